What follows belongs to an exercise in optimizing a design on an open flow for small area and a short achievable clock period; a production flow would make more cautious choices.
Where RTL was checked, it was by simulation tests only, not by an equivalence proof against the original.
Runs are listed by start time; runs that overlapped did not see each other's results, and the first one shown may already differ from the original design.
The series may have gaps, and a smaller design here may also do less where the tests do not look.
Function not checked in runs 1 to 7, 20, 21 and 24: the RTL went through the layout flow alone.
Power and IR drop assume default switching activity.

--- flow/run.sh ---
#!/bin/bash
# synth_recipe.tcl (not shown) runs the flow's synth.tcl, then flattens the netlist and writes it again
# the make line also repeats each setting of config.mk as NAME=value (left out here)
make -C /OpenROAD-flow-scripts/flow DESIGN_CONFIG=/design/flow/config.mk WORK_HOME=/design/flow/orfs CLKGATE_MAP_FILE= SYNTH_SCRIPT=/design/flow/synth_recipe.tcl finish
--- flow/config.mk ---
export PLATFORM = sky130hd
export DESIGN_NAME = adder_tree_25
export DESIGN_NICKNAME = adder_tree_25
export VERILOG_FILES = /design/flow/design.v
export SDC_FILE = /design/flow/constraint.sdc
export NUM_CORES = 4
export LEC_CHECK = 0
export CAP_MARGIN = 20
export CORE_MARGIN = 2
export CORE_UTILIZATION = 40
export SLEW_MARGIN = 20
--- flow/constraint.sdc ---
create_clock -name core_clock -period 3.0 [get_ports {clk}]
set_input_delay 0.6000 -clock core_clock [delete_from_list [all_inputs] [get_ports {clk}]]
set_output_delay 0.6000 -clock core_clock [all_outputs]
set_load 0.01 [all_outputs]
--- flow/design.v ---
`timescale 1ns/10ps
module adder_tree_25 (
    input  logic         clk,
    input  logic         rst,
    input  logic         in_valid,
    input  logic [399:0] in_data,
    output logic         res_valid,
    output logic [15:0]  res
);
    wire s1;
    wire c2;
    wire s3;
    wire c4;
    wire s5;
    wire c6;
    wire s7;
    wire c8;
    wire s9;
    wire c10;
    wire s11;
    wire c12;
    wire s13;
    wire c14;
    wire s15;
    wire c16;
    wire s17;
    wire c18;
    wire s19;
    wire c20;
    wire s21;
    wire c22;
    wire s23;
    wire c24;
    wire s25;
    wire c26;
    wire s27;
    wire c28;
    wire s29;
    wire c30;
    wire s31;
    wire c32;
    wire s33;
    wire c34;
    wire s35;
    wire c36;
    wire s37;
    wire c38;
    wire s39;
    wire c40;
    wire s41;
    wire c42;
    wire s43;
    wire c44;
    wire s45;
    wire c46;
    wire s47;
    wire c48;
    wire s49;
    wire c50;
    wire s51;
    wire c52;
    wire s53;
    wire c54;
    wire s55;
    wire c56;
    wire s57;
    wire c58;
    wire s59;
    wire c60;
    wire s61;
    wire c62;
    wire s63;
    wire c64;
    wire s65;
    wire c66;
    wire s67;
    wire c68;
    wire s69;
    wire c70;
    wire s71;
    wire c72;
    wire s73;
    wire c74;
    wire s75;
    wire c76;
    wire s77;
    wire c78;
    wire s79;
    wire c80;
    wire s81;
    wire c82;
    wire s83;
    wire c84;
    wire s85;
    wire c86;
    wire s87;
    wire c88;
    wire s89;
    wire c90;
    wire s91;
    wire c92;
    wire s93;
    wire c94;
    wire s95;
    wire c96;
    wire s97;
    wire c98;
    wire s99;
    wire c100;
    wire s101;
    wire c102;
    wire s103;
    wire c104;
    wire s105;
    wire c106;
    wire s107;
    wire c108;
    wire s109;
    wire c110;
    wire s111;
    wire c112;
    wire s113;
    wire c114;
    wire s115;
    wire c116;
    wire s117;
    wire c118;
    wire s119;
    wire c120;
    wire s121;
    wire c122;
    wire s123;
    wire c124;
    wire s125;
    wire c126;
    wire s127;
    wire c128;
    wire s129;
    wire c130;
    wire s131;
    wire c132;
    wire s133;
    wire c134;
    wire s135;
    wire c136;
    wire s137;
    wire c138;
    wire s139;
    wire c140;
    wire s141;
    wire c142;
    wire s143;
    wire c144;
    wire s145;
    wire c146;
    wire s147;
    wire c148;
    wire s149;
    wire c150;
    wire s151;
    wire c152;
    wire s153;
    wire c154;
    wire s155;
    wire c156;
    wire s157;
    wire c158;
    wire s159;
    wire c160;
    wire s161;
    wire c162;
    wire s163;
    wire c164;
    wire s165;
    wire c166;
    wire s167;
    wire c168;
    wire s169;
    wire c170;
    wire s171;
    wire c172;
    wire s173;
    wire c174;
    wire s175;
    wire c176;
    wire s177;
    wire c178;
    wire s179;
    wire c180;
    wire s181;
    wire c182;
    wire s183;
    wire c184;
    wire s185;
    wire c186;
    wire s187;
    wire c188;
    wire s189;
    wire c190;
    wire s191;
    wire c192;
    wire s193;
    wire c194;
    wire s195;
    wire c196;
    wire s197;
    wire c198;
    wire s199;
    wire c200;
    wire s201;
    wire c202;
    wire s203;
    wire c204;
    wire s205;
    wire c206;
    wire s207;
    wire c208;
    wire s209;
    wire c210;
    wire s211;
    wire c212;
    wire s213;
    wire c214;
    wire s215;
    wire c216;
    wire s217;
    wire c218;
    wire s219;
    wire c220;
    wire s221;
    wire c222;
    wire s223;
    wire c224;
    wire s225;
    wire c226;
    wire s227;
    wire c228;
    wire s229;
    wire c230;
    wire s231;
    wire c232;
    wire s233;
    wire c234;
    wire s235;
    wire c236;
    wire s237;
    wire c238;
    wire s239;
    wire c240;
    wire s241;
    wire s243;
    wire s245;
    wire s247;
    wire s249;
    wire s251;
    wire s253;
    wire s255;
    wire s257;
    wire c258;
    wire s259;
    wire c260;
    wire s261;
    wire c262;
    wire s263;
    wire c264;
    wire s265;
    wire c266;
    wire s267;
    wire c268;
    wire s269;
    wire c270;
    wire s271;
    wire c272;
    wire s273;
    wire c274;
    wire s275;
    wire c276;
    wire s277;
    wire c278;
    wire s279;
    wire c280;
    wire s281;
    wire c282;
    wire s283;
    wire c284;
    wire s285;
    wire c286;
    wire s287;
    wire c288;
    wire s289;
    wire c290;
    wire s291;
    wire c292;
    wire s293;
    wire c294;
    wire s295;
    wire c296;
    wire s297;
    wire c298;
    wire s299;
    wire c300;
    wire s301;
    wire c302;
    wire s303;
    wire c304;
    wire s305;
    wire c306;
    wire s307;
    wire c308;
    wire s309;
    wire c310;
    wire s311;
    wire c312;
    wire s313;
    wire c314;
    wire s315;
    wire c316;
    wire s317;
    wire c318;
    wire s319;
    wire c320;
    wire s321;
    wire c322;
    wire s323;
    wire c324;
    wire s325;
    wire c326;
    wire s327;
    wire c328;
    wire s329;
    wire c330;
    wire s331;
    wire c332;
    wire s333;
    wire c334;
    wire s335;
    wire c336;
    wire s337;
    wire c338;
    wire s339;
    wire c340;
    wire s341;
    wire c342;
    wire s343;
    wire c344;
    wire s345;
    wire c346;
    wire s347;
    wire c348;
    wire s349;
    wire c350;
    wire s351;
    wire c352;
    wire s353;
    wire c354;
    wire s355;
    wire c356;
    wire s357;
    wire c358;
    wire s359;
    wire c360;
    wire s361;
    wire c362;
    wire s363;
    wire c364;
    wire s365;
    wire c366;
    wire s367;
    wire c368;
    wire s369;
    wire c370;
    wire s371;
    wire c372;
    wire s373;
    wire c374;
    wire s375;
    wire c376;
    wire s377;
    wire c378;
    wire s379;
    wire c380;
    wire s381;
    wire c382;
    wire s383;
    wire c384;
    wire s385;
    wire c386;
    wire s387;
    wire c388;
    wire s389;
    wire c390;
    wire s391;
    wire c392;
    wire s393;
    wire c394;
    wire s395;
    wire c396;
    wire s397;
    wire c398;
    wire s399;
    wire c400;
    wire s401;
    wire c402;
    wire s403;
    wire s405;
    wire s407;
    wire s409;
    wire s411;
    wire s413;
    wire c414;
    wire s415;
    wire c416;
    wire s417;
    wire c418;
    wire s419;
    wire c420;
    wire s421;
    wire c422;
    wire s423;
    wire c424;
    wire s425;
    wire c426;
    wire s427;
    wire c428;
    wire s429;
    wire c430;
    wire s431;
    wire c432;
    wire s433;
    wire c434;
    wire s435;
    wire c436;
    wire s437;
    wire c438;
    wire s439;
    wire c440;
    wire s441;
    wire c442;
    wire s443;
    wire c444;
    wire s445;
    wire c446;
    wire s447;
    wire c448;
    wire s449;
    wire c450;
    wire s451;
    wire c452;
    wire s453;
    wire c454;
    wire s455;
    wire c456;
    wire s457;
    wire c458;
    wire s459;
    wire c460;
    wire s461;
    wire c462;
    wire s463;
    wire c464;
    wire s465;
    wire c466;
    wire s467;
    wire c468;
    wire s469;
    wire c470;
    wire s471;
    wire c472;
    wire s473;
    wire c474;
    wire s475;
    wire c476;
    wire s477;
    wire c478;
    wire s479;
    wire c480;
    wire s481;
    wire c482;
    wire s483;
    wire c484;
    wire s485;
    wire c486;
    wire s487;
    wire c488;
    wire s489;
    wire c490;
    wire s491;
    wire c492;
    wire s493;
    wire c494;
    wire s495;
    wire c496;
    wire s497;
    wire c498;
    wire s499;
    wire c500;
    wire s501;
    wire c502;
    wire s503;
    wire c504;
    wire s505;
    wire c506;
    wire s507;
    wire c508;
    wire s509;
    wire c510;
    wire s511;
    wire c512;
    wire s513;
    wire c514;
    wire s515;
    wire c516;
    wire s517;
    wire c518;
    wire s519;
    wire c520;
    wire s521;
    wire c522;
    wire s523;
    wire c524;
    wire s525;
    wire s527;
    wire s529;
    wire s531;
    logic p1_c0_0;
    logic p1_c1_0;
    logic p1_c1_1;
    logic p1_c1_2;
    logic p1_c1_3;
    logic p1_c1_4;
    logic p1_c2_0;
    logic p1_c2_1;
    logic p1_c2_2;
    logic p1_c2_3;
    logic p1_c2_4;
    logic p1_c2_5;
    logic p1_c2_6;
    logic p1_c3_0;
    logic p1_c3_1;
    logic p1_c3_2;
    logic p1_c3_3;
    logic p1_c3_4;
    logic p1_c3_5;
    logic p1_c3_6;
    logic p1_c3_7;
    logic p1_c4_0;
    logic p1_c4_1;
    logic p1_c4_2;
    logic p1_c4_3;
    logic p1_c4_4;
    logic p1_c4_5;
    logic p1_c4_6;
    logic p1_c4_7;
    logic p1_c5_0;
    logic p1_c5_1;
    logic p1_c5_2;
    logic p1_c5_3;
    logic p1_c5_4;
    logic p1_c5_5;
    logic p1_c5_6;
    logic p1_c5_7;
    logic p1_c6_0;
    logic p1_c6_1;
    logic p1_c6_2;
    logic p1_c6_3;
    logic p1_c6_4;
    logic p1_c6_5;
    logic p1_c6_6;
    logic p1_c6_7;
    logic p1_c7_0;
    logic p1_c7_1;
    logic p1_c7_2;
    logic p1_c7_3;
    logic p1_c7_4;
    logic p1_c7_5;
    logic p1_c7_6;
    logic p1_c7_7;
    logic p1_c8_0;
    logic p1_c8_1;
    logic p1_c8_2;
    logic p1_c8_3;
    logic p1_c8_4;
    logic p1_c8_5;
    logic p1_c8_6;
    logic p1_c8_7;
    logic p1_c9_0;
    logic p1_c9_1;
    logic p1_c9_2;
    logic p1_c9_3;
    logic p1_c9_4;
    logic p1_c9_5;
    logic p1_c9_6;
    logic p1_c9_7;
    logic p1_c10_0;
    logic p1_c10_1;
    logic p1_c10_2;
    logic p1_c10_3;
    logic p1_c10_4;
    logic p1_c10_5;
    logic p1_c10_6;
    logic p1_c10_7;
    logic p1_c11_0;
    logic p1_c11_1;
    logic p1_c11_2;
    logic p1_c11_3;
    logic p1_c11_4;
    logic p1_c11_5;
    logic p1_c11_6;
    logic p1_c11_7;
    logic p1_c12_0;
    logic p1_c12_1;
    logic p1_c12_2;
    logic p1_c12_3;
    logic p1_c12_4;
    logic p1_c12_5;
    logic p1_c12_6;
    logic p1_c12_7;
    logic p1_c13_0;
    logic p1_c13_1;
    logic p1_c13_2;
    logic p1_c13_3;
    logic p1_c13_4;
    logic p1_c13_5;
    logic p1_c13_6;
    logic p1_c13_7;
    logic p1_c14_0;
    logic p1_c14_1;
    logic p1_c14_2;
    logic p1_c14_3;
    logic p1_c14_4;
    logic p1_c14_5;
    logic p1_c14_6;
    logic p1_c14_7;
    logic p1_c15_0;
    logic p1_c15_1;
    logic p1_c15_2;
    logic p1_c15_3;
    logic p1_c15_4;
    logic p1_c15_5;
    logic p1_c15_6;
    logic p1_c15_7;
    wire s533;
    wire c534;
    wire s535;
    wire c536;
    wire s537;
    wire c538;
    wire s539;
    wire c540;
    wire s541;
    wire c542;
    wire s543;
    wire c544;
    wire s545;
    wire c546;
    wire s547;
    wire c548;
    wire s549;
    wire c550;
    wire s551;
    wire c552;
    wire s553;
    wire c554;
    wire s555;
    wire c556;
    wire s557;
    wire c558;
    wire s559;
    wire c560;
    wire s561;
    wire c562;
    wire s563;
    wire c564;
    wire s565;
    wire c566;
    wire s567;
    wire c568;
    wire s569;
    wire c570;
    wire s571;
    wire c572;
    wire s573;
    wire c574;
    wire s575;
    wire c576;
    wire s577;
    wire c578;
    wire s579;
    wire c580;
    wire s581;
    wire c582;
    wire s583;
    wire c584;
    wire s585;
    wire c586;
    wire s587;
    wire s589;
    wire s591;
    wire c592;
    wire s593;
    wire c594;
    wire s595;
    wire c596;
    wire s597;
    wire c598;
    wire s599;
    wire c600;
    wire s601;
    wire c602;
    wire s603;
    wire c604;
    wire s605;
    wire c606;
    wire s607;
    wire c608;
    wire s609;
    wire c610;
    wire s611;
    wire c612;
    wire s613;
    wire c614;
    wire s615;
    wire c616;
    wire s617;
    wire c618;
    wire s619;
    wire c620;
    wire s621;
    wire c622;
    wire s623;
    wire c624;
    wire s625;
    wire c626;
    wire s627;
    wire c628;
    wire s629;
    wire c630;
    wire s631;
    wire c632;
    wire s633;
    wire c634;
    wire s635;
    wire c636;
    wire s637;
    wire c638;
    wire s639;
    wire c640;
    wire s641;
    wire c642;
    wire s643;
    wire s645;
    wire s647;
    wire c648;
    wire s649;
    wire c650;
    wire s651;
    wire c652;
    wire s653;
    wire c654;
    wire s655;
    wire c656;
    wire s657;
    wire c658;
    wire s659;
    wire c660;
    wire s661;
    wire c662;
    wire s663;
    wire c664;
    wire s665;
    wire c666;
    wire s667;
    wire c668;
    wire s669;
    wire c670;
    wire s671;
    wire c672;
    wire s673;
    logic p2_c0_0;
    logic p2_c1_0;
    logic p2_c2_0;
    logic p2_c3_0;
    logic p2_c3_1;
    logic p2_c4_0;
    logic p2_c4_1;
    logic p2_c4_2;
    logic p2_c5_0;
    logic p2_c5_1;
    logic p2_c5_2;
    logic p2_c6_0;
    logic p2_c6_1;
    logic p2_c6_2;
    logic p2_c7_0;
    logic p2_c7_1;
    logic p2_c7_2;
    logic p2_c8_0;
    logic p2_c8_1;
    logic p2_c8_2;
    logic p2_c9_0;
    logic p2_c9_1;
    logic p2_c9_2;
    logic p2_c10_0;
    logic p2_c10_1;
    logic p2_c10_2;
    logic p2_c11_0;
    logic p2_c11_1;
    logic p2_c11_2;
    logic p2_c12_0;
    logic p2_c12_1;
    logic p2_c12_2;
    logic p2_c13_0;
    logic p2_c13_1;
    logic p2_c13_2;
    logic p2_c14_0;
    logic p2_c14_1;
    logic p2_c14_2;
    logic p2_c15_0;
    logic p2_c15_1;
    logic p2_c15_2;
    wire s675;
    wire c676;
    wire s677;
    wire c678;
    wire s679;
    wire c680;
    wire s681;
    wire c682;
    wire s683;
    wire c684;
    wire s685;
    wire c686;
    wire s687;
    wire c688;
    wire s689;
    wire c690;
    wire s691;
    wire c692;
    wire s693;
    wire c694;
    wire s695;
    wire c696;
    wire s697;
    logic [15:0] row_a, row_b;
    logic [15:0] sum;
    assign s1 = in_data[0] ^ in_data[16] ^ in_data[32];
    assign c2 = (in_data[0] & in_data[16]) | (in_data[0] & in_data[32]) | (in_data[16] & in_data[32]);
    assign s3 = in_data[48] ^ in_data[64] ^ in_data[80];
    assign c4 = (in_data[48] & in_data[64]) | (in_data[48] & in_data[80]) | (in_data[64] & in_data[80]);
    assign s5 = in_data[96] ^ in_data[112] ^ in_data[128];
    assign c6 = (in_data[96] & in_data[112]) | (in_data[96] & in_data[128]) | (in_data[112] & in_data[128]);
    assign s7 = in_data[144] ^ in_data[160] ^ in_data[176];
    assign c8 = (in_data[144] & in_data[160]) | (in_data[144] & in_data[176]) | (in_data[160] & in_data[176]);
    assign s9 = in_data[192] ^ in_data[208] ^ in_data[224];
    assign c10 = (in_data[192] & in_data[208]) | (in_data[192] & in_data[224]) | (in_data[208] & in_data[224]);
    assign s11 = in_data[240] ^ in_data[256] ^ in_data[272];
    assign c12 = (in_data[240] & in_data[256]) | (in_data[240] & in_data[272]) | (in_data[256] & in_data[272]);
    assign s13 = in_data[288] ^ in_data[304] ^ in_data[320];
    assign c14 = (in_data[288] & in_data[304]) | (in_data[288] & in_data[320]) | (in_data[304] & in_data[320]);
    assign s15 = in_data[336] ^ in_data[352] ^ in_data[368];
    assign c16 = (in_data[336] & in_data[352]) | (in_data[336] & in_data[368]) | (in_data[352] & in_data[368]);
    assign s17 = in_data[1] ^ in_data[17] ^ in_data[33];
    assign c18 = (in_data[1] & in_data[17]) | (in_data[1] & in_data[33]) | (in_data[17] & in_data[33]);
    assign s19 = in_data[49] ^ in_data[65] ^ in_data[81];
    assign c20 = (in_data[49] & in_data[65]) | (in_data[49] & in_data[81]) | (in_data[65] & in_data[81]);
    assign s21 = in_data[97] ^ in_data[113] ^ in_data[129];
    assign c22 = (in_data[97] & in_data[113]) | (in_data[97] & in_data[129]) | (in_data[113] & in_data[129]);
    assign s23 = in_data[145] ^ in_data[161] ^ in_data[177];
    assign c24 = (in_data[145] & in_data[161]) | (in_data[145] & in_data[177]) | (in_data[161] & in_data[177]);
    assign s25 = in_data[193] ^ in_data[209] ^ in_data[225];
    assign c26 = (in_data[193] & in_data[209]) | (in_data[193] & in_data[225]) | (in_data[209] & in_data[225]);
    assign s27 = in_data[241] ^ in_data[257] ^ in_data[273];
    assign c28 = (in_data[241] & in_data[257]) | (in_data[241] & in_data[273]) | (in_data[257] & in_data[273]);
    assign s29 = in_data[289] ^ in_data[305] ^ in_data[321];
    assign c30 = (in_data[289] & in_data[305]) | (in_data[289] & in_data[321]) | (in_data[305] & in_data[321]);
    assign s31 = in_data[337] ^ in_data[353] ^ in_data[369];
    assign c32 = (in_data[337] & in_data[353]) | (in_data[337] & in_data[369]) | (in_data[353] & in_data[369]);
    assign s33 = in_data[2] ^ in_data[18] ^ in_data[34];
    assign c34 = (in_data[2] & in_data[18]) | (in_data[2] & in_data[34]) | (in_data[18] & in_data[34]);
    assign s35 = in_data[50] ^ in_data[66] ^ in_data[82];
    assign c36 = (in_data[50] & in_data[66]) | (in_data[50] & in_data[82]) | (in_data[66] & in_data[82]);
    assign s37 = in_data[98] ^ in_data[114] ^ in_data[130];
    assign c38 = (in_data[98] & in_data[114]) | (in_data[98] & in_data[130]) | (in_data[114] & in_data[130]);
    assign s39 = in_data[146] ^ in_data[162] ^ in_data[178];
    assign c40 = (in_data[146] & in_data[162]) | (in_data[146] & in_data[178]) | (in_data[162] & in_data[178]);
    assign s41 = in_data[194] ^ in_data[210] ^ in_data[226];
    assign c42 = (in_data[194] & in_data[210]) | (in_data[194] & in_data[226]) | (in_data[210] & in_data[226]);
    assign s43 = in_data[242] ^ in_data[258] ^ in_data[274];
    assign c44 = (in_data[242] & in_data[258]) | (in_data[242] & in_data[274]) | (in_data[258] & in_data[274]);
    assign s45 = in_data[290] ^ in_data[306] ^ in_data[322];
    assign c46 = (in_data[290] & in_data[306]) | (in_data[290] & in_data[322]) | (in_data[306] & in_data[322]);
    assign s47 = in_data[338] ^ in_data[354] ^ in_data[370];
    assign c48 = (in_data[338] & in_data[354]) | (in_data[338] & in_data[370]) | (in_data[354] & in_data[370]);
    assign s49 = in_data[3] ^ in_data[19] ^ in_data[35];
    assign c50 = (in_data[3] & in_data[19]) | (in_data[3] & in_data[35]) | (in_data[19] & in_data[35]);
    assign s51 = in_data[51] ^ in_data[67] ^ in_data[83];
    assign c52 = (in_data[51] & in_data[67]) | (in_data[51] & in_data[83]) | (in_data[67] & in_data[83]);
    assign s53 = in_data[99] ^ in_data[115] ^ in_data[131];
    assign c54 = (in_data[99] & in_data[115]) | (in_data[99] & in_data[131]) | (in_data[115] & in_data[131]);
    assign s55 = in_data[147] ^ in_data[163] ^ in_data[179];
    assign c56 = (in_data[147] & in_data[163]) | (in_data[147] & in_data[179]) | (in_data[163] & in_data[179]);
    assign s57 = in_data[195] ^ in_data[211] ^ in_data[227];
    assign c58 = (in_data[195] & in_data[211]) | (in_data[195] & in_data[227]) | (in_data[211] & in_data[227]);
    assign s59 = in_data[243] ^ in_data[259] ^ in_data[275];
    assign c60 = (in_data[243] & in_data[259]) | (in_data[243] & in_data[275]) | (in_data[259] & in_data[275]);
    assign s61 = in_data[291] ^ in_data[307] ^ in_data[323];
    assign c62 = (in_data[291] & in_data[307]) | (in_data[291] & in_data[323]) | (in_data[307] & in_data[323]);
    assign s63 = in_data[339] ^ in_data[355] ^ in_data[371];
    assign c64 = (in_data[339] & in_data[355]) | (in_data[339] & in_data[371]) | (in_data[355] & in_data[371]);
    assign s65 = in_data[4] ^ in_data[20] ^ in_data[36];
    assign c66 = (in_data[4] & in_data[20]) | (in_data[4] & in_data[36]) | (in_data[20] & in_data[36]);
    assign s67 = in_data[52] ^ in_data[68] ^ in_data[84];
    assign c68 = (in_data[52] & in_data[68]) | (in_data[52] & in_data[84]) | (in_data[68] & in_data[84]);
    assign s69 = in_data[100] ^ in_data[116] ^ in_data[132];
    assign c70 = (in_data[100] & in_data[116]) | (in_data[100] & in_data[132]) | (in_data[116] & in_data[132]);
    assign s71 = in_data[148] ^ in_data[164] ^ in_data[180];
    assign c72 = (in_data[148] & in_data[164]) | (in_data[148] & in_data[180]) | (in_data[164] & in_data[180]);
    assign s73 = in_data[196] ^ in_data[212] ^ in_data[228];
    assign c74 = (in_data[196] & in_data[212]) | (in_data[196] & in_data[228]) | (in_data[212] & in_data[228]);
    assign s75 = in_data[244] ^ in_data[260] ^ in_data[276];
    assign c76 = (in_data[244] & in_data[260]) | (in_data[244] & in_data[276]) | (in_data[260] & in_data[276]);
    assign s77 = in_data[292] ^ in_data[308] ^ in_data[324];
    assign c78 = (in_data[292] & in_data[308]) | (in_data[292] & in_data[324]) | (in_data[308] & in_data[324]);
    assign s79 = in_data[340] ^ in_data[356] ^ in_data[372];
    assign c80 = (in_data[340] & in_data[356]) | (in_data[340] & in_data[372]) | (in_data[356] & in_data[372]);
    assign s81 = in_data[5] ^ in_data[21] ^ in_data[37];
    assign c82 = (in_data[5] & in_data[21]) | (in_data[5] & in_data[37]) | (in_data[21] & in_data[37]);
    assign s83 = in_data[53] ^ in_data[69] ^ in_data[85];
    assign c84 = (in_data[53] & in_data[69]) | (in_data[53] & in_data[85]) | (in_data[69] & in_data[85]);
    assign s85 = in_data[101] ^ in_data[117] ^ in_data[133];
    assign c86 = (in_data[101] & in_data[117]) | (in_data[101] & in_data[133]) | (in_data[117] & in_data[133]);
    assign s87 = in_data[149] ^ in_data[165] ^ in_data[181];
    assign c88 = (in_data[149] & in_data[165]) | (in_data[149] & in_data[181]) | (in_data[165] & in_data[181]);
    assign s89 = in_data[197] ^ in_data[213] ^ in_data[229];
    assign c90 = (in_data[197] & in_data[213]) | (in_data[197] & in_data[229]) | (in_data[213] & in_data[229]);
    assign s91 = in_data[245] ^ in_data[261] ^ in_data[277];
    assign c92 = (in_data[245] & in_data[261]) | (in_data[245] & in_data[277]) | (in_data[261] & in_data[277]);
    assign s93 = in_data[293] ^ in_data[309] ^ in_data[325];
    assign c94 = (in_data[293] & in_data[309]) | (in_data[293] & in_data[325]) | (in_data[309] & in_data[325]);
    assign s95 = in_data[341] ^ in_data[357] ^ in_data[373];
    assign c96 = (in_data[341] & in_data[357]) | (in_data[341] & in_data[373]) | (in_data[357] & in_data[373]);
    assign s97 = in_data[6] ^ in_data[22] ^ in_data[38];
    assign c98 = (in_data[6] & in_data[22]) | (in_data[6] & in_data[38]) | (in_data[22] & in_data[38]);
    assign s99 = in_data[54] ^ in_data[70] ^ in_data[86];
    assign c100 = (in_data[54] & in_data[70]) | (in_data[54] & in_data[86]) | (in_data[70] & in_data[86]);
    assign s101 = in_data[102] ^ in_data[118] ^ in_data[134];
    assign c102 = (in_data[102] & in_data[118]) | (in_data[102] & in_data[134]) | (in_data[118] & in_data[134]);
    assign s103 = in_data[150] ^ in_data[166] ^ in_data[182];
    assign c104 = (in_data[150] & in_data[166]) | (in_data[150] & in_data[182]) | (in_data[166] & in_data[182]);
    assign s105 = in_data[198] ^ in_data[214] ^ in_data[230];
    assign c106 = (in_data[198] & in_data[214]) | (in_data[198] & in_data[230]) | (in_data[214] & in_data[230]);
    assign s107 = in_data[246] ^ in_data[262] ^ in_data[278];
    assign c108 = (in_data[246] & in_data[262]) | (in_data[246] & in_data[278]) | (in_data[262] & in_data[278]);
    assign s109 = in_data[294] ^ in_data[310] ^ in_data[326];
    assign c110 = (in_data[294] & in_data[310]) | (in_data[294] & in_data[326]) | (in_data[310] & in_data[326]);
    assign s111 = in_data[342] ^ in_data[358] ^ in_data[374];
    assign c112 = (in_data[342] & in_data[358]) | (in_data[342] & in_data[374]) | (in_data[358] & in_data[374]);
    assign s113 = in_data[7] ^ in_data[23] ^ in_data[39];
    assign c114 = (in_data[7] & in_data[23]) | (in_data[7] & in_data[39]) | (in_data[23] & in_data[39]);
    assign s115 = in_data[55] ^ in_data[71] ^ in_data[87];
    assign c116 = (in_data[55] & in_data[71]) | (in_data[55] & in_data[87]) | (in_data[71] & in_data[87]);
    assign s117 = in_data[103] ^ in_data[119] ^ in_data[135];
    assign c118 = (in_data[103] & in_data[119]) | (in_data[103] & in_data[135]) | (in_data[119] & in_data[135]);
    assign s119 = in_data[151] ^ in_data[167] ^ in_data[183];
    assign c120 = (in_data[151] & in_data[167]) | (in_data[151] & in_data[183]) | (in_data[167] & in_data[183]);
    assign s121 = in_data[199] ^ in_data[215] ^ in_data[231];
    assign c122 = (in_data[199] & in_data[215]) | (in_data[199] & in_data[231]) | (in_data[215] & in_data[231]);
    assign s123 = in_data[247] ^ in_data[263] ^ in_data[279];
    assign c124 = (in_data[247] & in_data[263]) | (in_data[247] & in_data[279]) | (in_data[263] & in_data[279]);
    assign s125 = in_data[295] ^ in_data[311] ^ in_data[327];
    assign c126 = (in_data[295] & in_data[311]) | (in_data[295] & in_data[327]) | (in_data[311] & in_data[327]);
    assign s127 = in_data[343] ^ in_data[359] ^ in_data[375];
    assign c128 = (in_data[343] & in_data[359]) | (in_data[343] & in_data[375]) | (in_data[359] & in_data[375]);
    assign s129 = in_data[8] ^ in_data[24] ^ in_data[40];
    assign c130 = (in_data[8] & in_data[24]) | (in_data[8] & in_data[40]) | (in_data[24] & in_data[40]);
    assign s131 = in_data[56] ^ in_data[72] ^ in_data[88];
    assign c132 = (in_data[56] & in_data[72]) | (in_data[56] & in_data[88]) | (in_data[72] & in_data[88]);
    assign s133 = in_data[104] ^ in_data[120] ^ in_data[136];
    assign c134 = (in_data[104] & in_data[120]) | (in_data[104] & in_data[136]) | (in_data[120] & in_data[136]);
    assign s135 = in_data[152] ^ in_data[168] ^ in_data[184];
    assign c136 = (in_data[152] & in_data[168]) | (in_data[152] & in_data[184]) | (in_data[168] & in_data[184]);
    assign s137 = in_data[200] ^ in_data[216] ^ in_data[232];
    assign c138 = (in_data[200] & in_data[216]) | (in_data[200] & in_data[232]) | (in_data[216] & in_data[232]);
    assign s139 = in_data[248] ^ in_data[264] ^ in_data[280];
    assign c140 = (in_data[248] & in_data[264]) | (in_data[248] & in_data[280]) | (in_data[264] & in_data[280]);
    assign s141 = in_data[296] ^ in_data[312] ^ in_data[328];
    assign c142 = (in_data[296] & in_data[312]) | (in_data[296] & in_data[328]) | (in_data[312] & in_data[328]);
    assign s143 = in_data[344] ^ in_data[360] ^ in_data[376];
    assign c144 = (in_data[344] & in_data[360]) | (in_data[344] & in_data[376]) | (in_data[360] & in_data[376]);
    assign s145 = in_data[9] ^ in_data[25] ^ in_data[41];
    assign c146 = (in_data[9] & in_data[25]) | (in_data[9] & in_data[41]) | (in_data[25] & in_data[41]);
    assign s147 = in_data[57] ^ in_data[73] ^ in_data[89];
    assign c148 = (in_data[57] & in_data[73]) | (in_data[57] & in_data[89]) | (in_data[73] & in_data[89]);
    assign s149 = in_data[105] ^ in_data[121] ^ in_data[137];
    assign c150 = (in_data[105] & in_data[121]) | (in_data[105] & in_data[137]) | (in_data[121] & in_data[137]);
    assign s151 = in_data[153] ^ in_data[169] ^ in_data[185];
    assign c152 = (in_data[153] & in_data[169]) | (in_data[153] & in_data[185]) | (in_data[169] & in_data[185]);
    assign s153 = in_data[201] ^ in_data[217] ^ in_data[233];
    assign c154 = (in_data[201] & in_data[217]) | (in_data[201] & in_data[233]) | (in_data[217] & in_data[233]);
    assign s155 = in_data[249] ^ in_data[265] ^ in_data[281];
    assign c156 = (in_data[249] & in_data[265]) | (in_data[249] & in_data[281]) | (in_data[265] & in_data[281]);
    assign s157 = in_data[297] ^ in_data[313] ^ in_data[329];
    assign c158 = (in_data[297] & in_data[313]) | (in_data[297] & in_data[329]) | (in_data[313] & in_data[329]);
    assign s159 = in_data[345] ^ in_data[361] ^ in_data[377];
    assign c160 = (in_data[345] & in_data[361]) | (in_data[345] & in_data[377]) | (in_data[361] & in_data[377]);
    assign s161 = in_data[10] ^ in_data[26] ^ in_data[42];
    assign c162 = (in_data[10] & in_data[26]) | (in_data[10] & in_data[42]) | (in_data[26] & in_data[42]);
    assign s163 = in_data[58] ^ in_data[74] ^ in_data[90];
    assign c164 = (in_data[58] & in_data[74]) | (in_data[58] & in_data[90]) | (in_data[74] & in_data[90]);
    assign s165 = in_data[106] ^ in_data[122] ^ in_data[138];
    assign c166 = (in_data[106] & in_data[122]) | (in_data[106] & in_data[138]) | (in_data[122] & in_data[138]);
    assign s167 = in_data[154] ^ in_data[170] ^ in_data[186];
    assign c168 = (in_data[154] & in_data[170]) | (in_data[154] & in_data[186]) | (in_data[170] & in_data[186]);
    assign s169 = in_data[202] ^ in_data[218] ^ in_data[234];
    assign c170 = (in_data[202] & in_data[218]) | (in_data[202] & in_data[234]) | (in_data[218] & in_data[234]);
    assign s171 = in_data[250] ^ in_data[266] ^ in_data[282];
    assign c172 = (in_data[250] & in_data[266]) | (in_data[250] & in_data[282]) | (in_data[266] & in_data[282]);
    assign s173 = in_data[298] ^ in_data[314] ^ in_data[330];
    assign c174 = (in_data[298] & in_data[314]) | (in_data[298] & in_data[330]) | (in_data[314] & in_data[330]);
    assign s175 = in_data[346] ^ in_data[362] ^ in_data[378];
    assign c176 = (in_data[346] & in_data[362]) | (in_data[346] & in_data[378]) | (in_data[362] & in_data[378]);
    assign s177 = in_data[11] ^ in_data[27] ^ in_data[43];
    assign c178 = (in_data[11] & in_data[27]) | (in_data[11] & in_data[43]) | (in_data[27] & in_data[43]);
    assign s179 = in_data[59] ^ in_data[75] ^ in_data[91];
    assign c180 = (in_data[59] & in_data[75]) | (in_data[59] & in_data[91]) | (in_data[75] & in_data[91]);
    assign s181 = in_data[107] ^ in_data[123] ^ in_data[139];
    assign c182 = (in_data[107] & in_data[123]) | (in_data[107] & in_data[139]) | (in_data[123] & in_data[139]);
    assign s183 = in_data[155] ^ in_data[171] ^ in_data[187];
    assign c184 = (in_data[155] & in_data[171]) | (in_data[155] & in_data[187]) | (in_data[171] & in_data[187]);
    assign s185 = in_data[203] ^ in_data[219] ^ in_data[235];
    assign c186 = (in_data[203] & in_data[219]) | (in_data[203] & in_data[235]) | (in_data[219] & in_data[235]);
    assign s187 = in_data[251] ^ in_data[267] ^ in_data[283];
    assign c188 = (in_data[251] & in_data[267]) | (in_data[251] & in_data[283]) | (in_data[267] & in_data[283]);
    assign s189 = in_data[299] ^ in_data[315] ^ in_data[331];
    assign c190 = (in_data[299] & in_data[315]) | (in_data[299] & in_data[331]) | (in_data[315] & in_data[331]);
    assign s191 = in_data[347] ^ in_data[363] ^ in_data[379];
    assign c192 = (in_data[347] & in_data[363]) | (in_data[347] & in_data[379]) | (in_data[363] & in_data[379]);
    assign s193 = in_data[12] ^ in_data[28] ^ in_data[44];
    assign c194 = (in_data[12] & in_data[28]) | (in_data[12] & in_data[44]) | (in_data[28] & in_data[44]);
    assign s195 = in_data[60] ^ in_data[76] ^ in_data[92];
    assign c196 = (in_data[60] & in_data[76]) | (in_data[60] & in_data[92]) | (in_data[76] & in_data[92]);
    assign s197 = in_data[108] ^ in_data[124] ^ in_data[140];
    assign c198 = (in_data[108] & in_data[124]) | (in_data[108] & in_data[140]) | (in_data[124] & in_data[140]);
    assign s199 = in_data[156] ^ in_data[172] ^ in_data[188];
    assign c200 = (in_data[156] & in_data[172]) | (in_data[156] & in_data[188]) | (in_data[172] & in_data[188]);
    assign s201 = in_data[204] ^ in_data[220] ^ in_data[236];
    assign c202 = (in_data[204] & in_data[220]) | (in_data[204] & in_data[236]) | (in_data[220] & in_data[236]);
    assign s203 = in_data[252] ^ in_data[268] ^ in_data[284];
    assign c204 = (in_data[252] & in_data[268]) | (in_data[252] & in_data[284]) | (in_data[268] & in_data[284]);
    assign s205 = in_data[300] ^ in_data[316] ^ in_data[332];
    assign c206 = (in_data[300] & in_data[316]) | (in_data[300] & in_data[332]) | (in_data[316] & in_data[332]);
    assign s207 = in_data[348] ^ in_data[364] ^ in_data[380];
    assign c208 = (in_data[348] & in_data[364]) | (in_data[348] & in_data[380]) | (in_data[364] & in_data[380]);
    assign s209 = in_data[13] ^ in_data[29] ^ in_data[45];
    assign c210 = (in_data[13] & in_data[29]) | (in_data[13] & in_data[45]) | (in_data[29] & in_data[45]);
    assign s211 = in_data[61] ^ in_data[77] ^ in_data[93];
    assign c212 = (in_data[61] & in_data[77]) | (in_data[61] & in_data[93]) | (in_data[77] & in_data[93]);
    assign s213 = in_data[109] ^ in_data[125] ^ in_data[141];
    assign c214 = (in_data[109] & in_data[125]) | (in_data[109] & in_data[141]) | (in_data[125] & in_data[141]);
    assign s215 = in_data[157] ^ in_data[173] ^ in_data[189];
    assign c216 = (in_data[157] & in_data[173]) | (in_data[157] & in_data[189]) | (in_data[173] & in_data[189]);
    assign s217 = in_data[205] ^ in_data[221] ^ in_data[237];
    assign c218 = (in_data[205] & in_data[221]) | (in_data[205] & in_data[237]) | (in_data[221] & in_data[237]);
    assign s219 = in_data[253] ^ in_data[269] ^ in_data[285];
    assign c220 = (in_data[253] & in_data[269]) | (in_data[253] & in_data[285]) | (in_data[269] & in_data[285]);
    assign s221 = in_data[301] ^ in_data[317] ^ in_data[333];
    assign c222 = (in_data[301] & in_data[317]) | (in_data[301] & in_data[333]) | (in_data[317] & in_data[333]);
    assign s223 = in_data[349] ^ in_data[365] ^ in_data[381];
    assign c224 = (in_data[349] & in_data[365]) | (in_data[349] & in_data[381]) | (in_data[365] & in_data[381]);
    assign s225 = in_data[14] ^ in_data[30] ^ in_data[46];
    assign c226 = (in_data[14] & in_data[30]) | (in_data[14] & in_data[46]) | (in_data[30] & in_data[46]);
    assign s227 = in_data[62] ^ in_data[78] ^ in_data[94];
    assign c228 = (in_data[62] & in_data[78]) | (in_data[62] & in_data[94]) | (in_data[78] & in_data[94]);
    assign s229 = in_data[110] ^ in_data[126] ^ in_data[142];
    assign c230 = (in_data[110] & in_data[126]) | (in_data[110] & in_data[142]) | (in_data[126] & in_data[142]);
    assign s231 = in_data[158] ^ in_data[174] ^ in_data[190];
    assign c232 = (in_data[158] & in_data[174]) | (in_data[158] & in_data[190]) | (in_data[174] & in_data[190]);
    assign s233 = in_data[206] ^ in_data[222] ^ in_data[238];
    assign c234 = (in_data[206] & in_data[222]) | (in_data[206] & in_data[238]) | (in_data[222] & in_data[238]);
    assign s235 = in_data[254] ^ in_data[270] ^ in_data[286];
    assign c236 = (in_data[254] & in_data[270]) | (in_data[254] & in_data[286]) | (in_data[270] & in_data[286]);
    assign s237 = in_data[302] ^ in_data[318] ^ in_data[334];
    assign c238 = (in_data[302] & in_data[318]) | (in_data[302] & in_data[334]) | (in_data[318] & in_data[334]);
    assign s239 = in_data[350] ^ in_data[366] ^ in_data[382];
    assign c240 = (in_data[350] & in_data[366]) | (in_data[350] & in_data[382]) | (in_data[366] & in_data[382]);
    assign s241 = in_data[15] ^ in_data[31] ^ in_data[47];
    assign s243 = in_data[63] ^ in_data[79] ^ in_data[95];
    assign s245 = in_data[111] ^ in_data[127] ^ in_data[143];
    assign s247 = in_data[159] ^ in_data[175] ^ in_data[191];
    assign s249 = in_data[207] ^ in_data[223] ^ in_data[239];
    assign s251 = in_data[255] ^ in_data[271] ^ in_data[287];
    assign s253 = in_data[303] ^ in_data[319] ^ in_data[335];
    assign s255 = in_data[351] ^ in_data[367] ^ in_data[383];
    assign s257 = in_data[384] ^ s1 ^ s3;
    assign c258 = (in_data[384] & s1) | (in_data[384] & s3) | (s1 & s3);
    assign s259 = s5 ^ s7 ^ s9;
    assign c260 = (s5 & s7) | (s5 & s9) | (s7 & s9);
    assign s261 = s11 ^ s13 ^ s15;
    assign c262 = (s11 & s13) | (s11 & s15) | (s13 & s15);
    assign s263 = in_data[385] ^ c2 ^ c4;
    assign c264 = (in_data[385] & c2) | (in_data[385] & c4) | (c2 & c4);
    assign s265 = c6 ^ c8 ^ c10;
    assign c266 = (c6 & c8) | (c6 & c10) | (c8 & c10);
    assign s267 = c12 ^ c14 ^ c16;
    assign c268 = (c12 & c14) | (c12 & c16) | (c14 & c16);
    assign s269 = s17 ^ s19 ^ s21;
    assign c270 = (s17 & s19) | (s17 & s21) | (s19 & s21);
    assign s271 = s23 ^ s25 ^ s27;
    assign c272 = (s23 & s25) | (s23 & s27) | (s25 & s27);
    assign s273 = in_data[386] ^ c18 ^ c20;
    assign c274 = (in_data[386] & c18) | (in_data[386] & c20) | (c18 & c20);
    assign s275 = c22 ^ c24 ^ c26;
    assign c276 = (c22 & c24) | (c22 & c26) | (c24 & c26);
    assign s277 = c28 ^ c30 ^ c32;
    assign c278 = (c28 & c30) | (c28 & c32) | (c30 & c32);
    assign s279 = s33 ^ s35 ^ s37;
    assign c280 = (s33 & s35) | (s33 & s37) | (s35 & s37);
    assign s281 = s39 ^ s41 ^ s43;
    assign c282 = (s39 & s41) | (s39 & s43) | (s41 & s43);
    assign s283 = in_data[387] ^ c34 ^ c36;
    assign c284 = (in_data[387] & c34) | (in_data[387] & c36) | (c34 & c36);
    assign s285 = c38 ^ c40 ^ c42;
    assign c286 = (c38 & c40) | (c38 & c42) | (c40 & c42);
    assign s287 = c44 ^ c46 ^ c48;
    assign c288 = (c44 & c46) | (c44 & c48) | (c46 & c48);
    assign s289 = s49 ^ s51 ^ s53;
    assign c290 = (s49 & s51) | (s49 & s53) | (s51 & s53);
    assign s291 = s55 ^ s57 ^ s59;
    assign c292 = (s55 & s57) | (s55 & s59) | (s57 & s59);
    assign s293 = in_data[388] ^ c50 ^ c52;
    assign c294 = (in_data[388] & c50) | (in_data[388] & c52) | (c50 & c52);
    assign s295 = c54 ^ c56 ^ c58;
    assign c296 = (c54 & c56) | (c54 & c58) | (c56 & c58);
    assign s297 = c60 ^ c62 ^ c64;
    assign c298 = (c60 & c62) | (c60 & c64) | (c62 & c64);
    assign s299 = s65 ^ s67 ^ s69;
    assign c300 = (s65 & s67) | (s65 & s69) | (s67 & s69);
    assign s301 = s71 ^ s73 ^ s75;
    assign c302 = (s71 & s73) | (s71 & s75) | (s73 & s75);
    assign s303 = in_data[389] ^ c66 ^ c68;
    assign c304 = (in_data[389] & c66) | (in_data[389] & c68) | (c66 & c68);
    assign s305 = c70 ^ c72 ^ c74;
    assign c306 = (c70 & c72) | (c70 & c74) | (c72 & c74);
    assign s307 = c76 ^ c78 ^ c80;
    assign c308 = (c76 & c78) | (c76 & c80) | (c78 & c80);
    assign s309 = s81 ^ s83 ^ s85;
    assign c310 = (s81 & s83) | (s81 & s85) | (s83 & s85);
    assign s311 = s87 ^ s89 ^ s91;
    assign c312 = (s87 & s89) | (s87 & s91) | (s89 & s91);
    assign s313 = in_data[390] ^ c82 ^ c84;
    assign c314 = (in_data[390] & c82) | (in_data[390] & c84) | (c82 & c84);
    assign s315 = c86 ^ c88 ^ c90;
    assign c316 = (c86 & c88) | (c86 & c90) | (c88 & c90);
    assign s317 = c92 ^ c94 ^ c96;
    assign c318 = (c92 & c94) | (c92 & c96) | (c94 & c96);
    assign s319 = s97 ^ s99 ^ s101;
    assign c320 = (s97 & s99) | (s97 & s101) | (s99 & s101);
    assign s321 = s103 ^ s105 ^ s107;
    assign c322 = (s103 & s105) | (s103 & s107) | (s105 & s107);
    assign s323 = in_data[391] ^ c98 ^ c100;
    assign c324 = (in_data[391] & c98) | (in_data[391] & c100) | (c98 & c100);
    assign s325 = c102 ^ c104 ^ c106;
    assign c326 = (c102 & c104) | (c102 & c106) | (c104 & c106);
    assign s327 = c108 ^ c110 ^ c112;
    assign c328 = (c108 & c110) | (c108 & c112) | (c110 & c112);
    assign s329 = s113 ^ s115 ^ s117;
    assign c330 = (s113 & s115) | (s113 & s117) | (s115 & s117);
    assign s331 = s119 ^ s121 ^ s123;
    assign c332 = (s119 & s121) | (s119 & s123) | (s121 & s123);
    assign s333 = in_data[392] ^ c114 ^ c116;
    assign c334 = (in_data[392] & c114) | (in_data[392] & c116) | (c114 & c116);
    assign s335 = c118 ^ c120 ^ c122;
    assign c336 = (c118 & c120) | (c118 & c122) | (c120 & c122);
    assign s337 = c124 ^ c126 ^ c128;
    assign c338 = (c124 & c126) | (c124 & c128) | (c126 & c128);
    assign s339 = s129 ^ s131 ^ s133;
    assign c340 = (s129 & s131) | (s129 & s133) | (s131 & s133);
    assign s341 = s135 ^ s137 ^ s139;
    assign c342 = (s135 & s137) | (s135 & s139) | (s137 & s139);
    assign s343 = in_data[393] ^ c130 ^ c132;
    assign c344 = (in_data[393] & c130) | (in_data[393] & c132) | (c130 & c132);
    assign s345 = c134 ^ c136 ^ c138;
    assign c346 = (c134 & c136) | (c134 & c138) | (c136 & c138);
    assign s347 = c140 ^ c142 ^ c144;
    assign c348 = (c140 & c142) | (c140 & c144) | (c142 & c144);
    assign s349 = s145 ^ s147 ^ s149;
    assign c350 = (s145 & s147) | (s145 & s149) | (s147 & s149);
    assign s351 = s151 ^ s153 ^ s155;
    assign c352 = (s151 & s153) | (s151 & s155) | (s153 & s155);
    assign s353 = in_data[394] ^ c146 ^ c148;
    assign c354 = (in_data[394] & c146) | (in_data[394] & c148) | (c146 & c148);
    assign s355 = c150 ^ c152 ^ c154;
    assign c356 = (c150 & c152) | (c150 & c154) | (c152 & c154);
    assign s357 = c156 ^ c158 ^ c160;
    assign c358 = (c156 & c158) | (c156 & c160) | (c158 & c160);
    assign s359 = s161 ^ s163 ^ s165;
    assign c360 = (s161 & s163) | (s161 & s165) | (s163 & s165);
    assign s361 = s167 ^ s169 ^ s171;
    assign c362 = (s167 & s169) | (s167 & s171) | (s169 & s171);
    assign s363 = in_data[395] ^ c162 ^ c164;
    assign c364 = (in_data[395] & c162) | (in_data[395] & c164) | (c162 & c164);
    assign s365 = c166 ^ c168 ^ c170;
    assign c366 = (c166 & c168) | (c166 & c170) | (c168 & c170);
    assign s367 = c172 ^ c174 ^ c176;
    assign c368 = (c172 & c174) | (c172 & c176) | (c174 & c176);
    assign s369 = s177 ^ s179 ^ s181;
    assign c370 = (s177 & s179) | (s177 & s181) | (s179 & s181);
    assign s371 = s183 ^ s185 ^ s187;
    assign c372 = (s183 & s185) | (s183 & s187) | (s185 & s187);
    assign s373 = in_data[396] ^ c178 ^ c180;
    assign c374 = (in_data[396] & c178) | (in_data[396] & c180) | (c178 & c180);
    assign s375 = c182 ^ c184 ^ c186;
    assign c376 = (c182 & c184) | (c182 & c186) | (c184 & c186);
    assign s377 = c188 ^ c190 ^ c192;
    assign c378 = (c188 & c190) | (c188 & c192) | (c190 & c192);
    assign s379 = s193 ^ s195 ^ s197;
    assign c380 = (s193 & s195) | (s193 & s197) | (s195 & s197);
    assign s381 = s199 ^ s201 ^ s203;
    assign c382 = (s199 & s201) | (s199 & s203) | (s201 & s203);
    assign s383 = in_data[397] ^ c194 ^ c196;
    assign c384 = (in_data[397] & c194) | (in_data[397] & c196) | (c194 & c196);
    assign s385 = c198 ^ c200 ^ c202;
    assign c386 = (c198 & c200) | (c198 & c202) | (c200 & c202);
    assign s387 = c204 ^ c206 ^ c208;
    assign c388 = (c204 & c206) | (c204 & c208) | (c206 & c208);
    assign s389 = s209 ^ s211 ^ s213;
    assign c390 = (s209 & s211) | (s209 & s213) | (s211 & s213);
    assign s391 = s215 ^ s217 ^ s219;
    assign c392 = (s215 & s217) | (s215 & s219) | (s217 & s219);
    assign s393 = in_data[398] ^ c210 ^ c212;
    assign c394 = (in_data[398] & c210) | (in_data[398] & c212) | (c210 & c212);
    assign s395 = c214 ^ c216 ^ c218;
    assign c396 = (c214 & c216) | (c214 & c218) | (c216 & c218);
    assign s397 = c220 ^ c222 ^ c224;
    assign c398 = (c220 & c222) | (c220 & c224) | (c222 & c224);
    assign s399 = s225 ^ s227 ^ s229;
    assign c400 = (s225 & s227) | (s225 & s229) | (s227 & s229);
    assign s401 = s231 ^ s233 ^ s235;
    assign c402 = (s231 & s233) | (s231 & s235) | (s233 & s235);
    assign s403 = in_data[399] ^ c226 ^ c228;
    assign s405 = c230 ^ c232 ^ c234;
    assign s407 = c236 ^ c238 ^ c240;
    assign s409 = s241 ^ s243 ^ s245;
    assign s411 = s247 ^ s249 ^ s251;
    assign s413 = s257 ^ s259 ^ s261;
    assign c414 = (s257 & s259) | (s257 & s261) | (s259 & s261);
    assign s415 = s29 ^ s31 ^ c258;
    assign c416 = (s29 & s31) | (s29 & c258) | (s31 & c258);
    assign s417 = c260 ^ c262 ^ s263;
    assign c418 = (c260 & c262) | (c260 & s263) | (c262 & s263);
    assign s419 = s265 ^ s267 ^ s269;
    assign c420 = (s265 & s267) | (s265 & s269) | (s267 & s269);
    assign s421 = s45 ^ s47 ^ c264;
    assign c422 = (s45 & s47) | (s45 & c264) | (s47 & c264);
    assign s423 = c266 ^ c268 ^ c270;
    assign c424 = (c266 & c268) | (c266 & c270) | (c268 & c270);
    assign s425 = c272 ^ s273 ^ s275;
    assign c426 = (c272 & s273) | (c272 & s275) | (s273 & s275);
    assign s427 = s277 ^ s279 ^ s281;
    assign c428 = (s277 & s279) | (s277 & s281) | (s279 & s281);
    assign s429 = s61 ^ s63 ^ c274;
    assign c430 = (s61 & s63) | (s61 & c274) | (s63 & c274);
    assign s431 = c276 ^ c278 ^ c280;
    assign c432 = (c276 & c278) | (c276 & c280) | (c278 & c280);
    assign s433 = c282 ^ s283 ^ s285;
    assign c434 = (c282 & s283) | (c282 & s285) | (s283 & s285);
    assign s435 = s287 ^ s289 ^ s291;
    assign c436 = (s287 & s289) | (s287 & s291) | (s289 & s291);
    assign s437 = s77 ^ s79 ^ c284;
    assign c438 = (s77 & s79) | (s77 & c284) | (s79 & c284);
    assign s439 = c286 ^ c288 ^ c290;
    assign c440 = (c286 & c288) | (c286 & c290) | (c288 & c290);
    assign s441 = c292 ^ s293 ^ s295;
    assign c442 = (c292 & s293) | (c292 & s295) | (s293 & s295);
    assign s443 = s297 ^ s299 ^ s301;
    assign c444 = (s297 & s299) | (s297 & s301) | (s299 & s301);
    assign s445 = s93 ^ s95 ^ c294;
    assign c446 = (s93 & s95) | (s93 & c294) | (s95 & c294);
    assign s447 = c296 ^ c298 ^ c300;
    assign c448 = (c296 & c298) | (c296 & c300) | (c298 & c300);
    assign s449 = c302 ^ s303 ^ s305;
    assign c450 = (c302 & s303) | (c302 & s305) | (s303 & s305);
    assign s451 = s307 ^ s309 ^ s311;
    assign c452 = (s307 & s309) | (s307 & s311) | (s309 & s311);
    assign s453 = s109 ^ s111 ^ c304;
    assign c454 = (s109 & s111) | (s109 & c304) | (s111 & c304);
    assign s455 = c306 ^ c308 ^ c310;
    assign c456 = (c306 & c308) | (c306 & c310) | (c308 & c310);
    assign s457 = c312 ^ s313 ^ s315;
    assign c458 = (c312 & s313) | (c312 & s315) | (s313 & s315);
    assign s459 = s317 ^ s319 ^ s321;
    assign c460 = (s317 & s319) | (s317 & s321) | (s319 & s321);
    assign s461 = s125 ^ s127 ^ c314;
    assign c462 = (s125 & s127) | (s125 & c314) | (s127 & c314);
    assign s463 = c316 ^ c318 ^ c320;
    assign c464 = (c316 & c318) | (c316 & c320) | (c318 & c320);
    assign s465 = c322 ^ s323 ^ s325;
    assign c466 = (c322 & s323) | (c322 & s325) | (s323 & s325);
    assign s467 = s327 ^ s329 ^ s331;
    assign c468 = (s327 & s329) | (s327 & s331) | (s329 & s331);
    assign s469 = s141 ^ s143 ^ c324;
    assign c470 = (s141 & s143) | (s141 & c324) | (s143 & c324);
    assign s471 = c326 ^ c328 ^ c330;
    assign c472 = (c326 & c328) | (c326 & c330) | (c328 & c330);
    assign s473 = c332 ^ s333 ^ s335;
    assign c474 = (c332 & s333) | (c332 & s335) | (s333 & s335);
    assign s475 = s337 ^ s339 ^ s341;
    assign c476 = (s337 & s339) | (s337 & s341) | (s339 & s341);
    assign s477 = s157 ^ s159 ^ c334;
    assign c478 = (s157 & s159) | (s157 & c334) | (s159 & c334);
    assign s479 = c336 ^ c338 ^ c340;
    assign c480 = (c336 & c338) | (c336 & c340) | (c338 & c340);
    assign s481 = c342 ^ s343 ^ s345;
    assign c482 = (c342 & s343) | (c342 & s345) | (s343 & s345);
    assign s483 = s347 ^ s349 ^ s351;
    assign c484 = (s347 & s349) | (s347 & s351) | (s349 & s351);
    assign s485 = s173 ^ s175 ^ c344;
    assign c486 = (s173 & s175) | (s173 & c344) | (s175 & c344);
    assign s487 = c346 ^ c348 ^ c350;
    assign c488 = (c346 & c348) | (c346 & c350) | (c348 & c350);
    assign s489 = c352 ^ s353 ^ s355;
    assign c490 = (c352 & s353) | (c352 & s355) | (s353 & s355);
    assign s491 = s357 ^ s359 ^ s361;
    assign c492 = (s357 & s359) | (s357 & s361) | (s359 & s361);
    assign s493 = s189 ^ s191 ^ c354;
    assign c494 = (s189 & s191) | (s189 & c354) | (s191 & c354);
    assign s495 = c356 ^ c358 ^ c360;
    assign c496 = (c356 & c358) | (c356 & c360) | (c358 & c360);
    assign s497 = c362 ^ s363 ^ s365;
    assign c498 = (c362 & s363) | (c362 & s365) | (s363 & s365);
    assign s499 = s367 ^ s369 ^ s371;
    assign c500 = (s367 & s369) | (s367 & s371) | (s369 & s371);
    assign s501 = s205 ^ s207 ^ c364;
    assign c502 = (s205 & s207) | (s205 & c364) | (s207 & c364);
    assign s503 = c366 ^ c368 ^ c370;
    assign c504 = (c366 & c368) | (c366 & c370) | (c368 & c370);
    assign s505 = c372 ^ s373 ^ s375;
    assign c506 = (c372 & s373) | (c372 & s375) | (s373 & s375);
    assign s507 = s377 ^ s379 ^ s381;
    assign c508 = (s377 & s379) | (s377 & s381) | (s379 & s381);
    assign s509 = s221 ^ s223 ^ c374;
    assign c510 = (s221 & s223) | (s221 & c374) | (s223 & c374);
    assign s511 = c376 ^ c378 ^ c380;
    assign c512 = (c376 & c378) | (c376 & c380) | (c378 & c380);
    assign s513 = c382 ^ s383 ^ s385;
    assign c514 = (c382 & s383) | (c382 & s385) | (s383 & s385);
    assign s515 = s387 ^ s389 ^ s391;
    assign c516 = (s387 & s389) | (s387 & s391) | (s389 & s391);
    assign s517 = s237 ^ s239 ^ c384;
    assign c518 = (s237 & s239) | (s237 & c384) | (s239 & c384);
    assign s519 = c386 ^ c388 ^ c390;
    assign c520 = (c386 & c388) | (c386 & c390) | (c388 & c390);
    assign s521 = c392 ^ s393 ^ s395;
    assign c522 = (c392 & s393) | (c392 & s395) | (s393 & s395);
    assign s523 = s397 ^ s399 ^ s401;
    assign c524 = (s397 & s399) | (s397 & s401) | (s399 & s401);
    assign s525 = s253 ^ s255 ^ c394;
    assign s527 = c396 ^ c398 ^ c400;
    assign s529 = c402 ^ s403 ^ s405;
    assign s531 = s407 ^ s409 ^ s411;
    assign s533 = p1_c1_0 ^ p1_c1_1 ^ p1_c1_2;
    assign c534 = (p1_c1_0 & p1_c1_1) | (p1_c1_0 & p1_c1_2) | (p1_c1_1 & p1_c1_2);
    assign s535 = p1_c2_0 ^ p1_c2_1 ^ p1_c2_2;
    assign c536 = (p1_c2_0 & p1_c2_1) | (p1_c2_0 & p1_c2_2) | (p1_c2_1 & p1_c2_2);
    assign s537 = p1_c2_3 ^ p1_c2_4 ^ p1_c2_5;
    assign c538 = (p1_c2_3 & p1_c2_4) | (p1_c2_3 & p1_c2_5) | (p1_c2_4 & p1_c2_5);
    assign s539 = p1_c3_0 ^ p1_c3_1 ^ p1_c3_2;
    assign c540 = (p1_c3_0 & p1_c3_1) | (p1_c3_0 & p1_c3_2) | (p1_c3_1 & p1_c3_2);
    assign s541 = p1_c3_3 ^ p1_c3_4 ^ p1_c3_5;
    assign c542 = (p1_c3_3 & p1_c3_4) | (p1_c3_3 & p1_c3_5) | (p1_c3_4 & p1_c3_5);
    assign s543 = p1_c4_0 ^ p1_c4_1 ^ p1_c4_2;
    assign c544 = (p1_c4_0 & p1_c4_1) | (p1_c4_0 & p1_c4_2) | (p1_c4_1 & p1_c4_2);
    assign s545 = p1_c4_3 ^ p1_c4_4 ^ p1_c4_5;
    assign c546 = (p1_c4_3 & p1_c4_4) | (p1_c4_3 & p1_c4_5) | (p1_c4_4 & p1_c4_5);
    assign s547 = p1_c5_0 ^ p1_c5_1 ^ p1_c5_2;
    assign c548 = (p1_c5_0 & p1_c5_1) | (p1_c5_0 & p1_c5_2) | (p1_c5_1 & p1_c5_2);
    assign s549 = p1_c5_3 ^ p1_c5_4 ^ p1_c5_5;
    assign c550 = (p1_c5_3 & p1_c5_4) | (p1_c5_3 & p1_c5_5) | (p1_c5_4 & p1_c5_5);
    assign s551 = p1_c6_0 ^ p1_c6_1 ^ p1_c6_2;
    assign c552 = (p1_c6_0 & p1_c6_1) | (p1_c6_0 & p1_c6_2) | (p1_c6_1 & p1_c6_2);
    assign s553 = p1_c6_3 ^ p1_c6_4 ^ p1_c6_5;
    assign c554 = (p1_c6_3 & p1_c6_4) | (p1_c6_3 & p1_c6_5) | (p1_c6_4 & p1_c6_5);
    assign s555 = p1_c7_0 ^ p1_c7_1 ^ p1_c7_2;
    assign c556 = (p1_c7_0 & p1_c7_1) | (p1_c7_0 & p1_c7_2) | (p1_c7_1 & p1_c7_2);
    assign s557 = p1_c7_3 ^ p1_c7_4 ^ p1_c7_5;
    assign c558 = (p1_c7_3 & p1_c7_4) | (p1_c7_3 & p1_c7_5) | (p1_c7_4 & p1_c7_5);
    assign s559 = p1_c8_0 ^ p1_c8_1 ^ p1_c8_2;
    assign c560 = (p1_c8_0 & p1_c8_1) | (p1_c8_0 & p1_c8_2) | (p1_c8_1 & p1_c8_2);
    assign s561 = p1_c8_3 ^ p1_c8_4 ^ p1_c8_5;
    assign c562 = (p1_c8_3 & p1_c8_4) | (p1_c8_3 & p1_c8_5) | (p1_c8_4 & p1_c8_5);
    assign s563 = p1_c9_0 ^ p1_c9_1 ^ p1_c9_2;
    assign c564 = (p1_c9_0 & p1_c9_1) | (p1_c9_0 & p1_c9_2) | (p1_c9_1 & p1_c9_2);
    assign s565 = p1_c9_3 ^ p1_c9_4 ^ p1_c9_5;
    assign c566 = (p1_c9_3 & p1_c9_4) | (p1_c9_3 & p1_c9_5) | (p1_c9_4 & p1_c9_5);
    assign s567 = p1_c10_0 ^ p1_c10_1 ^ p1_c10_2;
    assign c568 = (p1_c10_0 & p1_c10_1) | (p1_c10_0 & p1_c10_2) | (p1_c10_1 & p1_c10_2);
    assign s569 = p1_c10_3 ^ p1_c10_4 ^ p1_c10_5;
    assign c570 = (p1_c10_3 & p1_c10_4) | (p1_c10_3 & p1_c10_5) | (p1_c10_4 & p1_c10_5);
    assign s571 = p1_c11_0 ^ p1_c11_1 ^ p1_c11_2;
    assign c572 = (p1_c11_0 & p1_c11_1) | (p1_c11_0 & p1_c11_2) | (p1_c11_1 & p1_c11_2);
    assign s573 = p1_c11_3 ^ p1_c11_4 ^ p1_c11_5;
    assign c574 = (p1_c11_3 & p1_c11_4) | (p1_c11_3 & p1_c11_5) | (p1_c11_4 & p1_c11_5);
    assign s575 = p1_c12_0 ^ p1_c12_1 ^ p1_c12_2;
    assign c576 = (p1_c12_0 & p1_c12_1) | (p1_c12_0 & p1_c12_2) | (p1_c12_1 & p1_c12_2);
    assign s577 = p1_c12_3 ^ p1_c12_4 ^ p1_c12_5;
    assign c578 = (p1_c12_3 & p1_c12_4) | (p1_c12_3 & p1_c12_5) | (p1_c12_4 & p1_c12_5);
    assign s579 = p1_c13_0 ^ p1_c13_1 ^ p1_c13_2;
    assign c580 = (p1_c13_0 & p1_c13_1) | (p1_c13_0 & p1_c13_2) | (p1_c13_1 & p1_c13_2);
    assign s581 = p1_c13_3 ^ p1_c13_4 ^ p1_c13_5;
    assign c582 = (p1_c13_3 & p1_c13_4) | (p1_c13_3 & p1_c13_5) | (p1_c13_4 & p1_c13_5);
    assign s583 = p1_c14_0 ^ p1_c14_1 ^ p1_c14_2;
    assign c584 = (p1_c14_0 & p1_c14_1) | (p1_c14_0 & p1_c14_2) | (p1_c14_1 & p1_c14_2);
    assign s585 = p1_c14_3 ^ p1_c14_4 ^ p1_c14_5;
    assign c586 = (p1_c14_3 & p1_c14_4) | (p1_c14_3 & p1_c14_5) | (p1_c14_4 & p1_c14_5);
    assign s587 = p1_c15_0 ^ p1_c15_1 ^ p1_c15_2;
    assign s589 = p1_c15_3 ^ p1_c15_4 ^ p1_c15_5;
    assign s591 = p1_c1_3 ^ p1_c1_4 ^ s533;
    assign c592 = (p1_c1_3 & p1_c1_4) | (p1_c1_3 & s533) | (p1_c1_4 & s533);
    assign s593 = p1_c2_6 ^ c534 ^ s535;
    assign c594 = (p1_c2_6 & c534) | (p1_c2_6 & s535) | (c534 & s535);
    assign s595 = p1_c3_6 ^ p1_c3_7 ^ c536;
    assign c596 = (p1_c3_6 & p1_c3_7) | (p1_c3_6 & c536) | (p1_c3_7 & c536);
    assign s597 = c538 ^ s539 ^ s541;
    assign c598 = (c538 & s539) | (c538 & s541) | (s539 & s541);
    assign s599 = p1_c4_6 ^ p1_c4_7 ^ c540;
    assign c600 = (p1_c4_6 & p1_c4_7) | (p1_c4_6 & c540) | (p1_c4_7 & c540);
    assign s601 = c542 ^ s543 ^ s545;
    assign c602 = (c542 & s543) | (c542 & s545) | (s543 & s545);
    assign s603 = p1_c5_6 ^ p1_c5_7 ^ c544;
    assign c604 = (p1_c5_6 & p1_c5_7) | (p1_c5_6 & c544) | (p1_c5_7 & c544);
    assign s605 = c546 ^ s547 ^ s549;
    assign c606 = (c546 & s547) | (c546 & s549) | (s547 & s549);
    assign s607 = p1_c6_6 ^ p1_c6_7 ^ c548;
    assign c608 = (p1_c6_6 & p1_c6_7) | (p1_c6_6 & c548) | (p1_c6_7 & c548);
    assign s609 = c550 ^ s551 ^ s553;
    assign c610 = (c550 & s551) | (c550 & s553) | (s551 & s553);
    assign s611 = p1_c7_6 ^ p1_c7_7 ^ c552;
    assign c612 = (p1_c7_6 & p1_c7_7) | (p1_c7_6 & c552) | (p1_c7_7 & c552);
    assign s613 = c554 ^ s555 ^ s557;
    assign c614 = (c554 & s555) | (c554 & s557) | (s555 & s557);
    assign s615 = p1_c8_6 ^ p1_c8_7 ^ c556;
    assign c616 = (p1_c8_6 & p1_c8_7) | (p1_c8_6 & c556) | (p1_c8_7 & c556);
    assign s617 = c558 ^ s559 ^ s561;
    assign c618 = (c558 & s559) | (c558 & s561) | (s559 & s561);
    assign s619 = p1_c9_6 ^ p1_c9_7 ^ c560;
    assign c620 = (p1_c9_6 & p1_c9_7) | (p1_c9_6 & c560) | (p1_c9_7 & c560);
    assign s621 = c562 ^ s563 ^ s565;
    assign c622 = (c562 & s563) | (c562 & s565) | (s563 & s565);
    assign s623 = p1_c10_6 ^ p1_c10_7 ^ c564;
    assign c624 = (p1_c10_6 & p1_c10_7) | (p1_c10_6 & c564) | (p1_c10_7 & c564);
    assign s625 = c566 ^ s567 ^ s569;
    assign c626 = (c566 & s567) | (c566 & s569) | (s567 & s569);
    assign s627 = p1_c11_6 ^ p1_c11_7 ^ c568;
    assign c628 = (p1_c11_6 & p1_c11_7) | (p1_c11_6 & c568) | (p1_c11_7 & c568);
    assign s629 = c570 ^ s571 ^ s573;
    assign c630 = (c570 & s571) | (c570 & s573) | (s571 & s573);
    assign s631 = p1_c12_6 ^ p1_c12_7 ^ c572;
    assign c632 = (p1_c12_6 & p1_c12_7) | (p1_c12_6 & c572) | (p1_c12_7 & c572);
    assign s633 = c574 ^ s575 ^ s577;
    assign c634 = (c574 & s575) | (c574 & s577) | (s575 & s577);
    assign s635 = p1_c13_6 ^ p1_c13_7 ^ c576;
    assign c636 = (p1_c13_6 & p1_c13_7) | (p1_c13_6 & c576) | (p1_c13_7 & c576);
    assign s637 = c578 ^ s579 ^ s581;
    assign c638 = (c578 & s579) | (c578 & s581) | (s579 & s581);
    assign s639 = p1_c14_6 ^ p1_c14_7 ^ c580;
    assign c640 = (p1_c14_6 & p1_c14_7) | (p1_c14_6 & c580) | (p1_c14_7 & c580);
    assign s641 = c582 ^ s583 ^ s585;
    assign c642 = (c582 & s583) | (c582 & s585) | (s583 & s585);
    assign s643 = p1_c15_6 ^ p1_c15_7 ^ c584;
    assign s645 = c586 ^ s587 ^ s589;
    assign s647 = s537 ^ c592 ^ s593;
    assign c648 = (s537 & c592) | (s537 & s593) | (c592 & s593);
    assign s649 = c594 ^ s595 ^ s597;
    assign c650 = (c594 & s595) | (c594 & s597) | (s595 & s597);
    assign s651 = c596 ^ c598 ^ s599;
    assign c652 = (c596 & c598) | (c596 & s599) | (c598 & s599);
    assign s653 = c600 ^ c602 ^ s603;
    assign c654 = (c600 & c602) | (c600 & s603) | (c602 & s603);
    assign s655 = c604 ^ c606 ^ s607;
    assign c656 = (c604 & c606) | (c604 & s607) | (c606 & s607);
    assign s657 = c608 ^ c610 ^ s611;
    assign c658 = (c608 & c610) | (c608 & s611) | (c610 & s611);
    assign s659 = c612 ^ c614 ^ s615;
    assign c660 = (c612 & c614) | (c612 & s615) | (c614 & s615);
    assign s661 = c616 ^ c618 ^ s619;
    assign c662 = (c616 & c618) | (c616 & s619) | (c618 & s619);
    assign s663 = c620 ^ c622 ^ s623;
    assign c664 = (c620 & c622) | (c620 & s623) | (c622 & s623);
    assign s665 = c624 ^ c626 ^ s627;
    assign c666 = (c624 & c626) | (c624 & s627) | (c626 & s627);
    assign s667 = c628 ^ c630 ^ s631;
    assign c668 = (c628 & c630) | (c628 & s631) | (c630 & s631);
    assign s669 = c632 ^ c634 ^ s635;
    assign c670 = (c632 & c634) | (c632 & s635) | (c634 & s635);
    assign s671 = c636 ^ c638 ^ s639;
    assign c672 = (c636 & c638) | (c636 & s639) | (c638 & s639);
    assign s673 = c640 ^ c642 ^ s643;
    assign s675 = p2_c4_0 ^ p2_c4_1 ^ p2_c4_2;
    assign c676 = (p2_c4_0 & p2_c4_1) | (p2_c4_0 & p2_c4_2) | (p2_c4_1 & p2_c4_2);
    assign s677 = p2_c5_0 ^ p2_c5_1 ^ p2_c5_2;
    assign c678 = (p2_c5_0 & p2_c5_1) | (p2_c5_0 & p2_c5_2) | (p2_c5_1 & p2_c5_2);
    assign s679 = p2_c6_0 ^ p2_c6_1 ^ p2_c6_2;
    assign c680 = (p2_c6_0 & p2_c6_1) | (p2_c6_0 & p2_c6_2) | (p2_c6_1 & p2_c6_2);
    assign s681 = p2_c7_0 ^ p2_c7_1 ^ p2_c7_2;
    assign c682 = (p2_c7_0 & p2_c7_1) | (p2_c7_0 & p2_c7_2) | (p2_c7_1 & p2_c7_2);
    assign s683 = p2_c8_0 ^ p2_c8_1 ^ p2_c8_2;
    assign c684 = (p2_c8_0 & p2_c8_1) | (p2_c8_0 & p2_c8_2) | (p2_c8_1 & p2_c8_2);
    assign s685 = p2_c9_0 ^ p2_c9_1 ^ p2_c9_2;
    assign c686 = (p2_c9_0 & p2_c9_1) | (p2_c9_0 & p2_c9_2) | (p2_c9_1 & p2_c9_2);
    assign s687 = p2_c10_0 ^ p2_c10_1 ^ p2_c10_2;
    assign c688 = (p2_c10_0 & p2_c10_1) | (p2_c10_0 & p2_c10_2) | (p2_c10_1 & p2_c10_2);
    assign s689 = p2_c11_0 ^ p2_c11_1 ^ p2_c11_2;
    assign c690 = (p2_c11_0 & p2_c11_1) | (p2_c11_0 & p2_c11_2) | (p2_c11_1 & p2_c11_2);
    assign s691 = p2_c12_0 ^ p2_c12_1 ^ p2_c12_2;
    assign c692 = (p2_c12_0 & p2_c12_1) | (p2_c12_0 & p2_c12_2) | (p2_c12_1 & p2_c12_2);
    assign s693 = p2_c13_0 ^ p2_c13_1 ^ p2_c13_2;
    assign c694 = (p2_c13_0 & p2_c13_1) | (p2_c13_0 & p2_c13_2) | (p2_c13_1 & p2_c13_2);
    assign s695 = p2_c14_0 ^ p2_c14_1 ^ p2_c14_2;
    assign c696 = (p2_c14_0 & p2_c14_1) | (p2_c14_0 & p2_c14_2) | (p2_c14_1 & p2_c14_2);
    assign s697 = p2_c15_0 ^ p2_c15_1 ^ p2_c15_2;
    assign row_a = {c696, c694, c692, c690, c688, c686, c684, c682, c680, c678, c676, s675, p2_c3_0, p2_c2_0, p2_c1_0, p2_c0_0};
    assign row_b = {s697, s695, s693, s691, s689, s687, s685, s683, s681, s679, s677, 1'b0, p2_c3_1, 1'b0, 1'b0, 1'b0};
    assign sum = row_a + row_b;
    always_ff @(posedge clk) begin
        p1_c0_0 <= s413;
        p1_c1_0 <= s271;
        p1_c1_1 <= c414;
        p1_c1_2 <= s415;
        p1_c1_3 <= s417;
        p1_c1_4 <= s419;
        p1_c2_0 <= c416;
        p1_c2_1 <= c418;
        p1_c2_2 <= c420;
        p1_c2_3 <= s421;
        p1_c2_4 <= s423;
        p1_c2_5 <= s425;
        p1_c2_6 <= s427;
        p1_c3_0 <= c422;
        p1_c3_1 <= c424;
        p1_c3_2 <= c426;
        p1_c3_3 <= c428;
        p1_c3_4 <= s429;
        p1_c3_5 <= s431;
        p1_c3_6 <= s433;
        p1_c3_7 <= s435;
        p1_c4_0 <= c430;
        p1_c4_1 <= c432;
        p1_c4_2 <= c434;
        p1_c4_3 <= c436;
        p1_c4_4 <= s437;
        p1_c4_5 <= s439;
        p1_c4_6 <= s441;
        p1_c4_7 <= s443;
        p1_c5_0 <= c438;
        p1_c5_1 <= c440;
        p1_c5_2 <= c442;
        p1_c5_3 <= c444;
        p1_c5_4 <= s445;
        p1_c5_5 <= s447;
        p1_c5_6 <= s449;
        p1_c5_7 <= s451;
        p1_c6_0 <= c446;
        p1_c6_1 <= c448;
        p1_c6_2 <= c450;
        p1_c6_3 <= c452;
        p1_c6_4 <= s453;
        p1_c6_5 <= s455;
        p1_c6_6 <= s457;
        p1_c6_7 <= s459;
        p1_c7_0 <= c454;
        p1_c7_1 <= c456;
        p1_c7_2 <= c458;
        p1_c7_3 <= c460;
        p1_c7_4 <= s461;
        p1_c7_5 <= s463;
        p1_c7_6 <= s465;
        p1_c7_7 <= s467;
        p1_c8_0 <= c462;
        p1_c8_1 <= c464;
        p1_c8_2 <= c466;
        p1_c8_3 <= c468;
        p1_c8_4 <= s469;
        p1_c8_5 <= s471;
        p1_c8_6 <= s473;
        p1_c8_7 <= s475;
        p1_c9_0 <= c470;
        p1_c9_1 <= c472;
        p1_c9_2 <= c474;
        p1_c9_3 <= c476;
        p1_c9_4 <= s477;
        p1_c9_5 <= s479;
        p1_c9_6 <= s481;
        p1_c9_7 <= s483;
        p1_c10_0 <= c478;
        p1_c10_1 <= c480;
        p1_c10_2 <= c482;
        p1_c10_3 <= c484;
        p1_c10_4 <= s485;
        p1_c10_5 <= s487;
        p1_c10_6 <= s489;
        p1_c10_7 <= s491;
        p1_c11_0 <= c486;
        p1_c11_1 <= c488;
        p1_c11_2 <= c490;
        p1_c11_3 <= c492;
        p1_c11_4 <= s493;
        p1_c11_5 <= s495;
        p1_c11_6 <= s497;
        p1_c11_7 <= s499;
        p1_c12_0 <= c494;
        p1_c12_1 <= c496;
        p1_c12_2 <= c498;
        p1_c12_3 <= c500;
        p1_c12_4 <= s501;
        p1_c12_5 <= s503;
        p1_c12_6 <= s505;
        p1_c12_7 <= s507;
        p1_c13_0 <= c502;
        p1_c13_1 <= c504;
        p1_c13_2 <= c506;
        p1_c13_3 <= c508;
        p1_c13_4 <= s509;
        p1_c13_5 <= s511;
        p1_c13_6 <= s513;
        p1_c13_7 <= s515;
        p1_c14_0 <= c510;
        p1_c14_1 <= c512;
        p1_c14_2 <= c514;
        p1_c14_3 <= c516;
        p1_c14_4 <= s517;
        p1_c14_5 <= s519;
        p1_c14_6 <= s521;
        p1_c14_7 <= s523;
        p1_c15_0 <= c518;
        p1_c15_1 <= c520;
        p1_c15_2 <= c522;
        p1_c15_3 <= c524;
        p1_c15_4 <= s525;
        p1_c15_5 <= s527;
        p1_c15_6 <= s529;
        p1_c15_7 <= s531;
        p2_c0_0 <= p1_c0_0;
        p2_c1_0 <= s591;
        p2_c2_0 <= s647;
        p2_c3_0 <= c648;
        p2_c3_1 <= s649;
        p2_c4_0 <= s601;
        p2_c4_1 <= c650;
        p2_c4_2 <= s651;
        p2_c5_0 <= s605;
        p2_c5_1 <= c652;
        p2_c5_2 <= s653;
        p2_c6_0 <= s609;
        p2_c6_1 <= c654;
        p2_c6_2 <= s655;
        p2_c7_0 <= s613;
        p2_c7_1 <= c656;
        p2_c7_2 <= s657;
        p2_c8_0 <= s617;
        p2_c8_1 <= c658;
        p2_c8_2 <= s659;
        p2_c9_0 <= s621;
        p2_c9_1 <= c660;
        p2_c9_2 <= s661;
        p2_c10_0 <= s625;
        p2_c10_1 <= c662;
        p2_c10_2 <= s663;
        p2_c11_0 <= s629;
        p2_c11_1 <= c664;
        p2_c11_2 <= s665;
        p2_c12_0 <= s633;
        p2_c12_1 <= c666;
        p2_c12_2 <= s667;
        p2_c13_0 <= s637;
        p2_c13_1 <= c668;
        p2_c13_2 <= s669;
        p2_c14_0 <= s641;
        p2_c14_1 <= c670;
        p2_c14_2 <= s671;
        p2_c15_0 <= s645;
        p2_c15_1 <= c672;
        p2_c15_2 <= s673;
    end
    logic [1:0] vpipe;
    always_ff @(posedge clk) begin
        if (!rst) begin
            vpipe <= '0;
        end else begin
            vpipe <= {vpipe[0:0], in_valid};
        end
    end
    always_ff @(posedge clk) begin
        if (!rst) begin
            res_valid <= 1'b0;
            res       <= '0;
        end else begin
            res_valid <= vpipe[1];
            if (vpipe[1]) begin
                res <= sum;
            end
        end
    end
endmodule
==> results.py, run 1 <==
metrics = {
    "synthesis": {
        "synth_area_um2": 12880,
        "syn_inst": 1079,
        "synth_common_cells": "inv_1, fa_1, dfxtp_1",
        "synth_flop_cell": "dfxtp_1",
        "ys_types": 43,
        "ys_seq_elements": 177,
        "synth_edf_count": 0,
        "ys_seq_area_frac": 0.2752,
        "post-synth-top-count-cell": "inv_1",
        "yosysTopAreaCellShare": 0.5068,
        "synth-async-reset-ratio": 0,
        "ys_warn_count": 1,
        "synthesis.nets": 1820,
        "yosysTopAreaCell": "fa_1",
        "synth_area_leaders": "fa_1, dfxtp_1, inv_1",
        "postSynthAreaPerCell_um2": 11.93,
    },
    "global_routing": {
        "grtUsageMet3": 0.04437,
        "grt_use_total": 0.1810,
        "grt_pass1_vias": 9425,
        "grtUsageMet1": 0.2044,
        "grt.busiest_layer": "met2",
        "antenna_found_initial": 0,
        "grt-ovfl-total": 0,
        "grt_util_met2": 0.3455,
        "grt_first_pass_wirelength_um": 46300,
        "grt_max_degree": 17,
    },
    "clock_tree": {
        "clock_latency_ns": 0.43,
        "cts_resized": 0,
        "cts_tree": "built",
        "cts_root_buf": "clkbuf_16",
        "clk_pin_slew_ns": 0.07,
        "cts_setup_buffers": 0,
        "cts_max_path_buffers": 2,
        "numCtsBuffers": 17,
        "htree_levels": 4,
        "postCtsHoldBufs": 0,
        "clock_sinks": 177,
    },
    "die": {
        "ios": 420,
        "dieArea_um2": 33640,
        "die_x_um": 183.4,
        "rows": 65,
        "fp.dieH_um": 183.4,
        "core_um2": 31640,
        "start_util": 0.4070,
    },
    "cells_and_area": {
        "stdcell_area_um2": 18150,
        "layout-drive-gt1-share": 0.02681,
        "nNetsFinal": 2257,
        "reg.largest.list": "res: 16 flops, vpipe: 2 flops",
        "seqCellArea_um2": 3543,
        "fill_cells": 2765,
        "multi_input_area_um2": 7699,
        "syn2layout_area_growth_pct": 40.98,
        "top_register": "res",
        "antenna_cells": 0,
        "largest_reg_flops": 16,
        "final_util": 0.5739,
    },
    "routing": {
        "drt_iter0_markers": 151,
        "vias_per_cell": 4.113,
        "routed_wl_um": 28640,
        "drc": 0,
        "vias": 7943,
        "first_pass_iters": 5,
        "ant_nets": 0,
        "wl_per_cell_um": 14.83,
    },
    "sta": {
        "finClkSkew_ns": 0.01161,
        "min_period_ns": 2.598,
        "fin_tns_setup_ns": 0,
        "max_freq_mhz": 384.9,
        "slew_violations": 0,
        "period_share": 0.8660,
        "final_hold_viol_count": 0,
        "relSlewSlack": 0.7440,
        "rsz0062_at_grt": "false",
        "setup_viol": 0,
        "worst_pin_slew_ns": 0.3804,
    },
    "place": {
        "numPortBuffers": 419,
        "hpwl_um": 26740,
        "dpl_cell_area_um2": 17580,
        "gp_congestion": 0.8167,
    },
    "critical_path": {
        "worstSetupPathType": "register to register",
        "crit_fanout": 3,
        "cp-end-kind": "register",
        "crit_start": "p2_c5_0",
        "cp_data_required_time_ns": 3.30,
        "r2r_start": "p2_c5_0",
        "cp.arrival_ns": 2.90,
        "cp-start-kind": "register",
    },
    "power_and_ir_drop": {
        "vdd_ir_drop_max_mv": 0.6392,
        "power.density_nw_per_um2": 791.7,
        "p_leak_nw": 8.493,
        "totalPowerFinal_mw": 14.37,
    },
    "run": {
        "cap_violations": 0,
    },
    "min_path": {
        "min_path_type": "register to register",
        "worstHoldStart": "p1_c0_0",
    },
    "outcome": {
        "status": "timing/DRC/antenna clean",
    },
}
where the power goes:
group          leakage [nW]  internal [mW]  switching [mW]  total (mW)
Sequential             1.49           3.53           0.472        4.01
Combinational          6.72           3.94            4.27        8.21
Clock                 0.281           1.20           0.956        2.16
per-layer routing:
metal | routed length (um) | vias to the layer above
met5 | 0 | -
met4 | 295 | 0
met3 | 1923 | 23
met2 | 15520 | 259
met1 | 10910 | 3868
li1 | - | 3793
per-stage QoR:
| step | setup slack, ns | cells | hold WS, ns |
|---|---|---|---|
| floorplan | 0.5624 | 1079 | 0.3096 |
| finish | 0.4020 | 1931 | 0.3659 |
| global route | 0.2325 | 1931 | 0.3785 |
| detailed placement | 0.1363 | 1899 | 0.3483 |
| global placement | 0.1614 | 1899 | 0.3651 |
| CTS | 0.3902 | 1931 | 0.3716 |
worst max-delay path, cell delays in order, from the launching register on:
cell       delay (ns)
dfxtp_1          0.32
inv_1            0.05
fa_1             0.52
inv_1            0.04
ha_1             0.33
a21o_2           0.26
a221oi_2         0.29
o21ai_1          0.21
a2111oi_2        0.36
a211oi_1         0.08
final timing paths:
path / end / slack, ns / cells after the start
worst max-delay path: res[15] / 0.40 / 9
worst min-delay path: p2_c0_0 / 0.37 / 0
worst max register to register: res[15] / 0.40 / 9
worst min register to register: p2_c0_0 / 0.37 / 0
layout make-up:
| cell class | instances | area share |
|---|---|---|
| clock buffers | 19 | 0.02495 |
| clock inverters | 13 | 0.006892 |
| inverters | 432 | 0.08939 |
| multi-input cells | 467 | 0.4241 |
| flip-flops and latches | 177 | 0.1952 |
| well taps | 402 | 0.02771 |
| repair buffers | 421 | 0.2318 |
layout by cell type, fill, tap and decap left out, drive strengths merged, types with 10 or more instances in the layout:
cell	synthesis	routed
clkbuf	2	19
clkdlybuf4s50	0	419
dfxtp	177	177
fa	326	326
ha	12	12
inv	431	436
mux2i	10	10
nor2b	10	10
xnor2	44	44
logic make-up after synthesis:
kind of cell / share of synthesized area
buf+inv: 0.1270
mux: 0.007773
compound gates: 0.02118
simple gates: 0.01438
flops: 0.2752
xor+xnor: 0.03605
fa+ha+maj: 0.5185
==> run 2, diff against run 1 <==
==> flow/flow/run.sh (new file) <==
#!/bin/bash
# Own layout flow: the standard flow (standard.sh) with two changes.
#  1. After the standard synthesis, fapol.py re-chooses the polarity of the
#     full-adder cells so that the inverters extract_fa leaves around them go;
#     a Yosys equivalence proof against the standard netlist must pass, else
#     the standard netlist is kept.
#  2. Port buffers are sky130_fd_sc_hd__buf_1 (every port still gets one).
# Each tool writes its full output to a log file of its own in this folder.
set -uo pipefail
export BUFFER_PORTS_ARGS="-buffer_cell sky130_fd_sc_hd__buf_1"
HERE=$(pwd)
bash standard.sh synth > synth.log 2>&1 || exit 1
NET=$HERE/orfs/results/sky130hd/adder_tree_25/base/1_2_yosys.v
cp "$NET" "$HERE/netlist_standard.v"
if python3 "$HERE/flow/fapol.py" "$HERE/netlist_standard.v" "$HERE/netlist_fapol.v" > fapol.log 2>&1; then
  cat > equiv.ys <<EOT
read_liberty -ignore_miss_func $FLOW_HOME/platforms/sky130hd/lib/sky130_fd_sc_hd__tt_025C_1v80.lib
read_verilog $HERE/netlist_standard.v
rename $FLOW_TOP gold
read_verilog $HERE/netlist_fapol.v
rename $FLOW_TOP gate
setattr -mod -unset top gold gate
flatten gold gate
rename -hide gold/w:_* gate/w:_*
equiv_make gold gate eq
hierarchy -top eq
equiv_simple -seq 0
equiv_induct
equiv_status -assert
EOT
  if yosys -s equiv.ys > equiv.log 2>&1; then
    cp "$HERE/netlist_fapol.v" "$NET"
    touch "$NET"
    echo "fapol netlist used" >> fapol.log
  else
    echo "equivalence failed: standard netlist kept" >> fapol.log
  fi
fi
bash standard.sh finish > finish.log 2>&1
==> flow/flow/fapol.py (new file) <==
#!/usr/bin/env python3
"""Choose the polarity of every full-adder cell in a mapped sky130 netlist so
that as few inverters as possible remain.

A full adder is self-dual: FA(~a, ~b, ~c) = (~cout, ~sum).  Yosys's extract_fa
often builds full adders with all inputs and outputs inverted, which leaves an
inverter on many full-adder pins.  This pass removes every inverter, picks for
each full adder whether it computes the true or the complemented function, and
then puts back one inverter per net that some pin needs in the other polarity.

usage: fapol.py IN.v OUT.v
The netlist must be flat, with one module and no assign statements; if it is
not, the input is copied unchanged.
"""
import re
import sys
import random
import shutil

OUT_PINS = {"X", "Y", "Q", "Q_N", "SUM", "COUT", "HI", "LO"}
INV_RE = re.compile(r"^sky130_fd_sc_hd__(inv|clkinv)_\d+$")
FA_RE = re.compile(r"^sky130_fd_sc_hd__fa_\d+$")
INST_RE = re.compile(r"^\s*(sky130_fd_sc_hd__\w+)\s+(\\\S+|\w+)\s*\((.*?)\);\s*$", re.S | re.M)
PIN_RE = re.compile(r"\.(\w+)\(\s*([^()]*?)\s*\)")


def main():
    src, dst = sys.argv[1], sys.argv[2]
    text = open(src).read()
    if re.search(r"^\s*assign\s", text, re.M) or text.count("endmodule") != 1:
        print("fapol: netlist has assigns or several modules; left unchanged")
        shutil.copy(src, dst)
        return
    insts = []
    for m in INST_RE.finditer(text):
        pins = dict(PIN_RE.findall(m.group(3)))
        insts.append({"type": m.group(1), "name": m.group(2), "pins": pins,
                      "span": m.span()})
    # ports
    outports = set()
    for m in re.finditer(r"^\s*output\s+(\[(\d+):(\d+)\]\s*)?(\S+)\s*;", text, re.M):
        name = m.group(4)
        if m.group(1):
            hi, lo = int(m.group(2)), int(m.group(3))
            for i in range(min(hi, lo), max(hi, lo) + 1):
                outports.add(f"{name}[{i}]")
        else:
            outports.add(name)
    driver = {}
    for idx, ins in enumerate(insts):
        for p, n in ins["pins"].items():
            if p in OUT_PINS and n:
                driver[n] = (idx, p)
    # inverters that may go: output not a port
    removable = set()
    for idx, ins in enumerate(insts):
        if INV_RE.match(ins["type"]) and ins["pins"].get("Y") not in outports:
            removable.add(idx)

    def resolve(net):
        pol = 0
        seen = 0
        while net in driver and driver[net][0] in removable:
            net = insts[driver[net][0]]["pins"]["A"]
            pol ^= 1
            seen += 1
            if seen > 1000:
                raise SystemExit("inverter loop")
        return net, pol

    fas = [i for i, ins in enumerate(insts) if FA_RE.match(ins["type"])]
    fa_index = {i: k for k, i in enumerate(fas)}
    # consumers: (inst, pin, root, pol) for every non-removable instance input
    consumers = []
    for idx, ins in enumerate(insts):
        if idx in removable:
            continue
        for p, n in ins["pins"].items():
            if p in OUT_PINS or not n:
                continue
            if re.match(r"^\d+'[bh]", n):
                continue
            r, pol = resolve(n)
            consumers.append((idx, p, r, pol))
    # output ports driven through removable inverters would lose their
    # driver; there are none by construction (their inverter is kept)
    # root owner: FA output roots flip with their FA
    root_fa = {}
    for i in fas:
        for p in ("SUM", "COUT"):
            n = insts[i]["pins"].get(p)
            if n:
                root_fa[n] = fa_index[i]
    flip = [0] * len(fas)
    # per root: list of consumer ids
    by_root = {}
    for cid, (idx, p, r, pol) in enumerate(consumers):
        by_root.setdefault(r, []).append(cid)
    fa_cons = {}  # fa k -> consumer ids on its inputs
    for cid, (idx, p, r, pol) in enumerate(consumers):
        if idx in fa_index:
            fa_cons.setdefault(fa_index[idx], []).append(cid)

    def need(cid):
        # polarity (relative to the root's logical value) the pin must see
        idx, p, r, pol = consumers[cid]
        if idx in fa_index and flip[fa_index[idx]]:
            pol ^= 1
        return pol

    def phys(r):
        k = root_fa.get(r)
        return flip[k] if k is not None else 0

    def root_cost(r):
        ph = phys(r)
        return 1 if any(need(c) != ph for c in by_root.get(r, [])) else 0

    def roots_of_fa(k):
        i = fas[k]
        rs = set()
        for p in ("SUM", "COUT"):
            n = insts[i]["pins"].get(p)
            if n:
                rs.add(n)
        for c in fa_cons.get(k, []):
            rs.add(consumers[c][2])
        return rs

    total = sum(root_cost(r) for r in by_root)
    start = sum(1 for i in removable)
    improved = True
    rounds = 0
    while improved and rounds < 50:
        improved = False
        rounds += 1
        for k in range(len(fas)):
            rs = roots_of_fa(k)
            before = sum(root_cost(r) for r in rs)
            flip[k] ^= 1
            after = sum(root_cost(r) for r in rs)
            if after < before:
                total += after - before
                improved = True
            else:
                flip[k] ^= 1
    # rewrite
    inv_net = {}
    new_insts = []
    for r in sorted(by_root):
        if root_cost(r):
            nn = f"_fapol_n{len(inv_net)}_"
            inv_net[r] = nn
            new_insts.append((nn, r))
    conn = {}
    for cid, (idx, p, r, pol) in enumerate(consumers):
        conn[(idx, p)] = r if need(cid) == phys(r) else inv_net[r]
    out = []
    pos = 0
    for idx, ins in enumerate(insts):
        a, b = ins["span"]
        out.append(text[pos:a])
        pos = b
        if idx in removable:
            continue
        pins = dict(ins["pins"])
        if idx in fa_index and flip[fa_index[idx]]:
            pass  # outputs keep their nets, which now carry the complement
        for p in pins:
            if (idx, p) in conn:
                pins[p] = conn[(idx, p)]
        body = ",\n".join(f"    .{p}({n}{' ' if n.startswith(chr(92)) else ''})" for p, n in pins.items())
        out.append(f"  {ins['type']} {ins['name']} (\n{body}\n  );")
    tail = text[pos:]
    k = tail.rfind("endmodule")
    decl = "".join(f"  wire {nn};\n" for nn, r in new_insts)
    cells = "".join(f"  sky130_fd_sc_hd__inv_1 {nn}inv (\n    .A({r}{' ' if r.startswith(chr(92)) else ''}),\n    .Y({nn})\n  );\n"
                    for nn, r in new_insts)
    out.append(tail[:k] + decl + cells + tail[k:])
    res = "".join(out)
    # the new wires must be declared before use for some readers: move decls up
    mod = re.search(r"^\s*module\s.*?;\s*$", res, re.M | re.S)
    res = res.replace(decl, "", 1)
    res = res[:mod.end()] + "\n" + decl + res[mod.end():]
    open(dst, "w").write(res)
    print(f"fapol: {len(fas)} full adders, {sum(flip)} flipped, inverters {start} -> {len(new_insts)}")


if __name__ == "__main__":
    main()
==> flow/standard.sh (new file) <==
#!/bin/bash
# synth_recipe.tcl (not shown) runs the flow's synth.tcl, then flattens the netlist and writes it again
# the make line also repeats each setting of config.mk as NAME=value (left out here)
make -C /OpenROAD-flow-scripts/flow DESIGN_CONFIG=/design/flow/config.mk WORK_HOME=/design/flow/orfs CLKGATE_MAP_FILE= SYNTH_SCRIPT=/design/flow/synth_recipe.tcl "${@:-finish}"
removed: flow/run.sh
==> run 2 against run 1 <==
Net effect:
- still clean on timing, DRC and antenna
- sequential share of layout area increased by 5.9 points
- clock skew about the same
- synthesized cell count is 39% lower
- via count fell by 19%
- fmax increased by 5.7%
- die area fell by 12%
- clock-buffer cell count increased by 1
- combinational power decreased by 12%
- final area fell by 23%
- cell count fell by 23%
- flip-flop and latch count is the same
- critical endpoint unchanged
==> results.py, run 2 <==
metrics = {
    "outcome": {
        "status": "timing/DRC/antenna clean",
    },
    "synthesis": {
        "synth_area_um2": 11310,
        "syn_inst": 661,
        "ys_warn_count": 1,
        "postSynthAreaPerCell_um2": 17.11,
        "synthesis.nets": 1402,
    },
    "cells_and_area": {
        "top_register": "res",
        "stdcell_area_um2": 13950,
        "final_util": 0.5023,
        "reg.largest.list": "res: 16 flops, vpipe: 2 flops",
        "final_common_cell": "buf_1",
        "nNetsFinal": 1839,
        "antenna_cells": 0,
        "seqCellArea_um2": 3543,
        "largest_reg_flops": 16,
        "fill_cells": 2468,
        "layout-drive-gt1-share": 0.03420,
        "multi_input_area_um2": 7699,
        "layout_common_cells": "buf_1, fa_1, dfxtp_1",
        "syn2layout_area_growth_pct": 23.40,
        "stdcell_count": 1489,
    },
    "place": {
        "gp_congestion": 0.8281,
        "placedCellCount": 1457,
        "pre_cts_ws_ns": 0.5111,
        "hpwl_um": 21270,
        "numPortBuffers": 419,
        "dpl_cell_area_um2": 13360,
    },
    "power_and_ir_drop": {
        "p_leak_nw": 5.135,
        "vdd_ir_drop_max_mv": 0.5331,
        "power.density_nw_per_um2": 972.4,
        "totalPowerFinal_mw": 13.57,
    },
    "sta": {
        "fin_tns_setup_ns": 0,
        "rsz0062_at_grt": "false",
        "worst_pin_slew_ns": 0.3881,
        "finClkSkew_ns": 0.01135,
        "min_period_ns": 2.458,
        "setup_ws_ns": 0.5418,
        "relSlewSlack": 0.7389,
        "period_share": 0.8194,
        "slew_violations": 0,
        "final_hold_viol_count": 0,
        "setup_viol": 0,
        "hold_slack_ns": 0.3546,
        "max_freq_mhz": 406.8,
    },
    "critical_path": {
        "cp_num_cells": 7,
        "cp.arrival_ns": 2.75,
        "cp_slowest_cell": "fa_1",
        "critPathCapture": "res[15]",
        "timing.rr.end": "res[15]",
        "critical_path_buf_inv_count": 0,
        "cp_data_required_time_ns": 3.29,
        "cpLargestDelayFamily": "compound AO/OA/AOI/OAI gates",
        "critPathMaxStageDelay_ns": 0.47,
        "crit_start": "p2_c8_0",
        "cp-start-kind": "register",
        "crit_fanout": 6,
        "r2r_start": "p2_c8_0",
        "cp_cell_sequence": "fa_1, ha_1, and3_1, a221oi_2, o21ai_1, a2111oi_2, a211oi_1",
        "worstSetupPathType": "register to register",
        "ff2ff_setup_slack_ns": 0.54,
        "cp-end-kind": "register",
        "worstRegToRegCells": 7,
    },
    "global_routing": {
        "grt_pass1_vias": 7527,
        "grt_use_total": 0.1626,
        "grt-ovfl-total": 0,
        "antenna_found_initial": 0,
        "grt_max_degree": 18,
        "grt_first_pass_wirelength_um": 36050,
    },
    "clock_tree": {
        "htree_levels": 4,
        "cts_root_buf": "clkbuf_16",
        "clock_sinks": 177,
        "clk_pin_slew_ns": 0.06,
        "cts_setup_buffers": 0,
        "numCtsBuffers": 17,
        "cts_max_path_buffers": 2,
        "cts_tree": "built",
        "clock_latency_ns": 0.42,
        "postCtsHoldBufs": 0,
        "cts_resized": 0,
    },
    "die": {
        "die_x_um": 172.1,
        "rows": 61,
        "dieArea_um2": 29630,
        "core_um2": 27780,
        "start_util": 0.4070,
        "ios": 420,
        "fp.dieH_um": 172.1,
    },
    "routing": {
        "routed_wl_um": 22860,
        "drt_iter0_markers": 139,
        "ant_nets": 0,
        "drc": 0,
        "vias": 6449,
        "wl_per_cell_um": 15.35,
        "vias_per_cell": 4.331,
        "first_pass_iters": 4,
    },
    "min_path": {
        "min_path_type": "register to register",
    },
    "run": {
        "cap_violations": 0,
    },
}
## run 2: how the worst min path moves through the flow
stage | to | from | cells past startpoint
6_report | p2_c0_0 | p1_c0_0 | 0
5_1_grt | p2_c0_0 | p1_c0_0 | 0
4_1_cts | p2_c0_0 | p1_c0_0 | 0
3_5_place_dp | p2_c0_0 | p1_c0_0 | 0
3_3_place_gp | p2_c0_0 | p1_c0_0 | 0
2_1_floorplan | p2_c0_0 | p1_c0_0 | 0
## run 2: routing by layer
layer | track usage | part of all wire | vias up
met5 | 0 | 0 | -
li1 | - | - | 2951
met4 | 0.04056 | 0.015 | 0
met2 | 0.2848 | 0.54 | 213
met3 | 0.03525 | 0.052 | 16
met1 | 0.2063 | 0.40 | 3269
## run 2: where the power goes
group / leakage (nW) / total (mW) / internal, mW / switching [mW]
Clock: 0.286 / 2.21 / 1.27 / 0.938
Sequential: 1.49 / 4.10 / 3.54 / 0.560
Combinational: 3.36 / 7.26 / 3.48 / 3.78
Total: 5.14 / 13.6 / 8.29 / 5.28
## run 2: layout make-up
type | instances | area share
inverter | 14 | 0.003766
tap | 378 | 0.03390
timing repair buffer | 421 | 0.1138
multi-input combinational | 467 | 0.5517
sequential | 177 | 0.2539
clock inverter | 12 | 0.01085
clock buffer | 20 | 0.03201
## run 2: worst register-to-register path, stage by stage (launching register included)
cell and delay, ns:
dfxtp_1 0.32, fa_1 0.47, ha_1 0.37, and3_1 0.24, a221oi_2 0.32, o21ai_1 0.20
a2111oi_2 0.33, a211oi_1 0.08
==> run 3, diff against run 2 <==
--- a/flow/config.mk
+++ b/flow/config.mk
@@ -5,6 +5,7 @@
 export SDC_FILE = /design/flow/constraint.sdc
 export NUM_CORES = 4
 export LEC_CHECK = 0
+export ABC_CLOCK_PERIOD_IN_PS = 1000
 export CAP_MARGIN = 20
 export CORE_MARGIN = 2
 export CORE_UTILIZATION = 40
==> run 3 against run 2 <==
Net effect:
- via count did not move
- largest cell class unchanged
- synthesized cell count did not move
- final area did not move
- cell count did not move
- sequential power barely moved
- fmax did not move
- sequential share of layout area did not move
==> results.py, run 3 <==
metrics = {
    "outcome": {
        "status": "timing/DRC/antenna clean",
    },
    "sta": {
        "min_period_ns": 2.458,
        "finClkSkew_ns": 0.01135,
        "rsz0062_at_grt": "false",
        "relSlewSlack": 0.7389,
        "max_freq_mhz": 406.8,
        "period_share": 0.8194,
        "worst_pin_slew_ns": 0.3881,
        "final_hold_viol_count": 0,
        "slew_violations": 0,
        "fin_tns_setup_ns": 0,
        "setup_viol": 0,
    },
    "power_and_ir_drop": {
        "p_leak_nw": 5.135,
        "power_switching_mw": 5.276,
        "power_frac_comb": 0.535,
        "pwr-share-seq": 0.302,
        "power.internal_mw": 8.292,
        "totalPowerFinal_mw": 13.57,
        "vdd_ir_drop_max_mv": 0.5331,
        "clockPowerShare": 0.163,
        "swShare": 0.3889,
        "power.density_nw_per_um2": 972.4,
    },
    "routing": {
        "drt_iter0_markers": 139,
        "wl_per_cell_um": 15.35,
        "vias": 6449,
        "ant_nets": 0,
        "top_layer": "met4",
        "met3_length_um": 1181,
        "met1_length_um": 9037,
        "vias_per_cell": 4.331,
        "wl_met2_um": 12310,
        "routed_wl_um": 22860,
        "first_pass_iters": 4,
        "drc": 0,
    },
    "cells_and_area": {
        "multi_input_area_um2": 7699,
        "antenna_cells": 0,
        "syn2layout_area_growth_pct": 23.40,
        "nNetsFinal": 1839,
        "top_register": "res",
        "layout_common_cells": "buf_1, fa_1, dfxtp_1",
        "final_common_cell": "buf_1",
        "fill_cells": 2468,
        "layout-drive-gt1-share": 0.03420,
        "seqCellArea_um2": 3543,
        "reg.largest.list": "res: 16 flops, vpipe: 2 flops",
        "largest_reg_flops": 16,
    },
    "clock_tree": {
        "cts_resized": 0,
        "cts_setup_buffers": 0,
        "numCtsBuffers": 17,
        "cts_root_buf": "clkbuf_16",
        "cts_max_path_buffers": 2,
        "clock_sinks": 177,
        "postCtsHoldBufs": 0,
        "htree_levels": 4,
        "clock_latency_ns": 0.42,
        "cts_tree": "built",
        "clk_pin_slew_ns": 0.06,
    },
    "synthesis": {
        "syn_inst": 661,
        "synthesis.nets": 1402,
        "synth_area_um2": 11310,
        "ys_warn_count": 1,
        "postSynthAreaPerCell_um2": 17.11,
    },
    "critical_path": {
        "critPathMaxStageDelay_ns": 0.47,
        "crit_start": "p2_c8_0",
        "cp-end-kind": "register",
        "r2r_start": "p2_c8_0",
        "cp_cell_sequence": "fa_1, ha_1, and3_1, a221oi_2, o21ai_1, a2111oi_2, a211oi_1",
        "cp_data_required_time_ns": 3.29,
        "worstSetupPathType": "register to register",
        "cp_slowest_cell": "fa_1",
        "cp-start-kind": "register",
        "crit_fanout": 6,
        "cp.arrival_ns": 2.75,
    },
    "global_routing": {
        "grt-ovfl-total": 0,
        "antenna_found_initial": 0,
        "grt_max_degree": 18,
        "grt_pass1_vias": 7527,
        "grt_use_total": 0.1626,
        "grt_first_pass_wirelength_um": 36050,
    },
    "place": {
        "numPortBuffers": 419,
        "gp_congestion": 0.8281,
        "hpwl_um": 21270,
    },
    "die": {
        "die_x_um": 172.1,
        "start_util": 0.4070,
        "dieArea_um2": 29630,
        "core_um2": 27780,
        "rows": 61,
        "ios": 420,
        "fp.dieH_um": 172.1,
    },
    "min_path": {
        "min_path_type": "register to register",
        "worstHoldStart": "p1_c0_0",
    },
    "run": {
        "cap_violations": 0,
    },
}
## run 3: final timing paths
kind,end,slack (ns),cells after the start
max,res[15],0.54,7
min,p2_c0_0,0.35,0
max reg2reg,res[15],0.54,7
min reg2reg,p2_c0_0,0.35,0
## run 3: final cells by class
class                   count  area share
multi-input cells         467      0.5517
repair buffers            421      0.1138
clock buffers              20     0.03201
inverters                  14    0.003766
well taps                 378     0.03390
clock inverters            12     0.01085
flip-flops and latches    177      0.2539
## run 3: per-stage QoR
| step | utilization | cells | area [um^2] | setup slack (ns) | hold WS, ns |
|---|---|---|---|---|---|
| after floorplan | - | 661 | 11310 | 0.6735 | 0.3096 |
| after global placement | 0.4807 | 1457 | 13360 | 0.5090 | 0.3588 |
| after detailed placement | 0.4807 | 1457 | 13360 | 0.5111 | 0.3304 |
| after CTS | 0.5023 | 1489 | 13950 | 0.5135 | 0.3594 |
| after global routing | 0.5023 | 1489 | 13950 | 0.3857 | 0.3582 |
| final | 0.5023 | 1489 | 13950 | 0.5418 | 0.3546 |
## run 3: routing by layer
metal,track usage,vias up
met1,0.2063,3269
met4,0.04056,0
met3,0.03525,16
met2,0.2848,213
met5,0,-
li1,-,2951
## run 3: power groups by stage
stage	clock, mW	combinational (mW)	sequential [mW]
finish	2.21	7.26	4.10
global route	2.39	8.62	4.23
CTS	2.29	7.61	4.13
detailed placement	0	7.52	4.18
global placement	0	7.47	4.16
floorplan	0	5.28	4.05
## run 3: worst max-delay path, delay by kind of cell, from the launching register on
| family | cells | cell delay, ns |
|---|---|---|
| AO/OA/AOI/OAI | 4 | 0.93 |
| adder cells (fa/ha/maj) | 2 | 0.84 |
| flip-flops | 1 | 0.32 |
| AND/OR/NAND/NOR | 1 | 0.24 |
==> run 4, diff against run 3 <==
--- a/flow/config.mk
+++ b/flow/config.mk
@@ -8,5 +8,5 @@
 export ABC_CLOCK_PERIOD_IN_PS = 1000
 export CAP_MARGIN = 20
 export CORE_MARGIN = 2
-export CORE_UTILIZATION = 40
+export CORE_UTILIZATION = 60
 export SLEW_MARGIN = 20
==> run 4 against run 3 <==
Net effect:
- cell count shrank 9.7%
- sequential share of layout area grew 0.36 points
- clock skew is 0.0034 ns lower
- flip-flop and latch count did not move
- routed wire length up 2.6%
- global-route usage up 8.8 points
- fmax down 0.25%
- via count grew 0.90%
- synthesized cell count is the same
==> results.py, run 4 <==
metrics = {
    "cells_and_area": {
        "nNetsFinal": 1838,
        "stdcell_count": 1344,
        "layout_common_cells": "buf_1, fa_1, dfxtp_1",
        "syn2layout_area_growth_pct": 21.70,
        "antenna_cells": 0,
        "reg.largest.list": "res: 16 flops, vpipe: 2 flops",
        "final_common_cell": "buf_1",
        "final_util": 0.7406,
        "largest_reg_flops": 16,
        "layout-drive-gt1-share": 0.03333,
        "top_register": "res",
    },
    "routing": {
        "first_pass_iters": 4,
        "vias": 6507,
        "wl_per_cell_um": 17.45,
        "routed_wl_um": 23460,
        "wl_met2_um": 12460,
        "met3_length_um": 1197,
        "drt_iter0_markers": 159,
        "met1_length_um": 9375,
        "drc": 0,
        "ant_nets": 0,
        "top_layer": "met4",
        "vias_per_cell": 4.842,
    },
    "critical_path": {
        "critical_path_buf_inv_count": 0,
        "timing.rr.end": "res[15]",
        "cp_num_cells": 7,
        "cp-start-kind": "register",
        "critPathMaxStageDelay_ns": 0.49,
        "worstSetupPathType": "register to register",
        "cp_cell_sequence": "fa_1, ha_1, and3_1, a221oi_2, o21ai_1, a2111oi_2, a211oi_1",
        "crit_start": "p2_c8_0",
        "worstRegToRegCells": 7,
        "cpLargestDelayFamily": "compound AO/OA/AOI/OAI gates",
        "r2r_start": "p2_c8_0",
        "crit_fanout": 6,
        "cp_slowest_cell": "fa_1",
        "critPathCapture": "res[15]",
        "cp_data_required_time_ns": 3.29,
        "cp.arrival_ns": 2.76,
        "cp-end-kind": "register",
        "ff2ff_setup_slack_ns": 0.54,
    },
    "global_routing": {
        "grt_pass1_vias": 7647,
        "grt_max_degree": 18,
        "antenna_found_initial": 0,
        "grt-ovfl-total": 0,
        "grt_first_pass_wirelength_um": 36920,
        "grt_use_total": 0.2509,
    },
    "sta": {
        "fin_tns_setup_ns": 0,
        "max_freq_mhz": 405.8,
        "rsz0062_at_grt": "false",
        "slew_violations": 0,
        "hold_slack_ns": 0.3372,
        "setup_viol": 0,
        "min_period_ns": 2.464,
        "finClkSkew_ns": 0.007961,
        "period_share": 0.8214,
        "worst_pin_slew_ns": 0.5915,
        "final_hold_viol_count": 0,
        "relSlewSlack": 0.6057,
    },
    "clock_tree": {
        "clock_latency_ns": 0.42,
        "postCtsHoldBufs": 0,
        "clk_pin_slew_ns": 0.06,
        "cts_setup_buffers": 0,
        "clock_sinks": 177,
        "cts_resized": 0,
        "cts_root_buf": "clkbuf_16",
        "cts_tree": "built",
        "numCtsBuffers": 17,
        "htree_levels": 4,
        "cts_max_path_buffers": 2,
    },
    "place": {
        "hpwl_um": 21030,
        "placedCellCount": 1312,
        "numPortBuffers": 419,
        "gp_congestion": 0.8557,
    },
    "power_and_ir_drop": {
        "power.density_nw_per_um2": 1003,
        "vdd_ir_drop_max_mv": 0.6347,
        "p_leak_nw": 5.132,
    },
    "synthesis": {
        "syn_inst": 661,
        "ys_warn_count": 1,
        "synth_area_um2": 11310,
        "postSynthAreaPerCell_um2": 17.11,
        "synthesis.nets": 1402,
    },
    "run": {
        "cap_violations": 0,
    },
    "die": {
        "dieArea_um2": 19960,
        "start_util": 0.6086,
        "core_um2": 18580,
        "die_x_um": 141.3,
        "ios": 420,
        "rows": 50,
        "fp.dieH_um": 141.3,
    },
    "min_path": {
        "min_path_type": "register to register",
    },
    "outcome": {
        "status": "timing/DRC/antenna clean",
    },
}
==> run 4: changes by cell type in the layout (fill, tap and decap cells not counted) <==
cell	before	now
inv_8	1	0
bufinv_16	2	3
clkinv_4	3	2
clkinv_2	1	4
clkinv_8	1	0
buf_4	2	1
clkbuf_8	1	0
==> run 4: worst min-delay path by stage <==
stage,from,cells past startpoint,to,slack (ns)
floorplan,p1_c0_0,0,p2_c0_0,0.31
global placement,p1_c0_0,0,p2_c0_0,0.34
detailed placement,p1_c0_0,0,p2_c0_0,0.33
CTS,p1_c0_0,0,p2_c0_0,0.34
global route,p1_c0_0,0,p2_c0_0,0.35
finish,p1_c0_0,0,p2_c0_0,0.34
==> run 4: per-layer routing <==
metal | vias up | track usage
met3 | 27 | 0.05062
li1 | 2950 | -
met1 | 3293 | 0.3307
met2 | 237 | 0.4338
met4 | 0 | 0.06684
met5 | - | 0
==> run 4: through the flow <==
step | instance area, um^2 | setup WS (ns) | power (mW)
floorplan | 11310 | 0.6735 | 9.325
global placement | 13170 | 0.5355 | 11.42
CTS | 13760 | 0.5254 | 14.00
global route | 13760 | 0.3628 | 15.23
finish | 13760 | 0.5358 | 13.80
detailed placement | 13170 | 0.5424 | 11.69
==> run 4: layout make-up <==
type                            count  area [um^2]
Sequential cell                   177         3543
Inverter                           14        52.55
Timing Repair Buffer              420         1580
Multi-Input combinational cell    467         7699
Clock buffer                       19        432.9
Tap cell                          234        292.8
Fill cell                        1258         4820
Clock inverter                     13        160.2
==> run 4: power by group <==
group | internal (mW) | switching [mW] | total (mW)
logic | 3.53 | 3.95 | 7.48
registers | 3.54 | 0.568 | 4.11
clock network | 1.31 | 0.903 | 2.21
total | 8.38 | 5.43 | 13.8
==> run 5, diff against run 4 <==
--- a/flow/config.mk
+++ b/flow/config.mk
@@ -5,8 +5,8 @@
 export SDC_FILE = /design/flow/constraint.sdc
 export NUM_CORES = 4
 export LEC_CHECK = 0
-export ABC_CLOCK_PERIOD_IN_PS = 1000
 export CAP_MARGIN = 20
 export CORE_MARGIN = 2
-export CORE_UTILIZATION = 60
+export CORE_UTILIZATION = 40
+export SETUP_SLACK_MARGIN = 0.8
 export SLEW_MARGIN = 20
==> run 5 against run 4 <==
Net effect:
- final area grew 2.6%
- sequential power is essentially flat
- largest power group unchanged
- worst setup slack gained 0.12 ns
- sequential share of layout area shrank 0.64 points
- core utilization shrank 23 points
- global-route usage shrank 8.1 points
- clock skew grew 0.0062 ns
- critical path type unchanged
- cell count grew 11%
- flip-flop and latch count is the same
- register-to-register slack gained 0.12 ns
- still clean on timing, DRC and antenna
==> results.py, run 5 <==
metrics = {
    "die": {
        "die_x_um": 172.1,
        "start_util": 0.4070,
        "rows": 61,
        "dieArea_um2": 29630,
        "fp.dieH_um": 172.1,
        "ios": 420,
        "core_um2": 27780,
    },
    "run": {
        "cap_violations": 0,
    },
    "power_and_ir_drop": {
        "vdd_ir_drop_max_mv": 0.6364,
        "pwr-share-seq": 0.285,
        "p_leak_nw": 5.177,
        "power_frac_comb": 0.563,
        "power.density_nw_per_um2": 1021,
        "swShare": 0.3942,
        "power_switching_mw": 5.684,
        "power.internal_mw": 8.736,
        "clockPowerShare": 0.152,
    },
    "critical_path": {
        "cp-end-kind": "register",
        "cp-start-kind": "register",
        "cp.arrival_ns": 2.67,
        "cp_data_required_time_ns": 3.32,
        "crit_fanout": 3,
        "worstSetupPathType": "register to register",
    },
    "routing": {
        "drt_iter0_markers": 155,
        "drc": 0,
        "vias": 6514,
        "first_pass_iters": 4,
        "routed_wl_um": 23700,
        "vias_per_cell": 4.357,
        "wl_per_cell_um": 15.85,
        "ant_nets": 0,
    },
    "clock_tree": {
        "htree_levels": 4,
        "clock_sinks": 177,
        "numCtsBuffers": 17,
        "cts_max_path_buffers": 2,
        "clk_pin_slew_ns": 0.07,
        "cts_root_buf": "clkbuf_16",
        "clock_latency_ns": 0.43,
        "cts_tree": "built",
    },
    "global_routing": {
        "antenna_found_initial": 2,
        "grt_first_pass_wirelength_um": 37500,
        "grt_max_degree": 20,
        "grt_use_total": 0.1698,
        "grt-ovfl-total": 0,
        "grt_pass1_vias": 7758,
    },
    "place": {
        "hpwl_um": 21830,
        "numPortBuffers": 419,
        "gp_congestion": 0.8531,
    },
    "cells_and_area": {
        "layout_common_cells": "buf_1, fa_1, dfxtp_1",
        "largest_reg_flops": 16,
        "syn2layout_area_growth_pct": 24.85,
        "top_register": "res",
        "reg.largest.list": "res: 16 flops, vpipe: 2 flops",
        "final_common_cell": "buf_1",
        "layout-drive-gt1-share": 0.05112,
        "nNetsFinal": 1843,
    },
    "sta": {
        "fin_tns_setup_ns": 0,
        "final_hold_viol_count": 0,
        "max_freq_mhz": 425.9,
        "worst_pin_slew_ns": 0.5232,
        "rsz0062_at_grt": "true",
        "finClkSkew_ns": 0.01418,
        "slew_violations": 0,
        "hold_slack_ns": 0.3731,
        "period_share": 0.7827,
        "min_period_ns": 2.348,
        "relSlewSlack": 0.6512,
        "setup_viol": 0,
    },
    "synthesis": {
        "syn_inst": 661,
        "postSynthAreaPerCell_um2": 17.11,
        "synthesis.nets": 1402,
        "synth_area_um2": 11310,
        "ys_warn_count": 1,
    },
    "outcome": {
        "status": "timing/DRC/antenna clean",
    },
    "min_path": {
        "min_path_type": "register to register",
    },
}
run 5: cell types whose count changed in the layout (fill, tap and decap cells not counted), moves of 4 or more:
cell / before / now
buf_4: 1 / 6
inv_8: 0 / 5
ha_1: 12 / 7
clkinv_2: 4 / 0
ha_4: 0 / 5
run 5: area by class of cell:
cell class,instances,area (um^2)
Clock inverter,14,157.7
Antenna cell,2,5.005
Multi-Input combinational cell,467,7828
Tap cell,378,473.0
Inverter,14,52.55
Timing Repair Buffer,425,1618
Clock buffer,18,439.2
Fill cell,2470,13660
Sequential cell,177,3545
run 5: path summary, 6_finish.rpt:
check	slack, ns	endpoint	startpoint	cells after the start
setup / recovery	0.65	res[12]	p2_c5_0	7
hold / removal	0.37	p2_c0_0	p1_c0_0	0
setup reg to reg	0.65	res[12]	p2_c5_0	7
hold reg to reg	0.37	p2_c0_0	p1_c0_0	0
run 5: per-stage QoR:
step	util	instance area (um^2)	total power, mW	cells	setup slack (ns)
6_report	0.5082	14120	14.42	1495	0.6518
5_1_grt	0.5082	14120	15.99	1495	0.5734
4_1_cts	0.5058	14050	14.47	1490	0.6273
3_5_place_dp	0.4833	13430	11.99	1457	0.5769
3_3_place_gp	0.4833	13430	11.95	1457	0.5843
2_1_floorplan	-	11380	9.741	661	0.7631
run 5: power groups by stage:
stage / registers, mW / logic, mW / clock network [mW]
5_1_grt: 4.25 / 9.37 / 2.37
3_3_place_gp: 4.17 / 7.78 / 0
2_1_floorplan: 4.05 / 5.69 / 0
6_report: 4.11 / 8.11 / 2.20
4_1_cts: 4.14 / 8.06 / 2.27
3_5_place_dp: 4.18 / 7.81 / 0
run 5: metal layers:
metal | global-route usage | share of wire | wire length, um | vias up
met2 | 0.3227 | 0.55 | 12970 | 259
met4 | 0.05079 | 0.021 | 503 | 0
li1 | - | - | - | 2970
met1 | 0.1939 | 0.37 | 8785 | 3259
met3 | 0.03044 | 0.061 | 1443 | 26
met5 | 0 | 0 | 0 | -
run 5: worst max-delay path, stage by stage (launching register included):
cell and delay, ns:
dfxtp_2 0.33, fa_1 0.57, ha_4 0.22, a31oi_4 0.21, nor4_4 0.08, o31a_1 0.29, or3_1 0.30, a32o_1 0.24
run 5: timing repair:
action,CTS,global route
cloned,0,0
hold buffers,0,0
setup buffers,1,3
pin swaps,4,2
endpoints found under the setup margin,4,6
resized for setup,2,6
==> run 6, diff against run 5 <==
--- a/flow/config.mk
+++ b/flow/config.mk
@@ -8,5 +8,5 @@
 export CAP_MARGIN = 20
 export CORE_MARGIN = 2
 export CORE_UTILIZATION = 40
-export SETUP_SLACK_MARGIN = 0.8
+export SETUP_SLACK_MARGIN = 1.1
 export SLEW_MARGIN = 20
==> run 6 against run 5 <==
Net effect:
- largest power group unchanged
- still clean
- critical path depth did not move
- clock-buffer cell count rose by 1
- die area did not move
- combinational power rose by 15%
- largest cell class unchanged
- sequential power barely moved
==> results.py, run 6 <==
metrics = {
    "cells_and_area": {
        "stdcell_count": 1499,
        "fill_cells": 2404,
        "nNetsFinal": 1849,
        "multi_input_area_um2": 8431,
        "reg.largest.list": "res: 16 flops, vpipe: 2 flops",
        "top_register": "res",
        "syn2layout_area_growth_pct": 31.75,
        "largest_reg_flops": 16,
        "layout-drive-gt1-share": 0.2756,
        "antenna_cells": 0,
        "final_common_cell": "buf_1",
        "seqCellArea_um2": 3551,
        "layout_common_cells": "buf_1, fa_2, dfxtp_1",
        "final_util": 0.5362,
    },
    "synthesis": {
        "synthesis.nets": 1402,
        "syn_inst": 661,
        "ys_warn_count": 1,
        "synth_area_um2": 11310,
        "postSynthAreaPerCell_um2": 17.11,
    },
    "critical_path": {
        "cp_data_required_time_ns": 3.31,
        "cp.arrival_ns": 2.66,
        "ff2ff_setup_slack_ns": 0.65,
        "cpLargestDelayFamily": "adder cells",
        "cp_slowest_cell": "fa_1",
        "cp_cell_sequence": "fa_1, ha_4, a31oi_4, nor4_4, o31a_1, or3_1, a32o_1",
        "cp_num_cells": 7,
        "cp-start-kind": "register",
        "crit_fanout": 3,
        "critical_path_buf_inv_count": 0,
        "cp-end-kind": "register",
        "critPathMaxStageDelay_ns": 0.57,
        "worstSetupPathType": "register to register",
        "worstRegToRegCells": 7,
    },
    "die": {
        "die_x_um": 172.1,
        "fp.dieH_um": 172.1,
        "rows": 61,
        "core_um2": 27780,
        "dieArea_um2": 29630,
        "ios": 420,
        "start_util": 0.4070,
    },
    "clock_tree": {
        "clock_latency_ns": 0.43,
        "numCtsBuffers": 17,
        "clock_sinks": 177,
        "cts_root_buf": "clkbuf_16",
        "clk_pin_slew_ns": 0.07,
        "htree_levels": 4,
        "postCtsHoldBufs": 0,
        "cts_max_path_buffers": 2,
        "cts_tree": "built",
    },
    "sta": {
        "worst_pin_slew_ns": 0.6555,
        "period_share": 0.7824,
        "max_freq_mhz": 426.0,
        "slew_violations": 0,
        "relSlewSlack": 0.5630,
        "fin_tns_setup_ns": 0,
        "min_period_ns": 2.347,
        "final_hold_viol_count": 0,
        "setup_viol": 0,
        "finClkSkew_ns": 0.008255,
        "rsz0062_at_grt": "true",
        "setup_ws_ns": 0.6527,
    },
    "global_routing": {
        "grt_use_total": 0.1723,
        "grt_first_pass_wirelength_um": 37870,
        "grt-ovfl-total": 0,
        "grt_max_degree": 18,
        "antenna_found_initial": 0,
        "grt_pass1_vias": 7724,
    },
    "min_path": {
        "whs_path_depth": 2,
        "min_path_type": "input port to register",
    },
    "routing": {
        "vias": 6530,
        "ant_nets": 0,
        "wl_per_cell_um": 16.14,
        "vias_per_cell": 4.356,
        "drc": 0,
        "routed_wl_um": 24190,
        "drt_iter0_markers": 144,
        "first_pass_iters": 4,
    },
    "run": {
        "cap_violations": 0,
    },
    "power_and_ir_drop": {
        "vdd_ir_drop_max_mv": 0.6958,
        "p_leak_nw": 5.209,
        "power.density_nw_per_um2": 1057,
        "totalPowerFinal_mw": 15.74,
    },
    "place": {
        "hpwl_um": 22120,
        "gp_congestion": 0.8121,
        "numPortBuffers": 419,
        "placedCellCount": 1456,
        "pre_cts_ws_ns": 0.5984,
    },
    "outcome": {
        "status": "timing/DRC/antenna clean",
    },
}
-- run 6: worst paths after layout --
| check | end | from |
|---|---|---|
| min reg2reg | p2_c0_0 | p1_c0_0 |
| max reg2reg | res[12] | p2_c5_0 |
| min | vpipe[0] | in_valid |
| max | res[12] | p2_c5_0 |
-- run 6: cell type report --
cell class              instances  area share
multi-input cells             467      0.5659
clock buffers                  19     0.02973
clock inverters                13     0.01142
flip-flops and latches        177      0.2384
repair buffers                431      0.1193
inverters                      14    0.003528
well taps                     378     0.03175
-- run 6: power breakdown --
part / internal (mW) / switching, mW
Sequential: 3.55 / 0.557
Combinational: 4.86 / 4.50
Clock: 1.29 / 0.994
Total: 9.69 / 6.05
-- run 6: per-layer routing --
layer  GRT usage  up-vias  part of all wire
met1      0.1942     3259              0.36
met4     0.04457        0             0.016
li1            -     2977                 -
met2      0.3309      274              0.56
met5           0        -                 0
met3     0.03456       20             0.064
-- run 6: per-stage QoR --
step	area, um^2	hold slack [ns]
final	14900	0.3689
after global routing	14900	0.3653
after CTS	14650	0.3474
after detailed placement	13880	0.3617
after global placement	13880	0.3724
after floorplan	11840	0.3096
-- run 6: worst register-to-register path, delay by kind of cell (launching register included) --
family / cells / cell delay [ns]
AO/OA/AOI/OAI: 3 / 0.74
adder cells (fa/ha/maj): 2 / 0.79
flip-flops: 1 / 0.33
AND/OR/NAND/NOR: 2 / 0.39
-- run 6: timing repair --
action	4_1_cts	5_1_grt
pin swaps	35	80
hold endpoints to repair	0	0
setup endpoints to repair	25	35
gates resized for setup	21	76
setup buffers	9	2
==> run 7, diff against run 6 <==
--- a/flow/design.v
+++ b/flow/design.v
@@ -841,6 +841,8 @@
     wire c696;
     wire s697;
     logic [15:0] row_a, row_b;
+    logic [8:0] lo_sum, lo_q;
+    logic [7:0] hi_a_q, hi_b_q;
     logic [15:0] sum;
     assign s1 = in_data[0] ^ in_data[16] ^ in_data[32];
     assign c2 = (in_data[0] & in_data[16]) | (in_data[0] & in_data[32]) | (in_data[16] & in_data[32]);
@@ -1519,7 +1521,8 @@
     assign s697 = p2_c15_0 ^ p2_c15_1 ^ p2_c15_2;
     assign row_a = {c696, c694, c692, c690, c688, c686, c684, c682, c680, c678, c676, s675, p2_c3_0, p2_c2_0, p2_c1_0, p2_c0_0};
     assign row_b = {s697, s695, s693, s691, s689, s687, s685, s683, s681, s679, s677, 1'b0, p2_c3_1, 1'b0, 1'b0, 1'b0};
-    assign sum = row_a + row_b;
+    assign lo_sum = {1'b0, row_a[7:0]} + {1'b0, row_b[7:0]};
+    assign sum = {hi_a_q + hi_b_q + {7'd0, lo_q[8]}, lo_q[7:0]};
     always_ff @(posedge clk) begin
         p1_c0_0 <= s413;
         p1_c1_0 <= s271;
@@ -1679,13 +1682,16 @@
         p2_c15_0 <= s645;
         p2_c15_1 <= c672;
         p2_c15_2 <= s673;
+        lo_q <= lo_sum;
+        hi_a_q <= row_a[15:8];
+        hi_b_q <= row_b[15:8];
     end
-    logic [1:0] vpipe;
+    logic [2:0] vpipe;
     always_ff @(posedge clk) begin
         if (!rst) begin
             vpipe <= '0;
         end else begin
-            vpipe <= {vpipe[0:0], in_valid};
+            vpipe <= {vpipe[1:0], in_valid};
         end
     end
     always_ff @(posedge clk) begin
@@ -1693,8 +1699,8 @@
             res_valid <= 1'b0;
             res       <= '0;
         end else begin
-            res_valid <= vpipe[1];
-            if (vpipe[1]) begin
+            res_valid <= vpipe[2];
+            if (vpipe[2]) begin
                 res <= sum;
             end
         end
--- a/flow/config.mk
+++ b/flow/config.mk
@@ -8,5 +8,5 @@
 export CAP_MARGIN = 20
 export CORE_MARGIN = 2
 export CORE_UTILIZATION = 40
-export SETUP_SLACK_MARGIN = 1.1
+export SETUP_SLACK_MARGIN = 0.8
 export SLEW_MARGIN = 20
==> run 7 against run 6 <==
Net effect:
- still clean on timing, DRC and antenna
- fmax increased by 14%
- synthesized cell count grew 2.3%
- final area is 2.7% lower
- core utilization decreased by 3.2 points
- first-iteration DRC count fell by 2.8%
- die area rose by 3.7%
- clock skew rose by 0.013 ns
- global-route usage decreased by 1.3 points
- sequential power grew 15%
- clock-buffer cell count is 13 higher
- critical path type unchanged
==> results.py, run 7 <==
metrics = {
    "cells_and_area": {
        "layout-drive-gt1-share": 0.03183,
        "syn2layout_area_growth_pct": 23.53,
        "stdcell_count": 1515,
        "multi_input_area_um2": 7607,
        "seqCellArea_um2": 4064,
        "final_common_cell": "buf_1",
        "nNetsFinal": 1859,
        "largest_reg_flops": 16,
        "final_util": 0.5038,
        "reg.largest.list": "res: 16 flops, lo_q: 9 flops",
        "layout_common_cells": "buf_1, fa_1, dfxtp_1",
        "stdcell_area_um2": 14500,
        "top_register": "res",
        "antenna_cells": 0,
        "fill_cells": 2536,
    },
    "global_routing": {
        "antenna_found_initial": 0,
        "grt_pass1_vias": 7811,
        "grt_max_degree": 17,
        "grt_use_total": 0.1593,
        "grt-ovfl-total": 0,
        "grt_first_pass_wirelength_um": 38340,
    },
    "power_and_ir_drop": {
        "vdd_ir_drop_max_mv": 0.3483,
        "p_leak_nw": 5.386,
        "power.density_nw_per_um2": 889.5,
        "swShare": 0.3456,
        "totalPowerFinal_mw": 12.90,
        "pwr-share-seq": 0.365,
        "power.internal_mw": 8.439,
        "power_switching_mw": 4.457,
        "power_frac_comb": 0.432,
        "clockPowerShare": 0.203,
    },
    "routing": {
        "wl_per_cell_um": 15.23,
        "first_pass_iters": 4,
        "vias_per_cell": 4.302,
        "ant_nets": 0,
        "drt_iter0_markers": 140,
        "routed_wl_um": 23070,
        "vias": 6517,
        "drc": 0,
    },
    "sta": {
        "final_hold_viol_count": 0,
        "rsz0062_at_grt": "false",
        "period_share": 0.6843,
        "relSlewSlack": 0.6393,
        "max_freq_mhz": 487.1,
        "setup_ws_ns": 0.9471,
        "slew_violations": 0,
        "finClkSkew_ns": 0.02081,
        "setup_viol": 0,
        "fin_tns_setup_ns": 0,
        "min_period_ns": 2.053,
        "hold_slack_ns": 0.3089,
        "worst_pin_slew_ns": 0.5410,
    },
    "place": {
        "placedCellCount": 1477,
        "hpwl_um": 20940,
        "dpl_cell_area_um2": 13790,
        "gp_congestion": 0.8097,
        "pre_cts_ws_ns": 0.6126,
        "numPortBuffers": 419,
    },
    "critical_path": {
        "cp_data_required_time_ns": 3.40,
        "critical_path_buf_inv_count": 1,
        "worstSetupPathType": "register to register",
        "critPathCapture": "res[12]",
        "r2r_start": "lo_q[8]",
        "timing.rr.end": "res[12]",
        "cp-start-kind": "register",
        "cp-end-kind": "register",
        "crit_fanout": 2,
        "worstRegToRegCells": 8,
        "cp_slowest_cell": "fa_1",
        "critPathMaxStageDelay_ns": 0.46,
        "cpLargestDelayFamily": "adder cells",
        "crit_start": "lo_q[8]",
        "cp_common_cell": "fa_1",
        "ff2ff_setup_slack_ns": 0.95,
        "cp.arrival_ns": 2.45,
        "cp_num_cells": 8,
        "cp_cell_sequence": "fa_1, fa_1, inv_1, nor2b_1, o21ai_1, nor3b_1, o31ai_1, and2_1",
    },
    "clock_tree": {
        "cts_resized": 0,
        "cts_root_buf": "clkbuf_16",
        "htree_levels": 1,
        "clock_sinks": 203,
        "clock_latency_ns": 0.50,
        "clk_pin_slew_ns": 0.06,
        "cts_max_path_buffers": 3,
        "numCtsBuffers": 22,
        "cts_setup_buffers": 0,
        "cts_tree": "built",
        "postCtsHoldBufs": 0,
    },
    "die": {
        "core_um2": 28780,
        "start_util": 0.4078,
        "die_x_um": 175.3,
        "dieArea_um2": 30730,
        "ios": 420,
        "fp.dieH_um": 175.3,
        "rows": 62,
    },
    "min_path": {
        "min_path_type": "input port to register",
    },
    "synthesis": {
        "postSynthAreaPerCell_um2": 17.36,
        "ys_warn_count": 1,
        "syn_inst": 676,
        "synth_area_um2": 11740,
        "synthesis.nets": 1418,
    },
    "outcome": {
        "status": "timing/DRC/antenna clean",
    },
    "run": {
        "cap_violations": 0,
    },
}
run 7: changes by cell type in the layout (fill, tap and decap cells not counted), sizes merged, moves of 3 or more:
cell,change
buf,+14
clkbuf,-11
dfxtp,+26
inv,-8
nand2,-4
nor2b,+4
o21ai,-3
run 7: cell type report:
class | count | share of cell area
multi-input cells | 456 | 0.5247
flip-flops and latches | 203 | 0.2803
repair buffers | 421 | 0.1095
clock buffers | 32 | 0.04401
well taps | 384 | 0.03314
clock inverters | 6 | 0.005005
inverters | 13 | 0.003366
run 7: power groups by stage:
stage          Sequential (mW)  Clock, mW  Combinational [mW]
2_1_floorplan             4.61          0                3.98
3_3_place_gp              4.77          0                5.77
3_5_place_dp              4.79          0                5.84
4_1_cts                   4.75       2.72                5.90
5_1_grt                   4.85       2.83                6.79
6_report                  4.70       2.62                5.58
run 7: how the worst min path moves through the flow:
stage / start / endpoint / slack (ns) / depth (start not counted)
5_1_grt: in_valid / vpipe[0] / 0.31 / 2
6_report: in_valid / vpipe[0] / 0.31 / 2
4_1_cts: in_valid / vpipe[0] / 0.29 / 2
3_5_place_dp: p2_c2_0 / lo_q[2] / 0.31 / 0
2_1_floorplan: p2_c0_0 / lo_q[0] / 0.31 / 0
3_3_place_gp: p2_c2_0 / lo_q[2] / 0.31 / 0
run 7: per-layer routing:
layer,wire length [um],share of wire,GRT usage
met5,0,0,0
met4,510,0.022,0.03750
met3,1221,0.053,0.02316
met2,12480,0.54,0.2928
met1,8864,0.38,0.1983
==> run 8, diff against run 7 <==
--- a/flow/design.v
+++ b/flow/design.v
@@ -841,8 +841,8 @@
     wire c696;
     wire s697;
     logic [15:0] row_a, row_b;
-    logic [8:0] lo_sum, lo_q;
-    logic [7:0] hi_a_q, hi_b_q;
+    logic [10:0] lo_sum, lo_q;
+    logic [5:0] hi_a_q, hi_b_q;
     logic [15:0] sum;
     assign s1 = in_data[0] ^ in_data[16] ^ in_data[32];
     assign c2 = (in_data[0] & in_data[16]) | (in_data[0] & in_data[32]) | (in_data[16] & in_data[32]);
@@ -1521,8 +1521,8 @@
     assign s697 = p2_c15_0 ^ p2_c15_1 ^ p2_c15_2;
     assign row_a = {c696, c694, c692, c690, c688, c686, c684, c682, c680, c678, c676, s675, p2_c3_0, p2_c2_0, p2_c1_0, p2_c0_0};
     assign row_b = {s697, s695, s693, s691, s689, s687, s685, s683, s681, s679, s677, 1'b0, p2_c3_1, 1'b0, 1'b0, 1'b0};
-    assign lo_sum = {1'b0, row_a[7:0]} + {1'b0, row_b[7:0]};
-    assign sum = {hi_a_q + hi_b_q + {7'd0, lo_q[8]}, lo_q[7:0]};
+    assign lo_sum = {1'b0, row_a[9:0]} + {1'b0, row_b[9:0]};
+    assign sum = {hi_a_q + hi_b_q + {5'd0, lo_q[10]}, lo_q[9:0]};
     always_ff @(posedge clk) begin
         p1_c0_0 <= s413;
         p1_c1_0 <= s271;
@@ -1683,8 +1683,8 @@
         p2_c15_1 <= c672;
         p2_c15_2 <= s673;
         lo_q <= lo_sum;
-        hi_a_q <= row_a[15:8];
-        hi_b_q <= row_b[15:8];
+        hi_a_q <= row_a[15:10];
+        hi_b_q <= row_b[15:10];
     end
     logic [2:0] vpipe;
     always_ff @(posedge clk) begin
==> run 8 against run 7 <==
Net effect:
- clock-buffer cell count shrank 1
- critical path depth shrank 1
- global-route usage grew 0.64 points
- fmax grew 0.80%
- hold slack lost 0.0089 ns
- combinational power grew 4.1%
- sequential share of layout area shrank 0.24 points
- flip-flop and latch count shrank 2
- core utilization grew 0.066 points
- clock power grew 3%
- still clean on timing, DRC and antenna
- worst setup slack gained 0.016 ns
- critical path type unchanged
- power grew 1.7%
==> results.py, run 8 <==
metrics = {
    "outcome": {
        "status": "timing/DRC/antenna clean",
    },
    "clock_tree": {
        "cts_resized": 0,
        "clk_pin_slew_ns": 0.06,
        "cts_max_path_buffers": 3,
        "postCtsHoldBufs": 0,
        "numCtsBuffers": 22,
        "cts_setup_buffers": 0,
        "htree_levels": 1,
        "cts_tree": "built",
        "clock_latency_ns": 0.50,
        "clock_sinks": 201,
        "cts_root_buf": "clkbuf_16",
    },
    "routing": {
        "wl_met2_um": 13350,
        "ant_nets": 0,
        "met1_length_um": 8493,
        "drt_iter0_markers": 125,
        "vias_per_cell": 4.296,
        "top_layer": "met4",
        "first_pass_iters": 4,
        "routed_wl_um": 23990,
        "vias": 6496,
        "met3_length_um": 1705,
        "drc": 0,
        "wl_per_cell_um": 15.87,
    },
    "power_and_ir_drop": {
        "power.density_nw_per_um2": 906.3,
        "power.internal_mw": 8.592,
        "clockPowerShare": 0.205,
        "pwr-share-seq": 0.352,
        "p_leak_nw": 5.365,
        "power_frac_comb": 0.443,
        "vdd_ir_drop_max_mv": 0.3912,
        "swShare": 0.3452,
        "power_switching_mw": 4.530,
    },
    "critical_path": {
        "cp_cell_sequence": "fa_1, ha_1, a21o_1, a21oi_1, o21bai_1, a21oi_1, xnor2_1",
        "cp_data_required_time_ns": 3.42,
        "worstRegToRegCells": 7,
        "cp_slowest_cell": "fa_1",
        "critical_path_buf_inv_count": 0,
        "critPathMaxStageDelay_ns": 0.51,
        "cp_num_cells": 7,
        "worstSetupPathType": "register to register",
        "crit_fanout": 3,
        "cpLargestDelayFamily": "adder cells",
        "cp-start-kind": "register",
        "cp-end-kind": "register",
        "cp.arrival_ns": 2.45,
        "cp_common_cell": "a21oi_1",
    },
    "die": {
        "die_x_um": 174.9,
        "core_um2": 28700,
        "dieArea_um2": 30600,
        "fp.dieH_um": 174.9,
        "rows": 62,
        "start_util": 0.4071,
        "ios": 420,
    },
    "synthesis": {
        "ys_warn_count": 1,
        "syn_inst": 670,
        "postSynthAreaPerCell_um2": 17.44,
        "synthesis.nets": 1412,
        "synth_area_um2": 11690,
    },
    "place": {
        "numPortBuffers": 419,
        "hpwl_um": 21920,
        "placedCellCount": 1471,
        "gp_congestion": 0.8593,
    },
    "sta": {
        "min_period_ns": 2.037,
        "final_hold_viol_count": 0,
        "rsz0062_at_grt": "false",
        "finClkSkew_ns": 0.01917,
        "relSlewSlack": 0.6851,
        "period_share": 0.6789,
        "worst_pin_slew_ns": 0.4717,
        "max_freq_mhz": 491.0,
        "slew_violations": 0,
        "setup_viol": 0,
        "fin_tns_setup_ns": 0,
    },
    "cells_and_area": {
        "top_register": "res",
        "layout_common_cells": "buf_1, fa_1, dfxtp_1",
        "multi_input_area_um2": 7596,
        "stdcell_count": 1512,
        "seqCellArea_um2": 4024,
        "reg.largest.list": "res: 16 flops, lo_q: 11 flops",
        "fill_cells": 2503,
        "largest_reg_flops": 16,
        "nNetsFinal": 1853,
        "layout-drive-gt1-share": 0.03372,
        "final_common_cell": "buf_1",
        "syn2layout_area_growth_pct": 23.90,
    },
    "global_routing": {
        "grt_max_degree": 21,
        "grt_pass1_vias": 7839,
        "grt-ovfl-total": 0,
        "grt_use_total": 0.1658,
        "grt_first_pass_wirelength_um": 39040,
        "antenna_found_initial": 1,
    },
    "min_path": {
        "whs_path_depth": 2,
        "min_path_type": "input port to register",
    },
    "run": {
        "cap_violations": 0,
    },
}
run 8: cell types whose count changed in the layout (fill, tap and decap cells not counted), moves of 2 or more:
cell	before	now
a31oi_1	2	0
a21o_1	5	2
o21a_1	3	1
nand2_1	5	3
a21oi_1	3	6
dfxtp_1	203	201
mux2i_1	10	13
nor3_1	3	1
run 8: area by class of cell:
class	count	area share
Clock inverter	9	0.007950
Tap cell	384	0.03318
Multi-Input combinational cell	452	0.5246
Timing Repair Buffer	421	0.1097
Inverter	13	0.003370
Sequential cell	201	0.2779
Clock buffer	31	0.04312
Antenna cell	1	0.0001728
run 8: worst paths after layout:
path / from / end / slack (ns)
max reg2reg: p2_c5_0 / lo_q[9] / 0.96
min: in_valid / vpipe[0] / 0.30
max: p2_c5_0 / lo_q[9] / 0.96
min reg2reg: p2_c0_0 / lo_q[0] / 0.33
run 8: metrics by stage:
step	utilization	area [um^2]	worst slack (ns)	power (mW)	hold slack (ns)
after floorplan	-	11690	0.8029	8.708	0.3096
after global placement	0.4786	13740	0.5513	10.63	0.3126
after detailed placement	0.4786	13740	0.5606	10.71	0.3204
after CTS	0.5044	14480	0.9476	13.55	0.2853
after global routing	0.5044	14480	0.8027	14.70	0.2931
final	0.5044	14480	0.9633	13.12	0.3000
run 8: power groups by stage:
stage	registers (mW)	clock network (mW)	logic [mW]
5_1_grt	4.77	2.90	7.03
3_5_place_dp	4.72	0	6.00
3_3_place_gp	4.70	0	5.93
6_report	4.62	2.69	5.81
2_1_floorplan	4.57	0	4.14
4_1_cts	4.66	2.78	6.11
run 8: worst reg2reg max path, cell delays in order (launching register included):
cell and delay, ns:
dfxtp_1 0.32, fa_1 0.51, ha_1 0.33, a21o_1 0.19, a21oi_1 0.22, o21bai_1 0.09, a21oi_1 0.17, xnor2_1 0.14
run 8: metal layers:
metal / vias up / track usage
met5: - / 0
met4: 0 / 0.03299
met3: 26 / 0.03394
met2: 277 / 0.3169
met1: 3242 / 0.1914
li1: 2951 / -
==> run 9, diff against run 8 <==
--- a/flow/config.mk
+++ b/flow/config.mk
@@ -8,5 +8,5 @@
 export CAP_MARGIN = 20
 export CORE_MARGIN = 2
 export CORE_UTILIZATION = 40
-export SETUP_SLACK_MARGIN = 0.8
+export SETUP_SLACK_MARGIN = 1.3
 export SLEW_MARGIN = 20
==> run 9 against run 8 <==
Net effect:
- critical endpoint is now p2_c3_1
- largest cell class unchanged
- hold slack improved by 0.027 ns
- area after synthesis is the same
- synthesized cell count stayed put
- non-clock buffer count grew 3
- cell count stayed put
- clock skew down 0.011 ns
- routed wire length is 2.4% higher
- sequential share of layout area down 2.2 points
- largest power group unchanged
- combinational power increased by 18%
- clock power up 4%
- clock-buffer cell count stayed put
==> results.py, run 9 <==
metrics = {
    "outcome": {
        "status": "timing/DRC/antenna clean",
    },
    "routing": {
        "first_pass_iters": 4,
        "ant_nets": 0,
        "drc": 0,
        "wl_per_cell_um": 16.25,
        "routed_wl_um": 24560,
        "drt_iter0_markers": 125,
        "vias_per_cell": 4.342,
        "vias": 6565,
    },
    "sta": {
        "slew_violations": 0,
        "rsz0062_at_grt": "true",
        "min_period_ns": 1.941,
        "setup_viol": 0,
        "worst_pin_slew_ns": 1.045,
        "hold_slack_ns": 0.3266,
        "finClkSkew_ns": 0.008611,
        "final_hold_viol_count": 0,
        "max_freq_mhz": 515.1,
        "relSlewSlack": 0.3026,
        "fin_tns_setup_ns": 0,
        "period_share": 0.6471,
    },
    "critical_path": {
        "cp_slowest_cell": "fa_2",
        "cp_cell_sequence": "fa_2, fa_2, fa_2",
        "cp_common_cell": "fa_2",
        "cp-start-kind": "register",
        "critPathMaxStageDelay_ns": 0.58,
        "cp.arrival_ns": 2.38,
        "cp_data_required_time_ns": 3.43,
        "cp-end-kind": "register",
        "crit_fanout": 1,
        "worstSetupPathType": "register to register",
        "ff2ff_setup_slack_ns": 1.06,
    },
    "cells_and_area": {
        "layout_common_cells": "buf_1, fa_2, dfxtp_1",
        "largest_reg_flops": 16,
        "nNetsFinal": 1856,
        "top_register": "res",
        "layout-drive-gt1-share": 0.3768,
        "antenna_cells": 0,
        "syn2layout_area_growth_pct": 36.02,
        "final_common_cell": "buf_1",
        "reg.largest.list": "res: 16 flops, lo_q: 11 flops",
        "fill_cells": 2351,
    },
    "power_and_ir_drop": {
        "vdd_ir_drop_max_mv": 0.4768,
        "power.density_nw_per_um2": 902.9,
        "p_leak_nw": 5.758,
    },
    "clock_tree": {
        "postCtsHoldBufs": 0,
        "cts_max_path_buffers": 3,
        "cts_root_buf": "clkbuf_16",
        "htree_levels": 1,
        "cts_tree": "built",
        "clk_pin_slew_ns": 0.06,
        "clock_sinks": 201,
        "numCtsBuffers": 22,
        "clock_latency_ns": 0.49,
    },
    "die": {
        "ios": 420,
        "dieArea_um2": 30600,
        "fp.dieH_um": 174.9,
        "start_util": 0.4071,
        "die_x_um": 174.9,
        "rows": 62,
        "core_um2": 28700,
    },
    "synthesis": {
        "syn_inst": 670,
        "ys_warn_count": 1,
        "synth_area_um2": 11690,
        "postSynthAreaPerCell_um2": 17.44,
        "synthesis.nets": 1412,
    },
    "global_routing": {
        "grt-ovfl-total": 0,
        "grt_max_degree": 22,
        "grt_first_pass_wirelength_um": 39990,
        "antenna_found_initial": 0,
        "grt_use_total": 0.1676,
        "grt_pass1_vias": 8116,
    },
    "place": {
        "gp_congestion": 0.8426,
        "hpwl_um": 21390,
        "numPortBuffers": 419,
    },
    "min_path": {
        "min_path_type": "register to register",
    },
    "run": {
        "cap_violations": 0,
    },
}
-- run 9: changes by cell type in the layout (fill, tap and decap cells not counted), sizes merged --
| cell | delta |
|---|---|
| buf | -22 |
| inv | +2 |
| clkinv | -2 |
| clkinvlp | -2 |
| clkbuf | +25 |
| diode | -1 |
-- run 9: critical path, delay by kind of cell, from the launching register on --
family                   cells  cell delay (ns)
flip-flops                   1             0.33
adder cells (fa/ha/maj)      3             1.56
-- run 9: cell type report --
type | instances | area [um^2] | share of cell area
repair buffers | 424 | 2305 | 0.1450
inverters | 13 | 48.80 | 0.003070
flip-flops and latches | 201 | 4066 | 0.2558
clock inverters | 7 | 92.59 | 0.005825
multi-input cells | 452 | 8227 | 0.5176
well taps | 384 | 480.5 | 0.03023
clock buffers | 31 | 675.6 | 0.04251
-- run 9: where the power goes --
group          switching [mW]  total, mW  leakage [nW]  internal (mW)
registers               0.638       4.71          1.69           4.07
logic                    3.19       6.83          3.68           3.64
clock network            1.07       2.81         0.384           1.74
-- run 9: worst paths after layout --
kind | start | endpoint | cells past startpoint
hold reg to reg | p2_c0_0 | lo_q[0] | 0
hold / removal | p2_c0_0 | lo_q[0] | 0
setup / recovery | p1_c3_0 | p2_c3_1 | 3
setup reg to reg | p1_c3_0 | p2_c3_1 | 3
-- run 9: what timing repair did --
item / 4_1_cts / 5_1_grt
setup buffers: 2 / 2
gates resized for setup: 182 / 162
setup endpoints to repair: 93 / 98
pin swaps: 182 / 138
-- run 9: per-layer routing --
metal / track usage / share of wire
met1: 0.2073 / 0.38
met5: 0 / 0
met3: 0.02807 / 0.055
met2: 0.3055 / 0.54
met4: 0.04236 / 0.024
-- run 9: metrics by stage --
stage	power [mW]	instance area (um^2)	setup WS [ns]	std cells	utilization
6_report	14.35	15900	1.059	1512	0.5538
5_1_grt	15.94	15900	1.026	1512	0.5538
4_1_cts	14.38	15430	1.046	1510	0.5378
3_5_place_dp	11.21	14130	0.5773	1470	0.4925
3_3_place_gp	11.12	14130	0.6151	1470	0.4925
2_1_floorplan	9.053	12090	0.8080	670	-
==> run 10, diff against run 9 <==
--- a/flow/config.mk
+++ b/flow/config.mk
@@ -8,5 +8,5 @@
 export CAP_MARGIN = 20
 export CORE_MARGIN = 2
 export CORE_UTILIZATION = 40
-export SETUP_SLACK_MARGIN = 1.3
+export SETUP_SLACK_MARGIN = 1.5
 export SLEW_MARGIN = 20
==> run 10 against run 9 <==
Net effect:
- still clean
- flip-flop and latch count unchanged
- combinational power up 4.4%
- core utilization is 1.6 points higher
- power rose by 1.7%
- non-clock buffer count rose by 8
- synthesized cell count stayed put
- fmax decreased by 0.32%
- clock skew is 0.0023 ns higher
- routed wire length fell by 1.4%
- via count up 0.30%
==> results.py, run 10 <==
metrics = {
    "clock_tree": {
        "postCtsHoldBufs": 0,
        "cts_max_path_buffers": 3,
        "clock_latency_ns": 0.49,
        "clk_pin_slew_ns": 0.06,
        "cts_tree": "built",
        "clock_sinks": 201,
        "htree_levels": 1,
        "cts_root_buf": "clkbuf_16",
        "numCtsBuffers": 22,
    },
    "cells_and_area": {
        "layout_common_cells": "buf_1, fa_2, dfxtp_1",
        "nNetsFinal": 1864,
        "largest_reg_flops": 16,
        "antenna_cells": 0,
        "final_common_cell": "buf_1",
        "layout-drive-gt1-share": 0.4719,
        "syn2layout_area_growth_pct": 40.06,
        "fill_cells": 2275,
        "top_register": "res",
        "reg.largest.list": "res: 16 flops, lo_q: 11 flops",
        "stdcell_count": 1522,
        "final_util": 0.5703,
    },
    "die": {
        "fp.dieH_um": 174.9,
        "core_um2": 28700,
        "rows": 62,
        "die_x_um": 174.9,
        "start_util": 0.4071,
        "ios": 420,
        "dieArea_um2": 30600,
    },
    "sta": {
        "finClkSkew_ns": 0.01093,
        "worst_pin_slew_ns": 0.7336,
        "slew_violations": 0,
        "min_period_ns": 1.947,
        "fin_tns_setup_ns": 0,
        "hold_slack_ns": 0.3311,
        "period_share": 0.6492,
        "max_freq_mhz": 513.5,
        "setup_viol": 0,
        "rsz0062_at_grt": "true",
        "final_hold_viol_count": 0,
        "relSlewSlack": 0.5109,
    },
    "global_routing": {
        "antenna_found_initial": 0,
        "grt_use_total": 0.1655,
        "grt_util_met2": 0.3109,
        "grt.busiest_layer": "met2",
        "grt_max_degree": 21,
        "grt_first_pass_wirelength_um": 39740,
        "grtUsageMet3": 0.02546,
        "grt_pass1_vias": 8163,
        "grt-ovfl-total": 0,
        "grtUsageMet1": 0.2024,
    },
    "critical_path": {
        "cp-end-kind": "register",
        "cp_data_required_time_ns": 3.43,
        "worstRegToRegCells": 3,
        "cp.arrival_ns": 2.38,
        "crit_fanout": 1,
        "worstSetupPathType": "register to register",
        "r2r_start": "p1_c3_5",
        "cp-start-kind": "register",
        "ff2ff_setup_slack_ns": 1.05,
        "timing.rr.end": "p2_c3_1",
    },
    "synthesis": {
        "syn_inst": 670,
        "synthesis.nets": 1412,
        "ys_warn_count": 1,
        "postSynthAreaPerCell_um2": 17.44,
        "synth_area_um2": 11690,
    },
    "outcome": {
        "status": "timing/DRC/antenna clean",
    },
    "min_path": {
        "worstHoldStart": "p2_c1_0",
        "min_to": "lo_q[1]",
        "min_path_type": "register to register",
        "whs_path_depth": 0,
    },
    "routing": {
        "wl_per_cell_um": 15.91,
        "first_pass_iters": 4,
        "vias": 6585,
        "drt_iter0_markers": 125,
        "ant_nets": 0,
        "routed_wl_um": 24220,
        "drc": 0,
        "vias_per_cell": 4.327,
    },
    "power_and_ir_drop": {
        "power.density_nw_per_um2": 891.7,
        "p_leak_nw": 5.949,
        "vdd_ir_drop_max_mv": 0.5037,
    },
    "place": {
        "hpwl_um": 21290,
        "placedCellCount": 1470,
        "numPortBuffers": 419,
        "gp_congestion": 0.8106,
    },
    "run": {
        "cap_violations": 0,
    },
}
[run 10: worst max-delay path, stage by stage (launching register included)]
cell and delay [ns]:
dfxtp_2 0.33, fa_2 0.58, fa_2 0.44, fa_2 0.54
[run 10: layout make-up]
type                    instances  area (um^2)  area share
repair buffers                432         2596      0.1586
inverters                      13        48.80    0.002981
clock buffers                  32        669.4     0.04090
multi-input cells             452         8393      0.5128
flip-flops and latches        201         4086      0.2497
well taps                     384        480.5     0.02935
clock inverters                 8        93.84    0.005733
[run 10: per-stage QoR]
| step | power (mW) | area [um^2] | worst slack, ns |
|---|---|---|---|
| floorplan | 9.224 | 12150 | 0.8080 |
| global placement | 11.31 | 14200 | 0.5552 |
| detailed placement | 11.44 | 14200 | 0.5481 |
| CTS | 14.81 | 15930 | 1.034 |
| global route | 16.15 | 16370 | 1.021 |
| finish | 14.60 | 16370 | 1.053 |
[run 10: routing by layer]
metal	vias to the layer above	wire [um]
li1	2967	-
met2	243	13520
met1	3339	8985
met4	0	454
met5	-	0
met3	36	1259
[run 10: what timing repair did]
item                                    CTS  global route
endpoints found under the setup margin  162           158
pin swaps                               195           131
hold endpoints to repair                  0             0
setup buffers                             8             4
gates resized for setup                 315           141
[run 10: worst max path at each step]
| stage | endpoint | start | slack (ns) | depth (start not counted) |
|---|---|---|---|---|
| 2_1_floorplan | p1_c0_0 | in_data[192] | 0.81 | 3 |
| 3_3_place_gp | p1_c10_7 | in_data[122] | 0.56 | 4 |
| 3_5_place_dp | p1_c10_7 | in_data[122] | 0.55 | 4 |
| 4_1_cts | p2_c3_1 | p1_c3_5 | 1.03 | 3 |
| 5_1_grt | p2_c3_1 | p1_c3_5 | 1.02 | 3 |
| 6_report | p2_c3_1 | p1_c3_5 | 1.05 | 3 |
[run 10: where the power goes]
| group | switching, mW | leakage (nW) | internal (mW) |
|---|---|---|---|
| combinational | 3.27 | 3.87 | 3.86 |
| clock | 1.04 | 0.382 | 1.72 |
| sequential | 0.635 | 1.70 | 4.08 |
| total | 4.94 | 5.95 | 9.66 |
==> run 11, diff against run 10 <==
--- a/flow/config.mk
+++ b/flow/config.mk
@@ -8,5 +8,6 @@
 export CAP_MARGIN = 20
 export CORE_MARGIN = 2
 export CORE_UTILIZATION = 40
-export SETUP_SLACK_MARGIN = 1.5
+export CTS_BUF_LIST = sky130_fd_sc_hd__clkbuf_4 sky130_fd_sc_hd__clkbuf_8
+export SETUP_SLACK_MARGIN = 1.1
 export SLEW_MARGIN = 20
==> run 11 against run 10 <==
Net effect:
- largest cell class unchanged
- power down 7.6%
- critical path type unchanged
- combinational power down 12%
- clock-buffer cell count up 22
- first-iteration DRC count down 1.6%
- clock power down 7%
- highest routed layer unchanged
- final area down 9.4%
- global-route usage down 0.10 points
- sequential share of layout area up 2.2 points
==> results.py, run 11 <==
metrics = {
    "outcome": {
        "status": "timing/DRC/antenna clean",
    },
    "die": {
        "ios": 420,
        "start_util": 0.4071,
        "rows": 62,
        "core_um2": 28700,
        "die_x_um": 174.9,
        "fp.dieH_um": 174.9,
        "dieArea_um2": 30600,
    },
    "power_and_ir_drop": {
        "p_leak_nw": 5.313,
        "power_switching_mw": 4.733,
        "power.internal_mw": 8.759,
        "vdd_ir_drop_max_mv": 0.6108,
        "totalPowerFinal_mw": 13.49,
        "pwr-share-seq": 0.345,
        "clockPowerShare": 0.191,
        "swShare": 0.3508,
        "power_frac_comb": 0.464,
        "power.density_nw_per_um2": 909.6,
    },
    "critical_path": {
        "cp_slowest_cell": "fa_1",
        "critPathMaxStageDelay_ns": 0.56,
        "cp_cell_sequence": "fa_1, fa_1, fa_1",
        "cp_data_required_time_ns": 3.37,
        "cp_common_cell": "fa_1",
        "worstRegToRegCells": 3,
        "cp-end-kind": "register",
        "worstSetupPathType": "register to register",
        "crit_fanout": 1,
        "cp.arrival_ns": 2.28,
        "cp-start-kind": "register",
    },
    "sta": {
        "min_period_ns": 1.905,
        "slew_violations": 0,
        "setup_viol": 0,
        "period_share": 0.6351,
        "final_hold_viol_count": 0,
        "rsz0062_at_grt": "true",
        "relSlewSlack": 0.4965,
        "max_freq_mhz": 524.8,
        "fin_tns_setup_ns": 0,
        "hold_slack_ns": 0.3125,
        "finClkSkew_ns": 0.01936,
        "worst_pin_slew_ns": 0.7553,
    },
    "clock_tree": {
        "htree_levels": 2,
        "cts_max_path_buffers": 3,
        "cts_root_buf": "clkbuf_8",
        "numCtsBuffers": 35,
        "cts_tree": "built",
        "clock_latency_ns": 0.51,
        "clk_pin_slew_ns": 0.06,
        "clock_sinks": 201,
        "postCtsHoldBufs": 0,
    },
    "global_routing": {
        "grt_pass1_vias": 8141,
        "grt_first_pass_wirelength_um": 39140,
        "grt_max_degree": 23,
        "grt_use_total": 0.1645,
        "grt-ovfl-total": 0,
        "antenna_found_initial": 0,
    },
    "synthesis": {
        "synthesis.nets": 1412,
        "postSynthAreaPerCell_um2": 17.44,
        "syn_inst": 670,
        "ys_warn_count": 1,
        "synth_area_um2": 11690,
    },
    "cells_and_area": {
        "antenna_cells": 0,
        "syn2layout_area_growth_pct": 26.93,
        "top_register": "res",
        "layout-drive-gt1-share": 0.1746,
        "stdcell_area_um2": 14830,
        "largest_reg_flops": 16,
        "reg.largest.list": "res: 16 flops, lo_q: 11 flops",
        "layout_common_cells": "buf_1, fa_1, dfxtp_1",
        "nNetsFinal": 1866,
        "final_common_cell": "buf_1",
        "fill_cells": 2501,
    },
    "run": {
        "cap_violations": 0,
    },
    "routing": {
        "drt_iter0_markers": 123,
        "routed_wl_um": 23470,
        "vias_per_cell": 4.246,
        "first_pass_iters": 4,
        "drc": 0,
        "ant_nets": 0,
        "wl_per_cell_um": 15.29,
        "vias": 6517,
    },
    "min_path": {
        "min_path_type": "input port to register",
        "whs_path_depth": 2,
    },
    "place": {
        "dpl_cell_area_um2": 13990,
        "hpwl_um": 21170,
        "numPortBuffers": 419,
        "gp_congestion": 0.7978,
    },
}
[run 11: changes by cell type in the layout (fill, tap and decap cells not counted), moves of 8 or more]
cell,change
buf_1,+148
buf_2,-10
buf_4,-8
buf_6,-118
clkbuf_16,-23
clkbuf_2,-22
clkbuf_4,+13
clkbuf_8,+35
dfxtp_1,+45
dfxtp_2,-45
fa_1,+142
fa_2,-142
[run 11: metrics by stage]
stage                       util  instances  setup slack, ns
after floorplan                -        670           0.8080
after global placement    0.4874       1469           0.5940
after detailed placement  0.4874       1469           0.5939
after CTS                 0.5146       1534            1.034
after global routing      0.5168       1535            1.019
final                     0.5168       1535            1.095
[run 11: path summary, 6_finish.rpt]
check | startpoint | to | slack (ns)
worst max-delay path | p1_c3_5 | p2_c3_1 | 1.09
worst min-delay path | in_valid | vpipe[0] | 0.31
worst max register to register | p1_c3_5 | p2_c3_1 | 1.09
worst min register to register | p2_c0_0 | lo_q[0] | 0.32
[run 11: what timing repair did]
| item | 4_1_cts | 5_1_grt |
|---|---|---|
| resized for setup | 9 | 19 |
| setup buffers | 1 | 1 |
| pin swaps | 10 | 16 |
| endpoints found under the setup margin | 9 | 15 |
[run 11: power by group through the flow]
| stage | clock network, mW | logic (mW) | registers (mW) |
|---|---|---|---|
| finish | 2.57 | 6.26 | 4.66 |
| global route | 2.80 | 7.43 | 4.83 |
| CTS | 2.67 | 6.34 | 4.70 |
| detailed placement | 0 | 6.12 | 4.74 |
| global placement | 0 | 6.04 | 4.72 |
| floorplan | 0 | 4.22 | 4.57 |
[run 11: worst max-delay path, delay by kind of cell, from the launching register on]
kind | cells | cell delay [ns]
adder cells (fa/ha/maj) | 3 | 1.44
flip-flops | 1 | 0.32
[run 11: layout make-up]
class	instances	area, um^2	share of cell area
clock buffers	54	661.9	0.04462
well taps	384	480.5	0.03239
flip-flops and latches	201	4030	0.2717
inverters	13	48.80	0.003290
clock inverters	10	81.33	0.005483
repair buffers	421	1588	0.1070
multi-input cells	452	7943	0.5355
[run 11: layer usage]
layer  vias to the layer above  GRT usage  share of wire
met3                        50    0.03394          0.061
met2                       265     0.2941           0.54
met4                         0    0.05694          0.026
li1                       2985          -              -
met5                         -          0              0
met1                      3217     0.1977           0.37
==> run 12, diff against run 11 <==
--- a/flow/config.mk
+++ b/flow/config.mk
@@ -9,5 +9,6 @@
 export CORE_MARGIN = 2
 export CORE_UTILIZATION = 40
 export CTS_BUF_LIST = sky130_fd_sc_hd__clkbuf_4 sky130_fd_sc_hd__clkbuf_8
+export CTS_CLUSTER_SIZE = 40
 export SETUP_SLACK_MARGIN = 1.1
 export SLEW_MARGIN = 20
==> run 12 against run 11 <==
Net effect:
- flip-flop and latch count unchanged
- sequential power about the same
- final area unchanged
- first-iteration DRC count fell by 1.6%
- clock skew grew 0.0032 ns
- sequential share of layout area did not move
- core utilization stayed put
- power is essentially flat
- critical path type unchanged
==> results.py, run 12 <==
metrics = {
    "routing": {
        "ant_nets": 0,
        "wl_per_cell_um": 15.30,
        "routed_wl_um": 23490,
        "first_pass_iters": 4,
        "drc": 0,
        "vias": 6509,
        "vias_per_cell": 4.240,
        "drt_iter0_markers": 121,
    },
    "place": {
        "gp_congestion": 0.7978,
        "dpl_cell_area_um2": 13990,
        "numPortBuffers": 419,
        "hpwl_um": 21170,
    },
    "die": {
        "dieArea_um2": 30600,
        "core_um2": 28700,
        "fp.dieH_um": 174.9,
        "ios": 420,
        "rows": 62,
        "start_util": 0.4071,
        "die_x_um": 174.9,
    },
    "run": {
        "cap_violations": 0,
    },
    "cells_and_area": {
        "reg.largest.list": "res: 16 flops, lo_q: 11 flops",
        "nNetsFinal": 1866,
        "stdcell_area_um2": 14830,
        "layout_common_cells": "buf_1, fa_1, dfxtp_1",
        "largest_reg_flops": 16,
        "layout-drive-gt1-share": 0.1746,
        "fill_cells": 2501,
        "top_register": "res",
        "syn2layout_area_growth_pct": 26.93,
        "final_common_cell": "buf_1",
        "antenna_cells": 0,
    },
    "synthesis": {
        "syn_inst": 670,
        "synthesis.nets": 1412,
        "postSynthAreaPerCell_um2": 17.44,
        "ys_warn_count": 1,
        "synth_area_um2": 11690,
    },
    "critical_path": {
        "cp.arrival_ns": 2.28,
        "worstSetupPathType": "register to register",
        "cp-end-kind": "register",
        "cp_slowest_cell": "fa_1",
        "cp_cell_sequence": "fa_1, fa_1, fa_1",
        "cp_common_cell": "fa_1",
        "cp_data_required_time_ns": 3.37,
        "cp-start-kind": "register",
        "critPathMaxStageDelay_ns": 0.56,
        "crit_fanout": 1,
    },
    "sta": {
        "fin_tns_setup_ns": 0,
        "period_share": 0.6351,
        "rsz0062_at_grt": "true",
        "min_period_ns": 1.905,
        "slew_violations": 0,
        "max_freq_mhz": 524.8,
        "worst_pin_slew_ns": 0.7553,
        "finClkSkew_ns": 0.02255,
        "final_hold_viol_count": 0,
        "setup_viol": 0,
        "relSlewSlack": 0.4964,
    },
    "min_path": {
        "min_path_type": "input port to register",
    },
    "global_routing": {
        "grt-ovfl-total": 0,
        "grt_first_pass_wirelength_um": 39190,
        "grt_use_total": 0.1648,
        "grtUsageMet3": 0.03438,
        "antenna_found_initial": 0,
        "grtUsageMet1": 0.1983,
        "grt_util_met2": 0.2945,
        "grt_pass1_vias": 8130,
        "grt.busiest_layer": "met2",
        "grt_max_degree": 23,
    },
    "clock_tree": {
        "htree_levels": 2,
        "postCtsHoldBufs": 0,
        "clock_latency_ns": 0.51,
        "clk_pin_slew_ns": 0.06,
        "cts_tree": "built",
        "cts_max_path_buffers": 3,
        "cts_root_buf": "clkbuf_8",
        "clock_sinks": 201,
        "numCtsBuffers": 35,
    },
    "power_and_ir_drop": {
        "p_leak_nw": 5.313,
        "vdd_ir_drop_max_mv": 0.6105,
        "power.density_nw_per_um2": 910.0,
    },
    "outcome": {
        "status": "timing/DRC/antenna clean",
    },
}
run 12: final cells by class:
class | count | area (um^2) | share of cell area
timing repair buffer | 421 | 1588 | 0.1070
clock inverter | 10 | 81.33 | 0.005483
tap | 384 | 480.5 | 0.03239
multi-input combinational | 452 | 7943 | 0.5355
clock buffer | 54 | 661.9 | 0.04462
sequential | 201 | 4030 | 0.2717
inverter | 13 | 48.80 | 0.003290
run 12: what timing repair did:
action	4_1_cts	5_1_grt
setup endpoints to repair	9	15
setup buffers	1	1
pin swaps	10	13
endpoints found under the hold margin	0	0
gates resized for setup	9	19
cloned	0	0
run 12: report_power, final:
part           switching [mW]  leakage (nW)  internal [mW]
registers               0.618          1.69           4.04
clock network            1.08         0.401           1.50
logic                    3.05          3.22           3.21
total                    4.74          5.31           8.76
run 12: worst paths after layout:
path,from,to,slack [ns],cells past startpoint
worst max-delay path,p1_c3_5,p2_c3_1,1.09,3
worst min-delay path,in_valid,vpipe[0],0.31,2
worst min register to register,p2_c0_0,lo_q[0],0.32,0
worst max register to register,p1_c3_5,p2_c3_1,1.09,3
run 12: critical path, delay by kind of cell, from the launching register on:
| kind | cells | cell delay [ns] |
|---|---|---|
| DFF | 1 | 0.32 |
| adders and majority gates | 3 | 1.44 |
run 12: metal layers:
layer	vias to the layer above	wire length [um]
met2	264	12660
li1	2984	-
met4	0	605
met1	3212	8782
met5	-	0
met3	49	1445
run 12: metrics by stage:
step / hold WS (ns) / instances / util / setup slack [ns] / power, mW
3_3_place_gp: 0.3133 / 1469 / 0.4874 / 0.5940 / 10.77
4_1_cts: 0.2786 / 1534 / 0.5146 / 1.034 / 13.71
2_1_floorplan: 0.3096 / 670 / - / 0.8080 / 8.787
6_report: 0.3123 / 1535 / 0.5168 / 1.095 / 13.50
5_1_grt: 0.2947 / 1535 / 0.5168 / 1.019 / 15.06
3_5_place_dp: 0.3147 / 1469 / 0.4874 / 0.5939 / 10.86
==> run 13, diff against run 12 <==
--- a/flow/config.mk
+++ b/flow/config.mk
@@ -7,8 +7,6 @@
 export LEC_CHECK = 0
 export CAP_MARGIN = 20
 export CORE_MARGIN = 2
-export CORE_UTILIZATION = 40
-export CTS_BUF_LIST = sky130_fd_sc_hd__clkbuf_4 sky130_fd_sc_hd__clkbuf_8
-export CTS_CLUSTER_SIZE = 40
+export CORE_UTILIZATION = 60
 export SETUP_SLACK_MARGIN = 1.1
 export SLEW_MARGIN = 20
==> run 13 against run 12 <==
Net effect:
- fmax fell by 2.8%
- first-iteration DRC count fell by 2.5%
- critical endpoint unchanged
- register-to-register slack got worse by 0.05 ns
- hold slack improved by 0.020 ns
- flip-flop and latch count did not move
- combinational power rose by 3%
- still clean
- largest power group unchanged
==> results.py, run 13 <==
metrics = {
    "global_routing": {
        "grt-ovfl-total": 0,
        "grt_use_total": 0.2254,
        "antenna_found_initial": 0,
        "grt_pass1_vias": 7600,
        "grt_max_degree": 21,
        "grt_first_pass_wirelength_um": 35200,
    },
    "clock_tree": {
        "numCtsBuffers": 21,
        "cts_tree": "built",
        "postCtsHoldBufs": 0,
        "cts_root_buf": "clkbuf_16",
        "clock_sinks": 201,
        "clock_latency_ns": 0.49,
        "htree_levels": 1,
        "cts_max_path_buffers": 3,
        "clk_pin_slew_ns": 0.06,
    },
    "routing": {
        "vias": 6498,
        "first_pass_iters": 4,
        "met1_length_um": 8291,
        "met3_length_um": 1110,
        "ant_nets": 0,
        "routed_wl_um": 22260,
        "wl_met2_um": 12480,
        "vias_per_cell": 4.682,
        "drt_iter0_markers": 118,
        "drc": 0,
        "wl_per_cell_um": 16.04,
        "top_layer": "met4",
    },
    "critical_path": {
        "cp.arrival_ns": 2.31,
        "cp-start-kind": "register",
        "cp-end-kind": "register",
        "crit_fanout": 1,
        "cp_data_required_time_ns": 3.35,
        "worstSetupPathType": "register to register",
        "worstRegToRegCells": 3,
    },
    "cells_and_area": {
        "fill_cells": 1286,
        "stdcell_count": 1388,
        "seqCellArea_um2": 4029,
        "final_common_cell": "buf_1",
        "stdcell_area_um2": 14620,
        "final_util": 0.7585,
        "nNetsFinal": 1852,
        "top_register": "res",
        "reg.largest.list": "res: 16 flops, lo_q: 11 flops",
        "largest_reg_flops": 16,
        "antenna_cells": 0,
        "layout_common_cells": "buf_1, fa_1, dfxtp_1",
        "syn2layout_area_growth_pct": 25.09,
        "layout-drive-gt1-share": 0.1496,
        "multi_input_area_um2": 7953,
    },
    "power_and_ir_drop": {
        "vdd_ir_drop_max_mv": 0.4092,
        "power.density_nw_per_um2": 928.7,
        "p_leak_nw": 5.246,
        "totalPowerFinal_mw": 13.58,
    },
    "die": {
        "die_x_um": 143.6,
        "fp.dieH_um": 143.6,
        "rows": 51,
        "ios": 420,
        "dieArea_um2": 20610,
        "core_um2": 19270,
        "start_util": 0.6064,
    },
    "outcome": {
        "status": "timing/DRC/antenna clean",
    },
    "synthesis": {
        "synth_area_um2": 11690,
        "ys_warn_count": 1,
        "syn_inst": 670,
        "synthesis.nets": 1412,
        "postSynthAreaPerCell_um2": 17.44,
    },
    "sta": {
        "setup_viol": 0,
        "min_period_ns": 1.960,
        "rsz0062_at_grt": "true",
        "finClkSkew_ns": 0.007071,
        "slew_violations": 0,
        "worst_pin_slew_ns": 0.7270,
        "max_freq_mhz": 510.2,
        "hold_slack_ns": 0.3323,
        "fin_tns_setup_ns": 0,
        "final_hold_viol_count": 0,
        "period_share": 0.6533,
        "relSlewSlack": 0.5153,
        "setup_ws_ns": 1.040,
    },
    "place": {
        "gp_congestion": 0.8074,
        "placedCellCount": 1351,
        "dpl_cell_area_um2": 13850,
        "numPortBuffers": 419,
        "pre_cts_ws_ns": 0.6349,
        "hpwl_um": 19610,
    },
    "min_path": {
        "whs_path_depth": 2,
        "min_path_type": "input port to register",
    },
    "run": {
        "cap_violations": 0,
    },
}
[run 13: timing repair]
action / CTS / global route
endpoints found under the setup margin: 15 / 16
pin swaps: 12 / 20
gates resized for setup: 15 / 15
setup buffers: 1 / 0
gates cloned: 0 / 0
[run 13: layout make-up]
cell class / instances / area share
Clock buffer: 29 / 0.03937
Clock inverter: 7 / 0.006334
Inverter: 13 / 0.003338
Multi-Input combinational cell: 452 / 0.5440
Sequential cell: 201 / 0.2756
Tap cell: 265 / 0.02268
Timing Repair Buffer: 421 / 0.1086
[run 13: layer usage]
metal | up-vias | track usage
li1 | 2949 | -
met2 | 231 | 0.4231
met1 | 3290 | 0.2792
met5 | - | 0
met3 | 28 | 0.03266
met4 | 0 | 0.04592
[run 13: final timing paths]
kind	from	endpoint	slack (ns)
setup / recovery	p1_c3_3	p2_c3_1	1.04
hold / removal	in_valid	vpipe[0]	0.33
setup reg to reg	p1_c3_3	p2_c3_1	1.04
hold reg to reg	p2_c1_0	lo_q[1]	0.33
[run 13: report_power, final]
part	internal [mW]	switching, mW	total [mW]
Clock	1.51	0.981	2.50
Combinational	3.29	3.12	6.42
Sequential	4.04	0.619	4.66
[run 13: critical path, cell delays in order, from the launching register on]
cell	delay, ns
dfxtp_2	0.33
fa_1	0.59
fa_1	0.44
fa_1	0.47
==> run 14, diff against run 13 <==
--- a/flow/config.mk
+++ b/flow/config.mk
@@ -7,6 +7,6 @@
 export LEC_CHECK = 0
 export CAP_MARGIN = 20
 export CORE_MARGIN = 2
-export CORE_UTILIZATION = 60
+export CORE_UTILIZATION = 75
 export SETUP_SLACK_MARGIN = 1.1
 export SLEW_MARGIN = 20
==> run 14 against run 13 <==
Net effect:
- the flow now stops in clock tree synthesis (4_1_cts)
- synthesized cell count did not move
- area after synthesis is the same
==> results.py, run 14 <==
metrics = {
    "outcome": {
        "status": "stopped before the end",
        "lastStage": "clock tree synthesis (4_1_cts)",
        "tool.error": "[ERROR DPL-0033] detailed placement checks failed during check placement.",
    },
    "synthesis": {
        "synthesis.nets": 1412,
        "ys_warn_count": 1,
        "syn_inst": 670,
        "synth_area_um2": 11690,
        "postSynthAreaPerCell_um2": 17.44,
    },
    "place": {
        "numPortBuffers": 419,
        "gp_congestion": 0.8798,
        "hpwl_um": 29000,
        "dpl_cell_area_um2": 13740,
        "placedCellCount": 1273,
    },
    "clock_tree": {
        "cts_resized": 53,
        "postCtsHoldBufs": 0,
        "htree_levels": 1,
        "cts_setup_buffers": 2,
        "numCtsBuffers": 21,
        "cts_max_path_buffers": 3,
        "cts_root_buf": "clkbuf_16",
    },
    "die": {
        "ios": 420,
        "die_x_um": 128.8,
        "start_util": 0.7687,
        "rows": 45,
        "fp.dieH_um": 128.8,
    },
}
run 14: power groups by stage:
stage | clock network [mW] | registers [mW] | logic, mW
floorplan | 0 | 4.57 | 4.22
detailed placement | 0 | 4.79 | 6.56
global placement | 0 | 4.69 | 5.71
run 14: how the worst min path moves through the flow:
| stage | to | slack [ns] |
|---|---|---|
| 2_1_floorplan | lo_q[0] | 0.31 |
| 3_3_place_gp | lo_q[1] | 0.31 |
| 3_5_place_dp | lo_q[0] | 0.32 |
run 14: through the flow:
step / worst slack (ns) / hold WS, ns / util
detailed placement: 0.5430 / 0.3219 / 0.9041
global placement: 0.5331 / 0.3120 / 0.9041
floorplan: 0.8080 / 0.3096 / -
==> run 15, diff against run 14 <==
--- a/flow/config.mk
+++ b/flow/config.mk
@@ -7,6 +7,6 @@
 export LEC_CHECK = 0
 export CAP_MARGIN = 20
 export CORE_MARGIN = 2
-export CORE_UTILIZATION = 75
+export CORE_UTILIZATION = 40
 export SETUP_SLACK_MARGIN = 1.1
 export SLEW_MARGIN = 20
==> run 15 against run 14 <==
Net effect:
- now clean on timing, DRC and antenna
- synthesized cell count did not move
- area after synthesis stayed put
==> results.py, run 15 <==
metrics = {
    "outcome": {
        "status": "timing/DRC/antenna clean",
    },
    "sta": {
        "slew_violations": 0,
        "worst_pin_slew_ns": 0.7609,
        "relSlewSlack": 0.4927,
        "rsz0062_at_grt": "true",
        "fin_tns_setup_ns": 0,
        "min_period_ns": 1.911,
        "setup_viol": 0,
        "max_freq_mhz": 523.4,
        "period_share": 0.6369,
        "finClkSkew_ns": 0.01457,
        "final_hold_viol_count": 0,
    },
    "cells_and_area": {
        "antenna_cells": 0,
        "stdcell_area_um2": 14850,
        "top_register": "res",
        "stdcell_count": 1509,
        "reg.largest.list": "res: 16 flops, lo_q: 11 flops",
        "layout-drive-gt1-share": 0.1547,
        "final_common_cell": "buf_1",
        "syn2layout_area_growth_pct": 27.06,
        "largest_reg_flops": 16,
        "nNetsFinal": 1852,
        "layout_common_cells": "buf_1, fa_1, dfxtp_1",
    },
    "die": {
        "dieArea_um2": 30600,
        "rows": 62,
        "fp.dieH_um": 174.9,
        "core_um2": 28700,
        "ios": 420,
        "die_x_um": 174.9,
        "start_util": 0.4071,
    },
    "routing": {
        "first_pass_iters": 4,
        "ant_nets": 0,
        "vias_per_cell": 4.263,
        "drt_iter0_markers": 112,
        "wl_per_cell_um": 15.37,
        "vias": 6433,
        "routed_wl_um": 23190,
        "drc": 0,
    },
    "critical_path": {
        "cp-end-kind": "register",
        "cp_common_cell": "fa_1",
        "cp_data_required_time_ns": 3.36,
        "r2r_start": "p1_c3_5",
        "cp_slowest_cell": "fa_1",
        "timing.rr.end": "p2_c3_1",
        "critPathMaxStageDelay_ns": 0.56,
        "ff2ff_setup_slack_ns": 1.09,
        "worstSetupPathType": "register to register",
        "crit_start": "p1_c3_5",
        "cp_cell_sequence": "fa_1, fa_1, fa_1",
        "cp-start-kind": "register",
        "crit_fanout": 1,
        "worstRegToRegCells": 3,
        "cp.arrival_ns": 2.27,
    },
    "global_routing": {
        "grt_pass1_vias": 7977,
        "grt_max_degree": 23,
        "grt_use_total": 0.1618,
        "grt-ovfl-total": 0,
        "antenna_found_initial": 0,
        "grt_first_pass_wirelength_um": 38830,
    },
    "synthesis": {
        "syn_inst": 670,
        "synth_area_um2": 11690,
        "postSynthAreaPerCell_um2": 17.44,
        "ys_warn_count": 1,
        "synthesis.nets": 1412,
    },
    "clock_tree": {
        "htree_levels": 1,
        "clk_pin_slew_ns": 0.06,
        "cts_root_buf": "clkbuf_16",
        "numCtsBuffers": 22,
        "clock_sinks": 201,
        "cts_max_path_buffers": 3,
        "clock_latency_ns": 0.50,
        "cts_tree": "built",
    },
    "power_and_ir_drop": {
        "p_leak_nw": 5.281,
        "power.density_nw_per_um2": 917.5,
        "vdd_ir_drop_max_mv": 0.4458,
    },
    "place": {
        "placedCellCount": 1469,
        "dpl_cell_area_um2": 13990,
        "gp_congestion": 0.7978,
        "hpwl_um": 21170,
        "numPortBuffers": 419,
    },
    "min_path": {
        "worstHoldStart": "in_valid",
        "min_to": "vpipe[0]",
        "whs_path_depth": 2,
        "min_path_type": "input port to register",
    },
    "run": {
        "cap_violations": 0,
    },
}
==> run 15: final cells by class <==
class / count / area, um^2
fill: 2484 / 13850
clock buffer: 25 / 581.8
multi-input combinational: 452 / 7934
timing repair buffer: 420 / 1582
clock inverter: 14 / 192.7
tap: 384 / 480.5
inverter: 13 / 48.80
sequential: 201 / 4029
==> run 15: power breakdown <==
group / switching (mW) / internal, mW
combinational: 3.01 / 3.15
sequential: 0.615 / 4.04
clock: 1.07 / 1.74
==> run 15: worst max-delay path by stage <==
stage                     to  slack, ns  cells past startpoint
floorplan            p1_c0_0       0.81                      3
global placement    p1_c10_7       0.59                      4
detailed placement  p1_c10_7       0.59                      4
CTS                  p2_c2_0       1.05                      3
global route         p2_c2_0       1.05                      3
finish               p2_c3_1       1.09                      3
==> run 15: metal layers <==
metal / vias to the layer above / track usage / routed length [um]
met4: 0 / 0.04271 / 573
met1: 3192 / 0.2000 / 8855
met2: 247 / 0.2946 / 12510
li1: 2951 / - / -
met5: - / 0 / 0
met3: 43 / 0.02633 / 1254
==> run 15: stage by stage <==
step | setup slack (ns) | utilization | power, mW | hold slack, ns
detailed placement | 0.5939 | 0.4874 | 10.86 | 0.3147
global route | 1.051 | 0.5173 | 15.15 | 0.3054
finish | 1.089 | 0.5173 | 13.62 | 0.3079
global placement | 0.5940 | 0.4874 | 10.77 | 0.3133
CTS | 1.046 | 0.5154 | 13.91 | 0.2901
floorplan | 0.8080 | - | 8.787 | 0.3096
==> run 15: worst max-delay path: cells and delay by family (launching register included) <==
family / cells / cell delay, ns
DFF: 1 / 0.32
adders and majority gates: 3 / 1.45
==> run 15: timing repair <==
item | in CTS | in global routing
endpoints found under the setup margin | 9 | 17
gates resized for setup | 9 | 18
pin swaps | 10 | 10
setup buffers | 0 | 1
gates cloned | 0 | 0
hold buffers | 0 | 0
==> run 16, diff against run 15 <==
--- a/flow/config.mk
+++ b/flow/config.mk
@@ -8,5 +8,8 @@
 export CAP_MARGIN = 20
 export CORE_MARGIN = 2
 export CORE_UTILIZATION = 40
+export CTS_BUF_LIST = sky130_fd_sc_hd__clkbuf_8
+export CTS_CLUSTER_DIAMETER = 60
+export CTS_CLUSTER_SIZE = 20
 export SETUP_SLACK_MARGIN = 1.1
 export SLEW_MARGIN = 20
==> run 16 against run 15 <==
Net effect:
- register-to-register slack about the same
- cell count down 0.80%
- synthesized cell count unchanged
- power down 8.9%
- via count down 1.3%
- critical path type unchanged
- fmax down 0.50%
- flip-flop and latch count unchanged
- critical path depth unchanged
- largest cell class unchanged
==> results.py, run 16 <==
metrics = {
    "outcome": {
        "status": "timing/DRC/antenna clean",
    },
    "clock_tree": {
        "postCtsHoldBufs": 0,
        "htree_levels": 1,
        "clock_latency_ns": 0.50,
        "cts_max_path_buffers": 3,
        "numCtsBuffers": 16,
        "clock_sinks": 201,
        "cts_root_buf": "clkbuf_8",
        "clk_pin_slew_ns": 0.11,
        "cts_tree": "built",
    },
    "cells_and_area": {
        "layout_common_cells": "buf_1, fa_1, dfxtp_1",
        "nNetsFinal": 1848,
        "top_register": "res",
        "stdcell_area_um2": 14410,
        "syn2layout_area_growth_pct": 23.33,
        "antenna_cells": 0,
        "final_common_cell": "buf_1",
        "layout-drive-gt1-share": 0.1482,
        "largest_reg_flops": 16,
        "reg.largest.list": "res: 16 flops, lo_q: 11 flops",
    },
    "die": {
        "dieArea_um2": 30600,
        "fp.dieH_um": 174.9,
        "start_util": 0.4071,
        "die_x_um": 174.9,
        "rows": 62,
        "core_um2": 28700,
        "ios": 420,
    },
    "power_and_ir_drop": {
        "power_switching_mw": 4.577,
        "clockPowerShare": 0.120,
        "swShare": 0.3687,
        "power_frac_comb": 0.505,
        "power.internal_mw": 7.838,
        "power.density_nw_per_um2": 861.4,
        "vdd_ir_drop_max_mv": 0.4461,
        "pwr-share-seq": 0.375,
        "p_leak_nw": 5.085,
    },
    "sta": {
        "setup_ws_ns": 1.080,
        "setup_viol": 0,
        "worst_pin_slew_ns": 0.7742,
        "period_share": 0.6400,
        "finClkSkew_ns": 0.02626,
        "relSlewSlack": 0.4838,
        "final_hold_viol_count": 0,
        "min_period_ns": 1.920,
        "fin_tns_setup_ns": 0,
        "max_freq_mhz": 520.8,
        "rsz0062_at_grt": "true",
        "slew_violations": 0,
    },
    "critical_path": {
        "cp_slowest_cell": "fa_1",
        "cp.arrival_ns": 2.29,
        "cp-start-kind": "register",
        "cp-end-kind": "register",
        "cp_data_required_time_ns": 3.37,
        "worstSetupPathType": "register to register",
        "crit_fanout": 1,
        "critPathMaxStageDelay_ns": 0.55,
        "cp_cell_sequence": "fa_1, fa_1, fa_1",
        "cp_common_cell": "fa_1",
    },
    "global_routing": {
        "antenna_found_initial": 0,
        "grt-ovfl-total": 0,
        "grt_max_degree": 23,
        "grt_use_total": 0.1608,
        "grt_pass1_vias": 7922,
        "grt_first_pass_wirelength_um": 38530,
    },
    "place": {
        "dpl_cell_area_um2": 13990,
        "hpwl_um": 21170,
        "gp_congestion": 0.7978,
        "numPortBuffers": 419,
        "pre_cts_ws_ns": 0.5939,
    },
    "run": {
        "cap_violations": 0,
    },
    "synthesis": {
        "ys_warn_count": 1,
        "postSynthAreaPerCell_um2": 17.44,
        "syn_inst": 670,
        "synth_area_um2": 11690,
        "synthesis.nets": 1412,
    },
    "routing": {
        "drc": 0,
        "drt_iter0_markers": 121,
        "vias": 6349,
        "routed_wl_um": 23060,
        "vias_per_cell": 4.241,
        "first_pass_iters": 4,
        "wl_per_cell_um": 15.41,
        "ant_nets": 0,
    },
    "min_path": {
        "min_path_type": "input port to register",
    },
}
==> run 16: power groups by stage <==
stage	Sequential [mW]	Combinational [mW]	Clock, mW
2_1_floorplan	4.57	4.22	0
3_3_place_gp	4.72	6.04	0
3_5_place_dp	4.74	6.12	0
4_1_cts	4.69	6.33	1.59
5_1_grt	4.82	7.43	1.68
6_report	4.65	6.27	1.50
==> run 16: worst paths after layout <==
path / start / endpoint / slack [ns] / cells after the start
setup / recovery: p1_c2_2 / p2_c2_0 / 1.08 / 3
hold / removal: in_valid / vpipe[0] / 0.30 / 2
setup reg to reg: p1_c2_2 / p2_c2_0 / 1.08 / 3
hold reg to reg: p2_c0_0 / lo_q[0] / 0.34 / 0
==> run 16: repair_timing <==
item | in CTS | in global routing
endpoints found under the setup margin | 9 | 15
pin swaps | 11 | 14
gates resized for setup | 10 | 22
gates cloned | 0 | 0
setup buffers | 1 | 2
==> run 16: per-layer routing <==
metal | GRT usage | vias up | share of wire | wire length, um
met5 | 0 | - | 0 | 0
met4 | 0.04028 | 0 | 0.024 | 547
met3 | 0.02850 | 38 | 0.056 | 1284
met2 | 0.2918 | 242 | 0.54 | 12460
met1 | 0.1989 | 3142 | 0.38 | 8768
li1 | - | 2927 | - | -
==> run 16: layout make-up <==
type,count,area [um^2]
Inverter,13,48.80
Multi-Input combinational cell,452,7943
Timing Repair Buffer,422,1595
Fill cell,2541,14290
Sequential cell,201,4035
Clock inverter,8,76.32
Tap cell,384,480.5
Clock buffer,17,234.0
==> run 16: critical path, delay by kind of cell (launching register included) <==
kind	cells	cell delay, ns
adder cells (fa/ha/maj)	3	1.46
flip-flops	1	0.33
==> run 16: stage by stage <==
stage | util | instances | power (mW) | hold WS, ns
floorplan | - | 670 | 8.787 | 0.3096
CTS | 0.4996 | 1495 | 12.61 | 0.2623
global placement | 0.4874 | 1469 | 10.77 | 0.3133
finish | 0.5021 | 1497 | 12.41 | 0.2962
detailed placement | 0.4874 | 1469 | 10.86 | 0.3147
global route | 0.5021 | 1497 | 13.93 | 0.2693
==> run 17, diff against run 16 <==
--- a/flow/config.mk
+++ b/flow/config.mk
@@ -8,8 +8,8 @@
 export CAP_MARGIN = 20
 export CORE_MARGIN = 2
 export CORE_UTILIZATION = 40
-export CTS_BUF_LIST = sky130_fd_sc_hd__clkbuf_8
-export CTS_CLUSTER_DIAMETER = 60
-export CTS_CLUSTER_SIZE = 20
+export CTS_BUF_LIST = sky130_fd_sc_hd__clkbuf_4 sky130_fd_sc_hd__clkbuf_8
+export CTS_CLUSTER_DIAMETER = 40
+export CTS_CLUSTER_SIZE = 12
 export SETUP_SLACK_MARGIN = 1.1
 export SLEW_MARGIN = 20
==> run 17 against run 16 <==
Net effect:
- still clean
- fmax increased by 0.75%
- clock skew down 0.0098 ns
- register-to-register slack hardly changed
- routed wire length up 0.82%
- global-route usage up 0.11 points
- hold slack worse by 0.040 ns
- flip-flop and latch count unchanged
- worst setup slack improved by 0.014 ns
- die area did not move
- synthesized cell count is the same
- cell count grew 1.9%
- clock-buffer cell count grew 17
==> results.py, run 17 <==
metrics = {
    "global_routing": {
        "grt-ovfl-total": 0,
        "antenna_found_initial": 0,
        "grt_max_degree": 23,
        "grt_pass1_vias": 8087,
        "grt_use_total": 0.1619,
        "grt_first_pass_wirelength_um": 38960,
    },
    "power_and_ir_drop": {
        "power_switching_mw": 4.800,
        "swShare": 0.3595,
        "p_leak_nw": 5.257,
        "pwr-share-seq": 0.349,
        "power.internal_mw": 8.551,
        "power_frac_comb": 0.470,
        "power.density_nw_per_um2": 903.8,
        "clockPowerShare": 0.181,
        "vdd_ir_drop_max_mv": 0.4226,
        "totalPowerFinal_mw": 13.35,
    },
    "routing": {
        "met3_length_um": 1394,
        "vias_per_cell": 4.233,
        "drt_iter0_markers": 95,
        "vias": 6456,
        "first_pass_iters": 4,
        "ant_nets": 0,
        "top_layer": "met4",
        "routed_wl_um": 23250,
        "wl_met2_um": 12540,
        "wl_per_cell_um": 15.25,
        "met1_length_um": 8751,
        "drc": 0,
    },
    "die": {
        "rows": 62,
        "ios": 420,
        "dieArea_um2": 30600,
        "die_x_um": 174.9,
        "core_um2": 28700,
        "start_util": 0.4071,
        "fp.dieH_um": 174.9,
    },
    "critical_path": {
        "cp_cell_sequence": "fa_1, fa_1, fa_1",
        "cp-start-kind": "register",
        "cp-end-kind": "register",
        "worstRegToRegCells": 3,
        "crit_start": "p1_c2_2",
        "worstSetupPathType": "register to register",
        "cp.arrival_ns": 2.31,
        "r2r_start": "p1_c2_2",
        "crit_fanout": 1,
        "cp_data_required_time_ns": 3.41,
        "ff2ff_setup_slack_ns": 1.09,
        "critPathMaxStageDelay_ns": 0.55,
        "cp_common_cell": "fa_1",
        "cp_slowest_cell": "fa_1",
        "critPathCapture": "p2_c2_0",
        "timing.rr.end": "p2_c2_0",
    },
    "clock_tree": {
        "postCtsHoldBufs": 0,
        "clk_pin_slew_ns": 0.08,
        "cts_root_buf": "clkbuf_8",
        "clock_sinks": 201,
        "cts_tree": "built",
        "cts_max_path_buffers": 3,
        "htree_levels": 1,
        "clock_latency_ns": 0.54,
        "numCtsBuffers": 30,
    },
    "place": {
        "numPortBuffers": 419,
        "pre_cts_ws_ns": 0.5939,
        "hpwl_um": 21170,
        "placedCellCount": 1469,
        "gp_congestion": 0.7978,
    },
    "cells_and_area": {
        "fill_cells": 2497,
        "antenna_cells": 0,
        "final_common_cell": "buf_1",
        "multi_input_area_um2": 7948,
        "seqCellArea_um2": 4031,
        "layout-drive-gt1-share": 0.1700,
        "syn2layout_area_growth_pct": 26.40,
        "top_register": "res",
        "layout_common_cells": "buf_1, fa_1, dfxtp_1",
        "stdcell_count": 1525,
        "reg.largest.list": "res: 16 flops, lo_q: 11 flops",
        "nNetsFinal": 1862,
        "largest_reg_flops": 16,
    },
    "synthesis": {
        "synthesis.nets": 1412,
        "syn_inst": 670,
        "synth_area_um2": 11690,
        "postSynthAreaPerCell_um2": 17.44,
        "ys_warn_count": 1,
    },
    "sta": {
        "fin_tns_setup_ns": 0,
        "setup_ws_ns": 1.094,
        "worst_pin_slew_ns": 0.7933,
        "hold_slack_ns": 0.2559,
        "finClkSkew_ns": 0.01644,
        "period_share": 0.6353,
        "final_hold_viol_count": 0,
        "relSlewSlack": 0.4711,
        "min_period_ns": 1.906,
        "setup_viol": 0,
        "slew_violations": 0,
        "rsz0062_at_grt": "true",
        "max_freq_mhz": 524.7,
    },
    "outcome": {
        "status": "timing/DRC/antenna clean",
    },
    "min_path": {
        "min_path_type": "input port to register",
        "worstHoldStart": "in_valid",
    },
    "run": {
        "cap_violations": 0,
    },
}
-- run 17: worst max-delay path: cells and delay by family, from the launching register on --
family,cells,cell delay [ns]
adder cells (fa/ha/maj),3,1.46
flip-flops,1,0.32
-- run 17: through the flow --
step                  util  instance area, um^2
CTS                 0.5121                14700
floorplan                -                11950
global placement    0.4874                13990
global route        0.5146                14770
detailed placement  0.4874                13990
finish              0.5146                14770
-- run 17: repair_timing --
action                                  in CTS  in global routing
resized for setup                           10                 21
pin swaps                                   12                 17
endpoints found under the setup margin      10                 14
setup buffers                                1                  2
-- run 17: worst min path at each step --
stage / to / slack, ns / cells after the start
final: vpipe[0] / 0.26 / 2
after global routing: vpipe[0] / 0.23 / 2
after CTS: vpipe[0] / 0.22 / 2
after detailed placement: lo_q[0] / 0.31 / 0
after global placement: lo_q[0] / 0.31 / 0
after floorplan: lo_q[0] / 0.31 / 0
-- run 17: cell type report --
class	count	area share
multi-input cells	452	0.5380
repair buffers	422	0.1080
clock buffers	34	0.03168
inverters	13	0.003303
clock inverters	19	0.01355
well taps	384	0.03253
flip-flops and latches	201	0.2729
-- run 17: per-layer routing --
| metal | track usage | vias to the layer above |
|---|---|---|
| met3 | 0.03068 | 46 |
| met2 | 0.2946 | 255 |
| met4 | 0.04340 | 0 |
| li1 | - | 2974 |
| met5 | 0 | - |
| met1 | 0.1971 | 3181 |
-- run 17: power groups by stage --
stage | Sequential [mW] | Clock (mW) | Combinational (mW)
global placement | 4.72 | 0 | 6.04
detailed placement | 4.74 | 0 | 6.12
finish | 4.66 | 2.42 | 6.27
CTS | 4.70 | 2.51 | 6.35
global route | 4.82 | 2.63 | 7.45
floorplan | 4.57 | 0 | 4.22
==> run 18, diff against run 17 <==
--- a/flow/config.mk
+++ b/flow/config.mk
@@ -8,8 +8,8 @@
 export CAP_MARGIN = 20
 export CORE_MARGIN = 2
 export CORE_UTILIZATION = 40
-export CTS_BUF_LIST = sky130_fd_sc_hd__clkbuf_4 sky130_fd_sc_hd__clkbuf_8
-export CTS_CLUSTER_DIAMETER = 40
-export CTS_CLUSTER_SIZE = 12
+export CTS_BUF_LIST = sky130_fd_sc_hd__clkbuf_8
+export CTS_CLUSTER_DIAMETER = 50
+export CTS_CLUSTER_SIZE = 14
 export SETUP_SLACK_MARGIN = 1.1
 export SLEW_MARGIN = 20
==> run 18 against run 17 <==
Net effect:
- global-route usage is 0.072 points lower
- area after synthesis is the same
- final area is 1.4% lower
- flip-flop and latch count stayed put
- sequential share of layout area increased by 0.36 points
- critical path type unchanged
- first-iteration DRC count shrank 11%
==> results.py, run 18 <==
metrics = {
    "global_routing": {
        "grt_first_pass_wirelength_um": 38670,
        "antenna_found_initial": 0,
        "grt_pass1_vias": 7948,
        "grt-ovfl-total": 0,
        "grt_util_met2": 0.2905,
        "grt_max_degree": 23,
        "grt.busiest_layer": "met2",
        "grtUsageMet1": 0.1988,
        "grtUsageMet3": 0.02850,
        "grt_use_total": 0.1612,
    },
    "sta": {
        "final_hold_viol_count": 0,
        "fin_tns_setup_ns": 0,
        "period_share": 0.6342,
        "min_period_ns": 1.903,
        "finClkSkew_ns": 0.01369,
        "max_freq_mhz": 525.6,
        "worst_pin_slew_ns": 0.7683,
        "setup_viol": 0,
        "relSlewSlack": 0.4878,
        "slew_violations": 0,
        "rsz0062_at_grt": "true",
    },
    "critical_path": {
        "cp_num_cells": 3,
        "crit_fanout": 1,
        "critPathMaxStageDelay_ns": 0.53,
        "timing.rr.end": "p2_c3_1",
        "cp_slowest_cell": "fa_1",
        "cp-start-kind": "register",
        "crit_start": "p1_c3_2",
        "ff2ff_setup_slack_ns": 1.10,
        "critPathCapture": "p2_c3_1",
        "worstSetupPathType": "register to register",
        "cp-end-kind": "register",
        "cp_common_cell": "fa_1",
        "r2r_start": "p1_c3_2",
        "worstRegToRegCells": 3,
        "cp_data_required_time_ns": 3.40,
        "cp.arrival_ns": 2.30,
        "cpLargestDelayFamily": "adder cells",
        "cp_cell_sequence": "fa_1, fa_1, fa_1",
        "critical_path_buf_inv_count": 0,
    },
    "routing": {
        "drc": 0,
        "wl_per_cell_um": 15.37,
        "ant_nets": 0,
        "first_pass_iters": 4,
        "drt_iter0_markers": 85,
        "vias_per_cell": 4.245,
        "routed_wl_um": 23180,
        "vias": 6401,
    },
    "clock_tree": {
        "numCtsBuffers": 23,
        "htree_levels": 1,
        "clock_sinks": 201,
        "clk_pin_slew_ns": 0.08,
        "cts_tree": "built",
        "cts_root_buf": "clkbuf_8",
        "cts_max_path_buffers": 3,
        "clock_latency_ns": 0.52,
    },
    "power_and_ir_drop": {
        "p_leak_nw": 5.160,
        "vdd_ir_drop_max_mv": 0.4579,
        "swShare": 0.3635,
        "clockPowerShare": 0.150,
        "pwr-share-seq": 0.363,
        "power.density_nw_per_um2": 879.7,
        "power_frac_comb": 0.488,
        "power_switching_mw": 4.658,
        "totalPowerFinal_mw": 12.82,
        "power.internal_mw": 8.157,
    },
    "die": {
        "dieArea_um2": 30600,
        "die_x_um": 174.9,
        "fp.dieH_um": 174.9,
        "ios": 420,
        "start_util": 0.4071,
        "rows": 62,
        "core_um2": 28700,
    },
    "cells_and_area": {
        "fill_cells": 2520,
        "layout-drive-gt1-share": 0.1548,
        "nNetsFinal": 1855,
        "layout_common_cells": "buf_1, fa_1, dfxtp_1",
        "final_common_cell": "buf_1",
        "largest_reg_flops": 16,
        "reg.largest.list": "res: 16 flops, lo_q: 11 flops",
        "stdcell_area_um2": 14570,
        "top_register": "res",
        "syn2layout_area_growth_pct": 24.66,
        "antenna_cells": 0,
    },
    "place": {
        "hpwl_um": 21170,
        "numPortBuffers": 419,
        "dpl_cell_area_um2": 13990,
        "gp_congestion": 0.7978,
    },
    "synthesis": {
        "synth_area_um2": 11690,
        "syn_inst": 670,
        "synthesis.nets": 1412,
        "postSynthAreaPerCell_um2": 17.44,
        "ys_warn_count": 1,
    },
    "outcome": {
        "status": "timing/DRC/antenna clean",
    },
    "run": {
        "cap_violations": 0,
    },
    "min_path": {
        "min_path_type": "input port to register",
    },
}
run 18: cell type report:
cell class                 instances  area (um^2)  share of cell area
multi-input combinational        452         7945              0.5454
sequential                       201         4029              0.2766
timing repair buffer             422         1595              0.1095
tap                              384        480.5             0.03298
clock buffer                      25        344.1             0.02362
clock inverter                    11        125.1            0.008589
inverter                          13        48.80            0.003350
run 18: power by group through the flow:
stage / Sequential [mW] / Clock, mW / Combinational (mW)
floorplan: 4.57 / 0 / 4.22
global placement: 4.72 / 0 / 6.04
detailed placement: 4.74 / 0 / 6.12
CTS: 4.69 / 2.02 / 6.33
global route: 4.82 / 2.13 / 7.43
finish: 4.65 / 1.92 / 6.25
run 18: per-stage QoR:
| step | util | instances | setup WS (ns) | hold WS (ns) |
|---|---|---|---|---|
| 2_1_floorplan | - | 670 | 0.8080 | 0.3096 |
| 3_3_place_gp | 0.4874 | 1469 | 0.5940 | 0.3133 |
| 3_5_place_dp | 0.4874 | 1469 | 0.5939 | 0.3147 |
| 4_1_cts | 0.5051 | 1506 | 1.038 | 0.2287 |
| 5_1_grt | 0.5075 | 1508 | 1.045 | 0.2444 |
| 6_report | 0.5075 | 1508 | 1.097 | 0.2785 |
run 18: how the worst min path moves through the flow:
stage	slack (ns)	end	cells past startpoint	startpoint
floorplan	0.31	lo_q[0]	0	p2_c0_0
global placement	0.31	lo_q[0]	0	p2_c0_0
detailed placement	0.31	lo_q[0]	0	p2_c0_0
CTS	0.23	vpipe[0]	2	in_valid
global route	0.24	vpipe[0]	2	in_valid
finish	0.28	vpipe[0]	2	in_valid
run 18: per-layer routing:
| layer | vias to the layer above | wire length (um) |
|---|---|---|
| met3 | 47 | 1341 |
| met2 | 250 | 12430 |
| li1 | 2947 | - |
| met5 | - | 0 |
| met1 | 3157 | 8797 |
| met4 | 0 | 615 |
run 18: timing repair:
action	CTS	global route
setup buffers	1	2
pin swaps	11	11
hold endpoints to repair	0	0
hold buffers	0	0
resized for setup	9	19
setup endpoints to repair	8	14
==> run 19, diff against run 18 <==
--- a/flow/config.mk
+++ b/flow/config.mk
@@ -11,5 +11,6 @@
 export CTS_BUF_LIST = sky130_fd_sc_hd__clkbuf_8
 export CTS_CLUSTER_DIAMETER = 50
 export CTS_CLUSTER_SIZE = 14
+export PLACE_DENSITY = 0.7
 export SETUP_SLACK_MARGIN = 1.1
 export SLEW_MARGIN = 20
==> run 19 against run 18 <==
Net effect:
- worst setup slack worse by 0.029 ns
- clock-buffer cell count is 2 lower
- global-route usage is 1.5 points higher
- flip-flop and latch count stayed put
- highest routed layer unchanged
- still clean on timing, DRC and antenna
- critical endpoint unchanged
==> results.py, run 19 <==
metrics = {
    "synthesis": {
        "syn_inst": 670,
        "postSynthAreaPerCell_um2": 17.44,
        "ys_warn_count": 1,
        "synth_area_um2": 11690,
        "synthesis.nets": 1412,
    },
    "routing": {
        "routed_wl_um": 25440,
        "drc": 0,
        "drt_iter0_markers": 195,
        "wl_per_cell_um": 16.94,
        "vias": 6512,
        "vias_per_cell": 4.336,
        "ant_nets": 0,
        "first_pass_iters": 4,
    },
    "clock_tree": {
        "numCtsBuffers": 22,
        "clk_pin_slew_ns": 0.08,
        "postCtsHoldBufs": 0,
        "clock_latency_ns": 0.54,
        "cts_root_buf": "clkbuf_8",
        "cts_tree": "built",
        "clock_sinks": 201,
        "htree_levels": 1,
        "cts_max_path_buffers": 3,
    },
    "place": {
        "hpwl_um": 23460,
        "pre_cts_ws_ns": 0.5529,
        "gp_congestion": 0.9566,
        "numPortBuffers": 419,
    },
    "sta": {
        "worst_pin_slew_ns": 1.081,
        "fin_tns_setup_ns": 0,
        "slew_violations": 0,
        "finClkSkew_ns": 0.02590,
        "relSlewSlack": 0.2781,
        "min_period_ns": 1.931,
        "rsz0062_at_grt": "true",
        "setup_viol": 0,
        "period_share": 0.6437,
        "final_hold_viol_count": 0,
        "max_freq_mhz": 517.8,
        "setup_ws_ns": 1.069,
    },
    "cells_and_area": {
        "syn2layout_area_growth_pct": 23.88,
        "final_common_cell": "buf_1",
        "layout_common_cells": "buf_1, fa_1, dfxtp_1",
        "antenna_cells": 0,
        "layout-drive-gt1-share": 0.1503,
        "largest_reg_flops": 16,
        "top_register": "res",
        "reg.largest.list": "res: 16 flops, lo_q: 11 flops",
        "nNetsFinal": 1851,
    },
    "min_path": {
        "min_path_type": "input port to register",
    },
    "die": {
        "ios": 420,
        "core_um2": 28700,
        "fp.dieH_um": 174.9,
        "start_util": 0.4071,
        "rows": 62,
        "die_x_um": 174.9,
        "dieArea_um2": 30600,
    },
    "global_routing": {
        "grt_max_degree": 23,
        "antenna_found_initial": 0,
        "grt_pass1_vias": 7999,
        "grt_first_pass_wirelength_um": 40990,
        "grt-ovfl-total": 0,
        "grt_use_total": 0.1763,
    },
    "critical_path": {
        "cp_slowest_cell": "fa_2",
        "worstSetupPathType": "register to register",
        "cp_common_cell": "fa_1",
        "crit_fanout": 1,
        "cp-end-kind": "register",
        "cp_cell_sequence": "fa_1, fa_2, fa_1",
        "cp_data_required_time_ns": 3.41,
        "critPathMaxStageDelay_ns": 0.56,
        "cp-start-kind": "register",
        "cp.arrival_ns": 2.35,
    },
    "power_and_ir_drop": {
        "power.density_nw_per_um2": 874.2,
        "vdd_ir_drop_max_mv": 0.5553,
        "p_leak_nw": 5.107,
    },
    "outcome": {
        "status": "timing/DRC/antenna clean",
    },
    "run": {
        "cap_violations": 0,
    },
}
run 19: layout make-up:
| cell class | instances | area (um^2) |
|---|---|---|
| multi-input combinational | 452 | 7935 |
| clock buffer | 23 | 316.6 |
| tap | 384 | 480.5 |
| clock inverter | 10 | 91.34 |
| inverter | 13 | 48.80 |
| fill | 2464 | 14230 |
| timing repair buffer | 419 | 1574 |
| sequential | 201 | 4030 |
run 19: critical path: cells and delay by family (launching register included):
| kind | cells | cell delay [ns] |
|---|---|---|
| fa+ha+maj | 3 | 1.50 |
| flops | 1 | 0.32 |
run 19: stage by stage:
stage               cell area, um^2  power, mW  utilization  hold WS [ns]  instances
finish                        14480      12.66       0.5044        0.2735       1502
global route                  14480      14.10       0.5044        0.2533       1502
CTS                           14440      12.94       0.5031        0.2318       1502
detailed placement            13990      10.99       0.4874        0.3179       1469
global placement              13990      10.77       0.4874        0.3113       1469
floorplan                     11950      8.787            -        0.3096        670
run 19: per-layer routing:
metal	vias up	track usage	part of all wire	routed length [um]
met2	259	0.3407	0.57	14520
li1	2941	-	-	-
met5	-	0	0	0
met1	3273	0.2008	0.35	8849
met4	0	0.04132	0.022	560
met3	39	0.03155	0.060	1517
run 19: worst paths after layout:
path         startpoint  endpoint  slack, ns  cells past startpoint
max reg2reg     p1_c3_2   p2_c3_1       1.07                      3
min            in_valid  vpipe[0]       0.27                      2
max             p1_c3_2   p2_c3_1       1.07                      3
min reg2reg     p2_c0_0   lo_q[0]       0.34                      0
run 19: timing repair:
item                                    CTS  global route
endpoints found under the setup margin   10            17
setup buffers                             0             0
resized for setup                        12            16
pin swaps                                15            10
run 19: report_power, final:
group	leakage, nW	internal, mW	switching (mW)
Combinational	3.22	3.21	3.07
Sequential	1.69	4.04	0.610
Clock	0.199	0.747	0.982
==> run 20, diff against run 19 <==
--- a/flow/design.v
+++ b/flow/design.v
@@ -406,128 +406,19 @@
     wire s407;
     wire s409;
     wire s411;
-    wire s413;
-    wire c414;
-    wire s415;
-    wire c416;
-    wire s417;
-    wire c418;
-    wire s419;
-    wire c420;
-    wire s421;
-    wire c422;
-    wire s423;
-    wire c424;
-    wire s425;
-    wire c426;
-    wire s427;
-    wire c428;
-    wire s429;
-    wire c430;
-    wire s431;
-    wire c432;
-    wire s433;
-    wire c434;
-    wire s435;
-    wire c436;
-    wire s437;
-    wire c438;
-    wire s439;
-    wire c440;
-    wire s441;
-    wire c442;
-    wire s443;
-    wire c444;
-    wire s445;
-    wire c446;
-    wire s447;
-    wire c448;
-    wire s449;
-    wire c450;
-    wire s451;
-    wire c452;
-    wire s453;
-    wire c454;
-    wire s455;
-    wire c456;
-    wire s457;
-    wire c458;
-    wire s459;
-    wire c460;
-    wire s461;
-    wire c462;
-    wire s463;
-    wire c464;
-    wire s465;
-    wire c466;
-    wire s467;
-    wire c468;
-    wire s469;
-    wire c470;
-    wire s471;
-    wire c472;
-    wire s473;
-    wire c474;
-    wire s475;
-    wire c476;
-    wire s477;
-    wire c478;
-    wire s479;
-    wire c480;
-    wire s481;
-    wire c482;
-    wire s483;
-    wire c484;
-    wire s485;
-    wire c486;
-    wire s487;
-    wire c488;
-    wire s489;
-    wire c490;
-    wire s491;
-    wire c492;
-    wire s493;
-    wire c494;
-    wire s495;
-    wire c496;
-    wire s497;
-    wire c498;
-    wire s499;
-    wire c500;
-    wire s501;
-    wire c502;
-    wire s503;
-    wire c504;
-    wire s505;
-    wire c506;
-    wire s507;
-    wire c508;
-    wire s509;
-    wire c510;
-    wire s511;
-    wire c512;
-    wire s513;
-    wire c514;
-    wire s515;
-    wire c516;
-    wire s517;
-    wire c518;
-    wire s519;
-    wire c520;
-    wire s521;
-    wire c522;
-    wire s523;
-    wire c524;
-    wire s525;
-    wire s527;
-    wire s529;
-    wire s531;
     logic p1_c0_0;
+    logic p1_c0_1;
+    logic p1_c0_2;
     logic p1_c1_0;
     logic p1_c1_1;
     logic p1_c1_2;
     logic p1_c1_3;
     logic p1_c1_4;
+    logic p1_c1_5;
+    logic p1_c1_6;
+    logic p1_c1_7;
+    logic p1_c1_8;
+    logic p1_c1_9;
     logic p1_c2_0;
     logic p1_c2_1;
     logic p1_c2_2;
@@ -535,6 +426,11 @@
     logic p1_c2_4;
     logic p1_c2_5;
     logic p1_c2_6;
+    logic p1_c2_7;
+    logic p1_c2_8;
+    logic p1_c2_9;
+    logic p1_c2_10;
+    logic p1_c2_11;
     logic p1_c3_0;
     logic p1_c3_1;
     logic p1_c3_2;
@@ -543,6 +439,10 @@
     logic p1_c3_5;
     logic p1_c3_6;
     logic p1_c3_7;
+    logic p1_c3_8;
+    logic p1_c3_9;
+    logic p1_c3_10;
+    logic p1_c3_11;
     logic p1_c4_0;
     logic p1_c4_1;
     logic p1_c4_2;
@@ -551,6 +451,10 @@
     logic p1_c4_5;
     logic p1_c4_6;
     logic p1_c4_7;
+    logic p1_c4_8;
+    logic p1_c4_9;
+    logic p1_c4_10;
+    logic p1_c4_11;
     logic p1_c5_0;
     logic p1_c5_1;
     logic p1_c5_2;
@@ -559,6 +463,10 @@
     logic p1_c5_5;
     logic p1_c5_6;
     logic p1_c5_7;
+    logic p1_c5_8;
+    logic p1_c5_9;
+    logic p1_c5_10;
+    logic p1_c5_11;
     logic p1_c6_0;
     logic p1_c6_1;
     logic p1_c6_2;
@@ -567,6 +475,10 @@
     logic p1_c6_5;
     logic p1_c6_6;
     logic p1_c6_7;
+    logic p1_c6_8;
+    logic p1_c6_9;
+    logic p1_c6_10;
+    logic p1_c6_11;
     logic p1_c7_0;
     logic p1_c7_1;
     logic p1_c7_2;
@@ -575,6 +487,10 @@
     logic p1_c7_5;
     logic p1_c7_6;
     logic p1_c7_7;
+    logic p1_c7_8;
+    logic p1_c7_9;
+    logic p1_c7_10;
+    logic p1_c7_11;
     logic p1_c8_0;
     logic p1_c8_1;
     logic p1_c8_2;
@@ -583,6 +499,10 @@
     logic p1_c8_5;
     logic p1_c8_6;
     logic p1_c8_7;
+    logic p1_c8_8;
+    logic p1_c8_9;
+    logic p1_c8_10;
+    logic p1_c8_11;
     logic p1_c9_0;
     logic p1_c9_1;
     logic p1_c9_2;
@@ -591,6 +511,10 @@
     logic p1_c9_5;
     logic p1_c9_6;
     logic p1_c9_7;
+    logic p1_c9_8;
+    logic p1_c9_9;
+    logic p1_c9_10;
+    logic p1_c9_11;
     logic p1_c10_0;
     logic p1_c10_1;
     logic p1_c10_2;
@@ -599,6 +523,10 @@
     logic p1_c10_5;
     logic p1_c10_6;
     logic p1_c10_7;
+    logic p1_c10_8;
+    logic p1_c10_9;
+    logic p1_c10_10;
+    logic p1_c10_11;
     logic p1_c11_0;
     logic p1_c11_1;
     logic p1_c11_2;
@@ -607,6 +535,10 @@
     logic p1_c11_5;
     logic p1_c11_6;
     logic p1_c11_7;
+    logic p1_c11_8;
+    logic p1_c11_9;
+    logic p1_c11_10;
+    logic p1_c11_11;
     logic p1_c12_0;
     logic p1_c12_1;
     logic p1_c12_2;
@@ -615,6 +547,10 @@
     logic p1_c12_5;
     logic p1_c12_6;
     logic p1_c12_7;
+    logic p1_c12_8;
+    logic p1_c12_9;
+    logic p1_c12_10;
+    logic p1_c12_11;
     logic p1_c13_0;
     logic p1_c13_1;
     logic p1_c13_2;
@@ -623,6 +559,10 @@
     logic p1_c13_5;
     logic p1_c13_6;
     logic p1_c13_7;
+    logic p1_c13_8;
+    logic p1_c13_9;
+    logic p1_c13_10;
+    logic p1_c13_11;
     logic p1_c14_0;
     logic p1_c14_1;
     logic p1_c14_2;
@@ -631,6 +571,10 @@
     logic p1_c14_5;
     logic p1_c14_6;
     logic p1_c14_7;
+    logic p1_c14_8;
+    logic p1_c14_9;
+    logic p1_c14_10;
+    logic p1_c14_11;
     logic p1_c15_0;
     logic p1_c15_1;
     logic p1_c15_2;
@@ -639,6 +583,126 @@
     logic p1_c15_5;
     logic p1_c15_6;
     logic p1_c15_7;
+    logic p1_c15_8;
+    logic p1_c15_9;
+    logic p1_c15_10;
+    logic p1_c15_11;
+    wire s413;
+    wire c414;
+    wire s415;
+    wire c416;
+    wire s417;
+    wire c418;
+    wire s419;
+    wire c420;
+    wire s421;
+    wire c422;
+    wire s423;
+    wire c424;
+    wire s425;
+    wire c426;
+    wire s427;
+    wire c428;
+    wire s429;
+    wire c430;
+    wire s431;
+    wire c432;
+    wire s433;
+    wire c434;
+    wire s435;
+    wire c436;
+    wire s437;
+    wire c438;
+    wire s439;
+    wire c440;
+    wire s441;
+    wire c442;
+    wire s443;
+    wire c444;
+    wire s445;
+    wire c446;
+    wire s447;
+    wire c448;
+    wire s449;
+    wire c450;
+    wire s451;
+    wire c452;
+    wire s453;
+    wire c454;
+    wire s455;
+    wire c456;
+    wire s457;
+    wire c458;
+    wire s459;
+    wire c460;
+    wire s461;
+    wire c462;
+    wire s463;
+    wire c464;
+    wire s465;
+    wire c466;
+    wire s467;
+    wire c468;
+    wire s469;
+    wire c470;
+    wire s471;
+    wire c472;
+    wire s473;
+    wire c474;
+    wire s475;
+    wire c476;
+    wire s477;
+    wire c478;
+    wire s479;
+    wire c480;
+    wire s481;
+    wire c482;
+    wire s483;
+    wire c484;
+    wire s485;
+    wire c486;
+    wire s487;
+    wire c488;
+    wire s489;
+    wire c490;
+    wire s491;
+    wire c492;
+    wire s493;
+    wire c494;
+    wire s495;
+    wire c496;
+    wire s497;
+    wire c498;
+    wire s499;
+    wire c500;
+    wire s501;
+    wire c502;
+    wire s503;
+    wire c504;
+    wire s505;
+    wire c506;
+    wire s507;
+    wire c508;
+    wire s509;
+    wire c510;
+    wire s511;
+    wire c512;
+    wire s513;
+    wire c514;
+    wire s515;
+    wire c516;
+    wire s517;
+    wire c518;
+    wire s519;
+    wire c520;
+    wire s521;
+    wire c522;
+    wire s523;
+    wire c524;
+    wire s525;
+    wire s527;
+    wire s529;
+    wire s531;
     wire s533;
     wire c534;
     wire s535;
@@ -695,6 +759,92 @@
     wire c586;
     wire s587;
     wire s589;
+    logic p2_c0_0;
+    logic p2_c1_0;
+    logic p2_c1_1;
+    logic p2_c1_2;
+    logic p2_c2_0;
+    logic p2_c2_1;
+    logic p2_c2_2;
+    logic p2_c2_3;
+    logic p2_c3_0;
+    logic p2_c3_1;
+    logic p2_c3_2;
+    logic p2_c3_3;
+    logic p2_c3_4;
+    logic p2_c3_5;
+    logic p2_c4_0;
+    logic p2_c4_1;
+    logic p2_c4_2;
+    logic p2_c4_3;
+    logic p2_c4_4;
+    logic p2_c4_5;
+    logic p2_c5_0;
+    logic p2_c5_1;
+    logic p2_c5_2;
+    logic p2_c5_3;
+    logic p2_c5_4;
+    logic p2_c5_5;
+    logic p2_c6_0;
+    logic p2_c6_1;
+    logic p2_c6_2;
+    logic p2_c6_3;
+    logic p2_c6_4;
+    logic p2_c6_5;
+    logic p2_c7_0;
+    logic p2_c7_1;
+    logic p2_c7_2;
+    logic p2_c7_3;
+    logic p2_c7_4;
+    logic p2_c7_5;
+    logic p2_c8_0;
+    logic p2_c8_1;
+    logic p2_c8_2;
+    logic p2_c8_3;
+    logic p2_c8_4;
+    logic p2_c8_5;
+    logic p2_c9_0;
+    logic p2_c9_1;
+    logic p2_c9_2;
+    logic p2_c9_3;
+    logic p2_c9_4;
+    logic p2_c9_5;
+    logic p2_c10_0;
+    logic p2_c10_1;
+    logic p2_c10_2;
+    logic p2_c10_3;
+    logic p2_c10_4;
+    logic p2_c10_5;
+    logic p2_c11_0;
+    logic p2_c11_1;
+    logic p2_c11_2;
+    logic p2_c11_3;
+    logic p2_c11_4;
+    logic p2_c11_5;
+    logic p2_c12_0;
+    logic p2_c12_1;
+    logic p2_c12_2;
+    logic p2_c12_3;
+    logic p2_c12_4;
+    logic p2_c12_5;
+    logic p2_c13_0;
+    logic p2_c13_1;
+    logic p2_c13_2;
+    logic p2_c13_3;
+    logic p2_c13_4;
+    logic p2_c13_5;
+    logic p2_c14_0;
+    logic p2_c14_1;
+    logic p2_c14_2;
+    logic p2_c14_3;
+    logic p2_c14_4;
+    logic p2_c14_5;
+    logic p2_c15_0;
+    logic p2_c15_1;
+    logic p2_c15_2;
+    logic p2_c15_3;
+    logic p2_c15_4;
+    logic p2_c15_5;
     wire s591;
     wire c592;
     wire s593;
@@ -776,47 +926,47 @@
     wire s671;
     wire c672;
     wire s673;
-    logic p2_c0_0;
-    logic p2_c1_0;
-    logic p2_c2_0;
-    logic p2_c3_0;
-    logic p2_c3_1;
-    logic p2_c4_0;
-    logic p2_c4_1;
-    logic p2_c4_2;
-    logic p2_c5_0;
-    logic p2_c5_1;
-    logic p2_c5_2;
-    logic p2_c6_0;
-    logic p2_c6_1;
-    logic p2_c6_2;
-    logic p2_c7_0;
-    logic p2_c7_1;
-    logic p2_c7_2;
-    logic p2_c8_0;
-    logic p2_c8_1;
-    logic p2_c8_2;
-    logic p2_c9_0;
-    logic p2_c9_1;
-    logic p2_c9_2;
-    logic p2_c10_0;
-    logic p2_c10_1;
-    logic p2_c10_2;
-    logic p2_c11_0;
-    logic p2_c11_1;
-    logic p2_c11_2;
-    logic p2_c12_0;
-    logic p2_c12_1;
-    logic p2_c12_2;
-    logic p2_c13_0;
-    logic p2_c13_1;
-    logic p2_c13_2;
-    logic p2_c14_0;
-    logic p2_c14_1;
-    logic p2_c14_2;
-    logic p2_c15_0;
-    logic p2_c15_1;
-    logic p2_c15_2;
+    logic p3_c0_0;
+    logic p3_c1_0;
+    logic p3_c2_0;
+    logic p3_c3_0;
+    logic p3_c3_1;
+    logic p3_c4_0;
+    logic p3_c4_1;
+    logic p3_c4_2;
+    logic p3_c5_0;
+    logic p3_c5_1;
+    logic p3_c5_2;
+    logic p3_c6_0;
+    logic p3_c6_1;
+    logic p3_c6_2;
+    logic p3_c7_0;
+    logic p3_c7_1;
+    logic p3_c7_2;
+    logic p3_c8_0;
+    logic p3_c8_1;
+    logic p3_c8_2;
+    logic p3_c9_0;
+    logic p3_c9_1;
+    logic p3_c9_2;
+    logic p3_c10_0;
+    logic p3_c10_1;
+    logic p3_c10_2;
+    logic p3_c11_0;
+    logic p3_c11_1;
+    logic p3_c11_2;
+    logic p3_c12_0;
+    logic p3_c12_1;
+    logic p3_c12_2;
+    logic p3_c13_0;
+    logic p3_c13_1;
+    logic p3_c13_2;
+    logic p3_c14_0;
+    logic p3_c14_1;
+    logic p3_c14_2;
+    logic p3_c15_0;
+    logic p3_c15_1;
+    logic p3_c15_2;
     wire s675;
     wire c676;
     wire s677;
@@ -841,8 +991,15 @@
     wire c696;
     wire s697;
     logic [15:0] row_a, row_b;
-    logic [10:0] lo_sum, lo_q;
-    logic [5:0] hi_a_q, hi_b_q;
+    logic [4:0] ch0;
+    logic [3:0] q0_sum;
+    logic q0_c;
+    logic [11:0] q0_a, q0_b;
+    logic [6:0] ch1;
+    logic [9:0] q1_sum;
+    logic q1_c;
+    logic [5:0] q1_a, q1_b;
+    logic [6:0] ch2;
     logic [15:0] sum;
     assign s1 = in_data[0] ^ in_data[16] ^ in_data[32];
     assign c2 = (in_data[0] & in_data[16]) | (in_data[0] & in_data[32]) | (in_data[16] & in_data[32]);
@@ -1243,234 +1400,234 @@
     assign s407 = c236 ^ c238 ^ c240;
     assign s409 = s241 ^ s243 ^ s245;
     assign s411 = s247 ^ s249 ^ s251;
-    assign s413 = s257 ^ s259 ^ s261;
-    assign c414 = (s257 & s259) | (s257 & s261) | (s259 & s261);
-    assign s415 = s29 ^ s31 ^ c258;
-    assign c416 = (s29 & s31) | (s29 & c258) | (s31 & c258);
-    assign s417 = c260 ^ c262 ^ s263;
-    assign c418 = (c260 & c262) | (c260 & s263) | (c262 & s263);
-    assign s419 = s265 ^ s267 ^ s269;
-    assign c420 = (s265 & s267) | (s265 & s269) | (s267 & s269);
-    assign s421 = s45 ^ s47 ^ c264;
-    assign c422 = (s45 & s47) | (s45 & c264) | (s47 & c264);
-    assign s423 = c266 ^ c268 ^ c270;
-    assign c424 = (c266 & c268) | (c266 & c270) | (c268 & c270);
-    assign s425 = c272 ^ s273 ^ s275;
-    assign c426 = (c272 & s273) | (c272 & s275) | (s273 & s275);
-    assign s427 = s277 ^ s279 ^ s281;
-    assign c428 = (s277 & s279) | (s277 & s281) | (s279 & s281);
-    assign s429 = s61 ^ s63 ^ c274;
-    assign c430 = (s61 & s63) | (s61 & c274) | (s63 & c274);
-    assign s431 = c276 ^ c278 ^ c280;
-    assign c432 = (c276 & c278) | (c276 & c280) | (c278 & c280);
-    assign s433 = c282 ^ s283 ^ s285;
-    assign c434 = (c282 & s283) | (c282 & s285) | (s283 & s285);
-    assign s435 = s287 ^ s289 ^ s291;
-    assign c436 = (s287 & s289) | (s287 & s291) | (s289 & s291);
-    assign s437 = s77 ^ s79 ^ c284;
-    assign c438 = (s77 & s79) | (s77 & c284) | (s79 & c284);
-    assign s439 = c286 ^ c288 ^ c290;
-    assign c440 = (c286 & c288) | (c286 & c290) | (c288 & c290);
-    assign s441 = c292 ^ s293 ^ s295;
-    assign c442 = (c292 & s293) | (c292 & s295) | (s293 & s295);
-    assign s443 = s297 ^ s299 ^ s301;
-    assign c444 = (s297 & s299) | (s297 & s301) | (s299 & s301);
-    assign s445 = s93 ^ s95 ^ c294;
-    assign c446 = (s93 & s95) | (s93 & c294) | (s95 & c294);
-    assign s447 = c296 ^ c298 ^ c300;
-    assign c448 = (c296 & c298) | (c296 & c300) | (c298 & c300);
-    assign s449 = c302 ^ s303 ^ s305;
-    assign c450 = (c302 & s303) | (c302 & s305) | (s303 & s305);
-    assign s451 = s307 ^ s309 ^ s311;
-    assign c452 = (s307 & s309) | (s307 & s311) | (s309 & s311);
-    assign s453 = s109 ^ s111 ^ c304;
-    assign c454 = (s109 & s111) | (s109 & c304) | (s111 & c304);
-    assign s455 = c306 ^ c308 ^ c310;
-    assign c456 = (c306 & c308) | (c306 & c310) | (c308 & c310);
-    assign s457 = c312 ^ s313 ^ s315;
-    assign c458 = (c312 & s313) | (c312 & s315) | (s313 & s315);
-    assign s459 = s317 ^ s319 ^ s321;
-    assign c460 = (s317 & s319) | (s317 & s321) | (s319 & s321);
-    assign s461 = s125 ^ s127 ^ c314;
-    assign c462 = (s125 & s127) | (s125 & c314) | (s127 & c314);
-    assign s463 = c316 ^ c318 ^ c320;
-    assign c464 = (c316 & c318) | (c316 & c320) | (c318 & c320);
-    assign s465 = c322 ^ s323 ^ s325;
-    assign c466 = (c322 & s323) | (c322 & s325) | (s323 & s325);
-    assign s467 = s327 ^ s329 ^ s331;
-    assign c468 = (s327 & s329) | (s327 & s331) | (s329 & s331);
-    assign s469 = s141 ^ s143 ^ c324;
-    assign c470 = (s141 & s143) | (s141 & c324) | (s143 & c324);
-    assign s471 = c326 ^ c328 ^ c330;
-    assign c472 = (c326 & c328) | (c326 & c330) | (c328 & c330);
-    assign s473 = c332 ^ s333 ^ s335;
-    assign c474 = (c332 & s333) | (c332 & s335) | (s333 & s335);
-    assign s475 = s337 ^ s339 ^ s341;
-    assign c476 = (s337 & s339) | (s337 & s341) | (s339 & s341);
-    assign s477 = s157 ^ s159 ^ c334;
-    assign c478 = (s157 & s159) | (s157 & c334) | (s159 & c334);
-    assign s479 = c336 ^ c338 ^ c340;
-    assign c480 = (c336 & c338) | (c336 & c340) | (c338 & c340);
-    assign s481 = c342 ^ s343 ^ s345;
-    assign c482 = (c342 & s343) | (c342 & s345) | (s343 & s345);
-    assign s483 = s347 ^ s349 ^ s351;
-    assign c484 = (s347 & s349) | (s347 & s351) | (s349 & s351);
-    assign s485 = s173 ^ s175 ^ c344;
-    assign c486 = (s173 & s175) | (s173 & c344) | (s175 & c344);
-    assign s487 = c346 ^ c348 ^ c350;
-    assign c488 = (c346 & c348) | (c346 & c350) | (c348 & c350);
-    assign s489 = c352 ^ s353 ^ s355;
-    assign c490 = (c352 & s353) | (c352 & s355) | (s353 & s355);
-    assign s491 = s357 ^ s359 ^ s361;
-    assign c492 = (s357 & s359) | (s357 & s361) | (s359 & s361);
-    assign s493 = s189 ^ s191 ^ c354;
-    assign c494 = (s189 & s191) | (s189 & c354) | (s191 & c354);
-    assign s495 = c356 ^ c358 ^ c360;
-    assign c496 = (c356 & c358) | (c356 & c360) | (c358 & c360);
-    assign s497 = c362 ^ s363 ^ s365;
-    assign c498 = (c362 & s363) | (c362 & s365) | (s363 & s365);
-    assign s499 = s367 ^ s369 ^ s371;
-    assign c500 = (s367 & s369) | (s367 & s371) | (s369 & s371);
-    assign s501 = s205 ^ s207 ^ c364;
-    assign c502 = (s205 & s207) | (s205 & c364) | (s207 & c364);
-    assign s503 = c366 ^ c368 ^ c370;
-    assign c504 = (c366 & c368) | (c366 & c370) | (c368 & c370);
-    assign s505 = c372 ^ s373 ^ s375;
-    assign c506 = (c372 & s373) | (c372 & s375) | (s373 & s375);
-    assign s507 = s377 ^ s379 ^ s381;
-    assign c508 = (s377 & s379) | (s377 & s381) | (s379 & s381);
-    assign s509 = s221 ^ s223 ^ c374;
-    assign c510 = (s221 & s223) | (s221 & c374) | (s223 & c374);
-    assign s511 = c376 ^ c378 ^ c380;
-    assign c512 = (c376 & c378) | (c376 & c380) | (c378 & c380);
-    assign s513 = c382 ^ s383 ^ s385;
-    assign c514 = (c382 & s383) | (c382 & s385) | (s383 & s385);
-    assign s515 = s387 ^ s389 ^ s391;
-    assign c516 = (s387 & s389) | (s387 & s391) | (s389 & s391);
-    assign s517 = s237 ^ s239 ^ c384;
-    assign c518 = (s237 & s239) | (s237 & c384) | (s239 & c384);
-    assign s519 = c386 ^ c388 ^ c390;
-    assign c520 = (c386 & c388) | (c386 & c390) | (c388 & c390);
-    assign s521 = c392 ^ s393 ^ s395;
-    assign c522 = (c392 & s393) | (c392 & s395) | (s393 & s395);
-    assign s523 = s397 ^ s399 ^ s401;
-    assign c524 = (s397 & s399) | (s397 & s401) | (s399 & s401);
-    assign s525 = s253 ^ s255 ^ c394;
-    assign s527 = c396 ^ c398 ^ c400;
-    assign s529 = c402 ^ s403 ^ s405;
-    assign s531 = s407 ^ s409 ^ s411;
-    assign s533 = p1_c1_0 ^ p1_c1_1 ^ p1_c1_2;
-    assign c534 = (p1_c1_0 & p1_c1_1) | (p1_c1_0 & p1_c1_2) | (p1_c1_1 & p1_c1_2);
-    assign s535 = p1_c2_0 ^ p1_c2_1 ^ p1_c2_2;
-    assign c536 = (p1_c2_0 & p1_c2_1) | (p1_c2_0 & p1_c2_2) | (p1_c2_1 & p1_c2_2);
-    assign s537 = p1_c2_3 ^ p1_c2_4 ^ p1_c2_5;
-    assign c538 = (p1_c2_3 & p1_c2_4) | (p1_c2_3 & p1_c2_5) | (p1_c2_4 & p1_c2_5);
-    assign s539 = p1_c3_0 ^ p1_c3_1 ^ p1_c3_2;
-    assign c540 = (p1_c3_0 & p1_c3_1) | (p1_c3_0 & p1_c3_2) | (p1_c3_1 & p1_c3_2);
-    assign s541 = p1_c3_3 ^ p1_c3_4 ^ p1_c3_5;
-    assign c542 = (p1_c3_3 & p1_c3_4) | (p1_c3_3 & p1_c3_5) | (p1_c3_4 & p1_c3_5);
-    assign s543 = p1_c4_0 ^ p1_c4_1 ^ p1_c4_2;
-    assign c544 = (p1_c4_0 & p1_c4_1) | (p1_c4_0 & p1_c4_2) | (p1_c4_1 & p1_c4_2);
-    assign s545 = p1_c4_3 ^ p1_c4_4 ^ p1_c4_5;
-    assign c546 = (p1_c4_3 & p1_c4_4) | (p1_c4_3 & p1_c4_5) | (p1_c4_4 & p1_c4_5);
-    assign s547 = p1_c5_0 ^ p1_c5_1 ^ p1_c5_2;
-    assign c548 = (p1_c5_0 & p1_c5_1) | (p1_c5_0 & p1_c5_2) | (p1_c5_1 & p1_c5_2);
-    assign s549 = p1_c5_3 ^ p1_c5_4 ^ p1_c5_5;
-    assign c550 = (p1_c5_3 & p1_c5_4) | (p1_c5_3 & p1_c5_5) | (p1_c5_4 & p1_c5_5);
-    assign s551 = p1_c6_0 ^ p1_c6_1 ^ p1_c6_2;
-    assign c552 = (p1_c6_0 & p1_c6_1) | (p1_c6_0 & p1_c6_2) | (p1_c6_1 & p1_c6_2);
-    assign s553 = p1_c6_3 ^ p1_c6_4 ^ p1_c6_5;
-    assign c554 = (p1_c6_3 & p1_c6_4) | (p1_c6_3 & p1_c6_5) | (p1_c6_4 & p1_c6_5);
-    assign s555 = p1_c7_0 ^ p1_c7_1 ^ p1_c7_2;
-    assign c556 = (p1_c7_0 & p1_c7_1) | (p1_c7_0 & p1_c7_2) | (p1_c7_1 & p1_c7_2);
-    assign s557 = p1_c7_3 ^ p1_c7_4 ^ p1_c7_5;
-    assign c558 = (p1_c7_3 & p1_c7_4) | (p1_c7_3 & p1_c7_5) | (p1_c7_4 & p1_c7_5);
-    assign s559 = p1_c8_0 ^ p1_c8_1 ^ p1_c8_2;
-    assign c560 = (p1_c8_0 & p1_c8_1) | (p1_c8_0 & p1_c8_2) | (p1_c8_1 & p1_c8_2);
-    assign s561 = p1_c8_3 ^ p1_c8_4 ^ p1_c8_5;
-    assign c562 = (p1_c8_3 & p1_c8_4) | (p1_c8_3 & p1_c8_5) | (p1_c8_4 & p1_c8_5);
-    assign s563 = p1_c9_0 ^ p1_c9_1 ^ p1_c9_2;
-    assign c564 = (p1_c9_0 & p1_c9_1) | (p1_c9_0 & p1_c9_2) | (p1_c9_1 & p1_c9_2);
-    assign s565 = p1_c9_3 ^ p1_c9_4 ^ p1_c9_5;
-    assign c566 = (p1_c9_3 & p1_c9_4) | (p1_c9_3 & p1_c9_5) | (p1_c9_4 & p1_c9_5);
-    assign s567 = p1_c10_0 ^ p1_c10_1 ^ p1_c10_2;
-    assign c568 = (p1_c10_0 & p1_c10_1) | (p1_c10_0 & p1_c10_2) | (p1_c10_1 & p1_c10_2);
-    assign s569 = p1_c10_3 ^ p1_c10_4 ^ p1_c10_5;
-    assign c570 = (p1_c10_3 & p1_c10_4) | (p1_c10_3 & p1_c10_5) | (p1_c10_4 & p1_c10_5);
-    assign s571 = p1_c11_0 ^ p1_c11_1 ^ p1_c11_2;
-    assign c572 = (p1_c11_0 & p1_c11_1) | (p1_c11_0 & p1_c11_2) | (p1_c11_1 & p1_c11_2);
-    assign s573 = p1_c11_3 ^ p1_c11_4 ^ p1_c11_5;
-    assign c574 = (p1_c11_3 & p1_c11_4) | (p1_c11_3 & p1_c11_5) | (p1_c11_4 & p1_c11_5);
-    assign s575 = p1_c12_0 ^ p1_c12_1 ^ p1_c12_2;
-    assign c576 = (p1_c12_0 & p1_c12_1) | (p1_c12_0 & p1_c12_2) | (p1_c12_1 & p1_c12_2);
-    assign s577 = p1_c12_3 ^ p1_c12_4 ^ p1_c12_5;
-    assign c578 = (p1_c12_3 & p1_c12_4) | (p1_c12_3 & p1_c12_5) | (p1_c12_4 & p1_c12_5);
-    assign s579 = p1_c13_0 ^ p1_c13_1 ^ p1_c13_2;
-    assign c580 = (p1_c13_0 & p1_c13_1) | (p1_c13_0 & p1_c13_2) | (p1_c13_1 & p1_c13_2);
-    assign s581 = p1_c13_3 ^ p1_c13_4 ^ p1_c13_5;
-    assign c582 = (p1_c13_3 & p1_c13_4) | (p1_c13_3 & p1_c13_5) | (p1_c13_4 & p1_c13_5);
-    assign s583 = p1_c14_0 ^ p1_c14_1 ^ p1_c14_2;
-    assign c584 = (p1_c14_0 & p1_c14_1) | (p1_c14_0 & p1_c14_2) | (p1_c14_1 & p1_c14_2);
-    assign s585 = p1_c14_3 ^ p1_c14_4 ^ p1_c14_5;
-    assign c586 = (p1_c14_3 & p1_c14_4) | (p1_c14_3 & p1_c14_5) | (p1_c14_4 & p1_c14_5);
-    assign s587 = p1_c15_0 ^ p1_c15_1 ^ p1_c15_2;
-    assign s589 = p1_c15_3 ^ p1_c15_4 ^ p1_c15_5;
-    assign s591 = p1_c1_3 ^ p1_c1_4 ^ s533;
-    assign c592 = (p1_c1_3 & p1_c1_4) | (p1_c1_3 & s533) | (p1_c1_4 & s533);
-    assign s593 = p1_c2_6 ^ c534 ^ s535;
-    assign c594 = (p1_c2_6 & c534) | (p1_c2_6 & s535) | (c534 & s535);
-    assign s595 = p1_c3_6 ^ p1_c3_7 ^ c536;
-    assign c596 = (p1_c3_6 & p1_c3_7) | (p1_c3_6 & c536) | (p1_c3_7 & c536);
-    assign s597 = c538 ^ s539 ^ s541;
-    assign c598 = (c538 & s539) | (c538 & s541) | (s539 & s541);
-    assign s599 = p1_c4_6 ^ p1_c4_7 ^ c540;
-    assign c600 = (p1_c4_6 & p1_c4_7) | (p1_c4_6 & c540) | (p1_c4_7 & c540);
-    assign s601 = c542 ^ s543 ^ s545;
-    assign c602 = (c542 & s543) | (c542 & s545) | (s543 & s545);
-    assign s603 = p1_c5_6 ^ p1_c5_7 ^ c544;
-    assign c604 = (p1_c5_6 & p1_c5_7) | (p1_c5_6 & c544) | (p1_c5_7 & c544);
-    assign s605 = c546 ^ s547 ^ s549;
-    assign c606 = (c546 & s547) | (c546 & s549) | (s547 & s549);
-    assign s607 = p1_c6_6 ^ p1_c6_7 ^ c548;
-    assign c608 = (p1_c6_6 & p1_c6_7) | (p1_c6_6 & c548) | (p1_c6_7 & c548);
-    assign s609 = c550 ^ s551 ^ s553;
-    assign c610 = (c550 & s551) | (c550 & s553) | (s551 & s553);
-    assign s611 = p1_c7_6 ^ p1_c7_7 ^ c552;
-    assign c612 = (p1_c7_6 & p1_c7_7) | (p1_c7_6 & c552) | (p1_c7_7 & c552);
-    assign s613 = c554 ^ s555 ^ s557;
-    assign c614 = (c554 & s555) | (c554 & s557) | (s555 & s557);
-    assign s615 = p1_c8_6 ^ p1_c8_7 ^ c556;
-    assign c616 = (p1_c8_6 & p1_c8_7) | (p1_c8_6 & c556) | (p1_c8_7 & c556);
-    assign s617 = c558 ^ s559 ^ s561;
-    assign c618 = (c558 & s559) | (c558 & s561) | (s559 & s561);
-    assign s619 = p1_c9_6 ^ p1_c9_7 ^ c560;
-    assign c620 = (p1_c9_6 & p1_c9_7) | (p1_c9_6 & c560) | (p1_c9_7 & c560);
-    assign s621 = c562 ^ s563 ^ s565;
-    assign c622 = (c562 & s563) | (c562 & s565) | (s563 & s565);
-    assign s623 = p1_c10_6 ^ p1_c10_7 ^ c564;
-    assign c624 = (p1_c10_6 & p1_c10_7) | (p1_c10_6 & c564) | (p1_c10_7 & c564);
-    assign s625 = c566 ^ s567 ^ s569;
-    assign c626 = (c566 & s567) | (c566 & s569) | (s567 & s569);
-    assign s627 = p1_c11_6 ^ p1_c11_7 ^ c568;
-    assign c628 = (p1_c11_6 & p1_c11_7) | (p1_c11_6 & c568) | (p1_c11_7 & c568);
-    assign s629 = c570 ^ s571 ^ s573;
-    assign c630 = (c570 & s571) | (c570 & s573) | (s571 & s573);
-    assign s631 = p1_c12_6 ^ p1_c12_7 ^ c572;
-    assign c632 = (p1_c12_6 & p1_c12_7) | (p1_c12_6 & c572) | (p1_c12_7 & c572);
-    assign s633 = c574 ^ s575 ^ s577;
-    assign c634 = (c574 & s575) | (c574 & s577) | (s575 & s577);
-    assign s635 = p1_c13_6 ^ p1_c13_7 ^ c576;
-    assign c636 = (p1_c13_6 & p1_c13_7) | (p1_c13_6 & c576) | (p1_c13_7 & c576);
-    assign s637 = c578 ^ s579 ^ s581;
-    assign c638 = (c578 & s579) | (c578 & s581) | (s579 & s581);
-    assign s639 = p1_c14_6 ^ p1_c14_7 ^ c580;
-    assign c640 = (p1_c14_6 & p1_c14_7) | (p1_c14_6 & c580) | (p1_c14_7 & c580);
-    assign s641 = c582 ^ s583 ^ s585;
-    assign c642 = (c582 & s583) | (c582 & s585) | (s583 & s585);
-    assign s643 = p1_c15_6 ^ p1_c15_7 ^ c584;
-    assign s645 = c586 ^ s587 ^ s589;
-    assign s647 = s537 ^ c592 ^ s593;
-    assign c648 = (s537 & c592) | (s537 & s593) | (c592 & s593);
+    assign s413 = p1_c0_0 ^ p1_c0_1 ^ p1_c0_2;
+    assign c414 = (p1_c0_0 & p1_c0_1) | (p1_c0_0 & p1_c0_2) | (p1_c0_1 & p1_c0_2);
+    assign s415 = p1_c1_0 ^ p1_c1_1 ^ p1_c1_2;
+    assign c416 = (p1_c1_0 & p1_c1_1) | (p1_c1_0 & p1_c1_2) | (p1_c1_1 & p1_c1_2);
+    assign s417 = p1_c1_3 ^ p1_c1_4 ^ p1_c1_5;
+    assign c418 = (p1_c1_3 & p1_c1_4) | (p1_c1_3 & p1_c1_5) | (p1_c1_4 & p1_c1_5);
+    assign s419 = p1_c1_6 ^ p1_c1_7 ^ p1_c1_8;
+    assign c420 = (p1_c1_6 & p1_c1_7) | (p1_c1_6 & p1_c1_8) | (p1_c1_7 & p1_c1_8);
+    assign s421 = p1_c2_0 ^ p1_c2_1 ^ p1_c2_2;
+    assign c422 = (p1_c2_0 & p1_c2_1) | (p1_c2_0 & p1_c2_2) | (p1_c2_1 & p1_c2_2);
+    assign s423 = p1_c2_3 ^ p1_c2_4 ^ p1_c2_5;
+    assign c424 = (p1_c2_3 & p1_c2_4) | (p1_c2_3 & p1_c2_5) | (p1_c2_4 & p1_c2_5);
+    assign s425 = p1_c2_6 ^ p1_c2_7 ^ p1_c2_8;
+    assign c426 = (p1_c2_6 & p1_c2_7) | (p1_c2_6 & p1_c2_8) | (p1_c2_7 & p1_c2_8);
+    assign s427 = p1_c2_9 ^ p1_c2_10 ^ p1_c2_11;
+    assign c428 = (p1_c2_9 & p1_c2_10) | (p1_c2_9 & p1_c2_11) | (p1_c2_10 & p1_c2_11);
+    assign s429 = p1_c3_0 ^ p1_c3_1 ^ p1_c3_2;
+    assign c430 = (p1_c3_0 & p1_c3_1) | (p1_c3_0 & p1_c3_2) | (p1_c3_1 & p1_c3_2);
+    assign s431 = p1_c3_3 ^ p1_c3_4 ^ p1_c3_5;
+    assign c432 = (p1_c3_3 & p1_c3_4) | (p1_c3_3 & p1_c3_5) | (p1_c3_4 & p1_c3_5);
+    assign s433 = p1_c3_6 ^ p1_c3_7 ^ p1_c3_8;
+    assign c434 = (p1_c3_6 & p1_c3_7) | (p1_c3_6 & p1_c3_8) | (p1_c3_7 & p1_c3_8);
+    assign s435 = p1_c3_9 ^ p1_c3_10 ^ p1_c3_11;
+    assign c436 = (p1_c3_9 & p1_c3_10) | (p1_c3_9 & p1_c3_11) | (p1_c3_10 & p1_c3_11);
+    assign s437 = p1_c4_0 ^ p1_c4_1 ^ p1_c4_2;
+    assign c438 = (p1_c4_0 & p1_c4_1) | (p1_c4_0 & p1_c4_2) | (p1_c4_1 & p1_c4_2);
+    assign s439 = p1_c4_3 ^ p1_c4_4 ^ p1_c4_5;
+    assign c440 = (p1_c4_3 & p1_c4_4) | (p1_c4_3 & p1_c4_5) | (p1_c4_4 & p1_c4_5);
+    assign s441 = p1_c4_6 ^ p1_c4_7 ^ p1_c4_8;
+    assign c442 = (p1_c4_6 & p1_c4_7) | (p1_c4_6 & p1_c4_8) | (p1_c4_7 & p1_c4_8);
+    assign s443 = p1_c4_9 ^ p1_c4_10 ^ p1_c4_11;
+    assign c444 = (p1_c4_9 & p1_c4_10) | (p1_c4_9 & p1_c4_11) | (p1_c4_10 & p1_c4_11);
+    assign s445 = p1_c5_0 ^ p1_c5_1 ^ p1_c5_2;
+    assign c446 = (p1_c5_0 & p1_c5_1) | (p1_c5_0 & p1_c5_2) | (p1_c5_1 & p1_c5_2);
+    assign s447 = p1_c5_3 ^ p1_c5_4 ^ p1_c5_5;
+    assign c448 = (p1_c5_3 & p1_c5_4) | (p1_c5_3 & p1_c5_5) | (p1_c5_4 & p1_c5_5);
+    assign s449 = p1_c5_6 ^ p1_c5_7 ^ p1_c5_8;
+    assign c450 = (p1_c5_6 & p1_c5_7) | (p1_c5_6 & p1_c5_8) | (p1_c5_7 & p1_c5_8);
+    assign s451 = p1_c5_9 ^ p1_c5_10 ^ p1_c5_11;
+    assign c452 = (p1_c5_9 & p1_c5_10) | (p1_c5_9 & p1_c5_11) | (p1_c5_10 & p1_c5_11);
+    assign s453 = p1_c6_0 ^ p1_c6_1 ^ p1_c6_2;
+    assign c454 = (p1_c6_0 & p1_c6_1) | (p1_c6_0 & p1_c6_2) | (p1_c6_1 & p1_c6_2);
+    assign s455 = p1_c6_3 ^ p1_c6_4 ^ p1_c6_5;
+    assign c456 = (p1_c6_3 & p1_c6_4) | (p1_c6_3 & p1_c6_5) | (p1_c6_4 & p1_c6_5);
+    assign s457 = p1_c6_6 ^ p1_c6_7 ^ p1_c6_8;
+    assign c458 = (p1_c6_6 & p1_c6_7) | (p1_c6_6 & p1_c6_8) | (p1_c6_7 & p1_c6_8);
+    assign s459 = p1_c6_9 ^ p1_c6_10 ^ p1_c6_11;
+    assign c460 = (p1_c6_9 & p1_c6_10) | (p1_c6_9 & p1_c6_11) | (p1_c6_10 & p1_c6_11);
+    assign s461 = p1_c7_0 ^ p1_c7_1 ^ p1_c7_2;
+    assign c462 = (p1_c7_0 & p1_c7_1) | (p1_c7_0 & p1_c7_2) | (p1_c7_1 & p1_c7_2);
+    assign s463 = p1_c7_3 ^ p1_c7_4 ^ p1_c7_5;
+    assign c464 = (p1_c7_3 & p1_c7_4) | (p1_c7_3 & p1_c7_5) | (p1_c7_4 & p1_c7_5);
+    assign s465 = p1_c7_6 ^ p1_c7_7 ^ p1_c7_8;
+    assign c466 = (p1_c7_6 & p1_c7_7) | (p1_c7_6 & p1_c7_8) | (p1_c7_7 & p1_c7_8);
+    assign s467 = p1_c7_9 ^ p1_c7_10 ^ p1_c7_11;
+    assign c468 = (p1_c7_9 & p1_c7_10) | (p1_c7_9 & p1_c7_11) | (p1_c7_10 & p1_c7_11);
+    assign s469 = p1_c8_0 ^ p1_c8_1 ^ p1_c8_2;
+    assign c470 = (p1_c8_0 & p1_c8_1) | (p1_c8_0 & p1_c8_2) | (p1_c8_1 & p1_c8_2);
+    assign s471 = p1_c8_3 ^ p1_c8_4 ^ p1_c8_5;
+    assign c472 = (p1_c8_3 & p1_c8_4) | (p1_c8_3 & p1_c8_5) | (p1_c8_4 & p1_c8_5);
+    assign s473 = p1_c8_6 ^ p1_c8_7 ^ p1_c8_8;
+    assign c474 = (p1_c8_6 & p1_c8_7) | (p1_c8_6 & p1_c8_8) | (p1_c8_7 & p1_c8_8);
+    assign s475 = p1_c8_9 ^ p1_c8_10 ^ p1_c8_11;
+    assign c476 = (p1_c8_9 & p1_c8_10) | (p1_c8_9 & p1_c8_11) | (p1_c8_10 & p1_c8_11);
+    assign s477 = p1_c9_0 ^ p1_c9_1 ^ p1_c9_2;
+    assign c478 = (p1_c9_0 & p1_c9_1) | (p1_c9_0 & p1_c9_2) | (p1_c9_1 & p1_c9_2);
+    assign s479 = p1_c9_3 ^ p1_c9_4 ^ p1_c9_5;
+    assign c480 = (p1_c9_3 & p1_c9_4) | (p1_c9_3 & p1_c9_5) | (p1_c9_4 & p1_c9_5);
+    assign s481 = p1_c9_6 ^ p1_c9_7 ^ p1_c9_8;
+    assign c482 = (p1_c9_6 & p1_c9_7) | (p1_c9_6 & p1_c9_8) | (p1_c9_7 & p1_c9_8);
+    assign s483 = p1_c9_9 ^ p1_c9_10 ^ p1_c9_11;
+    assign c484 = (p1_c9_9 & p1_c9_10) | (p1_c9_9 & p1_c9_11) | (p1_c9_10 & p1_c9_11);
+    assign s485 = p1_c10_0 ^ p1_c10_1 ^ p1_c10_2;
+    assign c486 = (p1_c10_0 & p1_c10_1) | (p1_c10_0 & p1_c10_2) | (p1_c10_1 & p1_c10_2);
+    assign s487 = p1_c10_3 ^ p1_c10_4 ^ p1_c10_5;
+    assign c488 = (p1_c10_3 & p1_c10_4) | (p1_c10_3 & p1_c10_5) | (p1_c10_4 & p1_c10_5);
+    assign s489 = p1_c10_6 ^ p1_c10_7 ^ p1_c10_8;
+    assign c490 = (p1_c10_6 & p1_c10_7) | (p1_c10_6 & p1_c10_8) | (p1_c10_7 & p1_c10_8);
+    assign s491 = p1_c10_9 ^ p1_c10_10 ^ p1_c10_11;
+    assign c492 = (p1_c10_9 & p1_c10_10) | (p1_c10_9 & p1_c10_11) | (p1_c10_10 & p1_c10_11);
+    assign s493 = p1_c11_0 ^ p1_c11_1 ^ p1_c11_2;
+    assign c494 = (p1_c11_0 & p1_c11_1) | (p1_c11_0 & p1_c11_2) | (p1_c11_1 & p1_c11_2);
+    assign s495 = p1_c11_3 ^ p1_c11_4 ^ p1_c11_5;
+    assign c496 = (p1_c11_3 & p1_c11_4) | (p1_c11_3 & p1_c11_5) | (p1_c11_4 & p1_c11_5);
+    assign s497 = p1_c11_6 ^ p1_c11_7 ^ p1_c11_8;
+    assign c498 = (p1_c11_6 & p1_c11_7) | (p1_c11_6 & p1_c11_8) | (p1_c11_7 & p1_c11_8);
+    assign s499 = p1_c11_9 ^ p1_c11_10 ^ p1_c11_11;
+    assign c500 = (p1_c11_9 & p1_c11_10) | (p1_c11_9 & p1_c11_11) | (p1_c11_10 & p1_c11_11);
+    assign s501 = p1_c12_0 ^ p1_c12_1 ^ p1_c12_2;
+    assign c502 = (p1_c12_0 & p1_c12_1) | (p1_c12_0 & p1_c12_2) | (p1_c12_1 & p1_c12_2);
+    assign s503 = p1_c12_3 ^ p1_c12_4 ^ p1_c12_5;
+    assign c504 = (p1_c12_3 & p1_c12_4) | (p1_c12_3 & p1_c12_5) | (p1_c12_4 & p1_c12_5);
+    assign s505 = p1_c12_6 ^ p1_c12_7 ^ p1_c12_8;
+    assign c506 = (p1_c12_6 & p1_c12_7) | (p1_c12_6 & p1_c12_8) | (p1_c12_7 & p1_c12_8);
+    assign s507 = p1_c12_9 ^ p1_c12_10 ^ p1_c12_11;
+    assign c508 = (p1_c12_9 & p1_c12_10) | (p1_c12_9 & p1_c12_11) | (p1_c12_10 & p1_c12_11);
+    assign s509 = p1_c13_0 ^ p1_c13_1 ^ p1_c13_2;
+    assign c510 = (p1_c13_0 & p1_c13_1) | (p1_c13_0 & p1_c13_2) | (p1_c13_1 & p1_c13_2);
+    assign s511 = p1_c13_3 ^ p1_c13_4 ^ p1_c13_5;
+    assign c512 = (p1_c13_3 & p1_c13_4) | (p1_c13_3 & p1_c13_5) | (p1_c13_4 & p1_c13_5);
+    assign s513 = p1_c13_6 ^ p1_c13_7 ^ p1_c13_8;
+    assign c514 = (p1_c13_6 & p1_c13_7) | (p1_c13_6 & p1_c13_8) | (p1_c13_7 & p1_c13_8);
+    assign s515 = p1_c13_9 ^ p1_c13_10 ^ p1_c13_11;
+    assign c516 = (p1_c13_9 & p1_c13_10) | (p1_c13_9 & p1_c13_11) | (p1_c13_10 & p1_c13_11);
+    assign s517 = p1_c14_0 ^ p1_c14_1 ^ p1_c14_2;
+    assign c518 = (p1_c14_0 & p1_c14_1) | (p1_c14_0 & p1_c14_2) | (p1_c14_1 & p1_c14_2);
+    assign s519 = p1_c14_3 ^ p1_c14_4 ^ p1_c14_5;
+    assign c520 = (p1_c14_3 & p1_c14_4) | (p1_c14_3 & p1_c14_5) | (p1_c14_4 & p1_c14_5);
+    assign s521 = p1_c14_6 ^ p1_c14_7 ^ p1_c14_8;
+    assign c522 = (p1_c14_6 & p1_c14_7) | (p1_c14_6 & p1_c14_8) | (p1_c14_7 & p1_c14_8);
+    assign s523 = p1_c14_9 ^ p1_c14_10 ^ p1_c14_11;
+    assign c524 = (p1_c14_9 & p1_c14_10) | (p1_c14_9 & p1_c14_11) | (p1_c14_10 & p1_c14_11);
+    assign s525 = p1_c15_0 ^ p1_c15_1 ^ p1_c15_2;
+    assign s527 = p1_c15_3 ^ p1_c15_4 ^ p1_c15_5;
+    assign s529 = p1_c15_6 ^ p1_c15_7 ^ p1_c15_8;
+    assign s531 = p1_c15_9 ^ p1_c15_10 ^ p1_c15_11;
+    assign s533 = p1_c1_9 ^ c414 ^ s415;
+    assign c534 = (p1_c1_9 & c414) | (p1_c1_9 & s415) | (c414 & s415);
+    assign s535 = c416 ^ c418 ^ c420;
+    assign c536 = (c416 & c418) | (c416 & c420) | (c418 & c420);
+    assign s537 = s421 ^ s423 ^ s425;
+    assign c538 = (s421 & s423) | (s421 & s425) | (s423 & s425);
+    assign s539 = c422 ^ c424 ^ c426;
+    assign c540 = (c422 & c424) | (c422 & c426) | (c424 & c426);
+    assign s541 = c428 ^ s429 ^ s431;
+    assign c542 = (c428 & s429) | (c428 & s431) | (s429 & s431);
+    assign s543 = c430 ^ c432 ^ c434;
+    assign c544 = (c430 & c432) | (c430 & c434) | (c432 & c434);
+    assign s545 = c436 ^ s437 ^ s439;
+    assign c546 = (c436 & s437) | (c436 & s439) | (s437 & s439);
+    assign s547 = c438 ^ c440 ^ c442;
+    assign c548 = (c438 & c440) | (c438 & c442) | (c440 & c442);
+    assign s549 = c444 ^ s445 ^ s447;
+    assign c550 = (c444 & s445) | (c444 & s447) | (s445 & s447);
+    assign s551 = c446 ^ c448 ^ c450;
+    assign c552 = (c446 & c448) | (c446 & c450) | (c448 & c450);
+    assign s553 = c452 ^ s453 ^ s455;
+    assign c554 = (c452 & s453) | (c452 & s455) | (s453 & s455);
+    assign s555 = c454 ^ c456 ^ c458;
+    assign c556 = (c454 & c456) | (c454 & c458) | (c456 & c458);
+    assign s557 = c460 ^ s461 ^ s463;
+    assign c558 = (c460 & s461) | (c460 & s463) | (s461 & s463);
+    assign s559 = c462 ^ c464 ^ c466;
+    assign c560 = (c462 & c464) | (c462 & c466) | (c464 & c466);
+    assign s561 = c468 ^ s469 ^ s471;
+    assign c562 = (c468 & s469) | (c468 & s471) | (s469 & s471);
+    assign s563 = c470 ^ c472 ^ c474;
+    assign c564 = (c470 & c472) | (c470 & c474) | (c472 & c474);
+    assign s565 = c476 ^ s477 ^ s479;
+    assign c566 = (c476 & s477) | (c476 & s479) | (s477 & s479);
+    assign s567 = c478 ^ c480 ^ c482;
+    assign c568 = (c478 & c480) | (c478 & c482) | (c480 & c482);
+    assign s569 = c484 ^ s485 ^ s487;
+    assign c570 = (c484 & s485) | (c484 & s487) | (s485 & s487);
+    assign s571 = c486 ^ c488 ^ c490;
+    assign c572 = (c486 & c488) | (c486 & c490) | (c488 & c490);
+    assign s573 = c492 ^ s493 ^ s495;
+    assign c574 = (c492 & s493) | (c492 & s495) | (s493 & s495);
+    assign s575 = c494 ^ c496 ^ c498;
+    assign c576 = (c494 & c496) | (c494 & c498) | (c496 & c498);
+    assign s577 = c500 ^ s501 ^ s503;
+    assign c578 = (c500 & s501) | (c500 & s503) | (s501 & s503);
+    assign s579 = c502 ^ c504 ^ c506;
+    assign c580 = (c502 & c504) | (c502 & c506) | (c504 & c506);
+    assign s581 = c508 ^ s509 ^ s511;
+    assign c582 = (c508 & s509) | (c508 & s511) | (s509 & s511);
+    assign s583 = c510 ^ c512 ^ c514;
+    assign c584 = (c510 & c512) | (c510 & c514) | (c512 & c514);
+    assign s585 = c516 ^ s517 ^ s519;
+    assign c586 = (c516 & s517) | (c516 & s519) | (s517 & s519);
+    assign s587 = c518 ^ c520 ^ c522;
+    assign s589 = c524 ^ s525 ^ s527;
+    assign s591 = p2_c1_0 ^ p2_c1_1 ^ p2_c1_2;
+    assign c592 = (p2_c1_0 & p2_c1_1) | (p2_c1_0 & p2_c1_2) | (p2_c1_1 & p2_c1_2);
+    assign s593 = p2_c2_0 ^ p2_c2_1 ^ p2_c2_2;
+    assign c594 = (p2_c2_0 & p2_c2_1) | (p2_c2_0 & p2_c2_2) | (p2_c2_1 & p2_c2_2);
+    assign s595 = p2_c3_0 ^ p2_c3_1 ^ p2_c3_2;
+    assign c596 = (p2_c3_0 & p2_c3_1) | (p2_c3_0 & p2_c3_2) | (p2_c3_1 & p2_c3_2);
+    assign s597 = p2_c3_3 ^ p2_c3_4 ^ p2_c3_5;
+    assign c598 = (p2_c3_3 & p2_c3_4) | (p2_c3_3 & p2_c3_5) | (p2_c3_4 & p2_c3_5);
+    assign s599 = p2_c4_0 ^ p2_c4_1 ^ p2_c4_2;
+    assign c600 = (p2_c4_0 & p2_c4_1) | (p2_c4_0 & p2_c4_2) | (p2_c4_1 & p2_c4_2);
+    assign s601 = p2_c4_3 ^ p2_c4_4 ^ p2_c4_5;
+    assign c602 = (p2_c4_3 & p2_c4_4) | (p2_c4_3 & p2_c4_5) | (p2_c4_4 & p2_c4_5);
+    assign s603 = p2_c5_0 ^ p2_c5_1 ^ p2_c5_2;
+    assign c604 = (p2_c5_0 & p2_c5_1) | (p2_c5_0 & p2_c5_2) | (p2_c5_1 & p2_c5_2);
+    assign s605 = p2_c5_3 ^ p2_c5_4 ^ p2_c5_5;
+    assign c606 = (p2_c5_3 & p2_c5_4) | (p2_c5_3 & p2_c5_5) | (p2_c5_4 & p2_c5_5);
+    assign s607 = p2_c6_0 ^ p2_c6_1 ^ p2_c6_2;
+    assign c608 = (p2_c6_0 & p2_c6_1) | (p2_c6_0 & p2_c6_2) | (p2_c6_1 & p2_c6_2);
+    assign s609 = p2_c6_3 ^ p2_c6_4 ^ p2_c6_5;
+    assign c610 = (p2_c6_3 & p2_c6_4) | (p2_c6_3 & p2_c6_5) | (p2_c6_4 & p2_c6_5);
+    assign s611 = p2_c7_0 ^ p2_c7_1 ^ p2_c7_2;
+    assign c612 = (p2_c7_0 & p2_c7_1) | (p2_c7_0 & p2_c7_2) | (p2_c7_1 & p2_c7_2);
+    assign s613 = p2_c7_3 ^ p2_c7_4 ^ p2_c7_5;
+    assign c614 = (p2_c7_3 & p2_c7_4) | (p2_c7_3 & p2_c7_5) | (p2_c7_4 & p2_c7_5);
+    assign s615 = p2_c8_0 ^ p2_c8_1 ^ p2_c8_2;
+    assign c616 = (p2_c8_0 & p2_c8_1) | (p2_c8_0 & p2_c8_2) | (p2_c8_1 & p2_c8_2);
+    assign s617 = p2_c8_3 ^ p2_c8_4 ^ p2_c8_5;
+    assign c618 = (p2_c8_3 & p2_c8_4) | (p2_c8_3 & p2_c8_5) | (p2_c8_4 & p2_c8_5);
+    assign s619 = p2_c9_0 ^ p2_c9_1 ^ p2_c9_2;
+    assign c620 = (p2_c9_0 & p2_c9_1) | (p2_c9_0 & p2_c9_2) | (p2_c9_1 & p2_c9_2);
+    assign s621 = p2_c9_3 ^ p2_c9_4 ^ p2_c9_5;
+    assign c622 = (p2_c9_3 & p2_c9_4) | (p2_c9_3 & p2_c9_5) | (p2_c9_4 & p2_c9_5);
+    assign s623 = p2_c10_0 ^ p2_c10_1 ^ p2_c10_2;
+    assign c624 = (p2_c10_0 & p2_c10_1) | (p2_c10_0 & p2_c10_2) | (p2_c10_1 & p2_c10_2);
+    assign s625 = p2_c10_3 ^ p2_c10_4 ^ p2_c10_5;
+    assign c626 = (p2_c10_3 & p2_c10_4) | (p2_c10_3 & p2_c10_5) | (p2_c10_4 & p2_c10_5);
+    assign s627 = p2_c11_0 ^ p2_c11_1 ^ p2_c11_2;
+    assign c628 = (p2_c11_0 & p2_c11_1) | (p2_c11_0 & p2_c11_2) | (p2_c11_1 & p2_c11_2);
+    assign s629 = p2_c11_3 ^ p2_c11_4 ^ p2_c11_5;
+    assign c630 = (p2_c11_3 & p2_c11_4) | (p2_c11_3 & p2_c11_5) | (p2_c11_4 & p2_c11_5);
+    assign s631 = p2_c12_0 ^ p2_c12_1 ^ p2_c12_2;
+    assign c632 = (p2_c12_0 & p2_c12_1) | (p2_c12_0 & p2_c12_2) | (p2_c12_1 & p2_c12_2);
+    assign s633 = p2_c12_3 ^ p2_c12_4 ^ p2_c12_5;
+    assign c634 = (p2_c12_3 & p2_c12_4) | (p2_c12_3 & p2_c12_5) | (p2_c12_4 & p2_c12_5);
+    assign s635 = p2_c13_0 ^ p2_c13_1 ^ p2_c13_2;
+    assign c636 = (p2_c13_0 & p2_c13_1) | (p2_c13_0 & p2_c13_2) | (p2_c13_1 & p2_c13_2);
+    assign s637 = p2_c13_3 ^ p2_c13_4 ^ p2_c13_5;
+    assign c638 = (p2_c13_3 & p2_c13_4) | (p2_c13_3 & p2_c13_5) | (p2_c13_4 & p2_c13_5);
+    assign s639 = p2_c14_0 ^ p2_c14_1 ^ p2_c14_2;
+    assign c640 = (p2_c14_0 & p2_c14_1) | (p2_c14_0 & p2_c14_2) | (p2_c14_1 & p2_c14_2);
+    assign s641 = p2_c14_3 ^ p2_c14_4 ^ p2_c14_5;
+    assign c642 = (p2_c14_3 & p2_c14_4) | (p2_c14_3 & p2_c14_5) | (p2_c14_4 & p2_c14_5);
+    assign s643 = p2_c15_0 ^ p2_c15_1 ^ p2_c15_2;
+    assign s645 = p2_c15_3 ^ p2_c15_4 ^ p2_c15_5;
+    assign s647 = p2_c2_3 ^ c592 ^ s593;
+    assign c648 = (p2_c2_3 & c592) | (p2_c2_3 & s593) | (c592 & s593);
     assign s649 = c594 ^ s595 ^ s597;
     assign c650 = (c594 & s595) | (c594 & s597) | (s595 & s597);
     assign s651 = c596 ^ c598 ^ s599;
@@ -1496,202 +1653,359 @@
     assign s671 = c636 ^ c638 ^ s639;
     assign c672 = (c636 & c638) | (c636 & s639) | (c638 & s639);
     assign s673 = c640 ^ c642 ^ s643;
-    assign s675 = p2_c4_0 ^ p2_c4_1 ^ p2_c4_2;
-    assign c676 = (p2_c4_0 & p2_c4_1) | (p2_c4_0 & p2_c4_2) | (p2_c4_1 & p2_c4_2);
-    assign s677 = p2_c5_0 ^ p2_c5_1 ^ p2_c5_2;
-    assign c678 = (p2_c5_0 & p2_c5_1) | (p2_c5_0 & p2_c5_2) | (p2_c5_1 & p2_c5_2);
-    assign s679 = p2_c6_0 ^ p2_c6_1 ^ p2_c6_2;
-    assign c680 = (p2_c6_0 & p2_c6_1) | (p2_c6_0 & p2_c6_2) | (p2_c6_1 & p2_c6_2);
-    assign s681 = p2_c7_0 ^ p2_c7_1 ^ p2_c7_2;
-    assign c682 = (p2_c7_0 & p2_c7_1) | (p2_c7_0 & p2_c7_2) | (p2_c7_1 & p2_c7_2);
-    assign s683 = p2_c8_0 ^ p2_c8_1 ^ p2_c8_2;
-    assign c684 = (p2_c8_0 & p2_c8_1) | (p2_c8_0 & p2_c8_2) | (p2_c8_1 & p2_c8_2);
-    assign s685 = p2_c9_0 ^ p2_c9_1 ^ p2_c9_2;
-    assign c686 = (p2_c9_0 & p2_c9_1) | (p2_c9_0 & p2_c9_2) | (p2_c9_1 & p2_c9_2);
-    assign s687 = p2_c10_0 ^ p2_c10_1 ^ p2_c10_2;
-    assign c688 = (p2_c10_0 & p2_c10_1) | (p2_c10_0 & p2_c10_2) | (p2_c10_1 & p2_c10_2);
-    assign s689 = p2_c11_0 ^ p2_c11_1 ^ p2_c11_2;
-    assign c690 = (p2_c11_0 & p2_c11_1) | (p2_c11_0 & p2_c11_2) | (p2_c11_1 & p2_c11_2);
-    assign s691 = p2_c12_0 ^ p2_c12_1 ^ p2_c12_2;
-    assign c692 = (p2_c12_0 & p2_c12_1) | (p2_c12_0 & p2_c12_2) | (p2_c12_1 & p2_c12_2);
-    assign s693 = p2_c13_0 ^ p2_c13_1 ^ p2_c13_2;
-    assign c694 = (p2_c13_0 & p2_c13_1) | (p2_c13_0 & p2_c13_2) | (p2_c13_1 & p2_c13_2);
-    assign s695 = p2_c14_0 ^ p2_c14_1 ^ p2_c14_2;
-    assign c696 = (p2_c14_0 & p2_c14_1) | (p2_c14_0 & p2_c14_2) | (p2_c14_1 & p2_c14_2);
-    assign s697 = p2_c15_0 ^ p2_c15_1 ^ p2_c15_2;
-    assign row_a = {c696, c694, c692, c690, c688, c686, c684, c682, c680, c678, c676, s675, p2_c3_0, p2_c2_0, p2_c1_0, p2_c0_0};
-    assign row_b = {s697, s695, s693, s691, s689, s687, s685, s683, s681, s679, s677, 1'b0, p2_c3_1, 1'b0, 1'b0, 1'b0};
-    assign lo_sum = {1'b0, row_a[9:0]} + {1'b0, row_b[9:0]};
-    assign sum = {hi_a_q + hi_b_q + {5'd0, lo_q[10]}, lo_q[9:0]};
+    assign s675 = p3_c4_0 ^ p3_c4_1 ^ p3_c4_2;
+    assign c676 = (p3_c4_0 & p3_c4_1) | (p3_c4_0 & p3_c4_2) | (p3_c4_1 & p3_c4_2);
+    assign s677 = p3_c5_0 ^ p3_c5_1 ^ p3_c5_2;
+    assign c678 = (p3_c5_0 & p3_c5_1) | (p3_c5_0 & p3_c5_2) | (p3_c5_1 & p3_c5_2);
+    assign s679 = p3_c6_0 ^ p3_c6_1 ^ p3_c6_2;
+    assign c680 = (p3_c6_0 & p3_c6_1) | (p3_c6_0 & p3_c6_2) | (p3_c6_1 & p3_c6_2);
+    assign s681 = p3_c7_0 ^ p3_c7_1 ^ p3_c7_2;
+    assign c682 = (p3_c7_0 & p3_c7_1) | (p3_c7_0 & p3_c7_2) | (p3_c7_1 & p3_c7_2);
+    assign s683 = p3_c8_0 ^ p3_c8_1 ^ p3_c8_2;
+    assign c684 = (p3_c8_0 & p3_c8_1) | (p3_c8_0 & p3_c8_2) | (p3_c8_1 & p3_c8_2);
+    assign s685 = p3_c9_0 ^ p3_c9_1 ^ p3_c9_2;
+    assign c686 = (p3_c9_0 & p3_c9_1) | (p3_c9_0 & p3_c9_2) | (p3_c9_1 & p3_c9_2);
+    assign s687 = p3_c10_0 ^ p3_c10_1 ^ p3_c10_2;
+    assign c688 = (p3_c10_0 & p3_c10_1) | (p3_c10_0 & p3_c10_2) | (p3_c10_1 & p3_c10_2);
+    assign s689 = p3_c11_0 ^ p3_c11_1 ^ p3_c11_2;
+    assign c690 = (p3_c11_0 & p3_c11_1) | (p3_c11_0 & p3_c11_2) | (p3_c11_1 & p3_c11_2);
+    assign s691 = p3_c12_0 ^ p3_c12_1 ^ p3_c12_2;
+    assign c692 = (p3_c12_0 & p3_c12_1) | (p3_c12_0 & p3_c12_2) | (p3_c12_1 & p3_c12_2);
+    assign s693 = p3_c13_0 ^ p3_c13_1 ^ p3_c13_2;
+    assign c694 = (p3_c13_0 & p3_c13_1) | (p3_c13_0 & p3_c13_2) | (p3_c13_1 & p3_c13_2);
+    assign s695 = p3_c14_0 ^ p3_c14_1 ^ p3_c14_2;
+    assign c696 = (p3_c14_0 & p3_c14_1) | (p3_c14_0 & p3_c14_2) | (p3_c14_1 & p3_c14_2);
+    assign s697 = p3_c15_0 ^ p3_c15_1 ^ p3_c15_2;
+    assign row_a = {c696, c694, c692, c690, c688, c686, c684, c682, c680, c678, c676, s675, p3_c3_0, p3_c2_0, p3_c1_0, p3_c0_0};
+    assign row_b = {s697, s695, s693, s691, s689, s687, s685, s683, s681, s679, s677, 1'b0, p3_c3_1, 1'b0, 1'b0, 1'b0};
+    assign ch0 = {1'b0, row_a[3], row_a[2], row_a[1], row_a[0]} + {1'b0, row_b[3], row_b[2], row_b[1], row_b[0]} + {4'd0, 1'b0};
+    assign ch1 = {1'b0, q0_a[5], q0_a[4], q0_a[3], q0_a[2], q0_a[1], q0_a[0]} + {1'b0, q0_b[5], q0_b[4], q0_b[3], q0_b[2], q0_b[1], q0_b[0]} + {6'd0, q0_c};
+    assign ch2 = {1'b0, q1_a[5], q1_a[4], q1_a[3], q1_a[2], q1_a[1], q1_a[0]} + {1'b0, q1_b[5], q1_b[4], q1_b[3], q1_b[2], q1_b[1], q1_b[0]} + {6'd0, q1_c};
+    assign sum = {ch2[5], ch2[4], ch2[3], ch2[2], ch2[1], ch2[0], q1_sum[9], q1_sum[8], q1_sum[7], q1_sum[6], q1_sum[5], q1_sum[4], q1_sum[3], q1_sum[2], q1_sum[1], q1_sum[0]};
     always_ff @(posedge clk) begin
-        p1_c0_0 <= s413;
-        p1_c1_0 <= s271;
-        p1_c1_1 <= c414;
-        p1_c1_2 <= s415;
-        p1_c1_3 <= s417;
-        p1_c1_4 <= s419;
-        p1_c2_0 <= c416;
-        p1_c2_1 <= c418;
-        p1_c2_2 <= c420;
-        p1_c2_3 <= s421;
-        p1_c2_4 <= s423;
-        p1_c2_5 <= s425;
-        p1_c2_6 <= s427;
-        p1_c3_0 <= c422;
-        p1_c3_1 <= c424;
-        p1_c3_2 <= c426;
-        p1_c3_3 <= c428;
-        p1_c3_4 <= s429;
-        p1_c3_5 <= s431;
-        p1_c3_6 <= s433;
-        p1_c3_7 <= s435;
-        p1_c4_0 <= c430;
-        p1_c4_1 <= c432;
-        p1_c4_2 <= c434;
-        p1_c4_3 <= c436;
-        p1_c4_4 <= s437;
-        p1_c4_5 <= s439;
-        p1_c4_6 <= s441;
-        p1_c4_7 <= s443;
-        p1_c5_0 <= c438;
-        p1_c5_1 <= c440;
-        p1_c5_2 <= c442;
-        p1_c5_3 <= c444;
-        p1_c5_4 <= s445;
-        p1_c5_5 <= s447;
-        p1_c5_6 <= s449;
-        p1_c5_7 <= s451;
-        p1_c6_0 <= c446;
-        p1_c6_1 <= c448;
-        p1_c6_2 <= c450;
-        p1_c6_3 <= c452;
-        p1_c6_4 <= s453;
-        p1_c6_5 <= s455;
-        p1_c6_6 <= s457;
-        p1_c6_7 <= s459;
-        p1_c7_0 <= c454;
-        p1_c7_1 <= c456;
-        p1_c7_2 <= c458;
-        p1_c7_3 <= c460;
-        p1_c7_4 <= s461;
-        p1_c7_5 <= s463;
-        p1_c7_6 <= s465;
-        p1_c7_7 <= s467;
-        p1_c8_0 <= c462;
-        p1_c8_1 <= c464;
-        p1_c8_2 <= c466;
-        p1_c8_3 <= c468;
-        p1_c8_4 <= s469;
-        p1_c8_5 <= s471;
-        p1_c8_6 <= s473;
-        p1_c8_7 <= s475;
-        p1_c9_0 <= c470;
-        p1_c9_1 <= c472;
-        p1_c9_2 <= c474;
-        p1_c9_3 <= c476;
-        p1_c9_4 <= s477;
-        p1_c9_5 <= s479;
-        p1_c9_6 <= s481;
-        p1_c9_7 <= s483;
-        p1_c10_0 <= c478;
-        p1_c10_1 <= c480;
-        p1_c10_2 <= c482;
-        p1_c10_3 <= c484;
-        p1_c10_4 <= s485;
-        p1_c10_5 <= s487;
-        p1_c10_6 <= s489;
-        p1_c10_7 <= s491;
-        p1_c11_0 <= c486;
-        p1_c11_1 <= c488;
-        p1_c11_2 <= c490;
-        p1_c11_3 <= c492;
-        p1_c11_4 <= s493;
-        p1_c11_5 <= s495;
-        p1_c11_6 <= s497;
-        p1_c11_7 <= s499;
-        p1_c12_0 <= c494;
-        p1_c12_1 <= c496;
-        p1_c12_2 <= c498;
-        p1_c12_3 <= c500;
-        p1_c12_4 <= s501;
-        p1_c12_5 <= s503;
-        p1_c12_6 <= s505;
-        p1_c12_7 <= s507;
-        p1_c13_0 <= c502;
-        p1_c13_1 <= c504;
-        p1_c13_2 <= c506;
-        p1_c13_3 <= c508;
-        p1_c13_4 <= s509;
-        p1_c13_5 <= s511;
-        p1_c13_6 <= s513;
-        p1_c13_7 <= s515;
-        p1_c14_0 <= c510;
-        p1_c14_1 <= c512;
-        p1_c14_2 <= c514;
-        p1_c14_3 <= c516;
-        p1_c14_4 <= s517;
-        p1_c14_5 <= s519;
-        p1_c14_6 <= s521;
-        p1_c14_7 <= s523;
-        p1_c15_0 <= c518;
-        p1_c15_1 <= c520;
-        p1_c15_2 <= c522;
-        p1_c15_3 <= c524;
-        p1_c15_4 <= s525;
-        p1_c15_5 <= s527;
-        p1_c15_6 <= s529;
-        p1_c15_7 <= s531;
-        p2_c0_0 <= p1_c0_0;
-        p2_c1_0 <= s591;
-        p2_c2_0 <= s647;
-        p2_c3_0 <= c648;
-        p2_c3_1 <= s649;
-        p2_c4_0 <= s601;
-        p2_c4_1 <= c650;
-        p2_c4_2 <= s651;
-        p2_c5_0 <= s605;
-        p2_c5_1 <= c652;
-        p2_c5_2 <= s653;
-        p2_c6_0 <= s609;
-        p2_c6_1 <= c654;
-        p2_c6_2 <= s655;
-        p2_c7_0 <= s613;
-        p2_c7_1 <= c656;
-        p2_c7_2 <= s657;
-        p2_c8_0 <= s617;
-        p2_c8_1 <= c658;
-        p2_c8_2 <= s659;
-        p2_c9_0 <= s621;
-        p2_c9_1 <= c660;
-        p2_c9_2 <= s661;
-        p2_c10_0 <= s625;
-        p2_c10_1 <= c662;
-        p2_c10_2 <= s663;
-        p2_c11_0 <= s629;
-        p2_c11_1 <= c664;
-        p2_c11_2 <= s665;
-        p2_c12_0 <= s633;
-        p2_c12_1 <= c666;
-        p2_c12_2 <= s667;
-        p2_c13_0 <= s637;
-        p2_c13_1 <= c668;
-        p2_c13_2 <= s669;
-        p2_c14_0 <= s641;
-        p2_c14_1 <= c670;
-        p2_c14_2 <= s671;
-        p2_c15_0 <= s645;
-        p2_c15_1 <= c672;
-        p2_c15_2 <= s673;
-        lo_q <= lo_sum;
-        hi_a_q <= row_a[15:10];
-        hi_b_q <= row_b[15:10];
+        p1_c0_0 <= s257;
+        p1_c0_1 <= s259;
+        p1_c0_2 <= s261;
+        p1_c1_0 <= s29;
+        p1_c1_1 <= s31;
+        p1_c1_2 <= c258;
+        p1_c1_3 <= c260;
+        p1_c1_4 <= c262;
+        p1_c1_5 <= s263;
+        p1_c1_6 <= s265;
+        p1_c1_7 <= s267;
+        p1_c1_8 <= s269;
+        p1_c1_9 <= s271;
+        p1_c2_0 <= s45;
+        p1_c2_1 <= s47;
+        p1_c2_2 <= c264;
+        p1_c2_3 <= c266;
+        p1_c2_4 <= c268;
+        p1_c2_5 <= c270;
+        p1_c2_6 <= c272;
+        p1_c2_7 <= s273;
+        p1_c2_8 <= s275;
+        p1_c2_9 <= s277;
+        p1_c2_10 <= s279;
+        p1_c2_11 <= s281;
+        p1_c3_0 <= s61;
+        p1_c3_1 <= s63;
+        p1_c3_2 <= c274;
+        p1_c3_3 <= c276;
+        p1_c3_4 <= c278;
+        p1_c3_5 <= c280;
+        p1_c3_6 <= c282;
+        p1_c3_7 <= s283;
+        p1_c3_8 <= s285;
+        p1_c3_9 <= s287;
+        p1_c3_10 <= s289;
+        p1_c3_11 <= s291;
+        p1_c4_0 <= s77;
+        p1_c4_1 <= s79;
+        p1_c4_2 <= c284;
+        p1_c4_3 <= c286;
+        p1_c4_4 <= c288;
+        p1_c4_5 <= c290;
+        p1_c4_6 <= c292;
+        p1_c4_7 <= s293;
+        p1_c4_8 <= s295;
+        p1_c4_9 <= s297;
+        p1_c4_10 <= s299;
+        p1_c4_11 <= s301;
+        p1_c5_0 <= s93;
+        p1_c5_1 <= s95;
+        p1_c5_2 <= c294;
+        p1_c5_3 <= c296;
+        p1_c5_4 <= c298;
+        p1_c5_5 <= c300;
+        p1_c5_6 <= c302;
+        p1_c5_7 <= s303;
+        p1_c5_8 <= s305;
+        p1_c5_9 <= s307;
+        p1_c5_10 <= s309;
+        p1_c5_11 <= s311;
+        p1_c6_0 <= s109;
+        p1_c6_1 <= s111;
+        p1_c6_2 <= c304;
+        p1_c6_3 <= c306;
+        p1_c6_4 <= c308;
+        p1_c6_5 <= c310;
+        p1_c6_6 <= c312;
+        p1_c6_7 <= s313;
+        p1_c6_8 <= s315;
+        p1_c6_9 <= s317;
+        p1_c6_10 <= s319;
+        p1_c6_11 <= s321;
+        p1_c7_0 <= s125;
+        p1_c7_1 <= s127;
+        p1_c7_2 <= c314;
+        p1_c7_3 <= c316;
+        p1_c7_4 <= c318;
+        p1_c7_5 <= c320;
+        p1_c7_6 <= c322;
+        p1_c7_7 <= s323;
+        p1_c7_8 <= s325;
+        p1_c7_9 <= s327;
+        p1_c7_10 <= s329;
+        p1_c7_11 <= s331;
+        p1_c8_0 <= s141;
+        p1_c8_1 <= s143;
+        p1_c8_2 <= c324;
+        p1_c8_3 <= c326;
+        p1_c8_4 <= c328;
+        p1_c8_5 <= c330;
+        p1_c8_6 <= c332;
+        p1_c8_7 <= s333;
+        p1_c8_8 <= s335;
+        p1_c8_9 <= s337;
+        p1_c8_10 <= s339;
+        p1_c8_11 <= s341;
+        p1_c9_0 <= s157;
+        p1_c9_1 <= s159;
+        p1_c9_2 <= c334;
+        p1_c9_3 <= c336;
+        p1_c9_4 <= c338;
+        p1_c9_5 <= c340;
+        p1_c9_6 <= c342;
+        p1_c9_7 <= s343;
+        p1_c9_8 <= s345;
+        p1_c9_9 <= s347;
+        p1_c9_10 <= s349;
+        p1_c9_11 <= s351;
+        p1_c10_0 <= s173;
+        p1_c10_1 <= s175;
+        p1_c10_2 <= c344;
+        p1_c10_3 <= c346;
+        p1_c10_4 <= c348;
+        p1_c10_5 <= c350;
+        p1_c10_6 <= c352;
+        p1_c10_7 <= s353;
+        p1_c10_8 <= s355;
+        p1_c10_9 <= s357;
+        p1_c10_10 <= s359;
+        p1_c10_11 <= s361;
+        p1_c11_0 <= s189;
+        p1_c11_1 <= s191;
+        p1_c11_2 <= c354;
+        p1_c11_3 <= c356;
+        p1_c11_4 <= c358;
+        p1_c11_5 <= c360;
+        p1_c11_6 <= c362;
+        p1_c11_7 <= s363;
+        p1_c11_8 <= s365;
+        p1_c11_9 <= s367;
+        p1_c11_10 <= s369;
+        p1_c11_11 <= s371;
+        p1_c12_0 <= s205;
+        p1_c12_1 <= s207;
+        p1_c12_2 <= c364;
+        p1_c12_3 <= c366;
+        p1_c12_4 <= c368;
+        p1_c12_5 <= c370;
+        p1_c12_6 <= c372;
+        p1_c12_7 <= s373;
+        p1_c12_8 <= s375;
+        p1_c12_9 <= s377;
+        p1_c12_10 <= s379;
+        p1_c12_11 <= s381;
+        p1_c13_0 <= s221;
+        p1_c13_1 <= s223;
+        p1_c13_2 <= c374;
+        p1_c13_3 <= c376;
+        p1_c13_4 <= c378;
+        p1_c13_5 <= c380;
+        p1_c13_6 <= c382;
+        p1_c13_7 <= s383;
+        p1_c13_8 <= s385;
+        p1_c13_9 <= s387;
+        p1_c13_10 <= s389;
+        p1_c13_11 <= s391;
+        p1_c14_0 <= s237;
+        p1_c14_1 <= s239;
+        p1_c14_2 <= c384;
+        p1_c14_3 <= c386;
+        p1_c14_4 <= c388;
+        p1_c14_5 <= c390;
+        p1_c14_6 <= c392;
+        p1_c14_7 <= s393;
+        p1_c14_8 <= s395;
+        p1_c14_9 <= s397;
+        p1_c14_10 <= s399;
+        p1_c14_11 <= s401;
+        p1_c15_0 <= s253;
+        p1_c15_1 <= s255;
+        p1_c15_2 <= c394;
+        p1_c15_3 <= c396;
+        p1_c15_4 <= c398;
+        p1_c15_5 <= c400;
+        p1_c15_6 <= c402;
+        p1_c15_7 <= s403;
+        p1_c15_8 <= s405;
+        p1_c15_9 <= s407;
+        p1_c15_10 <= s409;
+        p1_c15_11 <= s411;
+        p2_c0_0 <= s413;
+        p2_c1_0 <= s417;
+        p2_c1_1 <= s419;
+        p2_c1_2 <= s533;
+        p2_c2_0 <= s427;
+        p2_c2_1 <= c534;
+        p2_c2_2 <= s535;
+        p2_c2_3 <= s537;
+        p2_c3_0 <= s433;
+        p2_c3_1 <= s435;
+        p2_c3_2 <= c536;
+        p2_c3_3 <= c538;
+        p2_c3_4 <= s539;
+        p2_c3_5 <= s541;
+        p2_c4_0 <= s441;
+        p2_c4_1 <= s443;
+        p2_c4_2 <= c540;
+        p2_c4_3 <= c542;
+        p2_c4_4 <= s543;
+        p2_c4_5 <= s545;
+        p2_c5_0 <= s449;
+        p2_c5_1 <= s451;
+        p2_c5_2 <= c544;
+        p2_c5_3 <= c546;
+        p2_c5_4 <= s547;
+        p2_c5_5 <= s549;
+        p2_c6_0 <= s457;
+        p2_c6_1 <= s459;
+        p2_c6_2 <= c548;
+        p2_c6_3 <= c550;
+        p2_c6_4 <= s551;
+        p2_c6_5 <= s553;
+        p2_c7_0 <= s465;
+        p2_c7_1 <= s467;
+        p2_c7_2 <= c552;
+        p2_c7_3 <= c554;
+        p2_c7_4 <= s555;
+        p2_c7_5 <= s557;
+        p2_c8_0 <= s473;
+        p2_c8_1 <= s475;
+        p2_c8_2 <= c556;
+        p2_c8_3 <= c558;
+        p2_c8_4 <= s559;
+        p2_c8_5 <= s561;
+        p2_c9_0 <= s481;
+        p2_c9_1 <= s483;
+        p2_c9_2 <= c560;
+        p2_c9_3 <= c562;
+        p2_c9_4 <= s563;
+        p2_c9_5 <= s565;
+        p2_c10_0 <= s489;
+        p2_c10_1 <= s491;
+        p2_c10_2 <= c564;
+        p2_c10_3 <= c566;
+        p2_c10_4 <= s567;
+        p2_c10_5 <= s569;
+        p2_c11_0 <= s497;
+        p2_c11_1 <= s499;
+        p2_c11_2 <= c568;
+        p2_c11_3 <= c570;
+        p2_c11_4 <= s571;
+        p2_c11_5 <= s573;
+        p2_c12_0 <= s505;
+        p2_c12_1 <= s507;
+        p2_c12_2 <= c572;
+        p2_c12_3 <= c574;
+        p2_c12_4 <= s575;
+        p2_c12_5 <= s577;
+        p2_c13_0 <= s513;
+        p2_c13_1 <= s515;
+        p2_c13_2 <= c576;
+        p2_c13_3 <= c578;
+        p2_c13_4 <= s579;
+        p2_c13_5 <= s581;
+        p2_c14_0 <= s521;
+        p2_c14_1 <= s523;
+        p2_c14_2 <= c580;
+        p2_c14_3 <= c582;
+        p2_c14_4 <= s583;
+        p2_c14_5 <= s585;
+        p2_c15_0 <= s529;
+        p2_c15_1 <= s531;
+        p2_c15_2 <= c584;
+        p2_c15_3 <= c586;
+        p2_c15_4 <= s587;
+        p2_c15_5 <= s589;
+        p3_c0_0 <= p2_c0_0;
+        p3_c1_0 <= s591;
+        p3_c2_0 <= s647;
+        p3_c3_0 <= c648;
+        p3_c3_1 <= s649;
+        p3_c4_0 <= s601;
+        p3_c4_1 <= c650;
+        p3_c4_2 <= s651;
+        p3_c5_0 <= s605;
+        p3_c5_1 <= c652;
+        p3_c5_2 <= s653;
+        p3_c6_0 <= s609;
+        p3_c6_1 <= c654;
+        p3_c6_2 <= s655;
+        p3_c7_0 <= s613;
+        p3_c7_1 <= c656;
+        p3_c7_2 <= s657;
+        p3_c8_0 <= s617;
+        p3_c8_1 <= c658;
+        p3_c8_2 <= s659;
+        p3_c9_0 <= s621;
+        p3_c9_1 <= c660;
+        p3_c9_2 <= s661;
+        p3_c10_0 <= s625;
+        p3_c10_1 <= c662;
+        p3_c10_2 <= s663;
+        p3_c11_0 <= s629;
+        p3_c11_1 <= c664;
+        p3_c11_2 <= s665;
+        p3_c12_0 <= s633;
+        p3_c12_1 <= c666;
+        p3_c12_2 <= s667;
+        p3_c13_0 <= s637;
+        p3_c13_1 <= c668;
+        p3_c13_2 <= s669;
+        p3_c14_0 <= s641;
+        p3_c14_1 <= c670;
+        p3_c14_2 <= s671;
+        p3_c15_0 <= s645;
+        p3_c15_1 <= c672;
+        p3_c15_2 <= s673;
+        q0_sum <= {ch0[3], ch0[2], ch0[1], ch0[0]};
+        q0_c <= ch0[4];
+        q0_a <= {row_a[15], row_a[14], row_a[13], row_a[12], row_a[11], row_a[10], row_a[9], row_a[8], row_a[7], row_a[6], row_a[5], row_a[4]};
+        q0_b <= {row_b[15], row_b[14], row_b[13], row_b[12], row_b[11], row_b[10], row_b[9], row_b[8], row_b[7], row_b[6], row_b[5], row_b[4]};
+        q1_sum <= {ch1[5], ch1[4], ch1[3], ch1[2], ch1[1], ch1[0], q0_sum[3], q0_sum[2], q0_sum[1], q0_sum[0]};
+        q1_c <= ch1[6];
+        q1_a <= {q0_a[11], q0_a[10], q0_a[9], q0_a[8], q0_a[7], q0_a[6]};
+        q1_b <= {q0_b[11], q0_b[10], q0_b[9], q0_b[8], q0_b[7], q0_b[6]};
     end
-    logic [2:0] vpipe;
+    logic [4:0] vpipe;
     always_ff @(posedge clk) begin
         if (!rst) begin
             vpipe <= '0;
         end else begin
-            vpipe <= {vpipe[1:0], in_valid};
+            vpipe <= {vpipe[3:0], in_valid};
         end
     end
     always_ff @(posedge clk) begin
@@ -1699,8 +2013,8 @@
             res_valid <= 1'b0;
             res       <= '0;
         end else begin
-            res_valid <= vpipe[2];
-            if (vpipe[2]) begin
+            res_valid <= vpipe[4];
+            if (vpipe[4]) begin
                 res <= sum;
             end
         end
--- a/flow/config.mk
+++ b/flow/config.mk
@@ -11,6 +11,5 @@
 export CTS_BUF_LIST = sky130_fd_sc_hd__clkbuf_8
 export CTS_CLUSTER_DIAMETER = 50
 export CTS_CLUSTER_SIZE = 14
-export PLACE_DENSITY = 0.7
-export SETUP_SLACK_MARGIN = 1.1
+export SETUP_SLACK_MARGIN = 1.2
 export SLEW_MARGIN = 20
==> run 20 against run 19 <==
Net effect:
- final area rose by 26%
- hold slack worse by 0.024 ns
- area after synthesis up 31%
- largest cell class is now flip-flops and latches
- synthesized cell count grew 27%
- clock-buffer cell count up 21
- flip-flop and latch count rose by 180
==> results.py, run 20 <==
metrics = {
    "outcome": {
        "status": "timing/DRC/antenna clean",
    },
    "die": {
        "core_um2": 37670,
        "die_x_um": 199.6,
        "rows": 71,
        "fp.dieH_um": 199.6,
        "start_util": 0.4063,
        "dieArea_um2": 39840,
        "ios": 420,
    },
    "sta": {
        "rsz0062_at_grt": "true",
        "relSlewSlack": 0.5135,
        "final_hold_viol_count": 0,
        "slew_violations": 0,
        "period_share": 0.5861,
        "worst_pin_slew_ns": 0.7297,
        "fin_tns_setup_ns": 0,
        "max_freq_mhz": 568.8,
        "setup_viol": 0,
        "hold_slack_ns": 0.2491,
        "finClkSkew_ns": 0.02681,
        "min_period_ns": 1.758,
    },
    "critical_path": {
        "cp.arrival_ns": 2.17,
        "r2r_start": "q1_b[0]",
        "cp_data_required_time_ns": 3.41,
        "crit_fanout": 2,
        "crit_start": "q1_b[0]",
        "worstRegToRegCells": 6,
        "critPathMaxStageDelay_ns": 0.40,
        "cp_common_cell": "fa_2",
        "worstSetupPathType": "register to register",
        "ff2ff_setup_slack_ns": 1.24,
        "cp-end-kind": "register",
        "cp-start-kind": "register",
        "cp_slowest_cell": "fa_2",
        "cp_cell_sequence": "fa_2, fa_2, a21o_1, a21oi_2, xor2_1, o21ai_1",
        "timing.rr.end": "res[14]",
    },
    "clock_tree": {
        "htree_levels": 2,
        "clk_pin_slew_ns": 0.08,
        "cts_max_path_buffers": 3,
        "postCtsHoldBufs": 0,
        "cts_tree": "built",
        "clock_latency_ns": 0.55,
        "cts_root_buf": "clkbuf_8",
        "clock_sinks": 381,
        "numCtsBuffers": 39,
    },
    "cells_and_area": {
        "largest_reg_flops": 16,
        "final_util": 0.4855,
        "final_common_cell": "buf_1",
        "stdcell_count": 1841,
        "stdcell_area_um2": 18290,
        "layout_common_cells": "buf_1, dfxtp_1, fa_1",
        "layout-drive-gt1-share": 0.05041,
        "syn2layout_area_growth_pct": 19.48,
        "reg.largest.list": "res: 16 flops, q0_a: 12 flops, q0_b: 11 flops",
        "nNetsFinal": 2052,
        "top_register": "res",
    },
    "power_and_ir_drop": {
        "power.internal_mw": 10.95,
        "p_leak_nw": 6.943,
        "power.density_nw_per_um2": 870.0,
        "power_switching_mw": 4.955,
        "clockPowerShare": 0.202,
        "power_frac_comb": 0.292,
        "pwr-share-seq": 0.505,
        "vdd_ir_drop_max_mv": 0.3546,
        "swShare": 0.3115,
    },
    "min_path": {
        "min_path_type": "input port to register",
        "min_to": "p1_c15_1",
        "worstHoldStart": "in_data[367]",
        "whs_path_depth": 2,
    },
    "global_routing": {
        "antenna_found_initial": 4,
        "grt_pass1_vias": 9051,
        "grt_first_pass_wirelength_um": 45110,
        "grt_max_degree": 23,
        "grt_use_total": 0.1502,
        "grt-ovfl-total": 0,
    },
    "place": {
        "dpl_cell_area_um2": 17500,
        "hpwl_um": 25030,
        "numPortBuffers": 419,
        "placedCellCount": 1778,
        "gp_congestion": 0.8794,
    },
    "routing": {
        "first_pass_iters": 4,
        "vias": 7682,
        "ant_nets": 0,
        "drc": 0,
        "wl_per_cell_um": 15.50,
        "vias_per_cell": 4.173,
        "routed_wl_um": 28540,
        "drt_iter0_markers": 145,
    },
    "synthesis": {
        "ys_warn_count": 1,
        "synth_area_um2": 15300,
        "postSynthAreaPerCell_um2": 17.98,
        "syn_inst": 851,
        "synthesis.nets": 1594,
    },
    "run": {
        "cap_violations": 0,
    },
}
## run 20: power groups by stage
stage | Combinational (mW) | Clock, mW | Sequential [mW]
6_report | 4.65 | 3.22 | 8.03
3_5_place_dp | 4.90 | 0 | 8.21
2_1_floorplan | 2.96 | 0 | 7.94
5_1_grt | 5.64 | 3.58 | 8.28
3_3_place_gp | 4.80 | 0 | 8.18
4_1_cts | 4.93 | 3.40 | 8.10
## run 20: stage by stage
step / worst slack [ns] / power, mW
2_1_floorplan: 1.242 / 10.90
3_3_place_gp: 1.064 / 12.97
3_5_place_dp: 1.073 / 13.11
4_1_cts: 1.214 / 16.43
5_1_grt: 1.167 / 17.49
6_report: 1.242 / 15.91
## run 20: worst max-delay path: cells and delay by family (launching register included)
kind,cells,cell delay (ns)
adder cells (fa/ha/maj),2,0.77
AO/OA/AOI/OAI,3,0.38
flip-flops,1,0.33
XOR/XNOR,1,0.17
## run 20: worst max path at each step
stage / to / depth (start not counted)
after global routing: res[14] / 6
after detailed placement: p1_c9_9 / 3
final: res[14] / 6
after CTS: res[14] / 6
after global placement: p1_c9_9 / 3
after floorplan: res[14] / 6
## run 20: area by class of cell
class / count / area [um^2]
Antenna cell: 1 / 2.502
Fill cell: 3335 / 19380
Sequential cell: 381 / 7629
Clock buffer: 44 / 605.6
Timing Repair Buffer: 421 / 1588
Clock inverter: 17 / 160.2
Inverter: 17 / 63.81
Multi-Input combinational cell: 449 / 7597
Tap cell: 511 / 639.4
## run 20: layer usage
metal / routed length [um] / vias to the layer above / track usage
li1: - / 3529 / -
met1: 11190 / 3853 / 0.1852
met2: 15300 / 250 / 0.2704
met3: 1430 / 50 / 0.02684
met4: 619 / 0 / 0.04143
met5: 0 / - / 0
## run 20: what timing repair did
item,in CTS,in global routing
setup buffers,0,1
endpoints found under the hold margin,0,0
pin swaps,0,4
resized for setup,2,2
endpoints found under the setup margin,1,1
==> run 21, diff against run 20 <==
--- a/flow/config.mk
+++ b/flow/config.mk
@@ -11,5 +11,5 @@
 export CTS_BUF_LIST = sky130_fd_sc_hd__clkbuf_8
 export CTS_CLUSTER_DIAMETER = 50
 export CTS_CLUSTER_SIZE = 14
-export SETUP_SLACK_MARGIN = 1.2
+export SETUP_SLACK_MARGIN = 1.6
 export SLEW_MARGIN = 20
==> run 21 against run 20 <==
Net effect:
- sequential share of layout area decreased by 1.7 points
- clock-buffer cell count increased by 2
- via count decreased by 0.17%
- still clean on timing, DRC and antenna
- critical path depth unchanged
- cell count increased by 1.0%
==> results.py, run 21 <==
metrics = {
    "sta": {
        "worst_pin_slew_ns": 0.7812,
        "fin_tns_setup_ns": 0,
        "final_hold_viol_count": 0,
        "min_period_ns": 1.699,
        "period_share": 0.5662,
        "finClkSkew_ns": 0.03280,
        "slew_violations": 0,
        "relSlewSlack": 0.4792,
        "rsz0062_at_grt": "true",
        "setup_ws_ns": 1.301,
        "max_freq_mhz": 588.7,
        "setup_viol": 0,
    },
    "routing": {
        "wl_per_cell_um": 16.04,
        "vias_per_cell": 4.123,
        "routed_wl_um": 29840,
        "vias": 7669,
        "first_pass_iters": 4,
        "drc": 0,
        "drt_iter0_markers": 139,
        "ant_nets": 0,
    },
    "critical_path": {
        "ff2ff_setup_slack_ns": 1.30,
        "cp.arrival_ns": 2.11,
        "cp-start-kind": "register",
        "cp-end-kind": "register",
        "crit_fanout": 2,
        "r2r_start": "q1_a[0]",
        "worstRegToRegCells": 6,
        "cp_data_required_time_ns": 3.42,
        "worstSetupPathType": "register to register",
        "timing.rr.end": "res[14]",
    },
    "global_routing": {
        "grt.busiest_layer": "met2",
        "antenna_found_initial": 4,
        "grt_first_pass_wirelength_um": 46490,
        "grt_use_total": 0.1559,
        "grtUsageMet3": 0.02684,
        "grtUsageMet1": 0.1849,
        "grt_max_degree": 23,
        "grt_util_met2": 0.2879,
        "grt-ovfl-total": 0,
        "grt_pass1_vias": 9204,
    },
    "place": {
        "hpwl_um": 25830,
        "pre_cts_ws_ns": 1.101,
        "gp_congestion": 0.8951,
        "numPortBuffers": 419,
    },
    "clock_tree": {
        "htree_levels": 2,
        "clock_sinks": 381,
        "cts_max_path_buffers": 3,
        "postCtsHoldBufs": 0,
        "clock_latency_ns": 0.54,
        "cts_root_buf": "clkbuf_8",
        "cts_tree": "built",
        "clk_pin_slew_ns": 0.08,
        "numCtsBuffers": 41,
    },
    "power_and_ir_drop": {
        "power.density_nw_per_um2": 866.5,
        "vdd_ir_drop_max_mv": 0.3151,
        "p_leak_nw": 7.053,
    },
    "synthesis": {
        "synth_area_um2": 15300,
        "postSynthAreaPerCell_um2": 17.98,
        "syn_inst": 851,
        "synthesis.nets": 1594,
        "ys_warn_count": 1,
    },
    "cells_and_area": {
        "top_register": "res",
        "final_common_cell": "buf_1",
        "layout-drive-gt1-share": 0.2596,
        "reg.largest.list": "res: 16 flops, q0_a: 12 flops, q0_b: 11 flops",
        "layout_common_cells": "buf_1, dfxtp_1, fa_2",
        "syn2layout_area_growth_pct": 25.77,
        "nNetsFinal": 2065,
        "largest_reg_flops": 16,
    },
    "min_path": {
        "whs_path_depth": 2,
        "min_to": "p1_c15_1",
        "min_path_type": "input port to register",
        "worstHoldStart": "in_data[367]",
    },
    "outcome": {
        "status": "timing/DRC/antenna clean",
    },
    "run": {
        "cap_violations": 0,
    },
    "die": {
        "fp.dieH_um": 199.6,
        "start_util": 0.4063,
        "rows": 71,
        "ios": 420,
        "core_um2": 37670,
        "die_x_um": 199.6,
        "dieArea_um2": 39840,
    },
}
run 21: routing by layer:
metal	wire [um]	up-vias	part of all wire
met2	16140	254	0.54
met5	0	-	0
met4	749	0	0.025
li1	-	3561	-
met3	1440	48	0.048
met1	11510	3806	0.39
run 21: critical path: stages (launching register included):
cell and delay [ns]:
dfxtp_2 0.33, fa_2 0.40, fa_2 0.35, a21o_1 0.17, a21oi_2 0.12, xor2_1 0.17, o21ai_1 0.07
run 21: area by class of cell:
class | instances | area (um^2)
clock buffers | 46 | 633.1
fillers | 3231 | 18420
well taps | 511 | 639.4
multi-input cells | 449 | 8118
diodes | 1 | 2.502
repair buffers | 432 | 1792
inverters | 17 | 63.81
clock inverters | 23 | 299.0
flip-flops and latches | 381 | 7700
run 21: what timing repair did:
| action | CTS | global route |
|---|---|---|
| gates resized for setup | 77 | 49 |
| setup buffers | 8 | 4 |
| setup endpoints to repair | 60 | 74 |
| pin swaps | 52 | 30 |
run 21: stage by stage:
stage	area, um^2	hold WS, ns	total power [mW]	instances	utilization
after global routing	19250	0.2271	18.26	1860	0.5110
after floorplan	15710	0.3096	10.97	851	-
final	19250	0.2612	16.68	1860	0.5110
after global placement	17910	0.3113	13.04	1778	0.4755
after detailed placement	17910	0.3121	13.12	1778	0.4755
after CTS	19090	0.2138	17.03	1855	0.5069
run 21: report_power, final:
part	switching (mW)	internal [mW]	total, mW
Sequential	0.958	7.14	8.10
Clock	1.82	1.90	3.72
Combinational	2.31	2.56	4.86
run 21: worst max-delay path by stage:
stage / from / to / cells past startpoint
final: q1_a[0] / res[14] / 6
after global routing: q1_a[0] / res[14] / 6
after CTS: q1_b[0] / res[14] / 6
after detailed placement: in_data[8] / p1_c8_10 / 3
after global placement: in_data[201] / p1_c9_11 / 3
after floorplan: in_data[110] / p1_c14_10 / 2
==> run 22, diff against run 21 <==
==> flow/design.v: back to that of run 8 <==
--- a/flow/config.mk
+++ b/flow/config.mk
@@ -11,5 +11,5 @@
 export CTS_BUF_LIST = sky130_fd_sc_hd__clkbuf_8
 export CTS_CLUSTER_DIAMETER = 50
 export CTS_CLUSTER_SIZE = 14
-export SETUP_SLACK_MARGIN = 1.6
+export SETUP_SLACK_MARGIN = 1.0
 export SLEW_MARGIN = 20
==> run 22 against run 21 <==
Net effect:
- critical endpoint is now p2_c3_1
- final area fell by 25%
- worst setup slack got worse by 0.24 ns
- die area fell by 23%
- routed wire length fell by 24%
- sequential share of layout area fell by 12 points
==> results.py, run 22 <==
metrics = {
    "clock_tree": {
        "cts_max_path_buffers": 3,
        "cts_root_buf": "clkbuf_8",
        "htree_levels": 1,
        "cts_tree": "built",
        "clock_latency_ns": 0.52,
        "clk_pin_slew_ns": 0.09,
        "numCtsBuffers": 23,
        "postCtsHoldBufs": 0,
        "clock_sinks": 201,
    },
    "synthesis": {
        "postSynthAreaPerCell_um2": 17.44,
        "synth_area_um2": 11690,
        "synthesis.nets": 1412,
        "ys_warn_count": 1,
        "syn_inst": 670,
    },
    "routing": {
        "drc": 0,
        "vias": 6452,
        "ant_nets": 0,
        "drt_iter0_markers": 146,
        "first_pass_iters": 4,
        "wl_per_cell_um": 15.16,
        "vias_per_cell": 4.287,
        "routed_wl_um": 22810,
    },
    "cells_and_area": {
        "top_register": "res",
        "fill_cells": 2569,
        "largest_reg_flops": 16,
        "multi_input_area_um2": 7858,
        "seqCellArea_um2": 4024,
        "stdcell_area_um2": 14480,
        "final_common_cell": "buf_1",
        "nNetsFinal": 1853,
        "reg.largest.list": "res: 16 flops, lo_q: 11 flops",
        "layout_common_cells": "buf_1, fa_1, dfxtp_1",
        "syn2layout_area_growth_pct": 23.93,
        "antenna_cells": 0,
        "layout-drive-gt1-share": 0.1195,
    },
    "sta": {
        "setup_viol": 0,
        "finClkSkew_ns": 0.01533,
        "slew_violations": 0,
        "rsz0062_at_grt": "true",
        "min_period_ns": 1.936,
        "period_share": 0.6453,
        "fin_tns_setup_ns": 0,
        "worst_pin_slew_ns": 0.7566,
        "max_freq_mhz": 516.6,
        "final_hold_viol_count": 0,
        "relSlewSlack": 0.4956,
    },
    "critical_path": {
        "cp_data_required_time_ns": 3.40,
        "cp_common_cell": "fa_1",
        "cp-start-kind": "register",
        "cpLargestDelayFamily": "adder cells",
        "crit_start": "p1_c3_4",
        "crit_fanout": 1,
        "cp_slowest_cell": "fa_1",
        "worstRegToRegCells": 3,
        "ff2ff_setup_slack_ns": 1.06,
        "critPathMaxStageDelay_ns": 0.56,
        "cp_cell_sequence": "fa_1, fa_1, fa_1",
        "worstSetupPathType": "register to register",
        "critPathCapture": "p2_c3_1",
        "cp-end-kind": "register",
        "timing.rr.end": "p2_c3_1",
        "critical_path_buf_inv_count": 0,
        "r2r_start": "p1_c3_4",
        "cp.arrival_ns": 2.34,
        "cp_num_cells": 3,
    },
    "power_and_ir_drop": {
        "power_frac_comb": 0.473,
        "power_switching_mw": 4.543,
        "vdd_ir_drop_max_mv": 0.4505,
        "pwr-share-seq": 0.367,
        "p_leak_nw": 5.184,
        "totalPowerFinal_mw": 12.63,
        "clockPowerShare": 0.160,
        "swShare": 0.3598,
        "power.density_nw_per_um2": 871.8,
        "power.internal_mw": 8.083,
    },
    "die": {
        "ios": 420,
        "die_x_um": 174.9,
        "start_util": 0.4071,
        "rows": 62,
        "core_um2": 28700,
        "fp.dieH_um": 174.9,
        "dieArea_um2": 30600,
    },
    "global_routing": {
        "grt_use_total": 0.1579,
        "grt_first_pass_wirelength_um": 37840,
        "grt_max_degree": 23,
        "grt_util_met2": 0.2872,
        "grtUsageMet1": 0.1985,
        "grtUsageMet3": 0.02415,
        "grt-ovfl-total": 0,
        "antenna_found_initial": 0,
        "grt_pass1_vias": 7877,
        "grt.busiest_layer": "met2",
    },
    "place": {
        "numPortBuffers": 419,
        "dpl_cell_area_um2": 13960,
        "hpwl_um": 20910,
        "gp_congestion": 0.7992,
    },
    "outcome": {
        "status": "timing/DRC/antenna clean",
    },
    "run": {
        "cap_violations": 0,
    },
    "min_path": {
        "min_path_type": "input port to register",
    },
}
## run 22: stage by stage
| step | setup WS (ns) | std cells | hold WS [ns] | util |
|---|---|---|---|---|
| after floorplan | 0.8080 | 670 | 0.3096 | - |
| after global placement | 0.6078 | 1470 | 0.3136 | 0.4864 |
| after detailed placement | 0.5945 | 1470 | 0.3207 | 0.4864 |
| after CTS | 1.001 | 1505 | 0.2944 | 0.5036 |
| after global routing | 0.9865 | 1505 | 0.3087 | 0.5046 |
| final | 1.064 | 1505 | 0.3283 | 0.5046 |
## run 22: final cells by class
type | count | area share
timing repair buffer | 420 | 0.1091
inverter | 13 | 0.003369
clock buffer | 23 | 0.02186
sequential | 201 | 0.2778
tap | 384 | 0.03318
clock inverter | 12 | 0.01210
multi-input combinational | 452 | 0.5426
## run 22: power by group through the flow
stage	Sequential, mW	Clock [mW]	Combinational, mW
finish	4.63	2.02	5.97
global route	4.78	2.19	7.21
CTS	4.67	2.11	6.20
detailed placement	4.73	0	6.13
global placement	4.71	0	6.04
floorplan	4.57	0	4.20
## run 22: worst min-delay path by stage
stage / slack [ns] / end / start / cells after the start
finish: 0.33 / vpipe[0] / in_valid / 2
global route: 0.31 / vpipe[0] / in_valid / 2
CTS: 0.29 / vpipe[0] / in_valid / 2
detailed placement: 0.32 / lo_q[1] / p2_c1_0 / 0
global placement: 0.31 / lo_q[2] / p2_c2_0 / 0
floorplan: 0.31 / lo_q[0] / p2_c0_0 / 0
## run 22: timing repair
item / 4_1_cts / 5_1_grt
hold endpoints to repair: 0 / 0
gates resized for setup: 1 / 6
pin swaps: 2 / 5
endpoints found under the setup margin: 3 / 7
setup buffers: 0 / 0
## run 22: routing by layer
metal	part of all wire	vias up	wire, um
met5	0	-	0
met4	0.022	0	499
met3	0.054	29	1232
met2	0.53	234	12140
met1	0.39	3239	8935
li1	-	2950	-
==> run 23, diff against run 22 <==
--- a/flow/config.mk
+++ b/flow/config.mk
@@ -11,5 +11,5 @@
 export CTS_BUF_LIST = sky130_fd_sc_hd__clkbuf_8
 export CTS_CLUSTER_DIAMETER = 50
 export CTS_CLUSTER_SIZE = 14
-export SETUP_SLACK_MARGIN = 1.0
+export SETUP_SLACK_MARGIN = 1.2
 export SLEW_MARGIN = 20
==> run 23 against run 22 <==
Net effect:
- flip-flop and latch count unchanged
- synthesized cell count unchanged
- highest routed layer unchanged
- still clean
- hold slack worse by 0.0036 ns
- critical endpoint unchanged
- first-iteration DRC count down 36%
==> results.py, run 23 <==
metrics = {
    "power_and_ir_drop": {
        "totalPowerFinal_mw": 12.85,
        "p_leak_nw": 5.212,
        "power.density_nw_per_um2": 870.4,
        "vdd_ir_drop_max_mv": 0.3632,
    },
    "critical_path": {
        "crit_fanout": 1,
        "cp_common_cell": "fa_2",
        "timing.rr.end": "p2_c3_1",
        "worstRegToRegCells": 3,
        "cp-start-kind": "register",
        "cp_cell_sequence": "fa_2, fa_2, fa_2",
        "worstSetupPathType": "register to register",
        "cp_slowest_cell": "fa_2",
        "cp.arrival_ns": 2.41,
        "cp-end-kind": "register",
        "r2r_start": "p1_c3_2",
        "ff2ff_setup_slack_ns": 1.06,
        "cpLargestDelayFamily": "adder cells",
        "cp_num_cells": 3,
        "cp_data_required_time_ns": 3.47,
        "critical_path_buf_inv_count": 0,
        "critPathMaxStageDelay_ns": 0.58,
    },
    "routing": {
        "drc": 0,
        "wl_per_cell_um": 15.58,
        "ant_nets": 0,
        "drt_iter0_markers": 94,
        "routed_wl_um": 23460,
        "vias": 6490,
        "first_pass_iters": 4,
        "vias_per_cell": 4.309,
    },
    "sta": {
        "setup_viol": 0,
        "worst_pin_slew_ns": 0.7649,
        "slew_violations": 0,
        "fin_tns_setup_ns": 0,
        "max_freq_mhz": 514.5,
        "final_hold_viol_count": 0,
        "finClkSkew_ns": 0.01195,
        "period_share": 0.6479,
        "setup_ws_ns": 1.056,
        "rsz0062_at_grt": "true",
        "hold_slack_ns": 0.3247,
        "relSlewSlack": 0.4901,
        "min_period_ns": 1.944,
    },
    "clock_tree": {
        "htree_levels": 1,
        "postCtsHoldBufs": 0,
        "clk_pin_slew_ns": 0.08,
        "clock_latency_ns": 0.53,
        "numCtsBuffers": 22,
        "cts_root_buf": "clkbuf_8",
        "cts_max_path_buffers": 3,
        "clock_sinks": 201,
        "cts_tree": "built",
    },
    "place": {
        "gp_congestion": 0.8213,
        "hpwl_um": 21380,
        "pre_cts_ws_ns": 0.5808,
        "numPortBuffers": 419,
    },
    "global_routing": {
        "grt_max_degree": 23,
        "grt-ovfl-total": 0,
        "grt_first_pass_wirelength_um": 38840,
        "grt_use_total": 0.1621,
        "antenna_found_initial": 0,
        "grt_pass1_vias": 8035,
    },
    "die": {
        "start_util": 0.4071,
        "fp.dieH_um": 174.9,
        "die_x_um": 174.9,
        "dieArea_um2": 30600,
        "ios": 420,
        "core_um2": 28700,
        "rows": 62,
    },
    "cells_and_area": {
        "final_common_cell": "buf_1",
        "largest_reg_flops": 16,
        "top_register": "res",
        "nNetsFinal": 1852,
        "reg.largest.list": "res: 16 flops, lo_q: 11 flops",
        "antenna_cells": 0,
        "syn2layout_area_growth_pct": 26.28,
        "final_util": 0.5142,
        "layout-drive-gt1-share": 0.2317,
        "layout_common_cells": "buf_1, dfxtp_1, fa_1",
    },
    "run": {
        "cap_violations": 0,
    },
    "synthesis": {
        "syn_inst": 670,
        "postSynthAreaPerCell_um2": 17.44,
        "synthesis.nets": 1412,
        "synth_area_um2": 11690,
        "ys_warn_count": 1,
    },
    "min_path": {
        "min_path_type": "register to register",
        "worstHoldStart": "p2_c1_0",
        "min_to": "lo_q[1]",
        "whs_path_depth": 0,
    },
    "outcome": {
        "status": "timing/DRC/antenna clean",
    },
}
==> run 23: cell count changes in the layout (fill, tap and decap cells not counted), moves of 3 or more <==
cell,previous run,this run
fa_1,235,168
fa_2,93,160
buf_1,419,392
dfxtp_1,201,175
dfxtp_2,0,26
clkbuf_2,0,13
buf_6,0,11
buf_2,0,3
==> run 23: worst max-delay path by stage <==
stage,startpoint,to
floorplan,in_data[192],p1_c0_0
global placement,in_data[48],p1_c0_0
detailed placement,in_data[0],p1_c0_0
CTS,p1_c2_2,p2_c2_0
global route,p1_c2_2,p2_c2_0
finish,p1_c3_2,p2_c3_1
==> run 23: worst register-to-register path, cell delays in order (launching register included) <==
cell and delay, ns:
dfxtp_2 0.33, fa_2 0.58, fa_2 0.45, fa_2 0.53
==> run 23: repair_timing <==
| action | CTS | global route |
|---|---|---|
| resized for setup | 38 | 67 |
| setup buffers | 1 | 0 |
| gates cloned | 0 | 0 |
| pin swaps | 45 | 85 |
| endpoints found under the setup margin | 34 | 38 |
==> run 23: layout make-up <==
type                            count  area (um^2)
Clock inverter                     12        115.1
Timing Repair Buffer              420         1683
Tap cell                          384        480.5
Multi-Input combinational cell    452         8044
Inverter                           13        48.80
Fill cell                        2466        13940
Sequential cell                   201         4056
Clock buffer                       24        330.3
==> run 23: routing by layer <==
metal / vias up / wire (um) / global-route usage
li1: 2945 / - / -
met1: 3284 / 8833 / 0.2000
met2: 233 / 12890 / 0.3002
met3: 28 / 1267 / 0.02524
met4: 0 / 470 / 0.03472
met5: - / 0 / 0
==> run 23: stage by stage <==
step,instance area [um^2],std cells
2_1_floorplan,12030,670
3_3_place_gp,14070,1469
3_5_place_dp,14070,1469
4_1_cts,14600,1506
5_1_grt,14760,1506
6_report,14760,1506
==> run 23: report_power, final <==
part / internal, mW / switching [mW]
clock network: 0.859 / 0.988
registers: 4.06 / 0.630
logic: 3.27 / 3.04
==> run 24, diff against run 23 <==
--- a/flow/design.v
+++ b/flow/design.v
@@ -841,8 +841,8 @@
     wire c696;
     wire s697;
     logic [15:0] row_a, row_b;
-    logic [10:0] lo_sum, lo_q;
-    logic [5:0] hi_a_q, hi_b_q;
+    logic [9:0] lo_sum, lo_q;
+    logic [6:0] hi_sum, hi_q;
     logic [15:0] sum;
     assign s1 = in_data[0] ^ in_data[16] ^ in_data[32];
     assign c2 = (in_data[0] & in_data[16]) | (in_data[0] & in_data[32]) | (in_data[16] & in_data[32]);
@@ -1521,8 +1521,9 @@
     assign s697 = p2_c15_0 ^ p2_c15_1 ^ p2_c15_2;
     assign row_a = {c696, c694, c692, c690, c688, c686, c684, c682, c680, c678, c676, s675, p2_c3_0, p2_c2_0, p2_c1_0, p2_c0_0};
     assign row_b = {s697, s695, s693, s691, s689, s687, s685, s683, s681, s679, s677, 1'b0, p2_c3_1, 1'b0, 1'b0, 1'b0};
-    assign lo_sum = {1'b0, row_a[9:0]} + {1'b0, row_b[9:0]};
-    assign sum = {hi_a_q + hi_b_q + {5'd0, lo_q[10]}, lo_q[9:0]};
+    assign lo_sum = {1'b0, row_a[8:0]} + {1'b0, row_b[8:0]};
+    assign hi_sum = row_a[15:9] + row_b[15:9];
+    assign sum = {hi_q + {6'd0, lo_q[9]}, lo_q[8:0]};
     always_ff @(posedge clk) begin
         p1_c0_0 <= s413;
         p1_c1_0 <= s271;
@@ -1683,8 +1684,7 @@
         p2_c15_1 <= c672;
         p2_c15_2 <= s673;
         lo_q <= lo_sum;
-        hi_a_q <= row_a[15:10];
-        hi_b_q <= row_b[15:10];
+        hi_q <= hi_sum;
     end
     logic [2:0] vpipe;
     always_ff @(posedge clk) begin
--- a/flow/config.mk
+++ b/flow/config.mk
@@ -11,5 +11,5 @@
 export CTS_BUF_LIST = sky130_fd_sc_hd__clkbuf_8
 export CTS_CLUSTER_DIAMETER = 50
 export CTS_CLUSTER_SIZE = 14
-export SETUP_SLACK_MARGIN = 1.2
+export SETUP_SLACK_MARGIN = 1.1
 export SLEW_MARGIN = 20
==> run 24 against run 23 <==
Net effect:
- area after synthesis down 0.54%
- clock-buffer cell count down 7
- worst setup slack worse by 0.16 ns
- sequential power down 4%
- critical path depth up 5
- flip-flop and latch count down 6
- core utilization down 0.86 points
- routed wire length up 0.75%
- clock power down 15%
- clock skew up 0.0020 ns
- die area down 0.53%
- power up 2.2%
==> results.py, run 24 <==
metrics = {
    "outcome": {
        "status": "timing/DRC/antenna clean",
    },
    "power_and_ir_drop": {
        "swShare": 0.3728,
        "vdd_ir_drop_max_mv": 0.4443,
        "power.density_nw_per_um2": 907.4,
        "totalPowerFinal_mw": 13.13,
        "p_leak_nw": 5.138,
        "power_switching_mw": 4.895,
        "clockPowerShare": 0.120,
        "power.internal_mw": 8.236,
        "pwr-share-seq": 0.344,
        "power_frac_comb": 0.536,
    },
    "sta": {
        "max_freq_mhz": 475.2,
        "setup_viol": 0,
        "period_share": 0.7015,
        "setup_ws_ns": 0.8956,
        "hold_slack_ns": 0.3287,
        "final_hold_viol_count": 0,
        "rsz0062_at_grt": "true",
        "slew_violations": 0,
        "relSlewSlack": 0.3318,
        "finClkSkew_ns": 0.01393,
        "worst_pin_slew_ns": 1.001,
        "fin_tns_setup_ns": 0,
        "min_period_ns": 2.104,
    },
    "die": {
        "die_x_um": 174.5,
        "rows": 62,
        "core_um2": 28630,
        "dieArea_um2": 30440,
        "ios": 420,
        "start_util": 0.4061,
        "fp.dieH_um": 174.5,
    },
    "synthesis": {
        "postSynthAreaPerCell_um2": 17.35,
        "synthesis.nets": 1414,
        "ys_warn_count": 1,
        "synth_area_um2": 11620,
        "syn_inst": 670,
    },
    "place": {
        "gp_congestion": 0.8684,
        "dpl_cell_area_um2": 13930,
        "numPortBuffers": 419,
        "pre_cts_ws_ns": 0.5258,
        "placedCellCount": 1468,
        "hpwl_um": 21980,
    },
    "routing": {
        "wl_per_cell_um": 15.70,
        "first_pass_iters": 4,
        "vias": 6346,
        "ant_nets": 0,
        "vias_per_cell": 4.217,
        "routed_wl_um": 23630,
        "drt_iter0_markers": 90,
        "drc": 0,
    },
    "cells_and_area": {
        "top_register": "res",
        "final_util": 0.5056,
        "fill_cells": 2480,
        "reg.largest.list": "res: 16 flops, lo_q: 10 flops, hi_q: 7 flops",
        "layout-drive-gt1-share": 0.1731,
        "layout_common_cells": "buf_1, fa_1, dfxtp_1",
        "syn2layout_area_growth_pct": 24.51,
        "antenna_cells": 0,
        "stdcell_count": 1505,
        "stdcell_area_um2": 14470,
        "nNetsFinal": 1852,
        "largest_reg_flops": 16,
        "final_common_cell": "buf_1",
    },
    "global_routing": {
        "antenna_found_initial": 0,
        "grt_first_pass_wirelength_um": 38260,
        "grt-ovfl-total": 0,
        "grt_pass1_vias": 7921,
        "grt_use_total": 0.1652,
        "grt_max_degree": 23,
    },
    "critical_path": {
        "r2r_start": "p2_c9_2",
        "crit_start": "p2_c9_2",
        "ff2ff_setup_slack_ns": 0.90,
        "worstSetupPathType": "register to register",
        "cp_data_required_time_ns": 3.38,
        "crit_fanout": 2,
        "critPathCapture": "hi_q[6]",
        "cp-end-kind": "register",
        "cp.arrival_ns": 2.49,
        "timing.rr.end": "hi_q[6]",
        "cp-start-kind": "register",
        "worstRegToRegCells": 8,
    },
    "clock_tree": {
        "htree_levels": 4,
        "clock_sinks": 195,
        "cts_max_path_buffers": 2,
        "postCtsHoldBufs": 0,
        "cts_tree": "built",
        "clk_pin_slew_ns": 0.10,
        "cts_root_buf": "clkbuf_8",
        "clock_latency_ns": 0.46,
        "numCtsBuffers": 17,
    },
    "run": {
        "cap_violations": 0,
    },
    "min_path": {
        "worstHoldStart": "p2_c2_0",
        "min_path_type": "register to register",
    },
}
## run 24: cell types whose count changed in the layout (fill, tap and decap cells not counted), moves of 4 or more
cell / before / now
buf_6: 11 / 1
fa_1: 168 / 194
dfxtp_2: 26 / 13
clkbuf_8: 24 / 17
xnor2_1: 42 / 48
dfxtp_1: 175 / 182
buf_1: 392 / 417
buf_4: 1 / 5
fa_2: 160 / 133
clkbuf_2: 13 / 1
## run 24: critical path, stage by stage (launching register included)
cell and delay (ns):
dfxtp_2 0.33, fa_1 0.49, ha_2 0.20, fa_2 0.33
a21o_1 0.17, a21oi_2 0.14, o21bai_1 0.08, a21oi_1 0.16
xnor2_1 0.13
## run 24: timing repair
item	4_1_cts	5_1_grt
setup endpoints to repair	15	18
pin swaps	26	21
setup buffers	4	1
resized for setup	20	29
cloned	0	0
## run 24: power groups by stage
stage | registers, mW | logic, mW | clock network, mW
after global placement | 4.57 | 6.63 | 0
after floorplan | 4.44 | 4.68 | 0
after global routing | 4.65 | 8.29 | 1.76
after CTS | 4.54 | 7.12 | 1.65
final | 4.51 | 7.04 | 1.58
after detailed placement | 4.58 | 6.75 | 0
## run 24: metal layers
layer  track usage  up-vias  wire (um)
met5             0        -          0
met4       0.04937        0        467
met3       0.03696       24       1395
met2        0.3019      232      13080
met1        0.1937     3148       8690
li1              -     2942          -
## run 24: layout make-up
class / count / area [um^2] / area share
well taps: 384 / 480.5 / 0.03320
clock inverters: 15 / 143.9 / 0.009942
clock buffers: 17 / 234.0 / 0.01617
flip-flops and latches: 195 / 3920 / 0.2709
inverters: 12 / 45.04 / 0.003112
multi-input cells: 458 / 8030 / 0.5549
repair buffers: 424 / 1619 / 0.1119
## run 24: worst min-delay path by stage
stage / slack (ns) / cells after the start / endpoint
after floorplan: 0.31 / 0 / lo_q[0]
after global placement: 0.31 / 0 / lo_q[2]
after detailed placement: 0.31 / 0 / lo_q[2]
after CTS: 0.32 / 2 / vpipe[0]
after global routing: 0.33 / 0 / lo_q[2]
final: 0.33 / 0 / lo_q[2]
==> run 25, diff against run 24 <==
--- a/flow/design.v
+++ b/flow/design.v
@@ -841,8 +841,8 @@
     wire c696;
     wire s697;
     logic [15:0] row_a, row_b;
-    logic [9:0] lo_sum, lo_q;
-    logic [6:0] hi_sum, hi_q;
+    logic [10:0] lo_sum, lo_q;
+    logic [5:0] hi_sum, hi_q;
     logic [15:0] sum;
     assign s1 = in_data[0] ^ in_data[16] ^ in_data[32];
     assign c2 = (in_data[0] & in_data[16]) | (in_data[0] & in_data[32]) | (in_data[16] & in_data[32]);
@@ -1521,9 +1521,9 @@
     assign s697 = p2_c15_0 ^ p2_c15_1 ^ p2_c15_2;
     assign row_a = {c696, c694, c692, c690, c688, c686, c684, c682, c680, c678, c676, s675, p2_c3_0, p2_c2_0, p2_c1_0, p2_c0_0};
     assign row_b = {s697, s695, s693, s691, s689, s687, s685, s683, s681, s679, s677, 1'b0, p2_c3_1, 1'b0, 1'b0, 1'b0};
-    assign lo_sum = {1'b0, row_a[8:0]} + {1'b0, row_b[8:0]};
-    assign hi_sum = row_a[15:9] + row_b[15:9];
-    assign sum = {hi_q + {6'd0, lo_q[9]}, lo_q[8:0]};
+    assign lo_sum = {1'b0, row_a[9:0]} + {1'b0, row_b[9:0]};
+    assign hi_sum = row_a[15:10] + row_b[15:10];
+    assign sum = {hi_q + {5'd0, lo_q[10]}, lo_q[9:0]};
     always_ff @(posedge clk) begin
         p1_c0_0 <= s413;
         p1_c1_0 <= s271;
==> run 25 against run 24 <==
Net effect:
- critical endpoint is now p2_c3_1
- sequential share of layout area increased by 0.094 points
- register-to-register slack better by 0.19 ns
- critical path type unchanged
- routed wire length is 0.32% higher
- first-iteration DRC count grew 56%
- worst setup slack better by 0.19 ns
- global-route usage hardly changed
- power fell by 1.3%
- still clean
==> results.py, run 25 <==
metrics = {
    "die": {
        "rows": 62,
        "dieArea_um2": 30420,
        "core_um2": 28630,
        "start_util": 0.4058,
        "fp.dieH_um": 174.4,
        "die_x_um": 174.4,
        "ios": 420,
    },
    "routing": {
        "drt_iter0_markers": 140,
        "vias": 6379,
        "ant_nets": 0,
        "routed_wl_um": 23710,
        "wl_per_cell_um": 15.77,
        "drc": 0,
        "first_pass_iters": 4,
        "vias_per_cell": 4.244,
    },
    "clock_tree": {
        "clock_sinks": 195,
        "numCtsBuffers": 17,
        "htree_levels": 4,
        "clk_pin_slew_ns": 0.10,
        "cts_tree": "built",
        "clock_latency_ns": 0.47,
        "postCtsHoldBufs": 0,
        "cts_root_buf": "clkbuf_8",
        "cts_max_path_buffers": 2,
    },
    "global_routing": {
        "grt_use_total": 0.1656,
        "antenna_found_initial": 0,
        "grt_pass1_vias": 7756,
        "grt_max_degree": 22,
        "grt_first_pass_wirelength_um": 38320,
        "grt-ovfl-total": 0,
    },
    "place": {
        "hpwl_um": 21990,
        "gp_congestion": 0.8821,
        "numPortBuffers": 419,
    },
    "cells_and_area": {
        "nNetsFinal": 1851,
        "final_common_cell": "buf_1",
        "largest_reg_flops": 16,
        "antenna_cells": 0,
        "top_register": "res",
        "syn2layout_area_growth_pct": 24.04,
        "reg.largest.list": "res: 16 flops, lo_q: 11 flops, hi_q: 6 flops",
        "layout-drive-gt1-share": 0.1582,
        "layout_common_cells": "buf_1, fa_1, dfxtp_1",
        "fill_cells": 2536,
    },
    "synthesis": {
        "syn_inst": 671,
        "postSynthAreaPerCell_um2": 17.31,
        "synth_area_um2": 11620,
        "synthesis.nets": 1415,
        "ys_warn_count": 1,
    },
    "critical_path": {
        "cp-end-kind": "register",
        "cpLargestDelayFamily": "adder cells",
        "cp_common_cell": "fa_1",
        "cp-start-kind": "register",
        "ff2ff_setup_slack_ns": 1.09,
        "crit_start": "p1_c3_4",
        "critPathMaxStageDelay_ns": 0.54,
        "r2r_start": "p1_c3_4",
        "cp_slowest_cell": "fa_1",
        "cp_data_required_time_ns": 3.34,
        "cp.arrival_ns": 2.25,
        "cp_cell_sequence": "fa_1, fa_1, fa_1",
        "worstSetupPathType": "register to register",
        "crit_fanout": 1,
        "critical_path_buf_inv_count": 0,
    },
    "run": {
        "cap_violations": 0,
    },
    "sta": {
        "setup_viol": 0,
        "rsz0062_at_grt": "true",
        "slew_violations": 0,
        "max_freq_mhz": 523.0,
        "period_share": 0.6374,
        "relSlewSlack": 0.3281,
        "fin_tns_setup_ns": 0,
        "final_hold_viol_count": 0,
        "min_period_ns": 1.912,
        "hold_slack_ns": 0.3335,
        "worst_pin_slew_ns": 1.006,
        "finClkSkew_ns": 0.01790,
    },
    "outcome": {
        "status": "timing/DRC/antenna clean",
    },
    "min_path": {
        "worstHoldStart": "p2_c0_0",
        "min_path_type": "register to register",
    },
    "power_and_ir_drop": {
        "p_leak_nw": 5.102,
        "power.density_nw_per_um2": 900.0,
        "vdd_ir_drop_max_mv": 0.4822,
    },
}
## run 25: layout make-up
| cell class | instances | area, um^2 | area share |
|---|---|---|---|
| clock inverter | 14 | 130.1 | 0.009031 |
| timing repair buffer | 421 | 1588 | 0.1102 |
| clock buffer | 17 | 234.0 | 0.01624 |
| sequential | 195 | 3916 | 0.2718 |
| multi-input combinational | 458 | 8008 | 0.5557 |
| inverter | 14 | 52.55 | 0.003647 |
| tap | 384 | 480.5 | 0.03334 |
## run 25: worst reg2reg max path: stages, from the launching register on
cell     delay, ns
dfxtp_1       0.33
fa_1          0.50
fa_1          0.54
fa_1          0.41
## run 25: power by group
part	switching (mW)	total, mW	internal, mW
Clock	0.922	1.59	0.663
Sequential	0.579	4.51	3.93
Combinational	3.30	6.87	3.56
Total	4.81	13.0	8.16
## run 25: path summary, 6_finish.rpt
check             endpoint  depth (start not counted)
setup / recovery   p2_c3_1                          3
hold / removal     lo_q[0]                          0
setup reg to reg   p2_c3_1                          3
hold reg to reg    lo_q[0]                          0
## run 25: metal layers
layer | wire length [um] | vias up | track usage | part of all wire
met5 | 0 | - | 0 | 0
met4 | 279 | 0 | 0.03957 | 0.012
met3 | 1375 | 21 | 0.03587 | 0.058
met2 | 13100 | 226 | 0.2983 | 0.55
met1 | 8950 | 3196 | 0.2030 | 0.38
li1 | - | 2936 | - | -
## run 25: metrics by stage
stage                     utilization  setup WS, ns  power [mW]  instances  cell area (um^2)
after floorplan                     -        0.8080       9.126        671             11890
after global placement         0.4865        0.5267       11.19       1470             13930
after detailed placement       0.4865        0.5034       11.28       1470             13930
after CTS                      0.5013         1.058       13.15       1502             14350
after global routing           0.5034         1.015       14.55       1503             14410
final                          0.5034         1.088       12.97       1503             14410
## run 25: repair_timing
action,4_1_cts,5_1_grt
endpoints found under the setup margin,16,18
resized for setup,18,20
pin swaps,14,30
setup buffers,1,1
==> run 26, diff against run 25 <==
--- a/flow/config.mk
+++ b/flow/config.mk
@@ -5,6 +5,7 @@
 export SDC_FILE = /design/flow/constraint.sdc
 export NUM_CORES = 4
 export LEC_CHECK = 0
+export ABC_AREA = 1
 export CAP_MARGIN = 20
 export CORE_MARGIN = 2
 export CORE_UTILIZATION = 40
==> run 26 against run 25 <==
Net effect:
- clock skew is 0.0018 ns lower
- non-clock buffer count is 1 lower
- power is 0.22% lower
- critical endpoint unchanged
- highest routed layer unchanged
- largest cell class unchanged
- final area is 1.6% higher
- sequential share of layout area is 0.43 points lower
- register-to-register slack worse by 0.02 ns
- critical path type unchanged
- area after synthesis is 1.7% higher
==> results.py, run 26 <==
metrics = {
    "routing": {
        "routed_wl_um": 26000,
        "first_pass_iters": 7,
        "vias_per_cell": 4.325,
        "wl_per_cell_um": 16.14,
        "drc": 0,
        "wl_met2_um": 14230,
        "vias": 6968,
        "met1_length_um": 9910,
        "ant_nets": 0,
        "met3_length_um": 1448,
        "drt_iter0_markers": 235,
        "top_layer": "met4",
    },
    "place": {
        "placedCellCount": 1578,
        "hpwl_um": 24180,
        "numPortBuffers": 419,
        "gp_congestion": 0.9102,
    },
    "sta": {
        "worst_pin_slew_ns": 0.7249,
        "hold_slack_ns": 0.3191,
        "finClkSkew_ns": 0.01608,
        "final_hold_viol_count": 0,
        "period_share": 0.6439,
        "relSlewSlack": 0.5167,
        "fin_tns_setup_ns": 0,
        "min_period_ns": 1.932,
        "setup_viol": 0,
        "rsz0062_at_grt": "true",
        "max_freq_mhz": 517.7,
        "slew_violations": 0,
    },
    "clock_tree": {
        "clock_latency_ns": 0.46,
        "postCtsHoldBufs": 0,
        "cts_max_path_buffers": 2,
        "clock_sinks": 195,
        "htree_levels": 4,
        "clk_pin_slew_ns": 0.11,
        "cts_setup_buffers": 0,
        "numCtsBuffers": 17,
        "cts_root_buf": "clkbuf_8",
        "cts_tree": "built",
    },
    "critical_path": {
        "cp_cell_sequence": "fa_2, fa_2, fa_1",
        "critPathMaxStageDelay_ns": 0.58,
        "critical_path_buf_inv_count": 0,
        "worstSetupPathType": "register to register",
        "cp_common_cell": "fa_2",
        "cpLargestDelayFamily": "adder cells",
        "cp.arrival_ns": 2.26,
        "cp_slowest_cell": "fa_2",
        "cp_data_required_time_ns": 3.33,
        "crit_fanout": 1,
        "cp-start-kind": "register",
        "cp-end-kind": "register",
    },
    "die": {
        "rows": 62,
        "start_util": 0.4095,
        "fp.dieH_um": 175.9,
        "ios": 420,
        "core_um2": 28860,
        "dieArea_um2": 30930,
        "die_x_um": 175.9,
    },
    "synthesis": {
        "postSynthAreaPerCell_um2": 15.17,
        "ys_warn_count": 1,
        "syn_inst": 779,
        "synth_area_um2": 11820,
        "synthesis.nets": 1523,
    },
    "power_and_ir_drop": {
        "swShare": 0.3812,
        "pwr-share-seq": 0.348,
        "p_leak_nw": 5.506,
        "clockPowerShare": 0.128,
        "vdd_ir_drop_max_mv": 0.4609,
        "power.density_nw_per_um2": 884.2,
        "power_frac_comb": 0.524,
        "power.internal_mw": 8.007,
        "power_switching_mw": 4.932,
    },
    "cells_and_area": {
        "top_register": "res",
        "final_common_cell": "buf_1",
        "reg.largest.list": "res: 16 flops, lo_q: 11 flops, hi_q: 6 flops",
        "layout-drive-gt1-share": 0.1452,
        "stdcell_count": 1611,
        "layout_common_cells": "buf_1, fa_1, dfxtp_1",
        "syn2layout_area_growth_pct": 23.84,
        "largest_reg_flops": 16,
        "nNetsFinal": 1957,
    },
    "run": {
        "cap_violations": 0,
    },
    "outcome": {
        "status": "timing/DRC/antenna clean",
    },
    "global_routing": {
        "antenna_found_initial": 1,
        "grt-ovfl-total": 0,
        "grt_pass1_vias": 8374,
        "grt_use_total": 0.1805,
        "grt_max_degree": 21,
        "grt_first_pass_wirelength_um": 41950,
    },
    "min_path": {
        "min_path_type": "input port to register",
    },
}
run 26: worst min-delay path, delay by kind of cell:
family	cells	cell delay, ns
buffers and inverters	2	0.11
and+or+nand+nor	1	0.05
run 26: layout make-up:
cell class                      count  area [um^2]
Fill cell                        2578        14220
Multi-Input combinational cell    528         8064
Sequential cell                   195         3914
Timing Repair Buffer              420         1584
Tap cell                          384        480.5
Clock buffer                       21        289.0
Inverter                           51        191.4
Clock inverter                     11        107.6
Antenna cell                        1        2.502
run 26: stage by stage:
step	total power, mW	utilization	worst slack [ns]	instance area [um^2]
2_1_floorplan	9.001	-	0.8080	12080
3_3_place_gp	11.10	0.4893	0.5930	14120
3_5_place_dp	11.26	0.4893	0.5831	14120
4_1_cts	13.08	0.5040	1.062	14540
5_1_grt	14.62	0.5071	1.016	14630
6_report	12.94	0.5071	1.068	14630
run 26: what timing repair did:
item / in CTS / in global routing
resized for setup: 11 / 29
endpoints found under the setup margin: 11 / 21
pin swaps: 9 / 26
run 26: final timing paths:
check	from	endpoint	slack, ns	cells after the start
max	p1_c3_2	p2_c3_1	1.07	3
min	in_valid	vpipe[0]	0.32	3
max reg2reg	p1_c3_2	p2_c3_1	1.07	3
min reg2reg	p1_c0_0	p2_c0_0	0.34	0
run 26: power by group through the flow:
stage | clock, mW | combinational, mW | sequential (mW)
2_1_floorplan | 0 | 4.57 | 4.43
3_3_place_gp | 0 | 6.53 | 4.58
3_5_place_dp | 0 | 6.67 | 4.59
4_1_cts | 1.72 | 6.82 | 4.54
5_1_grt | 1.82 | 8.14 | 4.66
6_report | 1.66 | 6.78 | 4.51
run 26: layer usage:
layer / up-vias / global-route usage
met3: 29 / 0.04069
met1: 3446 / 0.2150
met5: - / 0
li1: 3241 / -
met4: 0 / 0.05303
met2: 252 / 0.3268

[separate check: timing with driven ports]
The results above use ideal ports. As a check the final layouts listed here were re-extracted and re-timed, cells and wires unchanged.
Step 1 assumes that a clkbuf_16 drives the clock port and a buf_2 every other input.
Step 2 adds t to the input delays and takes it off the output delays; t is the mean of the earliest and latest rising clock arrival at the registers after step 1. Input paths then give back, and output paths get back, about the clock's delay inside the block.
Three values: ideal, step 1, step 2; two values: the first two.
| run | shift t [ns] | slack for setup (ns) | cell pins on the clock port's net |
|---|---|---|---|
| run 1 | 0.470 | 0.402 / 0.402 / 0.150 | 1 |
| run 2 | 0.468 | 0.542 / 0.542 / 0.510 | 1 |
| run 3 | 0.468 | 0.542 / 0.542 / 0.510 | 1 |
| run 4 | 0.468 | 0.536 / 0.536 / 0.536 | 1 |
| run 5 | 0.472 | 0.652 / 0.652 / 0.584 | 1 |
| run 6 | 0.470 | 0.653 / 0.653 / 0.610 | 1 |
| run 7 | 0.542 | 0.947 / 0.947 / 0.622 | 1 |
| run 8 | 0.543 | 0.963 / 0.963 / 0.542 | 1 |
| run 9 | 0.538 | 1.059 / 1.059 / 0.622 | 1 |
| run 10 | 0.528 | 1.053 / 1.053 / 0.598 | 1 |
| run 11 | 0.540 | 1.095 / 1.095 / 0.598 | 1 |
| run 12 | 0.541 | 1.095 / 1.095 / 0.596 | 1 |
| run 13 | 0.530 | 1.040 / 1.040 / 0.638 | 1 |
| run 15 | 0.544 | 1.089 / 1.089 / 0.602 | 1 |
| run 16 | 0.533 | 1.080 / 1.080 / 0.615 | 1 |
| run 17 | 0.581 | 1.094 / 1.094 / 0.596 | 1 |
| run 18 | 0.552 | 1.097 / 1.097 / 0.607 | 1 |
| run 19 | 0.560 | 1.069 / 1.069 / 0.561 | 1 |
| run 20 | 0.579 | 1.242 / 1.242 / 1.085 | 1 |
| run 21 | 0.575 | 1.301 / 1.301 / 1.104 | 1 |
| run 22 | 0.558 | 1.064 / 1.064 / 0.605 | 1 |
| run 23 | 0.565 | 1.056 / 1.056 / 0.605 | 1 |
| run 24 | 0.489 | 0.896 / 0.896 / 0.590 | 1 |
| run 25 | 0.495 | 1.088 / 1.088 / 0.611 | 1 |
| run 26 | 0.496 | 1.068 / 1.068 / 0.608 | 1 |
After both steps every run listed still meets setup and hold. The setup slack of run 19, which loses most, moves by 0.000 ns with the drivers and by -0.508 ns with both steps.
